From an optimization exercise on the open Yosys and OpenROAD flow, aimed at small area; shortcuts taken in it are not production practice. RTL that was checked went through simulation tests only; none was proved equivalent to the original. Runs are listed by start time; runs that overlapped did not see each other's results, and the first one shown may already differ from the original design. Some runs may be left out. An edit can pass the tests and still lose a function that they never use. Only the layout flow was run in run 3; the RTL was not checked for function there.

==> design/flow/design.v <==
module fixed_point_alu (
   input  logic        clock,
   input  logic        reset,
   input  logic        req_tvalid,
   output logic        req_tready,
   input  logic [71:0] req_tdata,
   output logic        rsp_tvalid,
   input  logic        rsp_tready,
   output logic [39:0] rsp_tdata
);
   function automatic logic [69:0] srt_step(input logic [33:0] s, input logic [33:0] c,
                                            input logic x, input logic [31:0] d);
      logic [3:0]  est;
      logic        qp, qn;
      logic [34:0] ys, yc, xd, sm, mj;
      est = s[33:30] + c[33:30];
      qp  = ~est[3];
      qn  = est[3] & ~(&est[2:0]);
      ys  = {s, x};
      yc  = {c, 1'b0};
      xd  = ({35{qp}} & ~{3'b000, d}) | ({35{qn}} & {3'b000, d});
      sm  = ys ^ yc ^ xd;
      mj  = (ys & yc) | (ys & xd) | (yc & xd);
      srt_step = {qp, qn, sm[33:0], mj[32:0], qp};
   endfunction
   logic adv;
   logic rsp_valid;
   assign adv        = ~rsp_valid | rsp_tready;
   assign req_tready = adv;
   assign rsp_tvalid = rsp_valid;
   logic        v0;
   logic [3:0]  cmd0;
   logic [31:0] a0, b0;
   always_ff @(posedge clock) begin
      if (reset)    v0 <= 1'b0;
      else if (adv) v0 <= req_tvalid;
      if (adv) begin
         cmd0 <= req_tdata[3:0];
         a0   <= req_tdata[35:4];
         b0   <= req_tdata[67:36];
      end
   end
   logic        is_inc, is_dec, is_sub, use_sub;
   logic [31:0] op2;
   logic [32:0] sum;
   logic        lt, eq, add_ovf;
   always_comb begin
      is_inc  = cmd0 == 4'd12;
      is_dec  = cmd0 == 4'd13;
      is_sub  = cmd0 == 4'd1;
      use_sub = ~(cmd0 == 4'd0 || is_inc);
      op2     = (is_inc || is_dec) ? 32'd1 : b0;
      sum     = {a0[31], a0} + ({op2[31], op2} ^ {33{use_sub}}) + {32'd0, use_sub};
      lt      = sum[32];
      eq      = a0 == b0;
      add_ovf = sum[32] ^ sum[31];
   end
   logic [32:0] bx;
   logic [32:0] ax;
   logic [63:0] pp [16];
   logic [63:0] negv;
   logic        msg;
   logic [63:0] prod;
   logic        mul_ovf;
   assign bx  = {b0, 1'b0};
   assign ax  = {a0[31], a0};
   assign msg = a0[31] ^ b0[31];
   genvar j;
   generate
      for (j = 0; j < 16; j = j + 1) begin : g_pp
         wire        e0 = bx[2*j], e1 = bx[2*j+1], e2 = bx[2*j+2];
         wire        one = e0 ^ e1;
         wire        two = (e2 & ~e1 & ~e0) | (~e2 & e1 & e0);
         wire        ng  = e2 & ~(e1 & e0);
         wire [32:0] m   = (({33{one}} & ax) | ({33{two}} & {ax[31:0], 1'b0})) ^ {33{ng}};
         assign pp[j] = {30'd0, ~m[32], m[31:0]} << (2*j);
         assign negv[2*j]   = ng;
         assign negv[2*j+1] = 1'b0;
      end
   endgenerate
   assign negv[63:32] = 32'd0;
   always_comb begin
      prod = pp[0] + pp[1] + pp[2] + pp[3] + pp[4] + pp[5] + pp[6] + pp[7]
           + pp[8] + pp[9] + pp[10] + pp[11] + pp[12] + pp[13] + pp[14] + pp[15]
           + negv + 64'hAAAAAAAB00000000 + {56'd0, ~msg, {7{msg}}};
      mul_ovf = ~(&prod[63:39] | ~|prod[63:39]);
   end
   logic [31:0] ma, mb, bn;
   logic [62:0] as_;
   logic        ovf32;
   always_comb begin
      ma    = a0[31] ? -a0 : a0;
      mb    = b0[31] ? -b0 : b0;
      ovf32 = (mb[31:8] == 24'd0) && (ma[31:24] >= mb[7:0]);
      bn    = mb;
      as_   = {31'd0, ma};
      if (bn[31:16] == 16'd0) begin bn = bn << 16; as_ = as_ << 16; end
      if (bn[31:24] == 8'd0)  begin bn = bn << 8;  as_ = as_ << 8;  end
      if (bn[31:28] == 4'd0)  begin bn = bn << 4;  as_ = as_ << 4;  end
      if (bn[31:30] == 2'd0)  begin bn = bn << 2;  as_ = as_ << 2;  end
      if (bn[31] == 1'b0)     begin bn = bn << 1;  as_ = as_ << 1;  end
   end
   logic [31:0] res1;
   logic        cmp1, isdiv1, f1;
   logic [1:0]  st1;
   always_comb begin
      res1   = 32'd0;
      cmp1   = 1'b0;
      st1    = 2'd0;
      isdiv1 = 1'b0;
      case (cmd0)
         4'd0, 4'd1, 4'd12, 4'd13: begin
            if (add_ovf) begin
               st1  = 2'd1;
               res1 = a0[31] ? 32'h80000000 : 32'h7fffffff;
            end else begin
               res1 = sum[31:0];
            end
         end
         4'd2: begin
            if (mul_ovf) begin
               st1  = 2'd1;
               res1 = prod[63] ? 32'h80000000 : 32'h7fffffff;
            end else begin
               res1 = prod[39:8];
            end
         end
         4'd3: begin
            if (b0 == 32'd0) begin
               st1  = 2'd2;
               res1 = (a0 == 32'd0) ? 32'd0 : (a0[31] ? 32'h80000000 : 32'h7fffffff);
            end else begin
               isdiv1 = 1'b1;
            end
         end
         4'd4:  cmp1 = ~lt & ~eq;
         4'd5:  cmp1 = lt;
         4'd6:  cmp1 = ~lt;
         4'd7:  cmp1 = lt | eq;
         4'd8:  cmp1 = eq;
         4'd9:  cmp1 = ~eq;
         4'd10: res1 = lt ? a0 : b0;
         4'd11: res1 = lt ? b0 : a0;
         4'd14: begin
            if (~(&a0[31:23] | ~|a0[31:23])) begin
               st1  = 2'd1;
               res1 = a0[31] ? 32'h80000000 : 32'h7fffffff;
            end else begin
               res1 = {a0[23:0], 8'd0};
            end
         end
         default: res1 = {{8{a0[31]}}, a0[31:8]};
      endcase
      if (isdiv1) begin
         f1  = msg;
         st1 = {1'b0, ovf32};
      end else begin
         f1  = cmp1;
      end
   end
   logic [69:0] w1_r [2];
   logic [1:0] qp_1, qn_1;
   assign w1_r[0] = srt_step(as_[57:24], 34'd0, as_[23], bn);
   assign qp_1[1] = w1_r[0][69];
   assign qn_1[1] = w1_r[0][68];
   assign w1_r[1] = srt_step(w1_r[0][67:34], w1_r[0][33:0], as_[22], bn);
   assign qp_1[0] = w1_r[1][69];
   assign qn_1[0] = w1_r[1][68];
   logic        v1, dv1, fl1;
   logic [1:0]  sr1;
   logic [31:0] d1;
   logic [33:0] s1, c1;
   logic [21:0] t1;
   logic [1:0] qp1, qn1;
   always_ff @(posedge clock) begin
      if (reset)    v1 <= 1'b0;
      else if (adv) v1 <= v0;
      if (adv) begin
         dv1 <= isdiv1;
         fl1 <= f1;
         sr1 <= st1;
         d1  <= isdiv1 ? bn : res1;
         qp1 <= qp_1;
         qn1 <= qn_1;
         s1  <= w1_r[1][67:34];
         c1  <= w1_r[1][33:0];
         t1  <= as_[21:0];
      end
   end
   logic [69:0] w2_r [4];
   logic [3:0] qp_2, qn_2;
   assign w2_r[0] = srt_step(s1, c1, t1[21], d1);
   assign qp_2[3] = w2_r[0][69];
   assign qn_2[3] = w2_r[0][68];
   assign w2_r[1] = srt_step(w2_r[0][67:34], w2_r[0][33:0], t1[20], d1);
   assign qp_2[2] = w2_r[1][69];
   assign qn_2[2] = w2_r[1][68];
   assign w2_r[2] = srt_step(w2_r[1][67:34], w2_r[1][33:0], t1[19], d1);
   assign qp_2[1] = w2_r[2][69];
   assign qn_2[1] = w2_r[2][68];
   assign w2_r[3] = srt_step(w2_r[2][67:34], w2_r[2][33:0], t1[18], d1);
   assign qp_2[0] = w2_r[3][69];
   assign qn_2[0] = w2_r[3][68];
   logic        v2, dv2, fl2;
   logic [1:0]  sr2;
   logic [31:0] d2;
   logic [33:0] s2, c2;
   logic [17:0] t2;
   logic [5:0] qp2, qn2;
   always_ff @(posedge clock) begin
      if (reset)    v2 <= 1'b0;
      else if (adv) v2 <= v1;
      if (adv) begin
         dv2 <= dv1;
         fl2 <= fl1;
         sr2 <= sr1;
         d2  <= d1;
         qp2 <= {qp1, qp_2};
         qn2 <= {qn1, qn_2};
         s2  <= w2_r[3][67:34];
         c2  <= w2_r[3][33:0];
         t2  <= t1[17:0];
      end
   end
   logic [69:0] w3_r [4];
   logic [3:0] qp_3, qn_3;
   assign w3_r[0] = srt_step(s2, c2, t2[17], d2);
   assign qp_3[3] = w3_r[0][69];
   assign qn_3[3] = w3_r[0][68];
   assign w3_r[1] = srt_step(w3_r[0][67:34], w3_r[0][33:0], t2[16], d2);
   assign qp_3[2] = w3_r[1][69];
   assign qn_3[2] = w3_r[1][68];
   assign w3_r[2] = srt_step(w3_r[1][67:34], w3_r[1][33:0], t2[15], d2);
   assign qp_3[1] = w3_r[2][69];
   assign qn_3[1] = w3_r[2][68];
   assign w3_r[3] = srt_step(w3_r[2][67:34], w3_r[2][33:0], t2[14], d2);
   assign qp_3[0] = w3_r[3][69];
   assign qn_3[0] = w3_r[3][68];
   logic        v3, dv3, fl3;
   logic [1:0]  sr3;
   logic [31:0] d3;
   logic [33:0] s3, c3;
   logic [13:0] t3;
   logic [9:0] qp3, qn3;
   always_ff @(posedge clock) begin
      if (reset)    v3 <= 1'b0;
      else if (adv) v3 <= v2;
      if (adv) begin
         dv3 <= dv2;
         fl3 <= fl2;
         sr3 <= sr2;
         d3  <= d2;
         qp3 <= {qp2, qp_3};
         qn3 <= {qn2, qn_3};
         s3  <= w3_r[3][67:34];
         c3  <= w3_r[3][33:0];
         t3  <= t2[13:0];
      end
   end
   logic [69:0] w4_r [4];
   logic [3:0] qp_4, qn_4;
   assign w4_r[0] = srt_step(s3, c3, t3[13], d3);
   assign qp_4[3] = w4_r[0][69];
   assign qn_4[3] = w4_r[0][68];
   assign w4_r[1] = srt_step(w4_r[0][67:34], w4_r[0][33:0], t3[12], d3);
   assign qp_4[2] = w4_r[1][69];
   assign qn_4[2] = w4_r[1][68];
   assign w4_r[2] = srt_step(w4_r[1][67:34], w4_r[1][33:0], t3[11], d3);
   assign qp_4[1] = w4_r[2][69];
   assign qn_4[1] = w4_r[2][68];
   assign w4_r[3] = srt_step(w4_r[2][67:34], w4_r[2][33:0], t3[10], d3);
   assign qp_4[0] = w4_r[3][69];
   assign qn_4[0] = w4_r[3][68];
   logic        v4, dv4, fl4;
   logic [1:0]  sr4;
   logic [31:0] d4;
   logic [33:0] s4, c4;
   logic [9:0] t4;
   logic [13:0] qp4, qn4;
   always_ff @(posedge clock) begin
      if (reset)    v4 <= 1'b0;
      else if (adv) v4 <= v3;
      if (adv) begin
         dv4 <= dv3;
         fl4 <= fl3;
         sr4 <= sr3;
         d4  <= d3;
         qp4 <= {qp3, qp_4};
         qn4 <= {qn3, qn_4};
         s4  <= w4_r[3][67:34];
         c4  <= w4_r[3][33:0];
         t4  <= t3[9:0];
      end
   end
   logic [69:0] w5_r [4];
   logic [3:0] qp_5, qn_5;
   assign w5_r[0] = srt_step(s4, c4, t4[9], d4);
   assign qp_5[3] = w5_r[0][69];
   assign qn_5[3] = w5_r[0][68];
   assign w5_r[1] = srt_step(w5_r[0][67:34], w5_r[0][33:0], t4[8], d4);
   assign qp_5[2] = w5_r[1][69];
   assign qn_5[2] = w5_r[1][68];
   assign w5_r[2] = srt_step(w5_r[1][67:34], w5_r[1][33:0], t4[7], d4);
   assign qp_5[1] = w5_r[2][69];
   assign qn_5[1] = w5_r[2][68];
   assign w5_r[3] = srt_step(w5_r[2][67:34], w5_r[2][33:0], t4[6], d4);
   assign qp_5[0] = w5_r[3][69];
   assign qn_5[0] = w5_r[3][68];
   logic        v5, dv5, fl5;
   logic [1:0]  sr5;
   logic [31:0] d5;
   logic [33:0] s5, c5;
   logic [5:0] t5;
   logic [17:0] qp5, qn5;
   always_ff @(posedge clock) begin
      if (reset)    v5 <= 1'b0;
      else if (adv) v5 <= v4;
      if (adv) begin
         dv5 <= dv4;
         fl5 <= fl4;
         sr5 <= sr4;
         d5  <= d4;
         qp5 <= {qp4, qp_5};
         qn5 <= {qn4, qn_5};
         s5  <= w5_r[3][67:34];
         c5  <= w5_r[3][33:0];
         t5  <= t4[5:0];
      end
   end
   logic [69:0] w6_r [4];
   logic [3:0] qp_6, qn_6;
   assign w6_r[0] = srt_step(s5, c5, t5[5], d5);
   assign qp_6[3] = w6_r[0][69];
   assign qn_6[3] = w6_r[0][68];
   assign w6_r[1] = srt_step(w6_r[0][67:34], w6_r[0][33:0], t5[4], d5);
   assign qp_6[2] = w6_r[1][69];
   assign qn_6[2] = w6_r[1][68];
   assign w6_r[2] = srt_step(w6_r[1][67:34], w6_r[1][33:0], t5[3], d5);
   assign qp_6[1] = w6_r[2][69];
   assign qn_6[1] = w6_r[2][68];
   assign w6_r[3] = srt_step(w6_r[2][67:34], w6_r[2][33:0], t5[2], d5);
   assign qp_6[0] = w6_r[3][69];
   assign qn_6[0] = w6_r[3][68];
   logic        v6, dv6, fl6;
   logic [1:0]  sr6;
   logic [31:0] d6;
   logic [33:0] s6, c6;
   logic [1:0] t6;
   logic [21:0] qp6, qn6;
   always_ff @(posedge clock) begin
      if (reset)    v6 <= 1'b0;
      else if (adv) v6 <= v5;
      if (adv) begin
         dv6 <= dv5;
         fl6 <= fl5;
         sr6 <= sr5;
         d6  <= d5;
         qp6 <= {qp5, qp_6};
         qn6 <= {qn5, qn_6};
         s6  <= w6_r[3][67:34];
         c6  <= w6_r[3][33:0];
         t6  <= t5[1:0];
      end
   end
   logic [69:0] w7_r [4];
   logic [3:0] qp_7, qn_7;
   assign w7_r[0] = srt_step(s6, c6, t6[1], d6);
   assign qp_7[3] = w7_r[0][69];
   assign qn_7[3] = w7_r[0][68];
   assign w7_r[1] = srt_step(w7_r[0][67:34], w7_r[0][33:0], t6[0], d6);
   assign qp_7[2] = w7_r[1][69];
   assign qn_7[2] = w7_r[1][68];
   assign w7_r[2] = srt_step(w7_r[1][67:34], w7_r[1][33:0], 1'b0, d6);
   assign qp_7[1] = w7_r[2][69];
   assign qn_7[1] = w7_r[2][68];
   assign w7_r[3] = srt_step(w7_r[2][67:34], w7_r[2][33:0], 1'b0, d6);
   assign qp_7[0] = w7_r[3][69];
   assign qn_7[0] = w7_r[3][68];
   logic        v7, dv7, fl7;
   logic [1:0]  sr7;
   logic [31:0] d7;
   logic [33:0] s7, c7;
   logic [25:0] qp7, qn7;
   always_ff @(posedge clock) begin
      if (reset)    v7 <= 1'b0;
      else if (adv) v7 <= v6;
      if (adv) begin
         dv7 <= dv6;
         fl7 <= fl6;
         sr7 <= sr6;
         d7  <= d6;
         qp7 <= {qp6, qp_7};
         qn7 <= {qn6, qn_7};
         s7  <= w7_r[3][67:34];
         c7  <= w7_r[3][33:0];
      end
   end
   logic [69:0] w8_r [4];
   logic [3:0] qp_8, qn_8;
   assign w8_r[0] = srt_step(s7, c7, 1'b0, d7);
   assign qp_8[3] = w8_r[0][69];
   assign qn_8[3] = w8_r[0][68];
   assign w8_r[1] = srt_step(w8_r[0][67:34], w8_r[0][33:0], 1'b0, d7);
   assign qp_8[2] = w8_r[1][69];
   assign qn_8[2] = w8_r[1][68];
   assign w8_r[2] = srt_step(w8_r[1][67:34], w8_r[1][33:0], 1'b0, d7);
   assign qp_8[1] = w8_r[2][69];
   assign qn_8[1] = w8_r[2][68];
   assign w8_r[3] = srt_step(w8_r[2][67:34], w8_r[2][33:0], 1'b0, d7);
   assign qp_8[0] = w8_r[3][69];
   assign qn_8[0] = w8_r[3][68];
   logic        v8, dv8, fl8;
   logic [1:0]  sr8;
   logic [31:0] d8;
   logic [33:0] s8, c8;
   logic [29:0] qp8, qn8;
   always_ff @(posedge clock) begin
      if (reset)    v8 <= 1'b0;
      else if (adv) v8 <= v7;
      if (adv) begin
         dv8 <= dv7;
         fl8 <= fl7;
         sr8 <= sr7;
         d8  <= d7;
         qp8 <= {qp7, qp_8};
         qn8 <= {qn7, qn_8};
         s8  <= w8_r[3][67:34];
         c8  <= w8_r[3][33:0];
      end
   end
   logic [69:0] w9_r [3];
   logic [2:0] qp_9, qn_9;
   assign w9_r[0] = srt_step(s8, c8, 1'b0, d8);
   assign qp_9[2] = w9_r[0][69];
   assign qn_9[2] = w9_r[0][68];
   assign w9_r[1] = srt_step(w9_r[0][67:34], w9_r[0][33:0], 1'b0, d8);
   assign qp_9[1] = w9_r[1][69];
   assign qn_9[1] = w9_r[1][68];
   assign w9_r[2] = srt_step(w9_r[1][67:34], w9_r[1][33:0], 1'b0, d8);
   assign qp_9[0] = w9_r[2][69];
   assign qn_9[0] = w9_r[2][68];
   logic        v9, dv9, fl9;
   logic [1:0]  sr9;
   logic [31:0] d9;
   logic        ng9;
   logic [33:0] pfin_9;
   assign pfin_9 = w9_r[2][67:34] + w9_r[2][33:0];
   logic [32:0] qp9, qn9;
   always_ff @(posedge clock) begin
      if (reset)    v9 <= 1'b0;
      else if (adv) v9 <= v8;
      if (adv) begin
         dv9 <= dv8;
         fl9 <= fl8;
         sr9 <= sr8;
         d9  <= d8;
         qp9 <= {qp8, qp_9};
         qn9 <= {qn8, qn_9};
         ng9 <= pfin_9[33];
      end
   end
   logic [32:0] dx, dy;
   logic [1:0]  dk;
   logic [34:0] dsum;
   logic [33:0] dr;
   logic        dovf;
   logic [31:0] res_o;
   logic [1:0]  st_o;
   logic        cmp_o;
   always_comb begin
      dx    = fl9 ? qn9 : qp9;
      dy    = fl9 ? qp9 : qn9;
      dk    = {~(ng9 ^ fl9), ng9 ^ fl9};
      dsum  = {2'b00, dx} + ~{2'b00, dy} + {33'd0, dk};
      dr    = dsum[34:1];
      if (fl9) dovf = ~((dr[33:31] == 3'b111) | (dr[33:31] == 3'b000));
      else       dovf = dr[33:31] != 3'b000;
      dovf  = dovf | sr9[0];
      if (dv9) begin
         cmp_o = 1'b0;
         st_o  = {1'b0, dovf};
         res_o = dovf ? (fl9 ? 32'h80000000 : 32'h7fffffff) : dr[31:0];
      end else begin
         cmp_o = fl9;
         st_o  = sr9;
         res_o = d9;
      end
   end
   assign rsp_valid = v9;
   assign rsp_tdata = {5'd0, st_o, cmp_o, res_o};
endmodule
==> design/flow/run.sh <==
#!/bin/bash
# synth_recipe.tcl (not shown) runs the flow's synth.tcl, then flattens the netlist and writes it again
# the make line also repeats each setting of config.mk as NAME=value (left out here)
make -C /OpenROAD-flow-scripts/flow DESIGN_CONFIG=/design/flow/config.mk WORK_HOME=/design/flow/orfs CLKGATE_MAP_FILE= SYNTH_SCRIPT=/design/flow/synth_recipe.tcl finish
==> design/flow/config.mk <==
export PLATFORM = sky130hd
export DESIGN_NAME = fixed_point_alu
export DESIGN_NICKNAME = fixed_point_alu
export VERILOG_FILES = /design/flow/design.v
export SDC_FILE = /design/flow/constraint.sdc
export NUM_CORES = 4
export LEC_CHECK = 0
export CAP_MARGIN = 20
export CORE_MARGIN = 2
export CORE_UTILIZATION = 40
export PLACE_DENSITY = 0.6
export SLEW_MARGIN = 20
==> design/flow/constraint.sdc <==
create_clock -name core_clock -period 12.0 [get_ports {clock}]
set_input_delay 2.4000 -clock core_clock [delete_from_list [all_inputs] [get_ports {clock}]]
set_output_delay 2.4000 -clock core_clock [all_outputs]
set_load 0.01 [all_outputs]
==> results of run 1 <==
layout by cell type, fill, tap and decap left out, drive strengths merged, types with 387 or more instances in the layout:
cell type / instances
ha: 545
inv: 1614
a22oi: 516
o21ai: 535
nor2: 963
edfxtp: 1321
fa: 1468
xnor2: 489
nand2: 646
xor2: 387
a21oi: 999
logic make-up after synthesis:
group,Yosys count,share of synthesized area (%)
AOI/OAI and AO/OA,2565,12.88
buffers and inverters,2525,7.923
and+or+nand+nor,2123,7.591
adders and majority gates,2014,29.85
DFF,1331,32.86
xor gates and xnor gates,876,6.329
muxes,307,2.577
other,1,0.003090
layer usage:
layer,GRT usage [%],wire length [um],share of wire [%],vias to the layer above
met1,29.59,146200,40,42710
li1,-,-,-,38770
met2,41.19,180400,49,3180
met4,11.35,19800,5.4,8
met5,0,52,0.014,-
met3,3.700,23270,6.3,858
layout make-up:
cell class,instances,area [um^2]
diodes,4,10.01
clock buffers,178,4008
clock inverters,93,842.1
fillers,28360,170300
inverters,1611,6073
multi-input cells,7890,72490
flip-flops and latches,1331,39870
well taps,3978,4977
repair buffers,443,3697
worst paths after layout:
| path | slack (ns) | cells after the start | endpoint |
|---|---|---|---|
| min reg2reg | 0.36 | 0 | sr3[1]$_DFFE_PP_ |
| min | 0.36 | 0 | sr3[1]$_DFFE_PP_ |
| max reg2reg | 0.75 | 44 | s3[24]$_DFFE_PP_ |
| max | 0.75 | 44 | s3[24]$_DFFE_PP_ |
registers in the layout, summed over array words and instances (netlist names), 33 cells and up:
register and flops:
c1 33, s3 34, c3 33, s8 34, c2 33, c6 34
s6 34, c4 33, s4 34, s2 34, qn9 33, c5 34
s5 34, s1 34, s7 34, qp9 33
critical path, delay by kind of cell (launching register included):
family | cells | cell delay [ns]
buf+inv | 11 | 3.11
fa+ha+maj | 8 | 3.20
compound gates | 15 | 2.68
xor+xnor | 7 | 1.14
flops | 1 | 0.45
simple gates | 3 | 0.26
per-stage QoR:
stage | std cells | cell area (um^2) | hold WS [ns] | setup slack, ns
floorplan | 11750 | 121400 | 0.4003 | 0.8105
CTS | 15520 | 131900 | 0.3452 | 0.6723
global route | 15530 | 132000 | 0.3546 | 0.01704
finish | 15530 | 132000 | 0.3594 | 0.7536
detailed placement | 15250 | 127100 | 0.4045 | 0.7273
global placement | 15250 | 127100 | 0.4012 | 0.8276
==> flow_metrics.tcl, run 1 <==
set metrics [dict create \
    hp-class "register to register" \
    max_stage_delay_ns 0.55 \
    cts_buffers 155 \
    clk_latency_ns 0.83 \
    synth_top_cell_area_share_pct 32.69 \
    rsz0062_at_grt "false" \
    pin_count 118 \
    yosysSeqAreaShare_pct 32.86 \
    io_buffers 108 \
    grt_pass1_vias 90660 \
    synth.avg_cell_area_um2 10.33 \
    cp-start-kind "register" \
    maxCapViolCount 0 \
    globalplace.congestion 0.9482 \
    cts-root-buf "clkbuf_16" \
    dr.pass1.iters 8 \
    grt_max_degree 205 \
    tns_ns 0 \
    antenna_found_initial 14 \
    drv_slew 0 \
    grt.overflow.total 0 \
    synth.largest_area_cell "edfxtp_1" \
    drc 0 \
    dieHeight_um 554.8 \
    min_from "sr2[1]$_DFFE_PP_" \
    final_core_util_pct 43.66 \
    track_usage_pct 24.01 \
    ctsResizeCount 0 \
    via_per_inst 5.508 \
    yosys_register_bits 1331 \
    cts.path.max_buffers 4 \
    drive_gt1_share_pct 6.375 \
    synth_most_common_cell "inv_1" \
    grt_pass1_wl_um 564100 \
    post-cts-setup-buffer-count 0 \
    cts.sinks 1331 \
    dp_hpwl_um 290800 \
    synth.cell_area_um2 121300 \
    clk_pin_slew_ns 0.06 \
    yosysWarnings 11 \
    critPathKind "register to register" \
    cts_tree "done" \
    outcome "no timing/DRC/antenna violations" \
    setup_viol 0 \
    crit_fanout 35 \
    yosys-top-cells-area "edfxtp_1, fa_1, ha_1" \
    reg2reg_from "s2[31]$_DFFE_PP_" \
    synth.distinct_cells 106 \
    critPathLaunch "s2[31]$_DFFE_PP_" \
    synth_edf_count 1321 \
    area_growth_pct 8.749 \
    tightest_slew_ns 1.254 \
    skew_ns 0.07560 \
    drt_iter0_markers 6919 \
    synthCells 11740 \
    period_needed_ns 11.25 \
    relSlewSlack_pct 15.49 \
    start_util_pct 40.14 \
    synthTopCellsByCount "inv_1, fa_1, edfxtp_1" \
    worst_path_max_delay_cell "fa_1" \
    fin_crit_sh_pct 93.72 \
    num_vias 85520 \
    cp.required_ns 12.53 \
    hold_violations 0 \
    h-tree-depth 4 \
    critPathCaptureType "register" \
    wl_um 369700 \
    wire_per_inst_um 23.81 \
    die_area_um2 307800 \
    hold_buffers 0 \
    async_flop_share_pct 0 \
    max_freq_ghz 0.08892 \
    core_region_area_um2 302300 \
    cp.arrival_ns 11.78 \
    synth-main-ff-cell "edfxtp_1" \
    row_count 202 \
    die_w_um 554.8 \
    fin_nets 13520 \
    ant_nets 0 \
]
Power of run 1 is left out: the tool's default activity adds up to more than one toggle a clock period on the data nets, which glitch-free logic cannot reach.
==> run 2, diff against run 1 <==
==> design/flow/design.v (replaced) <==
module fixed_point_alu (
   input  logic        clock,
   input  logic        reset,
   input  logic        req_tvalid,
   output logic        req_tready,
   input  logic [71:0] req_tdata,
   output logic        rsp_tvalid,
   input  logic        rsp_tready,
   output logic [39:0] rsp_tdata
);
   logic adv;
   logic rsp_valid;
   assign adv        = ~rsp_valid | rsp_tready;
   assign req_tready = adv;
   assign rsp_tvalid = rsp_valid;
   logic        v0;
   logic [3:0]  cmd0;
   logic [31:0] a0, b0;
   always_ff @(posedge clock) begin
      if (reset)    v0 <= 1'b0;
      else if (adv) v0 <= req_tvalid;
      if (adv) begin
         cmd0 <= req_tdata[3:0];
         a0   <= req_tdata[35:4];
         b0   <= req_tdata[67:36];
      end
   end
   logic        is_inc, is_dec, is_sub, use_sub;
   logic [31:0] op2;
   logic [32:0] sum;
   logic        lt, eq, add_ovf;
   always_comb begin
      is_inc  = cmd0 == 4'd12;
      is_dec  = cmd0 == 4'd13;
      is_sub  = cmd0 == 4'd1;
      use_sub = ~(cmd0 == 4'd0 || is_inc);
      op2     = (is_inc || is_dec) ? 32'd1 : b0;
      sum     = {a0[31], a0} + ({op2[31], op2} ^ {33{use_sub}}) + {32'd0, use_sub};
      lt      = sum[32];
      eq      = a0 == b0;
      add_ovf = sum[32] ^ sum[31];
   end
   logic [32:0] bx;
   logic [32:0] ax;
   logic [63:0] pp [16];
   logic [63:0] negv;
   logic        msg;
   logic [63:0] prod;
   logic        mul_ovf;
   assign bx  = {b0, 1'b0};
   assign ax  = {a0[31], a0};
   assign msg = a0[31] ^ b0[31];
   genvar j;
   generate
      for (j = 0; j < 16; j = j + 1) begin : g_pp
         wire        e0 = bx[2*j], e1 = bx[2*j+1], e2 = bx[2*j+2];
         wire        one = e0 ^ e1;
         wire        two = (e2 & ~e1 & ~e0) | (~e2 & e1 & e0);
         wire        ng  = e2 & ~(e1 & e0);
         wire [32:0] m   = (({33{one}} & ax) | ({33{two}} & {ax[31:0], 1'b0})) ^ {33{ng}};
         assign pp[j] = {30'd0, ~m[32], m[31:0]} << (2*j);
         assign negv[2*j]   = ng;
         assign negv[2*j+1] = 1'b0;
      end
   endgenerate
   assign negv[63:32] = 32'd0;
   always_comb begin
      prod = pp[0] + pp[1] + pp[2] + pp[3] + pp[4] + pp[5] + pp[6] + pp[7]
           + pp[8] + pp[9] + pp[10] + pp[11] + pp[12] + pp[13] + pp[14] + pp[15]
           + negv + 64'hAAAAAAAB00000000 + {56'd0, ~msg, {7{msg}}};
      mul_ovf = ~(&prod[63:39] | ~|prod[63:39]);
   end
   logic [31:0] ma, mb, bn;
   logic [62:0] as_;
   logic        ovf32;
   always_comb begin
      ma    = a0[31] ? -a0 : a0;
      mb    = b0[31] ? -b0 : b0;
      ovf32 = (mb[31:8] == 24'd0) && (ma[31:24] >= mb[7:0]);
      bn    = mb;
      as_   = {31'd0, ma};
      if (bn[31:16] == 16'd0) begin bn = bn << 16; as_ = as_ << 16; end
      if (bn[31:24] == 8'd0)  begin bn = bn << 8;  as_ = as_ << 8;  end
      if (bn[31:28] == 4'd0)  begin bn = bn << 4;  as_ = as_ << 4;  end
      if (bn[31:30] == 2'd0)  begin bn = bn << 2;  as_ = as_ << 2;  end
      if (bn[31] == 1'b0)     begin bn = bn << 1;  as_ = as_ << 1;  end
   end
   logic [31:0] res1;
   logic        cmp1, isdiv1, f1;
   logic [1:0]  st1;
   always_comb begin
      res1   = 32'd0;
      cmp1   = 1'b0;
      st1    = 2'd0;
      isdiv1 = 1'b0;
      case (cmd0)
         4'd0, 4'd1, 4'd12, 4'd13: begin
            if (add_ovf) begin
               st1  = 2'd1;
               res1 = a0[31] ? 32'h80000000 : 32'h7fffffff;
            end else begin
               res1 = sum[31:0];
            end
         end
         4'd2: begin
            if (mul_ovf) begin
               st1  = 2'd1;
               res1 = prod[63] ? 32'h80000000 : 32'h7fffffff;
            end else begin
               res1 = prod[39:8];
            end
         end
         4'd3: begin
            if (b0 == 32'd0) begin
               st1  = 2'd2;
               res1 = (a0 == 32'd0) ? 32'd0 : (a0[31] ? 32'h80000000 : 32'h7fffffff);
            end else begin
               isdiv1 = 1'b1;
            end
         end
         4'd4:  cmp1 = ~lt & ~eq;
         4'd5:  cmp1 = lt;
         4'd6:  cmp1 = ~lt;
         4'd7:  cmp1 = lt | eq;
         4'd8:  cmp1 = eq;
         4'd9:  cmp1 = ~eq;
         4'd10: res1 = lt ? a0 : b0;
         4'd11: res1 = lt ? b0 : a0;
         4'd14: begin
            if (~(&a0[31:23] | ~|a0[31:23])) begin
               st1  = 2'd1;
               res1 = a0[31] ? 32'h80000000 : 32'h7fffffff;
            end else begin
               res1 = {a0[23:0], 8'd0};
            end
         end
         default: res1 = {{8{a0[31]}}, a0[31:8]};
      endcase
      if (isdiv1) begin
         f1  = msg;
         st1 = {1'b0, ovf32};
      end else begin
         f1  = cmp1;
      end
   end
   logic [69:0] w1_r [3];
   logic [2:0] qp_1, qn_1;
   logic [1:0] qq1 [4];
   fixed_point_alu_srt_sel u_sel1 (.s(as_[57:24]), .c(34'd0), .qp(qq1[0][1]), .qn(qq1[0][0]));
   fixed_point_alu_srt_step u_row1_0 (.s(as_[57:24]), .c(34'd0), .x(as_[23]), .d(bn),
      .qp(qq1[0][1]), .qn(qq1[0][0]), .so(w1_r[0][67:34]), .co(w1_r[0][33:0]),
      .qpn(qq1[1][1]), .qnn(qq1[1][0]));
   assign qp_1[2] = qq1[0][1];
   assign qn_1[2] = qq1[0][0];
   fixed_point_alu_srt_step u_row1_1 (.s(w1_r[0][67:34]), .c(w1_r[0][33:0]), .x(as_[22]), .d(bn),
      .qp(qq1[1][1]), .qn(qq1[1][0]), .so(w1_r[1][67:34]), .co(w1_r[1][33:0]),
      .qpn(qq1[2][1]), .qnn(qq1[2][0]));
   assign qp_1[1] = qq1[1][1];
   assign qn_1[1] = qq1[1][0];
   fixed_point_alu_srt_step u_row1_2 (.s(w1_r[1][67:34]), .c(w1_r[1][33:0]), .x(as_[21]), .d(bn),
      .qp(qq1[2][1]), .qn(qq1[2][0]), .so(w1_r[2][67:34]), .co(w1_r[2][33:0]),
      .qpn(qq1[3][1]), .qnn(qq1[3][0]));
   assign qp_1[0] = qq1[2][1];
   assign qn_1[0] = qq1[2][0];
   logic        v1, dv1, fl1;
   logic [1:0]  sr1;
   logic [31:0] d1;
   logic [33:0] s1, c1;
   logic [1:0]  qx1;
   logic [20:0] t1;
   logic [2:0] qp1, qn1;
   always_ff @(posedge clock) begin
      if (reset)    v1 <= 1'b0;
      else if (adv) v1 <= v0;
      if (adv) begin
         dv1 <= isdiv1;
         fl1 <= f1;
         sr1 <= st1;
         d1  <= isdiv1 ? bn : res1;
         qp1 <= qp_1;
         qn1 <= qn_1;
         qx1 <= qq1[3];
         s1  <= w1_r[2][67:34];
         c1  <= w1_r[2][33:0];
         t1  <= as_[20:0];
      end
   end
   logic [69:0] w2_r [6];
   logic [5:0] qp_2, qn_2;
   logic [1:0] qq2 [7];
   assign qq2[0] = qx1;
   fixed_point_alu_srt_step u_row2_0 (.s(s1), .c(c1), .x(t1[20]), .d(d1),
      .qp(qq2[0][1]), .qn(qq2[0][0]), .so(w2_r[0][67:34]), .co(w2_r[0][33:0]),
      .qpn(qq2[1][1]), .qnn(qq2[1][0]));
   assign qp_2[5] = qq2[0][1];
   assign qn_2[5] = qq2[0][0];
   fixed_point_alu_srt_step u_row2_1 (.s(w2_r[0][67:34]), .c(w2_r[0][33:0]), .x(t1[19]), .d(d1),
      .qp(qq2[1][1]), .qn(qq2[1][0]), .so(w2_r[1][67:34]), .co(w2_r[1][33:0]),
      .qpn(qq2[2][1]), .qnn(qq2[2][0]));
   assign qp_2[4] = qq2[1][1];
   assign qn_2[4] = qq2[1][0];
   fixed_point_alu_srt_step u_row2_2 (.s(w2_r[1][67:34]), .c(w2_r[1][33:0]), .x(t1[18]), .d(d1),
      .qp(qq2[2][1]), .qn(qq2[2][0]), .so(w2_r[2][67:34]), .co(w2_r[2][33:0]),
      .qpn(qq2[3][1]), .qnn(qq2[3][0]));
   assign qp_2[3] = qq2[2][1];
   assign qn_2[3] = qq2[2][0];
   fixed_point_alu_srt_step u_row2_3 (.s(w2_r[2][67:34]), .c(w2_r[2][33:0]), .x(t1[17]), .d(d1),
      .qp(qq2[3][1]), .qn(qq2[3][0]), .so(w2_r[3][67:34]), .co(w2_r[3][33:0]),
      .qpn(qq2[4][1]), .qnn(qq2[4][0]));
   assign qp_2[2] = qq2[3][1];
   assign qn_2[2] = qq2[3][0];
   fixed_point_alu_srt_step u_row2_4 (.s(w2_r[3][67:34]), .c(w2_r[3][33:0]), .x(t1[16]), .d(d1),
      .qp(qq2[4][1]), .qn(qq2[4][0]), .so(w2_r[4][67:34]), .co(w2_r[4][33:0]),
      .qpn(qq2[5][1]), .qnn(qq2[5][0]));
   assign qp_2[1] = qq2[4][1];
   assign qn_2[1] = qq2[4][0];
   fixed_point_alu_srt_step u_row2_5 (.s(w2_r[4][67:34]), .c(w2_r[4][33:0]), .x(t1[15]), .d(d1),
      .qp(qq2[5][1]), .qn(qq2[5][0]), .so(w2_r[5][67:34]), .co(w2_r[5][33:0]),
      .qpn(qq2[6][1]), .qnn(qq2[6][0]));
   assign qp_2[0] = qq2[5][1];
   assign qn_2[0] = qq2[5][0];
   logic        v2, dv2, fl2;
   logic [1:0]  sr2;
   logic [31:0] d2;
   logic [33:0] s2, c2;
   logic [1:0]  qx2;
   logic [14:0] t2;
   logic [8:0] qp2, qn2;
   always_ff @(posedge clock) begin
      if (reset)    v2 <= 1'b0;
      else if (adv) v2 <= v1;
      if (adv) begin
         dv2 <= dv1;
         fl2 <= fl1;
         sr2 <= sr1;
         d2  <= d1;
         qp2 <= {qp1, qp_2};
         qn2 <= {qn1, qn_2};
         qx2 <= qq2[6];
         s2  <= w2_r[5][67:34];
         c2  <= w2_r[5][33:0];
         t2  <= t1[14:0];
      end
   end
   logic [69:0] w3_r [6];
   logic [5:0] qp_3, qn_3;
   logic [1:0] qq3 [7];
   assign qq3[0] = qx2;
   fixed_point_alu_srt_step u_row3_0 (.s(s2), .c(c2), .x(t2[14]), .d(d2),
      .qp(qq3[0][1]), .qn(qq3[0][0]), .so(w3_r[0][67:34]), .co(w3_r[0][33:0]),
      .qpn(qq3[1][1]), .qnn(qq3[1][0]));
   assign qp_3[5] = qq3[0][1];
   assign qn_3[5] = qq3[0][0];
   fixed_point_alu_srt_step u_row3_1 (.s(w3_r[0][67:34]), .c(w3_r[0][33:0]), .x(t2[13]), .d(d2),
      .qp(qq3[1][1]), .qn(qq3[1][0]), .so(w3_r[1][67:34]), .co(w3_r[1][33:0]),
      .qpn(qq3[2][1]), .qnn(qq3[2][0]));
   assign qp_3[4] = qq3[1][1];
   assign qn_3[4] = qq3[1][0];
   fixed_point_alu_srt_step u_row3_2 (.s(w3_r[1][67:34]), .c(w3_r[1][33:0]), .x(t2[12]), .d(d2),
      .qp(qq3[2][1]), .qn(qq3[2][0]), .so(w3_r[2][67:34]), .co(w3_r[2][33:0]),
      .qpn(qq3[3][1]), .qnn(qq3[3][0]));
   assign qp_3[3] = qq3[2][1];
   assign qn_3[3] = qq3[2][0];
   fixed_point_alu_srt_step u_row3_3 (.s(w3_r[2][67:34]), .c(w3_r[2][33:0]), .x(t2[11]), .d(d2),
      .qp(qq3[3][1]), .qn(qq3[3][0]), .so(w3_r[3][67:34]), .co(w3_r[3][33:0]),
      .qpn(qq3[4][1]), .qnn(qq3[4][0]));
   assign qp_3[2] = qq3[3][1];
   assign qn_3[2] = qq3[3][0];
   fixed_point_alu_srt_step u_row3_4 (.s(w3_r[3][67:34]), .c(w3_r[3][33:0]), .x(t2[10]), .d(d2),
      .qp(qq3[4][1]), .qn(qq3[4][0]), .so(w3_r[4][67:34]), .co(w3_r[4][33:0]),
      .qpn(qq3[5][1]), .qnn(qq3[5][0]));
   assign qp_3[1] = qq3[4][1];
   assign qn_3[1] = qq3[4][0];
   fixed_point_alu_srt_step u_row3_5 (.s(w3_r[4][67:34]), .c(w3_r[4][33:0]), .x(t2[9]), .d(d2),
      .qp(qq3[5][1]), .qn(qq3[5][0]), .so(w3_r[5][67:34]), .co(w3_r[5][33:0]),
      .qpn(qq3[6][1]), .qnn(qq3[6][0]));
   assign qp_3[0] = qq3[5][1];
   assign qn_3[0] = qq3[5][0];
   logic        v3, dv3, fl3;
   logic [1:0]  sr3;
   logic [31:0] d3;
   logic [33:0] s3, c3;
   logic [1:0]  qx3;
   logic [8:0] t3;
   logic [14:0] qp3, qn3;
   always_ff @(posedge clock) begin
      if (reset)    v3 <= 1'b0;
      else if (adv) v3 <= v2;
      if (adv) begin
         dv3 <= dv2;
         fl3 <= fl2;
         sr3 <= sr2;
         d3  <= d2;
         qp3 <= {qp2, qp_3};
         qn3 <= {qn2, qn_3};
         qx3 <= qq3[6];
         s3  <= w3_r[5][67:34];
         c3  <= w3_r[5][33:0];
         t3  <= t2[8:0];
      end
   end
   logic [69:0] w4_r [6];
   logic [5:0] qp_4, qn_4;
   logic [1:0] qq4 [7];
   assign qq4[0] = qx3;
   fixed_point_alu_srt_step u_row4_0 (.s(s3), .c(c3), .x(t3[8]), .d(d3),
      .qp(qq4[0][1]), .qn(qq4[0][0]), .so(w4_r[0][67:34]), .co(w4_r[0][33:0]),
      .qpn(qq4[1][1]), .qnn(qq4[1][0]));
   assign qp_4[5] = qq4[0][1];
   assign qn_4[5] = qq4[0][0];
   fixed_point_alu_srt_step u_row4_1 (.s(w4_r[0][67:34]), .c(w4_r[0][33:0]), .x(t3[7]), .d(d3),
      .qp(qq4[1][1]), .qn(qq4[1][0]), .so(w4_r[1][67:34]), .co(w4_r[1][33:0]),
      .qpn(qq4[2][1]), .qnn(qq4[2][0]));
   assign qp_4[4] = qq4[1][1];
   assign qn_4[4] = qq4[1][0];
   fixed_point_alu_srt_step u_row4_2 (.s(w4_r[1][67:34]), .c(w4_r[1][33:0]), .x(t3[6]), .d(d3),
      .qp(qq4[2][1]), .qn(qq4[2][0]), .so(w4_r[2][67:34]), .co(w4_r[2][33:0]),
      .qpn(qq4[3][1]), .qnn(qq4[3][0]));
   assign qp_4[3] = qq4[2][1];
   assign qn_4[3] = qq4[2][0];
   fixed_point_alu_srt_step u_row4_3 (.s(w4_r[2][67:34]), .c(w4_r[2][33:0]), .x(t3[5]), .d(d3),
      .qp(qq4[3][1]), .qn(qq4[3][0]), .so(w4_r[3][67:34]), .co(w4_r[3][33:0]),
      .qpn(qq4[4][1]), .qnn(qq4[4][0]));
   assign qp_4[2] = qq4[3][1];
   assign qn_4[2] = qq4[3][0];
   fixed_point_alu_srt_step u_row4_4 (.s(w4_r[3][67:34]), .c(w4_r[3][33:0]), .x(t3[4]), .d(d3),
      .qp(qq4[4][1]), .qn(qq4[4][0]), .so(w4_r[4][67:34]), .co(w4_r[4][33:0]),
      .qpn(qq4[5][1]), .qnn(qq4[5][0]));
   assign qp_4[1] = qq4[4][1];
   assign qn_4[1] = qq4[4][0];
   fixed_point_alu_srt_step u_row4_5 (.s(w4_r[4][67:34]), .c(w4_r[4][33:0]), .x(t3[3]), .d(d3),
      .qp(qq4[5][1]), .qn(qq4[5][0]), .so(w4_r[5][67:34]), .co(w4_r[5][33:0]),
      .qpn(qq4[6][1]), .qnn(qq4[6][0]));
   assign qp_4[0] = qq4[5][1];
   assign qn_4[0] = qq4[5][0];
   logic        v4, dv4, fl4;
   logic [1:0]  sr4;
   logic [31:0] d4;
   logic [33:0] s4, c4;
   logic [1:0]  qx4;
   logic [2:0] t4;
   logic [20:0] qp4, qn4;
   always_ff @(posedge clock) begin
      if (reset)    v4 <= 1'b0;
      else if (adv) v4 <= v3;
      if (adv) begin
         dv4 <= dv3;
         fl4 <= fl3;
         sr4 <= sr3;
         d4  <= d3;
         qp4 <= {qp3, qp_4};
         qn4 <= {qn3, qn_4};
         qx4 <= qq4[6];
         s4  <= w4_r[5][67:34];
         c4  <= w4_r[5][33:0];
         t4  <= t3[2:0];
      end
   end
   logic [69:0] w5_r [6];
   logic [5:0] qp_5, qn_5;
   logic [1:0] qq5 [7];
   assign qq5[0] = qx4;
   fixed_point_alu_srt_step u_row5_0 (.s(s4), .c(c4), .x(t4[2]), .d(d4),
      .qp(qq5[0][1]), .qn(qq5[0][0]), .so(w5_r[0][67:34]), .co(w5_r[0][33:0]),
      .qpn(qq5[1][1]), .qnn(qq5[1][0]));
   assign qp_5[5] = qq5[0][1];
   assign qn_5[5] = qq5[0][0];
   fixed_point_alu_srt_step u_row5_1 (.s(w5_r[0][67:34]), .c(w5_r[0][33:0]), .x(t4[1]), .d(d4),
      .qp(qq5[1][1]), .qn(qq5[1][0]), .so(w5_r[1][67:34]), .co(w5_r[1][33:0]),
      .qpn(qq5[2][1]), .qnn(qq5[2][0]));
   assign qp_5[4] = qq5[1][1];
   assign qn_5[4] = qq5[1][0];
   fixed_point_alu_srt_step u_row5_2 (.s(w5_r[1][67:34]), .c(w5_r[1][33:0]), .x(t4[0]), .d(d4),
      .qp(qq5[2][1]), .qn(qq5[2][0]), .so(w5_r[2][67:34]), .co(w5_r[2][33:0]),
      .qpn(qq5[3][1]), .qnn(qq5[3][0]));
   assign qp_5[3] = qq5[2][1];
   assign qn_5[3] = qq5[2][0];
   fixed_point_alu_srt_step u_row5_3 (.s(w5_r[2][67:34]), .c(w5_r[2][33:0]), .x(1'b0), .d(d4),
      .qp(qq5[3][1]), .qn(qq5[3][0]), .so(w5_r[3][67:34]), .co(w5_r[3][33:0]),
      .qpn(qq5[4][1]), .qnn(qq5[4][0]));
   assign qp_5[2] = qq5[3][1];
   assign qn_5[2] = qq5[3][0];
   fixed_point_alu_srt_step u_row5_4 (.s(w5_r[3][67:34]), .c(w5_r[3][33:0]), .x(1'b0), .d(d4),
      .qp(qq5[4][1]), .qn(qq5[4][0]), .so(w5_r[4][67:34]), .co(w5_r[4][33:0]),
      .qpn(qq5[5][1]), .qnn(qq5[5][0]));
   assign qp_5[1] = qq5[4][1];
   assign qn_5[1] = qq5[4][0];
   fixed_point_alu_srt_step u_row5_5 (.s(w5_r[4][67:34]), .c(w5_r[4][33:0]), .x(1'b0), .d(d4),
      .qp(qq5[5][1]), .qn(qq5[5][0]), .so(w5_r[5][67:34]), .co(w5_r[5][33:0]),
      .qpn(qq5[6][1]), .qnn(qq5[6][0]));
   assign qp_5[0] = qq5[5][1];
   assign qn_5[0] = qq5[5][0];
   logic        v5, dv5, fl5;
   logic [1:0]  sr5;
   logic [31:0] d5;
   logic [33:0] s5, c5;
   logic [1:0]  qx5;
   logic [26:0] qp5, qn5;
   always_ff @(posedge clock) begin
      if (reset)    v5 <= 1'b0;
      else if (adv) v5 <= v4;
      if (adv) begin
         dv5 <= dv4;
         fl5 <= fl4;
         sr5 <= sr4;
         d5  <= d4;
         qp5 <= {qp4, qp_5};
         qn5 <= {qn4, qn_5};
         qx5 <= qq5[6];
         s5  <= w5_r[5][67:34];
         c5  <= w5_r[5][33:0];
      end
   end
   logic [69:0] w6_r [6];
   logic [5:0] qp_6, qn_6;
   logic [1:0] qq6 [7];
   assign qq6[0] = qx5;
   fixed_point_alu_srt_step u_row6_0 (.s(s5), .c(c5), .x(1'b0), .d(d5),
      .qp(qq6[0][1]), .qn(qq6[0][0]), .so(w6_r[0][67:34]), .co(w6_r[0][33:0]),
      .qpn(qq6[1][1]), .qnn(qq6[1][0]));
   assign qp_6[5] = qq6[0][1];
   assign qn_6[5] = qq6[0][0];
   fixed_point_alu_srt_step u_row6_1 (.s(w6_r[0][67:34]), .c(w6_r[0][33:0]), .x(1'b0), .d(d5),
      .qp(qq6[1][1]), .qn(qq6[1][0]), .so(w6_r[1][67:34]), .co(w6_r[1][33:0]),
      .qpn(qq6[2][1]), .qnn(qq6[2][0]));
   assign qp_6[4] = qq6[1][1];
   assign qn_6[4] = qq6[1][0];
   fixed_point_alu_srt_step u_row6_2 (.s(w6_r[1][67:34]), .c(w6_r[1][33:0]), .x(1'b0), .d(d5),
      .qp(qq6[2][1]), .qn(qq6[2][0]), .so(w6_r[2][67:34]), .co(w6_r[2][33:0]),
      .qpn(qq6[3][1]), .qnn(qq6[3][0]));
   assign qp_6[3] = qq6[2][1];
   assign qn_6[3] = qq6[2][0];
   fixed_point_alu_srt_step u_row6_3 (.s(w6_r[2][67:34]), .c(w6_r[2][33:0]), .x(1'b0), .d(d5),
      .qp(qq6[3][1]), .qn(qq6[3][0]), .so(w6_r[3][67:34]), .co(w6_r[3][33:0]),
      .qpn(qq6[4][1]), .qnn(qq6[4][0]));
   assign qp_6[2] = qq6[3][1];
   assign qn_6[2] = qq6[3][0];
   fixed_point_alu_srt_step u_row6_4 (.s(w6_r[3][67:34]), .c(w6_r[3][33:0]), .x(1'b0), .d(d5),
      .qp(qq6[4][1]), .qn(qq6[4][0]), .so(w6_r[4][67:34]), .co(w6_r[4][33:0]),
      .qpn(qq6[5][1]), .qnn(qq6[5][0]));
   assign qp_6[1] = qq6[4][1];
   assign qn_6[1] = qq6[4][0];
   fixed_point_alu_srt_step u_row6_5 (.s(w6_r[4][67:34]), .c(w6_r[4][33:0]), .x(1'b0), .d(d5),
      .qp(qq6[5][1]), .qn(qq6[5][0]), .so(w6_r[5][67:34]), .co(w6_r[5][33:0]),
      .qpn(qq6[6][1]), .qnn(qq6[6][0]));
   assign qp_6[0] = qq6[5][1];
   assign qn_6[0] = qq6[5][0];
   logic        v6, dv6, fl6;
   logic [1:0]  sr6;
   logic [31:0] d6;
   logic [33:0] s6, c6;
   logic [32:0] qp6, qn6;
   always_ff @(posedge clock) begin
      if (reset)    v6 <= 1'b0;
      else if (adv) v6 <= v5;
      if (adv) begin
         dv6 <= dv5;
         fl6 <= fl5;
         sr6 <= sr5;
         d6  <= d5;
         qp6 <= {qp5, qp_6};
         qn6 <= {qn5, qn_6};
         s6  <= w6_r[5][67:34];
         c6  <= w6_r[5][33:0];
      end
   end
   logic [32:0] dx, dy;
   logic [1:0]  dk;
   logic [34:0] dsum;
   logic [33:0] dr;
   logic        dovf;
   logic [31:0] res_o;
   logic [1:0]  st_o;
   logic        cmp_o;
   logic [33:0] pfin;
   logic        ng6;
   assign pfin  = s6 + c6;
   assign ng6 = pfin[33];
   always_comb begin
      dx    = fl6 ? qn6 : qp6;
      dy    = fl6 ? qp6 : qn6;
      dk    = {~(ng6 ^ fl6), ng6 ^ fl6};
      dsum  = {2'b00, dx} + ~{2'b00, dy} + {33'd0, dk};
      dr    = dsum[34:1];
      if (fl6) dovf = ~((dr[33:31] == 3'b111) | (dr[33:31] == 3'b000));
      else       dovf = dr[33:31] != 3'b000;
      dovf  = dovf | sr6[0];
      if (dv6) begin
         cmp_o = 1'b0;
         st_o  = {1'b0, dovf};
         res_o = dovf ? (fl6 ? 32'h80000000 : 32'h7fffffff) : dr[31:0];
      end else begin
         cmp_o = fl6;
         st_o  = sr6;
         res_o = d6;
      end
   end
   assign rsp_valid = v6;
   assign rsp_tdata = {5'd0, st_o, cmp_o, res_o};
endmodule
module fixed_point_alu_srt_sel (
   input  logic [33:0] s,
   input  logic [33:0] c,
   output logic        qp,
   output logic        qn
);
   logic [3:0] est;
   assign est = s[33:30] + c[33:30];
   assign qp  = ~est[3];
   assign qn  = est[3] & ~(&est[2:0]);
endmodule
module fixed_point_alu_srt_step (
   input  logic [33:0] s,
   input  logic [33:0] c,
   input  logic        x,
   input  logic [31:0] d,
   input  logic        qp,
   input  logic        qn,
   output logic [33:0] so,
   output logic [33:0] co,
   output logic        qpn,
   output logic        qnn
);
   logic [34:0] ys, yc, xd, sm, mj;
   assign ys  = {s, x};
   assign yc  = {c, 1'b0};
   assign xd  = ({35{qp}} & ~{3'b000, d}) | ({35{qn}} & {3'b000, d});
   genvar i;
   generate
      for (i = 0; i < 35; i = i + 1) begin : g_fa
         assign {mj[i], sm[i]} = {1'b0, ys[i]} + {1'b0, yc[i]} + {1'b0, xd[i]};
      end
   endgenerate
   assign so = sm[33:0];
   assign co = {mj[32:0], qp};
   logic [3:0] base, ep, e0, en;
   logic       pp_, pn_, p0_, n0_, np_, nn_;
   assign base = {1'b0, s[31:29]} + {1'b0, c[31:29]};
   assign ep = base + {1'b0, 1'b1, ~d[31], ~d[30]}
             + {3'b000, (s[28] & c[28]) | (s[28] & ~d[29]) | (c[28] & ~d[29])}
             + {~(s[32] ^ c[32]), 3'b000};
   assign e0 = base + {3'b000, s[28] & c[28]} + {s[32] ^ c[32], 3'b000};
   assign en = base + {1'b0, 1'b0, d[31], d[30]}
             + {3'b000, (s[28] & c[28]) | (s[28] & d[29]) | (c[28] & d[29])}
             + {s[32] ^ c[32], 3'b000};
   assign pp_ = ~ep[3];
   assign pn_ = ep[3] & ~(&ep[2:0]);
   assign p0_ = ~e0[3];
   assign n0_ = e0[3] & ~(&e0[2:0]);
   assign np_ = ~en[3];
   assign nn_ = en[3] & ~(&en[2:0]);
   assign qpn = qp ? pp_ : (qn ? np_ : p0_);
   assign qnn = qp ? pn_ : (qn ? nn_ : n0_);
endmodule
==> run 2 against run 1 <==
  * Final cell count rose by 0.74%
  * Critical endpoint is now rsp_tdata[7]
  * Sequential share of layout area down 7.9 points
  * Global-route usage fell by 0.35 points
  * Cell area fell by 2.8%
  * Flip-flop and latch count decreased by 376
  * Hold slack improved by 0.030 ns
==> flow_metrics.tcl, run 2 <==
set metrics [dict create \
    via_per_inst 5.605 \
    yosysWarnings 20 \
    cts-root-buf "clkbuf_16" \
    critPathMostFrequentCell "buf_4" \
    fin_nets 13970 \
    drv_slew 0 \
    synthTopCellsByCount "fa_1, inv_1, edfxtp_1" \
    track_usage_pct 23.67 \
    hp-class "register to register" \
    yosysSeqAreaShare_pct 24.27 \
    globalplace.congestion 1.006 \
    max_stage_delay_ns 0.46 \
    crit_fanout 2 \
    fin_crit_sh_pct 97.78 \
    grt_max_degree 162 \
    synth_most_common_cell "fa_1" \
    synth.cell_area_um2 117900 \
    wl_um 352500 \
    largest_register_ffs 34 \
    drc 0 \
    num_vias 87690 \
    cp.arrival_ns 9.33 \
    cts.path.max_buffers 3 \
    cts.sinks 955 \
    drive_gt1_share_pct 8.628 \
    final_common_cell "fa_1" \
    area_growth_pct 8.825 \
    dp_hpwl_um 270700 \
    cts_buffers 108 \
    grt.overflow.total 0 \
    yosys_register_bits 955 \
    synth-main-ff-cell "edfxtp_1" \
    place_ws_ns -0.6220 \
    top_register "s6" \
    h-tree-depth 3 \
    hold_violations 0 \
    async_flop_share_pct 0 \
    dieHeight_um 546.8 \
    hold_buffers 0 \
    drt_iter0_markers 7700 \
    die_area_um2 299000 \
    relSlewSlack_pct 12.35 \
    synth_edf_count 948 \
    die_w_um 546.8 \
    pin_count 118 \
    cts_tree "done" \
    grt_pass1_vias 92680 \
    dr.pass1.iters 6 \
    grt_pass1_wl_um 552800 \
    yosys-top-cells-area "fa_1, edfxtp_1, ha_1" \
    critPathKind "register to output pin" \
    start_util_pct 40.15 \
    skew_ns 0.06261 \
    setup_slack_ns 0.2660 \
    antenna_found_initial 16 \
    synth_top_cell_area_share_pct 26.67 \
    maxCapViolCount 0 \
    io_buffers 108 \
    cp.required_ns 9.60 \
    setup_viol 0 \
    synthCells 11860 \
    tightest_slew_ns 1.282 \
    synth.largest_area_cell "fa_1" \
    core_region_area_um2 293600 \
    synth.distinct_cells 115 \
    max_freq_ghz 0.08522 \
    critPathCaptureType "output pin" \
    worst_path_max_delay_cell "fa_2" \
    outcome "no timing/DRC/antenna violations" \
    period_needed_ns 11.73 \
    synth.avg_cell_area_um2 9.938 \
    wire_per_inst_um 22.53 \
    ant_nets 0 \
    clk_latency_ns 0.77 \
    cp-start-kind "register" \
    row_count 199 \
    clk_pin_slew_ns 0.06 \
    final_cell_mix "fa_1, inv_1, edfxtp_1, nand2_1, nor2_1" \
]
-- run 2: cell count changes after synthesis, moves of 38 or more --
cell	before	now
a211oi_1	61	20
a21oi_1	999	696
edfxtp_1	1321	948
fa_1	1468	1570
ha_1	545	694
inv_1	1602	1420
mux2_2	43	211
nand2_1	644	831
nand4_1	71	31
nor2_1	963	802
nor2b_1	27	65
o21ai_0	520	690
xnor2_1	488	576
xor2_1	387	529
-- run 2: logic make-up (layout without fill, tap and decap cells) --
| kind of cell | after synthesis | after routing | synth area share (%) |
|---|---|---|---|
| xor gates and xnor gates | 1115 | 1115 | 8.418 |
| muxes | 481 | 481 | 4.309 |
| other | 1 | 12 | 0.003182 |
| buffers and inverters | 2302 | 2155 | 7.391 |
| AOI/OAI and AO/OA | 2486 | 2486 | 13.06 |
| DFF | 955 | 955 | 24.27 |
| adders and majority gates | 2277 | 2277 | 34.14 |
| and+or+nand+nor | 2243 | 2243 | 8.402 |
-- run 2: final timing paths --
| path | from | cells after the start | endpoint | slack [ns] |
|---|---|---|---|---|
| setup / recovery | c6[2]$_DFFE_PP_ | 57 | rsp_tdata[7] | 0.27 |
| hold / removal | t1[11]$_DFFE_PP_ | 0 | t2[11]$_DFFE_PP_ | 0.39 |
| setup reg to reg | b0[23]$_DFFE_PP_ | 30 | d1[2]$_DFFE_PP_ | 0.46 |
| hold reg to reg | t1[11]$_DFFE_PP_ | 0 | t2[11]$_DFFE_PP_ | 0.39 |
-- run 2: per-stage QoR --
step / cells / cell area, um^2 / hold WS [ns] / util (%) / setup TNS, ns
6_report: 15640 / 128300 / 0.3895 / 43.69 / 0
5_1_grt: 15640 / 128200 / 0.3808 / 43.69 / -0.03089
4_1_cts: 15630 / 128100 / 0.3853 / 43.62 / -0.1638
3_5_place_dp: 15390 / 124000 / 0.4045 / 42.24 / -9.529
3_3_place_gp: 15390 / 123900 / 0.4029 / 42.22 / -13.70
2_1_floorplan: 11860 / 117900 / 0.4003 / - / -5185.87
-- run 2: repair_timing --
action	4_1_cts	5_1_grt
pin swaps	12	43
setup buffers	43	6
endpoints found under the setup margin	33	41
resized for setup	80	38
cloned	1	0
-- run 2: layout make-up --
cell class	instances	area, um^2
multi-input cells	8607	81330
flip-flops and latches	955	28610
repair buffers	529	4482
fillers	27670	165300
diodes	7	17.52
inverters	1426	5356
clock buffers	124	2805
well taps	3919	4903
clock inverters	76	760.7
-- run 2: critical path, delay by kind of cell (launching register included) --
family	cells	cell delay [ns]
AND/OR/NAND/NOR	4	0.62
adder cells (fa/ha/maj)	3	0.89
AO/OA/AOI/OAI	21	2.99
XOR/XNOR	2	0.38
flip-flops	1	0.37
buffers and inverters	27	3.31
-- run 2: metal layers --
metal  part of all wire, %  up-vias  global-route usage [%]
met4                   4.5       12                   9.544
met3                   7.4      785                   4.404
li1                      -    39280                       -
met2                    47     3353                   38.92
met5                 0.023        -                       0
met1                    41    44260                   30.71
Power of run 2 is left out for the same reason.
==> run 3, diff against run 2 <==
--- a/design/flow/design.v
+++ b/design/flow/design.v
@@ -42,6 +42,2 @@
    end
-   logic [32:0] bx;
-   logic [32:0] ax;
-   logic [63:0] pp [16];
-   logic [63:0] negv;
    logic        msg;
@@ -49,25 +45,5 @@
    logic        mul_ovf;
-   assign bx  = {b0, 1'b0};
-   assign ax  = {a0[31], a0};
    assign msg = a0[31] ^ b0[31];
-   genvar j;
-   generate
-      for (j = 0; j < 16; j = j + 1) begin : g_pp
-         wire        e0 = bx[2*j], e1 = bx[2*j+1], e2 = bx[2*j+2];
-         wire        one = e0 ^ e1;
-         wire        two = (e2 & ~e1 & ~e0) | (~e2 & e1 & e0);
-         wire        ng  = e2 & ~(e1 & e0);
-         wire [32:0] m   = (({33{one}} & ax) | ({33{two}} & {ax[31:0], 1'b0})) ^ {33{ng}};
-         assign pp[j] = {30'd0, ~m[32], m[31:0]} << (2*j);
-         assign negv[2*j]   = ng;
-         assign negv[2*j+1] = 1'b0;
-      end
-   endgenerate
-   assign negv[63:32] = 32'd0;
-   always_comb begin
-      prod = pp[0] + pp[1] + pp[2] + pp[3] + pp[4] + pp[5] + pp[6] + pp[7]
-           + pp[8] + pp[9] + pp[10] + pp[11] + pp[12] + pp[13] + pp[14] + pp[15]
-           + negv + 64'hAAAAAAAB00000000 + {56'd0, ~msg, {7{msg}}};
-      mul_ovf = ~(&prod[63:39] | ~|prod[63:39]);
-   end
+   fixed_point_alu_mul u_mul (.a(a0), .b(b0), .p(prod));
+   assign mul_ovf = ~(&prod[63:39] | ~|prod[63:39]);
    logic [31:0] ma, mb, bn;
@@ -554 +530,1440 @@
 endmodule
+module fixed_point_alu_mul (
+   input  logic [31:0] a,
+   input  logic [31:0] b,
+   output logic [63:0] p
+);
+   logic [32:0] bx, ax;
+   logic        msg;
+   assign bx  = {b, 1'b0};
+   assign ax  = {a[31], a};
+   assign msg = a[31] ^ b[31];
+   logic [32:0] m [16];
+   logic [15:0] ng;
+   genvar j;
+   generate
+      for (j = 0; j < 16; j = j + 1) begin : g_pp
+         wire e0 = bx[2*j], e1 = bx[2*j+1], e2 = bx[2*j+2];
+         wire one = e0 ^ e1;
+         wire two = (e2 & ~e1 & ~e0) | (~e2 & e1 & e0);
+         assign ng[j] = e2 & ~(e1 & e0);
+         assign m[j] = (({33{one}} & ax) | ({33{two}} & {ax[31:0], 1'b0})) ^ {33{ng[j]}};
+      end
+   endgenerate
+   logic fs1, fc1;
+   assign {fc1, fs1} = {1'b0, m[0][24]} + {1'b0, m[1][22]};
+   logic fs2, fc2;
+   assign {fc2, fs2} = {1'b0, m[0][25]} + {1'b0, m[1][23]};
+   logic fs3, fc3;
+   assign {fc3, fs3} = {1'b0, m[0][26]} + {1'b0, m[1][24]} + {1'b0, m[2][22]};
+   logic fs4, fc4;
+   assign {fc4, fs4} = {1'b0, m[3][20]} + {1'b0, m[4][18]};
+   logic fs5, fc5;
+   assign {fc5, fs5} = {1'b0, m[0][27]} + {1'b0, m[1][25]} + {1'b0, m[2][23]};
+   logic fs6, fc6;
+   assign {fc6, fs6} = {1'b0, m[3][21]} + {1'b0, m[4][19]};
+   logic fs7, fc7;
+   assign {fc7, fs7} = {1'b0, m[0][28]} + {1'b0, m[1][26]} + {1'b0, m[2][24]};
+   logic fs8, fc8;
+   assign {fc8, fs8} = {1'b0, m[3][22]} + {1'b0, m[4][20]} + {1'b0, m[5][18]};
+   logic fs9, fc9;
+   assign {fc9, fs9} = {1'b0, m[6][16]} + {1'b0, m[7][14]};
+   logic fs10, fc10;
+   assign {fc10, fs10} = {1'b0, m[0][29]} + {1'b0, m[1][27]} + {1'b0, m[2][25]};
+   logic fs11, fc11;
+   assign {fc11, fs11} = {1'b0, m[3][23]} + {1'b0, m[4][21]} + {1'b0, m[5][19]};
+   logic fs12, fc12;
+   assign {fc12, fs12} = {1'b0, m[6][17]} + {1'b0, m[7][15]};
+   logic fs13, fc13;
+   assign {fc13, fs13} = {1'b0, m[0][30]} + {1'b0, m[1][28]} + {1'b0, m[2][26]};
+   logic fs14, fc14;
+   assign {fc14, fs14} = {1'b0, m[3][24]} + {1'b0, m[4][22]} + {1'b0, m[5][20]};
+   logic fs15, fc15;
+   assign {fc15, fs15} = {1'b0, m[6][18]} + {1'b0, m[7][16]} + {1'b0, m[8][14]};
+   logic fs16, fc16;
+   assign {fc16, fs16} = {1'b0, m[9][12]} + {1'b0, m[10][10]};
+   logic fs17, fc17;
+   assign {fc17, fs17} = {1'b0, m[0][31]} + {1'b0, m[1][29]} + {1'b0, m[2][27]};
+   logic fs18, fc18;
+   assign {fc18, fs18} = {1'b0, m[3][25]} + {1'b0, m[4][23]} + {1'b0, m[5][21]};
+   logic fs19, fc19;
+   assign {fc19, fs19} = {1'b0, m[6][19]} + {1'b0, m[7][17]} + {1'b0, m[8][15]};
+   logic fs20, fc20;
+   assign {fc20, fs20} = {1'b0, m[9][13]} + {1'b0, m[10][11]};
+   logic fs21, fc21;
+   assign {fc21, fs21} = {1'b0, ~m[0][32]} + {1'b0, m[1][30]} + {1'b0, m[2][28]};
+   logic fs22, fc22;
+   assign {fc22, fs22} = {1'b0, m[3][26]} + {1'b0, m[4][24]} + {1'b0, m[5][22]};
+   logic fs23, fc23;
+   assign {fc23, fs23} = {1'b0, m[6][20]} + {1'b0, m[7][18]} + {1'b0, m[8][16]};
+   logic fs24, fc24;
+   assign {fc24, fs24} = {1'b0, m[9][14]} + {1'b0, m[10][12]} + {1'b0, m[11][10]};
+   logic fs25, fc25;
+   assign {fc25, fs25} = {1'b0, m[1][31]} + {1'b0, m[2][29]} + {1'b0, m[3][27]};
+   logic fs26, fc26;
+   assign {fc26, fs26} = {1'b0, m[4][25]} + {1'b0, m[5][23]} + {1'b0, m[6][21]};
+   logic fs27, fc27;
+   assign {fc27, fs27} = {1'b0, m[7][19]} + {1'b0, m[8][17]} + {1'b0, m[9][15]};
+   logic fs28, fc28;
+   assign {fc28, fs28} = {1'b0, m[10][13]} + {1'b0, m[11][11]};
+   logic fs29, fc29;
+   assign {fc29, fs29} = {1'b0, ~m[1][32]} + {1'b0, m[2][30]} + {1'b0, m[3][28]};
+   logic fs30, fc30;
+   assign {fc30, fs30} = {1'b0, m[4][26]} + {1'b0, m[5][24]} + {1'b0, m[6][22]};
+   logic fs31, fc31;
+   assign {fc31, fs31} = {1'b0, m[7][20]} + {1'b0, m[8][18]} + {1'b0, m[9][16]};
+   logic fs32, fc32;
+   assign {fc32, fs32} = {1'b0, m[2][31]} + {1'b0, m[3][29]} + {1'b0, m[4][27]};
+   logic fs33, fc33;
+   assign {fc33, fs33} = {1'b0, m[5][25]} + {1'b0, m[6][23]} + {1'b0, m[7][21]};
+   logic fs34, fc34;
+   assign {fc34, fs34} = {1'b0, m[8][19]} + {1'b0, m[9][17]};
+   logic fs35, fc35;
+   assign {fc35, fs35} = {1'b0, ~m[2][32]} + {1'b0, m[3][30]} + {1'b0, m[4][28]};
+   logic fs36, fc36;
+   assign {fc36, fs36} = {1'b0, m[5][26]} + {1'b0, m[6][24]} + {1'b0, m[7][22]};
+   logic fs37, fc37;
+   assign {fc37, fs37} = {1'b0, m[3][31]} + {1'b0, m[4][29]} + {1'b0, m[5][27]};
+   logic fs38, fc38;
+   assign {fc38, fs38} = {1'b0, m[6][25]} + {1'b0, m[7][23]};
+   logic fs39, fc39;
+   assign {fc39, fs39} = {1'b0, ~m[3][32]} + {1'b0, m[4][30]} + {1'b0, m[5][28]};
+   logic fs40, fc40;
+   assign {fc40, fs40} = {1'b0, m[4][31]} + {1'b0, m[5][29]};
+   logic fs41, fc41;
+   assign {fc41, fs41} = {1'b0, m[0][16]} + {1'b0, m[1][14]};
+   logic fs42, fc42;
+   assign {fc42, fs42} = {1'b0, m[0][17]} + {1'b0, m[1][15]};
+   logic fs43, fc43;
+   assign {fc43, fs43} = {1'b0, m[0][18]} + {1'b0, m[1][16]} + {1'b0, m[2][14]};
+   logic fs44, fc44;
+   assign {fc44, fs44} = {1'b0, m[3][12]} + {1'b0, m[4][10]};
+   logic fs45, fc45;
+   assign {fc45, fs45} = {1'b0, m[0][19]} + {1'b0, m[1][17]} + {1'b0, m[2][15]};
+   logic fs46, fc46;
+   assign {fc46, fs46} = {1'b0, m[3][13]} + {1'b0, m[4][11]};
+   logic fs47, fc47;
+   assign {fc47, fs47} = {1'b0, m[0][20]} + {1'b0, m[1][18]} + {1'b0, m[2][16]};
+   logic fs48, fc48;
+   assign {fc48, fs48} = {1'b0, m[3][14]} + {1'b0, m[4][12]} + {1'b0, m[5][10]};
+   logic fs49, fc49;
+   assign {fc49, fs49} = {1'b0, m[6][8]} + {1'b0, m[7][6]};
+   logic fs50, fc50;
+   assign {fc50, fs50} = {1'b0, m[0][21]} + {1'b0, m[1][19]} + {1'b0, m[2][17]};
+   logic fs51, fc51;
+   assign {fc51, fs51} = {1'b0, m[3][15]} + {1'b0, m[4][13]} + {1'b0, m[5][11]};
+   logic fs52, fc52;
+   assign {fc52, fs52} = {1'b0, m[6][9]} + {1'b0, m[7][7]};
+   logic fs53, fc53;
+   assign {fc53, fs53} = {1'b0, m[0][22]} + {1'b0, m[1][20]} + {1'b0, m[2][18]};
+   logic fs54, fc54;
+   assign {fc54, fs54} = {1'b0, m[3][16]} + {1'b0, m[4][14]} + {1'b0, m[5][12]};
+   logic fs55, fc55;
+   assign {fc55, fs55} = {1'b0, m[6][10]} + {1'b0, m[7][8]} + {1'b0, m[8][6]};
+   logic fs56, fc56;
+   assign {fc56, fs56} = {1'b0, m[9][4]} + {1'b0, m[10][2]};
+   logic fs57, fc57;
+   assign {fc57, fs57} = {1'b0, m[0][23]} + {1'b0, m[1][21]} + {1'b0, m[2][19]};
+   logic fs58, fc58;
+   assign {fc58, fs58} = {1'b0, m[3][17]} + {1'b0, m[4][15]} + {1'b0, m[5][13]};
+   logic fs59, fc59;
+   assign {fc59, fs59} = {1'b0, m[6][11]} + {1'b0, m[7][9]} + {1'b0, m[8][7]};
+   logic fs60, fc60;
+   assign {fc60, fs60} = {1'b0, m[9][5]} + {1'b0, m[10][3]};
+   logic fs61, fc61;
+   assign {fc61, fs61} = {1'b0, fs1} + {1'b0, m[2][20]} + {1'b0, m[3][18]};
+   logic fs62, fc62;
+   assign {fc62, fs62} = {1'b0, m[4][16]} + {1'b0, m[5][14]} + {1'b0, m[6][12]};
+   logic fs63, fc63;
+   assign {fc63, fs63} = {1'b0, m[7][10]} + {1'b0, m[8][8]} + {1'b0, m[9][6]};
+   logic fs64, fc64;
+   assign {fc64, fs64} = {1'b0, m[10][4]} + {1'b0, m[11][2]} + {1'b0, m[12][0]};
+   logic fs65, fc65;
+   assign {fc65, fs65} = {1'b0, fc1} + {1'b0, fs2} + {1'b0, m[2][21]};
+   logic fs66, fc66;
+   assign {fc66, fs66} = {1'b0, m[3][19]} + {1'b0, m[4][17]} + {1'b0, m[5][15]};
+   logic fs67, fc67;
+   assign {fc67, fs67} = {1'b0, m[6][13]} + {1'b0, m[7][11]} + {1'b0, m[8][9]};
+   logic fs68, fc68;
+   assign {fc68, fs68} = {1'b0, m[9][7]} + {1'b0, m[10][5]} + {1'b0, m[11][3]};
+   logic fs69, fc69;
+   assign {fc69, fs69} = {1'b0, fc2} + {1'b0, fs3} + {1'b0, fs4};
+   logic fs70, fc70;
+   assign {fc70, fs70} = {1'b0, m[5][16]} + {1'b0, m[6][14]} + {1'b0, m[7][12]};
+   logic fs71, fc71;
+   assign {fc71, fs71} = {1'b0, m[8][10]} + {1'b0, m[9][8]} + {1'b0, m[10][6]};
+   logic fs72, fc72;
+   assign {fc72, fs72} = {1'b0, m[11][4]} + {1'b0, m[12][2]} + {1'b0, m[13][0]};
+   logic fs73, fc73;
+   assign {fc73, fs73} = {1'b0, fc3} + {1'b0, fc4} + {1'b0, fs5};
+   logic fs74, fc74;
+   assign {fc74, fs74} = {1'b0, fs6} + {1'b0, m[5][17]} + {1'b0, m[6][15]};
+   logic fs75, fc75;
+   assign {fc75, fs75} = {1'b0, m[7][13]} + {1'b0, m[8][11]} + {1'b0, m[9][9]};
+   logic fs76, fc76;
+   assign {fc76, fs76} = {1'b0, m[10][7]} + {1'b0, m[11][5]} + {1'b0, m[12][3]};
+   logic fs77, fc77;
+   assign {fc77, fs77} = {1'b0, fc5} + {1'b0, fc6} + {1'b0, fs7};
+   logic fs78, fc78;
+   assign {fc78, fs78} = {1'b0, fs8} + {1'b0, fs9} + {1'b0, m[8][12]};
+   logic fs79, fc79;
+   assign {fc79, fs79} = {1'b0, m[9][10]} + {1'b0, m[10][8]} + {1'b0, m[11][6]};
+   logic fs80, fc80;
+   assign {fc80, fs80} = {1'b0, m[12][4]} + {1'b0, m[13][2]} + {1'b0, m[14][0]};
+   logic fs81, fc81;
+   assign {fc81, fs81} = {1'b0, fc7} + {1'b0, fc8} + {1'b0, fc9};
+   logic fs82, fc82;
+   assign {fc82, fs82} = {1'b0, fs10} + {1'b0, fs11} + {1'b0, fs12};
+   logic fs83, fc83;
+   assign {fc83, fs83} = {1'b0, m[8][13]} + {1'b0, m[9][11]} + {1'b0, m[10][9]};
+   logic fs84, fc84;
+   assign {fc84, fs84} = {1'b0, m[11][7]} + {1'b0, m[12][5]} + {1'b0, m[13][3]};
+   logic fs85, fc85;
+   assign {fc85, fs85} = {1'b0, fc10} + {1'b0, fc11} + {1'b0, fc12};
+   logic fs86, fc86;
+   assign {fc86, fs86} = {1'b0, fs13} + {1'b0, fs14} + {1'b0, fs15};
+   logic fs87, fc87;
+   assign {fc87, fs87} = {1'b0, fs16} + {1'b0, m[11][8]} + {1'b0, m[12][6]};
+   logic fs88, fc88;
+   assign {fc88, fs88} = {1'b0, m[13][4]} + {1'b0, m[14][2]} + {1'b0, m[15][0]};
+   logic fs89, fc89;
+   assign {fc89, fs89} = {1'b0, fc13} + {1'b0, fc14} + {1'b0, fc15};
+   logic fs90, fc90;
+   assign {fc90, fs90} = {1'b0, fc16} + {1'b0, fs17} + {1'b0, fs18};
+   logic fs91, fc91;
+   assign {fc91, fs91} = {1'b0, fs19} + {1'b0, fs20} + {1'b0, m[11][9]};
+   logic fs92, fc92;
+   assign {fc92, fs92} = {1'b0, m[12][7]} + {1'b0, m[13][5]} + {1'b0, m[14][3]};
+   logic fs93, fc93;
+   assign {fc93, fs93} = {1'b0, fc17} + {1'b0, fc18} + {1'b0, fc19};
+   logic fs94, fc94;
+   assign {fc94, fs94} = {1'b0, fc20} + {1'b0, fs21} + {1'b0, fs22};
+   logic fs95, fc95;
+   assign {fc95, fs95} = {1'b0, fs23} + {1'b0, fs24} + {1'b0, m[12][8]};
+   logic fs96, fc96;
+   assign {fc96, fs96} = {1'b0, m[13][6]} + {1'b0, m[14][4]} + {1'b0, m[15][2]};
+   logic fs97, fc97;
+   assign {fc97, fs97} = {1'b0, fc21} + {1'b0, fc22} + {1'b0, fc23};
+   logic fs98, fc98;
+   assign {fc98, fs98} = {1'b0, fc24} + {1'b0, fs25} + {1'b0, fs26};
+   logic fs99, fc99;
+   assign {fc99, fs99} = {1'b0, fs27} + {1'b0, fs28} + {1'b0, m[12][9]};
+   logic fs100, fc100;
+   assign {fc100, fs100} = {1'b0, m[13][7]} + {1'b0, m[14][5]} + {1'b0, m[15][3]};
+   logic fs101, fc101;
+   assign {fc101, fs101} = {1'b0, fc25} + {1'b0, fc26} + {1'b0, fc27};
+   logic fs102, fc102;
+   assign {fc102, fs102} = {1'b0, fc28} + {1'b0, fs29} + {1'b0, fs30};
+   logic fs103, fc103;
+   assign {fc103, fs103} = {1'b0, fs31} + {1'b0, m[10][14]} + {1'b0, m[11][12]};
+   logic fs104, fc104;
+   assign {fc104, fs104} = {1'b0, m[12][10]} + {1'b0, m[13][8]} + {1'b0, m[14][6]};
+   logic fs105, fc105;
+   assign {fc105, fs105} = {1'b0, fc29} + {1'b0, fc30} + {1'b0, fc31};
+   logic fs106, fc106;
+   assign {fc106, fs106} = {1'b0, fs32} + {1'b0, fs33} + {1'b0, fs34};
+   logic fs107, fc107;
+   assign {fc107, fs107} = {1'b0, m[10][15]} + {1'b0, m[11][13]} + {1'b0, m[12][11]};
+   logic fs108, fc108;
+   assign {fc108, fs108} = {1'b0, m[13][9]} + {1'b0, m[14][7]} + {1'b0, m[15][5]};
+   logic fs109, fc109;
+   assign {fc109, fs109} = {1'b0, fc32} + {1'b0, fc33} + {1'b0, fc34};
+   logic fs110, fc110;
+   assign {fc110, fs110} = {1'b0, fs35} + {1'b0, fs36} + {1'b0, m[8][20]};
+   logic fs111, fc111;
+   assign {fc111, fs111} = {1'b0, m[9][18]} + {1'b0, m[10][16]} + {1'b0, m[11][14]};
+   logic fs112, fc112;
+   assign {fc112, fs112} = {1'b0, m[12][12]} + {1'b0, m[13][10]} + {1'b0, m[14][8]};
+   logic fs113, fc113;
+   assign {fc113, fs113} = {1'b0, fc35} + {1'b0, fc36} + {1'b0, fs37};
+   logic fs114, fc114;
+   assign {fc114, fs114} = {1'b0, fs38} + {1'b0, m[8][21]} + {1'b0, m[9][19]};
+   logic fs115, fc115;
+   assign {fc115, fs115} = {1'b0, m[10][17]} + {1'b0, m[11][15]} + {1'b0, m[12][13]};
+   logic fs116, fc116;
+   assign {fc116, fs116} = {1'b0, m[13][11]} + {1'b0, m[14][9]} + {1'b0, m[15][7]};
+   logic fs117, fc117;
+   assign {fc117, fs117} = {1'b0, fc37} + {1'b0, fc38} + {1'b0, fs39};
+   logic fs118, fc118;
+   assign {fc118, fs118} = {1'b0, m[6][26]} + {1'b0, m[7][24]} + {1'b0, m[8][22]};
+   logic fs119, fc119;
+   assign {fc119, fs119} = {1'b0, m[9][20]} + {1'b0, m[10][18]} + {1'b0, m[11][16]};
+   logic fs120, fc120;
+   assign {fc120, fs120} = {1'b0, m[12][14]} + {1'b0, m[13][12]} + {1'b0, m[14][10]};
+   logic fs121, fc121;
+   assign {fc121, fs121} = {1'b0, fc39} + {1'b0, fs40} + {1'b0, m[6][27]};
+   logic fs122, fc122;
+   assign {fc122, fs122} = {1'b0, m[7][25]} + {1'b0, m[8][23]} + {1'b0, m[9][21]};
+   logic fs123, fc123;
+   assign {fc123, fs123} = {1'b0, m[10][19]} + {1'b0, m[11][17]} + {1'b0, m[12][15]};
+   logic fs124, fc124;
+   assign {fc124, fs124} = {1'b0, m[13][13]} + {1'b0, m[14][11]} + {1'b0, m[15][9]};
+   logic fs125, fc125;
+   assign {fc125, fs125} = {1'b0, fc40} + {1'b0, ~m[4][32]} + {1'b0, m[5][30]};
+   logic fs126, fc126;
+   assign {fc126, fs126} = {1'b0, m[6][28]} + {1'b0, m[7][26]} + {1'b0, m[8][24]};
+   logic fs127, fc127;
+   assign {fc127, fs127} = {1'b0, m[9][22]} + {1'b0, m[10][20]} + {1'b0, m[11][18]};
+   logic fs128, fc128;
+   assign {fc128, fs128} = {1'b0, m[12][16]} + {1'b0, m[13][14]} + {1'b0, m[14][12]};
+   logic fs129, fc129;
+   assign {fc129, fs129} = {1'b0, m[5][31]} + {1'b0, m[6][29]} + {1'b0, m[7][27]};
+   logic fs130, fc130;
+   assign {fc130, fs130} = {1'b0, m[8][25]} + {1'b0, m[9][23]} + {1'b0, m[10][21]};
+   logic fs131, fc131;
+   assign {fc131, fs131} = {1'b0, m[11][19]} + {1'b0, m[12][17]} + {1'b0, m[13][15]};
+   logic fs132, fc132;
+   assign {fc132, fs132} = {1'b0, m[14][13]} + {1'b0, m[15][11]};
+   logic fs133, fc133;
+   assign {fc133, fs133} = {1'b0, ~m[5][32]} + {1'b0, m[6][30]} + {1'b0, m[7][28]};
+   logic fs134, fc134;
+   assign {fc134, fs134} = {1'b0, m[8][26]} + {1'b0, m[9][24]} + {1'b0, m[10][22]};
+   logic fs135, fc135;
+   assign {fc135, fs135} = {1'b0, m[11][20]} + {1'b0, m[12][18]} + {1'b0, m[13][16]};
+   logic fs136, fc136;
+   assign {fc136, fs136} = {1'b0, m[6][31]} + {1'b0, m[7][29]} + {1'b0, m[8][27]};
+   logic fs137, fc137;
+   assign {fc137, fs137} = {1'b0, m[9][25]} + {1'b0, m[10][23]} + {1'b0, m[11][21]};
+   logic fs138, fc138;
+   assign {fc138, fs138} = {1'b0, m[12][19]} + {1'b0, m[13][17]};
+   logic fs139, fc139;
+   assign {fc139, fs139} = {1'b0, ~m[6][32]} + {1'b0, m[7][30]} + {1'b0, m[8][28]};
+   logic fs140, fc140;
+   assign {fc140, fs140} = {1'b0, m[9][26]} + {1'b0, m[10][24]} + {1'b0, m[11][22]};
+   logic fs141, fc141;
+   assign {fc141, fs141} = {1'b0, m[7][31]} + {1'b0, m[8][29]} + {1'b0, m[9][27]};
+   logic fs142, fc142;
+   assign {fc142, fs142} = {1'b0, m[10][25]} + {1'b0, m[11][23]};
+   logic fs143, fc143;
+   assign {fc143, fs143} = {1'b0, ~m[7][32]} + {1'b0, m[8][30]} + {1'b0, m[9][28]};
+   logic fs144, fc144;
+   assign {fc144, fs144} = {1'b0, m[8][31]} + {1'b0, m[9][29]};
+   logic fs145, fc145;
+   assign {fc145, fs145} = {1'b0, m[0][10]} + {1'b0, m[1][8]};
+   logic fs146, fc146;
+   assign {fc146, fs146} = {1'b0, m[0][11]} + {1'b0, m[1][9]};
+   logic fs147, fc147;
+   assign {fc147, fs147} = {1'b0, m[0][12]} + {1'b0, m[1][10]} + {1'b0, m[2][8]};
+   logic fs148, fc148;
+   assign {fc148, fs148} = {1'b0, m[3][6]} + {1'b0, m[4][4]};
+   logic fs149, fc149;
+   assign {fc149, fs149} = {1'b0, m[0][13]} + {1'b0, m[1][11]} + {1'b0, m[2][9]};
+   logic fs150, fc150;
+   assign {fc150, fs150} = {1'b0, m[3][7]} + {1'b0, m[4][5]};
+   logic fs151, fc151;
+   assign {fc151, fs151} = {1'b0, m[0][14]} + {1'b0, m[1][12]} + {1'b0, m[2][10]};
+   logic fs152, fc152;
+   assign {fc152, fs152} = {1'b0, m[3][8]} + {1'b0, m[4][6]} + {1'b0, m[5][4]};
+   logic fs153, fc153;
+   assign {fc153, fs153} = {1'b0, m[6][2]} + {1'b0, m[7][0]};
+   logic fs154, fc154;
+   assign {fc154, fs154} = {1'b0, m[0][15]} + {1'b0, m[1][13]} + {1'b0, m[2][11]};
+   logic fs155, fc155;
+   assign {fc155, fs155} = {1'b0, m[3][9]} + {1'b0, m[4][7]} + {1'b0, m[5][5]};
+   logic fs156, fc156;
+   assign {fc156, fs156} = {1'b0, m[6][3]} + {1'b0, m[7][1]};
+   logic fs157, fc157;
+   assign {fc157, fs157} = {1'b0, fs41} + {1'b0, m[2][12]} + {1'b0, m[3][10]};
+   logic fs158, fc158;
+   assign {fc158, fs158} = {1'b0, m[4][8]} + {1'b0, m[5][6]} + {1'b0, m[6][4]};
+   logic fs159, fc159;
+   assign {fc159, fs159} = {1'b0, m[7][2]} + {1'b0, m[8][0]} + {1'b0, ng[8]};
+   logic fs160, fc160;
+   assign {fc160, fs160} = {1'b0, fc41} + {1'b0, fs42} + {1'b0, m[2][13]};
+   logic fs161, fc161;
+   assign {fc161, fs161} = {1'b0, m[3][11]} + {1'b0, m[4][9]} + {1'b0, m[5][7]};
+   logic fs162, fc162;
+   assign {fc162, fs162} = {1'b0, m[6][5]} + {1'b0, m[7][3]} + {1'b0, m[8][1]};
+   logic fs163, fc163;
+   assign {fc163, fs163} = {1'b0, fc42} + {1'b0, fs43} + {1'b0, fs44};
+   logic fs164, fc164;
+   assign {fc164, fs164} = {1'b0, m[5][8]} + {1'b0, m[6][6]} + {1'b0, m[7][4]};
+   logic fs165, fc165;
+   assign {fc165, fs165} = {1'b0, m[8][2]} + {1'b0, m[9][0]} + {1'b0, ng[9]};
+   logic fs166, fc166;
+   assign {fc166, fs166} = {1'b0, fc43} + {1'b0, fc44} + {1'b0, fs45};
+   logic fs167, fc167;
+   assign {fc167, fs167} = {1'b0, fs46} + {1'b0, m[5][9]} + {1'b0, m[6][7]};
+   logic fs168, fc168;
+   assign {fc168, fs168} = {1'b0, m[7][5]} + {1'b0, m[8][3]} + {1'b0, m[9][1]};
+   logic fs169, fc169;
+   assign {fc169, fs169} = {1'b0, fc45} + {1'b0, fc46} + {1'b0, fs47};
+   logic fs170, fc170;
+   assign {fc170, fs170} = {1'b0, fs48} + {1'b0, fs49} + {1'b0, m[8][4]};
+   logic fs171, fc171;
+   assign {fc171, fs171} = {1'b0, m[9][2]} + {1'b0, m[10][0]} + {1'b0, ng[10]};
+   logic fs172, fc172;
+   assign {fc172, fs172} = {1'b0, fc47} + {1'b0, fc48} + {1'b0, fc49};
+   logic fs173, fc173;
+   assign {fc173, fs173} = {1'b0, fs50} + {1'b0, fs51} + {1'b0, fs52};
+   logic fs174, fc174;
+   assign {fc174, fs174} = {1'b0, m[8][5]} + {1'b0, m[9][3]} + {1'b0, m[10][1]};
+   logic fs175, fc175;
+   assign {fc175, fs175} = {1'b0, fc50} + {1'b0, fc51} + {1'b0, fc52};
+   logic fs176, fc176;
+   assign {fc176, fs176} = {1'b0, fs53} + {1'b0, fs54} + {1'b0, fs55};
+   logic fs177, fc177;
+   assign {fc177, fs177} = {1'b0, fs56} + {1'b0, m[11][0]} + {1'b0, ng[11]};
+   logic fs178, fc178;
+   assign {fc178, fs178} = {1'b0, fc53} + {1'b0, fc54} + {1'b0, fc55};
+   logic fs179, fc179;
+   assign {fc179, fs179} = {1'b0, fc56} + {1'b0, fs57} + {1'b0, fs58};
+   logic fs180, fc180;
+   assign {fc180, fs180} = {1'b0, fs59} + {1'b0, fs60} + {1'b0, m[11][1]};
+   logic fs181, fc181;
+   assign {fc181, fs181} = {1'b0, fc57} + {1'b0, fc58} + {1'b0, fc59};
+   logic fs182, fc182;
+   assign {fc182, fs182} = {1'b0, fc60} + {1'b0, fs61} + {1'b0, fs62};
+   logic fs183, fc183;
+   assign {fc183, fs183} = {1'b0, fs63} + {1'b0, fs64} + {1'b0, ng[12]};
+   logic fs184, fc184;
+   assign {fc184, fs184} = {1'b0, fc61} + {1'b0, fc62} + {1'b0, fc63};
+   logic fs185, fc185;
+   assign {fc185, fs185} = {1'b0, fc64} + {1'b0, fs65} + {1'b0, fs66};
+   logic fs186, fc186;
+   assign {fc186, fs186} = {1'b0, fs67} + {1'b0, fs68} + {1'b0, m[12][1]};
+   logic fs187, fc187;
+   assign {fc187, fs187} = {1'b0, fc65} + {1'b0, fc66} + {1'b0, fc67};
+   logic fs188, fc188;
+   assign {fc188, fs188} = {1'b0, fc68} + {1'b0, fs69} + {1'b0, fs70};
+   logic fs189, fc189;
+   assign {fc189, fs189} = {1'b0, fs71} + {1'b0, fs72} + {1'b0, ng[13]};
+   logic fs190, fc190;
+   assign {fc190, fs190} = {1'b0, fc69} + {1'b0, fc70} + {1'b0, fc71};
+   logic fs191, fc191;
+   assign {fc191, fs191} = {1'b0, fc72} + {1'b0, fs73} + {1'b0, fs74};
+   logic fs192, fc192;
+   assign {fc192, fs192} = {1'b0, fs75} + {1'b0, fs76} + {1'b0, m[13][1]};
+   logic fs193, fc193;
+   assign {fc193, fs193} = {1'b0, fc73} + {1'b0, fc74} + {1'b0, fc75};
+   logic fs194, fc194;
+   assign {fc194, fs194} = {1'b0, fc76} + {1'b0, fs77} + {1'b0, fs78};
+   logic fs195, fc195;
+   assign {fc195, fs195} = {1'b0, fs79} + {1'b0, fs80} + {1'b0, ng[14]};
+   logic fs196, fc196;
+   assign {fc196, fs196} = {1'b0, fc77} + {1'b0, fc78} + {1'b0, fc79};
+   logic fs197, fc197;
+   assign {fc197, fs197} = {1'b0, fc80} + {1'b0, fs81} + {1'b0, fs82};
+   logic fs198, fc198;
+   assign {fc198, fs198} = {1'b0, fs83} + {1'b0, fs84} + {1'b0, m[14][1]};
+   logic fs199, fc199;
+   assign {fc199, fs199} = {1'b0, fc81} + {1'b0, fc82} + {1'b0, fc83};
+   logic fs200, fc200;
+   assign {fc200, fs200} = {1'b0, fc84} + {1'b0, fs85} + {1'b0, fs86};
+   logic fs201, fc201;
+   assign {fc201, fs201} = {1'b0, fs87} + {1'b0, fs88} + {1'b0, ng[15]};
+   logic fs202, fc202;
+   assign {fc202, fs202} = {1'b0, fc85} + {1'b0, fc86} + {1'b0, fc87};
+   logic fs203, fc203;
+   assign {fc203, fs203} = {1'b0, fc88} + {1'b0, fs89} + {1'b0, fs90};
+   logic fs204, fc204;
+   assign {fc204, fs204} = {1'b0, fs91} + {1'b0, fs92} + {1'b0, m[15][1]};
+   logic fs205, fc205;
+   assign {fc205, fs205} = {1'b0, fc89} + {1'b0, fc90} + {1'b0, fc91};
+   logic fs206, fc206;
+   assign {fc206, fs206} = {1'b0, fc92} + {1'b0, fs93} + {1'b0, fs94};
+   logic fs207, fc207;
+   assign {fc207, fs207} = {1'b0, fs95} + {1'b0, fs96} + {1'b0, 1'b1};
+   logic fs208, fc208;
+   assign {fc208, fs208} = {1'b0, fc93} + {1'b0, fc94} + {1'b0, fc95};
+   logic fs209, fc209;
+   assign {fc209, fs209} = {1'b0, fc96} + {1'b0, fs97} + {1'b0, fs98};
+   logic fs210, fc210;
+   assign {fc210, fs210} = {1'b0, fs99} + {1'b0, fs100} + {1'b0, 1'b1};
+   logic fs211, fc211;
+   assign {fc211, fs211} = {1'b0, fc97} + {1'b0, fc98} + {1'b0, fc99};
+   logic fs212, fc212;
+   assign {fc212, fs212} = {1'b0, fc100} + {1'b0, fs101} + {1'b0, fs102};
+   logic fs213, fc213;
+   assign {fc213, fs213} = {1'b0, fs103} + {1'b0, fs104} + {1'b0, m[15][4]};
+   logic fs214, fc214;
+   assign {fc214, fs214} = {1'b0, fc101} + {1'b0, fc102} + {1'b0, fc103};
+   logic fs215, fc215;
+   assign {fc215, fs215} = {1'b0, fc104} + {1'b0, fs105} + {1'b0, fs106};
+   logic fs216, fc216;
+   assign {fc216, fs216} = {1'b0, fs107} + {1'b0, fs108} + {1'b0, 1'b1};
+   logic fs217, fc217;
+   assign {fc217, fs217} = {1'b0, fc105} + {1'b0, fc106} + {1'b0, fc107};
+   logic fs218, fc218;
+   assign {fc218, fs218} = {1'b0, fc108} + {1'b0, fs109} + {1'b0, fs110};
+   logic fs219, fc219;
+   assign {fc219, fs219} = {1'b0, fs111} + {1'b0, fs112} + {1'b0, m[15][6]};
+   logic fs220, fc220;
+   assign {fc220, fs220} = {1'b0, fc109} + {1'b0, fc110} + {1'b0, fc111};
+   logic fs221, fc221;
+   assign {fc221, fs221} = {1'b0, fc112} + {1'b0, fs113} + {1'b0, fs114};
+   logic fs222, fc222;
+   assign {fc222, fs222} = {1'b0, fs115} + {1'b0, fs116} + {1'b0, 1'b1};
+   logic fs223, fc223;
+   assign {fc223, fs223} = {1'b0, fc113} + {1'b0, fc114} + {1'b0, fc115};
+   logic fs224, fc224;
+   assign {fc224, fs224} = {1'b0, fc116} + {1'b0, fs117} + {1'b0, fs118};
+   logic fs225, fc225;
+   assign {fc225, fs225} = {1'b0, fs119} + {1'b0, fs120} + {1'b0, m[15][8]};
+   logic fs226, fc226;
+   assign {fc226, fs226} = {1'b0, fc117} + {1'b0, fc118} + {1'b0, fc119};
+   logic fs227, fc227;
+   assign {fc227, fs227} = {1'b0, fc120} + {1'b0, fs121} + {1'b0, fs122};
+   logic fs228, fc228;
+   assign {fc228, fs228} = {1'b0, fs123} + {1'b0, fs124} + {1'b0, 1'b1};
+   logic fs229, fc229;
+   assign {fc229, fs229} = {1'b0, fc121} + {1'b0, fc122} + {1'b0, fc123};
+   logic fs230, fc230;
+   assign {fc230, fs230} = {1'b0, fc124} + {1'b0, fs125} + {1'b0, fs126};
+   logic fs231, fc231;
+   assign {fc231, fs231} = {1'b0, fs127} + {1'b0, fs128} + {1'b0, m[15][10]};
+   logic fs232, fc232;
+   assign {fc232, fs232} = {1'b0, fc125} + {1'b0, fc126} + {1'b0, fc127};
+   logic fs233, fc233;
+   assign {fc233, fs233} = {1'b0, fc128} + {1'b0, fs129} + {1'b0, fs130};
+   logic fs234, fc234;
+   assign {fc234, fs234} = {1'b0, fs131} + {1'b0, fs132} + {1'b0, 1'b1};
+   logic fs235, fc235;
+   assign {fc235, fs235} = {1'b0, fc129} + {1'b0, fc130} + {1'b0, fc131};
+   logic fs236, fc236;
+   assign {fc236, fs236} = {1'b0, fc132} + {1'b0, fs133} + {1'b0, fs134};
+   logic fs237, fc237;
+   assign {fc237, fs237} = {1'b0, fs135} + {1'b0, m[14][14]} + {1'b0, m[15][12]};
+   logic fs238, fc238;
+   assign {fc238, fs238} = {1'b0, fc133} + {1'b0, fc134} + {1'b0, fc135};
+   logic fs239, fc239;
+   assign {fc239, fs239} = {1'b0, fs136} + {1'b0, fs137} + {1'b0, fs138};
+   logic fs240, fc240;
+   assign {fc240, fs240} = {1'b0, m[14][15]} + {1'b0, m[15][13]} + {1'b0, 1'b1};
+   logic fs241, fc241;
+   assign {fc241, fs241} = {1'b0, fc136} + {1'b0, fc137} + {1'b0, fc138};
+   logic fs242, fc242;
+   assign {fc242, fs242} = {1'b0, fs139} + {1'b0, fs140} + {1'b0, m[12][20]};
+   logic fs243, fc243;
+   assign {fc243, fs243} = {1'b0, m[13][18]} + {1'b0, m[14][16]} + {1'b0, m[15][14]};
+   logic fs244, fc244;
+   assign {fc244, fs244} = {1'b0, fc139} + {1'b0, fc140} + {1'b0, fs141};
+   logic fs245, fc245;
+   assign {fc245, fs245} = {1'b0, fs142} + {1'b0, m[12][21]} + {1'b0, m[13][19]};
+   logic fs246, fc246;
+   assign {fc246, fs246} = {1'b0, m[14][17]} + {1'b0, m[15][15]} + {1'b0, 1'b1};
+   logic fs247, fc247;
+   assign {fc247, fs247} = {1'b0, fc141} + {1'b0, fc142} + {1'b0, fs143};
+   logic fs248, fc248;
+   assign {fc248, fs248} = {1'b0, m[10][26]} + {1'b0, m[11][24]} + {1'b0, m[12][22]};
+   logic fs249, fc249;
+   assign {fc249, fs249} = {1'b0, m[13][20]} + {1'b0, m[14][18]} + {1'b0, m[15][16]};
+   logic fs250, fc250;
+   assign {fc250, fs250} = {1'b0, fc143} + {1'b0, fs144} + {1'b0, m[10][27]};
+   logic fs251, fc251;
+   assign {fc251, fs251} = {1'b0, m[11][25]} + {1'b0, m[12][23]} + {1'b0, m[13][21]};
+   logic fs252, fc252;
+   assign {fc252, fs252} = {1'b0, m[14][19]} + {1'b0, m[15][17]} + {1'b0, 1'b1};
+   logic fs253, fc253;
+   assign {fc253, fs253} = {1'b0, fc144} + {1'b0, ~m[8][32]} + {1'b0, m[9][30]};
+   logic fs254, fc254;
+   assign {fc254, fs254} = {1'b0, m[10][28]} + {1'b0, m[11][26]} + {1'b0, m[12][24]};
+   logic fs255, fc255;
+   assign {fc255, fs255} = {1'b0, m[13][22]} + {1'b0, m[14][20]} + {1'b0, m[15][18]};
+   logic fs256, fc256;
+   assign {fc256, fs256} = {1'b0, m[9][31]} + {1'b0, m[10][29]} + {1'b0, m[11][27]};
+   logic fs257, fc257;
+   assign {fc257, fs257} = {1'b0, m[12][25]} + {1'b0, m[13][23]} + {1'b0, m[14][21]};
+   logic fs258, fc258;
+   assign {fc258, fs258} = {1'b0, m[15][19]} + {1'b0, 1'b1};
+   logic fs259, fc259;
+   assign {fc259, fs259} = {1'b0, ~m[9][32]} + {1'b0, m[10][30]} + {1'b0, m[11][28]};
+   logic fs260, fc260;
+   assign {fc260, fs260} = {1'b0, m[12][26]} + {1'b0, m[13][24]} + {1'b0, m[14][22]};
+   logic fs261, fc261;
+   assign {fc261, fs261} = {1'b0, m[10][31]} + {1'b0, m[11][29]} + {1'b0, m[12][27]};
+   logic fs262, fc262;
+   assign {fc262, fs262} = {1'b0, m[13][25]} + {1'b0, m[14][23]};
+   logic fs263, fc263;
+   assign {fc263, fs263} = {1'b0, ~m[10][32]} + {1'b0, m[11][30]} + {1'b0, m[12][28]};
+   logic fs264, fc264;
+   assign {fc264, fs264} = {1'b0, m[11][31]} + {1'b0, m[12][29]};
+   logic fs265, fc265;
+   assign {fc265, fs265} = {1'b0, m[0][4]} + {1'b0, m[1][2]};
+   logic fs266, fc266;
+   assign {fc266, fs266} = {1'b0, m[0][5]} + {1'b0, m[1][3]};
+   logic fs267, fc267;
+   assign {fc267, fs267} = {1'b0, m[0][6]} + {1'b0, m[1][4]} + {1'b0, m[2][2]};
+   logic fs268, fc268;
+   assign {fc268, fs268} = {1'b0, m[3][0]} + {1'b0, ng[3]};
+   logic fs269, fc269;
+   assign {fc269, fs269} = {1'b0, m[0][7]} + {1'b0, m[1][5]} + {1'b0, m[2][3]};
+   logic fs270, fc270;
+   assign {fc270, fs270} = {1'b0, m[3][1]} + {1'b0, ~msg};
+   logic fs271, fc271;
+   assign {fc271, fs271} = {1'b0, m[0][8]} + {1'b0, m[1][6]} + {1'b0, m[2][4]};
+   logic fs272, fc272;
+   assign {fc272, fs272} = {1'b0, m[3][2]} + {1'b0, m[4][0]} + {1'b0, ng[4]};
+   logic fs273, fc273;
+   assign {fc273, fs273} = {1'b0, m[0][9]} + {1'b0, m[1][7]} + {1'b0, m[2][5]};
+   logic fs274, fc274;
+   assign {fc274, fs274} = {1'b0, m[3][3]} + {1'b0, m[4][1]};
+   logic fs275, fc275;
+   assign {fc275, fs275} = {1'b0, fs145} + {1'b0, m[2][6]} + {1'b0, m[3][4]};
+   logic fs276, fc276;
+   assign {fc276, fs276} = {1'b0, m[4][2]} + {1'b0, m[5][0]} + {1'b0, ng[5]};
+   logic fs277, fc277;
+   assign {fc277, fs277} = {1'b0, fc145} + {1'b0, fs146} + {1'b0, m[2][7]};
+   logic fs278, fc278;
+   assign {fc278, fs278} = {1'b0, m[3][5]} + {1'b0, m[4][3]} + {1'b0, m[5][1]};
+   logic fs279, fc279;
+   assign {fc279, fs279} = {1'b0, fc146} + {1'b0, fs147} + {1'b0, fs148};
+   logic fs280, fc280;
+   assign {fc280, fs280} = {1'b0, m[5][2]} + {1'b0, m[6][0]} + {1'b0, ng[6]};
+   logic fs281, fc281;
+   assign {fc281, fs281} = {1'b0, fc147} + {1'b0, fc148} + {1'b0, fs149};
+   logic fs282, fc282;
+   assign {fc282, fs282} = {1'b0, fs150} + {1'b0, m[5][3]} + {1'b0, m[6][1]};
+   logic fs283, fc283;
+   assign {fc283, fs283} = {1'b0, fc149} + {1'b0, fc150} + {1'b0, fs151};
+   logic fs284, fc284;
+   assign {fc284, fs284} = {1'b0, fs152} + {1'b0, fs153} + {1'b0, ng[7]};
+   logic fs285, fc285;
+   assign {fc285, fs285} = {1'b0, fc151} + {1'b0, fc152} + {1'b0, fc153};
+   logic fs286, fc286;
+   assign {fc286, fs286} = {1'b0, fs154} + {1'b0, fs155} + {1'b0, fs156};
+   logic fs287, fc287;
+   assign {fc287, fs287} = {1'b0, fc154} + {1'b0, fc155} + {1'b0, fc156};
+   logic fs288, fc288;
+   assign {fc288, fs288} = {1'b0, fs157} + {1'b0, fs158} + {1'b0, fs159};
+   logic fs289, fc289;
+   assign {fc289, fs289} = {1'b0, fc157} + {1'b0, fc158} + {1'b0, fc159};
+   logic fs290, fc290;
+   assign {fc290, fs290} = {1'b0, fs160} + {1'b0, fs161} + {1'b0, fs162};
+   logic fs291, fc291;
+   assign {fc291, fs291} = {1'b0, fc160} + {1'b0, fc161} + {1'b0, fc162};
+   logic fs292, fc292;
+   assign {fc292, fs292} = {1'b0, fs163} + {1'b0, fs164} + {1'b0, fs165};
+   logic fs293, fc293;
+   assign {fc293, fs293} = {1'b0, fc163} + {1'b0, fc164} + {1'b0, fc165};
+   logic fs294, fc294;
+   assign {fc294, fs294} = {1'b0, fs166} + {1'b0, fs167} + {1'b0, fs168};
+   logic fs295, fc295;
+   assign {fc295, fs295} = {1'b0, fc166} + {1'b0, fc167} + {1'b0, fc168};
+   logic fs296, fc296;
+   assign {fc296, fs296} = {1'b0, fs169} + {1'b0, fs170} + {1'b0, fs171};
+   logic fs297, fc297;
+   assign {fc297, fs297} = {1'b0, fc169} + {1'b0, fc170} + {1'b0, fc171};
+   logic fs298, fc298;
+   assign {fc298, fs298} = {1'b0, fs172} + {1'b0, fs173} + {1'b0, fs174};
+   logic fs299, fc299;
+   assign {fc299, fs299} = {1'b0, fc172} + {1'b0, fc173} + {1'b0, fc174};
+   logic fs300, fc300;
+   assign {fc300, fs300} = {1'b0, fs175} + {1'b0, fs176} + {1'b0, fs177};
+   logic fs301, fc301;
+   assign {fc301, fs301} = {1'b0, fc175} + {1'b0, fc176} + {1'b0, fc177};
+   logic fs302, fc302;
+   assign {fc302, fs302} = {1'b0, fs178} + {1'b0, fs179} + {1'b0, fs180};
+   logic fs303, fc303;
+   assign {fc303, fs303} = {1'b0, fc178} + {1'b0, fc179} + {1'b0, fc180};
+   logic fs304, fc304;
+   assign {fc304, fs304} = {1'b0, fs181} + {1'b0, fs182} + {1'b0, fs183};
+   logic fs305, fc305;
+   assign {fc305, fs305} = {1'b0, fc181} + {1'b0, fc182} + {1'b0, fc183};
+   logic fs306, fc306;
+   assign {fc306, fs306} = {1'b0, fs184} + {1'b0, fs185} + {1'b0, fs186};
+   logic fs307, fc307;
+   assign {fc307, fs307} = {1'b0, fc184} + {1'b0, fc185} + {1'b0, fc186};
+   logic fs308, fc308;
+   assign {fc308, fs308} = {1'b0, fs187} + {1'b0, fs188} + {1'b0, fs189};
+   logic fs309, fc309;
+   assign {fc309, fs309} = {1'b0, fc187} + {1'b0, fc188} + {1'b0, fc189};
+   logic fs310, fc310;
+   assign {fc310, fs310} = {1'b0, fs190} + {1'b0, fs191} + {1'b0, fs192};
+   logic fs311, fc311;
+   assign {fc311, fs311} = {1'b0, fc190} + {1'b0, fc191} + {1'b0, fc192};
+   logic fs312, fc312;
+   assign {fc312, fs312} = {1'b0, fs193} + {1'b0, fs194} + {1'b0, fs195};
+   logic fs313, fc313;
+   assign {fc313, fs313} = {1'b0, fc193} + {1'b0, fc194} + {1'b0, fc195};
+   logic fs314, fc314;
+   assign {fc314, fs314} = {1'b0, fs196} + {1'b0, fs197} + {1'b0, fs198};
+   logic fs315, fc315;
+   assign {fc315, fs315} = {1'b0, fc196} + {1'b0, fc197} + {1'b0, fc198};
+   logic fs316, fc316;
+   assign {fc316, fs316} = {1'b0, fs199} + {1'b0, fs200} + {1'b0, fs201};
+   logic fs317, fc317;
+   assign {fc317, fs317} = {1'b0, fc199} + {1'b0, fc200} + {1'b0, fc201};
+   logic fs318, fc318;
+   assign {fc318, fs318} = {1'b0, fs202} + {1'b0, fs203} + {1'b0, fs204};
+   logic fs319, fc319;
+   assign {fc319, fs319} = {1'b0, fc202} + {1'b0, fc203} + {1'b0, fc204};
+   logic fs320, fc320;
+   assign {fc320, fs320} = {1'b0, fs205} + {1'b0, fs206} + {1'b0, fs207};
+   logic fs321, fc321;
+   assign {fc321, fs321} = {1'b0, fc205} + {1'b0, fc206} + {1'b0, fc207};
+   logic fs322, fc322;
+   assign {fc322, fs322} = {1'b0, fs208} + {1'b0, fs209} + {1'b0, fs210};
+   logic fs323, fc323;
+   assign {fc323, fs323} = {1'b0, fc208} + {1'b0, fc209} + {1'b0, fc210};
+   logic fs324, fc324;
+   assign {fc324, fs324} = {1'b0, fs211} + {1'b0, fs212} + {1'b0, fs213};
+   logic fs325, fc325;
+   assign {fc325, fs325} = {1'b0, fc211} + {1'b0, fc212} + {1'b0, fc213};
+   logic fs326, fc326;
+   assign {fc326, fs326} = {1'b0, fs214} + {1'b0, fs215} + {1'b0, fs216};
+   logic fs327, fc327;
+   assign {fc327, fs327} = {1'b0, fc214} + {1'b0, fc215} + {1'b0, fc216};
+   logic fs328, fc328;
+   assign {fc328, fs328} = {1'b0, fs217} + {1'b0, fs218} + {1'b0, fs219};
+   logic fs329, fc329;
+   assign {fc329, fs329} = {1'b0, fc217} + {1'b0, fc218} + {1'b0, fc219};
+   logic fs330, fc330;
+   assign {fc330, fs330} = {1'b0, fs220} + {1'b0, fs221} + {1'b0, fs222};
+   logic fs331, fc331;
+   assign {fc331, fs331} = {1'b0, fc220} + {1'b0, fc221} + {1'b0, fc222};
+   logic fs332, fc332;
+   assign {fc332, fs332} = {1'b0, fs223} + {1'b0, fs224} + {1'b0, fs225};
+   logic fs333, fc333;
+   assign {fc333, fs333} = {1'b0, fc223} + {1'b0, fc224} + {1'b0, fc225};
+   logic fs334, fc334;
+   assign {fc334, fs334} = {1'b0, fs226} + {1'b0, fs227} + {1'b0, fs228};
+   logic fs335, fc335;
+   assign {fc335, fs335} = {1'b0, fc226} + {1'b0, fc227} + {1'b0, fc228};
+   logic fs336, fc336;
+   assign {fc336, fs336} = {1'b0, fs229} + {1'b0, fs230} + {1'b0, fs231};
+   logic fs337, fc337;
+   assign {fc337, fs337} = {1'b0, fc229} + {1'b0, fc230} + {1'b0, fc231};
+   logic fs338, fc338;
+   assign {fc338, fs338} = {1'b0, fs232} + {1'b0, fs233} + {1'b0, fs234};
+   logic fs339, fc339;
+   assign {fc339, fs339} = {1'b0, fc232} + {1'b0, fc233} + {1'b0, fc234};
+   logic fs340, fc340;
+   assign {fc340, fs340} = {1'b0, fs235} + {1'b0, fs236} + {1'b0, fs237};
+   logic fs341, fc341;
+   assign {fc341, fs341} = {1'b0, fc235} + {1'b0, fc236} + {1'b0, fc237};
+   logic fs342, fc342;
+   assign {fc342, fs342} = {1'b0, fs238} + {1'b0, fs239} + {1'b0, fs240};
+   logic fs343, fc343;
+   assign {fc343, fs343} = {1'b0, fc238} + {1'b0, fc239} + {1'b0, fc240};
+   logic fs344, fc344;
+   assign {fc344, fs344} = {1'b0, fs241} + {1'b0, fs242} + {1'b0, fs243};
+   logic fs345, fc345;
+   assign {fc345, fs345} = {1'b0, fc241} + {1'b0, fc242} + {1'b0, fc243};
+   logic fs346, fc346;
+   assign {fc346, fs346} = {1'b0, fs244} + {1'b0, fs245} + {1'b0, fs246};
+   logic fs347, fc347;
+   assign {fc347, fs347} = {1'b0, fc244} + {1'b0, fc245} + {1'b0, fc246};
+   logic fs348, fc348;
+   assign {fc348, fs348} = {1'b0, fs247} + {1'b0, fs248} + {1'b0, fs249};
+   logic fs349, fc349;
+   assign {fc349, fs349} = {1'b0, fc247} + {1'b0, fc248} + {1'b0, fc249};
+   logic fs350, fc350;
+   assign {fc350, fs350} = {1'b0, fs250} + {1'b0, fs251} + {1'b0, fs252};
+   logic fs351, fc351;
+   assign {fc351, fs351} = {1'b0, fc250} + {1'b0, fc251} + {1'b0, fc252};
+   logic fs352, fc352;
+   assign {fc352, fs352} = {1'b0, fs253} + {1'b0, fs254} + {1'b0, fs255};
+   logic fs353, fc353;
+   assign {fc353, fs353} = {1'b0, fc253} + {1'b0, fc254} + {1'b0, fc255};
+   logic fs354, fc354;
+   assign {fc354, fs354} = {1'b0, fs256} + {1'b0, fs257} + {1'b0, fs258};
+   logic fs355, fc355;
+   assign {fc355, fs355} = {1'b0, fc256} + {1'b0, fc257} + {1'b0, fc258};
+   logic fs356, fc356;
+   assign {fc356, fs356} = {1'b0, fs259} + {1'b0, fs260} + {1'b0, m[15][20]};
+   logic fs357, fc357;
+   assign {fc357, fs357} = {1'b0, fc259} + {1'b0, fc260} + {1'b0, fs261};
+   logic fs358, fc358;
+   assign {fc358, fs358} = {1'b0, fs262} + {1'b0, m[15][21]} + {1'b0, 1'b1};
+   logic fs359, fc359;
+   assign {fc359, fs359} = {1'b0, fc261} + {1'b0, fc262} + {1'b0, fs263};
+   logic fs360, fc360;
+   assign {fc360, fs360} = {1'b0, m[13][26]} + {1'b0, m[14][24]} + {1'b0, m[15][22]};
+   logic fs361, fc361;
+   assign {fc361, fs361} = {1'b0, fc263} + {1'b0, fs264} + {1'b0, m[13][27]};
+   logic fs362, fc362;
+   assign {fc362, fs362} = {1'b0, m[14][25]} + {1'b0, m[15][23]} + {1'b0, 1'b1};
+   logic fs363, fc363;
+   assign {fc363, fs363} = {1'b0, fc264} + {1'b0, ~m[11][32]} + {1'b0, m[12][30]};
+   logic fs364, fc364;
+   assign {fc364, fs364} = {1'b0, m[13][28]} + {1'b0, m[14][26]} + {1'b0, m[15][24]};
+   logic fs365, fc365;
+   assign {fc365, fs365} = {1'b0, m[12][31]} + {1'b0, m[13][29]} + {1'b0, m[14][27]};
+   logic fs366, fc366;
+   assign {fc366, fs366} = {1'b0, m[15][25]} + {1'b0, 1'b1};
+   logic fs367, fc367;
+   assign {fc367, fs367} = {1'b0, ~m[12][32]} + {1'b0, m[13][30]} + {1'b0, m[14][28]};
+   logic fs368, fc368;
+   assign {fc368, fs368} = {1'b0, m[13][31]} + {1'b0, m[14][29]};
+   logic fs369, fc369;
+   assign {fc369, fs369} = {1'b0, m[0][2]} + {1'b0, m[1][0]};
+   logic fs370, fc370;
+   assign {fc370, fs370} = {1'b0, m[0][3]} + {1'b0, m[1][1]};
+   logic fs371, fc371;
+   assign {fc371, fs371} = {1'b0, fs265} + {1'b0, m[2][0]} + {1'b0, ng[2]};
+   logic fs372, fc372;
+   assign {fc372, fs372} = {1'b0, fc265} + {1'b0, fs266} + {1'b0, m[2][1]};
+   logic fs373, fc373;
+   assign {fc373, fs373} = {1'b0, fc266} + {1'b0, fs267} + {1'b0, fs268};
+   logic fs374, fc374;
+   assign {fc374, fs374} = {1'b0, fc267} + {1'b0, fc268} + {1'b0, fs269};
+   logic fs375, fc375;
+   assign {fc375, fs375} = {1'b0, fc269} + {1'b0, fc270} + {1'b0, fs271};
+   logic fs376, fc376;
+   assign {fc376, fs376} = {1'b0, fc271} + {1'b0, fc272} + {1'b0, fs273};
+   logic fs377, fc377;
+   assign {fc377, fs377} = {1'b0, fc273} + {1'b0, fc274} + {1'b0, fs275};
+   logic fs378, fc378;
+   assign {fc378, fs378} = {1'b0, fc275} + {1'b0, fc276} + {1'b0, fs277};
+   logic fs379, fc379;
+   assign {fc379, fs379} = {1'b0, fc277} + {1'b0, fc278} + {1'b0, fs279};
+   logic fs380, fc380;
+   assign {fc380, fs380} = {1'b0, fc279} + {1'b0, fc280} + {1'b0, fs281};
+   logic fs381, fc381;
+   assign {fc381, fs381} = {1'b0, fc281} + {1'b0, fc282} + {1'b0, fs283};
+   logic fs382, fc382;
+   assign {fc382, fs382} = {1'b0, fc283} + {1'b0, fc284} + {1'b0, fs285};
+   logic fs383, fc383;
+   assign {fc383, fs383} = {1'b0, fc285} + {1'b0, fc286} + {1'b0, fs287};
+   logic fs384, fc384;
+   assign {fc384, fs384} = {1'b0, fc287} + {1'b0, fc288} + {1'b0, fs289};
+   logic fs385, fc385;
+   assign {fc385, fs385} = {1'b0, fc289} + {1'b0, fc290} + {1'b0, fs291};
+   logic fs386, fc386;
+   assign {fc386, fs386} = {1'b0, fc291} + {1'b0, fc292} + {1'b0, fs293};
+   logic fs387, fc387;
+   assign {fc387, fs387} = {1'b0, fc293} + {1'b0, fc294} + {1'b0, fs295};
+   logic fs388, fc388;
+   assign {fc388, fs388} = {1'b0, fc295} + {1'b0, fc296} + {1'b0, fs297};
+   logic fs389, fc389;
+   assign {fc389, fs389} = {1'b0, fc297} + {1'b0, fc298} + {1'b0, fs299};
+   logic fs390, fc390;
+   assign {fc390, fs390} = {1'b0, fc299} + {1'b0, fc300} + {1'b0, fs301};
+   logic fs391, fc391;
+   assign {fc391, fs391} = {1'b0, fc301} + {1'b0, fc302} + {1'b0, fs303};
+   logic fs392, fc392;
+   assign {fc392, fs392} = {1'b0, fc303} + {1'b0, fc304} + {1'b0, fs305};
+   logic fs393, fc393;
+   assign {fc393, fs393} = {1'b0, fc305} + {1'b0, fc306} + {1'b0, fs307};
+   logic fs394, fc394;
+   assign {fc394, fs394} = {1'b0, fc307} + {1'b0, fc308} + {1'b0, fs309};
+   logic fs395, fc395;
+   assign {fc395, fs395} = {1'b0, fc309} + {1'b0, fc310} + {1'b0, fs311};
+   logic fs396, fc396;
+   assign {fc396, fs396} = {1'b0, fc311} + {1'b0, fc312} + {1'b0, fs313};
+   logic fs397, fc397;
+   assign {fc397, fs397} = {1'b0, fc313} + {1'b0, fc314} + {1'b0, fs315};
+   logic fs398, fc398;
+   assign {fc398, fs398} = {1'b0, fc315} + {1'b0, fc316} + {1'b0, fs317};
+   logic fs399, fc399;
+   assign {fc399, fs399} = {1'b0, fc317} + {1'b0, fc318} + {1'b0, fs319};
+   logic fs400, fc400;
+   assign {fc400, fs400} = {1'b0, fc319} + {1'b0, fc320} + {1'b0, fs321};
+   logic fs401, fc401;
+   assign {fc401, fs401} = {1'b0, fc321} + {1'b0, fc322} + {1'b0, fs323};
+   logic fs402, fc402;
+   assign {fc402, fs402} = {1'b0, fc323} + {1'b0, fc324} + {1'b0, fs325};
+   logic fs403, fc403;
+   assign {fc403, fs403} = {1'b0, fc325} + {1'b0, fc326} + {1'b0, fs327};
+   logic fs404, fc404;
+   assign {fc404, fs404} = {1'b0, fc327} + {1'b0, fc328} + {1'b0, fs329};
+   logic fs405, fc405;
+   assign {fc405, fs405} = {1'b0, fc329} + {1'b0, fc330} + {1'b0, fs331};
+   logic fs406, fc406;
+   assign {fc406, fs406} = {1'b0, fc331} + {1'b0, fc332} + {1'b0, fs333};
+   logic fs407, fc407;
+   assign {fc407, fs407} = {1'b0, fc333} + {1'b0, fc334} + {1'b0, fs335};
+   logic fs408, fc408;
+   assign {fc408, fs408} = {1'b0, fc335} + {1'b0, fc336} + {1'b0, fs337};
+   logic fs409, fc409;
+   assign {fc409, fs409} = {1'b0, fc337} + {1'b0, fc338} + {1'b0, fs339};
+   logic fs410, fc410;
+   assign {fc410, fs410} = {1'b0, fc339} + {1'b0, fc340} + {1'b0, fs341};
+   logic fs411, fc411;
+   assign {fc411, fs411} = {1'b0, fc341} + {1'b0, fc342} + {1'b0, fs343};
+   logic fs412, fc412;
+   assign {fc412, fs412} = {1'b0, fc343} + {1'b0, fc344} + {1'b0, fs345};
+   logic fs413, fc413;
+   assign {fc413, fs413} = {1'b0, fc345} + {1'b0, fc346} + {1'b0, fs347};
+   logic fs414, fc414;
+   assign {fc414, fs414} = {1'b0, fc347} + {1'b0, fc348} + {1'b0, fs349};
+   logic fs415, fc415;
+   assign {fc415, fs415} = {1'b0, fc349} + {1'b0, fc350} + {1'b0, fs351};
+   logic fs416, fc416;
+   assign {fc416, fs416} = {1'b0, fc351} + {1'b0, fc352} + {1'b0, fs353};
+   logic fs417, fc417;
+   assign {fc417, fs417} = {1'b0, fc353} + {1'b0, fc354} + {1'b0, fs355};
+   logic fs418, fc418;
+   assign {fc418, fs418} = {1'b0, fc355} + {1'b0, fc356} + {1'b0, fs357};
+   logic fs419, fc419;
+   assign {fc419, fs419} = {1'b0, fc357} + {1'b0, fc358} + {1'b0, fs359};
+   logic fs420, fc420;
+   assign {fc420, fs420} = {1'b0, fc359} + {1'b0, fc360} + {1'b0, fs361};
+   logic fs421, fc421;
+   assign {fc421, fs421} = {1'b0, fc361} + {1'b0, fc362} + {1'b0, fs363};
+   logic fs422, fc422;
+   assign {fc422, fs422} = {1'b0, fc363} + {1'b0, fc364} + {1'b0, fs365};
+   logic fs423, fc423;
+   assign {fc423, fs423} = {1'b0, fc365} + {1'b0, fc366} + {1'b0, fs367};
+   logic fs424, fc424;
+   assign {fc424, fs424} = {1'b0, fc367} + {1'b0, fs368} + {1'b0, m[15][27]};
+   logic fs425, fc425;
+   assign {fc425, fs425} = {1'b0, fc368} + {1'b0, ~m[13][32]} + {1'b0, m[14][30]};
+   logic fs426, fc426;
+   assign {fc426, fs426} = {1'b0, m[14][31]} + {1'b0, m[15][29]};
+   logic fs427, fc427;
+   assign {fc427, fs427} = {1'b0, m[0][0]} + {1'b0, ng[0]};
+   logic fs428, fc428;
+   assign {fc428, fs428} = {1'b0, m[0][1]} + {1'b0, msg};
+   logic fs429, fc429;
+   assign {fc429, fs429} = {1'b0, fs369} + {1'b0, ng[1]} + {1'b0, msg};
+   logic fs430, fc430;
+   assign {fc430, fs430} = {1'b0, fc369} + {1'b0, fs370} + {1'b0, msg};
+   logic fs431, fc431;
+   assign {fc431, fs431} = {1'b0, fc370} + {1'b0, fs371} + {1'b0, msg};
+   logic fs432, fc432;
+   assign {fc432, fs432} = {1'b0, fc371} + {1'b0, fs372} + {1'b0, msg};
+   logic fs433, fc433;
+   assign {fc433, fs433} = {1'b0, fc372} + {1'b0, fs373} + {1'b0, msg};
+   logic fs434, fc434;
+   assign {fc434, fs434} = {1'b0, fc373} + {1'b0, fs374} + {1'b0, fs270};
+   logic fs435, fc435;
+   assign {fc435, fs435} = {1'b0, fc374} + {1'b0, fs375} + {1'b0, fs272};
+   logic fs436, fc436;
+   assign {fc436, fs436} = {1'b0, fc375} + {1'b0, fs376} + {1'b0, fs274};
+   logic fs437, fc437;
+   assign {fc437, fs437} = {1'b0, fc376} + {1'b0, fs377} + {1'b0, fs276};
+   logic fs438, fc438;
+   assign {fc438, fs438} = {1'b0, fc377} + {1'b0, fs378} + {1'b0, fs278};
+   logic fs439, fc439;
+   assign {fc439, fs439} = {1'b0, fc378} + {1'b0, fs379} + {1'b0, fs280};
+   logic fs440, fc440;
+   assign {fc440, fs440} = {1'b0, fc379} + {1'b0, fs380} + {1'b0, fs282};
+   logic fs441, fc441;
+   assign {fc441, fs441} = {1'b0, fc380} + {1'b0, fs381} + {1'b0, fs284};
+   logic fs442, fc442;
+   assign {fc442, fs442} = {1'b0, fc381} + {1'b0, fs382} + {1'b0, fs286};
+   logic fs443, fc443;
+   assign {fc443, fs443} = {1'b0, fc382} + {1'b0, fs383} + {1'b0, fs288};
+   logic fs444, fc444;
+   assign {fc444, fs444} = {1'b0, fc383} + {1'b0, fs384} + {1'b0, fs290};
+   logic fs445, fc445;
+   assign {fc445, fs445} = {1'b0, fc384} + {1'b0, fs385} + {1'b0, fs292};
+   logic fs446, fc446;
+   assign {fc446, fs446} = {1'b0, fc385} + {1'b0, fs386} + {1'b0, fs294};
+   logic fs447, fc447;
+   assign {fc447, fs447} = {1'b0, fc386} + {1'b0, fs387} + {1'b0, fs296};
+   logic fs448, fc448;
+   assign {fc448, fs448} = {1'b0, fc387} + {1'b0, fs388} + {1'b0, fs298};
+   logic fs449, fc449;
+   assign {fc449, fs449} = {1'b0, fc388} + {1'b0, fs389} + {1'b0, fs300};
+   logic fs450, fc450;
+   assign {fc450, fs450} = {1'b0, fc389} + {1'b0, fs390} + {1'b0, fs302};
+   logic fs451, fc451;
+   assign {fc451, fs451} = {1'b0, fc390} + {1'b0, fs391} + {1'b0, fs304};
+   logic fs452, fc452;
+   assign {fc452, fs452} = {1'b0, fc391} + {1'b0, fs392} + {1'b0, fs306};
+   logic fs453, fc453;
+   assign {fc453, fs453} = {1'b0, fc392} + {1'b0, fs393} + {1'b0, fs308};
+   logic fs454, fc454;
+   assign {fc454, fs454} = {1'b0, fc393} + {1'b0, fs394} + {1'b0, fs310};
+   logic fs455, fc455;
+   assign {fc455, fs455} = {1'b0, fc394} + {1'b0, fs395} + {1'b0, fs312};
+   logic fs456, fc456;
+   assign {fc456, fs456} = {1'b0, fc395} + {1'b0, fs396} + {1'b0, fs314};
+   logic fs457, fc457;
+   assign {fc457, fs457} = {1'b0, fc396} + {1'b0, fs397} + {1'b0, fs316};
+   logic fs458, fc458;
+   assign {fc458, fs458} = {1'b0, fc397} + {1'b0, fs398} + {1'b0, fs318};
+   logic fs459, fc459;
+   assign {fc459, fs459} = {1'b0, fc398} + {1'b0, fs399} + {1'b0, fs320};
+   logic fs460, fc460;
+   assign {fc460, fs460} = {1'b0, fc399} + {1'b0, fs400} + {1'b0, fs322};
+   logic fs461, fc461;
+   assign {fc461, fs461} = {1'b0, fc400} + {1'b0, fs401} + {1'b0, fs324};
+   logic fs462, fc462;
+   assign {fc462, fs462} = {1'b0, fc401} + {1'b0, fs402} + {1'b0, fs326};
+   logic fs463, fc463;
+   assign {fc463, fs463} = {1'b0, fc402} + {1'b0, fs403} + {1'b0, fs328};
+   logic fs464, fc464;
+   assign {fc464, fs464} = {1'b0, fc403} + {1'b0, fs404} + {1'b0, fs330};
+   logic fs465, fc465;
+   assign {fc465, fs465} = {1'b0, fc404} + {1'b0, fs405} + {1'b0, fs332};
+   logic fs466, fc466;
+   assign {fc466, fs466} = {1'b0, fc405} + {1'b0, fs406} + {1'b0, fs334};
+   logic fs467, fc467;
+   assign {fc467, fs467} = {1'b0, fc406} + {1'b0, fs407} + {1'b0, fs336};
+   logic fs468, fc468;
+   assign {fc468, fs468} = {1'b0, fc407} + {1'b0, fs408} + {1'b0, fs338};
+   logic fs469, fc469;
+   assign {fc469, fs469} = {1'b0, fc408} + {1'b0, fs409} + {1'b0, fs340};
+   logic fs470, fc470;
+   assign {fc470, fs470} = {1'b0, fc409} + {1'b0, fs410} + {1'b0, fs342};
+   logic fs471, fc471;
+   assign {fc471, fs471} = {1'b0, fc410} + {1'b0, fs411} + {1'b0, fs344};
+   logic fs472, fc472;
+   assign {fc472, fs472} = {1'b0, fc411} + {1'b0, fs412} + {1'b0, fs346};
+   logic fs473, fc473;
+   assign {fc473, fs473} = {1'b0, fc412} + {1'b0, fs413} + {1'b0, fs348};
+   logic fs474, fc474;
+   assign {fc474, fs474} = {1'b0, fc413} + {1'b0, fs414} + {1'b0, fs350};
+   logic fs475, fc475;
+   assign {fc475, fs475} = {1'b0, fc414} + {1'b0, fs415} + {1'b0, fs352};
+   logic fs476, fc476;
+   assign {fc476, fs476} = {1'b0, fc415} + {1'b0, fs416} + {1'b0, fs354};
+   logic fs477, fc477;
+   assign {fc477, fs477} = {1'b0, fc416} + {1'b0, fs417} + {1'b0, fs356};
+   logic fs478, fc478;
+   assign {fc478, fs478} = {1'b0, fc417} + {1'b0, fs418} + {1'b0, fs358};
+   logic fs479, fc479;
+   assign {fc479, fs479} = {1'b0, fc418} + {1'b0, fs419} + {1'b0, fs360};
+   logic fs480, fc480;
+   assign {fc480, fs480} = {1'b0, fc419} + {1'b0, fs420} + {1'b0, fs362};
+   logic fs481, fc481;
+   assign {fc481, fs481} = {1'b0, fc420} + {1'b0, fs421} + {1'b0, fs364};
+   logic fs482, fc482;
+   assign {fc482, fs482} = {1'b0, fc421} + {1'b0, fs422} + {1'b0, fs366};
+   logic fs483, fc483;
+   assign {fc483, fs483} = {1'b0, fc422} + {1'b0, fs423} + {1'b0, m[15][26]};
+   logic fs484, fc484;
+   assign {fc484, fs484} = {1'b0, fc423} + {1'b0, fs424} + {1'b0, 1'b1};
+   logic fs485, fc485;
+   assign {fc485, fs485} = {1'b0, fc424} + {1'b0, fs425} + {1'b0, m[15][28]};
+   logic fs486, fc486;
+   assign {fc486, fs486} = {1'b0, fc425} + {1'b0, fs426} + {1'b0, 1'b1};
+   logic fs487, fc487;
+   assign {fc487, fs487} = {1'b0, fc426} + {1'b0, ~m[14][32]} + {1'b0, m[15][30]};
+   logic fs488, fc488;
+   assign {fc488, fs488} = {1'b0, m[15][31]} + {1'b0, 1'b1};
+   logic [63:0] r0, r1;
+   assign r0 = {1'b1, fc488, fc487, fc486, fc485, fc484, fc483, fc482, fc481, fc480, fc479, fc478, fc477, fc476, fc475, fc474, fc473, fc472, fc471, fc470, fc469, fc468, fc467, fc466, fc465, fc464, fc463, fc462, fc461, fc460, fc459, fc458, fc457, fc456, fc455, fc454, fc453, fc452, fc451, fc450, fc449, fc448, fc447, fc446, fc445, fc444, fc443, fc442, fc441, fc440, fc439, fc438, fc437, fc436, fc435, fc434, fc433, fc432, fc431, fc430, fc429, fc428, fc427, fs427};
+   assign r1 = {1'b0, ~m[15][32], fs488, fs487, fs486, fs485, fs484, fs483, fs482, fs481, fs480, fs479, fs478, fs477, fs476, fs475, fs474, fs473, fs472, fs471, fs470, fs469, fs468, fs467, fs466, fs465, fs464, fs463, fs462, fs461, fs460, fs459, fs458, fs457, fs456, fs455, fs454, fs453, fs452, fs451, fs450, fs449, fs448, fs447, fs446, fs445, fs444, fs443, fs442, fs441, fs440, fs439, fs438, fs437, fs436, fs435, fs434, fs433, fs432, fs431, fs430, fs429, fs428, msg};
+   fixed_point_alu_add64 u_add (.a(r0), .b(r1), .ci(1'b0), .s(p));
+endmodule
+module fixed_point_alu_add64 (
+   input  logic [63:0] a,
+   input  logic [63:0] b,
+   input  logic        ci,
+   output logic [63:0] s
+);
+   logic [63:0] p, g;
+   assign p = a ^ b;
+   assign g = a & b;
+   logic g0c;
+   assign g0c = g[0] | (p[0] & ci);
+   logic gg1, pp1;
+   assign gg1 = g[1] | (p[1] & g0c);
+   assign pp1 = p[1] & p[0];
+   logic gg2, pp2;
+   assign gg2 = g[3] | (p[3] & g[2]);
+   assign pp2 = p[3] & p[2];
+   logic gg3, pp3;
+   assign gg3 = g[5] | (p[5] & g[4]);
+   assign pp3 = p[5] & p[4];
+   logic gg4, pp4;
+   assign gg4 = g[7] | (p[7] & g[6]);
+   assign pp4 = p[7] & p[6];
+   logic gg5, pp5;
+   assign gg5 = g[9] | (p[9] & g[8]);
+   assign pp5 = p[9] & p[8];
+   logic gg6, pp6;
+   assign gg6 = g[11] | (p[11] & g[10]);
+   assign pp6 = p[11] & p[10];
+   logic gg7, pp7;
+   assign gg7 = g[13] | (p[13] & g[12]);
+   assign pp7 = p[13] & p[12];
+   logic gg8, pp8;
+   assign gg8 = g[15] | (p[15] & g[14]);
+   assign pp8 = p[15] & p[14];
+   logic gg9, pp9;
+   assign gg9 = g[17] | (p[17] & g[16]);
+   assign pp9 = p[17] & p[16];
+   logic gg10, pp10;
+   assign gg10 = g[19] | (p[19] & g[18]);
+   assign pp10 = p[19] & p[18];
+   logic gg11, pp11;
+   assign gg11 = g[21] | (p[21] & g[20]);
+   assign pp11 = p[21] & p[20];
+   logic gg12, pp12;
+   assign gg12 = g[23] | (p[23] & g[22]);
+   assign pp12 = p[23] & p[22];
+   logic gg13, pp13;
+   assign gg13 = g[25] | (p[25] & g[24]);
+   assign pp13 = p[25] & p[24];
+   logic gg14, pp14;
+   assign gg14 = g[27] | (p[27] & g[26]);
+   assign pp14 = p[27] & p[26];
+   logic gg15, pp15;
+   assign gg15 = g[29] | (p[29] & g[28]);
+   assign pp15 = p[29] & p[28];
+   logic gg16, pp16;
+   assign gg16 = g[31] | (p[31] & g[30]);
+   assign pp16 = p[31] & p[30];
+   logic gg17, pp17;
+   assign gg17 = g[33] | (p[33] & g[32]);
+   assign pp17 = p[33] & p[32];
+   logic gg18, pp18;
+   assign gg18 = g[35] | (p[35] & g[34]);
+   assign pp18 = p[35] & p[34];
+   logic gg19, pp19;
+   assign gg19 = g[37] | (p[37] & g[36]);
+   assign pp19 = p[37] & p[36];
+   logic gg20, pp20;
+   assign gg20 = g[39] | (p[39] & g[38]);
+   assign pp20 = p[39] & p[38];
+   logic gg21, pp21;
+   assign gg21 = g[41] | (p[41] & g[40]);
+   assign pp21 = p[41] & p[40];
+   logic gg22, pp22;
+   assign gg22 = g[43] | (p[43] & g[42]);
+   assign pp22 = p[43] & p[42];
+   logic gg23, pp23;
+   assign gg23 = g[45] | (p[45] & g[44]);
+   assign pp23 = p[45] & p[44];
+   logic gg24, pp24;
+   assign gg24 = g[47] | (p[47] & g[46]);
+   assign pp24 = p[47] & p[46];
+   logic gg25, pp25;
+   assign gg25 = g[49] | (p[49] & g[48]);
+   assign pp25 = p[49] & p[48];
+   logic gg26, pp26;
+   assign gg26 = g[51] | (p[51] & g[50]);
+   assign pp26 = p[51] & p[50];
+   logic gg27, pp27;
+   assign gg27 = g[53] | (p[53] & g[52]);
+   assign pp27 = p[53] & p[52];
+   logic gg28, pp28;
+   assign gg28 = g[55] | (p[55] & g[54]);
+   assign pp28 = p[55] & p[54];
+   logic gg29, pp29;
+   assign gg29 = g[57] | (p[57] & g[56]);
+   assign pp29 = p[57] & p[56];
+   logic gg30, pp30;
+   assign gg30 = g[59] | (p[59] & g[58]);
+   assign pp30 = p[59] & p[58];
+   logic gg31, pp31;
+   assign gg31 = g[61] | (p[61] & g[60]);
+   assign pp31 = p[61] & p[60];
+   logic gg32, pp32;
+   assign gg32 = g[63] | (p[63] & g[62]);
+   assign pp32 = p[63] & p[62];
+   logic gg33, pp33;
+   assign gg33 = gg2 | (pp2 & gg1);
+   assign pp33 = pp2 & pp1;
+   logic gg34, pp34;
+   assign gg34 = gg4 | (pp4 & gg3);
+   assign pp34 = pp4 & pp3;
+   logic gg35, pp35;
+   assign gg35 = gg6 | (pp6 & gg5);
+   assign pp35 = pp6 & pp5;
+   logic gg36, pp36;
+   assign gg36 = gg8 | (pp8 & gg7);
+   assign pp36 = pp8 & pp7;
+   logic gg37, pp37;
+   assign gg37 = gg10 | (pp10 & gg9);
+   assign pp37 = pp10 & pp9;
+   logic gg38, pp38;
+   assign gg38 = gg12 | (pp12 & gg11);
+   assign pp38 = pp12 & pp11;
+   logic gg39, pp39;
+   assign gg39 = gg14 | (pp14 & gg13);
+   assign pp39 = pp14 & pp13;
+   logic gg40, pp40;
+   assign gg40 = gg16 | (pp16 & gg15);
+   assign pp40 = pp16 & pp15;
+   logic gg41, pp41;
+   assign gg41 = gg18 | (pp18 & gg17);
+   assign pp41 = pp18 & pp17;
+   logic gg42, pp42;
+   assign gg42 = gg20 | (pp20 & gg19);
+   assign pp42 = pp20 & pp19;
+   logic gg43, pp43;
+   assign gg43 = gg22 | (pp22 & gg21);
+   assign pp43 = pp22 & pp21;
+   logic gg44, pp44;
+   assign gg44 = gg24 | (pp24 & gg23);
+   assign pp44 = pp24 & pp23;
+   logic gg45, pp45;
+   assign gg45 = gg26 | (pp26 & gg25);
+   assign pp45 = pp26 & pp25;
+   logic gg46, pp46;
+   assign gg46 = gg28 | (pp28 & gg27);
+   assign pp46 = pp28 & pp27;
+   logic gg47, pp47;
+   assign gg47 = gg30 | (pp30 & gg29);
+   assign pp47 = pp30 & pp29;
+   logic gg48, pp48;
+   assign gg48 = gg32 | (pp32 & gg31);
+   assign pp48 = pp32 & pp31;
+   logic gg49, pp49;
+   assign gg49 = gg34 | (pp34 & gg33);
+   assign pp49 = pp34 & pp33;
+   logic gg50, pp50;
+   assign gg50 = gg36 | (pp36 & gg35);
+   assign pp50 = pp36 & pp35;
+   logic gg51, pp51;
+   assign gg51 = gg38 | (pp38 & gg37);
+   assign pp51 = pp38 & pp37;
+   logic gg52, pp52;
+   assign gg52 = gg40 | (pp40 & gg39);
+   assign pp52 = pp40 & pp39;
+   logic gg53, pp53;
+   assign gg53 = gg42 | (pp42 & gg41);
+   assign pp53 = pp42 & pp41;
+   logic gg54, pp54;
+   assign gg54 = gg44 | (pp44 & gg43);
+   assign pp54 = pp44 & pp43;
+   logic gg55, pp55;
+   assign gg55 = gg46 | (pp46 & gg45);
+   assign pp55 = pp46 & pp45;
+   logic gg56, pp56;
+   assign gg56 = gg48 | (pp48 & gg47);
+   assign pp56 = pp48 & pp47;
+   logic gg57, pp57;
+   assign gg57 = gg50 | (pp50 & gg49);
+   assign pp57 = pp50 & pp49;
+   logic gg58, pp58;
+   assign gg58 = gg52 | (pp52 & gg51);
+   assign pp58 = pp52 & pp51;
+   logic gg59, pp59;
+   assign gg59 = gg54 | (pp54 & gg53);
+   assign pp59 = pp54 & pp53;
+   logic gg60, pp60;
+   assign gg60 = gg56 | (pp56 & gg55);
+   assign pp60 = pp56 & pp55;
+   logic gg61, pp61;
+   assign gg61 = gg58 | (pp58 & gg57);
+   assign pp61 = pp58 & pp57;
+   logic gg62, pp62;
+   assign gg62 = gg60 | (pp60 & gg59);
+   assign pp62 = pp60 & pp59;
+   logic gg63, pp63;
+   assign gg63 = gg62 | (pp62 & gg61);
+   assign pp63 = pp62 & pp61;
+   logic gg64, pp64;
+   assign gg64 = gg59 | (pp59 & gg61);
+   assign pp64 = pp59 & pp61;
+   logic gg65, pp65;
+   assign gg65 = gg51 | (pp51 & gg57);
+   assign pp65 = pp51 & pp57;
+   logic gg66, pp66;
+   assign gg66 = gg53 | (pp53 & gg61);
+   assign pp66 = pp53 & pp61;
+   logic gg67, pp67;
+   assign gg67 = gg55 | (pp55 & gg64);
+   assign pp67 = pp55 & pp64;
+   logic gg68, pp68;
+   assign gg68 = gg35 | (pp35 & gg49);
+   assign pp68 = pp35 & pp49;
+   logic gg69, pp69;
+   assign gg69 = gg37 | (pp37 & gg57);
+   assign pp69 = pp37 & pp57;
+   logic gg70, pp70;
+   assign gg70 = gg39 | (pp39 & gg65);
+   assign pp70 = pp39 & pp65;
+   logic gg71, pp71;
+   assign gg71 = gg41 | (pp41 & gg61);
+   assign pp71 = pp41 & pp61;
+   logic gg72, pp72;
+   assign gg72 = gg43 | (pp43 & gg66);
+   assign pp72 = pp43 & pp66;
+   logic gg73, pp73;
+   assign gg73 = gg45 | (pp45 & gg64);
+   assign pp73 = pp45 & pp64;
+   logic gg74, pp74;
+   assign gg74 = gg47 | (pp47 & gg67);
+   assign pp74 = pp47 & pp67;
+   logic gg75, pp75;
+   assign gg75 = gg3 | (pp3 & gg33);
+   assign pp75 = pp3 & pp33;
+   logic gg76, pp76;
+   assign gg76 = gg5 | (pp5 & gg49);
+   assign pp76 = pp5 & pp49;
+   logic gg77, pp77;
+   assign gg77 = gg7 | (pp7 & gg68);
+   assign pp77 = pp7 & pp68;
+   logic gg78, pp78;
+   assign gg78 = gg9 | (pp9 & gg57);
+   assign pp78 = pp9 & pp57;
+   logic gg79, pp79;
+   assign gg79 = gg11 | (pp11 & gg69);
+   assign pp79 = pp11 & pp69;
+   logic gg80, pp80;
+   assign gg80 = gg13 | (pp13 & gg65);
+   assign pp80 = pp13 & pp65;
+   logic gg81, pp81;
+   assign gg81 = gg15 | (pp15 & gg70);
+   assign pp81 = pp15 & pp70;
+   logic gg82, pp82;
+   assign gg82 = gg17 | (pp17 & gg61);
+   assign pp82 = pp17 & pp61;
+   logic gg83, pp83;
+   assign gg83 = gg19 | (pp19 & gg71);
+   assign pp83 = pp19 & pp71;
+   logic gg84, pp84;
+   assign gg84 = gg21 | (pp21 & gg66);
+   assign pp84 = pp21 & pp66;
+   logic gg85, pp85;
+   assign gg85 = gg23 | (pp23 & gg72);
+   assign pp85 = pp23 & pp72;
+   logic gg86, pp86;
+   assign gg86 = gg25 | (pp25 & gg64);
+   assign pp86 = pp25 & pp64;
+   logic gg87, pp87;
+   assign gg87 = gg27 | (pp27 & gg73);
+   assign pp87 = pp27 & pp73;
+   logic gg88, pp88;
+   assign gg88 = gg29 | (pp29 & gg67);
+   assign pp88 = pp29 & pp67;
+   logic gg89, pp89;
+   assign gg89 = gg31 | (pp31 & gg74);
+   assign pp89 = pp31 & pp74;
+   logic gg90, pp90;
+   assign gg90 = g[2] | (p[2] & gg1);
+   assign pp90 = p[2] & pp1;
+   logic gg91, pp91;
+   assign gg91 = g[4] | (p[4] & gg33);
+   assign pp91 = p[4] & pp33;
+   logic gg92, pp92;
+   assign gg92 = g[6] | (p[6] & gg75);
+   assign pp92 = p[6] & pp75;
+   logic gg93, pp93;
+   assign gg93 = g[8] | (p[8] & gg49);
+   assign pp93 = p[8] & pp49;
+   logic gg94, pp94;
+   assign gg94 = g[10] | (p[10] & gg76);
+   assign pp94 = p[10] & pp76;
+   logic gg95, pp95;
+   assign gg95 = g[12] | (p[12] & gg68);
+   assign pp95 = p[12] & pp68;
+   logic gg96, pp96;
+   assign gg96 = g[14] | (p[14] & gg77);
+   assign pp96 = p[14] & pp77;
+   logic gg97, pp97;
+   assign gg97 = g[16] | (p[16] & gg57);
+   assign pp97 = p[16] & pp57;
+   logic gg98, pp98;
+   assign gg98 = g[18] | (p[18] & gg78);
+   assign pp98 = p[18] & pp78;
+   logic gg99, pp99;
+   assign gg99 = g[20] | (p[20] & gg69);
+   assign pp99 = p[20] & pp69;
+   logic gg100, pp100;
+   assign gg100 = g[22] | (p[22] & gg79);
+   assign pp100 = p[22] & pp79;
+   logic gg101, pp101;
+   assign gg101 = g[24] | (p[24] & gg65);
+   assign pp101 = p[24] & pp65;
+   logic gg102, pp102;
+   assign gg102 = g[26] | (p[26] & gg80);
+   assign pp102 = p[26] & pp80;
+   logic gg103, pp103;
+   assign gg103 = g[28] | (p[28] & gg70);
+   assign pp103 = p[28] & pp70;
+   logic gg104, pp104;
+   assign gg104 = g[30] | (p[30] & gg81);
+   assign pp104 = p[30] & pp81;
+   logic gg105, pp105;
+   assign gg105 = g[32] | (p[32] & gg61);
+   assign pp105 = p[32] & pp61;
+   logic gg106, pp106;
+   assign gg106 = g[34] | (p[34] & gg82);
+   assign pp106 = p[34] & pp82;
+   logic gg107, pp107;
+   assign gg107 = g[36] | (p[36] & gg71);
+   assign pp107 = p[36] & pp71;
+   logic gg108, pp108;
+   assign gg108 = g[38] | (p[38] & gg83);
+   assign pp108 = p[38] & pp83;
+   logic gg109, pp109;
+   assign gg109 = g[40] | (p[40] & gg66);
+   assign pp109 = p[40] & pp66;
+   logic gg110, pp110;
+   assign gg110 = g[42] | (p[42] & gg84);
+   assign pp110 = p[42] & pp84;
+   logic gg111, pp111;
+   assign gg111 = g[44] | (p[44] & gg72);
+   assign pp111 = p[44] & pp72;
+   logic gg112, pp112;
+   assign gg112 = g[46] | (p[46] & gg85);
+   assign pp112 = p[46] & pp85;
+   logic gg113, pp113;
+   assign gg113 = g[48] | (p[48] & gg64);
+   assign pp113 = p[48] & pp64;
+   logic gg114, pp114;
+   assign gg114 = g[50] | (p[50] & gg86);
+   assign pp114 = p[50] & pp86;
+   logic gg115, pp115;
+   assign gg115 = g[52] | (p[52] & gg73);
+   assign pp115 = p[52] & pp73;
+   logic gg116, pp116;
+   assign gg116 = g[54] | (p[54] & gg87);
+   assign pp116 = p[54] & pp87;
+   logic gg117, pp117;
+   assign gg117 = g[56] | (p[56] & gg67);
+   assign pp117 = p[56] & pp67;
+   logic gg118, pp118;
+   assign gg118 = g[58] | (p[58] & gg88);
+   assign pp118 = p[58] & pp88;
+   logic gg119, pp119;
+   assign gg119 = g[60] | (p[60] & gg74);
+   assign pp119 = p[60] & pp74;
+   logic gg120, pp120;
+   assign gg120 = g[62] | (p[62] & gg89);
+   assign pp120 = p[62] & pp89;
+   assign s[0] = p[0] ^ ci;
+   assign s[1] = p[1] ^ g0c;
+   assign s[2] = p[2] ^ gg1;
+   assign s[3] = p[3] ^ gg90;
+   assign s[4] = p[4] ^ gg33;
+   assign s[5] = p[5] ^ gg91;
+   assign s[6] = p[6] ^ gg75;
+   assign s[7] = p[7] ^ gg92;
+   assign s[8] = p[8] ^ gg49;
+   assign s[9] = p[9] ^ gg93;
+   assign s[10] = p[10] ^ gg76;
+   assign s[11] = p[11] ^ gg94;
+   assign s[12] = p[12] ^ gg68;
+   assign s[13] = p[13] ^ gg95;
+   assign s[14] = p[14] ^ gg77;
+   assign s[15] = p[15] ^ gg96;
+   assign s[16] = p[16] ^ gg57;
+   assign s[17] = p[17] ^ gg97;
+   assign s[18] = p[18] ^ gg78;
+   assign s[19] = p[19] ^ gg98;
+   assign s[20] = p[20] ^ gg69;
+   assign s[21] = p[21] ^ gg99;
+   assign s[22] = p[22] ^ gg79;
+   assign s[23] = p[23] ^ gg100;
+   assign s[24] = p[24] ^ gg65;
+   assign s[25] = p[25] ^ gg101;
+   assign s[26] = p[26] ^ gg80;
+   assign s[27] = p[27] ^ gg102;
+   assign s[28] = p[28] ^ gg70;
+   assign s[29] = p[29] ^ gg103;
+   assign s[30] = p[30] ^ gg81;
+   assign s[31] = p[31] ^ gg104;
+   assign s[32] = p[32] ^ gg61;
+   assign s[33] = p[33] ^ gg105;
+   assign s[34] = p[34] ^ gg82;
+   assign s[35] = p[35] ^ gg106;
+   assign s[36] = p[36] ^ gg71;
+   assign s[37] = p[37] ^ gg107;
+   assign s[38] = p[38] ^ gg83;
+   assign s[39] = p[39] ^ gg108;
+   assign s[40] = p[40] ^ gg66;
+   assign s[41] = p[41] ^ gg109;
+   assign s[42] = p[42] ^ gg84;
+   assign s[43] = p[43] ^ gg110;
+   assign s[44] = p[44] ^ gg72;
+   assign s[45] = p[45] ^ gg111;
+   assign s[46] = p[46] ^ gg85;
+   assign s[47] = p[47] ^ gg112;
+   assign s[48] = p[48] ^ gg64;
+   assign s[49] = p[49] ^ gg113;
+   assign s[50] = p[50] ^ gg86;
+   assign s[51] = p[51] ^ gg114;
+   assign s[52] = p[52] ^ gg73;
+   assign s[53] = p[53] ^ gg115;
+   assign s[54] = p[54] ^ gg87;
+   assign s[55] = p[55] ^ gg116;
+   assign s[56] = p[56] ^ gg67;
+   assign s[57] = p[57] ^ gg117;
+   assign s[58] = p[58] ^ gg88;
+   assign s[59] = p[59] ^ gg118;
+   assign s[60] = p[60] ^ gg74;
+   assign s[61] = p[61] ^ gg119;
+   assign s[62] = p[62] ^ gg89;
+   assign s[63] = p[63] ^ gg120;
+endmodule
--- a/design/flow/config.mk
+++ b/design/flow/config.mk
@@ -7,6 +7,7 @@
 export LEC_CHECK = 0
-export CAP_MARGIN = 20
+export CAP_MARGIN = 5
 export CORE_MARGIN = 2
 export CORE_UTILIZATION = 40
+export CTS_BUF_LIST = sky130_fd_sc_hd__clkbuf_4 sky130_fd_sc_hd__clkbuf_8
 export PLACE_DENSITY = 0.6
-export SLEW_MARGIN = 20
+export SLEW_MARGIN = 5
==> run 3 against run 2 <==
  * The layout now fails its checks (negative setup slack)
  * Final cell count decreased by 2.6%
  * Fmax decreased by 2.9%
  * Hold slack got worse by 0.032 ns
  * Flip-flop and latch count unchanged
==> flow_metrics.tcl, run 3 <==
set metrics [dict create \
    skew_ns 0.09291 \
    crit_buf_inv 9 \
    yosys_register_bits 955 \
    async_flop_share_pct 0 \
    grt_max_degree 150 \
    ant_nets 0 \
    placed_cell_area_um2 122200 \
    clk_pin_slew_ns 0.07 \
    rsz0062_at_grt "true" \
    synthTopCellsByCount "fa_1, inv_1, edfxtp_1" \
    top_register "s6" \
    max_freq_ghz 0.08272 \
    synth_edf_count 948 \
    grt.overflow.total 0 \
    critPathCaptureType "output pin" \
    critPathKind "register to output pin" \
    dieHeight_um 540.5 \
    critPathMostFrequentCell "a21o_1" \
    cp-start-kind "register" \
    yosys-top-cells-area "fa_1, edfxtp_1, ha_1" \
    multi_input_area_um2 79160 \
    maxCapViolCount 0 \
    drv_slew 0 \
    pin_count 118 \
    hold_buffers 0 \
    die_area_um2 292200 \
    so.violations "negative setup slack" \
    setup_slack_ns -0.08904 \
    setup_viol 23 \
    io_buffers 108 \
    path_delay_family "compound AO/OA/AOI/OAI gates" \
    cp.arrival_ns 9.69 \
    die_w_um 540.5 \
    max_stage_delay_ns 0.51 \
    fin_cells 15230 \
    synth_most_common_cell "fa_1" \
    largest_register_ffs 34 \
    dp_hpwl_um 282500 \
    synth.cell_area_um2 115100 \
    synth.avg_cell_area_um2 10.10 \
    fin_nets 13580 \
    outcome "finished with violations" \
    hp-class "register to register" \
    crit_fanout 8 \
    fin_crit_sh_pct 100.7 \
    num_vias 85280 \
    wl_um 366100 \
    cp.required_ns 9.60 \
    row_count 196 \
    synth-main-ff-cell "edfxtp_1" \
    h-tree-depth 4 \
    cts.path.max_buffers 4 \
    synth.distinct_cells 104 \
    dpl.cell_count 14900 \
    cts_tree "done" \
    synthCells 11400 \
    regArea_um2 28610 \
    n_fill_cell 26870 \
    cts.sinks 955 \
    wire_per_inst_um 24.04 \
    cts_buffers 176 \
    yosysWarnings 20 \
    tightest_slew_ns 1.360 \
    via_per_inst 5.599 \
    drt_iter0_markers 6727 \
    grt_pass1_wl_um 562100 \
    dr.pass1.iters 6 \
    track_usage_pct 25.09 \
    core_region_area_um2 285700 \
    synth_top_cell_area_share_pct 27.76 \
    drive_gt1_share_pct 10.83 \
    tns_ns -1.532 \
    final_common_cell "fa_1" \
    clk_latency_ns 1.00 \
    fin_area_um2 126500 \
    start_util_pct 40.30 \
    worst_path_max_delay_cell "fa_1" \
    area_growth_pct 9.878 \
    cts-root-buf "clkbuf_8" \
    globalplace.congestion 0.9818 \
    grt_pass1_vias 90710 \
    drc 0 \
    relSlewSlack_pct 8.698 \
    final_cell_mix "fa_1, inv_1, edfxtp_1, nor2_1, nand2_1" \
    period_needed_ns 12.09 \
    synth.largest_area_cell "fa_1" \
    hold_violations 0 \
    antenna_found_initial 7 \
    yosysSeqAreaShare_pct 24.84 \
]
-- run 3: changes by cell type after synthesis, sizes merged, moves of 35 or more --
cell and change:
nand2 -117, ha -128, nor3 -39, xnor2 -107, inv -35, xor2 +76
mux2i +46, a21oi -38
-- run 3: cells by family after synthesis --
kind of cell	count (synthesis)	share of synthesized area [%]
mux	540	4.941
xor+xnor	1082	8.298
compound gates	2410	12.91
fa+ha+maj	2179	34.05
flops	955	24.84
buf+inv	2262	7.457
other cells	1	0.003257
simple gates	1973	7.497
-- run 3: final cells by class --
class | instances | share of cell area, %
inverter | 1401 | 4.159
sequential | 955 | 22.61
clock buffer | 222 | 2.207
timing repair buffer | 616 | 4.204
clock inverter | 78 | 0.5212
multi-input combinational | 8189 | 62.56
tap | 3762 | 3.720
antenna | 7 | 0.01384
-- run 3: what timing repair did --
| action | CTS | global route |
|---|---|---|
| pin swaps | 46 | 30 |
| resized for setup | 210 | 55 |
| gates cloned | 5 | 1 |
| setup buffers | 11 | 10 |
| endpoints found under the setup margin | 33 | 65 |
-- run 3: metal layers --
layer | vias up | wire length, um | global-route usage (%)
met5 | - | 13 | 0
met4 | 2 | 19950 | 11.95
met3 | 853 | 23070 | 3.532
met2 | 3073 | 176100 | 42.37
met1 | 43310 | 147000 | 31.62
li1 | 38050 | - | -
-- run 3: final timing paths --
| path | start | to | slack (ns) | depth (start not counted) |
|---|---|---|---|---|
| setup reg to reg | b0[23]$_DFFE_PP_ | d1[19]$_DFFE_PP_ | 0.62 | 42 |
| hold / removal | dv5$_DFFE_PP_ | dv6$_DFFE_PP_ | 0.36 | 0 |
| setup / recovery | s6[2]$_DFFE_PP_ | rsp_tdata[6] | -0.09 | 48 |
| hold reg to reg | dv5$_DFFE_PP_ | dv6$_DFFE_PP_ | 0.36 | 0 |
-- run 3: through the flow --
stage                     setup WS [ns]  utilization, %  hold slack (ns)
after global routing            -0.4533           44.28           0.3499
after global placement          -0.7390           42.77           0.4015
after CTS                       -0.1551           44.14           0.3297
final                          -0.08904           44.29           0.3573
after floorplan                  -5.445               -           0.4003
after detailed placement        -0.5383           42.77           0.4045
Power of run 3 is left out for the same reason.
==> run 4, diff against run 3 <==
--- a/design/flow/design.v
+++ b/design/flow/design.v
@@ -31,2 +31,3 @@
    logic        lt, eq, add_ovf;
+   fixed_point_alu_add33 u_addsub (.a({a0[31], a0}), .b({op2[31], op2} ^ {33{use_sub}}), .ci(use_sub), .s(sum));
    always_comb begin
@@ -37,3 +38,2 @@
       op2     = (is_inc || is_dec) ? 32'd1 : b0;
-      sum     = {a0[31], a0} + ({op2[31], op2} ^ {33{use_sub}}) + {32'd0, use_sub};
       lt      = sum[32];
@@ -64,3 +64,3 @@
    logic [31:0] res1;
-   logic        cmp1, isdiv1, f1;
+   logic        cmp1, sgn1, isdiv1, f1;
    logic [1:0]  st1;
@@ -68,2 +68,3 @@
       res1   = 32'd0;
+      sgn1   = 1'b0;
       cmp1   = 1'b0;
@@ -73,16 +74,10 @@
          4'd0, 4'd1, 4'd12, 4'd13: begin
-            if (add_ovf) begin
-               st1  = 2'd1;
-               res1 = a0[31] ? 32'h80000000 : 32'h7fffffff;
-            end else begin
-               res1 = sum[31:0];
-            end
+            st1  = {1'b0, add_ovf};
+            res1 = sum[31:0];
+            sgn1 = a0[31];
          end
          4'd2: begin
-            if (mul_ovf) begin
-               st1  = 2'd1;
-               res1 = prod[63] ? 32'h80000000 : 32'h7fffffff;
-            end else begin
-               res1 = prod[39:8];
-            end
+            st1  = {1'b0, mul_ovf};
+            res1 = prod[39:8];
+            sgn1 = prod[63];
          end
@@ -105,8 +100,5 @@
          4'd14: begin
-            if (~(&a0[31:23] | ~|a0[31:23])) begin
-               st1  = 2'd1;
-               res1 = a0[31] ? 32'h80000000 : 32'h7fffffff;
-            end else begin
-               res1 = {a0[23:0], 8'd0};
-            end
+            st1  = {1'b0, ~(&a0[31:23] | ~|a0[31:23])};
+            res1 = {a0[23:0], 8'd0};
+            sgn1 = a0[31];
          end
@@ -117,2 +109,4 @@
          st1 = {1'b0, ovf32};
+      end else if (st1 == 2'd1) begin
+         f1  = sgn1;
       end else begin
@@ -121,5 +115,5 @@
    end
-   logic [69:0] w1_r [3];
-   logic [2:0] qp_1, qn_1;
-   logic [1:0] qq1 [4];
+   logic [69:0] w1_r [2];
+   logic [1:0] qp_1, qn_1;
+   logic [1:0] qq1 [3];
    fixed_point_alu_srt_sel u_sel1 (.s(as_[57:24]), .c(34'd0), .qp(qq1[0][1]), .qn(qq1[0][0]));
@@ -128,4 +122,4 @@
       .qpn(qq1[1][1]), .qnn(qq1[1][0]));
-   assign qp_1[2] = qq1[0][1];
-   assign qn_1[2] = qq1[0][0];
+   assign qp_1[1] = qq1[0][1];
+   assign qn_1[1] = qq1[0][0];
    fixed_point_alu_srt_step u_row1_1 (.s(w1_r[0][67:34]), .c(w1_r[0][33:0]), .x(as_[22]), .d(bn),
@@ -133,9 +127,4 @@
       .qpn(qq1[2][1]), .qnn(qq1[2][0]));
-   assign qp_1[1] = qq1[1][1];
-   assign qn_1[1] = qq1[1][0];
-   fixed_point_alu_srt_step u_row1_2 (.s(w1_r[1][67:34]), .c(w1_r[1][33:0]), .x(as_[21]), .d(bn),
-      .qp(qq1[2][1]), .qn(qq1[2][0]), .so(w1_r[2][67:34]), .co(w1_r[2][33:0]),
-      .qpn(qq1[3][1]), .qnn(qq1[3][0]));
-   assign qp_1[0] = qq1[2][1];
-   assign qn_1[0] = qq1[2][0];
+   assign qp_1[0] = qq1[1][1];
+   assign qn_1[0] = qq1[1][0];
    logic        v1, dv1, fl1;
@@ -145,4 +134,4 @@
    logic [1:0]  qx1;
-   logic [20:0] t1;
-   logic [2:0] qp1, qn1;
+   logic [21:0] t1;
+   logic [1:0] qp1, qn1;
    always_ff @(posedge clock) begin
@@ -157,6 +146,6 @@
          qn1 <= qn_1;
-         qx1 <= qq1[3];
-         s1  <= w1_r[2][67:34];
-         c1  <= w1_r[2][33:0];
-         t1  <= as_[20:0];
+         qx1 <= qq1[2];
+         s1  <= w1_r[1][67:34];
+         c1  <= w1_r[1][33:0];
+         t1  <= as_[21:0];
       end
@@ -167,3 +156,3 @@
    assign qq2[0] = qx1;
-   fixed_point_alu_srt_step u_row2_0 (.s(s1), .c(c1), .x(t1[20]), .d(d1),
+   fixed_point_alu_srt_step u_row2_0 (.s(s1), .c(c1), .x(t1[21]), .d(d1),
       .qp(qq2[0][1]), .qn(qq2[0][0]), .so(w2_r[0][67:34]), .co(w2_r[0][33:0]),
@@ -172,3 +161,3 @@
    assign qn_2[5] = qq2[0][0];
-   fixed_point_alu_srt_step u_row2_1 (.s(w2_r[0][67:34]), .c(w2_r[0][33:0]), .x(t1[19]), .d(d1),
+   fixed_point_alu_srt_step u_row2_1 (.s(w2_r[0][67:34]), .c(w2_r[0][33:0]), .x(t1[20]), .d(d1),
       .qp(qq2[1][1]), .qn(qq2[1][0]), .so(w2_r[1][67:34]), .co(w2_r[1][33:0]),
@@ -177,3 +166,3 @@
    assign qn_2[4] = qq2[1][0];
-   fixed_point_alu_srt_step u_row2_2 (.s(w2_r[1][67:34]), .c(w2_r[1][33:0]), .x(t1[18]), .d(d1),
+   fixed_point_alu_srt_step u_row2_2 (.s(w2_r[1][67:34]), .c(w2_r[1][33:0]), .x(t1[19]), .d(d1),
       .qp(qq2[2][1]), .qn(qq2[2][0]), .so(w2_r[2][67:34]), .co(w2_r[2][33:0]),
@@ -182,3 +171,3 @@
    assign qn_2[3] = qq2[2][0];
-   fixed_point_alu_srt_step u_row2_3 (.s(w2_r[2][67:34]), .c(w2_r[2][33:0]), .x(t1[17]), .d(d1),
+   fixed_point_alu_srt_step u_row2_3 (.s(w2_r[2][67:34]), .c(w2_r[2][33:0]), .x(t1[18]), .d(d1),
       .qp(qq2[3][1]), .qn(qq2[3][0]), .so(w2_r[3][67:34]), .co(w2_r[3][33:0]),
@@ -187,3 +176,3 @@
    assign qn_2[2] = qq2[3][0];
-   fixed_point_alu_srt_step u_row2_4 (.s(w2_r[3][67:34]), .c(w2_r[3][33:0]), .x(t1[16]), .d(d1),
+   fixed_point_alu_srt_step u_row2_4 (.s(w2_r[3][67:34]), .c(w2_r[3][33:0]), .x(t1[17]), .d(d1),
       .qp(qq2[4][1]), .qn(qq2[4][0]), .so(w2_r[4][67:34]), .co(w2_r[4][33:0]),
@@ -192,3 +181,3 @@
    assign qn_2[1] = qq2[4][0];
-   fixed_point_alu_srt_step u_row2_5 (.s(w2_r[4][67:34]), .c(w2_r[4][33:0]), .x(t1[15]), .d(d1),
+   fixed_point_alu_srt_step u_row2_5 (.s(w2_r[4][67:34]), .c(w2_r[4][33:0]), .x(t1[16]), .d(d1),
       .qp(qq2[5][1]), .qn(qq2[5][0]), .so(w2_r[5][67:34]), .co(w2_r[5][33:0]),
@@ -202,4 +191,4 @@
    logic [1:0]  qx2;
-   logic [14:0] t2;
-   logic [8:0] qp2, qn2;
+   logic [15:0] t2;
+   logic [7:0] qp2, qn2;
    always_ff @(posedge clock) begin
@@ -217,3 +206,3 @@
          c2  <= w2_r[5][33:0];
-         t2  <= t1[14:0];
+         t2  <= t1[15:0];
       end
@@ -224,3 +213,3 @@
    assign qq3[0] = qx2;
-   fixed_point_alu_srt_step u_row3_0 (.s(s2), .c(c2), .x(t2[14]), .d(d2),
+   fixed_point_alu_srt_step u_row3_0 (.s(s2), .c(c2), .x(t2[15]), .d(d2),
       .qp(qq3[0][1]), .qn(qq3[0][0]), .so(w3_r[0][67:34]), .co(w3_r[0][33:0]),
@@ -229,3 +218,3 @@
    assign qn_3[5] = qq3[0][0];
-   fixed_point_alu_srt_step u_row3_1 (.s(w3_r[0][67:34]), .c(w3_r[0][33:0]), .x(t2[13]), .d(d2),
+   fixed_point_alu_srt_step u_row3_1 (.s(w3_r[0][67:34]), .c(w3_r[0][33:0]), .x(t2[14]), .d(d2),
       .qp(qq3[1][1]), .qn(qq3[1][0]), .so(w3_r[1][67:34]), .co(w3_r[1][33:0]),
@@ -234,3 +223,3 @@
    assign qn_3[4] = qq3[1][0];
-   fixed_point_alu_srt_step u_row3_2 (.s(w3_r[1][67:34]), .c(w3_r[1][33:0]), .x(t2[12]), .d(d2),
+   fixed_point_alu_srt_step u_row3_2 (.s(w3_r[1][67:34]), .c(w3_r[1][33:0]), .x(t2[13]), .d(d2),
       .qp(qq3[2][1]), .qn(qq3[2][0]), .so(w3_r[2][67:34]), .co(w3_r[2][33:0]),
@@ -239,3 +228,3 @@
    assign qn_3[3] = qq3[2][0];
-   fixed_point_alu_srt_step u_row3_3 (.s(w3_r[2][67:34]), .c(w3_r[2][33:0]), .x(t2[11]), .d(d2),
+   fixed_point_alu_srt_step u_row3_3 (.s(w3_r[2][67:34]), .c(w3_r[2][33:0]), .x(t2[12]), .d(d2),
       .qp(qq3[3][1]), .qn(qq3[3][0]), .so(w3_r[3][67:34]), .co(w3_r[3][33:0]),
@@ -244,3 +233,3 @@
    assign qn_3[2] = qq3[3][0];
-   fixed_point_alu_srt_step u_row3_4 (.s(w3_r[3][67:34]), .c(w3_r[3][33:0]), .x(t2[10]), .d(d2),
+   fixed_point_alu_srt_step u_row3_4 (.s(w3_r[3][67:34]), .c(w3_r[3][33:0]), .x(t2[11]), .d(d2),
       .qp(qq3[4][1]), .qn(qq3[4][0]), .so(w3_r[4][67:34]), .co(w3_r[4][33:0]),
@@ -249,3 +238,3 @@
    assign qn_3[1] = qq3[4][0];
-   fixed_point_alu_srt_step u_row3_5 (.s(w3_r[4][67:34]), .c(w3_r[4][33:0]), .x(t2[9]), .d(d2),
+   fixed_point_alu_srt_step u_row3_5 (.s(w3_r[4][67:34]), .c(w3_r[4][33:0]), .x(t2[10]), .d(d2),
       .qp(qq3[5][1]), .qn(qq3[5][0]), .so(w3_r[5][67:34]), .co(w3_r[5][33:0]),
@@ -259,4 +248,4 @@
    logic [1:0]  qx3;
-   logic [8:0] t3;
-   logic [14:0] qp3, qn3;
+   logic [9:0] t3;
+   logic [13:0] qp3, qn3;
    always_ff @(posedge clock) begin
@@ -274,3 +263,3 @@
          c3  <= w3_r[5][33:0];
-         t3  <= t2[8:0];
+         t3  <= t2[9:0];
       end
@@ -281,3 +270,3 @@
    assign qq4[0] = qx3;
-   fixed_point_alu_srt_step u_row4_0 (.s(s3), .c(c3), .x(t3[8]), .d(d3),
+   fixed_point_alu_srt_step u_row4_0 (.s(s3), .c(c3), .x(t3[9]), .d(d3),
       .qp(qq4[0][1]), .qn(qq4[0][0]), .so(w4_r[0][67:34]), .co(w4_r[0][33:0]),
@@ -286,3 +275,3 @@
    assign qn_4[5] = qq4[0][0];
-   fixed_point_alu_srt_step u_row4_1 (.s(w4_r[0][67:34]), .c(w4_r[0][33:0]), .x(t3[7]), .d(d3),
+   fixed_point_alu_srt_step u_row4_1 (.s(w4_r[0][67:34]), .c(w4_r[0][33:0]), .x(t3[8]), .d(d3),
       .qp(qq4[1][1]), .qn(qq4[1][0]), .so(w4_r[1][67:34]), .co(w4_r[1][33:0]),
@@ -291,3 +280,3 @@
    assign qn_4[4] = qq4[1][0];
-   fixed_point_alu_srt_step u_row4_2 (.s(w4_r[1][67:34]), .c(w4_r[1][33:0]), .x(t3[6]), .d(d3),
+   fixed_point_alu_srt_step u_row4_2 (.s(w4_r[1][67:34]), .c(w4_r[1][33:0]), .x(t3[7]), .d(d3),
       .qp(qq4[2][1]), .qn(qq4[2][0]), .so(w4_r[2][67:34]), .co(w4_r[2][33:0]),
@@ -296,3 +285,3 @@
    assign qn_4[3] = qq4[2][0];
-   fixed_point_alu_srt_step u_row4_3 (.s(w4_r[2][67:34]), .c(w4_r[2][33:0]), .x(t3[5]), .d(d3),
+   fixed_point_alu_srt_step u_row4_3 (.s(w4_r[2][67:34]), .c(w4_r[2][33:0]), .x(t3[6]), .d(d3),
       .qp(qq4[3][1]), .qn(qq4[3][0]), .so(w4_r[3][67:34]), .co(w4_r[3][33:0]),
@@ -301,3 +290,3 @@
    assign qn_4[2] = qq4[3][0];
-   fixed_point_alu_srt_step u_row4_4 (.s(w4_r[3][67:34]), .c(w4_r[3][33:0]), .x(t3[4]), .d(d3),
+   fixed_point_alu_srt_step u_row4_4 (.s(w4_r[3][67:34]), .c(w4_r[3][33:0]), .x(t3[5]), .d(d3),
       .qp(qq4[4][1]), .qn(qq4[4][0]), .so(w4_r[4][67:34]), .co(w4_r[4][33:0]),
@@ -306,3 +295,3 @@
    assign qn_4[1] = qq4[4][0];
-   fixed_point_alu_srt_step u_row4_5 (.s(w4_r[4][67:34]), .c(w4_r[4][33:0]), .x(t3[3]), .d(d3),
+   fixed_point_alu_srt_step u_row4_5 (.s(w4_r[4][67:34]), .c(w4_r[4][33:0]), .x(t3[4]), .d(d3),
       .qp(qq4[5][1]), .qn(qq4[5][0]), .so(w4_r[5][67:34]), .co(w4_r[5][33:0]),
@@ -316,4 +305,4 @@
    logic [1:0]  qx4;
-   logic [2:0] t4;
-   logic [20:0] qp4, qn4;
+   logic [3:0] t4;
+   logic [19:0] qp4, qn4;
    always_ff @(posedge clock) begin
@@ -331,3 +320,3 @@
          c4  <= w4_r[5][33:0];
-         t4  <= t3[2:0];
+         t4  <= t3[3:0];
       end
@@ -338,3 +327,3 @@
    assign qq5[0] = qx4;
-   fixed_point_alu_srt_step u_row5_0 (.s(s4), .c(c4), .x(t4[2]), .d(d4),
+   fixed_point_alu_srt_step u_row5_0 (.s(s4), .c(c4), .x(t4[3]), .d(d4),
       .qp(qq5[0][1]), .qn(qq5[0][0]), .so(w5_r[0][67:34]), .co(w5_r[0][33:0]),
@@ -343,3 +332,3 @@
    assign qn_5[5] = qq5[0][0];
-   fixed_point_alu_srt_step u_row5_1 (.s(w5_r[0][67:34]), .c(w5_r[0][33:0]), .x(t4[1]), .d(d4),
+   fixed_point_alu_srt_step u_row5_1 (.s(w5_r[0][67:34]), .c(w5_r[0][33:0]), .x(t4[2]), .d(d4),
       .qp(qq5[1][1]), .qn(qq5[1][0]), .so(w5_r[1][67:34]), .co(w5_r[1][33:0]),
@@ -348,3 +337,3 @@
    assign qn_5[4] = qq5[1][0];
-   fixed_point_alu_srt_step u_row5_2 (.s(w5_r[1][67:34]), .c(w5_r[1][33:0]), .x(t4[0]), .d(d4),
+   fixed_point_alu_srt_step u_row5_2 (.s(w5_r[1][67:34]), .c(w5_r[1][33:0]), .x(t4[1]), .d(d4),
       .qp(qq5[2][1]), .qn(qq5[2][0]), .so(w5_r[2][67:34]), .co(w5_r[2][33:0]),
@@ -353,3 +342,3 @@
    assign qn_5[3] = qq5[2][0];
-   fixed_point_alu_srt_step u_row5_3 (.s(w5_r[2][67:34]), .c(w5_r[2][33:0]), .x(1'b0), .d(d4),
+   fixed_point_alu_srt_step u_row5_3 (.s(w5_r[2][67:34]), .c(w5_r[2][33:0]), .x(t4[0]), .d(d4),
       .qp(qq5[3][1]), .qn(qq5[3][0]), .so(w5_r[3][67:34]), .co(w5_r[3][33:0]),
@@ -373,3 +362,3 @@
    logic [1:0]  qx5;
-   logic [26:0] qp5, qn5;
+   logic [25:0] qp5, qn5;
    always_ff @(posedge clock) begin
@@ -389,5 +378,5 @@
    end
-   logic [69:0] w6_r [6];
-   logic [5:0] qp_6, qn_6;
-   logic [1:0] qq6 [7];
+   logic [69:0] w6_r [7];
+   logic [6:0] qp_6, qn_6;
+   logic [1:0] qq6 [8];
    assign qq6[0] = qx5;
@@ -396,4 +385,4 @@
       .qpn(qq6[1][1]), .qnn(qq6[1][0]));
-   assign qp_6[5] = qq6[0][1];
-   assign qn_6[5] = qq6[0][0];
+   assign qp_6[6] = qq6[0][1];
+   assign qn_6[6] = qq6[0][0];
    fixed_point_alu_srt_step u_row6_1 (.s(w6_r[0][67:34]), .c(w6_r[0][33:0]), .x(1'b0), .d(d5),
@@ -401,4 +390,4 @@
       .qpn(qq6[2][1]), .qnn(qq6[2][0]));
-   assign qp_6[4] = qq6[1][1];
-   assign qn_6[4] = qq6[1][0];
+   assign qp_6[5] = qq6[1][1];
+   assign qn_6[5] = qq6[1][0];
    fixed_point_alu_srt_step u_row6_2 (.s(w6_r[1][67:34]), .c(w6_r[1][33:0]), .x(1'b0), .d(d5),
@@ -406,4 +395,4 @@
       .qpn(qq6[3][1]), .qnn(qq6[3][0]));
-   assign qp_6[3] = qq6[2][1];
-   assign qn_6[3] = qq6[2][0];
+   assign qp_6[4] = qq6[2][1];
+   assign qn_6[4] = qq6[2][0];
    fixed_point_alu_srt_step u_row6_3 (.s(w6_r[2][67:34]), .c(w6_r[2][33:0]), .x(1'b0), .d(d5),
@@ -411,4 +400,4 @@
       .qpn(qq6[4][1]), .qnn(qq6[4][0]));
-   assign qp_6[2] = qq6[3][1];
-   assign qn_6[2] = qq6[3][0];
+   assign qp_6[3] = qq6[3][1];
+   assign qn_6[3] = qq6[3][0];
    fixed_point_alu_srt_step u_row6_4 (.s(w6_r[3][67:34]), .c(w6_r[3][33:0]), .x(1'b0), .d(d5),
@@ -416,4 +405,4 @@
       .qpn(qq6[5][1]), .qnn(qq6[5][0]));
-   assign qp_6[1] = qq6[4][1];
-   assign qn_6[1] = qq6[4][0];
+   assign qp_6[2] = qq6[4][1];
+   assign qn_6[2] = qq6[4][0];
    fixed_point_alu_srt_step u_row6_5 (.s(w6_r[4][67:34]), .c(w6_r[4][33:0]), .x(1'b0), .d(d5),
@@ -421,4 +410,9 @@
       .qpn(qq6[6][1]), .qnn(qq6[6][0]));
-   assign qp_6[0] = qq6[5][1];
-   assign qn_6[0] = qq6[5][0];
+   assign qp_6[1] = qq6[5][1];
+   assign qn_6[1] = qq6[5][0];
+   fixed_point_alu_srt_step u_row6_6 (.s(w6_r[5][67:34]), .c(w6_r[5][33:0]), .x(1'b0), .d(d5),
+      .qp(qq6[6][1]), .qn(qq6[6][0]), .so(w6_r[6][67:34]), .co(w6_r[6][33:0]),
+      .qpn(qq6[7][1]), .qnn(qq6[7][0]));
+   assign qp_6[0] = qq6[6][1];
+   assign qn_6[0] = qq6[6][0];
    logic        v6, dv6, fl6;
@@ -438,4 +432,4 @@
          qn6 <= {qn5, qn_6};
-         s6  <= w6_r[5][67:34];
-         c6  <= w6_r[5][33:0];
+         s6  <= w6_r[6][67:34];
+         c6  <= w6_r[6][33:0];
       end
@@ -452,3 +446,3 @@
    logic        ng6;
-   assign pfin  = s6 + c6;
+   fixed_point_alu_add34 u_pfin (.a(s6), .b(c6), .ci(1'b0), .s(pfin));
    assign ng6 = pfin[33];
@@ -468,5 +462,5 @@
       end else begin
-         cmp_o = fl6;
+         cmp_o = fl6 & (sr6 != 2'd1);
          st_o  = sr6;
-         res_o = d6;
+         res_o = (sr6 == 2'd1) ? {fl6, {31{~fl6}}} : d6;
       end
@@ -1969 +1963,446 @@
 endmodule
+module fixed_point_alu_add33 (
+   input  logic [32:0] a,
+   input  logic [32:0] b,
+   input  logic        ci,
+   output logic [32:0] s
+);
+   logic [32:0] p, g;
+   assign p = a ^ b;
+   assign g = a & b;
+   logic g0c;
+   assign g0c = g[0] | (p[0] & ci);
+   logic gg1, pp1;
+   assign gg1 = g[1] | (p[1] & g0c);
+   assign pp1 = p[1] & p[0];
+   logic gg2, pp2;
+   assign gg2 = g[3] | (p[3] & g[2]);
+   assign pp2 = p[3] & p[2];
+   logic gg3, pp3;
+   assign gg3 = g[5] | (p[5] & g[4]);
+   assign pp3 = p[5] & p[4];
+   logic gg4, pp4;
+   assign gg4 = g[7] | (p[7] & g[6]);
+   assign pp4 = p[7] & p[6];
+   logic gg5, pp5;
+   assign gg5 = g[9] | (p[9] & g[8]);
+   assign pp5 = p[9] & p[8];
+   logic gg6, pp6;
+   assign gg6 = g[11] | (p[11] & g[10]);
+   assign pp6 = p[11] & p[10];
+   logic gg7, pp7;
+   assign gg7 = g[13] | (p[13] & g[12]);
+   assign pp7 = p[13] & p[12];
+   logic gg8, pp8;
+   assign gg8 = g[15] | (p[15] & g[14]);
+   assign pp8 = p[15] & p[14];
+   logic gg9, pp9;
+   assign gg9 = g[17] | (p[17] & g[16]);
+   assign pp9 = p[17] & p[16];
+   logic gg10, pp10;
+   assign gg10 = g[19] | (p[19] & g[18]);
+   assign pp10 = p[19] & p[18];
+   logic gg11, pp11;
+   assign gg11 = g[21] | (p[21] & g[20]);
+   assign pp11 = p[21] & p[20];
+   logic gg12, pp12;
+   assign gg12 = g[23] | (p[23] & g[22]);
+   assign pp12 = p[23] & p[22];
+   logic gg13, pp13;
+   assign gg13 = g[25] | (p[25] & g[24]);
+   assign pp13 = p[25] & p[24];
+   logic gg14, pp14;
+   assign gg14 = g[27] | (p[27] & g[26]);
+   assign pp14 = p[27] & p[26];
+   logic gg15, pp15;
+   assign gg15 = g[29] | (p[29] & g[28]);
+   assign pp15 = p[29] & p[28];
+   logic gg16, pp16;
+   assign gg16 = g[31] | (p[31] & g[30]);
+   assign pp16 = p[31] & p[30];
+   logic gg17, pp17;
+   assign gg17 = gg2 | (pp2 & gg1);
+   assign pp17 = pp2 & pp1;
+   logic gg18, pp18;
+   assign gg18 = gg4 | (pp4 & gg3);
+   assign pp18 = pp4 & pp3;
+   logic gg19, pp19;
+   assign gg19 = gg6 | (pp6 & gg5);
+   assign pp19 = pp6 & pp5;
+   logic gg20, pp20;
+   assign gg20 = gg8 | (pp8 & gg7);
+   assign pp20 = pp8 & pp7;
+   logic gg21, pp21;
+   assign gg21 = gg10 | (pp10 & gg9);
+   assign pp21 = pp10 & pp9;
+   logic gg22, pp22;
+   assign gg22 = gg12 | (pp12 & gg11);
+   assign pp22 = pp12 & pp11;
+   logic gg23, pp23;
+   assign gg23 = gg14 | (pp14 & gg13);
+   assign pp23 = pp14 & pp13;
+   logic gg24, pp24;
+   assign gg24 = gg16 | (pp16 & gg15);
+   assign pp24 = pp16 & pp15;
+   logic gg25, pp25;
+   assign gg25 = gg18 | (pp18 & gg17);
+   assign pp25 = pp18 & pp17;
+   logic gg26, pp26;
+   assign gg26 = gg20 | (pp20 & gg19);
+   assign pp26 = pp20 & pp19;
+   logic gg27, pp27;
+   assign gg27 = gg22 | (pp22 & gg21);
+   assign pp27 = pp22 & pp21;
+   logic gg28, pp28;
+   assign gg28 = gg24 | (pp24 & gg23);
+   assign pp28 = pp24 & pp23;
+   logic gg29, pp29;
+   assign gg29 = gg26 | (pp26 & gg25);
+   assign pp29 = pp26 & pp25;
+   logic gg30, pp30;
+   assign gg30 = gg28 | (pp28 & gg27);
+   assign pp30 = pp28 & pp27;
+   logic gg31, pp31;
+   assign gg31 = gg30 | (pp30 & gg29);
+   assign pp31 = pp30 & pp29;
+   logic gg32, pp32;
+   assign gg32 = gg27 | (pp27 & gg29);
+   assign pp32 = pp27 & pp29;
+   logic gg33, pp33;
+   assign gg33 = gg19 | (pp19 & gg25);
+   assign pp33 = pp19 & pp25;
+   logic gg34, pp34;
+   assign gg34 = gg21 | (pp21 & gg29);
+   assign pp34 = pp21 & pp29;
+   logic gg35, pp35;
+   assign gg35 = gg23 | (pp23 & gg32);
+   assign pp35 = pp23 & pp32;
+   logic gg36, pp36;
+   assign gg36 = gg3 | (pp3 & gg17);
+   assign pp36 = pp3 & pp17;
+   logic gg37, pp37;
+   assign gg37 = gg5 | (pp5 & gg25);
+   assign pp37 = pp5 & pp25;
+   logic gg38, pp38;
+   assign gg38 = gg7 | (pp7 & gg33);
+   assign pp38 = pp7 & pp33;
+   logic gg39, pp39;
+   assign gg39 = gg9 | (pp9 & gg29);
+   assign pp39 = pp9 & pp29;
+   logic gg40, pp40;
+   assign gg40 = gg11 | (pp11 & gg34);
+   assign pp40 = pp11 & pp34;
+   logic gg41, pp41;
+   assign gg41 = gg13 | (pp13 & gg32);
+   assign pp41 = pp13 & pp32;
+   logic gg42, pp42;
+   assign gg42 = gg15 | (pp15 & gg35);
+   assign pp42 = pp15 & pp35;
+   logic gg43, pp43;
+   assign gg43 = g[2] | (p[2] & gg1);
+   assign pp43 = p[2] & pp1;
+   logic gg44, pp44;
+   assign gg44 = g[4] | (p[4] & gg17);
+   assign pp44 = p[4] & pp17;
+   logic gg45, pp45;
+   assign gg45 = g[6] | (p[6] & gg36);
+   assign pp45 = p[6] & pp36;
+   logic gg46, pp46;
+   assign gg46 = g[8] | (p[8] & gg25);
+   assign pp46 = p[8] & pp25;
+   logic gg47, pp47;
+   assign gg47 = g[10] | (p[10] & gg37);
+   assign pp47 = p[10] & pp37;
+   logic gg48, pp48;
+   assign gg48 = g[12] | (p[12] & gg33);
+   assign pp48 = p[12] & pp33;
+   logic gg49, pp49;
+   assign gg49 = g[14] | (p[14] & gg38);
+   assign pp49 = p[14] & pp38;
+   logic gg50, pp50;
+   assign gg50 = g[16] | (p[16] & gg29);
+   assign pp50 = p[16] & pp29;
+   logic gg51, pp51;
+   assign gg51 = g[18] | (p[18] & gg39);
+   assign pp51 = p[18] & pp39;
+   logic gg52, pp52;
+   assign gg52 = g[20] | (p[20] & gg34);
+   assign pp52 = p[20] & pp34;
+   logic gg53, pp53;
+   assign gg53 = g[22] | (p[22] & gg40);
+   assign pp53 = p[22] & pp40;
+   logic gg54, pp54;
+   assign gg54 = g[24] | (p[24] & gg32);
+   assign pp54 = p[24] & pp32;
+   logic gg55, pp55;
+   assign gg55 = g[26] | (p[26] & gg41);
+   assign pp55 = p[26] & pp41;
+   logic gg56, pp56;
+   assign gg56 = g[28] | (p[28] & gg35);
+   assign pp56 = p[28] & pp35;
+   logic gg57, pp57;
+   assign gg57 = g[30] | (p[30] & gg42);
+   assign pp57 = p[30] & pp42;
+   logic gg58, pp58;
+   assign gg58 = g[32] | (p[32] & gg31);
+   assign pp58 = p[32] & pp31;
+   assign s[0] = p[0] ^ ci;
+   assign s[1] = p[1] ^ g0c;
+   assign s[2] = p[2] ^ gg1;
+   assign s[3] = p[3] ^ gg43;
+   assign s[4] = p[4] ^ gg17;
+   assign s[5] = p[5] ^ gg44;
+   assign s[6] = p[6] ^ gg36;
+   assign s[7] = p[7] ^ gg45;
+   assign s[8] = p[8] ^ gg25;
+   assign s[9] = p[9] ^ gg46;
+   assign s[10] = p[10] ^ gg37;
+   assign s[11] = p[11] ^ gg47;
+   assign s[12] = p[12] ^ gg33;
+   assign s[13] = p[13] ^ gg48;
+   assign s[14] = p[14] ^ gg38;
+   assign s[15] = p[15] ^ gg49;
+   assign s[16] = p[16] ^ gg29;
+   assign s[17] = p[17] ^ gg50;
+   assign s[18] = p[18] ^ gg39;
+   assign s[19] = p[19] ^ gg51;
+   assign s[20] = p[20] ^ gg34;
+   assign s[21] = p[21] ^ gg52;
+   assign s[22] = p[22] ^ gg40;
+   assign s[23] = p[23] ^ gg53;
+   assign s[24] = p[24] ^ gg32;
+   assign s[25] = p[25] ^ gg54;
+   assign s[26] = p[26] ^ gg41;
+   assign s[27] = p[27] ^ gg55;
+   assign s[28] = p[28] ^ gg35;
+   assign s[29] = p[29] ^ gg56;
+   assign s[30] = p[30] ^ gg42;
+   assign s[31] = p[31] ^ gg57;
+   assign s[32] = p[32] ^ gg31;
+endmodule
+module fixed_point_alu_add34 (
+   input  logic [33:0] a,
+   input  logic [33:0] b,
+   input  logic        ci,
+   output logic [33:0] s
+);
+   logic [33:0] p, g;
+   assign p = a ^ b;
+   assign g = a & b;
+   logic g0c;
+   assign g0c = g[0] | (p[0] & ci);
+   logic gg1, pp1;
+   assign gg1 = g[1] | (p[1] & g0c);
+   assign pp1 = p[1] & p[0];
+   logic gg2, pp2;
+   assign gg2 = g[3] | (p[3] & g[2]);
+   assign pp2 = p[3] & p[2];
+   logic gg3, pp3;
+   assign gg3 = g[5] | (p[5] & g[4]);
+   assign pp3 = p[5] & p[4];
+   logic gg4, pp4;
+   assign gg4 = g[7] | (p[7] & g[6]);
+   assign pp4 = p[7] & p[6];
+   logic gg5, pp5;
+   assign gg5 = g[9] | (p[9] & g[8]);
+   assign pp5 = p[9] & p[8];
+   logic gg6, pp6;
+   assign gg6 = g[11] | (p[11] & g[10]);
+   assign pp6 = p[11] & p[10];
+   logic gg7, pp7;
+   assign gg7 = g[13] | (p[13] & g[12]);
+   assign pp7 = p[13] & p[12];
+   logic gg8, pp8;
+   assign gg8 = g[15] | (p[15] & g[14]);
+   assign pp8 = p[15] & p[14];
+   logic gg9, pp9;
+   assign gg9 = g[17] | (p[17] & g[16]);
+   assign pp9 = p[17] & p[16];
+   logic gg10, pp10;
+   assign gg10 = g[19] | (p[19] & g[18]);
+   assign pp10 = p[19] & p[18];
+   logic gg11, pp11;
+   assign gg11 = g[21] | (p[21] & g[20]);
+   assign pp11 = p[21] & p[20];
+   logic gg12, pp12;
+   assign gg12 = g[23] | (p[23] & g[22]);
+   assign pp12 = p[23] & p[22];
+   logic gg13, pp13;
+   assign gg13 = g[25] | (p[25] & g[24]);
+   assign pp13 = p[25] & p[24];
+   logic gg14, pp14;
+   assign gg14 = g[27] | (p[27] & g[26]);
+   assign pp14 = p[27] & p[26];
+   logic gg15, pp15;
+   assign gg15 = g[29] | (p[29] & g[28]);
+   assign pp15 = p[29] & p[28];
+   logic gg16, pp16;
+   assign gg16 = g[31] | (p[31] & g[30]);
+   assign pp16 = p[31] & p[30];
+   logic gg17, pp17;
+   assign gg17 = g[33] | (p[33] & g[32]);
+   assign pp17 = p[33] & p[32];
+   logic gg18, pp18;
+   assign gg18 = gg2 | (pp2 & gg1);
+   assign pp18 = pp2 & pp1;
+   logic gg19, pp19;
+   assign gg19 = gg4 | (pp4 & gg3);
+   assign pp19 = pp4 & pp3;
+   logic gg20, pp20;
+   assign gg20 = gg6 | (pp6 & gg5);
+   assign pp20 = pp6 & pp5;
+   logic gg21, pp21;
+   assign gg21 = gg8 | (pp8 & gg7);
+   assign pp21 = pp8 & pp7;
+   logic gg22, pp22;
+   assign gg22 = gg10 | (pp10 & gg9);
+   assign pp22 = pp10 & pp9;
+   logic gg23, pp23;
+   assign gg23 = gg12 | (pp12 & gg11);
+   assign pp23 = pp12 & pp11;
+   logic gg24, pp24;
+   assign gg24 = gg14 | (pp14 & gg13);
+   assign pp24 = pp14 & pp13;
+   logic gg25, pp25;
+   assign gg25 = gg16 | (pp16 & gg15);
+   assign pp25 = pp16 & pp15;
+   logic gg26, pp26;
+   assign gg26 = gg19 | (pp19 & gg18);
+   assign pp26 = pp19 & pp18;
+   logic gg27, pp27;
+   assign gg27 = gg21 | (pp21 & gg20);
+   assign pp27 = pp21 & pp20;
+   logic gg28, pp28;
+   assign gg28 = gg23 | (pp23 & gg22);
+   assign pp28 = pp23 & pp22;
+   logic gg29, pp29;
+   assign gg29 = gg25 | (pp25 & gg24);
+   assign pp29 = pp25 & pp24;
+   logic gg30, pp30;
+   assign gg30 = gg27 | (pp27 & gg26);
+   assign pp30 = pp27 & pp26;
+   logic gg31, pp31;
+   assign gg31 = gg29 | (pp29 & gg28);
+   assign pp31 = pp29 & pp28;
+   logic gg32, pp32;
+   assign gg32 = gg31 | (pp31 & gg30);
+   assign pp32 = pp31 & pp30;
+   logic gg33, pp33;
+   assign gg33 = gg28 | (pp28 & gg30);
+   assign pp33 = pp28 & pp30;
+   logic gg34, pp34;
+   assign gg34 = gg20 | (pp20 & gg26);
+   assign pp34 = pp20 & pp26;
+   logic gg35, pp35;
+   assign gg35 = gg22 | (pp22 & gg30);
+   assign pp35 = pp22 & pp30;
+   logic gg36, pp36;
+   assign gg36 = gg24 | (pp24 & gg33);
+   assign pp36 = pp24 & pp33;
+   logic gg37, pp37;
+   assign gg37 = gg3 | (pp3 & gg18);
+   assign pp37 = pp3 & pp18;
+   logic gg38, pp38;
+   assign gg38 = gg5 | (pp5 & gg26);
+   assign pp38 = pp5 & pp26;
+   logic gg39, pp39;
+   assign gg39 = gg7 | (pp7 & gg34);
+   assign pp39 = pp7 & pp34;
+   logic gg40, pp40;
+   assign gg40 = gg9 | (pp9 & gg30);
+   assign pp40 = pp9 & pp30;
+   logic gg41, pp41;
+   assign gg41 = gg11 | (pp11 & gg35);
+   assign pp41 = pp11 & pp35;
+   logic gg42, pp42;
+   assign gg42 = gg13 | (pp13 & gg33);
+   assign pp42 = pp13 & pp33;
+   logic gg43, pp43;
+   assign gg43 = gg15 | (pp15 & gg36);
+   assign pp43 = pp15 & pp36;
+   logic gg44, pp44;
+   assign gg44 = gg17 | (pp17 & gg32);
+   assign pp44 = pp17 & pp32;
+   logic gg45, pp45;
+   assign gg45 = g[2] | (p[2] & gg1);
+   assign pp45 = p[2] & pp1;
+   logic gg46, pp46;
+   assign gg46 = g[4] | (p[4] & gg18);
+   assign pp46 = p[4] & pp18;
+   logic gg47, pp47;
+   assign gg47 = g[6] | (p[6] & gg37);
+   assign pp47 = p[6] & pp37;
+   logic gg48, pp48;
+   assign gg48 = g[8] | (p[8] & gg26);
+   assign pp48 = p[8] & pp26;
+   logic gg49, pp49;
+   assign gg49 = g[10] | (p[10] & gg38);
+   assign pp49 = p[10] & pp38;
+   logic gg50, pp50;
+   assign gg50 = g[12] | (p[12] & gg34);
+   assign pp50 = p[12] & pp34;
+   logic gg51, pp51;
+   assign gg51 = g[14] | (p[14] & gg39);
+   assign pp51 = p[14] & pp39;
+   logic gg52, pp52;
+   assign gg52 = g[16] | (p[16] & gg30);
+   assign pp52 = p[16] & pp30;
+   logic gg53, pp53;
+   assign gg53 = g[18] | (p[18] & gg40);
+   assign pp53 = p[18] & pp40;
+   logic gg54, pp54;
+   assign gg54 = g[20] | (p[20] & gg35);
+   assign pp54 = p[20] & pp35;
+   logic gg55, pp55;
+   assign gg55 = g[22] | (p[22] & gg41);
+   assign pp55 = p[22] & pp41;
+   logic gg56, pp56;
+   assign gg56 = g[24] | (p[24] & gg33);
+   assign pp56 = p[24] & pp33;
+   logic gg57, pp57;
+   assign gg57 = g[26] | (p[26] & gg42);
+   assign pp57 = p[26] & pp42;
+   logic gg58, pp58;
+   assign gg58 = g[28] | (p[28] & gg36);
+   assign pp58 = p[28] & pp36;
+   logic gg59, pp59;
+   assign gg59 = g[30] | (p[30] & gg43);
+   assign pp59 = p[30] & pp43;
+   logic gg60, pp60;
+   assign gg60 = g[32] | (p[32] & gg32);
+   assign pp60 = p[32] & pp32;
+   assign s[0] = p[0] ^ ci;
+   assign s[1] = p[1] ^ g0c;
+   assign s[2] = p[2] ^ gg1;
+   assign s[3] = p[3] ^ gg45;
+   assign s[4] = p[4] ^ gg18;
+   assign s[5] = p[5] ^ gg46;
+   assign s[6] = p[6] ^ gg37;
+   assign s[7] = p[7] ^ gg47;
+   assign s[8] = p[8] ^ gg26;
+   assign s[9] = p[9] ^ gg48;
+   assign s[10] = p[10] ^ gg38;
+   assign s[11] = p[11] ^ gg49;
+   assign s[12] = p[12] ^ gg34;
+   assign s[13] = p[13] ^ gg50;
+   assign s[14] = p[14] ^ gg39;
+   assign s[15] = p[15] ^ gg51;
+   assign s[16] = p[16] ^ gg30;
+   assign s[17] = p[17] ^ gg52;
+   assign s[18] = p[18] ^ gg40;
+   assign s[19] = p[19] ^ gg53;
+   assign s[20] = p[20] ^ gg35;
+   assign s[21] = p[21] ^ gg54;
+   assign s[22] = p[22] ^ gg41;
+   assign s[23] = p[23] ^ gg55;
+   assign s[24] = p[24] ^ gg33;
+   assign s[25] = p[25] ^ gg56;
+   assign s[26] = p[26] ^ gg42;
+   assign s[27] = p[27] ^ gg57;
+   assign s[28] = p[28] ^ gg36;
+   assign s[29] = p[29] ^ gg58;
+   assign s[30] = p[30] ^ gg43;
+   assign s[31] = p[31] ^ gg59;
+   assign s[32] = p[32] ^ gg32;
+   assign s[33] = p[33] ^ gg60;
+endmodule
--- a/design/flow/config.mk
+++ b/design/flow/config.mk
@@ -7,7 +7,6 @@
 export LEC_CHECK = 0
-export CAP_MARGIN = 5
+export CAP_MARGIN = 20
 export CORE_MARGIN = 2
 export CORE_UTILIZATION = 40
-export CTS_BUF_LIST = sky130_fd_sc_hd__clkbuf_4 sky130_fd_sc_hd__clkbuf_8
 export PLACE_DENSITY = 0.6
-export SLEW_MARGIN = 5
+export SLEW_MARGIN = 20
==> run 4 against run 3 <==
  * Now clean on timing, DRC and antenna
  * Sequential share of layout area grew 0.15 points
  * Utilization down 0.46 points
  * Synthesized cell count down 0.94%
  * Wire length decreased by 5.4%
  * Largest cell class unchanged
==> flow_metrics.tcl, run 4 <==
set metrics [dict create \
    dieHeight_um 539.2 \
    cp.arrival_ns 9.20 \
    synth.largest_area_cell "fa_1" \
    top_register "s6" \
    final_common_cell "fa_1" \
    pin_count 118 \
    yosys_register_bits 949 \
    h-tree-depth 3 \
    max_freq_ghz 0.08622 \
    synth-main-ff-cell "edfxtp_1" \
    drt_iter0_markers 6745 \
    dr.pass1.iters 6 \
    synthCells 11300 \
    max_stage_delay_ns 0.57 \
    tns_ns 0 \
    synth_edf_count 942 \
    synth.cell_area_um2 114600 \
    critPathCaptureType "output pin" \
    relSlewSlack_pct 17.17 \
    globalplace.congestion 0.9923 \
    grt_pass1_wl_um 536500 \
    fin_nets 13330 \
    wire_per_inst_um 23.21 \
    async_flop_share_pct 0 \
    crit_fanout 6 \
    via_per_inst 5.562 \
    maxCapViolCount 0 \
    core_region_area_um2 285000 \
    drv_slew 0 \
    die_area_um2 290800 \
    tightest_slew_ns 1.229 \
    period_needed_ns 11.60 \
    cts.sinks 949 \
    final_cell_mix "fa_1, inv_1, edfxtp_1, nor2_1, nand2_1" \
    synth.avg_cell_area_um2 10.15 \
    dp_hpwl_um 270800 \
    skew_ns 0.1050 \
    drive_gt1_share_pct 8.881 \
    synth_top_cell_area_share_pct 28.16 \
    row_count 196 \
    cts_buffers 113 \
    clk_latency_ns 0.88 \
    hp-class "register to register" \
    yosys-top-cells-area "fa_1, edfxtp_1, ha_1" \
    yosysSeqAreaShare_pct 24.81 \
    yosysWarnings 20 \
    die_w_um 539.2 \
    synth_most_common_cell "fa_1" \
    worst_path_max_delay_cell "fa_2" \
    hold_violations 0 \
    n_fill_cell 26750 \
    cp.required_ns 9.60 \
    drc 0 \
    area_growth_pct 8.985 \
    synthTopCellsByCount "fa_1, inv_1, edfxtp_1" \
    hold_buffers 0 \
    dpl.cell_count 14690 \
    setup_viol 0 \
    track_usage_pct 23.78 \
    multi_input_area_um2 79000 \
    fin_cells 14930 \
    antenna_found_initial 4 \
    critPathKind "register to output pin" \
    grt_pass1_vias 88190 \
    cts_tree "done" \
    critPathMostFrequentCell "a21o_1" \
    cts-root-buf "clkbuf_16" \
    wl_um 346500 \
    fin_crit_sh_pct 96.65 \
    num_vias 83010 \
    clk_pin_slew_ns 0.06 \
    largest_register_ffs 34 \
    io_buffers 108 \
    start_util_pct 40.21 \
    cp-start-kind "register" \
    cts.path.max_buffers 4 \
    ant_nets 0 \
    synth.distinct_cells 111 \
    grt_max_degree 134 \
    grt.overflow.total 0 \
    regArea_um2 28430 \
    outcome "no timing/DRC/antenna violations" \
]
run 4: cell types whose count changed after synthesis, moves of 27 or more:
| cell | previous run | this run |
|---|---|---|
| mux2i_1 | 316 | 261 |
| o22ai_1 | 68 | 41 |
| nand2_1 | 714 | 752 |
| nor2_1 | 778 | 824 |
| a21oi_1 | 658 | 697 |
| xor2_1 | 606 | 661 |
| inv_1 | 1386 | 1260 |
| buf_1 | 102 | 75 |
| xnor2_1 | 470 | 402 |
| o21ai_0 | 687 | 587 |
| clkbuf_1 | 723 | 752 |
run 4: layout make-up:
type | count | share of cell area (%)
multi-input combinational | 8224 | 63.26
sequential | 949 | 22.76
inverter | 1276 | 3.842
tap | 3762 | 3.769
timing repair buffer | 508 | 3.483
clock buffer | 129 | 2.346
clock inverter | 73 | 0.5320
antenna | 4 | 0.008015
run 4: logic make-up (layout without fill, tap and decap cells):
logic type,Yosys count,in the layout,synth area share [%]
buffers and inverters,2126,1986,7.023
adder cells (fa/ha/maj),2190,2190,34.45
multiplexers,472,472,4.356
other,1,9,0.003273
XOR/XNOR,1074,1074,8.340
AND/OR/NAND/NOR,2091,2091,7.968
AO/OA/AOI/OAI,2392,2392,13.05
flip-flops,949,949,24.81
run 4: metal layers:
| metal | track usage, % | part of all wire, % |
|---|---|---|
| met1 | 29.87 | 41 |
| met2 | 40.32 | 48 |
| met3 | 3.581 | 6.1 |
| met4 | 10.79 | 5.3 |
| met5 | 0.2630 | 0.022 |
run 4: path summary, 6_finish.rpt:
path | from | end | slack [ns] | cells after the start
worst max-delay path | c6[2]$_DFFE_PP_ | rsp_tdata[17] | 0.40 | 45
worst min-delay path | qp3[4]$_DFFE_PP_ | qp4[10]$_DFFE_PP_ | 0.35 | 0
worst max register to register | b0[3]$_DFFE_PP_ | fl1$_DFFE_PP_ | 0.70 | 42
worst min register to register | qp3[4]$_DFFE_PP_ | qp4[10]$_DFFE_PP_ | 0.35 | 0
run 4: through the flow:
step                      area (um^2)  hold slack, ns  setup WS, ns  util [%]
after global placement         120800          0.4019       0.07407     42.38
after global routing           124900          0.3331      -0.08507     43.82
after detailed placement       120800          0.4045       0.05447     42.39
after CTS                      124500          0.3288       -0.1664     43.69
after floorplan                114600          0.4003        -5.355         -
final                          124900          0.3457        0.4024     43.82
run 4: critical path, delay by kind of cell (launching register included):
| family | cells | cell delay, ns |
|---|---|---|
| XOR/XNOR | 1 | 0.14 |
| adder cells (fa/ha/maj) | 3 | 1.06 |
| AO/OA/AOI/OAI | 29 | 4.98 |
| buffers and inverters | 9 | 1.41 |
| AND/OR/NAND/NOR | 3 | 0.32 |
| flip-flops | 1 | 0.39 |
run 4: timing repair:
action                     in CTS  in global routing
gates cloned                    0                  3
pin swaps                      10                 39
setup buffers                   7                 16
gates resized for setup        52                106
setup endpoints to repair      33                138
Power of run 4 is left out for the same reason.
==> run 5, diff against run 4 <==
--- a/design/flow/config.mk
+++ b/design/flow/config.mk
@@ -7,6 +7,7 @@
 export LEC_CHECK = 0
-export CAP_MARGIN = 20
+export CAP_MARGIN = 5
 export CORE_MARGIN = 2
 export CORE_UTILIZATION = 40
+export CTS_BUF_LIST = sky130_fd_sc_hd__clkbuf_4 sky130_fd_sc_hd__clkbuf_8
 export PLACE_DENSITY = 0.6
-export SLEW_MARGIN = 20
+export SLEW_MARGIN = 5
==> run 5 against run 4 <==
  * Global-route usage up 0.12 points
  * Clock skew down 0.042 ns
  * Largest cell class unchanged
  * Worst setup slack better by 0.069 ns
  * Critical endpoint is now rsp_tdata[24]
==> flow_metrics.tcl, run 5 <==
set metrics [dict create \
    tightest_slew_ns 1.375 \
    dieHeight_um 539.2 \
    top_register "s6" \
    worst-r2r-cell-count 41 \
    antenna_found_initial 13 \
    fin_crit_sh_pct 96.07 \
    period_needed_ns 11.53 \
    pin_count 118 \
    setup_viol 0 \
    max_freq_ghz 0.08674 \
    num_vias 83720 \
    area_growth_pct 8.817 \
    largest_register_ffs 34 \
    synth.cell_area_um2 114600 \
    holdPathStages 0 \
    cp.arrival_ns 9.13 \
    critPathKind "register to output pin" \
    min_from "qn4[19]$_DFFE_PP_" \
    yosysWarnings 20 \
    synthCells 11300 \
    cts_tree "done" \
    grt_pass1_wl_um 538900 \
    synth.distinct_cells 111 \
    synthTopCellsByCount "fa_1, inv_1, edfxtp_1" \
    cts.sinks 949 \
    yosys-top-cells-area "fa_1, edfxtp_1, ha_1" \
    fin_nets 13400 \
    grt_max_degree 134 \
    start_util_pct 40.21 \
    track_usage_pct 23.89 \
    wire_per_inst_um 23.13 \
    reg2reg_slack_ns 0.60 \
    synth_edf_count 942 \
    yosys_register_bits 949 \
    holdPathEnd "qn5[25]$_DFFE_PP_" \
    hold_violations 0 \
    critPathCaptureType "output pin" \
    crit_buf_inv 9 \
    r2r_end "fl1$_DFFE_PP_" \
    hp-class "register to register" \
    globalplace.congestion 0.9923 \
    final_common_cell "fa_1" \
    cts-root-buf "clkbuf_8" \
    ant_nets 0 \
    clk_pin_slew_ns 0.06 \
    outcome "no timing/DRC/antenna violations" \
    drive_gt1_share_pct 9.774 \
    final_cell_mix "fa_1, inv_1, edfxtp_1, nor2_1, nand2_1" \
    h-tree-depth 4 \
    crit_fanout 12 \
    synth_top_cell_area_share_pct 28.16 \
    via_per_inst 5.570 \
    drt_iter0_markers 6566 \
    async_flop_share_pct 0 \
    cp-start-kind "register" \
    dr.pass1.iters 6 \
    worst_path_max_delay_cell "fa_2" \
    grt_pass1_vias 89200 \
    cts_buffers 175 \
    synth.largest_area_cell "fa_1" \
    path_delay_family "compound AO/OA/AOI/OAI gates" \
    die_w_um 539.2 \
    row_count 196 \
    cp.required_ns 9.60 \
    cts.path.max_buffers 4 \
    skew_ns 0.06295 \
    die_area_um2 290800 \
    drv_slew 0 \
    synth.avg_cell_area_um2 10.15 \
    maxCapViolCount 0 \
    relSlewSlack_pct 7.775 \
    core_region_area_um2 285000 \
    dp_hpwl_um 270600 \
    grt.overflow.total 0 \
    drc 0 \
    wl_um 347800 \
    tns_ns 0 \
    synth_most_common_cell "fa_1" \
    critPathMostFrequentCell "a21o_1" \
    final_core_util_pct 43.76 \
    yosysSeqAreaShare_pct 24.81 \
    synth-main-ff-cell "edfxtp_1" \
    n_fill_cell 26930 \
    max_stage_delay_ns 0.59 \
    clk_latency_ns 0.96 \
    io_buffers 108 \
    reg2reg_from "b0[3]$_DFFE_PP_" \
]
[run 5: how the worst max path moves through the flow]
stage / startpoint / to / cells past startpoint
floorplan: rsp_tready / a0[0]$_DFFE_PP_ / 3
global placement: s6[2]$_DFFE_PP_ / rsp_tdata[9] / 44
detailed placement: c6[2]$_DFFE_PP_ / rsp_tdata[9] / 44
CTS: c6[2]$_DFFE_PP_ / rsp_tdata[10] / 47
global route: c6[2]$_DFFE_PP_ / rsp_tdata[24] / 45
finish: c6[2]$_DFFE_PP_ / rsp_tdata[24] / 45
[run 5: logic make-up (layout without fill, tap and decap cells)]
kind of cell	count (synthesis)	in the layout	synth area share (%)
other cells	1	10	0.003273
fa+ha+maj	2190	2190	34.45
buf+inv	2126	2092	7.023
xor+xnor	1074	1074	8.340
flops	949	949	24.81
compound gates	2392	2392	13.05
simple gates	2091	2091	7.968
mux	472	472	4.356
[run 5: cell type report]
cell class                      instances  area, um^2  share of cell area, %
Inverter                             1276        4798                  3.848
Tap cell                             3762        4707                  3.775
Sequential cell                       949       28430                  22.80
Antenna cell                            5       12.51                0.01003
Clock buffer                          212        2705                  2.169
Multi-Input combinational cell       8224       79000                  63.36
Clock inverter                         86       665.6                 0.5338
Timing Repair Buffer                  518        4374                  3.508
[run 5: worst register-to-register path: cells and delay by family (launching register included)]
family          cells  cell delay [ns]
fa+ha+maj           9             4.16
xor+xnor            1             0.22
flops               1             0.67
compound gates     15             3.19
simple gates        9             1.72
buf+inv             7             1.19
[run 5: metal layers]
| layer | routed length [um] | share of wire (%) | vias to the layer above | global-route usage (%) |
|---|---|---|---|---|
| met5 | 65 | 0.019 | - | 0 |
| met4 | 18540 | 5.3 | 8 | 11.27 |
| met3 | 22860 | 6.6 | 829 | 4.157 |
| met2 | 167000 | 48 | 3058 | 40.48 |
| met1 | 139300 | 40 | 42070 | 29.54 |
| li1 | - | - | 37760 | - |
[run 5: repair_timing]
action                                  CTS  global route
gates resized for setup                  69            87
setup buffers                            20            18
pin swaps                                16            34
endpoints found under the setup margin   33           115
hold buffers                              0             0
cloned                                    1             0
endpoints found under the hold margin     0             0
[run 5: stage by stage]
step | hold WS, ns | std cells | cell area, um^2 | setup WS [ns]
floorplan | 0.4003 | 11300 | 114600 | -5.355
global placement | 0.4019 | 14690 | 120800 | 0.07407
detailed placement | 0.4045 | 14690 | 120800 | 0.1106
CTS | 0.3947 | 15010 | 124400 | 0.005723
global route | 0.4080 | 15030 | 124700 | -0.03140
finish | 0.3922 | 15030 | 124700 | 0.4716
Power of run 5 is left out for the same reason.
==> run 6, diff against run 5 <==
--- a/design/flow/design.v
+++ b/design/flow/design.v
@@ -50,3 +50,3 @@
    logic [62:0] as_;
-   logic        ovf32;
+   logic        ovfa, exact;
    always_comb begin
@@ -54,3 +54,4 @@
       mb    = b0[31] ? -b0 : b0;
-      ovf32 = (mb[31:8] == 24'd0) && (ma[31:24] >= mb[7:0]);
+      ovfa  = (mb[31:9] == 23'd0) && (ma[31:23] >= mb[8:0]);
+      exact = (mb[31:9] == 23'd0) && (ma[31:23] == mb[8:0]) && (ma[22:0] == 23'd0);
       bn    = mb;
@@ -87,2 +88,8 @@
                res1 = (a0 == 32'd0) ? 32'd0 : (a0[31] ? 32'h80000000 : 32'h7fffffff);
+            end else if (exact) begin
+               st1  = {1'b0, ~msg};
+               res1 = 32'h80000000;
+            end else if (ovfa) begin
+               st1  = 2'd1;
+               sgn1 = msg;
             end else begin
@@ -108,3 +115,3 @@
          f1  = msg;
-         st1 = {1'b0, ovf32};
+         st1 = 2'd0;
       end else if (st1 == 2'd1) begin
@@ -115,16 +122,13 @@
    end
-   logic [69:0] w1_r [2];
-   logic [1:0] qp_1, qn_1;
-   logic [1:0] qq1 [3];
-   fixed_point_alu_srt_sel u_sel1 (.s(as_[57:24]), .c(34'd0), .qp(qq1[0][1]), .qn(qq1[0][0]));
-   fixed_point_alu_srt_step u_row1_0 (.s(as_[57:24]), .c(34'd0), .x(as_[23]), .d(bn),
-      .qp(qq1[0][1]), .qn(qq1[0][0]), .so(w1_r[0][67:34]), .co(w1_r[0][33:0]),
-      .qpn(qq1[1][1]), .qnn(qq1[1][0]));
-   assign qp_1[1] = qq1[0][1];
-   assign qn_1[1] = qq1[0][0];
-   fixed_point_alu_srt_step u_row1_1 (.s(w1_r[0][67:34]), .c(w1_r[0][33:0]), .x(as_[22]), .d(bn),
-      .qp(qq1[1][1]), .qn(qq1[1][0]), .so(w1_r[1][67:34]), .co(w1_r[1][33:0]),
-      .qpn(qq1[2][1]), .qnn(qq1[2][0]));
-   assign qp_1[0] = qq1[1][1];
-   assign qn_1[0] = qq1[1][0];
+   logic [32:0] s0w, c0w;
+   assign s0w = as_[56:24];
+   assign c0w = 33'd0;
+   logic signed [6:0] m2_1, m1_1, m0_1, mm_1;
+   fixed_point_alu_srt_th u_th1 (.d(bn[30:28]), .m2(m2_1), .m1(m1_1), .m0(m0_1), .mm(mm_1));
+   logic dsg0, don0, dtw0;
+   fixed_point_alu_srt4_sel u_sel0 (.s(s0w[32:26]), .c(c0w[32:26]), .m2(m2_1), .m1(m1_1), .m0(m0_1), .mm(mm_1),
+      .sg(dsg0), .on(don0), .tw(dtw0));
+   logic [32:0] ss0, cc0;
+   fixed_point_alu_srt4_fa u_fa0 (.s(s0w), .c(c0w), .x({as_[23], as_[22]}), .d(bn),
+      .sg(dsg0), .on(don0), .tw(dtw0), .so(ss0), .co(cc0));
    logic        v1, dv1, fl1;
@@ -132,6 +136,5 @@
    logic [31:0] d1;
-   logic [33:0] s1, c1;
-   logic [1:0]  qx1;
+   logic [32:0] s1, c1;
    logic [21:0] t1;
-   logic [1:0] qp1, qn1;
+   logic [0:0] sg1, on1, tw1;
    always_ff @(posedge clock) begin
@@ -144,7 +147,7 @@
          d1  <= isdiv1 ? bn : res1;
-         qp1 <= qp_1;
-         qn1 <= qn_1;
-         qx1 <= qq1[2];
-         s1  <= w1_r[1][67:34];
-         c1  <= w1_r[1][33:0];
+         sg1 <= {dsg0};
+         on1 <= {don0};
+         tw1 <= {dtw0};
+         s1  <= ss0;
+         c1  <= cc0;
          t1  <= as_[21:0];
@@ -152,36 +155,19 @@
    end
-   logic [69:0] w2_r [6];
-   logic [5:0] qp_2, qn_2;
-   logic [1:0] qq2 [7];
-   assign qq2[0] = qx1;
-   fixed_point_alu_srt_step u_row2_0 (.s(s1), .c(c1), .x(t1[21]), .d(d1),
-      .qp(qq2[0][1]), .qn(qq2[0][0]), .so(w2_r[0][67:34]), .co(w2_r[0][33:0]),
-      .qpn(qq2[1][1]), .qnn(qq2[1][0]));
-   assign qp_2[5] = qq2[0][1];
-   assign qn_2[5] = qq2[0][0];
-   fixed_point_alu_srt_step u_row2_1 (.s(w2_r[0][67:34]), .c(w2_r[0][33:0]), .x(t1[20]), .d(d1),
-      .qp(qq2[1][1]), .qn(qq2[1][0]), .so(w2_r[1][67:34]), .co(w2_r[1][33:0]),
-      .qpn(qq2[2][1]), .qnn(qq2[2][0]));
-   assign qp_2[4] = qq2[1][1];
-   assign qn_2[4] = qq2[1][0];
-   fixed_point_alu_srt_step u_row2_2 (.s(w2_r[1][67:34]), .c(w2_r[1][33:0]), .x(t1[19]), .d(d1),
-      .qp(qq2[2][1]), .qn(qq2[2][0]), .so(w2_r[2][67:34]), .co(w2_r[2][33:0]),
-      .qpn(qq2[3][1]), .qnn(qq2[3][0]));
-   assign qp_2[3] = qq2[2][1];
-   assign qn_2[3] = qq2[2][0];
-   fixed_point_alu_srt_step u_row2_3 (.s(w2_r[2][67:34]), .c(w2_r[2][33:0]), .x(t1[18]), .d(d1),
-      .qp(qq2[3][1]), .qn(qq2[3][0]), .so(w2_r[3][67:34]), .co(w2_r[3][33:0]),
-      .qpn(qq2[4][1]), .qnn(qq2[4][0]));
-   assign qp_2[2] = qq2[3][1];
-   assign qn_2[2] = qq2[3][0];
-   fixed_point_alu_srt_step u_row2_4 (.s(w2_r[3][67:34]), .c(w2_r[3][33:0]), .x(t1[17]), .d(d1),
-      .qp(qq2[4][1]), .qn(qq2[4][0]), .so(w2_r[4][67:34]), .co(w2_r[4][33:0]),
-      .qpn(qq2[5][1]), .qnn(qq2[5][0]));
-   assign qp_2[1] = qq2[4][1];
-   assign qn_2[1] = qq2[4][0];
-   fixed_point_alu_srt_step u_row2_5 (.s(w2_r[4][67:34]), .c(w2_r[4][33:0]), .x(t1[16]), .d(d1),
-      .qp(qq2[5][1]), .qn(qq2[5][0]), .so(w2_r[5][67:34]), .co(w2_r[5][33:0]),
-      .qpn(qq2[6][1]), .qnn(qq2[6][0]));
-   assign qp_2[0] = qq2[5][1];
-   assign qn_2[0] = qq2[5][0];
+   logic signed [6:0] m2_2, m1_2, m0_2, mm_2;
+   fixed_point_alu_srt_th u_th2 (.d(d1[30:28]), .m2(m2_2), .m1(m1_2), .m0(m0_2), .mm(mm_2));
+   logic dsg1, don1, dtw1;
+   fixed_point_alu_srt4_sel u_sel1 (.s(s1[32:26]), .c(c1[32:26]), .m2(m2_2), .m1(m1_2), .m0(m0_2), .mm(mm_2),
+      .sg(dsg1), .on(don1), .tw(dtw1));
+   logic [32:0] ss1, cc1;
+   fixed_point_alu_srt4_fa u_fa1 (.s(s1), .c(c1), .x({t1[21], t1[20]}), .d(d1),
+      .sg(dsg1), .on(don1), .tw(dtw1), .so(ss1), .co(cc1));
+   logic dsg2, don2, dtw2;
+   fixed_point_alu_srt4_sel u_sel2 (.s(ss1[32:26]), .c(cc1[32:26]), .m2(m2_2), .m1(m1_2), .m0(m0_2), .mm(mm_2),
+      .sg(dsg2), .on(don2), .tw(dtw2));
+   logic [32:0] ss2, cc2;
+   fixed_point_alu_srt4_fa u_fa2 (.s(ss1), .c(cc1), .x({t1[19], t1[18]}), .d(d1),
+      .sg(dsg2), .on(don2), .tw(dtw2), .so(ss2), .co(cc2));
+   logic dsg3, don3, dtw3;
+   fixed_point_alu_srt4_sel u_sel3 (.s(ss2[32:26]), .c(cc2[32:26]), .m2(m2_2), .m1(m1_2), .m0(m0_2), .mm(mm_2),
+      .sg(dsg3), .on(don3), .tw(dtw3));
    logic        v2, dv2, fl2;
@@ -189,6 +175,5 @@
    logic [31:0] d2;
-   logic [33:0] s2, c2;
-   logic [1:0]  qx2;
-   logic [15:0] t2;
-   logic [7:0] qp2, qn2;
+   logic [32:0] s2, c2;
+   logic [17:0] t2;
+   logic [3:0] sg2, on2, tw2;
    always_ff @(posedge clock) begin
@@ -201,44 +186,27 @@
          d2  <= d1;
-         qp2 <= {qp1, qp_2};
-         qn2 <= {qn1, qn_2};
-         qx2 <= qq2[6];
-         s2  <= w2_r[5][67:34];
-         c2  <= w2_r[5][33:0];
-         t2  <= t1[15:0];
+         sg2 <= {sg1, dsg1, dsg2, dsg3};
+         on2 <= {on1, don1, don2, don3};
+         tw2 <= {tw1, dtw1, dtw2, dtw3};
+         s2  <= ss2;
+         c2  <= cc2;
+         t2  <= t1[17:0];
       end
    end
-   logic [69:0] w3_r [6];
-   logic [5:0] qp_3, qn_3;
-   logic [1:0] qq3 [7];
-   assign qq3[0] = qx2;
-   fixed_point_alu_srt_step u_row3_0 (.s(s2), .c(c2), .x(t2[15]), .d(d2),
-      .qp(qq3[0][1]), .qn(qq3[0][0]), .so(w3_r[0][67:34]), .co(w3_r[0][33:0]),
-      .qpn(qq3[1][1]), .qnn(qq3[1][0]));
-   assign qp_3[5] = qq3[0][1];
-   assign qn_3[5] = qq3[0][0];
-   fixed_point_alu_srt_step u_row3_1 (.s(w3_r[0][67:34]), .c(w3_r[0][33:0]), .x(t2[14]), .d(d2),
-      .qp(qq3[1][1]), .qn(qq3[1][0]), .so(w3_r[1][67:34]), .co(w3_r[1][33:0]),
-      .qpn(qq3[2][1]), .qnn(qq3[2][0]));
-   assign qp_3[4] = qq3[1][1];
-   assign qn_3[4] = qq3[1][0];
-   fixed_point_alu_srt_step u_row3_2 (.s(w3_r[1][67:34]), .c(w3_r[1][33:0]), .x(t2[13]), .d(d2),
-      .qp(qq3[2][1]), .qn(qq3[2][0]), .so(w3_r[2][67:34]), .co(w3_r[2][33:0]),
-      .qpn(qq3[3][1]), .qnn(qq3[3][0]));
-   assign qp_3[3] = qq3[2][1];
-   assign qn_3[3] = qq3[2][0];
-   fixed_point_alu_srt_step u_row3_3 (.s(w3_r[2][67:34]), .c(w3_r[2][33:0]), .x(t2[12]), .d(d2),
-      .qp(qq3[3][1]), .qn(qq3[3][0]), .so(w3_r[3][67:34]), .co(w3_r[3][33:0]),
-      .qpn(qq3[4][1]), .qnn(qq3[4][0]));
-   assign qp_3[2] = qq3[3][1];
-   assign qn_3[2] = qq3[3][0];
-   fixed_point_alu_srt_step u_row3_4 (.s(w3_r[3][67:34]), .c(w3_r[3][33:0]), .x(t2[11]), .d(d2),
-      .qp(qq3[4][1]), .qn(qq3[4][0]), .so(w3_r[4][67:34]), .co(w3_r[4][33:0]),
-      .qpn(qq3[5][1]), .qnn(qq3[5][0]));
-   assign qp_3[1] = qq3[4][1];
-   assign qn_3[1] = qq3[4][0];
-   fixed_point_alu_srt_step u_row3_5 (.s(w3_r[4][67:34]), .c(w3_r[4][33:0]), .x(t2[10]), .d(d2),
-      .qp(qq3[5][1]), .qn(qq3[5][0]), .so(w3_r[5][67:34]), .co(w3_r[5][33:0]),
-      .qpn(qq3[6][1]), .qnn(qq3[6][0]));
-   assign qp_3[0] = qq3[5][1];
-   assign qn_3[0] = qq3[5][0];
+   logic signed [6:0] m2_3, m1_3, m0_3, mm_3;
+   fixed_point_alu_srt_th u_th3 (.d(d2[30:28]), .m2(m2_3), .m1(m1_3), .m0(m0_3), .mm(mm_3));
+   logic [32:0] ss3, cc3;
+   fixed_point_alu_srt4_fa u_fa3 (.s(s2), .c(c2), .x({t2[17], t2[16]}), .d(d2),
+      .sg(sg2[0]), .on(on2[0]), .tw(tw2[0]), .so(ss3), .co(cc3));
+   logic dsg4, don4, dtw4;
+   fixed_point_alu_srt4_sel u_sel4 (.s(ss3[32:26]), .c(cc3[32:26]), .m2(m2_3), .m1(m1_3), .m0(m0_3), .mm(mm_3),
+      .sg(dsg4), .on(don4), .tw(dtw4));
+   logic [32:0] ss4, cc4;
+   fixed_point_alu_srt4_fa u_fa4 (.s(ss3), .c(cc3), .x({t2[15], t2[14]}), .d(d2),
+      .sg(dsg4), .on(don4), .tw(dtw4), .so(ss4), .co(cc4));
+   logic dsg5, don5, dtw5;
+   fixed_point_alu_srt4_sel u_sel5 (.s(ss4[32:26]), .c(cc4[32:26]), .m2(m2_3), .m1(m1_3), .m0(m0_3), .mm(mm_3),
+      .sg(dsg5), .on(don5), .tw(dtw5));
+   logic [32:0] ss5, cc5;
+   fixed_point_alu_srt4_fa u_fa5 (.s(ss4), .c(cc4), .x({t2[13], t2[12]}), .d(d2),
+      .sg(dsg5), .on(don5), .tw(dtw5), .so(ss5), .co(cc5));
    logic        v3, dv3, fl3;
@@ -246,6 +214,5 @@
    logic [31:0] d3;
-   logic [33:0] s3, c3;
-   logic [1:0]  qx3;
-   logic [9:0] t3;
-   logic [13:0] qp3, qn3;
+   logic [32:0] s3, c3;
+   logic [11:0] t3;
+   logic [5:0] sg3, on3, tw3;
    always_ff @(posedge clock) begin
@@ -258,44 +225,27 @@
          d3  <= d2;
-         qp3 <= {qp2, qp_3};
-         qn3 <= {qn2, qn_3};
-         qx3 <= qq3[6];
-         s3  <= w3_r[5][67:34];
-         c3  <= w3_r[5][33:0];
-         t3  <= t2[9:0];
+         sg3 <= {sg2, dsg4, dsg5};
+         on3 <= {on2, don4, don5};
+         tw3 <= {tw2, dtw4, dtw5};
+         s3  <= ss5;
+         c3  <= cc5;
+         t3  <= t2[11:0];
       end
    end
-   logic [69:0] w4_r [6];
-   logic [5:0] qp_4, qn_4;
-   logic [1:0] qq4 [7];
-   assign qq4[0] = qx3;
-   fixed_point_alu_srt_step u_row4_0 (.s(s3), .c(c3), .x(t3[9]), .d(d3),
-      .qp(qq4[0][1]), .qn(qq4[0][0]), .so(w4_r[0][67:34]), .co(w4_r[0][33:0]),
-      .qpn(qq4[1][1]), .qnn(qq4[1][0]));
-   assign qp_4[5] = qq4[0][1];
-   assign qn_4[5] = qq4[0][0];
-   fixed_point_alu_srt_step u_row4_1 (.s(w4_r[0][67:34]), .c(w4_r[0][33:0]), .x(t3[8]), .d(d3),
-      .qp(qq4[1][1]), .qn(qq4[1][0]), .so(w4_r[1][67:34]), .co(w4_r[1][33:0]),
-      .qpn(qq4[2][1]), .qnn(qq4[2][0]));
-   assign qp_4[4] = qq4[1][1];
-   assign qn_4[4] = qq4[1][0];
-   fixed_point_alu_srt_step u_row4_2 (.s(w4_r[1][67:34]), .c(w4_r[1][33:0]), .x(t3[7]), .d(d3),
-      .qp(qq4[2][1]), .qn(qq4[2][0]), .so(w4_r[2][67:34]), .co(w4_r[2][33:0]),
-      .qpn(qq4[3][1]), .qnn(qq4[3][0]));
-   assign qp_4[3] = qq4[2][1];
-   assign qn_4[3] = qq4[2][0];
-   fixed_point_alu_srt_step u_row4_3 (.s(w4_r[2][67:34]), .c(w4_r[2][33:0]), .x(t3[6]), .d(d3),
-      .qp(qq4[3][1]), .qn(qq4[3][0]), .so(w4_r[3][67:34]), .co(w4_r[3][33:0]),
-      .qpn(qq4[4][1]), .qnn(qq4[4][0]));
-   assign qp_4[2] = qq4[3][1];
-   assign qn_4[2] = qq4[3][0];
-   fixed_point_alu_srt_step u_row4_4 (.s(w4_r[3][67:34]), .c(w4_r[3][33:0]), .x(t3[5]), .d(d3),
-      .qp(qq4[4][1]), .qn(qq4[4][0]), .so(w4_r[4][67:34]), .co(w4_r[4][33:0]),
-      .qpn(qq4[5][1]), .qnn(qq4[5][0]));
-   assign qp_4[1] = qq4[4][1];
-   assign qn_4[1] = qq4[4][0];
-   fixed_point_alu_srt_step u_row4_5 (.s(w4_r[4][67:34]), .c(w4_r[4][33:0]), .x(t3[4]), .d(d3),
-      .qp(qq4[5][1]), .qn(qq4[5][0]), .so(w4_r[5][67:34]), .co(w4_r[5][33:0]),
-      .qpn(qq4[6][1]), .qnn(qq4[6][0]));
-   assign qp_4[0] = qq4[5][1];
-   assign qn_4[0] = qq4[5][0];
+   logic signed [6:0] m2_4, m1_4, m0_4, mm_4;
+   fixed_point_alu_srt_th u_th4 (.d(d3[30:28]), .m2(m2_4), .m1(m1_4), .m0(m0_4), .mm(mm_4));
+   logic dsg6, don6, dtw6;
+   fixed_point_alu_srt4_sel u_sel6 (.s(s3[32:26]), .c(c3[32:26]), .m2(m2_4), .m1(m1_4), .m0(m0_4), .mm(mm_4),
+      .sg(dsg6), .on(don6), .tw(dtw6));
+   logic [32:0] ss6, cc6;
+   fixed_point_alu_srt4_fa u_fa6 (.s(s3), .c(c3), .x({t3[11], t3[10]}), .d(d3),
+      .sg(dsg6), .on(don6), .tw(dtw6), .so(ss6), .co(cc6));
+   logic dsg7, don7, dtw7;
+   fixed_point_alu_srt4_sel u_sel7 (.s(ss6[32:26]), .c(cc6[32:26]), .m2(m2_4), .m1(m1_4), .m0(m0_4), .mm(mm_4),
+      .sg(dsg7), .on(don7), .tw(dtw7));
+   logic [32:0] ss7, cc7;
+   fixed_point_alu_srt4_fa u_fa7 (.s(ss6), .c(cc6), .x({t3[9], t3[8]}), .d(d3),
+      .sg(dsg7), .on(don7), .tw(dtw7), .so(ss7), .co(cc7));
+   logic dsg8, don8, dtw8;
+   fixed_point_alu_srt4_sel u_sel8 (.s(ss7[32:26]), .c(cc7[32:26]), .m2(m2_4), .m1(m1_4), .m0(m0_4), .mm(mm_4),
+      .sg(dsg8), .on(don8), .tw(dtw8));
    logic        v4, dv4, fl4;
@@ -303,6 +253,5 @@
    logic [31:0] d4;
-   logic [33:0] s4, c4;
-   logic [1:0]  qx4;
-   logic [3:0] t4;
-   logic [19:0] qp4, qn4;
+   logic [32:0] s4, c4;
+   logic [7:0] t4;
+   logic [8:0] sg4, on4, tw4;
    always_ff @(posedge clock) begin
@@ -315,44 +264,27 @@
          d4  <= d3;
-         qp4 <= {qp3, qp_4};
-         qn4 <= {qn3, qn_4};
-         qx4 <= qq4[6];
-         s4  <= w4_r[5][67:34];
-         c4  <= w4_r[5][33:0];
-         t4  <= t3[3:0];
+         sg4 <= {sg3, dsg6, dsg7, dsg8};
+         on4 <= {on3, don6, don7, don8};
+         tw4 <= {tw3, dtw6, dtw7, dtw8};
+         s4  <= ss7;
+         c4  <= cc7;
+         t4  <= t3[7:0];
       end
    end
-   logic [69:0] w5_r [6];
-   logic [5:0] qp_5, qn_5;
-   logic [1:0] qq5 [7];
-   assign qq5[0] = qx4;
-   fixed_point_alu_srt_step u_row5_0 (.s(s4), .c(c4), .x(t4[3]), .d(d4),
-      .qp(qq5[0][1]), .qn(qq5[0][0]), .so(w5_r[0][67:34]), .co(w5_r[0][33:0]),
-      .qpn(qq5[1][1]), .qnn(qq5[1][0]));
-   assign qp_5[5] = qq5[0][1];
-   assign qn_5[5] = qq5[0][0];
-   fixed_point_alu_srt_step u_row5_1 (.s(w5_r[0][67:34]), .c(w5_r[0][33:0]), .x(t4[2]), .d(d4),
-      .qp(qq5[1][1]), .qn(qq5[1][0]), .so(w5_r[1][67:34]), .co(w5_r[1][33:0]),
-      .qpn(qq5[2][1]), .qnn(qq5[2][0]));
-   assign qp_5[4] = qq5[1][1];
-   assign qn_5[4] = qq5[1][0];
-   fixed_point_alu_srt_step u_row5_2 (.s(w5_r[1][67:34]), .c(w5_r[1][33:0]), .x(t4[1]), .d(d4),
-      .qp(qq5[2][1]), .qn(qq5[2][0]), .so(w5_r[2][67:34]), .co(w5_r[2][33:0]),
-      .qpn(qq5[3][1]), .qnn(qq5[3][0]));
-   assign qp_5[3] = qq5[2][1];
-   assign qn_5[3] = qq5[2][0];
-   fixed_point_alu_srt_step u_row5_3 (.s(w5_r[2][67:34]), .c(w5_r[2][33:0]), .x(t4[0]), .d(d4),
-      .qp(qq5[3][1]), .qn(qq5[3][0]), .so(w5_r[3][67:34]), .co(w5_r[3][33:0]),
-      .qpn(qq5[4][1]), .qnn(qq5[4][0]));
-   assign qp_5[2] = qq5[3][1];
-   assign qn_5[2] = qq5[3][0];
-   fixed_point_alu_srt_step u_row5_4 (.s(w5_r[3][67:34]), .c(w5_r[3][33:0]), .x(1'b0), .d(d4),
-      .qp(qq5[4][1]), .qn(qq5[4][0]), .so(w5_r[4][67:34]), .co(w5_r[4][33:0]),
-      .qpn(qq5[5][1]), .qnn(qq5[5][0]));
-   assign qp_5[1] = qq5[4][1];
-   assign qn_5[1] = qq5[4][0];
-   fixed_point_alu_srt_step u_row5_5 (.s(w5_r[4][67:34]), .c(w5_r[4][33:0]), .x(1'b0), .d(d4),
-      .qp(qq5[5][1]), .qn(qq5[5][0]), .so(w5_r[5][67:34]), .co(w5_r[5][33:0]),
-      .qpn(qq5[6][1]), .qnn(qq5[6][0]));
-   assign qp_5[0] = qq5[5][1];
-   assign qn_5[0] = qq5[5][0];
+   logic signed [6:0] m2_5, m1_5, m0_5, mm_5;
+   fixed_point_alu_srt_th u_th5 (.d(d4[30:28]), .m2(m2_5), .m1(m1_5), .m0(m0_5), .mm(mm_5));
+   logic [32:0] ss8, cc8;
+   fixed_point_alu_srt4_fa u_fa8 (.s(s4), .c(c4), .x({t4[7], t4[6]}), .d(d4),
+      .sg(sg4[0]), .on(on4[0]), .tw(tw4[0]), .so(ss8), .co(cc8));
+   logic dsg9, don9, dtw9;
+   fixed_point_alu_srt4_sel u_sel9 (.s(ss8[32:26]), .c(cc8[32:26]), .m2(m2_5), .m1(m1_5), .m0(m0_5), .mm(mm_5),
+      .sg(dsg9), .on(don9), .tw(dtw9));
+   logic [32:0] ss9, cc9;
+   fixed_point_alu_srt4_fa u_fa9 (.s(ss8), .c(cc8), .x({t4[5], t4[4]}), .d(d4),
+      .sg(dsg9), .on(don9), .tw(dtw9), .so(ss9), .co(cc9));
+   logic dsg10, don10, dtw10;
+   fixed_point_alu_srt4_sel u_sel10 (.s(ss9[32:26]), .c(cc9[32:26]), .m2(m2_5), .m1(m1_5), .m0(m0_5), .mm(mm_5),
+      .sg(dsg10), .on(don10), .tw(dtw10));
+   logic [32:0] ss10, cc10;
+   fixed_point_alu_srt4_fa u_fa10 (.s(ss9), .c(cc9), .x({t4[3], t4[2]}), .d(d4),
+      .sg(dsg10), .on(don10), .tw(dtw10), .so(ss10), .co(cc10));
    logic        v5, dv5, fl5;
@@ -360,5 +292,5 @@
    logic [31:0] d5;
-   logic [33:0] s5, c5;
-   logic [1:0]  qx5;
-   logic [25:0] qp5, qn5;
+   logic [32:0] s5, c5;
+   logic [1:0] t5;
+   logic [10:0] sg5, on5, tw5;
    always_ff @(posedge clock) begin
@@ -371,48 +303,27 @@
          d5  <= d4;
-         qp5 <= {qp4, qp_5};
-         qn5 <= {qn4, qn_5};
-         qx5 <= qq5[6];
-         s5  <= w5_r[5][67:34];
-         c5  <= w5_r[5][33:0];
+         sg5 <= {sg4, dsg9, dsg10};
+         on5 <= {on4, don9, don10};
+         tw5 <= {tw4, dtw9, dtw10};
+         s5  <= ss10;
+         c5  <= cc10;
+         t5  <= t4[1:0];
       end
    end
-   logic [69:0] w6_r [7];
-   logic [6:0] qp_6, qn_6;
-   logic [1:0] qq6 [8];
-   assign qq6[0] = qx5;
-   fixed_point_alu_srt_step u_row6_0 (.s(s5), .c(c5), .x(1'b0), .d(d5),
-      .qp(qq6[0][1]), .qn(qq6[0][0]), .so(w6_r[0][67:34]), .co(w6_r[0][33:0]),
-      .qpn(qq6[1][1]), .qnn(qq6[1][0]));
-   assign qp_6[6] = qq6[0][1];
-   assign qn_6[6] = qq6[0][0];
-   fixed_point_alu_srt_step u_row6_1 (.s(w6_r[0][67:34]), .c(w6_r[0][33:0]), .x(1'b0), .d(d5),
-      .qp(qq6[1][1]), .qn(qq6[1][0]), .so(w6_r[1][67:34]), .co(w6_r[1][33:0]),
-      .qpn(qq6[2][1]), .qnn(qq6[2][0]));
-   assign qp_6[5] = qq6[1][1];
-   assign qn_6[5] = qq6[1][0];
-   fixed_point_alu_srt_step u_row6_2 (.s(w6_r[1][67:34]), .c(w6_r[1][33:0]), .x(1'b0), .d(d5),
-      .qp(qq6[2][1]), .qn(qq6[2][0]), .so(w6_r[2][67:34]), .co(w6_r[2][33:0]),
-      .qpn(qq6[3][1]), .qnn(qq6[3][0]));
-   assign qp_6[4] = qq6[2][1];
-   assign qn_6[4] = qq6[2][0];
-   fixed_point_alu_srt_step u_row6_3 (.s(w6_r[2][67:34]), .c(w6_r[2][33:0]), .x(1'b0), .d(d5),
-      .qp(qq6[3][1]), .qn(qq6[3][0]), .so(w6_r[3][67:34]), .co(w6_r[3][33:0]),
-      .qpn(qq6[4][1]), .qnn(qq6[4][0]));
-   assign qp_6[3] = qq6[3][1];
-   assign qn_6[3] = qq6[3][0];
-   fixed_point_alu_srt_step u_row6_4 (.s(w6_r[3][67:34]), .c(w6_r[3][33:0]), .x(1'b0), .d(d5),
-      .qp(qq6[4][1]), .qn(qq6[4][0]), .so(w6_r[4][67:34]), .co(w6_r[4][33:0]),
-      .qpn(qq6[5][1]), .qnn(qq6[5][0]));
-   assign qp_6[2] = qq6[4][1];
-   assign qn_6[2] = qq6[4][0];
-   fixed_point_alu_srt_step u_row6_5 (.s(w6_r[4][67:34]), .c(w6_r[4][33:0]), .x(1'b0), .d(d5),
-      .qp(qq6[5][1]), .qn(qq6[5][0]), .so(w6_r[5][67:34]), .co(w6_r[5][33:0]),
-      .qpn(qq6[6][1]), .qnn(qq6[6][0]));
-   assign qp_6[1] = qq6[5][1];
-   assign qn_6[1] = qq6[5][0];
-   fixed_point_alu_srt_step u_row6_6 (.s(w6_r[5][67:34]), .c(w6_r[5][33:0]), .x(1'b0), .d(d5),
-      .qp(qq6[6][1]), .qn(qq6[6][0]), .so(w6_r[6][67:34]), .co(w6_r[6][33:0]),
-      .qpn(qq6[7][1]), .qnn(qq6[7][0]));
-   assign qp_6[0] = qq6[6][1];
-   assign qn_6[0] = qq6[6][0];
+   logic signed [6:0] m2_6, m1_6, m0_6, mm_6;
+   fixed_point_alu_srt_th u_th6 (.d(d5[30:28]), .m2(m2_6), .m1(m1_6), .m0(m0_6), .mm(mm_6));
+   logic dsg11, don11, dtw11;
+   fixed_point_alu_srt4_sel u_sel11 (.s(s5[32:26]), .c(c5[32:26]), .m2(m2_6), .m1(m1_6), .m0(m0_6), .mm(mm_6),
+      .sg(dsg11), .on(don11), .tw(dtw11));
+   logic [32:0] ss11, cc11;
+   fixed_point_alu_srt4_fa u_fa11 (.s(s5), .c(c5), .x({t5[1], t5[0]}), .d(d5),
+      .sg(dsg11), .on(don11), .tw(dtw11), .so(ss11), .co(cc11));
+   logic dsg12, don12, dtw12;
+   fixed_point_alu_srt4_sel u_sel12 (.s(ss11[32:26]), .c(cc11[32:26]), .m2(m2_6), .m1(m1_6), .m0(m0_6), .mm(mm_6),
+      .sg(dsg12), .on(don12), .tw(dtw12));
+   logic [32:0] ss12, cc12;
+   fixed_point_alu_srt4_fa u_fa12 (.s(ss11), .c(cc11), .x(2'b00), .d(d5),
+      .sg(dsg12), .on(don12), .tw(dtw12), .so(ss12), .co(cc12));
+   logic dsg13, don13, dtw13;
+   fixed_point_alu_srt4_sel u_sel13 (.s(ss12[32:26]), .c(cc12[32:26]), .m2(m2_6), .m1(m1_6), .m0(m0_6), .mm(mm_6),
+      .sg(dsg13), .on(don13), .tw(dtw13));
    logic        v6, dv6, fl6;
@@ -420,4 +331,4 @@
    logic [31:0] d6;
-   logic [33:0] s6, c6;
-   logic [32:0] qp6, qn6;
+   logic [32:0] s6, c6;
+   logic [13:0] sg6, on6, tw6;
    always_ff @(posedge clock) begin
@@ -430,12 +341,78 @@
          d6  <= d5;
-         qp6 <= {qp5, qp_6};
-         qn6 <= {qn5, qn_6};
-         s6  <= w6_r[6][67:34];
-         c6  <= w6_r[6][33:0];
+         sg6 <= {sg5, dsg11, dsg12, dsg13};
+         on6 <= {on5, don11, don12, don13};
+         tw6 <= {tw5, dtw11, dtw12, dtw13};
+         s6  <= ss12;
+         c6  <= cc12;
       end
    end
-   logic [32:0] dx, dy;
+   logic signed [6:0] m2_7, m1_7, m0_7, mm_7;
+   fixed_point_alu_srt_th u_th7 (.d(d6[30:28]), .m2(m2_7), .m1(m1_7), .m0(m0_7), .mm(mm_7));
+   logic [32:0] ss13, cc13;
+   fixed_point_alu_srt4_fa u_fa13 (.s(s6), .c(c6), .x(2'b00), .d(d6),
+      .sg(sg6[0]), .on(on6[0]), .tw(tw6[0]), .so(ss13), .co(cc13));
+   logic dsg14, don14, dtw14;
+   fixed_point_alu_srt4_sel u_sel14 (.s(ss13[32:26]), .c(cc13[32:26]), .m2(m2_7), .m1(m1_7), .m0(m0_7), .mm(mm_7),
+      .sg(dsg14), .on(don14), .tw(dtw14));
+   logic [32:0] ss14, cc14;
+   fixed_point_alu_srt4_fa u_fa14 (.s(ss13), .c(cc13), .x(2'b00), .d(d6),
+      .sg(dsg14), .on(don14), .tw(dtw14), .so(ss14), .co(cc14));
+   logic dsg15, don15, dtw15;
+   fixed_point_alu_srt4_sel u_sel15 (.s(ss14[32:26]), .c(cc14[32:26]), .m2(m2_7), .m1(m1_7), .m0(m0_7), .mm(mm_7),
+      .sg(dsg15), .on(don15), .tw(dtw15));
+   logic [32:0] ss15, cc15;
+   fixed_point_alu_srt4_fa u_fa15 (.s(ss14), .c(cc14), .x(2'b00), .d(d6),
+      .sg(dsg15), .on(don15), .tw(dtw15), .so(ss15), .co(cc15));
+   logic        v7, dv7, fl7;
+   logic [1:0]  sr7;
+   logic [31:0] d7;
+   logic [32:0] s7, c7;
+   logic [15:0] sg7, on7, tw7;
+   always_ff @(posedge clock) begin
+      if (reset)    v7 <= 1'b0;
+      else if (adv) v7 <= v6;
+      if (adv) begin
+         dv7 <= dv6;
+         fl7 <= fl6;
+         sr7 <= sr6;
+         d7  <= d6;
+         sg7 <= {sg6, dsg14, dsg15};
+         on7 <= {on6, don14, don15};
+         tw7 <= {tw6, dtw14, dtw15};
+         s7  <= ss15;
+         c7  <= cc15;
+      end
+   end
+   logic signed [6:0] m2_8, m1_8, m0_8, mm_8;
+   fixed_point_alu_srt_th u_th8 (.d(d7[30:28]), .m2(m2_8), .m1(m1_8), .m0(m0_8), .mm(mm_8));
+   logic dsg16, don16, dtw16;
+   fixed_point_alu_srt4_sel u_sel16 (.s(s7[32:26]), .c(c7[32:26]), .m2(m2_8), .m1(m1_8), .m0(m0_8), .mm(mm_8),
+      .sg(dsg16), .on(don16), .tw(dtw16));
+   logic [32:0] ss16, cc16;
+   fixed_point_alu_srt4_fa u_fa16 (.s(s7), .c(c7), .x(2'b00), .d(d7),
+      .sg(dsg16), .on(don16), .tw(dtw16), .so(ss16), .co(cc16));
+   logic        v8, dv8, fl8;
+   logic [1:0]  sr8;
+   logic [31:0] d8;
+   logic [32:0] s8, c8;
+   logic [16:0] sg8, on8, tw8;
+   always_ff @(posedge clock) begin
+      if (reset)    v8 <= 1'b0;
+      else if (adv) v8 <= v7;
+      if (adv) begin
+         dv8 <= dv7;
+         fl8 <= fl7;
+         sr8 <= sr7;
+         d8  <= d7;
+         sg8 <= {sg7, dsg16};
+         on8 <= {on7, don16};
+         tw8 <= {tw7, dtw16};
+         s8  <= ss16;
+         c8  <= cc16;
+      end
+   end
+   logic [33:0] qpv, qnv, dx, dy;
    logic [1:0]  dk;
-   logic [34:0] dsum;
-   logic [33:0] dr;
+   logic [36:0] dsum;
+   logic [34:0] dr;
    logic        dovf;
@@ -444,55 +421,92 @@
    logic        cmp_o;
-   logic [33:0] pfin;
-   logic        ng6;
-   fixed_point_alu_add34 u_pfin (.a(s6), .b(c6), .ci(1'b0), .s(pfin));
-   assign ng6 = pfin[33];
+   logic [32:0] pfin;
+   logic        ng8;
+   fixed_point_alu_add33 u_pfin (.a(s8), .b(c8), .ci(1'b0), .s(pfin));
+   assign ng8 = pfin[32];
+   genvar gi;
+   generate
+      for (gi = 0; gi < 17; gi = gi + 1) begin : g_q
+         assign qpv[2*gi+1:2*gi] = sg8[gi] ? {tw8[gi], on8[gi]} : 2'b00;
+         assign qnv[2*gi+1:2*gi] = sg8[gi] ? 2'b00 : {tw8[gi], on8[gi]};
+      end
+   endgenerate
    always_comb begin
-      dx    = fl6 ? qn6 : qp6;
-      dy    = fl6 ? qp6 : qn6;
-      dk    = {~(ng6 ^ fl6), ng6 ^ fl6};
-      dsum  = {2'b00, dx} + ~{2'b00, dy} + {33'd0, dk};
-      dr    = dsum[34:1];
-      if (fl6) dovf = ~((dr[33:31] == 3'b111) | (dr[33:31] == 3'b000));
-      else       dovf = dr[33:31] != 3'b000;
-      dovf  = dovf | sr6[0];
-      if (dv6) begin
+      dx    = fl8 ? qnv : qpv;
+      dy    = fl8 ? qpv : qnv;
+      dk    = {1'b1, ~(ng8 ^ fl8)};
+      dsum  = {3'b000, dx} + ~{3'b000, dy} + {35'd0, dk};
+      dr    = dsum[36:2];
+      if (fl8) dovf = ~((dr[34:31] == 4'b1111) | (dr[34:31] == 4'b0000));
+      else       dovf = dr[34:31] != 4'b0000;
+      dovf  = dovf | sr8[0];
+      if (dv8) begin
          cmp_o = 1'b0;
          st_o  = {1'b0, dovf};
-         res_o = dovf ? (fl6 ? 32'h80000000 : 32'h7fffffff) : dr[31:0];
+         res_o = dovf ? (fl8 ? 32'h80000000 : 32'h7fffffff) : dr[31:0];
       end else begin
-         cmp_o = fl6 & (sr6 != 2'd1);
-         st_o  = sr6;
-         res_o = (sr6 == 2'd1) ? {fl6, {31{~fl6}}} : d6;
+         cmp_o = fl8 & (sr8 != 2'd1);
+         st_o  = sr8;
+         res_o = (sr8 == 2'd1) ? {fl8, {31{~fl8}}} : d8;
       end
    end
-   assign rsp_valid = v6;
+   assign rsp_valid = v8;
    assign rsp_tdata = {5'd0, st_o, cmp_o, res_o};
 endmodule
-module fixed_point_alu_srt_sel (
-   input  logic [33:0] s,
-   input  logic [33:0] c,
-   output logic        qp,
-   output logic        qn
+module fixed_point_alu_srt_th (
+   input  logic [2:0]        d,
+   output logic signed [6:0] m2,
+   output logic signed [6:0] m1,
+   output logic signed [6:0] m0,
+   output logic signed [6:0] mm
+);
+   always_comb begin
+      case (d)
+         3'd0: begin m2 = 7'sd12; m1 = 7'sd4; m0 = -7'sd4; mm = -7'sd13; end
+         3'd1: begin m2 = 7'sd14; m1 = 7'sd5; m0 = -7'sd5; mm = -7'sd15; end
+         3'd2: begin m2 = 7'sd15; m1 = 7'sd5; m0 = -7'sd5; mm = -7'sd16; end
+         3'd3: begin m2 = 7'sd17; m1 = 7'sd6; m0 = -7'sd5; mm = -7'sd17; end
+         3'd4: begin m2 = 7'sd19; m1 = 7'sd7; m0 = -7'sd6; mm = -7'sd19; end
+         3'd5: begin m2 = 7'sd20; m1 = 7'sd7; m0 = -7'sd6; mm = -7'sd20; end
+         3'd6: begin m2 = 7'sd22; m1 = 7'sd8; m0 = -7'sd6; mm = -7'sd21; end
+         default: begin m2 = 7'sd24; m1 = 7'sd9; m0 = -7'sd7; mm = -7'sd23; end
+      endcase
+   end
+endmodule
+module fixed_point_alu_srt4_sel (
+   input  logic [6:0]         s,
+   input  logic [6:0]         c,
+   input  logic signed [6:0]  m2,
+   input  logic signed [6:0]  m1,
+   input  logic signed [6:0]  m0,
+   input  logic signed [6:0]  mm,
+   output logic               sg,
+   output logic               on,
+   output logic               tw
 );
-   logic [3:0] est;
-   assign est = s[33:30] + c[33:30];
-   assign qp  = ~est[3];
-   assign qn  = est[3] & ~(&est[2:0]);
+   logic signed [6:0] v;
+   logic ge2, ge1, ge0, gem;
+   assign v   = s + c;
+   assign ge2 = v >= m2;
+   assign ge1 = v >= m1;
+   assign ge0 = v >= m0;
+   assign gem = v >= mm;
+   assign sg  = ge1;
+   assign tw  = ge2 | ~gem;
+   assign on  = (ge1 & ~ge2) | (gem & ~ge0);
 endmodule
-module fixed_point_alu_srt_step (
-   input  logic [33:0] s,
-   input  logic [33:0] c,
-   input  logic        x,
-   input  logic [31:0] d,
-   input  logic        qp,
-   input  logic        qn,
-   output logic [33:0] so,
-   output logic [33:0] co,
-   output logic        qpn,
-   output logic        qnn
+module fixed_point_alu_srt4_fa (
+   input  logic [32:0]        s,
+   input  logic [32:0]        c,
+   input  logic [1:0]         x,
+   input  logic [31:0]        d,
+   input  logic               sg,
+   input  logic               on,
+   input  logic               tw,
+   output logic [32:0]        so,
+   output logic [32:0]        co
 );
    logic [34:0] ys, yc, xd, sm, mj;
-   assign ys  = {s, x};
-   assign yc  = {c, 1'b0};
-   assign xd  = ({35{qp}} & ~{3'b000, d}) | ({35{qn}} & {3'b000, d});
+   assign ys  = {{s, x}};
+   assign yc  = {{c, 2'b00}};
+   assign xd  = (({{35{{on}}}} & {{3'b000, d}}) | ({{35{{tw}}}} & {{2'b00, d, 1'b0}})) ^ {{35{{sg}}}};
    genvar i;
@@ -500,25 +514,7 @@
       for (i = 0; i < 35; i = i + 1) begin : g_fa
-         assign {mj[i], sm[i]} = {1'b0, ys[i]} + {1'b0, yc[i]} + {1'b0, xd[i]};
+         assign {{mj[i], sm[i]}} = {{1'b0, ys[i]}} + {{1'b0, yc[i]}} + {{1'b0, xd[i]}};
       end
    endgenerate
-   assign so = sm[33:0];
-   assign co = {mj[32:0], qp};
-   logic [3:0] base, ep, e0, en;
-   logic       pp_, pn_, p0_, n0_, np_, nn_;
-   assign base = {1'b0, s[31:29]} + {1'b0, c[31:29]};
-   assign ep = base + {1'b0, 1'b1, ~d[31], ~d[30]}
-             + {3'b000, (s[28] & c[28]) | (s[28] & ~d[29]) | (c[28] & ~d[29])}
-             + {~(s[32] ^ c[32]), 3'b000};
-   assign e0 = base + {3'b000, s[28] & c[28]} + {s[32] ^ c[32], 3'b000};
-   assign en = base + {1'b0, 1'b0, d[31], d[30]}
-             + {3'b000, (s[28] & c[28]) | (s[28] & d[29]) | (c[28] & d[29])}
-             + {s[32] ^ c[32], 3'b000};
-   assign pp_ = ~ep[3];
-   assign pn_ = ep[3] & ~(&ep[2:0]);
-   assign p0_ = ~e0[3];
-   assign n0_ = e0[3] & ~(&e0[2:0]);
-   assign np_ = ~en[3];
-   assign nn_ = en[3] & ~(&en[2:0]);
-   assign qpn = qp ? pp_ : (qn ? np_ : p0_);
-   assign qnn = qp ? pn_ : (qn ? nn_ : n0_);
+   assign so = sm[32:0];
+   assign co = {{mj[31:0], sg}};
 endmodule
@@ -2182,227 +2178 @@
 endmodule
-module fixed_point_alu_add34 (
-   input  logic [33:0] a,
-   input  logic [33:0] b,
-   input  logic        ci,
-   output logic [33:0] s
-);
-   logic [33:0] p, g;
-   assign p = a ^ b;
-   assign g = a & b;
-   logic g0c;
-   assign g0c = g[0] | (p[0] & ci);
-   logic gg1, pp1;
-   assign gg1 = g[1] | (p[1] & g0c);
-   assign pp1 = p[1] & p[0];
-   logic gg2, pp2;
-   assign gg2 = g[3] | (p[3] & g[2]);
-   assign pp2 = p[3] & p[2];
-   logic gg3, pp3;
-   assign gg3 = g[5] | (p[5] & g[4]);
-   assign pp3 = p[5] & p[4];
-   logic gg4, pp4;
-   assign gg4 = g[7] | (p[7] & g[6]);
-   assign pp4 = p[7] & p[6];
-   logic gg5, pp5;
-   assign gg5 = g[9] | (p[9] & g[8]);
-   assign pp5 = p[9] & p[8];
-   logic gg6, pp6;
-   assign gg6 = g[11] | (p[11] & g[10]);
-   assign pp6 = p[11] & p[10];
-   logic gg7, pp7;
-   assign gg7 = g[13] | (p[13] & g[12]);
-   assign pp7 = p[13] & p[12];
-   logic gg8, pp8;
-   assign gg8 = g[15] | (p[15] & g[14]);
-   assign pp8 = p[15] & p[14];
-   logic gg9, pp9;
-   assign gg9 = g[17] | (p[17] & g[16]);
-   assign pp9 = p[17] & p[16];
-   logic gg10, pp10;
-   assign gg10 = g[19] | (p[19] & g[18]);
-   assign pp10 = p[19] & p[18];
-   logic gg11, pp11;
-   assign gg11 = g[21] | (p[21] & g[20]);
-   assign pp11 = p[21] & p[20];
-   logic gg12, pp12;
-   assign gg12 = g[23] | (p[23] & g[22]);
-   assign pp12 = p[23] & p[22];
-   logic gg13, pp13;
-   assign gg13 = g[25] | (p[25] & g[24]);
-   assign pp13 = p[25] & p[24];
-   logic gg14, pp14;
-   assign gg14 = g[27] | (p[27] & g[26]);
-   assign pp14 = p[27] & p[26];
-   logic gg15, pp15;
-   assign gg15 = g[29] | (p[29] & g[28]);
-   assign pp15 = p[29] & p[28];
-   logic gg16, pp16;
-   assign gg16 = g[31] | (p[31] & g[30]);
-   assign pp16 = p[31] & p[30];
-   logic gg17, pp17;
-   assign gg17 = g[33] | (p[33] & g[32]);
-   assign pp17 = p[33] & p[32];
-   logic gg18, pp18;
-   assign gg18 = gg2 | (pp2 & gg1);
-   assign pp18 = pp2 & pp1;
-   logic gg19, pp19;
-   assign gg19 = gg4 | (pp4 & gg3);
-   assign pp19 = pp4 & pp3;
-   logic gg20, pp20;
-   assign gg20 = gg6 | (pp6 & gg5);
-   assign pp20 = pp6 & pp5;
-   logic gg21, pp21;
-   assign gg21 = gg8 | (pp8 & gg7);
-   assign pp21 = pp8 & pp7;
-   logic gg22, pp22;
-   assign gg22 = gg10 | (pp10 & gg9);
-   assign pp22 = pp10 & pp9;
-   logic gg23, pp23;
-   assign gg23 = gg12 | (pp12 & gg11);
-   assign pp23 = pp12 & pp11;
-   logic gg24, pp24;
-   assign gg24 = gg14 | (pp14 & gg13);
-   assign pp24 = pp14 & pp13;
-   logic gg25, pp25;
-   assign gg25 = gg16 | (pp16 & gg15);
-   assign pp25 = pp16 & pp15;
-   logic gg26, pp26;
-   assign gg26 = gg19 | (pp19 & gg18);
-   assign pp26 = pp19 & pp18;
-   logic gg27, pp27;
-   assign gg27 = gg21 | (pp21 & gg20);
-   assign pp27 = pp21 & pp20;
-   logic gg28, pp28;
-   assign gg28 = gg23 | (pp23 & gg22);
-   assign pp28 = pp23 & pp22;
-   logic gg29, pp29;
-   assign gg29 = gg25 | (pp25 & gg24);
-   assign pp29 = pp25 & pp24;
-   logic gg30, pp30;
-   assign gg30 = gg27 | (pp27 & gg26);
-   assign pp30 = pp27 & pp26;
-   logic gg31, pp31;
-   assign gg31 = gg29 | (pp29 & gg28);
-   assign pp31 = pp29 & pp28;
-   logic gg32, pp32;
-   assign gg32 = gg31 | (pp31 & gg30);
-   assign pp32 = pp31 & pp30;
-   logic gg33, pp33;
-   assign gg33 = gg28 | (pp28 & gg30);
-   assign pp33 = pp28 & pp30;
-   logic gg34, pp34;
-   assign gg34 = gg20 | (pp20 & gg26);
-   assign pp34 = pp20 & pp26;
-   logic gg35, pp35;
-   assign gg35 = gg22 | (pp22 & gg30);
-   assign pp35 = pp22 & pp30;
-   logic gg36, pp36;
-   assign gg36 = gg24 | (pp24 & gg33);
-   assign pp36 = pp24 & pp33;
-   logic gg37, pp37;
-   assign gg37 = gg3 | (pp3 & gg18);
-   assign pp37 = pp3 & pp18;
-   logic gg38, pp38;
-   assign gg38 = gg5 | (pp5 & gg26);
-   assign pp38 = pp5 & pp26;
-   logic gg39, pp39;
-   assign gg39 = gg7 | (pp7 & gg34);
-   assign pp39 = pp7 & pp34;
-   logic gg40, pp40;
-   assign gg40 = gg9 | (pp9 & gg30);
-   assign pp40 = pp9 & pp30;
-   logic gg41, pp41;
-   assign gg41 = gg11 | (pp11 & gg35);
-   assign pp41 = pp11 & pp35;
-   logic gg42, pp42;
-   assign gg42 = gg13 | (pp13 & gg33);
-   assign pp42 = pp13 & pp33;
-   logic gg43, pp43;
-   assign gg43 = gg15 | (pp15 & gg36);
-   assign pp43 = pp15 & pp36;
-   logic gg44, pp44;
-   assign gg44 = gg17 | (pp17 & gg32);
-   assign pp44 = pp17 & pp32;
-   logic gg45, pp45;
-   assign gg45 = g[2] | (p[2] & gg1);
-   assign pp45 = p[2] & pp1;
-   logic gg46, pp46;
-   assign gg46 = g[4] | (p[4] & gg18);
-   assign pp46 = p[4] & pp18;
-   logic gg47, pp47;
-   assign gg47 = g[6] | (p[6] & gg37);
-   assign pp47 = p[6] & pp37;
-   logic gg48, pp48;
-   assign gg48 = g[8] | (p[8] & gg26);
-   assign pp48 = p[8] & pp26;
-   logic gg49, pp49;
-   assign gg49 = g[10] | (p[10] & gg38);
-   assign pp49 = p[10] & pp38;
-   logic gg50, pp50;
-   assign gg50 = g[12] | (p[12] & gg34);
-   assign pp50 = p[12] & pp34;
-   logic gg51, pp51;
-   assign gg51 = g[14] | (p[14] & gg39);
-   assign pp51 = p[14] & pp39;
-   logic gg52, pp52;
-   assign gg52 = g[16] | (p[16] & gg30);
-   assign pp52 = p[16] & pp30;
-   logic gg53, pp53;
-   assign gg53 = g[18] | (p[18] & gg40);
-   assign pp53 = p[18] & pp40;
-   logic gg54, pp54;
-   assign gg54 = g[20] | (p[20] & gg35);
-   assign pp54 = p[20] & pp35;
-   logic gg55, pp55;
-   assign gg55 = g[22] | (p[22] & gg41);
-   assign pp55 = p[22] & pp41;
-   logic gg56, pp56;
-   assign gg56 = g[24] | (p[24] & gg33);
-   assign pp56 = p[24] & pp33;
-   logic gg57, pp57;
-   assign gg57 = g[26] | (p[26] & gg42);
-   assign pp57 = p[26] & pp42;
-   logic gg58, pp58;
-   assign gg58 = g[28] | (p[28] & gg36);
-   assign pp58 = p[28] & pp36;
-   logic gg59, pp59;
-   assign gg59 = g[30] | (p[30] & gg43);
-   assign pp59 = p[30] & pp43;
-   logic gg60, pp60;
-   assign gg60 = g[32] | (p[32] & gg32);
-   assign pp60 = p[32] & pp32;
-   assign s[0] = p[0] ^ ci;
-   assign s[1] = p[1] ^ g0c;
-   assign s[2] = p[2] ^ gg1;
-   assign s[3] = p[3] ^ gg45;
-   assign s[4] = p[4] ^ gg18;
-   assign s[5] = p[5] ^ gg46;
-   assign s[6] = p[6] ^ gg37;
-   assign s[7] = p[7] ^ gg47;
-   assign s[8] = p[8] ^ gg26;
-   assign s[9] = p[9] ^ gg48;
-   assign s[10] = p[10] ^ gg38;
-   assign s[11] = p[11] ^ gg49;
-   assign s[12] = p[12] ^ gg34;
-   assign s[13] = p[13] ^ gg50;
-   assign s[14] = p[14] ^ gg39;
-   assign s[15] = p[15] ^ gg51;
-   assign s[16] = p[16] ^ gg30;
-   assign s[17] = p[17] ^ gg52;
-   assign s[18] = p[18] ^ gg40;
-   assign s[19] = p[19] ^ gg53;
-   assign s[20] = p[20] ^ gg35;
-   assign s[21] = p[21] ^ gg54;
-   assign s[22] = p[22] ^ gg41;
-   assign s[23] = p[23] ^ gg55;
-   assign s[24] = p[24] ^ gg33;
-   assign s[25] = p[25] ^ gg56;
-   assign s[26] = p[26] ^ gg42;
-   assign s[27] = p[27] ^ gg57;
-   assign s[28] = p[28] ^ gg36;
-   assign s[29] = p[29] ^ gg58;
-   assign s[30] = p[30] ^ gg43;
-   assign s[31] = p[31] ^ gg59;
-   assign s[32] = p[32] ^ gg32;
-   assign s[33] = p[33] ^ gg60;
-endmodule
--- a/design/flow/config.mk
+++ b/design/flow/config.mk
@@ -7,7 +7,6 @@
 export LEC_CHECK = 0
-export CAP_MARGIN = 5
+export CAP_MARGIN = 20
 export CORE_MARGIN = 2
 export CORE_UTILIZATION = 40
-export CTS_BUF_LIST = sky130_fd_sc_hd__clkbuf_4 sky130_fd_sc_hd__clkbuf_8
 export PLACE_DENSITY = 0.6
-export SLEW_MARGIN = 5
+export SLEW_MARGIN = 20
==> run 6 against run 5 <==
  * Largest cell class unchanged
  * Still clean on timing, DRC and antenna
  * Utilization is 0.41 points higher
  * Hold slack worse by 0.0097 ns
  * Non-clock buffer count is 123 lower
==> flow_metrics.tcl, run 6 <==
set metrics [dict create \
    outcome "no timing/DRC/antenna violations" \
    antenna_found_initial 7 \
    synth-main-ff-cell "edfxtp_1" \
    cp-start-kind "register" \
    rsz0062_at_grt "false" \
    synth.largest_area_cell "edfxtp_1" \
    hold_violations 0 \
    wire_per_inst_um 23.19 \
    drc 0 \
    synth_top_cell_area_share_pct 32.35 \
    yosysWarnings 4 \
    clk_latency_ns 0.83 \
    synth.distinct_cells 108 \
    worst_path_max_delay_cell "a31oi_1" \
    skew_ns 0.09653 \
    post-cts-setup-buffer-count 0 \
    yosysSeqAreaShare_pct 32.52 \
    synth_most_common_cell "inv_1" \
    clk_pin_slew_ns 0.06 \
    fin_crit_sh_pct 93.47 \
    grt_max_degree 171 \
    io_buffers 108 \
    setup_viol 0 \
    start_util_pct 40.30 \
    max_stage_delay_ns 0.70 \
    yosys-top-cells-area "edfxtp_1, fa_1, ha_1" \
    synthTopCellsByCount "inv_1, edfxtp_1, a22oi_1" \
    synth.avg_cell_area_um2 10.69 \
    grt_pass1_wl_um 482100 \
    synth_edf_count 1154 \
    core_region_area_um2 265800 \
    die_w_um 521.5 \
    critPathMostFrequentCell "a21o_1" \
    tightest_slew_ns 1.289 \
    grt_pass1_vias 78900 \
    cts.path.max_buffers 4 \
    hold_buffers 0 \
    maxCapViolCount 0 \
    reg2reg_slack_ns 1.03 \
    row_count 189 \
    synthCells 10020 \
    cts_buffers 143 \
    num_vias 75740 \
    globalplace.congestion 0.9984 \
    crit_fanout 30 \
    track_usage_pct 22.96 \
    drv_slew 0 \
    cts-root-buf "clkbuf_16" \
    cts_tree "done" \
    synth.cell_area_um2 107100 \
    critPathKind "register to output pin" \
    cp.required_ns 9.60 \
    ant_nets 0 \
    dr.pass1.iters 5 \
    fin_nets 11680 \
    grt.overflow.total 0 \
    hp-class "register to register" \
    area_growth_pct 9.614 \
    pin_count 118 \
    period_needed_ns 11.22 \
    relSlewSlack_pct 14.04 \
    h-tree-depth 4 \
    dp_hpwl_um 243300 \
    final_cell_mix "inv_1, edfxtp_1, a22oi_1, fa_1, xor2_1" \
    yosys_register_bits 1163 \
    cp.arrival_ns 8.82 \
    die_area_um2 271900 \
    wl_um 314500 \
    critPathCaptureType "output pin" \
    drt_iter0_markers 6201 \
    max_freq_ghz 0.08915 \
    cts.sinks 1163 \
    dieHeight_um 521.5 \
    drive_gt1_share_pct 6.542 \
    via_per_inst 5.585 \
    ctsResizeCount 0 \
    final_common_cell "inv_1" \
    async_flop_share_pct 0 \
    tns_ns 0 \
]
[run 6: cell count changes in the layout (fill, tap and decap cells not counted), sizes merged, moves of 259 or more]
cell,previous run,this run
a21oi,698,395
a22oi,505,1009
fa,1612,948
nand2,754,436
nor2,826,327
o21ai,602,207
xnor2,403,662
[run 6: cell families after synthesis]
logic type | count (synthesis) | synth area share [%]
adder cells (fa/ha/maj) | 1684 | 26.30
buffers and inverters | 1989 | 7.118
AND/OR/NAND/NOR | 1325 | 5.971
AO/OA/AOI/OAI | 2216 | 14.35
flip-flops | 1163 | 32.52
other | 1 | 0.003501
multiplexers | 187 | 1.811
XOR/XNOR | 1458 | 11.92
[run 6: per-stage QoR]
step | area, um^2 | util (%) | std cells | setup slack, ns | hold WS (ns)
3_3_place_gp | 112700 | 42.42 | 13310 | 1.138 | 0.4025
5_1_grt | 117400 | 44.17 | 13560 | 0.2428 | 0.4046
3_5_place_dp | 112800 | 42.44 | 13320 | 1.031 | 0.4045
4_1_cts | 117400 | 44.15 | 13560 | 0.6077 | 0.3825
2_1_floorplan | 107100 | - | 10030 | 1.586 | 0.4003
6_report | 117400 | 44.17 | 13560 | 0.7831 | 0.3825
[run 6: worst paths after layout]
check	startpoint	cells past startpoint	end
worst max-delay path	s8[29]$_DFFE_PP_	25	rsp_tdata[22]
worst min-delay path	t4[1]$_DFFE_PP_	0	t5[1]$_DFFE_PP_
worst max register to register	b0[19]$_DFFE_PP_	37	fl1$_DFFE_PP_
worst min register to register	t4[1]$_DFFE_PP_	0	t5[1]$_DFFE_PP_
[run 6: area by class of cell]
type / instances / area [um^2]
diodes: 1 / 2.502
clock buffers: 170 / 3744
clock inverters: 73 / 804.5
fillers: 24730 / 148400
inverters: 1352 / 5101
multi-input cells: 6875 / 65130
flip-flops and latches: 1163 / 34830
well taps: 3533 / 4420
repair buffers: 395 / 3371
[run 6: worst max-delay path, delay by kind of cell (launching register included)]
family | cells | cell delay, ns
AND/OR/NAND/NOR | 5 | 1.76
adder cells (fa/ha/maj) | 2 | 0.73
flip-flops | 1 | 0.37
multiplexers | 1 | 0.15
XOR/XNOR | 2 | 0.35
AO/OA/AOI/OAI | 14 | 4.04
buffers and inverters | 1 | 0.55
[run 6: metal layers]
metal | track usage [%] | share of wire, % | vias to the layer above
li1 | - | - | 34290
met4 | 11.99 | 6.0 | 6
met1 | 27.77 | 39 | 37610
met2 | 39.28 | 48 | 2933
met5 | 0 | 0.010 | -
met3 | 3.770 | 6.7 | 900
Power of run 6 is left out for the same reason.
==> run 7, diff against run 6 <==
--- a/design/flow/design.v
+++ b/design/flow/design.v
@@ -98,8 +98,8 @@
          end
-         4'd4:  cmp1 = ~lt & ~eq;
-         4'd5:  cmp1 = lt;
-         4'd6:  cmp1 = ~lt;
-         4'd7:  cmp1 = lt | eq;
-         4'd8:  cmp1 = eq;
-         4'd9:  cmp1 = ~eq;
+         4'd4:  begin st1 = 2'd3; cmp1 = ~lt & ~eq; end
+         4'd5:  begin st1 = 2'd3; cmp1 = lt;        end
+         4'd6:  begin st1 = 2'd3; cmp1 = ~lt;       end
+         4'd7:  begin st1 = 2'd3; cmp1 = lt | eq;   end
+         4'd8:  begin st1 = 2'd3; cmp1 = eq;        end
+         4'd9:  begin st1 = 2'd3; cmp1 = ~eq;       end
          4'd10: res1 = lt ? a0 : b0;
@@ -116,6 +116,6 @@
          st1 = 2'd0;
-      end else if (st1 == 2'd1) begin
-         f1  = sgn1;
-      end else begin
+      end else if (cmd0 >= 4'd4 && cmd0 <= 4'd9) begin
          f1  = cmp1;
+      end else begin
+         f1  = sgn1;
       end
@@ -396,3 +396,5 @@
    logic [31:0] d8;
-   logic [32:0] s8, c8;
+   logic        ng8;
+   logic [32:0] pfin;
+   fixed_point_alu_add33 u_pfin (.a(ss16), .b(cc16), .ci(1'b0), .s(pfin));
    logic [16:0] sg8, on8, tw8;
@@ -409,9 +411,13 @@
          tw8 <= {tw7, dtw16};
-         s8  <= ss16;
-         c8  <= cc16;
+         ng8 <= pfin[32];
       end
    end
+   logic        ngo;
+   logic [16:0] sgo, ono, two;
+   assign ngo = ng8;
+   assign sgo = sg8;
+   assign ono = on8;
+   assign two = tw8;
    logic [33:0] qpv, qnv, dx, dy;
-   logic [1:0]  dk;
-   logic [36:0] dsum;
+   logic [36:0] dsum0, dsum1, dsum;
    logic [34:0] dr;
@@ -421,6 +427,2 @@
    logic        cmp_o;
-   logic [32:0] pfin;
-   logic        ng8;
-   fixed_point_alu_add33 u_pfin (.a(s8), .b(c8), .ci(1'b0), .s(pfin));
-   assign ng8 = pfin[32];
    genvar gi;
@@ -428,4 +430,4 @@
       for (gi = 0; gi < 17; gi = gi + 1) begin : g_q
-         assign qpv[2*gi+1:2*gi] = sg8[gi] ? {tw8[gi], on8[gi]} : 2'b00;
-         assign qnv[2*gi+1:2*gi] = sg8[gi] ? 2'b00 : {tw8[gi], on8[gi]};
+         assign qpv[2*gi+1:2*gi] = sgo[gi] ? {two[gi], ono[gi]} : 2'b00;
+         assign qnv[2*gi+1:2*gi] = sgo[gi] ? 2'b00 : {two[gi], ono[gi]};
       end
@@ -435,4 +437,5 @@
       dy    = fl8 ? qpv : qnv;
-      dk    = {1'b1, ~(ng8 ^ fl8)};
-      dsum  = {3'b000, dx} + ~{3'b000, dy} + {35'd0, dk};
+      dsum0 = {3'b000, dx} + ~{3'b000, dy} + 37'd2;
+      dsum1 = {3'b000, dx} + ~{3'b000, dy} + 37'd3;
+      dsum  = (ngo ^ fl8) ? dsum0 : dsum1;
       dr    = dsum[36:2];
@@ -446,4 +449,4 @@
       end else begin
-         cmp_o = fl8 & (sr8 != 2'd1);
-         st_o  = sr8;
+         cmp_o = fl8 & (sr8 == 2'd3);
+         st_o  = (sr8 == 2'd3) ? 2'd0 : sr8;
          res_o = (sr8 == 2'd1) ? {fl8, {31{~fl8}}} : d8;
@@ -488,6 +491,15 @@
    assign v   = s + c;
-   assign ge2 = v >= m2;
-   assign ge1 = v >= m1;
-   assign ge0 = v >= m0;
-   assign gem = v >= mm;
+   function automatic logic sge(input logic [6:0] a, input logic [6:0] b);
+      logic [6:0] x, y;
+      logic       cy;
+      x  = a ^ 7'h40;
+      y  = ~(b ^ 7'h40);
+      cy = 1'b1;
+      for (int i = 0; i < 7; i++) cy = (x[i] & y[i]) | (x[i] & cy) | (y[i] & cy);
+      sge = cy;
+   endfunction
+   assign ge2 = sge(v, m2);
+   assign ge1 = sge(v, m1);
+   assign ge0 = sge(v, m0);
+   assign gem = sge(v, mm);
    assign sg  = ge1;
==> run 7 against run 6 <==
  * Critical endpoint is now sr1[0]$_SDFFCE_PP0P_
  * Non-clock buffer count down 17
  * Sequential share of layout area is 0.29 points lower
  * Via count shrank 0.78%
  * Hold slack gained 0.015 ns
  * Still clean
  * Die area down 4.2%
  * Final cell count is 2.6% lower
==> flow_metrics.tcl, run 7 <==
set metrics [dict create \
    outcome "no timing/DRC/antenna violations" \
    final_core_util_pct 44.07 \
    path_depth 40 \
    yosys_register_bits 1101 \
    final_cell_mix "inv_1, edfxtp_1, a22oi_1, fa_1, xor2_1" \
    synth.cell_area_um2 102600 \
    maxCapViolCount 0 \
    cts_buffers 131 \
    track_usage_pct 23.05 \
    num_vias 75150 \
    core_region_area_um2 254600 \
    cts_tree "done" \
    cts.path.max_buffers 3 \
    critPathLaunch "b0[2]$_DFFE_PP_" \
    worst-r2r-cell-count 40 \
    cts-root-buf "clkbuf_16" \
    drive_gt1_share_pct 6.486 \
    tns_ns 0 \
    wire_per_inst_um 22.87 \
    yosys-top-cells-area "edfxtp_1, fa_1, a22oi_1" \
    synthCells 9912 \
    drt_iter0_markers 6543 \
    cts.sinks 1101 \
    grt.overflow.total 0 \
    critPathMostFrequentCell "fa_1" \
    drt-met1-wl_um 123000 \
    clk_latency_ns 0.80 \
    synth_most_common_cell "inv_1" \
    relSlewSlack_pct 20.78 \
    met2WireLength_um 144800 \
    via_per_inst 5.689 \
    met3WireLength_um 19390 \
    r2r_end "sr1[0]$_SDFFCE_PP0P_" \
    yosysSeqAreaShare_pct 32.15 \
    globalplace.congestion 0.9335 \
    cp.required_ns 12.49 \
    dr.max_layer_used "met5" \
    max_stage_delay_ns 0.66 \
    area_growth_pct 9.422 \
    synth.distinct_cells 114 \
    die_area_um2 260400 \
    path_delay_family "adder cells" \
    crit_fanout 30 \
    synth_top_cell_area_share_pct 31.98 \
    n_fill_cell 23770 \
    rsz0062_at_grt "false" \
    grt_max_degree 149 \
    dieHeight_um 510.3 \
    die_w_um 510.3 \
    cp-start-kind "register" \
    setup_viol 0 \
    grt_pass1_wl_um 467800 \
    async_flop_share_pct 0 \
    dp_hpwl_um 230600 \
    fin_nets 11170 \
    hp-class "register to register" \
    final_common_cell "inv_1" \
    dr.pass1.iters 8 \
    row_count 185 \
    worst_path_max_delay_cell "edfxtp_1" \
    yosysWarnings 5 \
    cp.arrival_ns 11.96 \
    start_util_pct 40.28 \
    synth-main-ff-cell "edfxtp_1" \
    drv_slew 0 \
    reg2reg_slack_ns 0.53 \
    tightest_slew_ns 1.180 \
    io_buffers 108 \
    critPathKind "register to register" \
    synthTopCellsByCount "inv_1, edfxtp_1, a22oi_1" \
    hold_violations 0 \
    synth_edf_count 1092 \
    hold_buffers 0 \
    post-cts-setup-buffer-count 0 \
    grt_pass1_vias 77470 \
    reg2reg_from "b0[2]$_DFFE_PP_" \
    crit_buf_inv 6 \
    pin_count 118 \
    synth.avg_cell_area_um2 10.35 \
    skew_ns 0.07459 \
    clk_pin_slew_ns 0.07 \
    synth.largest_area_cell "edfxtp_1" \
    ant_nets 0 \
    antenna_found_initial 13 \
    period_needed_ns 11.47 \
    max_freq_ghz 0.08719 \
    critPathCaptureType "register" \
    wl_um 302100 \
    h-tree-depth 4 \
    drc 0 \
    fin_crit_sh_pct 95.57 \
    crit_path_end "sr1[0]$_SDFFCE_PP0P_" \
]
run 7: cell types whose count changed after synthesis, moves of 39 or more:
cell      previous run  this run
ha_1               728       413
o21ai_0            192       316
nand2b_1           129        37
clkbuf_1           504       578
nor2_1             326       397
edfxtp_1          1154      1092
xnor2_1            662       722
nand3_1             70       126
nor2b_1             81        34
xor2_1             796       750
nand2_1            436       397
run 7: stage by stage:
stage,cell area (um^2),std cells,worst slack [ns],hold WS [ns]
2_1_floorplan,102600,9916,1.855,0.4003
3_3_place_gp,107700,12960,0.8297,0.4005
3_5_place_dp,107700,12960,0.6156,0.4045
4_1_cts,112100,13200,0.6155,0.3916
5_1_grt,112200,13210,0.04063,0.4029
6_report,112200,13210,0.5312,0.3975
run 7: worst register-to-register path, delay by kind of cell (launching register included):
family	cells	cell delay [ns]
AO/OA/AOI/OAI	18	4.02
XOR/XNOR	1	0.19
adder cells (fa/ha/maj)	9	4.03
buffers and inverters	6	1.04
flip-flops	1	0.66
AND/OR/NAND/NOR	6	1.20
run 7: worst min-delay path by stage:
stage	slack, ns	start	end	depth (start not counted)
after floorplan	0.40	dv1$_DFFE_PP_	dv2$_DFFE_PP_	0
after global placement	0.40	sg4[4]$_DFFE_PP_	sg5[6]$_DFFE_PP_	0
after detailed placement	0.40	dv4$_DFFE_PP_	dv5$_DFFE_PP_	0
after CTS	0.39	dv1$_DFFE_PP_	dv2$_DFFE_PP_	0
after global routing	0.40	sg4[6]$_DFFE_PP_	sg5[8]$_DFFE_PP_	0
final	0.40	tw3[0]$_DFFE_PP_	tw4[3]$_DFFE_PP_	0
run 7: cells by family after synthesis:
group | share of synthesized area (%)
muxes | 1.349
AOI/OAI and AO/OA | 16.45
buffers and inverters | 7.658
other | 0.003657
adders and majority gates | 23.74
DFF | 32.15
and+or+nand+nor | 6.076
xor gates and xnor gates | 12.57
run 7: what timing repair did:
item / 4_1_cts / 5_1_grt
endpoints found under the hold margin: 0 / 0
gates resized for setup: 0 / 5
setup endpoints to repair: 0 / 3
run 7: per-layer routing:
metal / vias to the layer above / global-route usage (%)
met5: - / 0
met4: 4 / 10.36
met3: 723 / 3.601
met2: 2983 / 38.83
met1: 37520 / 29.16
li1: 33920 / -
run 7: area by class of cell:
type                            count  area (um^2)  share of cell area [%]
Timing Repair Buffer              378         3153                   2.810
Sequential cell                  1101        32970                   29.38
Antenna cell                        6        15.01                 0.01338
Inverter                         1364         5146                   4.586
Tap cell                         3366         4212                   3.753
Multi-Input combinational cell   6752        62230                   55.46
Clock inverter                     92         1135                   1.011
Clock buffer                      150         3349                   2.985
Power of run 7 is left out for the same reason.
==> run 8, diff against run 7 <==
--- a/design/flow/design.v
+++ b/design/flow/design.v
@@ -385,37 +385,17 @@
    end
-   logic signed [6:0] m2_8, m1_8, m0_8, mm_8;
-   fixed_point_alu_srt_th u_th8 (.d(d7[30:28]), .m2(m2_8), .m1(m1_8), .m0(m0_8), .mm(mm_8));
+   logic signed [6:0] m2_o, m1_o, m0_o, mm_o;
+   fixed_point_alu_srt_th u_tho (.d(d7[30:28]), .m2(m2_o), .m1(m1_o), .m0(m0_o), .mm(mm_o));
    logic dsg16, don16, dtw16;
-   fixed_point_alu_srt4_sel u_sel16 (.s(s7[32:26]), .c(c7[32:26]), .m2(m2_8), .m1(m1_8), .m0(m0_8), .mm(mm_8),
+   fixed_point_alu_srt4_sel u_sel16 (.s(s7[32:26]), .c(c7[32:26]), .m2(m2_o), .m1(m1_o), .m0(m0_o), .mm(mm_o),
       .sg(dsg16), .on(don16), .tw(dtw16));
-   logic [32:0] ss16, cc16;
+   logic [32:0] ss16, cc16, pfin;
    fixed_point_alu_srt4_fa u_fa16 (.s(s7), .c(c7), .x(2'b00), .d(d7),
       .sg(dsg16), .on(don16), .tw(dtw16), .so(ss16), .co(cc16));
-   logic        v8, dv8, fl8;
-   logic [1:0]  sr8;
-   logic [31:0] d8;
-   logic        ng8;
-   logic [32:0] pfin;
-   fixed_point_alu_add33 u_pfin (.a(ss16), .b(cc16), .ci(1'b0), .s(pfin));
-   logic [16:0] sg8, on8, tw8;
-   always_ff @(posedge clock) begin
-      if (reset)    v8 <= 1'b0;
-      else if (adv) v8 <= v7;
-      if (adv) begin
-         dv8 <= dv7;
-         fl8 <= fl7;
-         sr8 <= sr7;
-         d8  <= d7;
-         sg8 <= {sg7, dsg16};
-         on8 <= {on7, don16};
-         tw8 <= {tw7, dtw16};
-         ng8 <= pfin[32];
-      end
-   end
+   assign pfin = ss16 + cc16;
    logic        ngo;
    logic [16:0] sgo, ono, two;
-   assign ngo = ng8;
-   assign sgo = sg8;
-   assign ono = on8;
-   assign two = tw8;
+   assign ngo = pfin[32];
+   assign sgo = {sg7, dsg16};
+   assign ono = {on7, don16};
+   assign two = {tw7, dtw16};
    logic [33:0] qpv, qnv, dx, dy;
@@ -435,22 +415,22 @@
    always_comb begin
-      dx    = fl8 ? qnv : qpv;
-      dy    = fl8 ? qpv : qnv;
+      dx    = fl7 ? qnv : qpv;
+      dy    = fl7 ? qpv : qnv;
       dsum0 = {3'b000, dx} + ~{3'b000, dy} + 37'd2;
       dsum1 = {3'b000, dx} + ~{3'b000, dy} + 37'd3;
-      dsum  = (ngo ^ fl8) ? dsum0 : dsum1;
+      dsum  = (ngo ^ fl7) ? dsum0 : dsum1;
       dr    = dsum[36:2];
-      if (fl8) dovf = ~((dr[34:31] == 4'b1111) | (dr[34:31] == 4'b0000));
+      if (fl7) dovf = ~((dr[34:31] == 4'b1111) | (dr[34:31] == 4'b0000));
       else       dovf = dr[34:31] != 4'b0000;
-      dovf  = dovf | sr8[0];
-      if (dv8) begin
+      dovf  = dovf | sr7[0];
+      if (dv7) begin
          cmp_o = 1'b0;
          st_o  = {1'b0, dovf};
-         res_o = dovf ? (fl8 ? 32'h80000000 : 32'h7fffffff) : dr[31:0];
+         res_o = dovf ? (fl7 ? 32'h80000000 : 32'h7fffffff) : dr[31:0];
       end else begin
-         cmp_o = fl8 & (sr8 == 2'd3);
-         st_o  = (sr8 == 2'd3) ? 2'd0 : sr8;
-         res_o = (sr8 == 2'd1) ? {fl8, {31{~fl8}}} : d8;
+         cmp_o = fl7 & (sr7 == 2'd3);
+         st_o  = (sr7 == 2'd3) ? 2'd0 : sr7;
+         res_o = (sr7 == 2'd1) ? {fl7, {31{~fl7}}} : d7;
       end
    end
-   assign rsp_valid = v8;
+   assign rsp_valid = v7;
    assign rsp_tdata = {5'd0, st_o, cmp_o, res_o};
==> run 8 against run 7 <==
  * Die area decreased by 2.5%
  * Final cell count rose by 0.27%
  * Non-clock buffer count rose by 133
  * Flip-flop and latch count decreased by 89
  * Critical path type is now register to output pin
==> flow_metrics.tcl, run 8 <==
set metrics [dict create \
    outcome "no timing/DRC/antenna violations" \
    yosysSeqAreaShare_pct 30.33 \
    drv_slew 0 \
    hold_violations 0 \
    area_growth_pct 10.56 \
    crit_buf_inv 5 \
    skew_ns 0.09817 \
    setup_viol 0 \
    fin_crit_sh_pct 95.06 \
    die_area_um2 253800 \
    yosys_register_bits 1012 \
    synth_top_cell_area_share_pct 30.17 \
    wl_um 319100 \
    max_freq_ghz 0.08766 \
    maxCapViolCount 0 \
    yosys-top-cells-area "edfxtp_1, fa_1, a22oi_1" \
    path_delay_family "simple AND/OR/NAND/NOR gates" \
    tightest_slew_ns 1.228 \
    cp.required_ns 9.60 \
    dieHeight_um 503.8 \
    synth.distinct_cells 118 \
    row_count 183 \
    synth-main-ff-cell "edfxtp_1" \
    via_per_inst 5.723 \
    ant_nets 0 \
    core_region_area_um2 248400 \
    dp_hpwl_um 244900 \
    grt.overflow.total 0 \
    globalplace.congestion 0.9394 \
    hp-class "register to register" \
    cts.path.max_buffers 3 \
    start_util_pct 40.22 \
    async_flop_share_pct 0 \
    min_from "fl3$_DFFE_PP_" \
    synthCells 9870 \
    synth.cell_area_um2 99930 \
    drt_iter0_markers 6955 \
    io_buffers 108 \
    yosysWarnings 5 \
    synth_most_common_cell "inv_1" \
    drive_gt1_share_pct 7.980 \
    relSlewSlack_pct 18.13 \
    num_vias 75800 \
    synthTopCellsByCount "inv_1, edfxtp_1, a22oi_1" \
    reg2reg_from "b0[11]$_DFFE_PP_" \
    die_w_um 503.8 \
    pin_count 118 \
    grt_pass1_vias 77730 \
    critPathCaptureType "output pin" \
    multi_input_area_um2 62690 \
    max_stage_delay_ns 0.71 \
    wire_per_inst_um 24.10 \
    final_cell_mix "inv_1, edfxtp_1, a22oi_1, fa_1, xnor2_1" \
    worst-r2r-cell-count 38 \
    period_needed_ns 11.41 \
    rsz0062_at_grt "false" \
    hold_buffers 0 \
    grt_pass1_wl_um 484000 \
    cts_buffers 113 \
    crit_fanout 31 \
    drc 0 \
    regArea_um2 30310 \
    synth.largest_area_cell "edfxtp_1" \
    antenna_found_initial 3 \
    fin_nets 11250 \
    clk_latency_ns 0.81 \
    cp-start-kind "register" \
    h-tree-depth 3 \
    reg2reg_slack_ns 0.66 \
    holdPathEnd "fl4$_DFFE_PP_" \
    final_common_cell "inv_1" \
    cp.arrival_ns 9.01 \
    r2r_end "sr1[0]$_SDFFCE_PP0P_" \
    cts_tree "done" \
    track_usage_pct 24.61 \
    cts-root-buf "clkbuf_16" \
    tns_ns 0 \
    holdPathStages 0 \
    synth.avg_cell_area_um2 10.12 \
    clk_pin_slew_ns 0.08 \
    synth_edf_count 1004 \
    critPathKind "register to output pin" \
    grt_max_degree 192 \
    n_fill_cell 23370 \
    dr.pass1.iters 7 \
    cts.sinks 1012 \
    worst_path_max_delay_cell "or4b_2" \
]
run 8: cell count changes after synthesis, sizes merged, moves of 38 or more:
cell / before / now
xnor2: 722 / 760
nand2: 398 / 481
edfxtp: 1092 / 1004
nor3: 81 / 131
xor2: 750 / 704
run 8: cell type report:
type	count	share of cell area, %
Tap cell	3330	3.771
Antenna cell	3	0.006795
Multi-Input combinational cell	6835	56.74
Clock buffer	135	2.643
Timing Repair Buffer	511	3.975
Sequential cell	1012	27.43
Inverter	1341	4.584
Clock inverter	78	0.8437
run 8: logic make-up after synthesis:
logic type,count (synthesis),synth area share [%]
DFF,1012,30.33
adders and majority gates,1378,24.34
buffers and inverters,2027,7.690
and+or+nand+nor,1432,6.734
muxes,150,1.578
AOI/OAI and AO/OA,2405,16.47
other,1,0.003753
xor gates and xnor gates,1465,12.85
run 8: metrics by stage:
stage          std cells  util, %  hold slack (ns)  setup WS, ns  area (um^2)
3_5_place_dp       13020    42.75           0.4045        0.2831       106200
2_1_floorplan       9874        -           0.4003         1.452        99950
3_3_place_gp       13020    42.73           0.4004        0.3041       106200
6_report           13250    44.47           0.3420        0.5923       110500
5_1_grt            13240    44.47           0.3716       0.08099       110500
4_1_cts            13230    44.34           0.3547       0.04229       110100
run 8: worst register-to-register path, delay by kind of cell (launching register included):
family                     cells  cell delay (ns)
AOI/OAI and AO/OA             14             3.31
xor gates and xnor gates       1             0.44
adders and majority gates      8             3.48
buffers and inverters          3             0.51
DFF                            1             0.69
and+or+nand+nor               12             2.64
run 8: worst max path at each step:
stage | slack, ns | cells after the start | to | from
after global routing | 0.08 | 42 | rsp_tdata[33] | s7[26]$_DFFE_PP_
after CTS | 0.04 | 38 | rsp_tdata[29] | s7[26]$_DFFE_PP_
after global placement | 0.30 | 37 | rsp_tdata[26] | s7[26]$_DFFE_PP_
after detailed placement | 0.28 | 38 | rsp_tdata[29] | s7[26]$_DFFE_PP_
after floorplan | 1.45 | 35 | rsp_tdata[10] | s7[26]$_DFFE_PP_
final | 0.59 | 36 | rsp_tdata[28] | s7[26]$_DFFE_PP_
run 8: repair_timing:
| item | 4_1_cts | 5_1_grt |
|---|---|---|
| setup buffers | 3 | 5 |
| resized for setup | 13 | 64 |
| pin swaps | 4 | 8 |
| endpoints found under the setup margin | 33 | 35 |
| endpoints found under the hold margin | 0 | 0 |
run 8: layer usage:
layer	up-vias	track usage (%)	share of wire, %
met5	-	0	0
met4	0	13.22	5.9
met3	796	3.697	6.3
met2	3059	42.87	50
met1	38070	29.17	38
li1	33880	-	-
Power of run 8 is left out for the same reason.
==> run 9, diff against run 8 <==
==> design/flow/design.v: back to that of run 7 <==
--- a/design/flow/config.mk
+++ b/design/flow/config.mk
@@ -10,2 +10,5 @@
 export CORE_UTILIZATION = 40
+export CTS_BUF_LIST = sky130_fd_sc_hd__clkbuf_8 sky130_fd_sc_hd__clkbuf_16
+export CTS_CLUSTER_DIAMETER = 80
+export CTS_CLUSTER_SIZE = 30
 export PLACE_DENSITY = 0.6
==> run 9 against run 8 <==
  * Worst setup slack got worse by 0.0051 ns
  * Synthesized cell count rose by 0.43%
  * Register-to-register slack got worse by 0.07 ns
  * Wire length fell by 6.1%
  * Critical endpoint is now sr1[0]$_SDFFCE_PP0P_
  * Highest routed layer is now met5
==> flow_metrics.tcl, run 9 <==
set metrics [dict create \
    wl_um 299700 \
    via_per_inst 5.707 \
    cp.arrival_ns 11.88 \
    crit_fanout 30 \
    synth_compound_area_share_pct 16.45 \
    path_delay_family "compound AO/OA/AOI/OAI gates" \
    yosysWarnings 5 \
    dr.pass1.iters 6 \
    io_buffers 108 \
    die_w_um 510.3 \
    grt_max_degree 149 \
    skew_ns 0.08540 \
    synth.cell_area_um2 102600 \
    cts-root-buf "clkbuf_16" \
    row_count 185 \
    outcome "no timing/DRC/antenna violations" \
    synth.largest_area_cell "edfxtp_1" \
    drc 0 \
    cts_tree "done" \
    critPathKind "register to register" \
    core_region_area_um2 254600 \
    setup_slack_ns 0.5872 \
    synthCells 9912 \
    yosys_register_bits 1101 \
    rsz0062_at_grt "false" \
    multi_input_area_um2 62230 \
    globalplace.congestion 0.9335 \
    critPathMostFrequentCell "fa_1" \
    clk_pin_slew_ns 0.10 \
    yosys-top-cells-area "edfxtp_1, fa_1, a22oi_1" \
    pin_count 118 \
    drive_gt1_share_pct 5.919 \
    synth-simple-area-share_pct 6.076 \
    tightest_slew_ns 1.198 \
    wire_per_inst_um 22.87 \
    grt_pass1_wl_um 464400 \
    yosys-mux-area-fraction_pct 1.349 \
    synth_edf_count 1092 \
    reg2reg_slack_ns 0.59 \
    area_growth_pct 7.824 \
    synth.distinct_cells 114 \
    hold_violations 0 \
    setup_viol 0 \
    num_vias 74770 \
    hold_buffers 0 \
    period_needed_ns 11.41 \
    cts.path.max_buffers 3 \
    synth-main-ff-cell "edfxtp_1" \
    yosysSeqAreaShare_pct 32.15 \
    drt_iter0_markers 6636 \
    clk_latency_ns 0.73 \
    hp-class "register to register" \
    antenna_found_initial 13 \
    cts.sinks 1101 \
    die_area_um2 260400 \
    grt.overflow.total 0 \
    dieHeight_um 510.3 \
    crit_buf_inv 6 \
    h-tree-depth 3 \
    tns_ns 0 \
    fin_nets 11110 \
    worst_path_max_delay_cell "edfxtp_1" \
    max_stage_delay_ns 0.64 \
    grt_pass1_vias 76890 \
    ant_nets 0 \
    cts_buffers 75 \
    maxCapViolCount 0 \
    regArea_um2 32970 \
    max_freq_ghz 0.08762 \
    synthAdderAreaFrac_pct 23.74 \
    start_util_pct 40.28 \
    place_ws_ns 0.6156 \
    async_flop_share_pct 0 \
    synth_xor_area_share_pct 12.57 \
    fin_crit_sh_pct 95.11 \
    critPathCaptureType "register" \
    final_common_cell "inv_1" \
    final_cell_mix "inv_1, edfxtp_1, a22oi_1, fa_1, xor2_1" \
    synth_top_cell_area_share_pct 31.98 \
    synth_most_common_cell "inv_1" \
    relSlewSlack_pct 19.53 \
    synth_comb_area_leader "adder cells" \
    synthTopCellsByCount "inv_1, edfxtp_1, a22oi_1" \
    dp_hpwl_um 230600 \
    drv_slew 0 \
    fin_area_um2 110600 \
    cp.required_ns 12.47 \
    cp-start-kind "register" \
    track_usage_pct 22.85 \
    placed_cell_area_um2 107700 \
    post-cts-setup-buffer-count 0 \
    synth.avg_cell_area_um2 10.35 \
    n_fill_cell 23950 \
]
run 9: cell types whose count changed after synthesis, sizes merged, moves of 28 or more:
cell    change
edfxtp     +88
clkbuf     +29
nor3       -50
xor2       +46
nor2       +29
xnor2      -38
a21oi      -28
nand2      -83
run 9: worst paths after layout:
check | end | start | cells past startpoint
setup / recovery | sr1[0]$_SDFFCE_PP0P_ | b0[2]$_DFFE_PP_ | 40
hold reg to reg | tw4[3]$_DFFE_PP_ | tw3[0]$_DFFE_PP_ | 0
setup reg to reg | sr1[0]$_SDFFCE_PP0P_ | b0[2]$_DFFE_PP_ | 40
hold / removal | tw4[3]$_DFFE_PP_ | tw3[0]$_DFFE_PP_ | 0
run 9: timing repair:
| item | 4_1_cts | 5_1_grt |
|---|---|---|
| endpoints found under the hold margin | 0 | 0 |
| endpoints found under the setup margin | 0 | 3 |
| gates resized for setup | 0 | 5 |
run 9: cell families after synthesis:
family,after synthesis
compound gates,2429
xor+xnor,1472
fa+ha+maj,1379
buf+inv,2063
flops,1101
mux,135
other cells,1
simple gates,1332
run 9: metrics by stage:
step / hold WS, ns / std cells / util [%]
after floorplan: 0.4003 / 9916 / -
after global placement: 0.4005 / 12960 / 42.28
after detailed placement: 0.4045 / 12960 / 42.28
after CTS: 0.4038 / 13100 / 43.40
after global routing: 0.4134 / 13100 / 43.43
final: 0.4007 / 13100 / 43.43
run 9: cell type report:
type / instances / area share, %
Timing Repair Buffer: 378 / 2.861
Inverter: 1364 / 4.654
Multi-Input combinational cell: 6752 / 56.28
Clock inverter: 61 / 0.8464
Clock buffer: 76 / 1.720
Sequential cell: 1101 / 29.82
Antenna cell: 5 / 0.01132
Tap cell: 3366 / 3.809
run 9: worst register-to-register path, delay by kind of cell, from the launching register on:
family | cells | cell delay (ns)
AOI/OAI and AO/OA | 18 | 4.04
adders and majority gates | 9 | 4.01
and+or+nand+nor | 6 | 1.22
buffers and inverters | 6 | 1.03
DFF | 1 | 0.64
xor gates and xnor gates | 1 | 0.19
run 9: metal layers:
layer  wire, um  share of wire, %  GRT usage [%]  up-vias
li1           -                 -              -    33760
met5         31             0.010              0        -
met4      14620               4.9          9.985        4
met1     122300                41          28.89    37430
met3      18650               6.2          3.477      701
met2     144100                48          38.73     2875
Power of run 9 is left out for the same reason.
==> run 10, diff against run 9 <==
==> design/flow/design.v: back to that of run 8 <==
==> run 10 against run 9 <==
  * Worst setup slack got worse by 0.018 ns
  * Fmax fell by 0.16%
  * Global-route usage rose by 1.7 points
  * Area after synthesis fell by 2.6%
  * Highest routed layer unchanged
  * Flip-flop and latch count fell by 89
  * Synthesized cell count fell by 0.42%
  * First-iteration DRC count rose by 9.6%
  * Hold slack improved by 0.0076 ns
  * Count of clock-buffer cells in the layout fell by 4
  * Critical endpoint is now rsp_tdata[31]
  * Via count rose by 0.97%
  * Non-clock buffer count rose by 131
==> flow_metrics.tcl, run 10 <==
set metrics [dict create \
    outcome "no timing/DRC/antenna violations" \
    reg2reg_slack_ns 0.67 \
    drv_slew 0 \
    start_util_pct 40.22 \
    cp.required_ns 9.60 \
    dr.pass1.iters 7 \
    n_fill_cell 23480 \
    synth_edf_count 1004 \
    clk_pin_slew_ns 0.10 \
    synth.distinct_cells 118 \
    synthCells 9870 \
    synth.cell_area_um2 99930 \
    via_per_inst 5.737 \
    maxCapViolCount 0 \
    dp_hpwl_um 244900 \
    period_needed_ns 11.43 \
    setup_viol 0 \
    synthTopCellsByCount "inv_1, edfxtp_1, a22oi_1" \
    crit_fanout 9 \
    final_cell_mix "inv_1, edfxtp_1, a22oi_1, fa_1, xnor2_1" \
    yosys-top-cells-area "edfxtp_1, fa_1, a22oi_1" \
    max_freq_ghz 0.08748 \
    yosys_register_bits 1012 \
    wire_per_inst_um 24.13 \
    fin_crit_sh_pct 95.26 \
    grt_pass1_vias 77280 \
    hold_violations 0 \
    cp.arrival_ns 9.03 \
    cts.sinks 1012 \
    grt_pass1_wl_um 482100 \
    worst_path_max_delay_cell "clkdlybuf4s50_1" \
    async_flop_share_pct 0 \
    die_area_um2 253800 \
    num_vias 75500 \
    h-tree-depth 3 \
    drc 0 \
    skew_ns 0.04575 \
    drive_gt1_share_pct 7.509 \
    grt.overflow.total 0 \
    dieHeight_um 503.8 \
    core_region_area_um2 248400 \
    critPathCaptureType "output pin" \
    synth_most_common_cell "inv_1" \
    pin_count 118 \
    critPathMostFrequentCell "buf_4" \
    crit_path_end "rsp_tdata[31]" \
    wl_um 317600 \
    drt_iter0_markers 7275 \
    antenna_found_initial 4 \
    tightest_slew_ns 1.293 \
    final_common_cell "inv_1" \
    yosysWarnings 5 \
    row_count 183 \
    reg2reg_from "b0[15]$_DFFE_PP_" \
    worst-r2r-cell-count 37 \
    cts.path.max_buffers 3 \
    synth.largest_area_cell "edfxtp_1" \
    io_buffers 108 \
    globalplace.congestion 0.9394 \
    r2r_end "sr1[0]$_SDFFCE_PP0P_" \
    relSlewSlack_pct 13.78 \
    fin_nets 11210 \
    cts_buffers 71 \
    max_stage_delay_ns 0.58 \
    hp-class "register to register" \
    cts-root-buf "clkbuf_16" \
    yosysSeqAreaShare_pct 30.33 \
    area_growth_pct 9.338 \
    die_w_um 503.8 \
    grt_max_degree 192 \
    multi_input_area_um2 62670 \
    clk_latency_ns 0.75 \
    cts_tree "done" \
    track_usage_pct 24.51 \
    synth_top_cell_area_share_pct 30.17 \
    critPathKind "register to output pin" \
    critPathLaunch "s7[26]$_DFFE_PP_" \
    synth.avg_cell_area_um2 10.12 \
    cp-start-kind "register" \
    ant_nets 0 \
    tns_ns 0 \
    regArea_um2 30310 \
    synth-main-ff-cell "edfxtp_1" \
]
## run 10: changes by cell type after synthesis, sizes merged, moves of 16 or more
cell    change
xnor2      +38
a21boi     +16
nand2      +83
a21oi      +28
o31a       +18
nand3      -20
buf        +16
nor3       +50
nor2       -29
clkbuf     -29
edfxtp     -88
a221o      -24
xor2       -46
inv        -27
## run 10: kinds of logic (layout without fill, tap and decap cells)
logic type,after synthesis,count (layout),share of synthesized area (%)
and+or+nand+nor,1432,1432,6.734
muxes,150,150,1.578
AOI/OAI and AO/OA,2405,2405,16.47
xor gates and xnor gates,1465,1465,12.85
other,1,7,0.003753
DFF,1012,1012,30.33
buffers and inverters,2027,1981,7.690
adders and majority gates,1378,1378,24.34
## run 10: timing repair
item | in CTS | in global routing
resized for setup | 13 | 59
cloned | 0 | 0
setup buffers | 3 | 4
hold endpoints to repair | 0 | 0
hold buffers | 0 | 0
setup endpoints to repair | 33 | 35
pin swaps | 4 | 7
## run 10: worst min-delay path by stage
stage,startpoint,to,slack (ns),cells after the start
after floorplan,dv1$_DFFE_PP_,dv2$_DFFE_PP_,0.40,0
after global placement,dv2$_DFFE_PP_,dv3$_DFFE_PP_,0.40,0
after detailed placement,dv2$_DFFE_PP_,dv3$_DFFE_PP_,0.40,0
after CTS,tw6[3]$_DFFE_PP_,tw7[5]$_DFFE_PP_,0.40,0
after global routing,tw6[3]$_DFFE_PP_,tw7[5]$_DFFE_PP_,0.42,0
final,tw6[3]$_DFFE_PP_,tw7[5]$_DFFE_PP_,0.41,0
## run 10: stage by stage
step                      util [%]  hold WS [ns]  setup WS, ns  cells  instance area [um^2]
after floorplan                  -        0.4003         1.452   9874                 99950
after global placement       42.73        0.4004        0.3041  13020                106200
after detailed placement     42.75        0.4045        0.2831  13020                106200
after CTS                    43.86        0.4040       0.07936  13150                109000
after global routing         43.98        0.4154      -0.02249  13160                109300
final                        43.98        0.4083        0.5693  13160                109300
## run 10: routing by layer
metal | global-route usage, % | wire length (um)
met2 | 42.84 | 158100
met4 | 12.74 | 18550
met1 | 29.17 | 121700
met3 | 3.551 | 19220
met5 | 0 | 16
## run 10: final cells by class
| class | count | share of cell area [%] |
|---|---|---|
| sequential | 1012 | 27.74 |
| tap | 3330 | 3.813 |
| clock inverter | 59 | 0.8062 |
| antenna | 2 | 0.004581 |
| inverter | 1341 | 4.636 |
| timing repair buffer | 509 | 3.997 |
| clock buffer | 72 | 1.649 |
| multi-input combinational | 6835 | 57.35 |
## run 10: worst max-delay path, delay by kind of cell, from the launching register on
| kind | cells | cell delay [ns] |
|---|---|---|
| compound gates | 12 | 2.22 |
| xor+xnor | 2 | 0.32 |
| fa+ha+maj | 4 | 1.44 |
| buf+inv | 11 | 2.04 |
| flops | 1 | 0.40 |
| mux | 1 | 0.34 |
| simple gates | 8 | 1.54 |
Power of run 10 is left out for the same reason.
==> run 11, diff against run 10 <==
--- a/design/flow/config.mk
+++ b/design/flow/config.mk
@@ -9,3 +9,3 @@
 export CORE_MARGIN = 2
-export CORE_UTILIZATION = 40
+export CORE_UTILIZATION = 55
 export CTS_BUF_LIST = sky130_fd_sc_hd__clkbuf_8 sky130_fd_sc_hd__clkbuf_16
@@ -13,3 +13,3 @@
 export CTS_CLUSTER_SIZE = 30
-export PLACE_DENSITY = 0.6
+export PLACE_DENSITY = 0.7
 export SLEW_MARGIN = 20
==> run 11 against run 10 <==
  * Critical path type unchanged
  * Largest cell class unchanged
  * Count of clock-buffer cells in the layout unchanged
  * Still clean
  * Worst setup slack worse by 0.044 ns
  * Die area down 27%
  * Flip-flop and latch count unchanged
==> flow_metrics.tcl, run 11 <==
set metrics [dict create \
    outcome "no timing/DRC/antenna violations" \
    dieHeight_um 430.3 \
    drv_slew 0 \
    grt_pass1_wl_um 466200 \
    track_usage_pct 32.70 \
    r2r_end "sr1[0]$_SDFFCE_PP0P_" \
    async_flop_share_pct 0 \
    max_freq_ghz 0.08715 \
    path_delay_family "simple AND/OR/NAND/NOR gates" \
    num_vias 76150 \
    drt_iter0_markers 8410 \
    holdPathEnd "tw6[13]$_DFFE_PP_" \
    area_growth_pct 7.257 \
    start_util_pct 55.35 \
    crit_buf_inv 5 \
    place_ws_ns 0.2969 \
    drt-met1-wl_um 117600 \
    wire_per_inst_um 25.13 \
    tightest_slew_ns 1.235 \
    reg2reg_from "b0[7]$_DFFE_PP_" \
    worst_path_max_delay_cell "or4b_4" \
    met3WireLength_um 26530 \
    final_cell_mix "inv_1, edfxtp_1, a22oi_1, fa_1, xnor2_1" \
    max_stage_delay_ns 0.58 \
    clk_latency_ns 0.74 \
    synth_edf_count 1004 \
    cts_buffers 68 \
    yosysSeqAreaShare_pct 30.33 \
    worst-r2r-cell-count 38 \
    die_w_um 430.3 \
    synth.cell_area_um2 99930 \
    path_depth 37 \
    met2WireLength_um 140300 \
    relSlewSlack_pct 17.65 \
    final_common_cell "inv_1" \
    crit_fanout 31 \
    reg2reg_slack_ns 0.73 \
    period_needed_ns 11.47 \
    hp-class "register to register" \
    drc 0 \
    yosysWarnings 5 \
    clk_pin_slew_ns 0.09 \
    antenna_found_initial 6 \
    min_from "tw5[10]$_DFFE_PP_" \
    holdPathStages 0 \
    grt.overflow.total 0 \
    synth_top_cell_area_share_pct 30.17 \
    io_buffers 108 \
    ant_nets 0 \
    skew_ns 0.06175 \
    yosys_register_bits 1012 \
    synth.largest_area_cell "edfxtp_1" \
    dr.pass1.iters 6 \
    critPathKind "register to output pin" \
    globalplace.congestion 0.9854 \
    cts.sinks 1012 \
    yosys-top-cells-area "edfxtp_1, fa_1, a22oi_1" \
    rsz0062_at_grt "false" \
    synthCells 9870 \
    fin_nets 11110 \
    cp.arrival_ns 9.07 \
    setup_viol 0 \
    cts_tree "done" \
    die_area_um2 185100 \
    cts-root-buf "clkbuf_16" \
    row_count 156 \
    grt_max_degree 180 \
    dp_hpwl_um 233500 \
    setup_slack_ns 0.5253 \
    core_region_area_um2 180500 \
    cp.required_ns 9.60 \
    wl_um 304000 \
    h-tree-depth 3 \
    pin_count 118 \
    synth_most_common_cell "inv_1" \
    hold_buffers 0 \
    critPathCaptureType "output pin" \
    synthTopCellsByCount "inv_1, edfxtp_1, a22oi_1" \
    cp-start-kind "register" \
    cts.path.max_buffers 3 \
    maxCapViolCount 0 \
    via_per_inst 6.294 \
    grt_pass1_vias 76820 \
    drive_gt1_share_pct 6.470 \
    synth.distinct_cells 118 \
    hold_violations 0 \
    dr.max_layer_used "met5" \
    fin_crit_sh_pct 95.62 \
    synth.avg_cell_area_um2 10.12 \
    synth-main-ff-cell "edfxtp_1" \
    tns_ns 0 \
]
==> run 11: cell counts after synthesis <==
No cell type changed its count.
==> run 11: worst max-delay path by stage <==
stage | from | to | slack [ns]
after floorplan | s7[26]$_DFFE_PP_ | rsp_tdata[10] | 1.45
after global placement | s7[26]$_DFFE_PP_ | rsp_tdata[20] | 0.44
after detailed placement | s7[26]$_DFFE_PP_ | rsp_tdata[26] | 0.30
after CTS | s7[26]$_DFFE_PP_ | rsp_tdata[30] | 0.03
after global routing | s7[26]$_DFFE_PP_ | rsp_tdata[26] | 0.08
final | c7[26]$_DFFE_PP_ | rsp_tdata[26] | 0.53
==> run 11: routing by layer <==
metal | vias up | global-route usage [%]
met1 | 37900 | 42.04
met3 | 811 | 5.782
met4 | 4 | 18.11
met5 | - | 0
met2 | 3892 | 52.63
li1 | 33550 | -
==> run 11: worst reg2reg max path: cells and delay by family, from the launching register on <==
kind                       cells  cell delay (ns)
AOI/OAI and AO/OA             14             3.30
xor gates and xnor gates       1             0.19
adders and majority gates      8             3.49
buffers and inverters          3             0.57
DFF                            1             0.74
and+or+nand+nor               12             2.79
==> run 11: kinds of logic after synthesis <==
logic type,Yosys count,synth area share (%)
flip-flops,1012,30.33
AO/OA/AOI/OAI,2405,16.47
adder cells (fa/ha/maj),1378,24.34
XOR/XNOR,1465,12.85
AND/OR/NAND/NOR,1432,6.734
other,1,0.003753
buffers and inverters,2027,7.690
multiplexers,150,1.578
==> run 11: cell type report <==
| type | count | area (um^2) |
|---|---|---|
| antenna | 7 | 17.52 |
| multi-input combinational | 6835 | 62590 |
| sequential | 1012 | 30310 |
| clock inverter | 51 | 887.1 |
| fill | 15030 | 73370 |
| tap | 2370 | 2965 |
| timing repair buffer | 411 | 3541 |
| clock buffer | 72 | 1802 |
| inverter | 1341 | 5065 |
==> run 11: repair_timing <==
item / in CTS / in global routing
endpoints found under the setup margin: 32 / 37
gates resized for setup: 15 / 60
setup buffers: 0 / 2
hold endpoints to repair: 0 / 0
pin swaps: 2 / 8
==> run 11: metrics by stage <==
stage / instances / util (%) / cell area [um^2] / hold WS, ns
4_1_cts: 12090 / 59.22 / 106900 / 0.4061
6_report: 12100 / 59.36 / 107200 / 0.4063
2_1_floorplan: 9874 / - / 99950 / 0.4003
3_5_place_dp: 11970 / 57.71 / 104200 / 0.4045
5_1_grt: 12090 / 59.36 / 107200 / 0.4134
3_3_place_gp: 11970 / 57.70 / 104200 / 0.4007
Power of run 11 is left out for the same reason.
==> run 12, diff against run 11 <==
--- a/design/flow/config.mk
+++ b/design/flow/config.mk
@@ -9,3 +9,3 @@
 export CORE_MARGIN = 2
-export CORE_UTILIZATION = 55
+export CORE_UTILIZATION = 60
 export CTS_BUF_LIST = sky130_fd_sc_hd__clkbuf_8 sky130_fd_sc_hd__clkbuf_16
@@ -13,3 +13,3 @@
 export CTS_CLUSTER_SIZE = 30
-export PLACE_DENSITY = 0.7
+export PLACE_DENSITY = 0.75
 export SLEW_MARGIN = 20
==> run 12 against run 11 <==
  * Still clean on timing, DRC and antenna
  * First-iteration DRC count shrank 7.9%
  * Final cell count shrank 1.3%
  * Via count grew 0.22%
  * Synthesized cell count is the same
  * Die area shrank 8.3%
  * Count of clock-buffer cells in the layout shrank 11
  * Wire length shrank 1.5%
  * Utilization grew 5.5 points
  * Clock skew shrank 0.022 ns
  * Area after synthesis is the same
==> flow_metrics.tcl, run 12 <==
set metrics [dict create \
    outcome "no timing/DRC/antenna violations" \
    final_cell_mix "inv_1, edfxtp_1, a22oi_1, fa_1, xnor2_1" \
    wl_um 299600 \
    cts-root-buf "clkbuf_16" \
    synth.avg_cell_area_um2 10.12 \
    cp-start-kind "register" \
    cp.required_ns 12.45 \
    skew_ns 0.04019 \
    max_freq_ghz 0.08671 \
    yosysWarnings 5 \
    num_vias 76320 \
    tns_ns 0 \
    crit_buf_inv 4 \
    synth_top_cell_area_share_pct 30.17 \
    critPathKind "register to register" \
    start_util_pct 60.50 \
    synth_xor_area_share_pct 12.85 \
    cts.sinks 1012 \
    synth.largest_area_cell "edfxtp_1" \
    synth-main-ff-cell "edfxtp_1" \
    pin_count 118 \
    async_flop_share_pct 0 \
    dp_hpwl_um 229800 \
    setup_viol 0 \
    n_fill_cell 13130 \
    synth_most_common_cell "inv_1" \
    dr.pass1.iters 6 \
    r2r_end "sr1[0]$_SDFFCE_PP0P_" \
    holdWs_ns 0.4252 \
    wire_per_inst_um 25.09 \
    die_area_um2 169800 \
    critPathCaptureType "register" \
    holdPathStages 0 \
    yosysSeqAreaShare_pct 30.33 \
    h-tree-depth 2 \
    dieHeight_um 412.1 \
    holdPathEnd "fl6$_DFFE_PP_" \
    synth-simple-area-share_pct 6.734 \
    globalplace.congestion 1.012 \
    cts.path.max_buffers 3 \
    drc 0 \
    yosys_register_bits 1012 \
    yosys-mux-area-fraction_pct 1.578 \
    reg2reg_from "b0[17]$_DFFE_PP_" \
    drt_iter0_markers 7743 \
    clk_pin_slew_ns 0.11 \
    path_delay_family "adder cells" \
    relSlewSlack_pct 19.32 \
    grt_pass1_vias 79040 \
    reg2reg_slack_ns 0.47 \
    grt_max_degree 171 \
    critPathLaunch "b0[17]$_DFFE_PP_" \
    worst_path_max_delay_cell "ha_1" \
    die_w_um 412.1 \
    row_count 149 \
    grt_pass1_wl_um 462400 \
    period_needed_ns 11.53 \
    ant_nets 0 \
    grt.overflow.total 0 \
    antenna_found_initial 17 \
    critPathMostFrequentCell "fa_1" \
    cp.arrival_ns 11.98 \
    fin_crit_sh_pct 96.10 \
    fin_cells 11940 \
    via_per_inst 6.392 \
    maxCapViolCount 0 \
    yosys-top-cells-area "edfxtp_1, fa_1, a22oi_1" \
    min_from "fl5$_DFFE_PP_" \
    synth.distinct_cells 118 \
    core_region_area_um2 165200 \
    synthCells 9870 \
    synthTopCellsByCount "inv_1, edfxtp_1, a22oi_1" \
    clk_latency_ns 0.75 \
    hold_violations 0 \
    synth_comb_area_leader "adder cells" \
    fin_nets 11130 \
    rsz0062_at_grt "false" \
    final_core_util_pct 64.88 \
    cts_buffers 61 \
    cts_tree "done" \
    drive_gt1_share_pct 6.835 \
    dpl.cell_count 11810 \
    synth.cell_area_um2 99930 \
    area_growth_pct 7.244 \
    synth_edf_count 1004 \
    worst-r2r-cell-count 37 \
    track_usage_pct 35.28 \
    max_stage_delay_ns 0.92 \
    crit_fanout 16 \
    tightest_slew_ns 1.199 \
    hp-class "register to register" \
    synth_compound_area_share_pct 16.47 \
    io_buffers 108 \
    synthAdderAreaFrac_pct 24.34 \
    drv_slew 0 \
    final_common_cell "inv_1" \
]
==> run 12: logic make-up (layout without fill, tap and decap cells) <==
| group | Yosys count | after routing |
|---|---|---|
| AO/OA/AOI/OAI | 2405 | 2405 |
| buffers and inverters | 2027 | 1897 |
| XOR/XNOR | 1465 | 1465 |
| AND/OR/NAND/NOR | 1432 | 1432 |
| adder cells (fa/ha/maj) | 1378 | 1378 |
| flip-flops | 1012 | 1012 |
| multiplexers | 150 | 150 |
| other | 1 | 12 |
==> run 12: how the worst max path moves through the flow <==
| stage | slack, ns | to | cells after the start |
|---|---|---|---|
| global route | 0.07 | sr1[0]$_SDFFCE_PP0P_ | 37 |
| floorplan | 1.45 | rsp_tdata[10] | 35 |
| detailed placement | 0.25 | rsp_tdata[6] | 36 |
| CTS | 0.01 | rsp_tdata[9] | 35 |
| finish | 0.47 | sr1[0]$_SDFFCE_PP0P_ | 37 |
| global placement | 0.41 | rsp_tdata[7] | 36 |
==> run 12: layout make-up <==
class                           instances  area [um^2]  area share (%)
Antenna cell                            7        17.52         0.01635
Clock buffer                           61         1526           1.424
Clock inverter                         50        929.6          0.8675
Inverter                             1341         5065           4.726
Multi-Input combinational cell       6835        62710           58.51
Sequential cell                      1012        30310           28.28
Tap cell                             2189         2739           2.556
Timing Repair Buffer                  445         3874           3.615
==> run 12: metrics by stage <==
| step | worst slack, ns | area (um^2) |
|---|---|---|
| floorplan | 1.452 | 99950 |
| global placement | 0.4100 | 104200 |
| detailed placement | 0.2502 | 104200 |
| CTS | 0.01161 | 106700 |
| global route | 0.07211 | 107100 |
| finish | 0.4674 | 107200 |
==> run 12: metal layers <==
layer | part of all wire [%] | track usage [%] | up-vias
met5 | 0.026 | 0 | -
met4 | 7.0 | 21.29 | 12
met2 | 49 | 60.70 | 3718
met1 | 36 | 41.47 | 38040
li1 | - | - | 33600
met3 | 7.8 | 5.809 | 959
==> run 12: repair_timing <==
action,in CTS,in global routing
setup endpoints to repair,33,35
gates cloned,0,1
gates resized for setup,20,74
pin swaps,2,14
setup buffers,0,13
hold buffers,0,0
Power of run 12 is left out for the same reason.
==> run 13, diff against run 12 <==
--- a/design/flow/config.mk
+++ b/design/flow/config.mk
@@ -9,3 +9,3 @@
 export CORE_MARGIN = 2
-export CORE_UTILIZATION = 60
+export CORE_UTILIZATION = 65
 export CTS_BUF_LIST = sky130_fd_sc_hd__clkbuf_8 sky130_fd_sc_hd__clkbuf_16
@@ -13,3 +13,3 @@
 export CTS_CLUSTER_SIZE = 30
-export PLACE_DENSITY = 0.75
+export PLACE_DENSITY = 0.8
 export SLEW_MARGIN = 20
==> run 13 against run 12 <==
  * Still clean
  * Flip-flop and latch count did not move
  * Final cell count fell by 1.1%
  * Cell area barely moved
  * Worst setup slack got worse by 0.017 ns
  * Via count rose by 1.2%
  * Wire length rose by 1.8%
  * Register-to-register slack got worse by 0.02 ns
  * First-iteration DRC count rose by 10%
  * Count of clock-buffer cells in the layout did not move
  * Critical endpoint unchanged
  * Largest cell class unchanged
==> flow_metrics.tcl, run 13 <==
set metrics [dict create \
    cts.sinks 1012 \
    synth.cell_area_um2 99930 \
    h-tree-depth 2 \
    grt_pass1_vias 79370 \
    synth_most_common_cell "inv_1" \
    hold_violations 0 \
    critPathMostFrequentCell "fa_1" \
    fin_nets 11160 \
    dp_hpwl_um 234600 \
    fin_crit_sh_pct 96.25 \
    grt.overflow.total 0 \
    fin_cells 11800 \
    synth_edf_count 1004 \
    cp.required_ns 12.45 \
    pin_count 118 \
    clk_pin_slew_ns 0.10 \
    skew_ns 0.05614 \
    num_vias 77210 \
    final_common_cell "inv_1" \
    drt_iter0_markers 8516 \
    period_needed_ns 11.55 \
    drive_gt1_share_pct 7.134 \
    outcome "no timing/DRC/antenna violations" \
    via_per_inst 6.541 \
    cp-start-kind "register" \
    area_growth_pct 7.207 \
    clk_latency_ns 0.76 \
    wl_um 305100 \
    synth-main-ff-cell "edfxtp_1" \
    n_fill_cell 10920 \
    critPathCaptureType "register" \
    grt_pass1_wl_um 468200 \
    critPathKind "register to register" \
    tns_ns 0 \
    grt_max_degree 173 \
    cts_buffers 60 \
    die_w_um 396.1 \
    synth.avg_cell_area_um2 10.12 \
    drc 0 \
    hold_buffers 0 \
    wire_per_inst_um 25.85 \
    relSlewSlack_pct 25.29 \
    row_count 143 \
    cts_tree "done" \
    synthTopCellsByCount "inv_1, edfxtp_1, a22oi_1" \
    yosys-top-cells-area "edfxtp_1, fa_1, a22oi_1" \
    dieHeight_um 396.1 \
    tightest_slew_ns 1.118 \
    core_region_area_um2 152300 \
    cts-root-buf "clkbuf_16" \
    drv_slew 0 \
    synth_top_cell_area_share_pct 30.17 \
    cp.arrival_ns 12.00 \
    yosys_register_bits 1012 \
    setup_viol 0 \
    crit_fanout 20 \
    yosysSeqAreaShare_pct 30.33 \
    path_delay_family "compound AO/OA/AOI/OAI gates" \
    start_util_pct 65.63 \
    crit_buf_inv 7 \
    max_freq_ghz 0.08658 \
    die_area_um2 156900 \
    track_usage_pct 38.78 \
    maxCapViolCount 0 \
    max_stage_delay_ns 0.72 \
    ant_nets 0 \
    hp-class "register to register" \
    dpl.cell_count 11670 \
    yosysWarnings 5 \
    synth.distinct_cells 118 \
    worst_path_max_delay_cell "edfxtp_1" \
    async_flop_share_pct 0 \
    synthCells 9870 \
    antenna_found_initial 9 \
    globalplace.congestion 1.011 \
    synth.largest_area_cell "edfxtp_1" \
    final_cell_mix "inv_1, edfxtp_1, a22oi_1, fa_1, xnor2_1" \
    io_buffers 108 \
    dr.pass1.iters 9 \
    cts.path.max_buffers 3 \
]
## run 13: cell types whose count changed in the layout (fill, tap and decap cells not counted), sizes merged
cell	delta
bufinv	-1
buf	+25
dlygate4sd2	+3
dlymetal6s2s	-4
inv	+13
clkdlybuf4s50	+1
clkbuf	+1
diode	-3
clkinv	-12
## run 13: kinds of logic (layout without fill, tap and decap cells)
logic type,Yosys count,in the layout,share of synthesized area (%)
compound gates,2405,2405,16.47
flops,1012,1012,30.33
xor+xnor,1465,1465,12.85
mux,150,150,1.578
buf+inv,2027,1923,7.690
fa+ha+maj,1378,1378,24.34
other cells,1,9,0.003753
simple gates,1432,1432,6.734
## run 13: per-layer routing
metal	vias to the layer above	wire (um)	global-route usage (%)	share of wire (%)
met4	4	24080	25.60	7.9
met5	-	26	0.03079	0.0085
met3	1097	25100	6.152	8.2
li1	33650	-	-	-
met1	38050	110800	47.11	36
met2	4402	145000	64.26	48
## run 13: metrics by stage
stage               utilization [%]  area (um^2)  hold slack [ns]  worst slack (ns)
floorplan                         -        99950           0.4003             1.452
global placement              68.41       104200           0.4012            0.5296
detailed placement            68.42       104200           0.4045            0.3377
CTS                           69.99       106600           0.4227           0.03153
global route                  70.35       107100           0.4299          -0.05043
finish                        70.36       107100           0.4202            0.4502
## run 13: repair_timing
action / CTS / global route
endpoints found under the setup margin: 32 / 36
pin swaps: 1 / 18
gates resized for setup: 20 / 79
setup buffers: 0 / 18
gates cloned: 0 / 2
## run 13: layout make-up
cell class / instances / area (um^2) / area share, %
timing repair buffer: 471 / 4103 / 3.830
multi-input combinational: 6835 / 62780 / 58.60
sequential: 1012 / 30310 / 28.29
clock inverter: 50 / 793.3 / 0.7405
antenna: 4 / 10.01 / 0.009343
tap: 2030 / 2540 / 2.371
inverter: 1341 / 5069 / 4.731
clock buffer: 61 / 1526 / 1.425
## run 13: final timing paths
kind / start / endpoint / slack (ns) / cells past startpoint
worst max-delay path: b0[5]$_DFFE_PP_ / sr1[0]$_SDFFCE_PP0P_ / 0.45 / 41
worst min-delay path: t1[4]$_DFFE_PP_ / t2[4]$_DFFE_PP_ / 0.42 / 0
worst max register to register: b0[5]$_DFFE_PP_ / sr1[0]$_SDFFCE_PP0P_ / 0.45 / 41
worst min register to register: t1[4]$_DFFE_PP_ / t2[4]$_DFFE_PP_ / 0.42 / 0
Power of run 13 is left out for the same reason.

[static timing again, ports no longer ideal]
The results above use ideal ports. As a check the final layouts listed here were re-extracted and re-timed, cells and wires unchanged. Step 1: set_driving_cell puts a clkbuf_16 on clock and a buf_2 on each other input, an assumption about the parent block. Step 2 also shifts input and output timing later by t, the mid clock arrival at the registers, as if the neighbouring blocks saw the same clock. a / b / c = ideal ports / drivers / drivers and shift; a / b = the first two.
run | t (ns) | setup WS [ns] | worst setup path after step 2 | worst register clock-pin slew, ns | pins driven straight from the clock port
run 1 | 0.904 | 0.754 / 0.754 / 0.754 | register to register | 0.07 / 0.07 | 1
run 2 | 0.833 | 0.266 / 0.174 / 0.459 | register to register | 0.07 / 0.07 | 1
run 3 | 1.030 | -0.089 / -0.183 / 0.617 | register to register | 0.07 / 0.07 | 1
run 4 | 0.904 | 0.402 / 0.321 / 0.696 | register to register | 0.08 / 0.08 | 1
run 5 | 1.012 | 0.472 / 0.390 / 0.599 | register to register | 0.08 / 0.08 | 1
run 6 | 0.883 | 0.783 / 0.684 / 1.033 | register to register | 0.06 / 0.06 | 1
run 7 | 0.861 | 0.531 / 0.531 / 0.531 | register to register | 0.08 / 0.08 | 1
run 8 | 0.855 | 0.592 / 0.493 / 0.657 | register to register | 0.08 / 0.08 | 1
run 9 | 0.788 | 0.587 / 0.587 / 0.587 | register to register | 0.11 / 0.11 | 1
run 10 | 0.828 | 0.569 / 0.473 / 0.672 | register to register | 0.11 / 0.11 | 1
run 11 | 0.808 | 0.525 / 0.430 / 0.725 | register to register | 0.11 / 0.11 | 1
run 12 | 0.827 | 0.467 / 0.467 / 0.467 | register to register | 0.11 / 0.11 | 1
run 13 | 0.822 | 0.450 / 0.450 / 0.450 | register to register | 0.11 / 0.11 | 1
